This design comes from an exercise in tuning for small area and a short achievable clock period on the open sky130 flow, not from production work.
At most, simulation tests tie the RTL to the original design; equivalence was not proved.
The runs stand in the order in which they began. Some may have run side by side, so a run need not build on the results above it, and the first need not be the original design.
Not every run is shown, and edits may drop behaviour that the tests do not exercise.
The RTL of runs 2 and 9 to 16 was laid out without a check of its function.
Power figures rest on the tool's default switching activity, not on a simulated workload.

$ cat flow/run.sh
#!/bin/bash
# synth_recipe.tcl (not shown) runs the flow's synth.tcl, then flattens the netlist and writes it again
# the make line also repeats each setting of config.mk as NAME=value (left out here)
make -C /OpenROAD-flow-scripts/flow DESIGN_CONFIG=/design/flow/config.mk WORK_HOME=/design/flow/orfs CLKGATE_MAP_FILE= SYNTH_SCRIPT=/design/flow/synth_recipe.tcl finish
$ cat flow/config.mk
export PLATFORM = sky130hd
export DESIGN_NAME = dft_bin_acc
export DESIGN_NICKNAME = dft_bin_acc
export VERILOG_FILES = /design/flow/design.v
export SDC_FILE = /design/flow/constraint.sdc
export NUM_CORES = 4
export LEC_CHECK = 0
export CAP_MARGIN = 20
export CORE_MARGIN = 2
export CORE_UTILIZATION = 40
export SLEW_MARGIN = 20
$ cat flow/constraint.sdc
create_clock -name core_clock -period 9.5 [get_ports {CK}]
set_input_delay 1.9000 -clock core_clock [delete_from_list [all_inputs] [get_ports {CK}]]
set_output_delay 1.9000 -clock core_clock [all_outputs]
set_load 0.01 [all_outputs]
$ cat flow/design.v
package dft_pkg;
    localparam int SMP_W     = 18;
    localparam int PH_W      = 18;
    localparam int PROD_W    = SMP_W + PH_W;
    localparam int ADDR_W    = 9;
    localparam int ACC_W_DEF = 48;
    typedef enum logic [1:0] {
        IDLE = 2'd0,
        WAIT = 2'd1,
        ACC  = 2'd2,
        DONE = 2'd3
    } state_t;
endpackage
module cplx_mac
#(
    parameter int ACC_W = dft_pkg::ACC_W_DEF
) (
    input  logic                    clk,
    input  logic                    rst,
    input  logic                    clr,
    input  logic                    en,
    input  logic signed [dft_pkg::SMP_W-1:0] smp,
    input  logic signed [dft_pkg::PH_W-1:0]  cos_ph,
    input  logic signed [dft_pkg::PH_W-1:0]  sin_ph,
    output logic signed [ACC_W-1:0] re,
    output logic signed [ACC_W-1:0] im
);
    logic signed [dft_pkg::PROD_W-1:0] p_re;
    logic signed [dft_pkg::PROD_W-1:0] p_im;
    assign p_re = smp * cos_ph;
    assign p_im = smp * sin_ph;
    always_ff @(posedge clk or posedge rst) begin
        if (rst) begin
            re <= '0;
            im <= '0;
        end else if (clr) begin
            re <= '0;
            im <= '0;
        end else if (en) begin
            re <= re + ACC_W'(p_re);
            im <= im - ACC_W'(p_im);
        end
    end
endmodule
module dft_bin_acc
#(
    parameter int N      = 256,
    parameter int PH_LAT = 6,
    parameter int ACC_W  = dft_pkg::ACC_W_DEF
) (
    input  logic                     CK,
    input  logic                     RST,
    input  logic                     START,
    input  logic signed [dft_pkg::PH_W-1:0]   cos0,
    input  logic signed [dft_pkg::PH_W-1:0]   sin0,
    input  logic signed [dft_pkg::PH_W-1:0]   cos1,
    input  logic signed [dft_pkg::PH_W-1:0]   sin1,
    output logic [dft_pkg::ADDR_W-1:0]        smp_addr,
    input  logic signed [dft_pkg::SMP_W-1:0]  smp_data,
    output logic signed [ACC_W-1:0]  re0,
    output logic signed [ACC_W-1:0]  im0,
    output logic signed [ACC_W-1:0]  re1,
    output logic signed [ACC_W-1:0]  im1,
    output logic                     busy,
    output logic                     done
    ,
    output logic [ACC_W-1:0]         mag0,
    output logic [ACC_W-1:0]         mag1
);
    localparam int CNT_W = 16;
    localparam logic [CNT_W-1:0] WAIT_LAST = CNT_W'(PH_LAT - 2);
    localparam logic [CNT_W-1:0] LAST_K    = CNT_W'(N - 1);
    dft_pkg::state_t           state, state_nxt;
    logic [CNT_W-1:0] cnt, cnt_nxt;
    logic             acc_clr;
    logic             acc_en;
    always_ff @(posedge CK or posedge RST) begin
        if (RST) begin
            state <= dft_pkg::IDLE;
            cnt   <= '0;
        end else begin
            state <= state_nxt;
            cnt   <= cnt_nxt;
        end
    end
    always_comb begin
        state_nxt = state;
        cnt_nxt   = cnt;
        acc_clr   = 1'b0;
        acc_en    = 1'b0;
        if (START) begin
            state_nxt = dft_pkg::WAIT;
            cnt_nxt   = '0;
            acc_clr   = 1'b1;
        end else begin
            case (state)
                dft_pkg::IDLE: begin
                    state_nxt = dft_pkg::IDLE;
                end
                dft_pkg::WAIT: begin
                    if (cnt == WAIT_LAST) begin
                        state_nxt = dft_pkg::ACC;
                        cnt_nxt   = '0;
                    end else begin
                        cnt_nxt = cnt + 1'b1;
                    end
                end
                dft_pkg::ACC: begin
                    acc_en = 1'b1;
                    if (cnt == LAST_K) begin
                        state_nxt = dft_pkg::DONE;
                        cnt_nxt   = '0;
                    end else begin
                        cnt_nxt = cnt + 1'b1;
                    end
                end
                dft_pkg::DONE: begin
                    if (cnt == '0) begin
                        cnt_nxt = cnt + 1'b1;
                    end else begin
                        state_nxt = dft_pkg::IDLE;
                        cnt_nxt   = '0;
                    end
                end
                default: begin
                    state_nxt = dft_pkg::IDLE;
                    cnt_nxt   = '0;
                end
            endcase
        end
    end
    assign smp_addr = (state == dft_pkg::ACC && cnt != LAST_K) ? dft_pkg::ADDR_W'(cnt + 1'b1) : '0;
    assign busy     = (state != dft_pkg::IDLE);
    assign done = (state == dft_pkg::DONE) && (cnt != '0) && !START;
    cplx_mac #(.ACC_W(ACC_W)) u_bin0 (
        .clk    (CK),
        .rst    (RST),
        .clr    (acc_clr),
        .en     (acc_en),
        .smp    (smp_data),
        .cos_ph (cos0),
        .sin_ph (sin0),
        .re     (re0),
        .im     (im0)
    );
    cplx_mac #(.ACC_W(ACC_W)) u_bin1 (
        .clk    (CK),
        .rst    (RST),
        .clr    (acc_clr),
        .en     (acc_en),
        .smp    (smp_data),
        .cos_ph (cos1),
        .sin_ph (sin1),
        .re     (re1),
        .im     (im1)
    );
    function automatic logic [ACC_W-1:0] abs_v(input logic signed [ACC_W-1:0] v);
        abs_v = v[ACC_W-1] ? -v : v;
    endfunction
    function automatic logic [ACC_W-1:0] mag_est(input logic signed [ACC_W-1:0] a,
                                                 input logic signed [ACC_W-1:0] b);
        logic [ACC_W-1:0] aa;
        logic [ACC_W-1:0] bb;
        aa = abs_v(a);
        bb = abs_v(b);
        mag_est = (aa > bb) ? (aa + (bb >> 1)) : (bb + (aa >> 1));
    endfunction
    always_ff @(posedge CK or posedge RST) begin
        if (RST) begin
            mag0 <= '0;
            mag1 <= '0;
        end else if (state == dft_pkg::DONE && cnt == '0) begin
            mag0 <= mag_est(re0, im0);
            mag1 <= mag_est(re1, im1);
        end
    end
endmodule
==> key figures, run 1 <==
Outcome
  – Status: timing/DRC/antenna clean

Placement
  – GPL Wtd Cong: 0.955
  – Placed Area: 0.0982 mm2
  – HPWL Detailed: 238 mm
  – Port Buffers: 391
  – Placed Cells incl. Taps: 13400

Worst setup path
  – WP data required: 9960 ps
  – Setup CP Type: input pin to flip-flop
  – Slowest cell on crit path: fa_1
  – Critical Path Max Stage Delay: about 620 ps
  – Crit end category: flip-flop
  – CP startpoint kind: input pin
  – CP dominant cell by count: fa_1
  – Critical path peak fanout: 6
  – CP Data Arrival Time: 9560 ps

Routing
  – DRT iter0 DRCs: 4407
  – Vias/cell: 5.23
  – Routed len/inst: 20.6 um
  – Number of routed nets with antenna violations: 0
  – Total Routed Length: 278 mm
  – Vias: 70400
  – Detailed Routing Iterations Pass 1: 8
  – Remaining DRCs: 0

STA
  – # setup viols final: 0
  – Min cycle time layout: 9100 ps
  – Max Slew Vio Count: 0
  – Final setup TNS: 0 ps
  – RSZ-0062 raised after global routing: no
  – Highest clock rate: about 0.11 GHz
  – Skew final: roughly 32 ps
  – Final hold violations: 0
  – Final period utilization: 95.8%
  – Slew margin rel.: 21.3%
  – Slew @ Worst Pin: 1170 ps

Layout
  – Fill count: 21100
  – Multi-input gate area: 0.0712 mm2
  – Final Cell Area: roughly 0.1 mm2
  – Syn-to-layout area delta: 13.6%
  – Finished Layout Cells: 13500
  – Sequential cell area: 0.00766 mm2
  – Nets@finish: roughly 13000
  – Share of layout cells above drive strength 1: 6.25%

Synthesis
  – Post-synthesis sequential area ratio: between 8 and 9%
  – Post-synth EDFFs: 0
  – Yosys cell types: 81
  – Mean Syn Cell Area: about 8.7 um2
  – Fraction of registers with async set/reset: 100%
  – Dominant synthesized flop cell: dfrtp_1
  – Synth Warn #: 2
  – Yosys reg bits: 306
  – Synth Cell Area: 0.0877 mm2
  – Cells after Synth: 10000

GRT
  – Largest net degree at the start of global routing: 113
  – Vias in the first global route: 74000
  – Antenna violations before repair: 13
  – Met3 Use GR: under 10%
  – Most crowded layer after global routing: met2
  – Congestion Overflow GR: 0
  – GRT met2 Usage: 43.4%
  – GR Util All Layers: between 20 and 25%
  – First-pass GRT wire length: 433 mm
  – M1 GR Usage: approximately a third

Floorplanning
  – Rows: 171
  – Starting Density: 40.3%
  – Ports: 392
  – Die ar.: approximately 0.22 mm2
  – Width of the die: about 470 um
  – Die height: 472 um
  – Core area: 0.218 mm2

Clock network
  – Post-CTS setup buffers: 0
  – CTS tree: built
  – CTS clk-pin slew, worst paths: approximately 60 ps
  – Clk sinks: 306
  – Bufs on Longest Clock Path: 3
  – TritonCTS buffer count: 41
  – Worst skew pair latency: 630 ps
  – CTS H-Tree Depth: 2
  – Clock root buffer: clkbuf_16

Hold path
  – Worst Hold Class: flip-flop to flip-flop

Job
  – Max-cap viol count: 0
==> layout make-up <==
type,count,share of cell area (%)
multi-input combinational,7354,71.4
timing repair buffer,907,8.44
sequential,306,7.68
inverter,1983,7.47
tap,2854,3.58
clock buffer,53,1.11
clock inverter,20,0.319
antenna,4,0.0100
==> cell usage after synthesis, types with 9 or more instances <==
cell type | count | area, um2
xnor2_1 | 416 | 3640
a21o_1 | 231 | 1730
fa_1 | 1608 | 32200
and3_1 | 50 | 313
nor2_1 | 381 | 1430
mux2_2 | 10 | 113
or3_1 | 33 | 206
dfrtp_1 | 306 | 7660
clkbuf_1 | 384 | 1440
a211oi_1 | 38 | 285
nand4_1 | 73 | 457
a21oi_1 | 463 | 2320
o41ai_1 | 32 | 280
nor3_1 | 58 | 290
o31ai_1 | 61 | 458
ha_1 | 801 | 10000
or4_1 | 22 | 165
a21boi_0 | 14 | 105
nand2_1 | 1104 | 4140
a31oi_1 | 48 | 300
xor2_1 | 137 | 1200
nor2b_1 | 116 | 726
or2_2 | 15 | 93.8
o21a_1 | 49 | 368
o2111ai_1 | 9 | 78.8
mux2i_1 | 119 | 1190
a221oi_1 | 13 | 114
inv_1 | 1982 | 7440
buf_1 | 17 | 63.8
o21ai_0 | 472 | 2360
o21bai_1 | 65 | 488
nand2b_1 | 73 | 457
o211ai_1 | 18 | 135
nor4_1 | 24 | 150
nand3_1 | 91 | 455
and2_1 | 584 | 3650
==> final timing paths <==
| check | from | endpoint | slack (ps) | depth (start not counted) |
|---|---|---|---|---|
| max | sin0[4] | u_bin0.im[47] | 400 | 29 |
| min | mag1[28] | mag1[28] | 480 | 2 |
| max reg2reg | u_bin0.im[4] | mag0[44] | 1610 | 26 |
| min reg2reg | mag1[28] | mag1[28] | 480 | 2 |
| max in group asynchronous | RST | mag1[38] | 6100 | 4 |
| min in group asynchronous | RST | mag0[41] | 1690 | 2 |
==> cells by family after synthesis <==
kind of cell,count (synthesis),synth area share [%]
AOI/OAI and AO/OA,1610,11.3
adders and majority gates,2409,48.1
and+or+nand+nor,2653,14.6
xor gates and xnor gates,553,5.52
muxes,129,1.49
DFF,306,8.73
buffers and inverters,2387,10.2
==> critical path, delay by kind of cell <==
family	cells	cell delay [ps]
fa+ha+maj	8	3830
compound gates	7	1830
buf+inv	7	1190
simple gates	5	410
xor+xnor	2	370
==> layer usage <==
| metal | wire (um) | up-vias |
|---|---|---|
| li1 | - | 32600 |
| met4 | 12100 | 2 |
| met3 | 14500 | 371 |
| met5 | 8 | - |
| met1 | 114000 | 35500 |
| met2 | 137000 | 1937 |
==> placed cells by master, fill, tap and decap left out, types with 10 or more instances in the layout <==
cell type and n:
a211oi_1 38, a21boi_0 14, a21o_1 231, a21oi_1 462, a221oi_1 13, a31oi_1 48
and2_1 583, and3_1 50, buf_12 57, buf_2 18, buf_4 460, clkbuf_16 41
clkdlybuf4s50_1 371, dfrtp_1 305, fa_1 1608, ha_1 800, inv_1 1981, mux2_2 10
mux2i_1 119, nand2_1 1103, nand2b_1 72, nand3_1 91, nand4_1 73, nor2_1 380
nor2b_1 116, nor3_1 58, nor4_1 24, o211ai_1 18, o21a_1 48, o21ai_0 472
o21bai_1 65, o31ai_1 61, o41ai_1 32, or2_2 15, or3_1 33, or4_1 22
xnor2_1 416, xor2_1 137
==> repair_timing <==
item                                    in CTS  in global routing
hold buffers                                 0                  0
endpoints found under the setup margin       1                  5
resized for setup                            1                  4
==> state kept, by name, indices dropped and copies added (netlist names) <==
register	cells
mag0	48
mag1	48
u_bin0.im	48
u_bin0.re	48
u_bin1.im	48
u_bin1.re	48
cnt	16
state	2
==> through the flow <==
stage	hold WS (ps)	worst slack, ps	util (%)
2_1_floorplan	476	327	-
3_3_place_gp	461	-506	45.1
3_5_place_dp	468	-636	45.1
4_1_cts	482	180	45.8
5_1_grt	507	13.6	45.8
6_report	479	402	45.8
Power of run 1 is left out: the tool's default activity adds up to more than one toggle a clock period on the data nets, which glitch-free logic cannot reach.
==> inputs of run 2 (changes only) <==
==> flow/design.v (replaced) <==
package dft_pkg;
    localparam int SMP_W     = 18;
    localparam int PH_W      = 18;
    localparam int ADDR_W    = 9;
    localparam int ACC_W_DEF = 48;
endpackage
module cplx_mac (
    input  logic        clk,
    input  logic        rst,
    input  logic        init,
    input  logic        en,
    input  logic [8:0]  one,
    input  logic [8:0]  two,
    input  logic [8:0]  neg,
    input  logic [17:0] c,
    output logic [43:0] acc,
    output logic [43:0] sum
);
    localparam logic [43:0] INIT = 44'haaaac000000;
    localparam logic [43:0] CMASK = 44'hfffffffffff;
    logic [43:0] s_q, c_q;
    logic [43:0] r0, r1;
    logic [18:0] pp0;
    logic [18:0] pp1;
    logic [18:0] pp2;
    logic [18:0] pp3;
    logic [18:0] pp4;
    logic [18:0] pp5;
    logic [18:0] pp6;
    logic [18:0] pp7;
    logic [18:0] pp8;
    logic th0_12_0;
    logic tk0_12_0;
    logic th0_13_1;
    logic tk0_13_1;
    logic ts0_14_0;
    logic tc0_14_0;
    logic th0_14_2;
    logic tk0_14_2;
    logic ts0_15_1;
    logic tc0_15_1;
    logic th0_15_3;
    logic tk0_15_3;
    logic ts0_16_2;
    logic tc0_16_2;
    logic ts0_16_3;
    logic tc0_16_3;
    logic th0_16_4;
    logic tk0_16_4;
    logic ts0_17_4;
    logic tc0_17_4;
    logic ts0_17_5;
    logic tc0_17_5;
    logic th0_17_5;
    logic tk0_17_5;
    logic ts0_18_6;
    logic tc0_18_6;
    logic ts0_18_7;
    logic tc0_18_7;
    logic th0_18_6;
    logic tk0_18_6;
    logic ts0_19_8;
    logic tc0_19_8;
    logic ts0_19_9;
    logic tc0_19_9;
    logic ts0_20_10;
    logic tc0_20_10;
    logic th0_20_7;
    logic tk0_20_7;
    logic ts0_21_11;
    logic tc0_21_11;
    logic th0_22_8;
    logic tk0_22_8;
    logic th1_6_9;
    logic tk1_6_9;
    logic th1_7_10;
    logic tk1_7_10;
    logic ts1_8_12;
    logic tc1_8_12;
    logic th1_8_11;
    logic tk1_8_11;
    logic ts1_9_13;
    logic tc1_9_13;
    logic th1_9_12;
    logic tk1_9_12;
    logic ts1_10_14;
    logic tc1_10_14;
    logic ts1_10_15;
    logic tc1_10_15;
    logic th1_10_13;
    logic tk1_10_13;
    logic ts1_11_16;
    logic tc1_11_16;
    logic ts1_11_17;
    logic tc1_11_17;
    logic th1_11_14;
    logic tk1_11_14;
    logic ts1_12_18;
    logic tc1_12_18;
    logic ts1_12_19;
    logic tc1_12_19;
    logic ts1_12_20;
    logic tc1_12_20;
    logic ts1_13_21;
    logic tc1_13_21;
    logic ts1_13_22;
    logic tc1_13_22;
    logic ts1_13_23;
    logic tc1_13_23;
    logic ts1_14_24;
    logic tc1_14_24;
    logic ts1_14_25;
    logic tc1_14_25;
    logic ts1_14_26;
    logic tc1_14_26;
    logic ts1_15_27;
    logic tc1_15_27;
    logic ts1_15_28;
    logic tc1_15_28;
    logic ts1_15_29;
    logic tc1_15_29;
    logic ts1_16_30;
    logic tc1_16_30;
    logic ts1_16_31;
    logic tc1_16_31;
    logic ts1_16_32;
    logic tc1_16_32;
    logic ts1_17_33;
    logic tc1_17_33;
    logic ts1_17_34;
    logic tc1_17_34;
    logic ts1_17_35;
    logic tc1_17_35;
    logic ts1_18_36;
    logic tc1_18_36;
    logic ts1_18_37;
    logic tc1_18_37;
    logic ts1_18_38;
    logic tc1_18_38;
    logic ts1_19_39;
    logic tc1_19_39;
    logic ts1_19_40;
    logic tc1_19_40;
    logic ts1_19_41;
    logic tc1_19_41;
    logic ts1_20_42;
    logic tc1_20_42;
    logic ts1_20_43;
    logic tc1_20_43;
    logic ts1_20_44;
    logic tc1_20_44;
    logic ts1_21_45;
    logic tc1_21_45;
    logic ts1_21_46;
    logic tc1_21_46;
    logic ts1_21_47;
    logic tc1_21_47;
    logic ts1_22_48;
    logic tc1_22_48;
    logic ts1_22_49;
    logic tc1_22_49;
    logic ts1_22_50;
    logic tc1_22_50;
    logic ts1_23_51;
    logic tc1_23_51;
    logic ts1_23_52;
    logic tc1_23_52;
    logic ts1_23_53;
    logic tc1_23_53;
    logic ts1_24_54;
    logic tc1_24_54;
    logic ts1_24_55;
    logic tc1_24_55;
    logic th1_24_15;
    logic tk1_24_15;
    logic ts1_25_56;
    logic tc1_25_56;
    logic ts1_25_57;
    logic tc1_25_57;
    logic ts1_26_58;
    logic tc1_26_58;
    logic th1_26_16;
    logic tk1_26_16;
    logic ts1_27_59;
    logic tc1_27_59;
    logic th1_28_17;
    logic tk1_28_17;
    logic th2_2_18;
    logic tk2_2_18;
    logic th2_3_19;
    logic tk2_3_19;
    logic ts2_4_60;
    logic tc2_4_60;
    logic th2_4_20;
    logic tk2_4_20;
    logic ts2_5_61;
    logic tc2_5_61;
    logic th2_5_21;
    logic tk2_5_21;
    logic ts2_6_62;
    logic tc2_6_62;
    logic ts2_6_63;
    logic tc2_6_63;
    logic ts2_7_64;
    logic tc2_7_64;
    logic ts2_7_65;
    logic tc2_7_65;
    logic ts2_8_66;
    logic tc2_8_66;
    logic ts2_8_67;
    logic tc2_8_67;
    logic ts2_9_68;
    logic tc2_9_68;
    logic ts2_9_69;
    logic tc2_9_69;
    logic ts2_10_70;
    logic tc2_10_70;
    logic ts2_10_71;
    logic tc2_10_71;
    logic ts2_11_72;
    logic tc2_11_72;
    logic ts2_11_73;
    logic tc2_11_73;
    logic ts2_12_74;
    logic tc2_12_74;
    logic ts2_12_75;
    logic tc2_12_75;
    logic ts2_13_76;
    logic tc2_13_76;
    logic ts2_13_77;
    logic tc2_13_77;
    logic ts2_14_78;
    logic tc2_14_78;
    logic ts2_14_79;
    logic tc2_14_79;
    logic ts2_15_80;
    logic tc2_15_80;
    logic ts2_15_81;
    logic tc2_15_81;
    logic ts2_16_82;
    logic tc2_16_82;
    logic ts2_16_83;
    logic tc2_16_83;
    logic ts2_17_84;
    logic tc2_17_84;
    logic ts2_17_85;
    logic tc2_17_85;
    logic ts2_18_86;
    logic tc2_18_86;
    logic ts2_18_87;
    logic tc2_18_87;
    logic ts2_19_88;
    logic tc2_19_88;
    logic ts2_19_89;
    logic tc2_19_89;
    logic ts2_20_90;
    logic tc2_20_90;
    logic ts2_20_91;
    logic tc2_20_91;
    logic ts2_21_92;
    logic tc2_21_92;
    logic ts2_21_93;
    logic tc2_21_93;
    logic ts2_22_94;
    logic tc2_22_94;
    logic ts2_22_95;
    logic tc2_22_95;
    logic ts2_23_96;
    logic tc2_23_96;
    logic ts2_23_97;
    logic tc2_23_97;
    logic ts2_24_98;
    logic tc2_24_98;
    logic ts2_24_99;
    logic tc2_24_99;
    logic ts2_25_100;
    logic tc2_25_100;
    logic ts2_25_101;
    logic tc2_25_101;
    logic ts2_26_102;
    logic tc2_26_102;
    logic ts2_26_103;
    logic tc2_26_103;
    logic ts2_27_104;
    logic tc2_27_104;
    logic ts2_27_105;
    logic tc2_27_105;
    logic ts2_28_106;
    logic tc2_28_106;
    logic ts2_28_107;
    logic tc2_28_107;
    logic ts2_29_108;
    logic tc2_29_108;
    logic ts2_29_109;
    logic tc2_29_109;
    logic ts2_30_110;
    logic tc2_30_110;
    logic th2_30_22;
    logic tk2_30_22;
    logic ts2_31_111;
    logic tc2_31_111;
    logic th2_32_23;
    logic tk2_32_23;
    logic th3_0_24;
    logic tk3_0_24;
    logic th3_1_25;
    logic tk3_1_25;
    logic ts3_2_112;
    logic tc3_2_112;
    logic ts3_3_113;
    logic tc3_3_113;
    logic ts3_4_114;
    logic tc3_4_114;
    logic ts3_5_115;
    logic tc3_5_115;
    logic ts3_6_116;
    logic tc3_6_116;
    logic ts3_7_117;
    logic tc3_7_117;
    logic ts3_8_118;
    logic tc3_8_118;
    logic ts3_9_119;
    logic tc3_9_119;
    logic ts3_10_120;
    logic tc3_10_120;
    logic ts3_11_121;
    logic tc3_11_121;
    logic ts3_12_122;
    logic tc3_12_122;
    logic ts3_13_123;
    logic tc3_13_123;
    logic ts3_14_124;
    logic tc3_14_124;
    logic ts3_15_125;
    logic tc3_15_125;
    logic ts3_16_126;
    logic tc3_16_126;
    logic ts3_17_127;
    logic tc3_17_127;
    logic ts3_18_128;
    logic tc3_18_128;
    logic ts3_19_129;
    logic tc3_19_129;
    logic ts3_20_130;
    logic tc3_20_130;
    logic ts3_21_131;
    logic tc3_21_131;
    logic ts3_22_132;
    logic tc3_22_132;
    logic ts3_23_133;
    logic tc3_23_133;
    logic ts3_24_134;
    logic tc3_24_134;
    logic ts3_25_135;
    logic tc3_25_135;
    logic ts3_26_136;
    logic tc3_26_136;
    logic ts3_27_137;
    logic tc3_27_137;
    logic ts3_28_138;
    logic tc3_28_138;
    logic ts3_29_139;
    logic tc3_29_139;
    logic ts3_30_140;
    logic tc3_30_140;
    logic ts3_31_141;
    logic tc3_31_141;
    logic ts3_32_142;
    logic tc3_32_142;
    logic ts3_33_143;
    logic tc3_33_143;
    logic th3_34_26;
    logic tk3_34_26;
    logic th4_0_27;
    logic tk4_0_27;
    logic ts4_1_144;
    logic tc4_1_144;
    logic ts4_2_145;
    logic tc4_2_145;
    logic ts4_3_146;
    logic tc4_3_146;
    logic ts4_4_147;
    logic tc4_4_147;
    logic ts4_5_148;
    logic tc4_5_148;
    logic ts4_6_149;
    logic tc4_6_149;
    logic ts4_7_150;
    logic tc4_7_150;
    logic ts4_8_151;
    logic tc4_8_151;
    logic ts4_9_152;
    logic tc4_9_152;
    logic ts4_10_153;
    logic tc4_10_153;
    logic ts4_11_154;
    logic tc4_11_154;
    logic ts4_12_155;
    logic tc4_12_155;
    logic ts4_13_156;
    logic tc4_13_156;
    logic ts4_14_157;
    logic tc4_14_157;
    logic ts4_15_158;
    logic tc4_15_158;
    logic ts4_16_159;
    logic tc4_16_159;
    logic ts4_17_160;
    logic tc4_17_160;
    logic ts4_18_161;
    logic tc4_18_161;
    logic ts4_19_162;
    logic tc4_19_162;
    logic ts4_20_163;
    logic tc4_20_163;
    logic ts4_21_164;
    logic tc4_21_164;
    logic ts4_22_165;
    logic tc4_22_165;
    logic ts4_23_166;
    logic tc4_23_166;
    logic ts4_24_167;
    logic tc4_24_167;
    logic ts4_25_168;
    logic tc4_25_168;
    logic ts4_26_169;
    logic tc4_26_169;
    logic ts4_27_170;
    logic tc4_27_170;
    logic ts4_28_171;
    logic tc4_28_171;
    logic ts4_29_172;
    logic tc4_29_172;
    logic ts4_30_173;
    logic tc4_30_173;
    logic ts4_31_174;
    logic tc4_31_174;
    logic ts4_32_175;
    logic tc4_32_175;
    logic ts4_33_176;
    logic tc4_33_176;
    logic ts4_34_177;
    logic tc4_34_177;
    logic ts4_35_178;
    logic tc4_35_178;
    logic th4_36_28;
    logic tk4_36_28;
    logic th4_37_29;
    logic tk4_37_29;
    logic th4_38_30;
    logic tk4_38_30;
    logic th4_39_31;
    logic tk4_39_31;
    logic th4_40_32;
    logic tk4_40_32;
    logic th4_41_33;
    logic tk4_41_33;
    logic th4_42_34;
    logic tk4_42_34;
    logic th4_43_35;
    logic tk4_43_35;
    assign pp0[0] = ((one[0] & c[0])) ^ neg[0];
    assign pp0[1] = ((one[0] & c[1]) | (two[0] & c[0])) ^ neg[0];
    assign pp0[2] = ((one[0] & c[2]) | (two[0] & c[1])) ^ neg[0];
    assign pp0[3] = ((one[0] & c[3]) | (two[0] & c[2])) ^ neg[0];
    assign pp0[4] = ((one[0] & c[4]) | (two[0] & c[3])) ^ neg[0];
    assign pp0[5] = ((one[0] & c[5]) | (two[0] & c[4])) ^ neg[0];
    assign pp0[6] = ((one[0] & c[6]) | (two[0] & c[5])) ^ neg[0];
    assign pp0[7] = ((one[0] & c[7]) | (two[0] & c[6])) ^ neg[0];
    assign pp0[8] = ((one[0] & c[8]) | (two[0] & c[7])) ^ neg[0];
    assign pp0[9] = ((one[0] & c[9]) | (two[0] & c[8])) ^ neg[0];
    assign pp0[10] = ((one[0] & c[10]) | (two[0] & c[9])) ^ neg[0];
    assign pp0[11] = ((one[0] & c[11]) | (two[0] & c[10])) ^ neg[0];
    assign pp0[12] = ((one[0] & c[12]) | (two[0] & c[11])) ^ neg[0];
    assign pp0[13] = ((one[0] & c[13]) | (two[0] & c[12])) ^ neg[0];
    assign pp0[14] = ((one[0] & c[14]) | (two[0] & c[13])) ^ neg[0];
    assign pp0[15] = ((one[0] & c[15]) | (two[0] & c[14])) ^ neg[0];
    assign pp0[16] = ((one[0] & c[16]) | (two[0] & c[15])) ^ neg[0];
    assign pp0[17] = ((one[0] & c[17]) | (two[0] & c[16])) ^ neg[0];
    assign pp0[18] = en & ~(((one[0] | two[0]) & c[17]) ^ neg[0]);
    assign pp1[0] = ((one[1] & c[0])) ^ neg[1];
    assign pp1[1] = ((one[1] & c[1]) | (two[1] & c[0])) ^ neg[1];
    assign pp1[2] = ((one[1] & c[2]) | (two[1] & c[1])) ^ neg[1];
    assign pp1[3] = ((one[1] & c[3]) | (two[1] & c[2])) ^ neg[1];
    assign pp1[4] = ((one[1] & c[4]) | (two[1] & c[3])) ^ neg[1];
    assign pp1[5] = ((one[1] & c[5]) | (two[1] & c[4])) ^ neg[1];
    assign pp1[6] = ((one[1] & c[6]) | (two[1] & c[5])) ^ neg[1];
    assign pp1[7] = ((one[1] & c[7]) | (two[1] & c[6])) ^ neg[1];
    assign pp1[8] = ((one[1] & c[8]) | (two[1] & c[7])) ^ neg[1];
    assign pp1[9] = ((one[1] & c[9]) | (two[1] & c[8])) ^ neg[1];
    assign pp1[10] = ((one[1] & c[10]) | (two[1] & c[9])) ^ neg[1];
    assign pp1[11] = ((one[1] & c[11]) | (two[1] & c[10])) ^ neg[1];
    assign pp1[12] = ((one[1] & c[12]) | (two[1] & c[11])) ^ neg[1];
    assign pp1[13] = ((one[1] & c[13]) | (two[1] & c[12])) ^ neg[1];
    assign pp1[14] = ((one[1] & c[14]) | (two[1] & c[13])) ^ neg[1];
    assign pp1[15] = ((one[1] & c[15]) | (two[1] & c[14])) ^ neg[1];
    assign pp1[16] = ((one[1] & c[16]) | (two[1] & c[15])) ^ neg[1];
    assign pp1[17] = ((one[1] & c[17]) | (two[1] & c[16])) ^ neg[1];
    assign pp1[18] = en & ~(((one[1] | two[1]) & c[17]) ^ neg[1]);
    assign pp2[0] = ((one[2] & c[0])) ^ neg[2];
    assign pp2[1] = ((one[2] & c[1]) | (two[2] & c[0])) ^ neg[2];
    assign pp2[2] = ((one[2] & c[2]) | (two[2] & c[1])) ^ neg[2];
    assign pp2[3] = ((one[2] & c[3]) | (two[2] & c[2])) ^ neg[2];
    assign pp2[4] = ((one[2] & c[4]) | (two[2] & c[3])) ^ neg[2];
    assign pp2[5] = ((one[2] & c[5]) | (two[2] & c[4])) ^ neg[2];
    assign pp2[6] = ((one[2] & c[6]) | (two[2] & c[5])) ^ neg[2];
    assign pp2[7] = ((one[2] & c[7]) | (two[2] & c[6])) ^ neg[2];
    assign pp2[8] = ((one[2] & c[8]) | (two[2] & c[7])) ^ neg[2];
    assign pp2[9] = ((one[2] & c[9]) | (two[2] & c[8])) ^ neg[2];
    assign pp2[10] = ((one[2] & c[10]) | (two[2] & c[9])) ^ neg[2];
    assign pp2[11] = ((one[2] & c[11]) | (two[2] & c[10])) ^ neg[2];
    assign pp2[12] = ((one[2] & c[12]) | (two[2] & c[11])) ^ neg[2];
    assign pp2[13] = ((one[2] & c[13]) | (two[2] & c[12])) ^ neg[2];
    assign pp2[14] = ((one[2] & c[14]) | (two[2] & c[13])) ^ neg[2];
    assign pp2[15] = ((one[2] & c[15]) | (two[2] & c[14])) ^ neg[2];
    assign pp2[16] = ((one[2] & c[16]) | (two[2] & c[15])) ^ neg[2];
    assign pp2[17] = ((one[2] & c[17]) | (two[2] & c[16])) ^ neg[2];
    assign pp2[18] = en & ~(((one[2] | two[2]) & c[17]) ^ neg[2]);
    assign pp3[0] = ((one[3] & c[0])) ^ neg[3];
    assign pp3[1] = ((one[3] & c[1]) | (two[3] & c[0])) ^ neg[3];
    assign pp3[2] = ((one[3] & c[2]) | (two[3] & c[1])) ^ neg[3];
    assign pp3[3] = ((one[3] & c[3]) | (two[3] & c[2])) ^ neg[3];
    assign pp3[4] = ((one[3] & c[4]) | (two[3] & c[3])) ^ neg[3];
    assign pp3[5] = ((one[3] & c[5]) | (two[3] & c[4])) ^ neg[3];
    assign pp3[6] = ((one[3] & c[6]) | (two[3] & c[5])) ^ neg[3];
    assign pp3[7] = ((one[3] & c[7]) | (two[3] & c[6])) ^ neg[3];
    assign pp3[8] = ((one[3] & c[8]) | (two[3] & c[7])) ^ neg[3];
    assign pp3[9] = ((one[3] & c[9]) | (two[3] & c[8])) ^ neg[3];
    assign pp3[10] = ((one[3] & c[10]) | (two[3] & c[9])) ^ neg[3];
    assign pp3[11] = ((one[3] & c[11]) | (two[3] & c[10])) ^ neg[3];
    assign pp3[12] = ((one[3] & c[12]) | (two[3] & c[11])) ^ neg[3];
    assign pp3[13] = ((one[3] & c[13]) | (two[3] & c[12])) ^ neg[3];
    assign pp3[14] = ((one[3] & c[14]) | (two[3] & c[13])) ^ neg[3];
    assign pp3[15] = ((one[3] & c[15]) | (two[3] & c[14])) ^ neg[3];
    assign pp3[16] = ((one[3] & c[16]) | (two[3] & c[15])) ^ neg[3];
    assign pp3[17] = ((one[3] & c[17]) | (two[3] & c[16])) ^ neg[3];
    assign pp3[18] = en & ~(((one[3] | two[3]) & c[17]) ^ neg[3]);
    assign pp4[0] = ((one[4] & c[0])) ^ neg[4];
    assign pp4[1] = ((one[4] & c[1]) | (two[4] & c[0])) ^ neg[4];
    assign pp4[2] = ((one[4] & c[2]) | (two[4] & c[1])) ^ neg[4];
    assign pp4[3] = ((one[4] & c[3]) | (two[4] & c[2])) ^ neg[4];
    assign pp4[4] = ((one[4] & c[4]) | (two[4] & c[3])) ^ neg[4];
    assign pp4[5] = ((one[4] & c[5]) | (two[4] & c[4])) ^ neg[4];
    assign pp4[6] = ((one[4] & c[6]) | (two[4] & c[5])) ^ neg[4];
    assign pp4[7] = ((one[4] & c[7]) | (two[4] & c[6])) ^ neg[4];
    assign pp4[8] = ((one[4] & c[8]) | (two[4] & c[7])) ^ neg[4];
    assign pp4[9] = ((one[4] & c[9]) | (two[4] & c[8])) ^ neg[4];
    assign pp4[10] = ((one[4] & c[10]) | (two[4] & c[9])) ^ neg[4];
    assign pp4[11] = ((one[4] & c[11]) | (two[4] & c[10])) ^ neg[4];
    assign pp4[12] = ((one[4] & c[12]) | (two[4] & c[11])) ^ neg[4];
    assign pp4[13] = ((one[4] & c[13]) | (two[4] & c[12])) ^ neg[4];
    assign pp4[14] = ((one[4] & c[14]) | (two[4] & c[13])) ^ neg[4];
    assign pp4[15] = ((one[4] & c[15]) | (two[4] & c[14])) ^ neg[4];
    assign pp4[16] = ((one[4] & c[16]) | (two[4] & c[15])) ^ neg[4];
    assign pp4[17] = ((one[4] & c[17]) | (two[4] & c[16])) ^ neg[4];
    assign pp4[18] = en & ~(((one[4] | two[4]) & c[17]) ^ neg[4]);
    assign pp5[0] = ((one[5] & c[0])) ^ neg[5];
    assign pp5[1] = ((one[5] & c[1]) | (two[5] & c[0])) ^ neg[5];
    assign pp5[2] = ((one[5] & c[2]) | (two[5] & c[1])) ^ neg[5];
    assign pp5[3] = ((one[5] & c[3]) | (two[5] & c[2])) ^ neg[5];
    assign pp5[4] = ((one[5] & c[4]) | (two[5] & c[3])) ^ neg[5];
    assign pp5[5] = ((one[5] & c[5]) | (two[5] & c[4])) ^ neg[5];
    assign pp5[6] = ((one[5] & c[6]) | (two[5] & c[5])) ^ neg[5];
    assign pp5[7] = ((one[5] & c[7]) | (two[5] & c[6])) ^ neg[5];
    assign pp5[8] = ((one[5] & c[8]) | (two[5] & c[7])) ^ neg[5];
    assign pp5[9] = ((one[5] & c[9]) | (two[5] & c[8])) ^ neg[5];
    assign pp5[10] = ((one[5] & c[10]) | (two[5] & c[9])) ^ neg[5];
    assign pp5[11] = ((one[5] & c[11]) | (two[5] & c[10])) ^ neg[5];
    assign pp5[12] = ((one[5] & c[12]) | (two[5] & c[11])) ^ neg[5];
    assign pp5[13] = ((one[5] & c[13]) | (two[5] & c[12])) ^ neg[5];
    assign pp5[14] = ((one[5] & c[14]) | (two[5] & c[13])) ^ neg[5];
    assign pp5[15] = ((one[5] & c[15]) | (two[5] & c[14])) ^ neg[5];
    assign pp5[16] = ((one[5] & c[16]) | (two[5] & c[15])) ^ neg[5];
    assign pp5[17] = ((one[5] & c[17]) | (two[5] & c[16])) ^ neg[5];
    assign pp5[18] = en & ~(((one[5] | two[5]) & c[17]) ^ neg[5]);
    assign pp6[0] = ((one[6] & c[0])) ^ neg[6];
    assign pp6[1] = ((one[6] & c[1]) | (two[6] & c[0])) ^ neg[6];
    assign pp6[2] = ((one[6] & c[2]) | (two[6] & c[1])) ^ neg[6];
    assign pp6[3] = ((one[6] & c[3]) | (two[6] & c[2])) ^ neg[6];
    assign pp6[4] = ((one[6] & c[4]) | (two[6] & c[3])) ^ neg[6];
    assign pp6[5] = ((one[6] & c[5]) | (two[6] & c[4])) ^ neg[6];
    assign pp6[6] = ((one[6] & c[6]) | (two[6] & c[5])) ^ neg[6];
    assign pp6[7] = ((one[6] & c[7]) | (two[6] & c[6])) ^ neg[6];
    assign pp6[8] = ((one[6] & c[8]) | (two[6] & c[7])) ^ neg[6];
    assign pp6[9] = ((one[6] & c[9]) | (two[6] & c[8])) ^ neg[6];
    assign pp6[10] = ((one[6] & c[10]) | (two[6] & c[9])) ^ neg[6];
    assign pp6[11] = ((one[6] & c[11]) | (two[6] & c[10])) ^ neg[6];
    assign pp6[12] = ((one[6] & c[12]) | (two[6] & c[11])) ^ neg[6];
    assign pp6[13] = ((one[6] & c[13]) | (two[6] & c[12])) ^ neg[6];
    assign pp6[14] = ((one[6] & c[14]) | (two[6] & c[13])) ^ neg[6];
    assign pp6[15] = ((one[6] & c[15]) | (two[6] & c[14])) ^ neg[6];
    assign pp6[16] = ((one[6] & c[16]) | (two[6] & c[15])) ^ neg[6];
    assign pp6[17] = ((one[6] & c[17]) | (two[6] & c[16])) ^ neg[6];
    assign pp6[18] = en & ~(((one[6] | two[6]) & c[17]) ^ neg[6]);
    assign pp7[0] = ((one[7] & c[0])) ^ neg[7];
    assign pp7[1] = ((one[7] & c[1]) | (two[7] & c[0])) ^ neg[7];
    assign pp7[2] = ((one[7] & c[2]) | (two[7] & c[1])) ^ neg[7];
    assign pp7[3] = ((one[7] & c[3]) | (two[7] & c[2])) ^ neg[7];
    assign pp7[4] = ((one[7] & c[4]) | (two[7] & c[3])) ^ neg[7];
    assign pp7[5] = ((one[7] & c[5]) | (two[7] & c[4])) ^ neg[7];
    assign pp7[6] = ((one[7] & c[6]) | (two[7] & c[5])) ^ neg[7];
    assign pp7[7] = ((one[7] & c[7]) | (two[7] & c[6])) ^ neg[7];
    assign pp7[8] = ((one[7] & c[8]) | (two[7] & c[7])) ^ neg[7];
    assign pp7[9] = ((one[7] & c[9]) | (two[7] & c[8])) ^ neg[7];
    assign pp7[10] = ((one[7] & c[10]) | (two[7] & c[9])) ^ neg[7];
    assign pp7[11] = ((one[7] & c[11]) | (two[7] & c[10])) ^ neg[7];
    assign pp7[12] = ((one[7] & c[12]) | (two[7] & c[11])) ^ neg[7];
    assign pp7[13] = ((one[7] & c[13]) | (two[7] & c[12])) ^ neg[7];
    assign pp7[14] = ((one[7] & c[14]) | (two[7] & c[13])) ^ neg[7];
    assign pp7[15] = ((one[7] & c[15]) | (two[7] & c[14])) ^ neg[7];
    assign pp7[16] = ((one[7] & c[16]) | (two[7] & c[15])) ^ neg[7];
    assign pp7[17] = ((one[7] & c[17]) | (two[7] & c[16])) ^ neg[7];
    assign pp7[18] = en & ~(((one[7] | two[7]) & c[17]) ^ neg[7]);
    assign pp8[0] = ((one[8] & c[0])) ^ neg[8];
    assign pp8[1] = ((one[8] & c[1]) | (two[8] & c[0])) ^ neg[8];
    assign pp8[2] = ((one[8] & c[2]) | (two[8] & c[1])) ^ neg[8];
    assign pp8[3] = ((one[8] & c[3]) | (two[8] & c[2])) ^ neg[8];
    assign pp8[4] = ((one[8] & c[4]) | (two[8] & c[3])) ^ neg[8];
    assign pp8[5] = ((one[8] & c[5]) | (two[8] & c[4])) ^ neg[8];
    assign pp8[6] = ((one[8] & c[6]) | (two[8] & c[5])) ^ neg[8];
    assign pp8[7] = ((one[8] & c[7]) | (two[8] & c[6])) ^ neg[8];
    assign pp8[8] = ((one[8] & c[8]) | (two[8] & c[7])) ^ neg[8];
    assign pp8[9] = ((one[8] & c[9]) | (two[8] & c[8])) ^ neg[8];
    assign pp8[10] = ((one[8] & c[10]) | (two[8] & c[9])) ^ neg[8];
    assign pp8[11] = ((one[8] & c[11]) | (two[8] & c[10])) ^ neg[8];
    assign pp8[12] = ((one[8] & c[12]) | (two[8] & c[11])) ^ neg[8];
    assign pp8[13] = ((one[8] & c[13]) | (two[8] & c[12])) ^ neg[8];
    assign pp8[14] = ((one[8] & c[14]) | (two[8] & c[13])) ^ neg[8];
    assign pp8[15] = ((one[8] & c[15]) | (two[8] & c[14])) ^ neg[8];
    assign pp8[16] = ((one[8] & c[16]) | (two[8] & c[15])) ^ neg[8];
    assign pp8[17] = ((one[8] & c[17]) | (two[8] & c[16])) ^ neg[8];
    assign pp8[18] = en & ~(((one[8] | two[8]) & c[17]) ^ neg[8]);
    ha u_th0_12_0 (.a(pp0[12]), .b(pp1[10]), .s(th0_12_0), .co(tk0_12_0));
    ha u_th0_13_1 (.a(pp0[13]), .b(pp1[11]), .s(th0_13_1), .co(tk0_13_1));
    fa u_ts0_14_0 (.a(pp0[14]), .b(pp1[12]), .c(pp2[10]), .s(ts0_14_0), .co(tc0_14_0));
    ha u_th0_14_2 (.a(pp3[8]), .b(pp4[6]), .s(th0_14_2), .co(tk0_14_2));
    fa u_ts0_15_1 (.a(pp0[15]), .b(pp1[13]), .c(pp2[11]), .s(ts0_15_1), .co(tc0_15_1));
    ha u_th0_15_3 (.a(pp3[9]), .b(pp4[7]), .s(th0_15_3), .co(tk0_15_3));
    fa u_ts0_16_2 (.a(pp0[16]), .b(pp1[14]), .c(pp2[12]), .s(ts0_16_2), .co(tc0_16_2));
    fa u_ts0_16_3 (.a(pp3[10]), .b(pp4[8]), .c(pp5[6]), .s(ts0_16_3), .co(tc0_16_3));
    ha u_th0_16_4 (.a(pp6[4]), .b(pp7[2]), .s(th0_16_4), .co(tk0_16_4));
    fa u_ts0_17_4 (.a(pp0[17]), .b(pp1[15]), .c(pp2[13]), .s(ts0_17_4), .co(tc0_17_4));
    fa u_ts0_17_5 (.a(pp3[11]), .b(pp4[9]), .c(pp5[7]), .s(ts0_17_5), .co(tc0_17_5));
    ha u_th0_17_5 (.a(pp6[5]), .b(pp7[3]), .s(th0_17_5), .co(tk0_17_5));
    fa u_ts0_18_6 (.a(pp0[18]), .b(pp1[16]), .c(pp2[14]), .s(ts0_18_6), .co(tc0_18_6));
    fa u_ts0_18_7 (.a(pp3[12]), .b(pp4[10]), .c(pp5[8]), .s(ts0_18_7), .co(tc0_18_7));
    ha u_th0_18_6 (.a(pp6[6]), .b(pp7[4]), .s(th0_18_6), .co(tk0_18_6));
    fa u_ts0_19_8 (.a(pp1[17]), .b(pp2[15]), .c(pp3[13]), .s(ts0_19_8), .co(tc0_19_8));
    fa u_ts0_19_9 (.a(pp4[11]), .b(pp5[9]), .c(pp6[7]), .s(ts0_19_9), .co(tc0_19_9));
    fa u_ts0_20_10 (.a(pp1[18]), .b(pp2[16]), .c(pp3[14]), .s(ts0_20_10), .co(tc0_20_10));
    ha u_th0_20_7 (.a(pp4[12]), .b(pp5[10]), .s(th0_20_7), .co(tk0_20_7));
    fa u_ts0_21_11 (.a(pp2[17]), .b(pp3[15]), .c(pp4[13]), .s(ts0_21_11), .co(tc0_21_11));
    ha u_th0_22_8 (.a(pp2[18]), .b(pp3[16]), .s(th0_22_8), .co(tk0_22_8));
    ha u_th1_6_9 (.a(pp0[6]), .b(pp1[4]), .s(th1_6_9), .co(tk1_6_9));
    ha u_th1_7_10 (.a(pp0[7]), .b(pp1[5]), .s(th1_7_10), .co(tk1_7_10));
    fa u_ts1_8_12 (.a(pp0[8]), .b(pp1[6]), .c(pp2[4]), .s(ts1_8_12), .co(tc1_8_12));
    ha u_th1_8_11 (.a(pp3[2]), .b(pp4[0]), .s(th1_8_11), .co(tk1_8_11));
    fa u_ts1_9_13 (.a(pp0[9]), .b(pp1[7]), .c(pp2[5]), .s(ts1_9_13), .co(tc1_9_13));
    ha u_th1_9_12 (.a(pp3[3]), .b(pp4[1]), .s(th1_9_12), .co(tk1_9_12));
    fa u_ts1_10_14 (.a(pp0[10]), .b(pp1[8]), .c(pp2[6]), .s(ts1_10_14), .co(tc1_10_14));
    fa u_ts1_10_15 (.a(pp3[4]), .b(pp4[2]), .c(pp5[0]), .s(ts1_10_15), .co(tc1_10_15));
    ha u_th1_10_13 (.a(neg[5]), .b(s_q[10]), .s(th1_10_13), .co(tk1_10_13));
    fa u_ts1_11_16 (.a(pp0[11]), .b(pp1[9]), .c(pp2[7]), .s(ts1_11_16), .co(tc1_11_16));
    fa u_ts1_11_17 (.a(pp3[5]), .b(pp4[3]), .c(pp5[1]), .s(ts1_11_17), .co(tc1_11_17));
    ha u_th1_11_14 (.a(s_q[11]), .b(c_q[11]), .s(th1_11_14), .co(tk1_11_14));
    fa u_ts1_12_18 (.a(pp2[8]), .b(pp3[6]), .c(pp4[4]), .s(ts1_12_18), .co(tc1_12_18));
    fa u_ts1_12_19 (.a(pp5[2]), .b(pp6[0]), .c(neg[6]), .s(ts1_12_19), .co(tc1_12_19));
    fa u_ts1_12_20 (.a(s_q[12]), .b(c_q[12]), .c(th0_12_0), .s(ts1_12_20), .co(tc1_12_20));
    fa u_ts1_13_21 (.a(pp2[9]), .b(pp3[7]), .c(pp4[5]), .s(ts1_13_21), .co(tc1_13_21));
    fa u_ts1_13_22 (.a(pp5[3]), .b(pp6[1]), .c(s_q[13]), .s(ts1_13_22), .co(tc1_13_22));
    fa u_ts1_13_23 (.a(c_q[13]), .b(th0_13_1), .c(tk0_12_0), .s(ts1_13_23), .co(tc1_13_23));
    fa u_ts1_14_24 (.a(pp5[4]), .b(pp6[2]), .c(pp7[0]), .s(ts1_14_24), .co(tc1_14_24));
    fa u_ts1_14_25 (.a(neg[7]), .b(s_q[14]), .c(c_q[14]), .s(ts1_14_25), .co(tc1_14_25));
    fa u_ts1_14_26 (.a(ts0_14_0), .b(th0_14_2), .c(tk0_13_1), .s(ts1_14_26), .co(tc1_14_26));
    fa u_ts1_15_27 (.a(pp5[5]), .b(pp6[3]), .c(pp7[1]), .s(ts1_15_27), .co(tc1_15_27));
    fa u_ts1_15_28 (.a(s_q[15]), .b(c_q[15]), .c(ts0_15_1), .s(ts1_15_28), .co(tc1_15_28));
    fa u_ts1_15_29 (.a(th0_15_3), .b(tc0_14_0), .c(tk0_14_2), .s(ts1_15_29), .co(tc1_15_29));
    fa u_ts1_16_30 (.a(pp8[0]), .b(neg[8]), .c(s_q[16]), .s(ts1_16_30), .co(tc1_16_30));
    fa u_ts1_16_31 (.a(c_q[16]), .b(ts0_16_2), .c(ts0_16_3), .s(ts1_16_31), .co(tc1_16_31));
    fa u_ts1_16_32 (.a(th0_16_4), .b(tc0_15_1), .c(tk0_15_3), .s(ts1_16_32), .co(tc1_16_32));
    fa u_ts1_17_33 (.a(pp8[1]), .b(s_q[17]), .c(c_q[17]), .s(ts1_17_33), .co(tc1_17_33));
    fa u_ts1_17_34 (.a(ts0_17_4), .b(ts0_17_5), .c(th0_17_5), .s(ts1_17_34), .co(tc1_17_34));
    fa u_ts1_17_35 (.a(tc0_16_2), .b(tc0_16_3), .c(tk0_16_4), .s(ts1_17_35), .co(tc1_17_35));
    fa u_ts1_18_36 (.a(pp8[2]), .b(s_q[18]), .c(c_q[18]), .s(ts1_18_36), .co(tc1_18_36));
    fa u_ts1_18_37 (.a(ts0_18_6), .b(ts0_18_7), .c(th0_18_6), .s(ts1_18_37), .co(tc1_18_37));
    fa u_ts1_18_38 (.a(tc0_17_4), .b(tc0_17_5), .c(tk0_17_5), .s(ts1_18_38), .co(tc1_18_38));
    fa u_ts1_19_39 (.a(pp7[5]), .b(pp8[3]), .c(s_q[19]), .s(ts1_19_39), .co(tc1_19_39));
    fa u_ts1_19_40 (.a(c_q[19]), .b(ts0_19_8), .c(ts0_19_9), .s(ts1_19_40), .co(tc1_19_40));
    fa u_ts1_19_41 (.a(tc0_18_6), .b(tc0_18_7), .c(tk0_18_6), .s(ts1_19_41), .co(tc1_19_41));
    fa u_ts1_20_42 (.a(pp6[8]), .b(pp7[6]), .c(pp8[4]), .s(ts1_20_42), .co(tc1_20_42));
    fa u_ts1_20_43 (.a(s_q[20]), .b(c_q[20]), .c(ts0_20_10), .s(ts1_20_43), .co(tc1_20_43));
    fa u_ts1_20_44 (.a(th0_20_7), .b(tc0_19_8), .c(tc0_19_9), .s(ts1_20_44), .co(tc1_20_44));
    fa u_ts1_21_45 (.a(pp5[11]), .b(pp6[9]), .c(pp7[7]), .s(ts1_21_45), .co(tc1_21_45));
    fa u_ts1_21_46 (.a(pp8[5]), .b(s_q[21]), .c(c_q[21]), .s(ts1_21_46), .co(tc1_21_46));
    fa u_ts1_21_47 (.a(ts0_21_11), .b(tc0_20_10), .c(tk0_20_7), .s(ts1_21_47), .co(tc1_21_47));
    fa u_ts1_22_48 (.a(pp4[14]), .b(pp5[12]), .c(pp6[10]), .s(ts1_22_48), .co(tc1_22_48));
    fa u_ts1_22_49 (.a(pp7[8]), .b(pp8[6]), .c(s_q[22]), .s(ts1_22_49), .co(tc1_22_49));
    fa u_ts1_22_50 (.a(c_q[22]), .b(th0_22_8), .c(tc0_21_11), .s(ts1_22_50), .co(tc1_22_50));
    fa u_ts1_23_51 (.a(pp3[17]), .b(pp4[15]), .c(pp5[13]), .s(ts1_23_51), .co(tc1_23_51));
    fa u_ts1_23_52 (.a(pp6[11]), .b(pp7[9]), .c(pp8[7]), .s(ts1_23_52), .co(tc1_23_52));
    fa u_ts1_23_53 (.a(s_q[23]), .b(c_q[23]), .c(tk0_22_8), .s(ts1_23_53), .co(tc1_23_53));
    fa u_ts1_24_54 (.a(pp3[18]), .b(pp4[16]), .c(pp5[14]), .s(ts1_24_54), .co(tc1_24_54));
    fa u_ts1_24_55 (.a(pp6[12]), .b(pp7[10]), .c(pp8[8]), .s(ts1_24_55), .co(tc1_24_55));
    ha u_th1_24_15 (.a(s_q[24]), .b(c_q[24]), .s(th1_24_15), .co(tk1_24_15));
    fa u_ts1_25_56 (.a(pp4[17]), .b(pp5[15]), .c(pp6[13]), .s(ts1_25_56), .co(tc1_25_56));
    fa u_ts1_25_57 (.a(pp7[11]), .b(pp8[9]), .c(s_q[25]), .s(ts1_25_57), .co(tc1_25_57));
    fa u_ts1_26_58 (.a(pp4[18]), .b(pp5[16]), .c(pp6[14]), .s(ts1_26_58), .co(tc1_26_58));
    ha u_th1_26_16 (.a(pp7[12]), .b(pp8[10]), .s(th1_26_16), .co(tk1_26_16));
    fa u_ts1_27_59 (.a(pp5[17]), .b(pp6[15]), .c(pp7[13]), .s(ts1_27_59), .co(tc1_27_59));
    ha u_th1_28_17 (.a(pp5[18]), .b(pp6[16]), .s(th1_28_17), .co(tk1_28_17));
    ha u_th2_2_18 (.a(pp0[2]), .b(pp1[0]), .s(th2_2_18), .co(tk2_2_18));
    ha u_th2_3_19 (.a(pp0[3]), .b(pp1[1]), .s(th2_3_19), .co(tk2_3_19));
    fa u_ts2_4_60 (.a(pp0[4]), .b(pp1[2]), .c(pp2[0]), .s(ts2_4_60), .co(tc2_4_60));
    ha u_th2_4_20 (.a(neg[2]), .b(s_q[4]), .s(th2_4_20), .co(tk2_4_20));
    fa u_ts2_5_61 (.a(pp0[5]), .b(pp1[3]), .c(pp2[1]), .s(ts2_5_61), .co(tc2_5_61));
    ha u_th2_5_21 (.a(s_q[5]), .b(c_q[5]), .s(th2_5_21), .co(tk2_5_21));
    fa u_ts2_6_62 (.a(pp2[2]), .b(pp3[0]), .c(neg[3]), .s(ts2_6_62), .co(tc2_6_62));
    fa u_ts2_6_63 (.a(s_q[6]), .b(c_q[6]), .c(th1_6_9), .s(ts2_6_63), .co(tc2_6_63));
    fa u_ts2_7_64 (.a(pp2[3]), .b(pp3[1]), .c(s_q[7]), .s(ts2_7_64), .co(tc2_7_64));
    fa u_ts2_7_65 (.a(c_q[7]), .b(th1_7_10), .c(tk1_6_9), .s(ts2_7_65), .co(tc2_7_65));
    fa u_ts2_8_66 (.a(neg[4]), .b(s_q[8]), .c(c_q[8]), .s(ts2_8_66), .co(tc2_8_66));
    fa u_ts2_8_67 (.a(ts1_8_12), .b(th1_8_11), .c(tk1_7_10), .s(ts2_8_67), .co(tc2_8_67));
    fa u_ts2_9_68 (.a(s_q[9]), .b(c_q[9]), .c(ts1_9_13), .s(ts2_9_68), .co(tc2_9_68));
    fa u_ts2_9_69 (.a(th1_9_12), .b(tc1_8_12), .c(tk1_8_11), .s(ts2_9_69), .co(tc2_9_69));
    fa u_ts2_10_70 (.a(c_q[10]), .b(ts1_10_14), .c(ts1_10_15), .s(ts2_10_70), .co(tc2_10_70));
    fa u_ts2_10_71 (.a(th1_10_13), .b(tc1_9_13), .c(tk1_9_12), .s(ts2_10_71), .co(tc2_10_71));
    fa u_ts2_11_72 (.a(ts1_11_16), .b(ts1_11_17), .c(th1_11_14), .s(ts2_11_72), .co(tc2_11_72));
    fa u_ts2_11_73 (.a(tc1_10_14), .b(tc1_10_15), .c(tk1_10_13), .s(ts2_11_73), .co(tc2_11_73));
    fa u_ts2_12_74 (.a(ts1_12_18), .b(ts1_12_19), .c(ts1_12_20), .s(ts2_12_74), .co(tc2_12_74));
    fa u_ts2_12_75 (.a(tc1_11_16), .b(tc1_11_17), .c(tk1_11_14), .s(ts2_12_75), .co(tc2_12_75));
    fa u_ts2_13_76 (.a(ts1_13_21), .b(ts1_13_22), .c(ts1_13_23), .s(ts2_13_76), .co(tc2_13_76));
    fa u_ts2_13_77 (.a(tc1_12_18), .b(tc1_12_19), .c(tc1_12_20), .s(ts2_13_77), .co(tc2_13_77));
    fa u_ts2_14_78 (.a(ts1_14_24), .b(ts1_14_25), .c(ts1_14_26), .s(ts2_14_78), .co(tc2_14_78));
    fa u_ts2_14_79 (.a(tc1_13_21), .b(tc1_13_22), .c(tc1_13_23), .s(ts2_14_79), .co(tc2_14_79));
    fa u_ts2_15_80 (.a(ts1_15_27), .b(ts1_15_28), .c(ts1_15_29), .s(ts2_15_80), .co(tc2_15_80));
    fa u_ts2_15_81 (.a(tc1_14_24), .b(tc1_14_25), .c(tc1_14_26), .s(ts2_15_81), .co(tc2_15_81));
    fa u_ts2_16_82 (.a(ts1_16_30), .b(ts1_16_31), .c(ts1_16_32), .s(ts2_16_82), .co(tc2_16_82));
    fa u_ts2_16_83 (.a(tc1_15_27), .b(tc1_15_28), .c(tc1_15_29), .s(ts2_16_83), .co(tc2_16_83));
    fa u_ts2_17_84 (.a(ts1_17_33), .b(ts1_17_34), .c(ts1_17_35), .s(ts2_17_84), .co(tc2_17_84));
    fa u_ts2_17_85 (.a(tc1_16_30), .b(tc1_16_31), .c(tc1_16_32), .s(ts2_17_85), .co(tc2_17_85));
    fa u_ts2_18_86 (.a(ts1_18_36), .b(ts1_18_37), .c(ts1_18_38), .s(ts2_18_86), .co(tc2_18_86));
    fa u_ts2_18_87 (.a(tc1_17_33), .b(tc1_17_34), .c(tc1_17_35), .s(ts2_18_87), .co(tc2_18_87));
    fa u_ts2_19_88 (.a(ts1_19_39), .b(ts1_19_40), .c(ts1_19_41), .s(ts2_19_88), .co(tc2_19_88));
    fa u_ts2_19_89 (.a(tc1_18_36), .b(tc1_18_37), .c(tc1_18_38), .s(ts2_19_89), .co(tc2_19_89));
    fa u_ts2_20_90 (.a(ts1_20_42), .b(ts1_20_43), .c(ts1_20_44), .s(ts2_20_90), .co(tc2_20_90));
    fa u_ts2_20_91 (.a(tc1_19_39), .b(tc1_19_40), .c(tc1_19_41), .s(ts2_20_91), .co(tc2_20_91));
    fa u_ts2_21_92 (.a(ts1_21_45), .b(ts1_21_46), .c(ts1_21_47), .s(ts2_21_92), .co(tc2_21_92));
    fa u_ts2_21_93 (.a(tc1_20_42), .b(tc1_20_43), .c(tc1_20_44), .s(ts2_21_93), .co(tc2_21_93));
    fa u_ts2_22_94 (.a(ts1_22_48), .b(ts1_22_49), .c(ts1_22_50), .s(ts2_22_94), .co(tc2_22_94));
    fa u_ts2_22_95 (.a(tc1_21_45), .b(tc1_21_46), .c(tc1_21_47), .s(ts2_22_95), .co(tc2_22_95));
    fa u_ts2_23_96 (.a(ts1_23_51), .b(ts1_23_52), .c(ts1_23_53), .s(ts2_23_96), .co(tc2_23_96));
    fa u_ts2_23_97 (.a(tc1_22_48), .b(tc1_22_49), .c(tc1_22_50), .s(ts2_23_97), .co(tc2_23_97));
    fa u_ts2_24_98 (.a(ts1_24_54), .b(ts1_24_55), .c(th1_24_15), .s(ts2_24_98), .co(tc2_24_98));
    fa u_ts2_24_99 (.a(tc1_23_51), .b(tc1_23_52), .c(tc1_23_53), .s(ts2_24_99), .co(tc2_24_99));
    fa u_ts2_25_100 (.a(c_q[25]), .b(ts1_25_56), .c(ts1_25_57), .s(ts2_25_100), .co(tc2_25_100));
    fa u_ts2_25_101 (.a(tc1_24_54), .b(tc1_24_55), .c(tk1_24_15), .s(ts2_25_101), .co(tc2_25_101));
    fa u_ts2_26_102 (.a(s_q[26]), .b(c_q[26]), .c(ts1_26_58), .s(ts2_26_102), .co(tc2_26_102));
    fa u_ts2_26_103 (.a(th1_26_16), .b(tc1_25_56), .c(tc1_25_57), .s(ts2_26_103), .co(tc2_26_103));
    fa u_ts2_27_104 (.a(pp8[11]), .b(s_q[27]), .c(c_q[27]), .s(ts2_27_104), .co(tc2_27_104));
    fa u_ts2_27_105 (.a(ts1_27_59), .b(tc1_26_58), .c(tk1_26_16), .s(ts2_27_105), .co(tc2_27_105));
    fa u_ts2_28_106 (.a(pp7[14]), .b(pp8[12]), .c(s_q[28]), .s(ts2_28_106), .co(tc2_28_106));
    fa u_ts2_28_107 (.a(c_q[28]), .b(th1_28_17), .c(tc1_27_59), .s(ts2_28_107), .co(tc2_28_107));
    fa u_ts2_29_108 (.a(pp6[17]), .b(pp7[15]), .c(pp8[13]), .s(ts2_29_108), .co(tc2_29_108));
    fa u_ts2_29_109 (.a(s_q[29]), .b(c_q[29]), .c(tk1_28_17), .s(ts2_29_109), .co(tc2_29_109));
    fa u_ts2_30_110 (.a(pp6[18]), .b(pp7[16]), .c(pp8[14]), .s(ts2_30_110), .co(tc2_30_110));
    ha u_th2_30_22 (.a(s_q[30]), .b(c_q[30]), .s(th2_30_22), .co(tk2_30_22));
    fa u_ts2_31_111 (.a(pp7[17]), .b(pp8[15]), .c(s_q[31]), .s(ts2_31_111), .co(tc2_31_111));
    ha u_th2_32_23 (.a(pp7[18]), .b(pp8[16]), .s(th2_32_23), .co(tk2_32_23));
    ha u_th3_0_24 (.a(pp0[0]), .b(neg[0]), .s(th3_0_24), .co(tk3_0_24));
    ha u_th3_1_25 (.a(pp0[1]), .b(s_q[1]), .s(th3_1_25), .co(tk3_1_25));
    fa u_ts3_2_112 (.a(neg[1]), .b(s_q[2]), .c(c_q[2]), .s(ts3_2_112), .co(tc3_2_112));
    fa u_ts3_3_113 (.a(s_q[3]), .b(c_q[3]), .c(th2_3_19), .s(ts3_3_113), .co(tc3_3_113));
    fa u_ts3_4_114 (.a(c_q[4]), .b(ts2_4_60), .c(th2_4_20), .s(ts3_4_114), .co(tc3_4_114));
    fa u_ts3_5_115 (.a(ts2_5_61), .b(th2_5_21), .c(tc2_4_60), .s(ts3_5_115), .co(tc3_5_115));
    fa u_ts3_6_116 (.a(ts2_6_62), .b(ts2_6_63), .c(tc2_5_61), .s(ts3_6_116), .co(tc3_6_116));
    fa u_ts3_7_117 (.a(ts2_7_64), .b(ts2_7_65), .c(tc2_6_62), .s(ts3_7_117), .co(tc3_7_117));
    fa u_ts3_8_118 (.a(ts2_8_66), .b(ts2_8_67), .c(tc2_7_64), .s(ts3_8_118), .co(tc3_8_118));
    fa u_ts3_9_119 (.a(ts2_9_68), .b(ts2_9_69), .c(tc2_8_66), .s(ts3_9_119), .co(tc3_9_119));
    fa u_ts3_10_120 (.a(ts2_10_70), .b(ts2_10_71), .c(tc2_9_68), .s(ts3_10_120), .co(tc3_10_120));
    fa u_ts3_11_121 (.a(ts2_11_72), .b(ts2_11_73), .c(tc2_10_70), .s(ts3_11_121), .co(tc3_11_121));
    fa u_ts3_12_122 (.a(ts2_12_74), .b(ts2_12_75), .c(tc2_11_72), .s(ts3_12_122), .co(tc3_12_122));
    fa u_ts3_13_123 (.a(ts2_13_76), .b(ts2_13_77), .c(tc2_12_74), .s(ts3_13_123), .co(tc3_13_123));
    fa u_ts3_14_124 (.a(ts2_14_78), .b(ts2_14_79), .c(tc2_13_76), .s(ts3_14_124), .co(tc3_14_124));
    fa u_ts3_15_125 (.a(ts2_15_80), .b(ts2_15_81), .c(tc2_14_78), .s(ts3_15_125), .co(tc3_15_125));
    fa u_ts3_16_126 (.a(ts2_16_82), .b(ts2_16_83), .c(tc2_15_80), .s(ts3_16_126), .co(tc3_16_126));
    fa u_ts3_17_127 (.a(ts2_17_84), .b(ts2_17_85), .c(tc2_16_82), .s(ts3_17_127), .co(tc3_17_127));
    fa u_ts3_18_128 (.a(ts2_18_86), .b(ts2_18_87), .c(tc2_17_84), .s(ts3_18_128), .co(tc3_18_128));
    fa u_ts3_19_129 (.a(ts2_19_88), .b(ts2_19_89), .c(tc2_18_86), .s(ts3_19_129), .co(tc3_19_129));
    fa u_ts3_20_130 (.a(ts2_20_90), .b(ts2_20_91), .c(tc2_19_88), .s(ts3_20_130), .co(tc3_20_130));
    fa u_ts3_21_131 (.a(ts2_21_92), .b(ts2_21_93), .c(tc2_20_90), .s(ts3_21_131), .co(tc3_21_131));
    fa u_ts3_22_132 (.a(ts2_22_94), .b(ts2_22_95), .c(tc2_21_92), .s(ts3_22_132), .co(tc3_22_132));
    fa u_ts3_23_133 (.a(ts2_23_96), .b(ts2_23_97), .c(tc2_22_94), .s(ts3_23_133), .co(tc3_23_133));
    fa u_ts3_24_134 (.a(ts2_24_98), .b(ts2_24_99), .c(tc2_23_96), .s(ts3_24_134), .co(tc3_24_134));
    fa u_ts3_25_135 (.a(ts2_25_100), .b(ts2_25_101), .c(tc2_24_98), .s(ts3_25_135), .co(tc3_25_135));
    fa u_ts3_26_136 (.a(ts2_26_102), .b(ts2_26_103), .c(tc2_25_100), .s(ts3_26_136), .co(tc3_26_136));
    fa u_ts3_27_137 (.a(ts2_27_104), .b(ts2_27_105), .c(tc2_26_102), .s(ts3_27_137), .co(tc3_27_137));
    fa u_ts3_28_138 (.a(ts2_28_106), .b(ts2_28_107), .c(tc2_27_104), .s(ts3_28_138), .co(tc3_28_138));
    fa u_ts3_29_139 (.a(ts2_29_108), .b(ts2_29_109), .c(tc2_28_106), .s(ts3_29_139), .co(tc3_29_139));
    fa u_ts3_30_140 (.a(ts2_30_110), .b(th2_30_22), .c(tc2_29_108), .s(ts3_30_140), .co(tc3_30_140));
    fa u_ts3_31_141 (.a(c_q[31]), .b(ts2_31_111), .c(tc2_30_110), .s(ts3_31_141), .co(tc3_31_141));
    fa u_ts3_32_142 (.a(s_q[32]), .b(c_q[32]), .c(th2_32_23), .s(ts3_32_142), .co(tc3_32_142));
    fa u_ts3_33_143 (.a(pp8[17]), .b(s_q[33]), .c(c_q[33]), .s(ts3_33_143), .co(tc3_33_143));
    ha u_th3_34_26 (.a(pp8[18]), .b(s_q[34]), .s(th3_34_26), .co(tk3_34_26));
    ha u_th4_0_27 (.a(s_q[0]), .b(c_q[0]), .s(th4_0_27), .co(tk4_0_27));
    fa u_ts4_1_144 (.a(c_q[1]), .b(th3_1_25), .c(tk3_0_24), .s(ts4_1_144), .co(tc4_1_144));
    fa u_ts4_2_145 (.a(th2_2_18), .b(ts3_2_112), .c(tk3_1_25), .s(ts4_2_145), .co(tc4_2_145));
    fa u_ts4_3_146 (.a(tk2_2_18), .b(ts3_3_113), .c(tc3_2_112), .s(ts4_3_146), .co(tc4_3_146));
    fa u_ts4_4_147 (.a(tk2_3_19), .b(ts3_4_114), .c(tc3_3_113), .s(ts4_4_147), .co(tc4_4_147));
    fa u_ts4_5_148 (.a(tk2_4_20), .b(ts3_5_115), .c(tc3_4_114), .s(ts4_5_148), .co(tc4_5_148));
    fa u_ts4_6_149 (.a(tk2_5_21), .b(ts3_6_116), .c(tc3_5_115), .s(ts4_6_149), .co(tc4_6_149));
    fa u_ts4_7_150 (.a(tc2_6_63), .b(ts3_7_117), .c(tc3_6_116), .s(ts4_7_150), .co(tc4_7_150));
    fa u_ts4_8_151 (.a(tc2_7_65), .b(ts3_8_118), .c(tc3_7_117), .s(ts4_8_151), .co(tc4_8_151));
    fa u_ts4_9_152 (.a(tc2_8_67), .b(ts3_9_119), .c(tc3_8_118), .s(ts4_9_152), .co(tc4_9_152));
    fa u_ts4_10_153 (.a(tc2_9_69), .b(ts3_10_120), .c(tc3_9_119), .s(ts4_10_153), .co(tc4_10_153));
    fa u_ts4_11_154 (.a(tc2_10_71), .b(ts3_11_121), .c(tc3_10_120), .s(ts4_11_154), .co(tc4_11_154));
    fa u_ts4_12_155 (.a(tc2_11_73), .b(ts3_12_122), .c(tc3_11_121), .s(ts4_12_155), .co(tc4_12_155));
    fa u_ts4_13_156 (.a(tc2_12_75), .b(ts3_13_123), .c(tc3_12_122), .s(ts4_13_156), .co(tc4_13_156));
    fa u_ts4_14_157 (.a(tc2_13_77), .b(ts3_14_124), .c(tc3_13_123), .s(ts4_14_157), .co(tc4_14_157));
    fa u_ts4_15_158 (.a(tc2_14_79), .b(ts3_15_125), .c(tc3_14_124), .s(ts4_15_158), .co(tc4_15_158));
    fa u_ts4_16_159 (.a(tc2_15_81), .b(ts3_16_126), .c(tc3_15_125), .s(ts4_16_159), .co(tc4_16_159));
    fa u_ts4_17_160 (.a(tc2_16_83), .b(ts3_17_127), .c(tc3_16_126), .s(ts4_17_160), .co(tc4_17_160));
    fa u_ts4_18_161 (.a(tc2_17_85), .b(ts3_18_128), .c(tc3_17_127), .s(ts4_18_161), .co(tc4_18_161));
    fa u_ts4_19_162 (.a(tc2_18_87), .b(ts3_19_129), .c(tc3_18_128), .s(ts4_19_162), .co(tc4_19_162));
    fa u_ts4_20_163 (.a(tc2_19_89), .b(ts3_20_130), .c(tc3_19_129), .s(ts4_20_163), .co(tc4_20_163));
    fa u_ts4_21_164 (.a(tc2_20_91), .b(ts3_21_131), .c(tc3_20_130), .s(ts4_21_164), .co(tc4_21_164));
    fa u_ts4_22_165 (.a(tc2_21_93), .b(ts3_22_132), .c(tc3_21_131), .s(ts4_22_165), .co(tc4_22_165));
    fa u_ts4_23_166 (.a(tc2_22_95), .b(ts3_23_133), .c(tc3_22_132), .s(ts4_23_166), .co(tc4_23_166));
    fa u_ts4_24_167 (.a(tc2_23_97), .b(ts3_24_134), .c(tc3_23_133), .s(ts4_24_167), .co(tc4_24_167));
    fa u_ts4_25_168 (.a(tc2_24_99), .b(ts3_25_135), .c(tc3_24_134), .s(ts4_25_168), .co(tc4_25_168));
    fa u_ts4_26_169 (.a(tc2_25_101), .b(ts3_26_136), .c(tc3_25_135), .s(ts4_26_169), .co(tc4_26_169));
    fa u_ts4_27_170 (.a(tc2_26_103), .b(ts3_27_137), .c(tc3_26_136), .s(ts4_27_170), .co(tc4_27_170));
    fa u_ts4_28_171 (.a(tc2_27_105), .b(ts3_28_138), .c(tc3_27_137), .s(ts4_28_171), .co(tc4_28_171));
    fa u_ts4_29_172 (.a(tc2_28_107), .b(ts3_29_139), .c(tc3_28_138), .s(ts4_29_172), .co(tc4_29_172));
    fa u_ts4_30_173 (.a(tc2_29_109), .b(ts3_30_140), .c(tc3_29_139), .s(ts4_30_173), .co(tc4_30_173));
    fa u_ts4_31_174 (.a(tk2_30_22), .b(ts3_31_141), .c(tc3_30_140), .s(ts4_31_174), .co(tc4_31_174));
    fa u_ts4_32_175 (.a(tc2_31_111), .b(ts3_32_142), .c(tc3_31_141), .s(ts4_32_175), .co(tc4_32_175));
    fa u_ts4_33_176 (.a(tk2_32_23), .b(ts3_33_143), .c(tc3_32_142), .s(ts4_33_176), .co(tc4_33_176));
    fa u_ts4_34_177 (.a(c_q[34]), .b(th3_34_26), .c(tc3_33_143), .s(ts4_34_177), .co(tc4_34_177));
    fa u_ts4_35_178 (.a(s_q[35]), .b(c_q[35]), .c(tk3_34_26), .s(ts4_35_178), .co(tc4_35_178));
    ha u_th4_36_28 (.a(s_q[36]), .b(c_q[36]), .s(th4_36_28), .co(tk4_36_28));
    ha u_th4_37_29 (.a(s_q[37]), .b(c_q[37]), .s(th4_37_29), .co(tk4_37_29));
    ha u_th4_38_30 (.a(s_q[38]), .b(c_q[38]), .s(th4_38_30), .co(tk4_38_30));
    ha u_th4_39_31 (.a(s_q[39]), .b(c_q[39]), .s(th4_39_31), .co(tk4_39_31));
    ha u_th4_40_32 (.a(s_q[40]), .b(c_q[40]), .s(th4_40_32), .co(tk4_40_32));
    ha u_th4_41_33 (.a(s_q[41]), .b(c_q[41]), .s(th4_41_33), .co(tk4_41_33));
    ha u_th4_42_34 (.a(s_q[42]), .b(c_q[42]), .s(th4_42_34), .co(tk4_42_34));
    ha u_th4_43_35 (.a(s_q[43]), .b(c_q[43]), .s(th4_43_35), .co(tk4_43_35));
    assign r0 = {th4_43_35, th4_42_34, th4_41_33, th4_40_32, th4_39_31, th4_38_30, th4_37_29, th4_36_28, ts4_35_178, ts4_34_177, ts4_33_176, ts4_32_175, ts4_31_174, ts4_30_173, ts4_29_172, ts4_28_171, ts4_27_170, ts4_26_169, ts4_25_168, ts4_24_167, ts4_23_166, ts4_22_165, ts4_21_164, ts4_20_163, ts4_19_162, ts4_18_161, ts4_17_160, ts4_16_159, ts4_15_158, ts4_14_157, ts4_13_156, ts4_12_155, ts4_11_154, ts4_10_153, ts4_9_152, ts4_8_151, ts4_7_150, ts4_6_149, ts4_5_148, ts4_4_147, ts4_3_146, ts4_2_145, ts4_1_144, th3_0_24};
    assign r1 = {tk4_42_34, tk4_41_33, tk4_40_32, tk4_39_31, tk4_38_30, tk4_37_29, tk4_36_28, tc4_35_178, tc4_34_177, tc4_33_176, tc4_32_175, tc4_31_174, tc4_30_173, tc4_29_172, tc4_28_171, tc4_27_170, tc4_26_169, tc4_25_168, tc4_24_167, tc4_23_166, tc4_22_165, tc4_21_164, tc4_20_163, tc4_19_162, tc4_18_161, tc4_17_160, tc4_16_159, tc4_15_158, tc4_14_157, tc4_13_156, tc4_12_155, tc4_11_154, tc4_10_153, tc4_9_152, tc4_8_151, tc4_7_150, tc4_6_149, tc4_5_148, tc4_4_147, tc4_3_146, tc4_2_145, tc4_1_144, tk4_0_27, th4_0_27};
    assign sum = s_q + c_q;
    assign acc = s_q;
    always_ff @(posedge clk or posedge rst) begin
        if (rst) begin
            s_q <= '0;
            c_q <= '0;
        end else if (en) begin
            s_q <= r0;
            c_q <= r1 & CMASK;
        end else begin
            s_q <= init ? INIT : sum;
            c_q <= '0;
        end
    end
endmodule
module fa (input logic a, input logic b, input logic c, output logic s, output logic co);
    assign s  = a ^ b ^ c;
    assign co = (a & b) | (a & c) | (b & c);
endmodule
module ha (input logic a, input logic b, output logic s, output logic co);
    assign s  = a ^ b;
    assign co = a & b;
endmodule
module dft_bin_acc
#(
    parameter int N      = 256,
    parameter int PH_LAT = 6,
    parameter int ACC_W  = dft_pkg::ACC_W_DEF
) (
    input  logic                     CK,
    input  logic                     RST,
    input  logic                     START,
    input  logic signed [dft_pkg::PH_W-1:0]   cos0,
    input  logic signed [dft_pkg::PH_W-1:0]   sin0,
    input  logic signed [dft_pkg::PH_W-1:0]   cos1,
    input  logic signed [dft_pkg::PH_W-1:0]   sin1,
    output logic [dft_pkg::ADDR_W-1:0]        smp_addr,
    input  logic signed [dft_pkg::SMP_W-1:0]  smp_data,
    output logic signed [ACC_W-1:0]  re0,
    output logic signed [ACC_W-1:0]  im0,
    output logic signed [ACC_W-1:0]  re1,
    output logic signed [ACC_W-1:0]  im1,
    output logic                     busy,
    output logic                     done
    ,
    output logic [ACC_W-1:0]         mag0,
    output logic [ACC_W-1:0]         mag1
);
    localparam int W = 44;      
    localparam int MW = 43;     
    logic [8:0] cnt;
    logic       done_q;
    logic       init_q;      
    logic       en_q;        
    logic       ld;          
    logic [8:0] one_q, two_q, neg_q;
    logic [8:0] one_d, two_d, neg_d;
    logic [8:0] negs;
    logic [W-1:0] a_re0, a_im0, a_re1, a_im1;
    logic [W-1:0] s_re0, s_im0, s_re1, s_im1;
    logic [MW-1:0] mag0_q, mag1_q;
    always_ff @(posedge CK or posedge RST) begin
        if (RST) begin
            cnt    <= '0;
            busy   <= 1'b0;
            done_q <= 1'b0;
            init_q <= 1'b0;
        end else begin
            if (START)     cnt <= 9'd509;
            else if (busy) cnt <= cnt + 9'd1;
            busy   <= START | (busy & (cnt != 9'd259));
            done_q <= ~START & busy & (cnt == 9'd258);
            init_q <= START;
        end
    end
    assign smp_addr = cnt;
    assign done     = done_q & ~START;
    assign ld = busy & ~START & (cnt >= 9'd1) & (cnt <= 9'd256);
    always_comb begin
        logic [18:0] xe;
        xe = {smp_data, 1'b0};
        for (int j = 0; j < 9; j++) begin
            one_d[j] = xe[2*j+1] ^ xe[2*j];
            two_d[j] = (xe[2*j+2] & ~xe[2*j+1] & ~xe[2*j]) | (~xe[2*j+2] & xe[2*j+1] & xe[2*j]);
            neg_d[j] = xe[2*j+2];
        end
    end
    always_ff @(posedge CK or posedge RST) begin
        if (RST) begin
            one_q <= '0;
            two_q <= '0;
            neg_q <= '0;
            en_q  <= 1'b0;
        end else begin
            one_q <= ld ? one_d : 9'd0;
            two_q <= ld ? two_d : 9'd0;
            neg_q <= ld ? neg_d : 9'd0;
            en_q  <= ld;
        end
    end
    assign negs = ~neg_q & {9{en_q}};
    cplx_mac u_re0 (.clk(CK), .rst(RST), .init(init_q), .en(en_q), .one(one_q), .two(two_q),
                    .neg(neg_q), .c(cos0), .acc(a_re0), .sum(s_re0));
    cplx_mac u_im0 (.clk(CK), .rst(RST), .init(init_q), .en(en_q), .one(one_q), .two(two_q),
                    .neg(negs),  .c(sin0), .acc(a_im0), .sum(s_im0));
    cplx_mac u_re1 (.clk(CK), .rst(RST), .init(init_q), .en(en_q), .one(one_q), .two(two_q),
                    .neg(neg_q), .c(cos1), .acc(a_re1), .sum(s_re1));
    cplx_mac u_im1 (.clk(CK), .rst(RST), .init(init_q), .en(en_q), .one(one_q), .two(two_q),
                    .neg(negs),  .c(sin1), .acc(a_im1), .sum(s_im1));
    assign re0 = {{(ACC_W-W){a_re0[W-1]}}, a_re0};
    assign im0 = {{(ACC_W-W){a_im0[W-1]}}, a_im0};
    assign re1 = {{(ACC_W-W){a_re1[W-1]}}, a_re1};
    assign im1 = {{(ACC_W-W){a_im1[W-1]}}, a_im1};
    function automatic logic [MW-1:0] mag_est(input logic [W-1:0] a, input logic [W-1:0] b);
        logic [MW-1:0] aa;
        logic [MW-1:0] bb;
        aa = (a[MW-1:0] ^ {MW{a[W-1]}}) + MW'(a[W-1]);
        bb = (b[MW-1:0] ^ {MW{b[W-1]}}) + MW'(b[W-1]);
        mag_est = (aa > bb) ? (aa + (bb >> 1)) : (bb + (aa >> 1));
    endfunction
    always_ff @(posedge CK or posedge RST) begin
        if (RST) begin
            mag0_q <= '0;
            mag1_q <= '0;
        end else begin
            mag0_q <= mag_est(s_re0, s_im0);
            mag1_q <= mag_est(s_re1, s_im1);
        end
    end
    assign mag0 = {{(ACC_W-MW){1'b0}}, mag0_q};
    assign mag1 = {{(ACC_W-MW){1'b0}}, mag1_q};
endmodule
==> run 2 against run 1 <==
Clock skew fell by 2.6 ps. Critical path depth rose by 1. Via count fell by 2.6%. Hold slack improved by 140 ps. Synthesized cell count fell by 8.9%.
==> key figures, run 2 <==
Clock network
  – Worst skew pair latency: 720 ps
  – Bufs on Longest Clock Path: 3
  – Hold Buf Count CTS: 0
  – Clock root buffer: clkbuf_16
  – CTS H-Tree Depth: 3
  – CTS clk-pin slew, worst paths: around 60 ps
  – Post-CTS setup buffers: 0
  – Clk sinks: 478
  – CTS tree: built
  – Post-CTS Resized: 0
  – TritonCTS buffer count: 67

Synthesis
  – Share of the synthesized area in the top cell type: 17.9%
  – Dominant synthesized flop cell: dfrtp_1
  – Top cells by area, synth: fa_1 (18%), dfrtp_1 (15%), xnor2_1 (8.4%)
  – Synth Cell Area: 0.0791 mm2
  – Post-synth EDFFs: 0
  – Cells after Synth: 9155
  – Top post-synthesis cells by count: inv_1 (1004), xnor2_1 (754), fa_1 (708)
  – Synth Warn #: 2
  – Most frequent cell after synthesis: inv_1
  – Fraction of registers with async set/reset: 100%
  – Yosys reg bits: 478
  – Post-synthesis cell type with the largest combined area: fa_1
  – Yosys cell types: 131
  – Post-synthesis sequential area ratio: 15.1%
  – Mean Syn Cell Area: 8.64 um2

Routing
  – Routed len/inst: 24.9 um
  – DRT iter0 DRCs: 6144
  – WL met2: ~140 mm
  – Top sig layer: met4
  – Number of routed nets with antenna violations: 0
  – Detailed Routing Iterations Pass 1: 6
  – Total Routed Length: 292 mm
  – Vias: 68600
  – DRT met1 WL: 121 mm
  – Metal3 WL: 21.4 mm
  – Vias/cell: 5.86
  – Remaining DRCs: 0

Worst setup path
  – Critical Path Max Stage Delay: roughly 860 ps
  – Worst Path Buf+Inv: 1
  – R2R setup slack: 360 ps
  – Setup CP Type: flip-flop to flip-flop
  – Critical path peak fanout: 7
  – Crit end category: flip-flop
  – CP Data Arrival Time: 9710 ps
  – Slowest cell on crit path: o41ai_1
  – WP data required: between 10000 and 15000 ps
  – Worst path top cell family by delay: compound AO/OA/AOI/OAI gates
  – CP startpoint kind: flip-flop

GRT
  – Antenna violations before repair: 34
  – First-pass GRT wire length: roughly 440 mm
  – Largest net degree at the start of global routing: approximately 140
  – GR Util All Layers: 28.4%
  – Vias in the first global route: 70200
  – Congestion Overflow GR: 0

Floorplanning
  – Width of the die: between 400 and 500 um
  – Rows: 163
  – Starting Density: 40.2%
  – Core area: 0.197 mm2
  – Ports: 392
  – Die ar.: 0.201 mm2
  – Die height: 449 um

STA
  – Highest clock rate: 0.109 GHz
  – Slew margin rel.: 19.4%
  – Slew @ Worst Pin: between 1000 and 1500 ps
  – Final period utilization: between 90% and 100%
  – Max Slew Vio Count: 0
  – Skew final: 29.8 ps
  – Min cycle time layout: ~9000 ps
  – # setup viols final: 0
  – Final hold violations: 0

Placement
  – Placed Area: between 0.08 and 0.09 mm2
  – HPWL Detailed: 226 mm
  – Port Buffers: 381
  – Placed Cells incl. Taps: 11600
  – GPL Wtd Cong: 0.976

Layout
  – Syn-to-layout area delta: 9.23%
  – Share of layout cells above drive strength 1: about 6.4%
  – Nets@finish: approximately 10000
  – Final Cell Area: 0.0864 mm2
  – Most frequent cells in the layout: inv_1 (1002), xnor2_1 (752), fa_1 (708)
  – Finished Layout Cells: between 10000 and 15000
  – Commonest non-fill, non-tap cell in the layout: inv_1

Job
  – Max-cap viol count: 0

Hold path
  – Worst Hold Class: flip-flop to flip-flop

Power
  – Pwr dens: 283 mW/mm2
  – Leak: roughly 36 nW
  – Max VDD drop: 0.492 mV

Outcome
  – Status: timing/DRC/antenna clean
-- run 2: cell types whose count changed in the layout (fill, tap and decap cells not counted), sizes merged, moves of 351 or more --
cell / before / now
and2: 584 / 185
xnor2: 416 / 767
xor2: 137 / 518
fa: 1608 / 708
nand2: 1105 / 459
a22oi: 2 / 632
inv: 1982 / 1013
-- run 2: final timing paths --
path,from,end,cells past startpoint
max in group asynchronous,RST,u_re1.s_q[38],4
max,u_re0.s_q[32],mag0_q[42],30
min in group asynchronous,RST,u_im0.c_q[38],3
min reg2reg,cnt[6],cnt[6],2
max reg2reg,u_re0.s_q[32],mag0_q[42],30
min,cnt[6],cnt[6],2
-- run 2: per-layer routing --
metal | GRT usage, % | up-vias
met5 | 0 | -
met2 | 46.1 | 2764
met4 | 13.0 | 0
li1 | - | 31000
met3 | 4.97 | 491
met1 | 36.8 | 34400
-- run 2: layout make-up --
class | instances | area (um2)
fillers | 19400 | 110000
multi-input cells | 6872 | 59600
flip-flops and latches | 478 | 12000
repair buffers | 575 | 5320
inverters | 1009 | 3800
well taps | 2640 | 3300
clock buffers | 90 | 1940
clock inverters | 32 | 349
diodes | 24 | 60.1
-- run 2: worst register-to-register path: cells and delay by family (launching register included) --
| kind | cells | cell delay (ps) |
|---|---|---|
| compound gates | 17 | 5020 |
| simple gates | 4 | 1590 |
| fa+ha+maj | 3 | 1010 |
| mux | 3 | 450 |
| flops | 1 | 410 |
| xor+xnor | 2 | 340 |
| buf+inv | 1 | 160 |
-- run 2: power breakdown --
part | switching [mW] | total [mW] | internal, mW
Clock | 1.12 | 2.69 | 1.58
Combinational | 11.3 | 19.2 | 7.86
Sequential | 0.179 | 2.60 | 2.42
-- run 2: logic make-up (layout without fill, tap and decap cells) --
| kind of cell | Yosys count | count (layout) | share of synthesized area (%) |
|---|---|---|---|
| flops | 478 | 478 | 15.1 |
| fa+ha+maj | 1190 | 1190 | 25.5 |
| buf+inv | 1814 | 1706 | 9.79 |
| compound gates | 2322 | 2322 | 20.7 |
| simple gates | 1931 | 1931 | 12.6 |
| other cells | 1 | 34 | 0.00474 |
| mux | 125 | 125 | 1.66 |
| xor+xnor | 1294 | 1294 | 14.7 |
-- run 2: through the flow --
step                      power (mW)  setup WS, ps  TNS, ps  hold slack (ps)  util [%]
after floorplan                 16.3           934        0              577         -
after global placement          21.5           592        0              593      42.6
after detailed placement        21.6           358        0              588      42.6
after CTS                       24.5           302        0              619      43.8
after global routing            26.5         -45.2    -85.4              642      43.9
final                           24.5           364        0              616      43.9
## Run 3: large edit since run 2, in outline
flow/design.v: 981 -> 2144 lines; modules unchanged: 2
  cplx_mac: edited, 858 -> 859 lines
  cadd44: new, 494 lines, shown in part
  mag43: new, 12 lines
  add43: new, 351 lines, not shown
  gt43: new, 309 lines
  dft_bin_acc: edited, 109 -> 105 lines
==> module cplx_mac, changes in run 3 <==
@@ -8,7 +8,7 @@
     input  logic [8:0]  neg,
     input  logic [17:0] c,
     output logic [43:0] acc,
-    output logic [43:0] sum
+    output logic [42:0] mabs
 );
     localparam logic [43:0] INIT = 44'haaaac000000;
     localparam logic [43:0] CMASK = 44'hfffffffffff;
@@ -841,18 +841,19 @@
     ha u_th4_43_35 (.a(s_q[43]), .b(c_q[43]), .s(th4_43_35), .co(tk4_43_35));
     assign r0 = {th4_43_35, th4_42_34, th4_41_33, th4_40_32, th4_39_31, th4_38_30, th4_37_29, th4_36_28, ts4_35_178, ts4_34_177, ts4_33_176, ts4_32_175, ts4_31_174, ts4_30_173, ts4_29_172, ts4_28_171, ts4_27_170, ts4_26_169, ts4_25_168, ts4_24_167, ts4_23_166, ts4_22_165, ts4_21_164, ts4_20_163, ts4_19_162, ts4_18_161, ts4_17_160, ts4_16_159, ts4_15_158, ts4_14_157, ts4_13_156, ts4_12_155, ts4_11_154, ts4_10_153, ts4_9_152, ts4_8_151, ts4_7_150, ts4_6_149, ts4_5_148, ts4_4_147, ts4_3_146, ts4_2_145, ts4_1_144, th3_0_24};
     assign r1 = {tk4_42_34, tk4_41_33, tk4_40_32, tk4_39_31, tk4_38_30, tk4_37_29, tk4_36_28, tc4_35_178, tc4_34_177, tc4_33_176, tc4_32_175, tc4_31_174, tc4_30_173, tc4_29_172, tc4_28_171, tc4_27_170, tc4_26_169, tc4_25_168, tc4_24_167, tc4_23_166, tc4_22_165, tc4_21_164, tc4_20_163, tc4_19_162, tc4_18_161, tc4_17_160, tc4_16_159, tc4_15_158, tc4_14_157, tc4_13_156, tc4_12_155, tc4_11_154, tc4_10_153, tc4_9_152, tc4_8_151, tc4_7_150, tc4_6_149, tc4_5_148, tc4_4_147, tc4_3_146, tc4_2_145, tc4_1_144, tk4_0_27, th4_0_27};
-    assign sum = s_q + c_q;
+    logic [43:0] v;
+    cadd44 u_cpa (.s(s_q), .c(c_q), .v(v), .m(mabs));
     assign acc = s_q;
     always_ff @(posedge clk or posedge rst) begin
         if (rst) begin
             s_q <= '0;
-            c_q <= '0;
+            c_q <= '1;
         end else if (en) begin
             s_q <= r0;
             c_q <= r1 & CMASK;
         end else begin
-            s_q <= init ? INIT : sum;
-            c_q <= '0;
+            s_q <= init ? INIT : v;
+            c_q <= '1;
         end
     end
 endmodule
==> module cadd44 as of run 3, first 63 of 494 lines <==
module cadd44 (
    input  logic [43:0] s,
    input  logic [43:0] c,
    output logic [43:0] v,
    output logic [42:0] m
);
    wire g0 = s[0] & c[0];
    wire p0 = s[0] ^ c[0];
    wire g1 = s[1] & c[1];
    wire p1 = s[1] ^ c[1];
    wire g2 = s[2] & c[2];
    wire p2 = s[2] ^ c[2];
    wire g3 = s[3] & c[3];
    wire p3 = s[3] ^ c[3];
    wire g4 = s[4] & c[4];
    wire p4 = s[4] ^ c[4];
    wire g5 = s[5] & c[5];
    wire p5 = s[5] ^ c[5];
    wire g6 = s[6] & c[6];
    wire p6 = s[6] ^ c[6];
    wire g7 = s[7] & c[7];
    wire p7 = s[7] ^ c[7];
    wire g8 = s[8] & c[8];
    wire p8 = s[8] ^ c[8];
    wire g9 = s[9] & c[9];
    wire p9 = s[9] ^ c[9];
    wire g10 = s[10] & c[10];
    wire p10 = s[10] ^ c[10];
    wire g11 = s[11] & c[11];
    wire p11 = s[11] ^ c[11];
    wire g12 = s[12] & c[12];
    wire p12 = s[12] ^ c[12];
    wire g13 = s[13] & c[13];
    wire p13 = s[13] ^ c[13];
    wire g14 = s[14] & c[14];
    wire p14 = s[14] ^ c[14];
    wire g15 = s[15] & c[15];
    wire p15 = s[15] ^ c[15];
    wire g16 = s[16] & c[16];
    wire p16 = s[16] ^ c[16];
    wire g17 = s[17] & c[17];
    wire p17 = s[17] ^ c[17];
    wire g18 = s[18] & c[18];
    wire p18 = s[18] ^ c[18];
    wire g19 = s[19] & c[19];
    wire p19 = s[19] ^ c[19];
    wire g20 = s[20] & c[20];
    wire p20 = s[20] ^ c[20];
    wire g21 = s[21] & c[21];
    wire p21 = s[21] ^ c[21];
    wire g22 = s[22] & c[22];
    wire p22 = s[22] ^ c[22];
    wire g23 = s[23] & c[23];
    wire p23 = s[23] ^ c[23];
    wire g24 = s[24] & c[24];
    wire p24 = s[24] ^ c[24];
    wire g25 = s[25] & c[25];
    wire p25 = s[25] ^ c[25];
    wire g26 = s[26] & c[26];
    wire p26 = s[26] ^ c[26];
    wire g27 = s[27] & c[27];
    wire p27 = s[27] ^ c[27];
    wire g28 = s[28] & c[28];
==> module mag43 as of run 3 <==
module mag43 (
    input  logic [42:0] a,
    input  logic [42:0] b,
    output logic [42:0] m
);
    logic [42:0] s1, s2;
    logic gt;
    add43 u_s1 (.a(a), .b({1'b0, b[42:1]}), .y(s1));
    add43 u_s2 (.a(b), .b({1'b0, a[42:1]}), .y(s2));
    gt43 u_gt (.a(a), .b(b), .gt(gt));
    assign m = gt ? s1 : s2;
endmodule
==> module gt43 as of run 3 <==
module gt43 (
    input  logic [42:0] a,
    input  logic [42:0] b,
    output logic           gt
);
    wire g0 = a[0] & ~b[0];
    wire p0 = a[0] | ~b[0];
    wire g1 = a[1] & ~b[1];
    wire p1 = a[1] | ~b[1];
    wire g2 = a[2] & ~b[2];
    wire p2 = a[2] | ~b[2];
    wire g3 = a[3] & ~b[3];
    wire p3 = a[3] | ~b[3];
    wire g4 = a[4] & ~b[4];
    wire p4 = a[4] | ~b[4];
    wire g5 = a[5] & ~b[5];
    wire p5 = a[5] | ~b[5];
    wire g6 = a[6] & ~b[6];
    wire p6 = a[6] | ~b[6];
    wire g7 = a[7] & ~b[7];
    wire p7 = a[7] | ~b[7];
    wire g8 = a[8] & ~b[8];
    wire p8 = a[8] | ~b[8];
    wire g9 = a[9] & ~b[9];
    wire p9 = a[9] | ~b[9];
    wire g10 = a[10] & ~b[10];
    wire p10 = a[10] | ~b[10];
    wire g11 = a[11] & ~b[11];
    wire p11 = a[11] | ~b[11];
    wire g12 = a[12] & ~b[12];
    wire p12 = a[12] | ~b[12];
    wire g13 = a[13] & ~b[13];
    wire p13 = a[13] | ~b[13];
    wire g14 = a[14] & ~b[14];
    wire p14 = a[14] | ~b[14];
    wire g15 = a[15] & ~b[15];
    wire p15 = a[15] | ~b[15];
    wire g16 = a[16] & ~b[16];
    wire p16 = a[16] | ~b[16];
    wire g17 = a[17] & ~b[17];
    wire p17 = a[17] | ~b[17];
    wire g18 = a[18] & ~b[18];
    wire p18 = a[18] | ~b[18];
    wire g19 = a[19] & ~b[19];
    wire p19 = a[19] | ~b[19];
    wire g20 = a[20] & ~b[20];
    wire p20 = a[20] | ~b[20];
    wire g21 = a[21] & ~b[21];
    wire p21 = a[21] | ~b[21];
    wire g22 = a[22] & ~b[22];
    wire p22 = a[22] | ~b[22];
    wire g23 = a[23] & ~b[23];
    wire p23 = a[23] | ~b[23];
    wire g24 = a[24] & ~b[24];
    wire p24 = a[24] | ~b[24];
    wire g25 = a[25] & ~b[25];
    wire p25 = a[25] | ~b[25];
    wire g26 = a[26] & ~b[26];
    wire p26 = a[26] | ~b[26];
    wire g27 = a[27] & ~b[27];
    wire p27 = a[27] | ~b[27];
    wire g28 = a[28] & ~b[28];
    wire p28 = a[28] | ~b[28];
    wire g29 = a[29] & ~b[29];
    wire p29 = a[29] | ~b[29];
    wire g30 = a[30] & ~b[30];
    wire p30 = a[30] | ~b[30];
    wire g31 = a[31] & ~b[31];
    wire p31 = a[31] | ~b[31];
    wire g32 = a[32] & ~b[32];
    wire p32 = a[32] | ~b[32];
    wire g33 = a[33] & ~b[33];
    wire p33 = a[33] | ~b[33];
    wire g34 = a[34] & ~b[34];
    wire p34 = a[34] | ~b[34];
    wire g35 = a[35] & ~b[35];
    wire p35 = a[35] | ~b[35];
    wire g36 = a[36] & ~b[36];
    wire p36 = a[36] | ~b[36];
    wire g37 = a[37] & ~b[37];
    wire p37 = a[37] | ~b[37];
    wire g38 = a[38] & ~b[38];
    wire p38 = a[38] | ~b[38];
    wire g39 = a[39] & ~b[39];
    wire p39 = a[39] | ~b[39];
    wire g40 = a[40] & ~b[40];
    wire p40 = a[40] | ~b[40];
    wire g41 = a[41] & ~b[41];
    wire p41 = a[41] | ~b[41];
    wire g42 = a[42] & ~b[42];
    wire p42 = a[42] | ~b[42];
    wire xG0_1 = g1 | (p1 & g0);
    wire xP0_1 = p1 & p0;
    wire xG0_3 = g3 | (p3 & g2);
    wire xP0_3 = p3 & p2;
    wire xG0_5 = g5 | (p5 & g4);
    wire xP0_5 = p5 & p4;
    wire xG0_7 = g7 | (p7 & g6);
    wire xP0_7 = p7 & p6;
    wire xG0_9 = g9 | (p9 & g8);
    wire xP0_9 = p9 & p8;
    wire xG0_11 = g11 | (p11 & g10);
    wire xP0_11 = p11 & p10;
    wire xG0_13 = g13 | (p13 & g12);
    wire xP0_13 = p13 & p12;
    wire xG0_15 = g15 | (p15 & g14);
    wire xP0_15 = p15 & p14;
    wire xG0_17 = g17 | (p17 & g16);
    wire xP0_17 = p17 & p16;
    wire xG0_19 = g19 | (p19 & g18);
    wire xP0_19 = p19 & p18;
    wire xG0_21 = g21 | (p21 & g20);
    wire xP0_21 = p21 & p20;
    wire xG0_23 = g23 | (p23 & g22);
    wire xP0_23 = p23 & p22;
    wire xG0_25 = g25 | (p25 & g24);
    wire xP0_25 = p25 & p24;
    wire xG0_27 = g27 | (p27 & g26);
    wire xP0_27 = p27 & p26;
    wire xG0_29 = g29 | (p29 & g28);
    wire xP0_29 = p29 & p28;
    wire xG0_31 = g31 | (p31 & g30);
    wire xP0_31 = p31 & p30;
    wire xG0_33 = g33 | (p33 & g32);
    wire xP0_33 = p33 & p32;
    wire xG0_35 = g35 | (p35 & g34);
    wire xP0_35 = p35 & p34;
    wire xG0_37 = g37 | (p37 & g36);
    wire xP0_37 = p37 & p36;
    wire xG0_39 = g39 | (p39 & g38);
    wire xP0_39 = p39 & p38;
    wire xG0_41 = g41 | (p41 & g40);
    wire xP0_41 = p41 & p40;
    wire xG1_2 = g2 | (p2 & xG0_1);
    wire xP1_2 = p2 & xP0_1;
    wire xG1_3 = xG0_3 | (xP0_3 & xG0_1);
    wire xP1_3 = xP0_3 & xP0_1;
    wire xG1_6 = g6 | (p6 & xG0_5);
    wire xP1_6 = p6 & xP0_5;
    wire xG1_7 = xG0_7 | (xP0_7 & xG0_5);
    wire xP1_7 = xP0_7 & xP0_5;
    wire xG1_10 = g10 | (p10 & xG0_9);
    wire xP1_10 = p10 & xP0_9;
    wire xG1_11 = xG0_11 | (xP0_11 & xG0_9);
    wire xP1_11 = xP0_11 & xP0_9;
    wire xG1_14 = g14 | (p14 & xG0_13);
    wire xP1_14 = p14 & xP0_13;
    wire xG1_15 = xG0_15 | (xP0_15 & xG0_13);
    wire xP1_15 = xP0_15 & xP0_13;
    wire xG1_18 = g18 | (p18 & xG0_17);
    wire xP1_18 = p18 & xP0_17;
    wire xG1_19 = xG0_19 | (xP0_19 & xG0_17);
    wire xP1_19 = xP0_19 & xP0_17;
    wire xG1_22 = g22 | (p22 & xG0_21);
    wire xP1_22 = p22 & xP0_21;
    wire xG1_23 = xG0_23 | (xP0_23 & xG0_21);
    wire xP1_23 = xP0_23 & xP0_21;
    wire xG1_26 = g26 | (p26 & xG0_25);
    wire xP1_26 = p26 & xP0_25;
    wire xG1_27 = xG0_27 | (xP0_27 & xG0_25);
    wire xP1_27 = xP0_27 & xP0_25;
    wire xG1_30 = g30 | (p30 & xG0_29);
    wire xP1_30 = p30 & xP0_29;
    wire xG1_31 = xG0_31 | (xP0_31 & xG0_29);
    wire xP1_31 = xP0_31 & xP0_29;
    wire xG1_34 = g34 | (p34 & xG0_33);
    wire xP1_34 = p34 & xP0_33;
    wire xG1_35 = xG0_35 | (xP0_35 & xG0_33);
    wire xP1_35 = xP0_35 & xP0_33;
    wire xG1_38 = g38 | (p38 & xG0_37);
    wire xP1_38 = p38 & xP0_37;
    wire xG1_39 = xG0_39 | (xP0_39 & xG0_37);
    wire xP1_39 = xP0_39 & xP0_37;
    wire xG1_42 = g42 | (p42 & xG0_41);
    wire xP1_42 = p42 & xP0_41;
    wire xG2_4 = g4 | (p4 & xG1_3);
    wire xP2_4 = p4 & xP1_3;
    wire xG2_5 = xG0_5 | (xP0_5 & xG1_3);
    wire xP2_5 = xP0_5 & xP1_3;
    wire xG2_6 = xG1_6 | (xP1_6 & xG1_3);
    wire xP2_6 = xP1_6 & xP1_3;
    wire xG2_7 = xG1_7 | (xP1_7 & xG1_3);
    wire xP2_7 = xP1_7 & xP1_3;
    wire xG2_12 = g12 | (p12 & xG1_11);
    wire xP2_12 = p12 & xP1_11;
    wire xG2_13 = xG0_13 | (xP0_13 & xG1_11);
    wire xP2_13 = xP0_13 & xP1_11;
    wire xG2_14 = xG1_14 | (xP1_14 & xG1_11);
    wire xP2_14 = xP1_14 & xP1_11;
    wire xG2_15 = xG1_15 | (xP1_15 & xG1_11);
    wire xP2_15 = xP1_15 & xP1_11;
    wire xG2_20 = g20 | (p20 & xG1_19);
    wire xP2_20 = p20 & xP1_19;
    wire xG2_21 = xG0_21 | (xP0_21 & xG1_19);
    wire xP2_21 = xP0_21 & xP1_19;
    wire xG2_22 = xG1_22 | (xP1_22 & xG1_19);
    wire xP2_22 = xP1_22 & xP1_19;
    wire xG2_23 = xG1_23 | (xP1_23 & xG1_19);
    wire xP2_23 = xP1_23 & xP1_19;
    wire xG2_28 = g28 | (p28 & xG1_27);
    wire xP2_28 = p28 & xP1_27;
    wire xG2_29 = xG0_29 | (xP0_29 & xG1_27);
    wire xP2_29 = xP0_29 & xP1_27;
    wire xG2_30 = xG1_30 | (xP1_30 & xG1_27);
    wire xP2_30 = xP1_30 & xP1_27;
    wire xG2_31 = xG1_31 | (xP1_31 & xG1_27);
    wire xP2_31 = xP1_31 & xP1_27;
    wire xG2_36 = g36 | (p36 & xG1_35);
    wire xP2_36 = p36 & xP1_35;
    wire xG2_37 = xG0_37 | (xP0_37 & xG1_35);
    wire xP2_37 = xP0_37 & xP1_35;
    wire xG2_38 = xG1_38 | (xP1_38 & xG1_35);
    wire xP2_38 = xP1_38 & xP1_35;
    wire xG2_39 = xG1_39 | (xP1_39 & xG1_35);
    wire xP2_39 = xP1_39 & xP1_35;
    wire xG3_8 = g8 | (p8 & xG2_7);
    wire xP3_8 = p8 & xP2_7;
    wire xG3_9 = xG0_9 | (xP0_9 & xG2_7);
    wire xP3_9 = xP0_9 & xP2_7;
    wire xG3_10 = xG1_10 | (xP1_10 & xG2_7);
    wire xP3_10 = xP1_10 & xP2_7;
    wire xG3_11 = xG1_11 | (xP1_11 & xG2_7);
    wire xP3_11 = xP1_11 & xP2_7;
    wire xG3_12 = xG2_12 | (xP2_12 & xG2_7);
    wire xP3_12 = xP2_12 & xP2_7;
    wire xG3_13 = xG2_13 | (xP2_13 & xG2_7);
    wire xP3_13 = xP2_13 & xP2_7;
    wire xG3_14 = xG2_14 | (xP2_14 & xG2_7);
    wire xP3_14 = xP2_14 & xP2_7;
    wire xG3_15 = xG2_15 | (xP2_15 & xG2_7);
    wire xP3_15 = xP2_15 & xP2_7;
    wire xG3_24 = g24 | (p24 & xG2_23);
    wire xP3_24 = p24 & xP2_23;
    wire xG3_25 = xG0_25 | (xP0_25 & xG2_23);
    wire xP3_25 = xP0_25 & xP2_23;
    wire xG3_26 = xG1_26 | (xP1_26 & xG2_23);
    wire xP3_26 = xP1_26 & xP2_23;
    wire xG3_27 = xG1_27 | (xP1_27 & xG2_23);
    wire xP3_27 = xP1_27 & xP2_23;
    wire xG3_28 = xG2_28 | (xP2_28 & xG2_23);
    wire xP3_28 = xP2_28 & xP2_23;
    wire xG3_29 = xG2_29 | (xP2_29 & xG2_23);
    wire xP3_29 = xP2_29 & xP2_23;
    wire xG3_30 = xG2_30 | (xP2_30 & xG2_23);
    wire xP3_30 = xP2_30 & xP2_23;
    wire xG3_31 = xG2_31 | (xP2_31 & xG2_23);
    wire xP3_31 = xP2_31 & xP2_23;
    wire xG3_40 = g40 | (p40 & xG2_39);
    wire xP3_40 = p40 & xP2_39;
    wire xG3_41 = xG0_41 | (xP0_41 & xG2_39);
    wire xP3_41 = xP0_41 & xP2_39;
    wire xG3_42 = xG1_42 | (xP1_42 & xG2_39);
    wire xP3_42 = xP1_42 & xP2_39;
    wire xG4_16 = g16 | (p16 & xG3_15);
    wire xP4_16 = p16 & xP3_15;
    wire xG4_17 = xG0_17 | (xP0_17 & xG3_15);
    wire xP4_17 = xP0_17 & xP3_15;
    wire xG4_18 = xG1_18 | (xP1_18 & xG3_15);
    wire xP4_18 = xP1_18 & xP3_15;
    wire xG4_19 = xG1_19 | (xP1_19 & xG3_15);
    wire xP4_19 = xP1_19 & xP3_15;
    wire xG4_20 = xG2_20 | (xP2_20 & xG3_15);
    wire xP4_20 = xP2_20 & xP3_15;
    wire xG4_21 = xG2_21 | (xP2_21 & xG3_15);
    wire xP4_21 = xP2_21 & xP3_15;
    wire xG4_22 = xG2_22 | (xP2_22 & xG3_15);
    wire xP4_22 = xP2_22 & xP3_15;
    wire xG4_23 = xG2_23 | (xP2_23 & xG3_15);
    wire xP4_23 = xP2_23 & xP3_15;
    wire xG4_24 = xG3_24 | (xP3_24 & xG3_15);
    wire xP4_24 = xP3_24 & xP3_15;
    wire xG4_25 = xG3_25 | (xP3_25 & xG3_15);
    wire xP4_25 = xP3_25 & xP3_15;
    wire xG4_26 = xG3_26 | (xP3_26 & xG3_15);
    wire xP4_26 = xP3_26 & xP3_15;
    wire xG4_27 = xG3_27 | (xP3_27 & xG3_15);
    wire xP4_27 = xP3_27 & xP3_15;
    wire xG4_28 = xG3_28 | (xP3_28 & xG3_15);
    wire xP4_28 = xP3_28 & xP3_15;
    wire xG4_29 = xG3_29 | (xP3_29 & xG3_15);
    wire xP4_29 = xP3_29 & xP3_15;
    wire xG4_30 = xG3_30 | (xP3_30 & xG3_15);
    wire xP4_30 = xP3_30 & xP3_15;
    wire xG4_31 = xG3_31 | (xP3_31 & xG3_15);
    wire xP4_31 = xP3_31 & xP3_15;
    wire xG5_32 = g32 | (p32 & xG4_31);
    wire xP5_32 = p32 & xP4_31;
    wire xG5_33 = xG0_33 | (xP0_33 & xG4_31);
    wire xP5_33 = xP0_33 & xP4_31;
    wire xG5_34 = xG1_34 | (xP1_34 & xG4_31);
    wire xP5_34 = xP1_34 & xP4_31;
    wire xG5_35 = xG1_35 | (xP1_35 & xG4_31);
    wire xP5_35 = xP1_35 & xP4_31;
    wire xG5_36 = xG2_36 | (xP2_36 & xG4_31);
    wire xP5_36 = xP2_36 & xP4_31;
    wire xG5_37 = xG2_37 | (xP2_37 & xG4_31);
    wire xP5_37 = xP2_37 & xP4_31;
    wire xG5_38 = xG2_38 | (xP2_38 & xG4_31);
    wire xP5_38 = xP2_38 & xP4_31;
    wire xG5_39 = xG2_39 | (xP2_39 & xG4_31);
    wire xP5_39 = xP2_39 & xP4_31;
    wire xG5_40 = xG3_40 | (xP3_40 & xG4_31);
    wire xP5_40 = xP3_40 & xP4_31;
    wire xG5_41 = xG3_41 | (xP3_41 & xG4_31);
    wire xP5_41 = xP3_41 & xP4_31;
    wire xG5_42 = xG3_42 | (xP3_42 & xG4_31);
    wire xP5_42 = xP3_42 & xP4_31;
    assign gt = xG5_42;
endmodule
==> module dft_bin_acc, changes in run 3 <==
@@ -34,7 +34,8 @@
     logic [8:0] one_d, two_d, neg_d;
     logic [8:0] negs;
     logic [W-1:0] a_re0, a_im0, a_re1, a_im1;
-    logic [W-1:0] s_re0, s_im0, s_re1, s_im1;
+    logic [MW-1:0] m_re0, m_im0, m_re1, m_im1;
+    logic [MW-1:0] mag0_d, mag1_d;
     logic [MW-1:0] mag0_q, mag1_q;
     always_ff @(posedge CK or posedge RST) begin
         if (RST) begin
@@ -77,31 +78,26 @@
     end
     assign negs = ~neg_q & {9{en_q}};
     cplx_mac u_re0 (.clk(CK), .rst(RST), .init(init_q), .en(en_q), .one(one_q), .two(two_q),
-                    .neg(neg_q), .c(cos0), .acc(a_re0), .sum(s_re0));
+                    .neg(neg_q), .c(cos0), .acc(a_re0), .mabs(m_re0));
     cplx_mac u_im0 (.clk(CK), .rst(RST), .init(init_q), .en(en_q), .one(one_q), .two(two_q),
-                    .neg(negs),  .c(sin0), .acc(a_im0), .sum(s_im0));
+                    .neg(negs),  .c(sin0), .acc(a_im0), .mabs(m_im0));
     cplx_mac u_re1 (.clk(CK), .rst(RST), .init(init_q), .en(en_q), .one(one_q), .two(two_q),
-                    .neg(neg_q), .c(cos1), .acc(a_re1), .sum(s_re1));
+                    .neg(neg_q), .c(cos1), .acc(a_re1), .mabs(m_re1));
     cplx_mac u_im1 (.clk(CK), .rst(RST), .init(init_q), .en(en_q), .one(one_q), .two(two_q),
-                    .neg(negs),  .c(sin1), .acc(a_im1), .sum(s_im1));
+                    .neg(negs),  .c(sin1), .acc(a_im1), .mabs(m_im1));
     assign re0 = {{(ACC_W-W){a_re0[W-1]}}, a_re0};
     assign im0 = {{(ACC_W-W){a_im0[W-1]}}, a_im0};
     assign re1 = {{(ACC_W-W){a_re1[W-1]}}, a_re1};
     assign im1 = {{(ACC_W-W){a_im1[W-1]}}, a_im1};
-    function automatic logic [MW-1:0] mag_est(input logic [W-1:0] a, input logic [W-1:0] b);
-        logic [MW-1:0] aa;
-        logic [MW-1:0] bb;
-        aa = (a[MW-1:0] ^ {MW{a[W-1]}}) + MW'(a[W-1]);
-        bb = (b[MW-1:0] ^ {MW{b[W-1]}}) + MW'(b[W-1]);
-        mag_est = (aa > bb) ? (aa + (bb >> 1)) : (bb + (aa >> 1));
-    endfunction
+    mag43 u_mag0 (.a(m_re0), .b(m_im0), .m(mag0_d));
+    mag43 u_mag1 (.a(m_re1), .b(m_im1), .m(mag1_d));
     always_ff @(posedge CK or posedge RST) begin
         if (RST) begin
             mag0_q <= '0;
             mag1_q <= '0;
         end else begin
-            mag0_q <= mag_est(s_re0, s_im0);
-            mag1_q <= mag_est(s_re1, s_im1);
+            mag0_q <= mag0_d;
+            mag1_q <= mag1_d;
         end
     end
     assign mag0 = {{(ACC_W-MW){1'b0}}, mag0_q};
--- a/flow/config.mk
+++ b/flow/config.mk
@@ -9,3 +9,4 @@
 export CORE_MARGIN = 2
 export CORE_UTILIZATION = 40
 export SLEW_MARGIN = 20
+export SYNTH_HIERARCHICAL = 1
==> run 3 against run 2 <==
Critical path type unchanged. Synthesized cell count decreased by 27%. First-iteration DRC count shrank 35%. Still clean. Synthesized area fell by 7.8%. Critical endpoint is now mag0_q[40].
==> key figures, run 3 <==
Synthesis
  – Dominant synthesized flop cell: dfrtp_1
  – Share of the synthesized area in the top cell type: between 20% and 30%
  – Yosys reg bits: 478
  – Post-synthesis sequential area ratio: 16.7%
  – Top post-synthesis cells by count: xnor2_1 (945), fa_1 (740), ha_1 (488)
  – Yosys cell types: 94
  – Post-synthesis cell type with the largest combined area: fa_1
  – Synth Cell Area: 0.0729 mm2
  – Synth Warn #: 8
  – Top cells by area, synth: fa_1 (20%), xnor2_1 (11%), dfrtp_1 (10%)
  – Cells after Synth: approximately 6700
  – Mean Syn Cell Area: 10.8 um2
  – Fraction of registers with async set/reset: 100%
  – Most frequent cell after synthesis: xnor2_1
  – Post-synth EDFFs: 0

Floorplanning
  – Die height: ~430 um
  – Starting Density: 40.3%
  – Width of the die: 431 um
  – Die ar.: 0.186 mm2
  – Ports: 392
  – Rows: roughly 160
  – Core area: 0.181 mm2

Routing
  – Vias: 53500
  – Number of routed nets with antenna violations: 0
  – Routed len/inst: 25.6 um
  – Vias/cell: 5.84
  – Total Routed Length: roughly 230 mm
  – DRT iter0 DRCs: approximately 4000
  – Detailed Routing Iterations Pass 1: 5
  – Remaining DRCs: 0

STA
  – # setup viols final: 0
  – Slew margin rel.: around 22%
  – RSZ-0062 raised after global routing: no
  – Highest clock rate: 0.127 GHz
  – Skew final: 44.6 ps
  – Min cycle time layout: slightly below 8000 ps
  – Final period utilization: 83.1%
  – Final hold violations: 0
  – Slew @ Worst Pin: 1170 ps
  – Final setup TNS: 0 ps
  – Max Slew Vio Count: 0

Clock network
  – Hold Buf Count CTS: 0
  – Clock root buffer: clkbuf_16
  – Post-CTS Resized: 0
  – Bufs on Longest Clock Path: 3
  – Post-CTS setup buffers: 0
  – TritonCTS buffer count: 67
  – CTS tree: built
  – CTS H-Tree Depth: 3
  – Clk sinks: 478
  – CTS clk-pin slew, worst paths: roughly 60 ps
  – Worst skew pair latency: about 700 ps

GRT
  – GR Util All Layers: about a quarter
  – Largest net degree at the start of global routing: 76
  – First-pass GRT wire length: 358 mm
  – Congestion Overflow GR: 0
  – Vias in the first global route: 56000
  – Antenna violations before repair: 12

Worst setup path
  – Slowest cell on crit path: a2111oi_0
  – CP dominant cell by count: buf_4
  – Critical path peak fanout: 26
  – CP startpoint kind: flip-flop
  – Crit end category: flip-flop
  – WP data required: 10050 ps
  – Critical Path Max Stage Delay: 870 ps
  – Crit-path cells: ha_1 -> a21oi_1 -> o21ai_0 -> a22oi_1 -> a211oi_2 -> a21o_1 -> a21oi_4 -> xnor2_4 -> buf_4 -> mux2i_1 -> xor2_1 -> inv_1 -> a222oi_1 -> o2111ai_1 -> a2111oi_0 -> o311ai_1 -> o2111ai_4 -> buf_16 -> buf_4 -> mux2_2
  – CP Data Arrival Time: 8450 ps
  – Setup CP Type: flip-flop to flip-flop

Outcome
  – Status: timing/DRC/antenna clean

Layout
  – Nets@finish: 8047
  – Fill count: 17100
  – Syn-to-layout area delta: 6.97%
  – Sequential cell area: 0.0123 mm2
  – Multi-input gate area: 0.0546 mm2
  – Commonest non-fill, non-tap cell in the layout: xnor2_1
  – Most frequent cells in the layout: xnor2_1 (945), fa_1 (740), ha_1 (488)
  – Share of layout cells above drive strength 1: 16.4%

Hold path
  – Worst Hold Class: flip-flop to flip-flop

Placement
  – GPL Wtd Cong: 0.933
  – Port Buffers: between 300 and 400
  – HPWL Detailed: 176 mm

Job
  – Max-cap viol count: 0
[run 3: cell count changes in the layout (fill, tap and decap cells not counted), sizes merged, moves of 176 or more]
cell	change
dfstp	+176
nand2b	+192
dfrtp	-176
inv	-750
xor2	-332
nor2	-219
xnor2	+182
nand2	-217
[run 3: area by class of cell]
| type | count | area share [%] |
|---|---|---|
| inverters | 263 | 1.28 |
| repair buffers | 495 | 6.01 |
| well taps | 2370 | 3.80 |
| diodes | 7 | 0.0225 |
| multi-input cells | 5421 | 70.0 |
| clock buffers | 93 | 2.50 |
| clock inverters | 31 | 0.653 |
| flip-flops and latches | 478 | 15.7 |
[run 3: modules after synthesis, one instance, submodules excluded]
module	flops+latches	times used	area [um2]
add43	0	4	1880
cadd44	0	4	3070
cplx_mac	88	4	7440
dft_bin_acc	126	1	4150
fa	0	716	20.0
gt43	0	2	768
ha	0	144	12.5
mag43	0	2	729
[run 3: cell families (layout without fill, tap and decap cells)]
kind of cell	count (synthesis)	in the layout	share of synthesized area (%)
buf+inv	832	882	8.63
xor+xnor	1135	1135	13.7
flops	478	478	16.7
fa+ha+maj	1248	1248	29.0
compound gates	1677	1677	19.9
mux	291	291	4.56
other cells	3	21	0.0155
simple gates	1056	1056	7.49
[run 3: worst paths after layout]
check | endpoint | from | slack, ps | cells after the start
worst max register to register | mag0_q[40] | u_re0.s_q[17] | 1600 | 20
worst min register to register | done_q | cnt[8] | 630 | 2
worst max-delay path | mag0_q[40] | u_re0.s_q[17] | 1600 | 20
min in group asynchronous | u_im1.s_q[37] | RST | 1700 | 3
worst min-delay path | done_q | cnt[8] | 630 | 2
max in group asynchronous | init_q | RST | 6100 | 4
[run 3: metrics by stage]
| step | utilization [%] | cells | setup slack, ps | area (um2) | hold slack [ps] |
|---|---|---|---|---|---|
| after floorplan | - | 6731 | 3900 | 72900 | 610 |
| after global placement | 41.7 | 9026 | 1940 | 75500 | 599 |
| after detailed placement | 41.7 | 9026 | 1770 | 75500 | 621 |
| after CTS | 43.1 | 9150 | 1720 | 77900 | 633 |
| after global routing | 43.1 | 9158 | 1300 | 78000 | 667 |
| final | 43.1 | 9158 | 1600 | 78000 | 635 |
[run 3: critical path: cells and delay by family, from the launching register on]
kind | cells | cell delay [ps]
flip-flops | 1 | 410
adder cells (fa/ha/maj) | 1 | 430
buffers and inverters | 4 | 1280
multiplexers | 2 | 660
AO/OA/AOI/OAI | 11 | 3690
XOR/XNOR | 2 | 1200
[run 3: metal layers]
layer	share of wire (%)	GRT usage [%]	routed length [um]
met1	42	32.8	98800
met2	48	41.8	113000
met3	5.9	3.58	13900
met4	4.0	10.4	9390
met5	0	0	0
Power of run 3 is left out: the tool's default activity adds up to more than one toggle a clock period on the data nets, which glitch-free logic cannot reach.
==> inputs of run 4 (changes only) <==
--- a/flow/config.mk
+++ b/flow/config.mk
@@ -8,5 +8,6 @@
 export CAP_MARGIN = 20
 export CORE_MARGIN = 2
 export CORE_UTILIZATION = 40
+export SETUP_SLACK_MARGIN = 4.5
 export SLEW_MARGIN = 20
 export SYNTH_HIERARCHICAL = 1
==> run 4 against run 3 <==
Still clean on timing, DRC and antenna. Die area is the same. Synthesized cell count did not move. Synthesized area stayed put. Non-clock buffer count rose by 536. Final area up 14%. First-iteration DRC count up 8.4%. Register-to-register slack improved by 2000 ps. Cell count up 5.9%. Hold slack got worse by 3.0 ps. Clock skew decreased by 2.5 ps. Routed wire length is 9.5% higher. Worst setup slack gained 2000 ps. Critical endpoint is now mag1_q[33]. Largest cell class unchanged. Highest routed layer unchanged.
==> key figures, run 4 <==
Outcome
  – Status: timing/DRC/antenna clean

Routing
  – Total Routed Length: 257 mm
  – DRT iter0 DRCs: 4319
  – Vias: 56300
  – Routed len/inst: 26.5 um
  – Remaining DRCs: 0
  – Number of routed nets with antenna violations: 0
  – Detailed Routing Iterations Pass 1: 6
  – Vias/cell: 5.81

Layout
  – Util after Layout: 49.2%
  – Commonest non-fill, non-tap cell in the layout: xnor2_1
  – Share of layout cells above drive strength 1: 32.5%
  – Final Cell Area: 0.0890 mm2
  – Multi-input gate area: ~0.06 mm2
  – Sequential cell area: 0.0123 mm2
  – Fill count: 16000
  – Nets@finish: 8587
  – Syn-to-layout area delta: 22.2%
  – Most frequent cells in the layout: xnor2_1 (836), fa_1 (663), a22oi_2 (478)

STA
  – Highest clock rate: 0.171 GHz
  – Final period utilization: 61.6%
  – Final setup TNS: 0 ps
  – # setup viols final: 0
  – RSZ-0062 raised after global routing: yes
  – Min cycle time layout: between 5000 and 6000 ps
  – Slew margin rel.: 25.2%
  – Slew @ Worst Pin: 1120 ps
  – Max Slew Vio Count: 0
  – Skew final: roughly 42 ps
  – Final hold violations: 0

Hold path
  – Hold-critical path depth: 2
  – HP Start: u_im0.s_q[36]
  – Hold Path End: u_im0.c_q[37]
  – Worst Hold Class: flip-flop to flip-flop

Worst setup path
  – CP startpoint kind: flip-flop
  – Crit end category: flip-flop
  – WP data required: 10070 ps
  – CP Data Arrival Time: roughly 6400 ps
  – Reg-to-reg startpoint: u_im1.c_q[4]
  – Crit-path cells: ha_4 -> nand4_1 -> nor3_2 -> a221oi_4 -> nand3_4 -> a21o_4 -> a21oi_4 -> xnor2_4 -> buf_12 -> buf_6 -> clkbuf_16 -> mux2i_1 -> xnor2_2 -> ha_1 -> nand4_2 -> o22ai_2 -> o2111ai_4 -> a21oi_4 -> a31oi_4 -> buf_6 -> inv_4 -> fa_1 -> xor2_1 -> mux2_4
  – Setup CP Type: flip-flop to flip-flop
  – Slowest cell on crit path: dfstp_2
  – Critical path peak fanout: 8
  – FF-to-FF End: mag1_q[33]
  – Worst Path Buf+Inv: 5
  – R2R setup slack: 3650 ps
  – Worst path top cell family by delay: compound AO/OA/AOI/OAI gates
  – Worst r2r path cells: 24
  – Critical Path Max Stage Delay: 560 ps

Synthesis
  – Yosys reg bits: roughly 480
  – Post-synthesis sequential area ratio: 16.7%
  – Cells after Synth: 6720
  – Mean Syn Cell Area: 10.8 um2
  – Share of the synthesized area in the top cell type: 20.3%
  – Post-synthesis cell type with the largest combined area: fa_1
  – Most frequent cell after synthesis: xnor2_1
  – Synth Warn #: 8
  – Dominant synthesized flop cell: dfrtp_1
  – Synth Cell Area: 0.0729 mm2
  – Top post-synthesis cells by count: xnor2_1 (945), fa_1 (740), ha_1 (488)
  – Fraction of registers with async set/reset: 100%
  – Top cells by area, synth: fa_1 (20%), xnor2_1 (11%), dfrtp_1 (10%)
  – Post-synth EDFFs: 0
  – Yosys cell types: 94

GRT
  – Vias in the first global route: 59500
  – First-pass GRT wire length: 381 mm
  – Largest net degree at the start of global routing: 138
  – GR Util All Layers: about 27%
  – Congestion Overflow GR: 0
  – Antenna violations before repair: 11

Floorplanning
  – Ports: just under 400
  – Rows: 156
  – Die ar.: approximately 0.19 mm2
  – Width of the die: between 400 and 500 um
  – Die height: approximately 430 um
  – Core area: 0.181 mm2
  – Starting Density: between 40% and 50%

Placement
  – Placed Area: 0.0761 mm2
  – GPL Wtd Cong: 0.911
  – HPWL Detailed: 178 mm
  – Port Buffers: ~380

Clock network
  – CTS H-Tree Depth: 3
  – CTS clk-pin slew, worst paths: 60 ps
  – CTS tree: built
  – TritonCTS buffer count: 68
  – Clock root buffer: clkbuf_16
  – Bufs on Longest Clock Path: 3
  – Worst skew pair latency: approximately 730 ps
  – Clk sinks: 478

Job
  – Max-cap viol count: 0
## run 4: cell counts after synthesis
No cell type changed its count.
## run 4: worst min-delay path, stage by stage, from the launching register on
cell and delay [ps]:
dfrtp_1 370, ha_1 140, nand2b_1 90
## run 4: stage by stage
stage	instances	hold WS [ps]	worst slack, ps
6_report	9698	632	3650
5_1_grt	9695	664	3490
3_5_place_dp	9032	629	2150
3_3_place_gp	9032	603	2360
4_1_cts	9560	641	3730
2_1_floorplan	6731	610	3930
## run 4: timing repair
item / 4_1_cts / 5_1_grt
pin swaps: 242 / 199
hold buffers: 0 / 0
gates cloned: 18 / 7
setup endpoints to repair: 235 / 128
setup buffers: 384 / 123
gates resized for setup: 873 / 360
## run 4: Yosys stat by module, one instance, submodules excluded, excerpt
module | area (um2) | cells
dft_bin_acc | 4150 | 278
mag43 | 729 | 49
ha | 12.5 | 1
fa | 20.0 | 1
cplx_mac | 7440 | 667
cadd44 | 3070 | 402
add43 | 1880 | 241
## run 4: kinds of logic after synthesis
kind of cell,synth area share (%)
mux,4.56
compound gates,19.9
flops,16.7
xor+xnor,13.7
simple gates,7.49
other cells,0.0155
buf+inv,8.63
fa+ha+maj,29.0
## run 4: how the worst max path moves through the flow
| stage | slack [ps] | to | cells past startpoint | from |
|---|---|---|---|---|
| floorplan | 3930 | mag1_q[37] | 24 | u_re1.c_q[13] |
| global placement | 2360 | mag0_q[40] | 19 | u_re0.s_q[17] |
| detailed placement | 2150 | mag0_q[42] | 19 | u_re0.s_q[17] |
| CTS | 3730 | mag1_q[42] | 24 | u_re1.c_q[13] |
| global route | 3490 | mag0_q[38] | 24 | u_im0.c_q[13] |
| finish | 3650 | mag1_q[33] | 24 | u_im1.c_q[4] |
## run 4: final cells by class
type | instances | area share (%)
multi-input cells | 5424 | 67.3
flip-flops and latches | 478 | 13.8
repair buffers | 1031 | 11.9
well taps | 2370 | 3.33
clock buffers | 99 | 2.21
inverters | 263 | 1.13
clock inverters | 27 | 0.308
diodes | 6 | 0.0169
## run 4: routing by layer
metal  GRT usage (%)  vias up  routed length (um)
met5               0        -                   0
met4            15.0        0               16500
met3            4.82      569               15400
met2            44.9     2108              123000
met1            33.0    29100              102000
li1                -    24600                   -
Power of run 4 is left out for the same reason.
==> inputs of run 5 (changes only) <==
--- a/flow/config.mk
+++ b/flow/config.mk
@@ -8,6 +8,6 @@
 export CAP_MARGIN = 20
 export CORE_MARGIN = 2
 export CORE_UTILIZATION = 40
-export SETUP_SLACK_MARGIN = 4.5
+export SETUP_SLACK_MARGIN = 3.5
 export SLEW_MARGIN = 20
 export SYNTH_HIERARCHICAL = 1
==> run 5 against run 4 <==
Cell count shrank 4.0%. Synthesized cell count unchanged. Non-clock buffer count decreased by 389. First-iteration DRC count fell by 3.7%. Highest routed layer unchanged. Clock skew is 2.8 ps higher. Die area did not move. Sequential cell count is the same.
==> key figures, run 5 <==
Floorplanning
  – Width of the die: 431 um
  – Die ar.: approximately 0.19 mm2
  – Starting Density: 40.3%
  – Ports: 392
  – Rows: about 160
  – Core area: 0.181 mm2
  – Die height: 431 um

Clock network
  – Clk sinks: 478
  – TritonCTS buffer count: 67
  – CTS H-Tree Depth: 3
  – Worst skew pair latency: 710 ps
  – CTS tree: built
  – CTS clk-pin slew, worst paths: 60 ps
  – Hold Buf Count CTS: 0
  – Bufs on Longest Clock Path: 3
  – Clock root buffer: clkbuf_16

Placement
  – HPWL Detailed: 176 mm
  – Port Buffers: 381
  – GPL Wtd Cong: between 0.9 and 1
  – Placed Cells incl. Taps: approximately 9000

Synthesis
  – Top cells by area, synth: fa_1 (20%), xnor2_1 (11%), dfrtp_1 (10%)
  – Mean Syn Cell Area: 10.8 um2
  – Post-synthesis cell type with the largest combined area: fa_1
  – Post-synth EDFFs: 0
  – Yosys cell types: 94
  – Cells after Synth: 6720
  – Dominant synthesized flop cell: dfrtp_1
  – Fraction of registers with async set/reset: 100%
  – Synth Warn #: 8
  – Synth Cell Area: 0.0729 mm2
  – Share of the synthesized area in the top cell type: 20.3%
  – Yosys reg bits: 478
  – Post-synthesis sequential area ratio: 16.7%
  – Top post-synthesis cells by count: xnor2_1 (945), fa_1 (740), ha_1 (488)
  – Most frequent cell after synthesis: xnor2_1

Routing
  – Vias: 54500
  – Routed len/inst: 25.9 um
  – Vias/cell: 5.85
  – Detailed Routing Iterations Pass 1: 8
  – Number of routed nets with antenna violations: 0
  – Remaining DRCs: 0
  – Total Routed Length: between 200 and 250 mm
  – DRT iter0 DRCs: 4158

Job
  – Max-cap viol count: 0

GRT
  – Antenna violations before repair: 13
  – Largest net degree at the start of global routing: 76
  – GR Util All Layers: around a quarter
  – Vias in the first global route: 56800
  – Congestion Overflow GR: 0
  – First-pass GRT wire length: 363 mm

STA
  – Final setup TNS: 0 ps
  – Max Slew Vio Count: 0
  – Slew @ Worst Pin: between 1000 and 1500 ps
  – Slew margin rel.: 24.4%
  – Highest clock rate: 0.169 GHz
  – Final hold violations: 0
  – RSZ-0062 raised after global routing: yes
  – Skew final: 44.9 ps
  – Min cycle time layout: roughly 5900 ps
  – # setup viols final: 0
  – Fin Hold WS: 635 ps
  – Final period utilization: 62.4%

Layout
  – Util after Layout: 45.1%
  – Most frequent cells in the layout: xnor2_1 (898), fa_1 (736), a22oi_2 (428)
  – Finished Layout Cells: 9306
  – Fill count: 16700
  – Share of layout cells above drive strength 1: 22.4%
  – Commonest non-fill, non-tap cell in the layout: xnor2_1
  – Nets@finish: 8195
  – Syn-to-layout area delta: 12.1%

Outcome
  – Status: timing/DRC/antenna clean

Worst setup path
  – Worst r2r path cells: 24
  – Worst Path Buf+Inv: 4
  – CP startpoint kind: flip-flop
  – Crit-path cells: ha_1 -> nand4_1 -> nor3_2 -> nand3_1 -> inv_1 -> a21o_4 -> a21oi_4 -> xnor2_4 -> buf_12 -> mux2i_1 -> xor2_1 -> ha_2 -> inv_1 -> fa_2 -> or2b_1 -> a211oi_4 -> o2111ai_2 -> a21oi_4 -> a31oi_4 -> buf_4 -> o31ai_4 -> a21oi_1 -> xnor2_1 -> mux2_4
  – CP Data Arrival Time: 6480 ps
  – Slowest cell on crit path: ha_1
  – WP data required: 10050 ps
  – Reg-to-reg startpoint: u_re0.s_q[16]
  – R2R setup slack: around 3600 ps
  – Critical path peak fanout: 7
  – Crit path from: u_re0.s_q[16]
  – Crit end category: flip-flop
  – Critical Path Max Stage Delay: 430 ps
  – Worst path top cell family by delay: compound AO/OA/AOI/OAI gates
  – Setup CP Type: flip-flop to flip-flop
  – Critical path depth in cells: 24

Hold path
  – Hold-critical path depth: 2
  – HP Start: cnt[7]
  – Worst Hold Class: flip-flop to flip-flop
## run 5: cell types whose count changed in the layout (fill, tap and decap cells not counted), sizes merged, moves of 2 or more
cell           change
nor2b              -2
bufbuf             +7
clkdlybuf4s15      -3
dlygate4sd2       -14
dlymetal6s2s      -22
inv                -5
clkbuf            -19
bufinv            +10
clkdlybuf4s50     +51
buf              -395
## run 5: cell type report
class                   count  area, um2  area share (%)
repair buffers            642       6150            7.53
clock buffers              93       1950            2.38
multi-input cells        5422      56800            69.6
diodes                      7       17.5          0.0214
flip-flops and latches    478      12300            15.0
inverters                 263        998            1.22
well taps                2370       2970            3.63
clock inverters            31        509           0.623
## run 5: worst min-delay path, stage by stage, from the launching register on
cell and delay [ps]:
dfrtp_1 430, o31ai_1 100, nand3_1 70
## run 5: Yosys stat by module, one instance, submodules excluded, a selection
module / cells inside / flops+latches / times used
cadd44: 402 / 0 / 4
gt43: 122 / 0 / 2
add43: 241 / 0 / 4
ha: 1 / 0 / 144
cplx_mac: 667 / 88 / 4
mag43: 49 / 0 / 2
fa: 1 / 0 / 716
## run 5: routing by layer
layer | track usage, % | vias to the layer above | wire length [um] | part of all wire, %
met5 | 0 | - | 0 | 0
met2 | 42.5 | 2120 | 116000 | 48
met1 | 33.2 | 28100 | 99700 | 41
li1 | - | 23700 | - | -
met3 | 3.69 | 486 | 14700 | 6.1
met4 | 10.6 | 0 | 10600 | 4.4
## run 5: kinds of logic (layout without fill, tap and decap cells)
kind of cell | Yosys count | count (layout) | synth area share, %
other | 3 | 21 | 0.0155
xor gates and xnor gates | 1135 | 1135 | 13.7
and+or+nand+nor | 1056 | 1056 | 7.49
muxes | 291 | 291 | 4.56
DFF | 478 | 478 | 16.7
buffers and inverters | 832 | 1029 | 8.63
adders and majority gates | 1248 | 1248 | 29.0
AOI/OAI and AO/OA | 1677 | 1678 | 19.9
## run 5: stage by stage
stage               setup slack [ps]  cell area (um2)
floorplan                       3900            72900
global placement                1940            75500
detailed placement              1770            75500
CTS                             3490            79700
global route                    3410            81700
finish                          3570            81700
## run 5: repair_timing
item                                    CTS  global route
setup buffers                            68            71
cloned                                    8             2
endpoints found under the setup margin   86            86
resized for setup                       168           261
pin swaps                                48           106
## run 5: final timing paths
path,end
worst max-delay path,mag0_q[37]
worst min-delay path,cnt[7]
worst max register to register,mag0_q[37]
worst min register to register,cnt[7]
max in group asynchronous,init_q
min in group asynchronous,u_im1.s_q[37]
Power of run 5 is left out for the same reason.
==> inputs of run 6 (changes only) <==
--- a/flow/design.v
+++ b/flow/design.v
@@ -1365,17 +1365,16 @@
     assign m[41] = p41 ^ (v[43] ? ~c0_41 : c1_41);
     assign m[42] = p42 ^ (v[43] ? ~c0_42 : c1_42);
 endmodule
-module mag43 (
+module magsel43 (
     input  logic [42:0] a,
     input  logic [42:0] b,
-    output logic [42:0] m
+    output logic [42:0] hi,
+    output logic [41:0] lo
 );
-    logic [42:0] s1, s2;
     logic gt;
-    add43 u_s1 (.a(a), .b({1'b0, b[42:1]}), .y(s1));
-    add43 u_s2 (.a(b), .b({1'b0, a[42:1]}), .y(s2));
     gt43 u_gt (.a(a), .b(b), .gt(gt));
-    assign m = gt ? s1 : s2;
+    assign hi = gt ? a : b;
+    assign lo = gt ? b[42:1] : a[42:1];
 endmodule
 module add43 (
     input  logic [42:0] a,
@@ -2074,8 +2073,7 @@
     logic [8:0] negs;
     logic [W-1:0] a_re0, a_im0, a_re1, a_im1;
     logic [MW-1:0] m_re0, m_im0, m_re1, m_im1;
-    logic [MW-1:0] mag0_d, mag1_d;
-    logic [MW-1:0] mag0_q, mag1_q;
+    logic [MW-1:0] mag0_s, mag1_s;
     always_ff @(posedge CK or posedge RST) begin
         if (RST) begin
             cnt    <= '0;
@@ -2128,17 +2126,25 @@
     assign im0 = {{(ACC_W-W){a_im0[W-1]}}, a_im0};
     assign re1 = {{(ACC_W-W){a_re1[W-1]}}, a_re1};
     assign im1 = {{(ACC_W-W){a_im1[W-1]}}, a_im1};
-    mag43 u_mag0 (.a(m_re0), .b(m_im0), .m(mag0_d));
-    mag43 u_mag1 (.a(m_re1), .b(m_im1), .m(mag1_d));
+    logic [MW-1:0] hi0_d, hi1_d, hi0_q, hi1_q;
+    logic [MW-2:0] lo0_d, lo1_d, lo0_q, lo1_q;
+    magsel43 u_sel0 (.a(m_re0), .b(m_im0), .hi(hi0_d), .lo(lo0_d));
+    magsel43 u_sel1 (.a(m_re1), .b(m_im1), .hi(hi1_d), .lo(lo1_d));
     always_ff @(posedge CK or posedge RST) begin
         if (RST) begin
-            mag0_q <= '0;
-            mag1_q <= '0;
+            hi0_q <= '0;
+            lo0_q <= '0;
+            hi1_q <= '0;
+            lo1_q <= '0;
         end else begin
-            mag0_q <= mag0_d;
-            mag1_q <= mag1_d;
+            hi0_q <= hi0_d;
+            lo0_q <= lo0_d;
+            hi1_q <= hi1_d;
+            lo1_q <= lo1_d;
         end
     end
-    assign mag0 = {{(ACC_W-MW){1'b0}}, mag0_q};
-    assign mag1 = {{(ACC_W-MW){1'b0}}, mag1_q};
+    add43 u_mag0 (.a(hi0_q), .b({1'b0, lo0_q}), .y(mag0_s));
+    add43 u_mag1 (.a(hi1_q), .b({1'b0, lo1_q}), .y(mag1_s));
+    assign mag0 = {{(ACC_W-MW){1'b0}}, mag0_s};
+    assign mag1 = {{(ACC_W-MW){1'b0}}, mag1_s};
 endmodule
--- a/flow/config.mk
+++ b/flow/config.mk
@@ -8,6 +8,6 @@
 export CAP_MARGIN = 20
 export CORE_MARGIN = 2
 export CORE_UTILIZATION = 40
-export SETUP_SLACK_MARGIN = 3.5
+export SETUP_SLACK_MARGIN = 4.2
 export SLEW_MARGIN = 20
 export SYNTH_HIERARCHICAL = 1
==> run 6 against run 5 <==
Still clean. Die area fell by 1.4%. Utilization rose by 3.3 points. Via count barely moved. Synthesized cell count fell by 4.6%. Global-route usage rose by 2.1 points. Maximum frequency rose by 4.1%. Routed wire length rose by 7.7%. Clock skew fell by 18 ps. Worst setup slack improved by 230 ps. Sequential share of layout area rose by 1.6 points. Final area rose by 5.8%. Largest cell class unchanged.
==> key figures, run 6 <==
Outcome
  – Status: timing/DRC/antenna clean

Hold path
  – Hold-critical path depth: 2
  – Worst Hold Class: flip-flop to flip-flop

Job
  – Max-cap viol count: 0

Routing
  – Number of routed nets with antenna violations: 0
  – Total Routed Length: 259 mm
  – Detailed Routing Iterations Pass 1: 6
  – DRT iter0 DRCs: 4548
  – Vias/cell: 5.92
  – Vias: approximately 54000
  – Remaining DRCs: 0
  – Routed len/inst: 28.2 um

Worst setup path
  – Worst r2r path cells: 24
  – WP data required: 7600 ps
  – Critical path depth in cells: 13
  – Critical path peak fanout: 5
  – CP Data Arrival Time: 3800 ps
  – CP dominant cell by count: buf_6
  – Setup CP Type: flip-flop to output pin
  – Worst path top cell family by delay: compound AO/OA/AOI/OAI gates
  – Crit end category: output pin
  – Critical Path Max Stage Delay: 340 ps
  – CP startpoint kind: flip-flop
  – Slowest cell on crit path: dfrtp_1
  – Crit-path cells: ha_2 -> inv_2 -> fa_2 -> nand2b_4 -> a211oi_4 -> o2111ai_4 -> a21oi_4 -> a31oi_4 -> buf_6 -> nor3_2 -> o221a_1 -> xor2_4 -> buf_6
  – Worst Path Buf+Inv: 3

STA
  – Min cycle time layout: ~5700 ps
  – # setup viols final: 0
  – Final hold violations: 0
  – Max Slew Vio Count: 0
  – Highest clock rate: about 0.18 GHz
  – Final period utilization: 60.0%
  – Final setup TNS: 0 ps
  – Skew final: ~27 ps
  – Slew @ Worst Pin: 1150 ps
  – Slew margin rel.: 22.9%
  – RSZ-0062 raised after global routing: yes

Synthesis
  – Cells after Synth: 6412
  – Most frequent cell after synthesis: xnor2_1
  – Share of the synthesized area in the top cell type: about a fifth
  – Yosys cell types: 92
  – Fraction of registers with async set/reset: 100%
  – Dominant synthesized flop cell: dfrtp_1
  – Yosys reg bits: 562
  – Synth Cell Area: a little over 0.07 mm2
  – Synth Warn #: 8
  – Top cells by area, synth: fa_1 (20%), dfrtp_1 (13%), xnor2_1 (11%)
  – Post-synthesis cell type with the largest combined area: fa_1
  – Mean Syn Cell Area: 11.2 um2
  – Post-synthesis sequential area ratio: around 20%
  – Top post-synthesis cells by count: xnor2_1 (901), fa_1 (728), a22oi_2 (428)
  – Post-synth EDFFs: 0

Placement
  – Port Buffers: 381
  – GPL Wtd Cong: 0.893
  – HPWL Detailed: 176 mm

GRT
  – First-pass GRT wire length: 377 mm
  – GR Util All Layers: 27.6%
  – Vias in the first global route: 57200
  – Congestion Overflow GR: 0
  – Largest net degree at the start of global routing: 140
  – Antenna violations before repair: 13

Layout
  – Nets@finish: 8011
  – Share of layout cells above drive strength 1: 31.1%
  – Syn-to-layout area delta: 20.4%
  – Commonest non-fill, non-tap cell in the layout: xnor2_1
  – Multi-input gate area: ~0.057 mm2
  – Sequential cell area: ~0.014 mm2
  – Fill count: 15800
  – Most frequent cells in the layout: xnor2_1 (817), fa_1 (722), a22oi_2 (431)

Clock network
  – Hold Buf Count CTS: 0
  – CTS clk-pin slew, worst paths: 60 ps
  – Bufs on Longest Clock Path: 3
  – Clock root buffer: clkbuf_16
  – Clk sinks: 562
  – CTS tree: built
  – CTS H-Tree Depth: 3
  – TritonCTS buffer count: 76
  – Worst skew pair latency: 710 ps

Floorplanning
  – Width of the die: 428 um
  – Die ar.: 0.183 mm2
  – Starting Density: between 40% and 50%
  – Die height: 428 um
  – Ports: 392
  – Core area: roughly 0.18 mm2
  – Rows: 155
## run 6: logic make-up after synthesis
| logic type | count (synthesis) | synth area share [%] |
|---|---|---|
| buffers and inverters | 780 | 8.40 |
| flip-flops | 562 | 19.9 |
| XOR/XNOR | 1069 | 13.1 |
| adder cells (fa/ha/maj) | 1154 | 27.6 |
| AND/OR/NAND/NOR | 924 | 6.71 |
| other | 1 | 0.00522 |
| AO/OA/AOI/OAI | 1547 | 18.7 |
| multiplexers | 375 | 5.52 |
## run 6: final timing paths
check	start	endpoint	slack, ps
hold / removal	cnt[3]	cnt[3]	620
min in group asynchronous	RST	u_im1.s_q[0]	2300
setup reg to reg	u_re1.s_q[12]	lo1_q[41]	3860
setup / recovery	hi1_q[0]	mag1[38]	3800
max in group asynchronous	RST	lo0_q[31]	5850
hold reg to reg	cnt[3]	cnt[3]	620
## run 6: per-layer routing
metal  vias to the layer above  wire length, um  global-route usage [%]  part of all wire (%)
met4                         2            18700                    17.6                   7.2
li1                      23100                -                       -                     -
met1                     28400            99700                    33.6                    38
met5                         -                7                       0                0.0027
met3                       647            16500                    4.14                   6.4
met2                      2406           124000                    45.7                    48
## run 6: cell type report
type                            count  share of cell area [%]
Sequential cell                   562                    16.7
Timing Repair Buffer              851                    10.1
Tap cell                         2355                    3.41
Multi-Input combinational cell   5088                    65.6
Clock buffer                      102                    2.51
Clock inverter                     40                   0.711
Inverter                          205                   0.906
Antenna cell                        5                  0.0145
## run 6: metrics by stage
step           hold slack, ps  utilization [%]  cells  cell area [um2]  worst slack, ps
3_5_place_dp              616             41.8   8708            74600             1740
4_1_cts                   634             46.5   9081            83000             3770
5_1_grt                   648             48.5   9207            86500             3700
3_3_place_gp              609             41.8   8708            74600             1870
2_1_floorplan             610                -   6423            71900             4210
6_report                  623             48.5   9208            86500             3800
## run 6: repair_timing
| item | CTS | global route |
|---|---|---|
| pin swaps | 179 | 196 |
| setup buffers | 205 | 111 |
| setup endpoints to repair | 336 | 273 |
| resized for setup | 906 | 524 |
| gates cloned | 26 | 10 |
## run 6: Yosys stat by module (local to each module, per instance), a selection
module	flip-flops and latches	times used
add43	0	2
cadd44	0	4
cplx_mac	88	4
dft_bin_acc	210	1
fa	0	716
gt43	0	2
magsel43	0	2
## run 6: worst min-delay path: cells and delay by family, from the launching register on
family / cells / cell delay [ps]
flip-flops: 1 / 440
XOR/XNOR: 1 / 90
AND/OR/NAND/NOR: 1 / 50
Power of run 6 is not shown: the default activity estimate is doubtful for this run.
==> inputs of run 7 (changes only) <==
--- a/flow/config.mk
+++ b/flow/config.mk
@@ -8,6 +8,6 @@
 export CAP_MARGIN = 20
 export CORE_MARGIN = 2
 export CORE_UTILIZATION = 40
-export SETUP_SLACK_MARGIN = 4.2
+export SETUP_SLACK_MARGIN = 3.5
 export SLEW_MARGIN = 20
 export SYNTH_HIERARCHICAL = 1
==> run 7 against run 6 <==
Synthesized area stayed put. Die area did not move. First-iteration DRC count down 21%. Cell count shrank 3.0%. Sequential cell count unchanged. Global-route usage is 1.7 points lower. Clock skew hardly changed. Worst setup slack got worse by 230 ps. Utilization down 4.1 points. Hold slack improved by 8.5 ps. Critical path depth shrank 1. Maximum frequency is 3.9% lower. Largest cell class unchanged. Highest routed layer unchanged.
==> key figures, run 7 <==
Outcome
  – Status: timing/DRC/antenna clean

Worst setup path
  – Crit-path cells: ha_1 -> inv_1 -> fa_2 -> nand2b_2 -> a211oi_4 -> o2111ai_2 -> a21oi_4 -> buf_4 -> buf_4 -> o41ai_2 -> xnor2_1 -> clkdlybuf4s50_1
  – Setup CP Type: flip-flop to output pin
  – CP Data Arrival Time: 4030 ps
  – Critical Path Max Stage Delay: 650 ps
  – Critical path peak fanout: 3
  – CP dominant cell by count: buf_4
  – Crit end category: output pin
  – Slowest cell on crit path: clkdlybuf4s50_1
  – CP startpoint kind: flip-flop
  – Worst Path Buf+Inv: 4
  – WP data required: 7600 ps
  – R2R setup slack: 3630 ps
  – Worst path top cell family by delay: buffers and inverters

Routing
  – Detailed Routing Iterations Pass 1: 7
  – Number of routed nets with antenna violations: 0
  – Total Routed Length: 238 mm
  – Vias: 51600
  – Routed len/inst: 26.6 um
  – DRT iter0 DRCs: between 3000 and 4000
  – Remaining DRCs: 0
  – Vias/cell: just under 6

STA
  – Min cycle time layout: 5930 ps
  – Final period utilization: 62.4%
  – Final setup TNS: 0 ps
  – Highest clock rate: approximately 0.17 GHz
  – RSZ-0062 raised after global routing: yes
  – Final hold violations: 0
  – Skew final: 27.3 ps
  – Slew margin rel.: a little under a quarter
  – Max Slew Vio Count: 0
  – # setup viols final: 0
  – Slew @ Worst Pin: 1140 ps

Hold path
  – Worst Hold Class: flip-flop to flip-flop

Floorplanning
  – Rows: 155
  – Starting Density: 40.3%
  – Width of the die: between 400 and 500 um
  – Ports: 392
  – Die height: 428 um
  – Core area: between 0.15 and 0.2 mm2
  – Die ar.: roughly 0.18 mm2

Clock network
  – Clk sinks: 562
  – TritonCTS buffer count: 78
  – CTS clk-pin slew, worst paths: 60 ps
  – CTS H-Tree Depth: 3
  – Hold Buf Count CTS: 0
  – CTS tree: built
  – Clock root buffer: clkbuf_16
  – Worst skew pair latency: 710 ps
  – Bufs on Longest Clock Path: 3

Placement
  – HPWL Detailed: 173 mm
  – Port Buffers: 381
  – GPL Wtd Cong: 0.910

GRT
  – Most crowded layer after global routing: met2
  – Congestion Overflow GR: 0
  – GR Util All Layers: 25.8%
  – M1 GR Usage: between 30% and 40%
  – Vias in the first global route: 55200
  – GRT met2 Usage: 43.3%
  – Largest net degree at the start of global routing: roughly 160
  – Antenna violations before repair: 6
  – First-pass GRT wire length: around 360 mm
  – Met3 Use GR: 4.26%

Synthesis
  – Top cells by area, synth: fa_1 (20%), dfrtp_1 (13%), xnor2_1 (11%)
  – Mean Syn Cell Area: 11.2 um2
  – Cells after Synth: approximately 6400
  – Post-synthesis sequential area ratio: between 15 and 20%
  – Share of the synthesized area in the top cell type: 20.3%
  – Top post-synthesis cells by count: xnor2_1 (901), fa_1 (728), a22oi_2 (428)
  – Adder-cell share of the synthesized area: 27.6%
  – Post-synth EDFFs: 0
  – Fraction of registers with async set/reset: 100%
  – Post-synthesis cell type with the largest combined area: fa_1
  – Compound-cell area share of the yosys netlist: 18.7%
  – Synth Warn #: 8
  – Most frequent cell after synthesis: xnor2_1
  – Yosys reg bits: 562
  – Simple-Gate Fraction of Synth Area: 6.71%
  – Yosys cell types: slightly above 90
  – Largest family of logic cells by synthesized area: adder cells
  – Multiplexer share of the synthesized area: under 10%
  – Post-synthesis xor/xnor area fraction: between 10% and 20%
  – Dominant synthesized flop cell: dfrtp_1
  – Synth Cell Area: 0.0718 mm2

Layout
  – Commonest non-fill, non-tap cell in the layout: xnor2_1
  – Util after Layout: between 40 and 50%
  – Syn-to-layout area delta: 10.1%
  – Fill count: 16700
  – Most frequent cells in the layout: xnor2_1 (871), fa_1 (727), a22oi_2 (428)
  – Nets@finish: 7739
  – Share of layout cells above drive strength 1: 19.5%

Job
  – Max-cap viol count: 0
## run 7: cell counts after synthesis
No cell type changed its count.
## run 7: cell type report
cell class              instances  area, um2  area share (%)
inverters                     205        781           0.987
repair buffers                583       5640            7.13
clock inverters                29        404           0.511
multi-input cells            5082      52600            66.6
well taps                    2355       2950            3.73
diodes                          3       7.51         0.00949
clock buffers                 116       2300            2.91
flip-flops and latches        562      14400            18.2
## run 7: cells by family (layout without fill, tap and decap cells)
group,after synthesis,after routing
AOI/OAI and AO/OA,1547,1548
xor gates and xnor gates,1069,1069
adders and majority gates,1154,1154
buffers and inverters,780,933
DFF,562,562
muxes,375,375
other,1,15
and+or+nand+nor,924,924
## run 7: path summary, 6_finish.rpt
kind / from / end / depth (start not counted)
setup / recovery: lo1_q[0] / mag1[20] / 12
hold / removal: cnt[7] / cnt[7] / 2
setup reg to reg: u_re0.c_q[13] / lo0_q[34] / 20
hold reg to reg: cnt[7] / cnt[7] / 2
max in group asynchronous: RST / init_q / 5
min in group asynchronous: RST / u_im1.s_q[10] / 3
## run 7: what timing repair did
item / CTS / global route
pin swaps: 32 / 41
setup endpoints to repair: 207 / 215
cloned: 5 / 4
setup buffers: 29 / 33
resized for setup: 109 / 121
## run 7: routing by layer
metal  vias to the layer above  part of all wire [%]
met5                         -                 0.011
met3                       506                   5.7
met1                     26700                    40
met2                      1932                    48
met4                         4                   6.2
li1                      22500                     -
## run 7: stage by stage
step                cell area [um2]  setup WS (ps)  hold WS [ps]  std cells
global route                  79100           3420           674       8933
finish                        79100           3570           632       8935
floorplan                     71900           4180           610       6423
detailed placement            74600           2210           616       8714
CTS                           78100           3360           634       8893
global placement              74600           2380           598       8714
## run 7: worst reg2reg max path, cell delays in order, from the launching register on
cell and delay [ps]:
dfstp_2 580, ha_2 360, a21o_1 220, a21o_1 240, a221oi_4 290, nand3_4 220
a21o_2 330, a21oi_4 200, xnor2_4 210, buf_4 240, mux2i_2 280, xor2_2 280
inv_1 70, a222oi_1 440, o2111ai_2 300, a2111oi_4 430, o311ai_2 180, o2111ai_4 140
buf_4 190, buf_16 190, mux2_1 340
## run 7: Yosys stat by module, one instance, submodules excluded
module       cells  copies in the design  flip-flops and latches
ha               1                   144                       0
magsel43        94                     2                       0
add43          241                     2                       0
dft_bin_acc    362                     1                     210
cadd44         402                     4                       0
cplx_mac       667                     4                      88
fa               1                   716                       0
gt43           122                     2                       0
Power of run 7 is not shown: the default activity estimate is doubtful for this run.
==> inputs of run 8 (changes only) <==
==> flow/flow/run.sh (new file) <==
#!/bin/bash
# The standard layout (standard.sh, unchanged synthesis), except that the
# buffers placed on the ports are plain buffers (buf_2, which timing repair may
# upsize) instead of the delay-type buffer buffer_ports picks by default.
set -euo pipefail
bash standard.sh synth > synth.log 2>&1
bash standard.sh "BUFFER_PORTS_ARGS=-buffer_cell sky130_fd_sc_hd__buf_2" finish > layout.log 2>&1
==> flow/standard.sh (new file) <==
#!/bin/bash
# synth_recipe.tcl (not shown) runs the flow's synth.tcl, then flattens the netlist and writes it again
# the make line also repeats each setting of config.mk as NAME=value (left out here)
make -C /OpenROAD-flow-scripts/flow DESIGN_CONFIG=/design/flow/config.mk WORK_HOME=/design/flow/orfs CLKGATE_MAP_FILE= SYNTH_SCRIPT=/design/flow/synth_recipe.tcl "${@:-finish}"
removed: flow/run.sh
==> run 8 against run 7 <==
Still clean. Via count down 0.85%. First-iteration DRC count increased by 4.6%. Critical path depth up 8. Critical path type is now flip-flop to flip-flop.
==> key figures, run 8 <==
Outcome
  – Status: timing/DRC/antenna clean

Layout
  – Final Cell Area: roughly 0.076 mm2
  – Most frequent cells in the layout: xnor2_1 (891), fa_1 (728), a22oi_2 (428)
  – Share of layout cells above drive strength 1: about a quarter
  – Sequential cell area: 0.0144 mm2
  – Multi-input gate area: 0.0522 mm2
  – Fill count: 16900
  – Finished Layout Cells: 8835
  – Syn-to-layout area delta: 5.76%
  – Nets@finish: between 7000 and 8000
  – Commonest non-fill, non-tap cell in the layout: xnor2_1

GRT
  – Vias in the first global route: 54000
  – GR Util All Layers: 25.2%
  – Antenna violations before repair: 8
  – Largest net degree at the start of global routing: ~150
  – Congestion Overflow GR: 0
  – First-pass GRT wire length: 350 mm

Routing
  – Vias/cell: 5.79
  – Metal3 WL: 12.6 mm
  – Remaining DRCs: 0
  – Vias: 51200
  – Number of routed nets with antenna violations: 0
  – WL met2: 113 mm
  – Routed len/inst: roughly 26 um
  – Detailed Routing Iterations Pass 1: 6
  – Total Routed Length: 233 mm
  – DRT met1 WL: ~94 mm
  – Top sig layer: met5
  – DRT iter0 DRCs: approximately 3800

Synthesis
  – Most frequent cell after synthesis: xnor2_1
  – Synth Warn #: 8
  – Post-synthesis sequential area ratio: 19.9%
  – Post-synth EDFFs: 0
  – Adder-cell share of the synthesized area: 27.6%
  – Simple-Gate Fraction of Synth Area: 6.71%
  – Top post-synthesis cells by count: xnor2_1 (901), fa_1 (728), a22oi_2 (428)
  – Cells after Synth: approximately 6400
  – Fraction of registers with async set/reset: 100%
  – Compound-cell area share of the yosys netlist: a little under a fifth
  – Top cells by area, synth: fa_1 (20%), dfrtp_1 (13%), xnor2_1 (11%)
  – Largest family of logic cells by synthesized area: adder cells
  – Mean Syn Cell Area: 11.2 um2
  – Post-synthesis cell type with the largest combined area: fa_1
  – Post-synthesis xor/xnor area fraction: 13.1%
  – Dominant synthesized flop cell: dfrtp_1
  – Yosys reg bits: 562
  – Yosys cell types: 92
  – Share of the synthesized area in the top cell type: 20.3%
  – Multiplexer share of the synthesized area: 5.52%
  – Synth Cell Area: about 0.07 mm2

STA
  – Slew margin rel.: 28.2%
  – Skew final: ~38 ps
  – # setup viols final: 0
  – Final hold violations: 0
  – Final setup TNS: 0 ps
  – Min cycle time layout: 5810 ps
  – Highest clock rate: 0.172 GHz
  – RSZ-0062 raised after global routing: no
  – Slew @ Worst Pin: 1080 ps
  – Max Slew Vio Count: 0
  – Final period utilization: 61.2%

Worst setup path
  – Worst Path Buf+Inv: 4
  – Slowest cell on crit path: dfrtp_1
  – CP dominant cell by count: buf_12
  – FF-to-FF End: hi0_q[36]
  – Worst r2r path cells: 20
  – Worst Setup EP: hi0_q[36]
  – Critical path depth in cells: 20
  – CP Data Arrival Time: 6350 ps
  – R2R setup slack: between 3000 and 4000 ps
  – WP data required: ~10000 ps
  – Setup CP Type: flip-flop to flip-flop
  – Crit path from: u_im0.s_q[13]
  – Reg-to-reg startpoint: u_im0.s_q[13]
  – Critical Path Max Stage Delay: 470 ps
  – Crit end category: flip-flop
  – Critical path peak fanout: 24
  – CP startpoint kind: flip-flop
  – Worst path top cell family by delay: compound AO/OA/AOI/OAI gates
  – Crit-path cells: ha_1 -> a21o_1 -> a21o_1 -> a221oi_2 -> nand3_4 -> a21o_2 -> a21oi_4 -> xnor2_4 -> buf_12 -> mux2i_2 -> xor2_2 -> inv_1 -> maj3_2 -> maj3_2 -> o21a_1 -> o311ai_2 -> o2111ai_4 -> buf_12 -> buf_12 -> mux2_1

Placement
  – GPL Wtd Cong: 0.907
  – Placed Cells incl. Taps: 8657
  – Placed Area: 0.0723 mm2
  – HPWL Detailed: 173 mm
  – Port Buffers: 381

Floorplanning
  – Core area: 0.178 mm2
  – Width of the die: 428 um
  – Die ar.: 0.183 mm2
  – Starting Density: 40.3%
  – Die height: about 430 um
  – Rows: 155
  – Ports: between 300 and 400

Hold path
  – Worst Hold Class: flip-flop to flip-flop
  – Hold-critical path depth: 2

Clock network
  – Clock root buffer: clkbuf_16
  – Hold Buf Count CTS: 0
  – CTS clk-pin slew, worst paths: 80 ps
  – CTS tree: built
  – CTS H-Tree Depth: 3
  – Bufs on Longest Clock Path: 3
  – Clk sinks: 562
  – Worst skew pair latency: 690 ps
  – TritonCTS buffer count: 76

Job
  – Max-cap viol count: 0
-- run 8: metrics by stage --
step	setup WS, ps	utilization [%]	hold WS (ps)
after floorplan	4180	-	610
after global placement	2630	40.5	603
after detailed placement	2530	40.5	623
after CTS	3500	42.1	635
after global routing	3450	42.6	669
final	3690	42.6	628
-- run 8: cells by family after synthesis --
logic type,after synthesis
AO/OA/AOI/OAI,1547
adder cells (fa/ha/maj),1154
XOR/XNOR,1069
AND/OR/NAND/NOR,924
buffers and inverters,780
flip-flops,562
multiplexers,375
other,1
-- run 8: final cells by class --
type	instances	area share [%]
Timing Repair Buffer	487	4.08
Sequential cell	562	18.9
Clock inverter	29	0.466
Inverter	205	1.03
Clock buffer	110	2.93
Antenna cell	6	0.0198
Tap cell	2355	3.88
Multi-Input combinational cell	5081	68.7
-- run 8: worst min path at each step --
stage | startpoint | to
CTS | u_re0.s_q[42] | u_re0.c_q[43]
floorplan | cnt[8] | done_q
finish | u_re1.s_q[36] | u_re1.c_q[37]
global route | u_re0.s_q[37] | u_re0.s_q[37]
global placement | u_re1.s_q[37] | u_re1.c_q[38]
detailed placement | u_re0.s_q[42] | u_re0.c_q[43]
-- run 8: tightest hold or removal path, stage by stage (launching register included) --
cell      delay [ps]
dfrtp_1          360
ha_1             140
nand2b_1         100
-- run 8: what timing repair did --
item | in CTS | in global routing
setup buffers | 7 | 15
gates cloned | 1 | 9
setup endpoints to repair | 171 | 179
gates resized for setup | 49 | 76
pin swaps | 6 | 21
-- run 8: Yosys stat by module (local to each module, per instance) --
| module | area, um2 | times used | cells | flops+latches |
|---|---|---|---|---|
| cplx_mac | 7440 | 4 | 667 | 88 |
| cadd44 | 3070 | 4 | 402 | 0 |
| dft_bin_acc | 6260 | 1 | 362 | 210 |
| ha | 12.5 | 144 | 1 | 0 |
| fa | 20.0 | 716 | 1 | 0 |
| magsel43 | 1040 | 2 | 94 | 0 |
| add43 | 1880 | 2 | 241 | 0 |
| gt43 | 768 | 2 | 122 | 0 |
-- run 8: per-layer routing --
layer / vias up / global-route usage [%]
met5: - / 0
met4: 2 / 13.7
met3: 469 / 3.67
met2: 1773 / 42.3
met1: 26600 / 31.3
li1: 22300 / -
Power of run 8 is not shown: the default activity estimate is doubtful for this run.
==> inputs of run 9 (changes only) <==
--- a/flow/design.v
+++ b/flow/design.v
@@ -17,8 +17,7 @@
     output logic [42:0] mabs
 );
     localparam logic [43:0] INIT = 44'haaaac000000;
-    localparam logic [43:0] CMASK = 44'hfffffffffff;
-    logic [43:0] s_q, c_q;
+    logic [43:0] pn_q, g_q, p_q;
     logic [43:0] r0, r1;
     logic [18:0] pp0;
     logic [18:0] pp1;
@@ -301,164 +300,160 @@
     logic tc2_31_111;
     logic th2_32_23;
     logic tk2_32_23;
-    logic th3_0_24;
-    logic tk3_0_24;
-    logic th3_1_25;
-    logic tk3_1_25;
-    logic ts3_2_112;
-    logic tc3_2_112;
-    logic ts3_3_113;
-    logic tc3_3_113;
-    logic ts3_4_114;
-    logic tc3_4_114;
-    logic ts3_5_115;
-    logic tc3_5_115;
-    logic ts3_6_116;
-    logic tc3_6_116;
-    logic ts3_7_117;
-    logic tc3_7_117;
-    logic ts3_8_118;
-    logic tc3_8_118;
-    logic ts3_9_119;
-    logic tc3_9_119;
-    logic ts3_10_120;
-    logic tc3_10_120;
-    logic ts3_11_121;
-    logic tc3_11_121;
-    logic ts3_12_122;
-    logic tc3_12_122;
-    logic ts3_13_123;
-    logic tc3_13_123;
-    logic ts3_14_124;
-    logic tc3_14_124;
-    logic ts3_15_125;
-    logic tc3_15_125;
-    logic ts3_16_126;
-    logic tc3_16_126;
-    logic ts3_17_127;
-    logic tc3_17_127;
-    logic ts3_18_128;
-    logic tc3_18_128;
-    logic ts3_19_129;
-    logic tc3_19_129;
-    logic ts3_20_130;
-    logic tc3_20_130;
-    logic ts3_21_131;
-    logic tc3_21_131;
-    logic ts3_22_132;
-    logic tc3_22_132;
-    logic ts3_23_133;
-    logic tc3_23_133;
-    logic ts3_24_134;
-    logic tc3_24_134;
-    logic ts3_25_135;
-    logic tc3_25_135;
-    logic ts3_26_136;
-    logic tc3_26_136;
-    logic ts3_27_137;
-    logic tc3_27_137;
-    logic ts3_28_138;
-    logic tc3_28_138;
-    logic ts3_29_139;
-    logic tc3_29_139;
-    logic ts3_30_140;
-    logic tc3_30_140;
-    logic ts3_31_141;
-    logic tc3_31_141;
-    logic ts3_32_142;
-    logic tc3_32_142;
-    logic ts3_33_143;
-    logic tc3_33_143;
-    logic th3_34_26;
-    logic tk3_34_26;
-    logic th4_0_27;
-    logic tk4_0_27;
-    logic ts4_1_144;
-    logic tc4_1_144;
-    logic ts4_2_145;
-    logic tc4_2_145;
-    logic ts4_3_146;
-    logic tc4_3_146;
-    logic ts4_4_147;
-    logic tc4_4_147;
-    logic ts4_5_148;
-    logic tc4_5_148;
-    logic ts4_6_149;
-    logic tc4_6_149;
-    logic ts4_7_150;
-    logic tc4_7_150;
-    logic ts4_8_151;
-    logic tc4_8_151;
-    logic ts4_9_152;
-    logic tc4_9_152;
-    logic ts4_10_153;
-    logic tc4_10_153;
-    logic ts4_11_154;
-    logic tc4_11_154;
-    logic ts4_12_155;
-    logic tc4_12_155;
-    logic ts4_13_156;
-    logic tc4_13_156;
-    logic ts4_14_157;
-    logic tc4_14_157;
-    logic ts4_15_158;
-    logic tc4_15_158;
-    logic ts4_16_159;
-    logic tc4_16_159;
-    logic ts4_17_160;
-    logic tc4_17_160;
-    logic ts4_18_161;
-    logic tc4_18_161;
-    logic ts4_19_162;
-    logic tc4_19_162;
-    logic ts4_20_163;
-    logic tc4_20_163;
-    logic ts4_21_164;
-    logic tc4_21_164;
-    logic ts4_22_165;
-    logic tc4_22_165;
-    logic ts4_23_166;
-    logic tc4_23_166;
-    logic ts4_24_167;
-    logic tc4_24_167;
-    logic ts4_25_168;
-    logic tc4_25_168;
-    logic ts4_26_169;
-    logic tc4_26_169;
-    logic ts4_27_170;
-    logic tc4_27_170;
-    logic ts4_28_171;
-    logic tc4_28_171;
-    logic ts4_29_172;
-    logic tc4_29_172;
-    logic ts4_30_173;
-    logic tc4_30_173;
-    logic ts4_31_174;
-    logic tc4_31_174;
-    logic ts4_32_175;
-    logic tc4_32_175;
-    logic ts4_33_176;
-    logic tc4_33_176;
-    logic ts4_34_177;
-    logic tc4_34_177;
-    logic ts4_35_178;
-    logic tc4_35_178;
-    logic th4_36_28;
-    logic tk4_36_28;
-    logic th4_37_29;
-    logic tk4_37_29;
-    logic th4_38_30;
-    logic tk4_38_30;
-    logic th4_39_31;
-    logic tk4_39_31;
-    logic th4_40_32;
-    logic tk4_40_32;
-    logic th4_41_33;
-    logic tk4_41_33;
-    logic th4_42_34;
-    logic tk4_42_34;
-    logic th4_43_35;
-    logic tk4_43_35;
+    logic th3_2_24;
+    logic tk3_2_24;
+    logic ts3_3_112;
+    logic tc3_3_112;
+    logic ts3_4_113;
+    logic tc3_4_113;
+    logic ts3_5_114;
+    logic tc3_5_114;
+    logic ts3_6_115;
+    logic tc3_6_115;
+    logic ts3_7_116;
+    logic tc3_7_116;
+    logic ts3_8_117;
+    logic tc3_8_117;
+    logic ts3_9_118;
+    logic tc3_9_118;
+    logic ts3_10_119;
+    logic tc3_10_119;
+    logic ts3_11_120;
+    logic tc3_11_120;
+    logic ts3_12_121;
+    logic tc3_12_121;
+    logic ts3_13_122;
+    logic tc3_13_122;
+    logic ts3_14_123;
+    logic tc3_14_123;
+    logic ts3_15_124;
+    logic tc3_15_124;
+    logic ts3_16_125;
+    logic tc3_16_125;
+    logic ts3_17_126;
+    logic tc3_17_126;
+    logic ts3_18_127;
+    logic tc3_18_127;
+    logic ts3_19_128;
+    logic tc3_19_128;
+    logic ts3_20_129;
+    logic tc3_20_129;
+    logic ts3_21_130;
+    logic tc3_21_130;
+    logic ts3_22_131;
+    logic tc3_22_131;
+    logic ts3_23_132;
+    logic tc3_23_132;
+    logic ts3_24_133;
+    logic tc3_24_133;
+    logic ts3_25_134;
+    logic tc3_25_134;
+    logic ts3_26_135;
+    logic tc3_26_135;
+    logic ts3_27_136;
+    logic tc3_27_136;
+    logic ts3_28_137;
+    logic tc3_28_137;
+    logic ts3_29_138;
+    logic tc3_29_138;
+    logic ts3_30_139;
+    logic tc3_30_139;
+    logic ts3_31_140;
+    logic tc3_31_140;
+    logic ts3_32_141;
+    logic tc3_32_141;
+    logic ts3_33_142;
+    logic tc3_33_142;
+    logic th3_34_25;
+    logic tk3_34_25;
+    logic th4_0_26;
+    logic tk4_0_26;
+    logic ts4_1_143;
+    logic tc4_1_143;
+    logic ts4_2_144;
+    logic tc4_2_144;
+    logic ts4_3_145;
+    logic tc4_3_145;
+    logic ts4_4_146;
+    logic tc4_4_146;
+    logic ts4_5_147;
+    logic tc4_5_147;
+    logic ts4_6_148;
+    logic tc4_6_148;
+    logic ts4_7_149;
+    logic tc4_7_149;
+    logic ts4_8_150;
+    logic tc4_8_150;
+    logic ts4_9_151;
+    logic tc4_9_151;
+    logic ts4_10_152;
+    logic tc4_10_152;
+    logic ts4_11_153;
+    logic tc4_11_153;
+    logic ts4_12_154;
+    logic tc4_12_154;
+    logic ts4_13_155;
+    logic tc4_13_155;
+    logic ts4_14_156;
+    logic tc4_14_156;
+    logic ts4_15_157;
+    logic tc4_15_157;
+    logic ts4_16_158;
+    logic tc4_16_158;
+    logic ts4_17_159;
+    logic tc4_17_159;
+    logic ts4_18_160;
+    logic tc4_18_160;
+    logic ts4_19_161;
+    logic tc4_19_161;
+    logic ts4_20_162;
+    logic tc4_20_162;
+    logic ts4_21_163;
+    logic tc4_21_163;
+    logic ts4_22_164;
+    logic tc4_22_164;
+    logic ts4_23_165;
+    logic tc4_23_165;
+    logic ts4_24_166;
+    logic tc4_24_166;
+    logic ts4_25_167;
+    logic tc4_25_167;
+    logic ts4_26_168;
+    logic tc4_26_168;
+    logic ts4_27_169;
+    logic tc4_27_169;
+    logic ts4_28_170;
+    logic tc4_28_170;
+    logic ts4_29_171;
+    logic tc4_29_171;
+    logic ts4_30_172;
+    logic tc4_30_172;
+    logic ts4_31_173;
+    logic tc4_31_173;
+    logic ts4_32_174;
+    logic tc4_32_174;
+    logic ts4_33_175;
+    logic tc4_33_175;
+    logic ts4_34_176;
+    logic tc4_34_176;
+    logic ts4_35_177;
+    logic tc4_35_177;
+    logic th4_36_27;
+    logic tk4_36_27;
+    logic th4_37_28;
+    logic tk4_37_28;
+    logic th4_38_29;
+    logic tk4_38_29;
+    logic th4_39_30;
+    logic tk4_39_30;
+    logic th4_40_31;
+    logic tk4_40_31;
+    logic th4_41_32;
+    logic tk4_41_32;
+    logic th4_42_33;
+    logic tk4_42_33;
+    logic th4_43_34;
+    logic tk4_43_34;
     assign pp0[0] = ((one[0] & c[0])) ^ neg[0];
     assign pp0[1] = ((one[0] & c[1]) | (two[0] & c[0])) ^ neg[0];
     assign pp0[2] = ((one[0] & c[2]) | (two[0] & c[1])) ^ neg[0];
@@ -659,51 +654,51 @@
     ha u_th1_9_12 (.a(pp3[3]), .b(pp4[1]), .s(th1_9_12), .co(tk1_9_12));
     fa u_ts1_10_14 (.a(pp0[10]), .b(pp1[8]), .c(pp2[6]), .s(ts1_10_14), .co(tc1_10_14));
     fa u_ts1_10_15 (.a(pp3[4]), .b(pp4[2]), .c(pp5[0]), .s(ts1_10_15), .co(tc1_10_15));
-    ha u_th1_10_13 (.a(neg[5]), .b(s_q[10]), .s(th1_10_13), .co(tk1_10_13));
+    ha u_th1_10_13 (.a(neg[5]), .b(p_q[10]), .s(th1_10_13), .co(tk1_10_13));
     fa u_ts1_11_16 (.a(pp0[11]), .b(pp1[9]), .c(pp2[7]), .s(ts1_11_16), .co(tc1_11_16));
     fa u_ts1_11_17 (.a(pp3[5]), .b(pp4[3]), .c(pp5[1]), .s(ts1_11_17), .co(tc1_11_17));
-    ha u_th1_11_14 (.a(s_q[11]), .b(c_q[11]), .s(th1_11_14), .co(tk1_11_14));
+    ha u_th1_11_14 (.a(p_q[11]), .b(g_q[10]), .s(th1_11_14), .co(tk1_11_14));
     fa u_ts1_12_18 (.a(pp2[8]), .b(pp3[6]), .c(pp4[4]), .s(ts1_12_18), .co(tc1_12_18));
     fa u_ts1_12_19 (.a(pp5[2]), .b(pp6[0]), .c(neg[6]), .s(ts1_12_19), .co(tc1_12_19));
-    fa u_ts1_12_20 (.a(s_q[12]), .b(c_q[12]), .c(th0_12_0), .s(ts1_12_20), .co(tc1_12_20));
+    fa u_ts1_12_20 (.a(p_q[12]), .b(g_q[11]), .c(th0_12_0), .s(ts1_12_20), .co(tc1_12_20));
     fa u_ts1_13_21 (.a(pp2[9]), .b(pp3[7]), .c(pp4[5]), .s(ts1_13_21), .co(tc1_13_21));
-    fa u_ts1_13_22 (.a(pp5[3]), .b(pp6[1]), .c(s_q[13]), .s(ts1_13_22), .co(tc1_13_22));
-    fa u_ts1_13_23 (.a(c_q[13]), .b(th0_13_1), .c(tk0_12_0), .s(ts1_13_23), .co(tc1_13_23));
+    fa u_ts1_13_22 (.a(pp5[3]), .b(pp6[1]), .c(p_q[13]), .s(ts1_13_22), .co(tc1_13_22));
+    fa u_ts1_13_23 (.a(g_q[12]), .b(th0_13_1), .c(tk0_12_0), .s(ts1_13_23), .co(tc1_13_23));
     fa u_ts1_14_24 (.a(pp5[4]), .b(pp6[2]), .c(pp7[0]), .s(ts1_14_24), .co(tc1_14_24));
-    fa u_ts1_14_25 (.a(neg[7]), .b(s_q[14]), .c(c_q[14]), .s(ts1_14_25), .co(tc1_14_25));
+    fa u_ts1_14_25 (.a(neg[7]), .b(p_q[14]), .c(g_q[13]), .s(ts1_14_25), .co(tc1_14_25));
     fa u_ts1_14_26 (.a(ts0_14_0), .b(th0_14_2), .c(tk0_13_1), .s(ts1_14_26), .co(tc1_14_26));
     fa u_ts1_15_27 (.a(pp5[5]), .b(pp6[3]), .c(pp7[1]), .s(ts1_15_27), .co(tc1_15_27));
-    fa u_ts1_15_28 (.a(s_q[15]), .b(c_q[15]), .c(ts0_15_1), .s(ts1_15_28), .co(tc1_15_28));
+    fa u_ts1_15_28 (.a(p_q[15]), .b(g_q[14]), .c(ts0_15_1), .s(ts1_15_28), .co(tc1_15_28));
     fa u_ts1_15_29 (.a(th0_15_3), .b(tc0_14_0), .c(tk0_14_2), .s(ts1_15_29), .co(tc1_15_29));
-    fa u_ts1_16_30 (.a(pp8[0]), .b(neg[8]), .c(s_q[16]), .s(ts1_16_30), .co(tc1_16_30));
-    fa u_ts1_16_31 (.a(c_q[16]), .b(ts0_16_2), .c(ts0_16_3), .s(ts1_16_31), .co(tc1_16_31));
+    fa u_ts1_16_30 (.a(pp8[0]), .b(neg[8]), .c(p_q[16]), .s(ts1_16_30), .co(tc1_16_30));
+    fa u_ts1_16_31 (.a(g_q[15]), .b(ts0_16_2), .c(ts0_16_3), .s(ts1_16_31), .co(tc1_16_31));
     fa u_ts1_16_32 (.a(th0_16_4), .b(tc0_15_1), .c(tk0_15_3), .s(ts1_16_32), .co(tc1_16_32));
-    fa u_ts1_17_33 (.a(pp8[1]), .b(s_q[17]), .c(c_q[17]), .s(ts1_17_33), .co(tc1_17_33));
+    fa u_ts1_17_33 (.a(pp8[1]), .b(p_q[17]), .c(g_q[16]), .s(ts1_17_33), .co(tc1_17_33));
     fa u_ts1_17_34 (.a(ts0_17_4), .b(ts0_17_5), .c(th0_17_5), .s(ts1_17_34), .co(tc1_17_34));
     fa u_ts1_17_35 (.a(tc0_16_2), .b(tc0_16_3), .c(tk0_16_4), .s(ts1_17_35), .co(tc1_17_35));
-    fa u_ts1_18_36 (.a(pp8[2]), .b(s_q[18]), .c(c_q[18]), .s(ts1_18_36), .co(tc1_18_36));
+    fa u_ts1_18_36 (.a(pp8[2]), .b(p_q[18]), .c(g_q[17]), .s(ts1_18_36), .co(tc1_18_36));
     fa u_ts1_18_37 (.a(ts0_18_6), .b(ts0_18_7), .c(th0_18_6), .s(ts1_18_37), .co(tc1_18_37));
     fa u_ts1_18_38 (.a(tc0_17_4), .b(tc0_17_5), .c(tk0_17_5), .s(ts1_18_38), .co(tc1_18_38));
-    fa u_ts1_19_39 (.a(pp7[5]), .b(pp8[3]), .c(s_q[19]), .s(ts1_19_39), .co(tc1_19_39));
-    fa u_ts1_19_40 (.a(c_q[19]), .b(ts0_19_8), .c(ts0_19_9), .s(ts1_19_40), .co(tc1_19_40));
+    fa u_ts1_19_39 (.a(pp7[5]), .b(pp8[3]), .c(p_q[19]), .s(ts1_19_39), .co(tc1_19_39));
+    fa u_ts1_19_40 (.a(g_q[18]), .b(ts0_19_8), .c(ts0_19_9), .s(ts1_19_40), .co(tc1_19_40));
     fa u_ts1_19_41 (.a(tc0_18_6), .b(tc0_18_7), .c(tk0_18_6), .s(ts1_19_41), .co(tc1_19_41));
     fa u_ts1_20_42 (.a(pp6[8]), .b(pp7[6]), .c(pp8[4]), .s(ts1_20_42), .co(tc1_20_42));
-    fa u_ts1_20_43 (.a(s_q[20]), .b(c_q[20]), .c(ts0_20_10), .s(ts1_20_43), .co(tc1_20_43));
+    fa u_ts1_20_43 (.a(p_q[20]), .b(g_q[19]), .c(ts0_20_10), .s(ts1_20_43), .co(tc1_20_43));
     fa u_ts1_20_44 (.a(th0_20_7), .b(tc0_19_8), .c(tc0_19_9), .s(ts1_20_44), .co(tc1_20_44));
     fa u_ts1_21_45 (.a(pp5[11]), .b(pp6[9]), .c(pp7[7]), .s(ts1_21_45), .co(tc1_21_45));
-    fa u_ts1_21_46 (.a(pp8[5]), .b(s_q[21]), .c(c_q[21]), .s(ts1_21_46), .co(tc1_21_46));
+    fa u_ts1_21_46 (.a(pp8[5]), .b(p_q[21]), .c(g_q[20]), .s(ts1_21_46), .co(tc1_21_46));
     fa u_ts1_21_47 (.a(ts0_21_11), .b(tc0_20_10), .c(tk0_20_7), .s(ts1_21_47), .co(tc1_21_47));
     fa u_ts1_22_48 (.a(pp4[14]), .b(pp5[12]), .c(pp6[10]), .s(ts1_22_48), .co(tc1_22_48));
-    fa u_ts1_22_49 (.a(pp7[8]), .b(pp8[6]), .c(s_q[22]), .s(ts1_22_49), .co(tc1_22_49));
-    fa u_ts1_22_50 (.a(c_q[22]), .b(th0_22_8), .c(tc0_21_11), .s(ts1_22_50), .co(tc1_22_50));
+    fa u_ts1_22_49 (.a(pp7[8]), .b(pp8[6]), .c(p_q[22]), .s(ts1_22_49), .co(tc1_22_49));
+    fa u_ts1_22_50 (.a(g_q[21]), .b(th0_22_8), .c(tc0_21_11), .s(ts1_22_50), .co(tc1_22_50));
     fa u_ts1_23_51 (.a(pp3[17]), .b(pp4[15]), .c(pp5[13]), .s(ts1_23_51), .co(tc1_23_51));
     fa u_ts1_23_52 (.a(pp6[11]), .b(pp7[9]), .c(pp8[7]), .s(ts1_23_52), .co(tc1_23_52));
-    fa u_ts1_23_53 (.a(s_q[23]), .b(c_q[23]), .c(tk0_22_8), .s(ts1_23_53), .co(tc1_23_53));
+    fa u_ts1_23_53 (.a(p_q[23]), .b(g_q[22]), .c(tk0_22_8), .s(ts1_23_53), .co(tc1_23_53));
     fa u_ts1_24_54 (.a(pp3[18]), .b(pp4[16]), .c(pp5[14]), .s(ts1_24_54), .co(tc1_24_54));
     fa u_ts1_24_55 (.a(pp6[12]), .b(pp7[10]), .c(pp8[8]), .s(ts1_24_55), .co(tc1_24_55));
-    ha u_th1_24_15 (.a(s_q[24]), .b(c_q[24]), .s(th1_24_15), .co(tk1_24_15));
+    ha u_th1_24_15 (.a(p_q[24]), .b(g_q[23]), .s(th1_24_15), .co(tk1_24_15));
     fa u_ts1_25_56 (.a(pp4[17]), .b(pp5[15]), .c(pp6[13]), .s(ts1_25_56), .co(tc1_25_56));
-    fa u_ts1_25_57 (.a(pp7[11]), .b(pp8[9]), .c(s_q[25]), .s(ts1_25_57), .co(tc1_25_57));
+    fa u_ts1_25_57 (.a(pp7[11]), .b(pp8[9]), .c(p_q[25]), .s(ts1_25_57), .co(tc1_25_57));
     fa u_ts1_26_58 (.a(pp4[18]), .b(pp5[16]), .c(pp6[14]), .s(ts1_26_58), .co(tc1_26_58));
     ha u_th1_26_16 (.a(pp7[12]), .b(pp8[10]), .s(th1_26_16), .co(tk1_26_16));
     fa u_ts1_27_59 (.a(pp5[17]), .b(pp6[15]), .c(pp7[13]), .s(ts1_27_59), .co(tc1_27_59));
@@ -711,18 +706,18 @@
     ha u_th2_2_18 (.a(pp0[2]), .b(pp1[0]), .s(th2_2_18), .co(tk2_2_18));
     ha u_th2_3_19 (.a(pp0[3]), .b(pp1[1]), .s(th2_3_19), .co(tk2_3_19));
     fa u_ts2_4_60 (.a(pp0[4]), .b(pp1[2]), .c(pp2[0]), .s(ts2_4_60), .co(tc2_4_60));
-    ha u_th2_4_20 (.a(neg[2]), .b(s_q[4]), .s(th2_4_20), .co(tk2_4_20));
+    ha u_th2_4_20 (.a(neg[2]), .b(p_q[4]), .s(th2_4_20), .co(tk2_4_20));
     fa u_ts2_5_61 (.a(pp0[5]), .b(pp1[3]), .c(pp2[1]), .s(ts2_5_61), .co(tc2_5_61));
-    ha u_th2_5_21 (.a(s_q[5]), .b(c_q[5]), .s(th2_5_21), .co(tk2_5_21));
+    ha u_th2_5_21 (.a(p_q[5]), .b(g_q[4]), .s(th2_5_21), .co(tk2_5_21));
     fa u_ts2_6_62 (.a(pp2[2]), .b(pp3[0]), .c(neg[3]), .s(ts2_6_62), .co(tc2_6_62));
-    fa u_ts2_6_63 (.a(s_q[6]), .b(c_q[6]), .c(th1_6_9), .s(ts2_6_63), .co(tc2_6_63));
-    fa u_ts2_7_64 (.a(pp2[3]), .b(pp3[1]), .c(s_q[7]), .s(ts2_7_64), .co(tc2_7_64));
-    fa u_ts2_7_65 (.a(c_q[7]), .b(th1_7_10), .c(tk1_6_9), .s(ts2_7_65), .co(tc2_7_65));
-    fa u_ts2_8_66 (.a(neg[4]), .b(s_q[8]), .c(c_q[8]), .s(ts2_8_66), .co(tc2_8_66));
+    fa u_ts2_6_63 (.a(p_q[6]), .b(g_q[5]), .c(th1_6_9), .s(ts2_6_63), .co(tc2_6_63));
+    fa u_ts2_7_64 (.a(pp2[3]), .b(pp3[1]), .c(p_q[7]), .s(ts2_7_64), .co(tc2_7_64));
+    fa u_ts2_7_65 (.a(g_q[6]), .b(th1_7_10), .c(tk1_6_9), .s(ts2_7_65), .co(tc2_7_65));
+    fa u_ts2_8_66 (.a(neg[4]), .b(p_q[8]), .c(g_q[7]), .s(ts2_8_66), .co(tc2_8_66));
     fa u_ts2_8_67 (.a(ts1_8_12), .b(th1_8_11), .c(tk1_7_10), .s(ts2_8_67), .co(tc2_8_67));
-    fa u_ts2_9_68 (.a(s_q[9]), .b(c_q[9]), .c(ts1_9_13), .s(ts2_9_68), .co(tc2_9_68));
+    fa u_ts2_9_68 (.a(p_q[9]), .b(g_q[8]), .c(ts1_9_13), .s(ts2_9_68), .co(tc2_9_68));
     fa u_ts2_9_69 (.a(th1_9_12), .b(tc1_8_12), .c(tk1_8_11), .s(ts2_9_69), .co(tc2_9_69));
-    fa u_ts2_10_70 (.a(c_q[10]), .b(ts1_10_14), .c(ts1_10_15), .s(ts2_10_70), .co(tc2_10_70));
+    fa u_ts2_10_70 (.a(g_q[9]), .b(ts1_10_14), .c(ts1_10_15), .s(ts2_10_70), .co(tc2_10_70));
     fa u_ts2_10_71 (.a(th1_10_13), .b(tc1_9_13), .c(tk1_9_12), .s(ts2_10_71), .co(tc2_10_71));
     fa u_ts2_11_72 (.a(ts1_11_16), .b(ts1_11_17), .c(th1_11_14), .s(ts2_11_72), .co(tc2_11_72));
     fa u_ts2_11_73 (.a(tc1_10_14), .b(tc1_10_15), .c(tk1_10_13), .s(ts2_11_73), .co(tc2_11_73));
@@ -752,114 +747,113 @@
     fa u_ts2_23_97 (.a(tc1_22_48), .b(tc1_22_49), .c(tc1_22_50), .s(ts2_23_97), .co(tc2_23_97));
     fa u_ts2_24_98 (.a(ts1_24_54), .b(ts1_24_55), .c(th1_24_15), .s(ts2_24_98), .co(tc2_24_98));
     fa u_ts2_24_99 (.a(tc1_23_51), .b(tc1_23_52), .c(tc1_23_53), .s(ts2_24_99), .co(tc2_24_99));
-    fa u_ts2_25_100 (.a(c_q[25]), .b(ts1_25_56), .c(ts1_25_57), .s(ts2_25_100), .co(tc2_25_100));
+    fa u_ts2_25_100 (.a(g_q[24]), .b(ts1_25_56), .c(ts1_25_57), .s(ts2_25_100), .co(tc2_25_100));
     fa u_ts2_25_101 (.a(tc1_24_54), .b(tc1_24_55), .c(tk1_24_15), .s(ts2_25_101), .co(tc2_25_101));
-    fa u_ts2_26_102 (.a(s_q[26]), .b(c_q[26]), .c(ts1_26_58), .s(ts2_26_102), .co(tc2_26_102));
+    fa u_ts2_26_102 (.a(p_q[26]), .b(g_q[25]), .c(ts1_26_58), .s(ts2_26_102), .co(tc2_26_102));
     fa u_ts2_26_103 (.a(th1_26_16), .b(tc1_25_56), .c(tc1_25_57), .s(ts2_26_103), .co(tc2_26_103));
-    fa u_ts2_27_104 (.a(pp8[11]), .b(s_q[27]), .c(c_q[27]), .s(ts2_27_104), .co(tc2_27_104));
+    fa u_ts2_27_104 (.a(pp8[11]), .b(p_q[27]), .c(g_q[26]), .s(ts2_27_104), .co(tc2_27_104));
     fa u_ts2_27_105 (.a(ts1_27_59), .b(tc1_26_58), .c(tk1_26_16), .s(ts2_27_105), .co(tc2_27_105));
-    fa u_ts2_28_106 (.a(pp7[14]), .b(pp8[12]), .c(s_q[28]), .s(ts2_28_106), .co(tc2_28_106));
-    fa u_ts2_28_107 (.a(c_q[28]), .b(th1_28_17), .c(tc1_27_59), .s(ts2_28_107), .co(tc2_28_107));
+    fa u_ts2_28_106 (.a(pp7[14]), .b(pp8[12]), .c(p_q[28]), .s(ts2_28_106), .co(tc2_28_106));
+    fa u_ts2_28_107 (.a(g_q[27]), .b(th1_28_17), .c(tc1_27_59), .s(ts2_28_107), .co(tc2_28_107));
     fa u_ts2_29_108 (.a(pp6[17]), .b(pp7[15]), .c(pp8[13]), .s(ts2_29_108), .co(tc2_29_108));
-    fa u_ts2_29_109 (.a(s_q[29]), .b(c_q[29]), .c(tk1_28_17), .s(ts2_29_109), .co(tc2_29_109));
+    fa u_ts2_29_109 (.a(p_q[29]), .b(g_q[28]), .c(tk1_28_17), .s(ts2_29_109), .co(tc2_29_109));
     fa u_ts2_30_110 (.a(pp6[18]), .b(pp7[16]), .c(pp8[14]), .s(ts2_30_110), .co(tc2_30_110));
-    ha u_th2_30_22 (.a(s_q[30]), .b(c_q[30]), .s(th2_30_22), .co(tk2_30_22));
-    fa u_ts2_31_111 (.a(pp7[17]), .b(pp8[15]), .c(s_q[31]), .s(ts2_31_111), .co(tc2_31_111));
+    ha u_th2_30_22 (.a(p_q[30]), .b(g_q[29]), .s(th2_30_22), .co(tk2_30_22));
+    fa u_ts2_31_111 (.a(pp7[17]), .b(pp8[15]), .c(p_q[31]), .s(ts2_31_111), .co(tc2_31_111));
     ha u_th2_32_23 (.a(pp7[18]), .b(pp8[16]), .s(th2_32_23), .co(tk2_32_23));
-    ha u_th3_0_24 (.a(pp0[0]), .b(neg[0]), .s(th3_0_24), .co(tk3_0_24));
-    ha u_th3_1_25 (.a(pp0[1]), .b(s_q[1]), .s(th3_1_25), .co(tk3_1_25));
-    fa u_ts3_2_112 (.a(neg[1]), .b(s_q[2]), .c(c_q[2]), .s(ts3_2_112), .co(tc3_2_112));
-    fa u_ts3_3_113 (.a(s_q[3]), .b(c_q[3]), .c(th2_3_19), .s(ts3_3_113), .co(tc3_3_113));
-    fa u_ts3_4_114 (.a(c_q[4]), .b(ts2_4_60), .c(th2_4_20), .s(ts3_4_114), .co(tc3_4_114));
-    fa u_ts3_5_115 (.a(ts2_5_61), .b(th2_5_21), .c(tc2_4_60), .s(ts3_5_115), .co(tc3_5_115));
-    fa u_ts3_6_116 (.a(ts2_6_62), .b(ts2_6_63), .c(tc2_5_61), .s(ts3_6_116), .co(tc3_6_116));
-    fa u_ts3_7_117 (.a(ts2_7_64), .b(ts2_7_65), .c(tc2_6_62), .s(ts3_7_117), .co(tc3_7_117));
-    fa u_ts3_8_118 (.a(ts2_8_66), .b(ts2_8_67), .c(tc2_7_64), .s(ts3_8_118), .co(tc3_8_118));
-    fa u_ts3_9_119 (.a(ts2_9_68), .b(ts2_9_69), .c(tc2_8_66), .s(ts3_9_119), .co(tc3_9_119));
-    fa u_ts3_10_120 (.a(ts2_10_70), .b(ts2_10_71), .c(tc2_9_68), .s(ts3_10_120), .co(tc3_10_120));
-    fa u_ts3_11_121 (.a(ts2_11_72), .b(ts2_11_73), .c(tc2_10_70), .s(ts3_11_121), .co(tc3_11_121));
-    fa u_ts3_12_122 (.a(ts2_12_74), .b(ts2_12_75), .c(tc2_11_72), .s(ts3_12_122), .co(tc3_12_122));
-    fa u_ts3_13_123 (.a(ts2_13_76), .b(ts2_13_77), .c(tc2_12_74), .s(ts3_13_123), .co(tc3_13_123));
-    fa u_ts3_14_124 (.a(ts2_14_78), .b(ts2_14_79), .c(tc2_13_76), .s(ts3_14_124), .co(tc3_14_124));
-    fa u_ts3_15_125 (.a(ts2_15_80), .b(ts2_15_81), .c(tc2_14_78), .s(ts3_15_125), .co(tc3_15_125));
-    fa u_ts3_16_126 (.a(ts2_16_82), .b(ts2_16_83), .c(tc2_15_80), .s(ts3_16_126), .co(tc3_16_126));
-    fa u_ts3_17_127 (.a(ts2_17_84), .b(ts2_17_85), .c(tc2_16_82), .s(ts3_17_127), .co(tc3_17_127));
-    fa u_ts3_18_128 (.a(ts2_18_86), .b(ts2_18_87), .c(tc2_17_84), .s(ts3_18_128), .co(tc3_18_128));
-    fa u_ts3_19_129 (.a(ts2_19_88), .b(ts2_19_89), .c(tc2_18_86), .s(ts3_19_129), .co(tc3_19_129));
-    fa u_ts3_20_130 (.a(ts2_20_90), .b(ts2_20_91), .c(tc2_19_88), .s(ts3_20_130), .co(tc3_20_130));
-    fa u_ts3_21_131 (.a(ts2_21_92), .b(ts2_21_93), .c(tc2_20_90), .s(ts3_21_131), .co(tc3_21_131));
-    fa u_ts3_22_132 (.a(ts2_22_94), .b(ts2_22_95), .c(tc2_21_92), .s(ts3_22_132), .co(tc3_22_132));
-    fa u_ts3_23_133 (.a(ts2_23_96), .b(ts2_23_97), .c(tc2_22_94), .s(ts3_23_133), .co(tc3_23_133));
-    fa u_ts3_24_134 (.a(ts2_24_98), .b(ts2_24_99), .c(tc2_23_96), .s(ts3_24_134), .co(tc3_24_134));
-    fa u_ts3_25_135 (.a(ts2_25_100), .b(ts2_25_101), .c(tc2_24_98), .s(ts3_25_135), .co(tc3_25_135));
-    fa u_ts3_26_136 (.a(ts2_26_102), .b(ts2_26_103), .c(tc2_25_100), .s(ts3_26_136), .co(tc3_26_136));
-    fa u_ts3_27_137 (.a(ts2_27_104), .b(ts2_27_105), .c(tc2_26_102), .s(ts3_27_137), .co(tc3_27_137));
-    fa u_ts3_28_138 (.a(ts2_28_106), .b(ts2_28_107), .c(tc2_27_104), .s(ts3_28_138), .co(tc3_28_138));
-    fa u_ts3_29_139 (.a(ts2_29_108), .b(ts2_29_109), .c(tc2_28_106), .s(ts3_29_139), .co(tc3_29_139));
-    fa u_ts3_30_140 (.a(ts2_30_110), .b(th2_30_22), .c(tc2_29_108), .s(ts3_30_140), .co(tc3_30_140));
-    fa u_ts3_31_141 (.a(c_q[31]), .b(ts2_31_111), .c(tc2_30_110), .s(ts3_31_141), .co(tc3_31_141));
-    fa u_ts3_32_142 (.a(s_q[32]), .b(c_q[32]), .c(th2_32_23), .s(ts3_32_142), .co(tc3_32_142));
-    fa u_ts3_33_143 (.a(pp8[17]), .b(s_q[33]), .c(c_q[33]), .s(ts3_33_143), .co(tc3_33_143));
-    ha u_th3_34_26 (.a(pp8[18]), .b(s_q[34]), .s(th3_34_26), .co(tk3_34_26));
-    ha u_th4_0_27 (.a(s_q[0]), .b(c_q[0]), .s(th4_0_27), .co(tk4_0_27));
-    fa u_ts4_1_144 (.a(c_q[1]), .b(th3_1_25), .c(tk3_0_24), .s(ts4_1_144), .co(tc4_1_144));
-    fa u_ts4_2_145 (.a(th2_2_18), .b(ts3_2_112), .c(tk3_1_25), .s(ts4_2_145), .co(tc4_2_145));
-    fa u_ts4_3_146 (.a(tk2_2_18), .b(ts3_3_113), .c(tc3_2_112), .s(ts4_3_146), .co(tc4_3_146));
-    fa u_ts4_4_147 (.a(tk2_3_19), .b(ts3_4_114), .c(tc3_3_113), .s(ts4_4_147), .co(tc4_4_147));
-    fa u_ts4_5_148 (.a(tk2_4_20), .b(ts3_5_115), .c(tc3_4_114), .s(ts4_5_148), .co(tc4_5_148));
-    fa u_ts4_6_149 (.a(tk2_5_21), .b(ts3_6_116), .c(tc3_5_115), .s(ts4_6_149), .co(tc4_6_149));
-    fa u_ts4_7_150 (.a(tc2_6_63), .b(ts3_7_117), .c(tc3_6_116), .s(ts4_7_150), .co(tc4_7_150));
-    fa u_ts4_8_151 (.a(tc2_7_65), .b(ts3_8_118), .c(tc3_7_117), .s(ts4_8_151), .co(tc4_8_151));
-    fa u_ts4_9_152 (.a(tc2_8_67), .b(ts3_9_119), .c(tc3_8_118), .s(ts4_9_152), .co(tc4_9_152));
-    fa u_ts4_10_153 (.a(tc2_9_69), .b(ts3_10_120), .c(tc3_9_119), .s(ts4_10_153), .co(tc4_10_153));
-    fa u_ts4_11_154 (.a(tc2_10_71), .b(ts3_11_121), .c(tc3_10_120), .s(ts4_11_154), .co(tc4_11_154));
-    fa u_ts4_12_155 (.a(tc2_11_73), .b(ts3_12_122), .c(tc3_11_121), .s(ts4_12_155), .co(tc4_12_155));
-    fa u_ts4_13_156 (.a(tc2_12_75), .b(ts3_13_123), .c(tc3_12_122), .s(ts4_13_156), .co(tc4_13_156));
-    fa u_ts4_14_157 (.a(tc2_13_77), .b(ts3_14_124), .c(tc3_13_123), .s(ts4_14_157), .co(tc4_14_157));
-    fa u_ts4_15_158 (.a(tc2_14_79), .b(ts3_15_125), .c(tc3_14_124), .s(ts4_15_158), .co(tc4_15_158));
-    fa u_ts4_16_159 (.a(tc2_15_81), .b(ts3_16_126), .c(tc3_15_125), .s(ts4_16_159), .co(tc4_16_159));
-    fa u_ts4_17_160 (.a(tc2_16_83), .b(ts3_17_127), .c(tc3_16_126), .s(ts4_17_160), .co(tc4_17_160));
-    fa u_ts4_18_161 (.a(tc2_17_85), .b(ts3_18_128), .c(tc3_17_127), .s(ts4_18_161), .co(tc4_18_161));
-    fa u_ts4_19_162 (.a(tc2_18_87), .b(ts3_19_129), .c(tc3_18_128), .s(ts4_19_162), .co(tc4_19_162));
-    fa u_ts4_20_163 (.a(tc2_19_89), .b(ts3_20_130), .c(tc3_19_129), .s(ts4_20_163), .co(tc4_20_163));
-    fa u_ts4_21_164 (.a(tc2_20_91), .b(ts3_21_131), .c(tc3_20_130), .s(ts4_21_164), .co(tc4_21_164));
-    fa u_ts4_22_165 (.a(tc2_21_93), .b(ts3_22_132), .c(tc3_21_131), .s(ts4_22_165), .co(tc4_22_165));
-    fa u_ts4_23_166 (.a(tc2_22_95), .b(ts3_23_133), .c(tc3_22_132), .s(ts4_23_166), .co(tc4_23_166));
-    fa u_ts4_24_167 (.a(tc2_23_97), .b(ts3_24_134), .c(tc3_23_133), .s(ts4_24_167), .co(tc4_24_167));
-    fa u_ts4_25_168 (.a(tc2_24_99), .b(ts3_25_135), .c(tc3_24_134), .s(ts4_25_168), .co(tc4_25_168));
-    fa u_ts4_26_169 (.a(tc2_25_101), .b(ts3_26_136), .c(tc3_25_135), .s(ts4_26_169), .co(tc4_26_169));
-    fa u_ts4_27_170 (.a(tc2_26_103), .b(ts3_27_137), .c(tc3_26_136), .s(ts4_27_170), .co(tc4_27_170));
-    fa u_ts4_28_171 (.a(tc2_27_105), .b(ts3_28_138), .c(tc3_27_137), .s(ts4_28_171), .co(tc4_28_171));
-    fa u_ts4_29_172 (.a(tc2_28_107), .b(ts3_29_139), .c(tc3_28_138), .s(ts4_29_172), .co(tc4_29_172));
-    fa u_ts4_30_173 (.a(tc2_29_109), .b(ts3_30_140), .c(tc3_29_139), .s(ts4_30_173), .co(tc4_30_173));
-    fa u_ts4_31_174 (.a(tk2_30_22), .b(ts3_31_141), .c(tc3_30_140), .s(ts4_31_174), .co(tc4_31_174));
-    fa u_ts4_32_175 (.a(tc2_31_111), .b(ts3_32_142), .c(tc3_31_141), .s(ts4_32_175), .co(tc4_32_175));
-    fa u_ts4_33_176 (.a(tk2_32_23), .b(ts3_33_143), .c(tc3_32_142), .s(ts4_33_176), .co(tc4_33_176));
-    fa u_ts4_34_177 (.a(c_q[34]), .b(th3_34_26), .c(tc3_33_143), .s(ts4_34_177), .co(tc4_34_177));
-    fa u_ts4_35_178 (.a(s_q[35]), .b(c_q[35]), .c(tk3_34_26), .s(ts4_35_178), .co(tc4_35_178));
-    ha u_th4_36_28 (.a(s_q[36]), .b(c_q[36]), .s(th4_36_28), .co(tk4_36_28));
-    ha u_th4_37_29 (.a(s_q[37]), .b(c_q[37]), .s(th4_37_29), .co(tk4_37_29));
-    ha u_th4_38_30 (.a(s_q[38]), .b(c_q[38]), .s(th4_38_30), .co(tk4_38_30));
-    ha u_th4_39_31 (.a(s_q[39]), .b(c_q[39]), .s(th4_39_31), .co(tk4_39_31));
-    ha u_th4_40_32 (.a(s_q[40]), .b(c_q[40]), .s(th4_40_32), .co(tk4_40_32));
-    ha u_th4_41_33 (.a(s_q[41]), .b(c_q[41]), .s(th4_41_33), .co(tk4_41_33));
-    ha u_th4_42_34 (.a(s_q[42]), .b(c_q[42]), .s(th4_42_34), .co(tk4_42_34));
-    ha u_th4_43_35 (.a(s_q[43]), .b(c_q[43]), .s(th4_43_35), .co(tk4_43_35));
-    assign r0 = {th4_43_35, th4_42_34, th4_41_33, th4_40_32, th4_39_31, th4_38_30, th4_37_29, th4_36_28, ts4_35_178, ts4_34_177, ts4_33_176, ts4_32_175, ts4_31_174, ts4_30_173, ts4_29_172, ts4_28_171, ts4_27_170, ts4_26_169, ts4_25_168, ts4_24_167, ts4_23_166, ts4_22_165, ts4_21_164, ts4_20_163, ts4_19_162, ts4_18_161, ts4_17_160, ts4_16_159, ts4_15_158, ts4_14_157, ts4_13_156, ts4_12_155, ts4_11_154, ts4_10_153, ts4_9_152, ts4_8_151, ts4_7_150, ts4_6_149, ts4_5_148, ts4_4_147, ts4_3_146, ts4_2_145, ts4_1_144, th3_0_24};
-    assign r1 = {tk4_42_34, tk4_41_33, tk4_40_32, tk4_39_31, tk4_38_30, tk4_37_29, tk4_36_28, tc4_35_178, tc4_34_177, tc4_33_176, tc4_32_175, tc4_31_174, tc4_30_173, tc4_29_172, tc4_28_171, tc4_27_170, tc4_26_169, tc4_25_168, tc4_24_167, tc4_23_166, tc4_22_165, tc4_21_164, tc4_20_163, tc4_19_162, tc4_18_161, tc4_17_160, tc4_16_159, tc4_15_158, tc4_14_157, tc4_13_156, tc4_12_155, tc4_11_154, tc4_10_153, tc4_9_152, tc4_8_151, tc4_7_150, tc4_6_149, tc4_5_148, tc4_4_147, tc4_3_146, tc4_2_145, tc4_1_144, tk4_0_27, th4_0_27};
+    ha u_th3_2_24 (.a(neg[1]), .b(p_q[2]), .s(th3_2_24), .co(tk3_2_24));
+    fa u_ts3_3_112 (.a(p_q[3]), .b(g_q[2]), .c(th2_3_19), .s(ts3_3_112), .co(tc3_3_112));
+    fa u_ts3_4_113 (.a(g_q[3]), .b(ts2_4_60), .c(th2_4_20), .s(ts3_4_113), .co(tc3_4_113));
+    fa u_ts3_5_114 (.a(ts2_5_61), .b(th2_5_21), .c(tc2_4_60), .s(ts3_5_114), .co(tc3_5_114));
+    fa u_ts3_6_115 (.a(ts2_6_62), .b(ts2_6_63), .c(tc2_5_61), .s(ts3_6_115), .co(tc3_6_115));
+    fa u_ts3_7_116 (.a(ts2_7_64), .b(ts2_7_65), .c(tc2_6_62), .s(ts3_7_116), .co(tc3_7_116));
+    fa u_ts3_8_117 (.a(ts2_8_66), .b(ts2_8_67), .c(tc2_7_64), .s(ts3_8_117), .co(tc3_8_117));
+    fa u_ts3_9_118 (.a(ts2_9_68), .b(ts2_9_69), .c(tc2_8_66), .s(ts3_9_118), .co(tc3_9_118));
+    fa u_ts3_10_119 (.a(ts2_10_70), .b(ts2_10_71), .c(tc2_9_68), .s(ts3_10_119), .co(tc3_10_119));
+    fa u_ts3_11_120 (.a(ts2_11_72), .b(ts2_11_73), .c(tc2_10_70), .s(ts3_11_120), .co(tc3_11_120));
+    fa u_ts3_12_121 (.a(ts2_12_74), .b(ts2_12_75), .c(tc2_11_72), .s(ts3_12_121), .co(tc3_12_121));
+    fa u_ts3_13_122 (.a(ts2_13_76), .b(ts2_13_77), .c(tc2_12_74), .s(ts3_13_122), .co(tc3_13_122));
+    fa u_ts3_14_123 (.a(ts2_14_78), .b(ts2_14_79), .c(tc2_13_76), .s(ts3_14_123), .co(tc3_14_123));
+    fa u_ts3_15_124 (.a(ts2_15_80), .b(ts2_15_81), .c(tc2_14_78), .s(ts3_15_124), .co(tc3_15_124));
+    fa u_ts3_16_125 (.a(ts2_16_82), .b(ts2_16_83), .c(tc2_15_80), .s(ts3_16_125), .co(tc3_16_125));
+    fa u_ts3_17_126 (.a(ts2_17_84), .b(ts2_17_85), .c(tc2_16_82), .s(ts3_17_126), .co(tc3_17_126));
+    fa u_ts3_18_127 (.a(ts2_18_86), .b(ts2_18_87), .c(tc2_17_84), .s(ts3_18_127), .co(tc3_18_127));
+    fa u_ts3_19_128 (.a(ts2_19_88), .b(ts2_19_89), .c(tc2_18_86), .s(ts3_19_128), .co(tc3_19_128));
+    fa u_ts3_20_129 (.a(ts2_20_90), .b(ts2_20_91), .c(tc2_19_88), .s(ts3_20_129), .co(tc3_20_129));
+    fa u_ts3_21_130 (.a(ts2_21_92), .b(ts2_21_93), .c(tc2_20_90), .s(ts3_21_130), .co(tc3_21_130));
+    fa u_ts3_22_131 (.a(ts2_22_94), .b(ts2_22_95), .c(tc2_21_92), .s(ts3_22_131), .co(tc3_22_131));
+    fa u_ts3_23_132 (.a(ts2_23_96), .b(ts2_23_97), .c(tc2_22_94), .s(ts3_23_132), .co(tc3_23_132));
+    fa u_ts3_24_133 (.a(ts2_24_98), .b(ts2_24_99), .c(tc2_23_96), .s(ts3_24_133), .co(tc3_24_133));
+    fa u_ts3_25_134 (.a(ts2_25_100), .b(ts2_25_101), .c(tc2_24_98), .s(ts3_25_134), .co(tc3_25_134));
+    fa u_ts3_26_135 (.a(ts2_26_102), .b(ts2_26_103), .c(tc2_25_100), .s(ts3_26_135), .co(tc3_26_135));
+    fa u_ts3_27_136 (.a(ts2_27_104), .b(ts2_27_105), .c(tc2_26_102), .s(ts3_27_136), .co(tc3_27_136));
+    fa u_ts3_28_137 (.a(ts2_28_106), .b(ts2_28_107), .c(tc2_27_104), .s(ts3_28_137), .co(tc3_28_137));
+    fa u_ts3_29_138 (.a(ts2_29_108), .b(ts2_29_109), .c(tc2_28_106), .s(ts3_29_138), .co(tc3_29_138));
+    fa u_ts3_30_139 (.a(ts2_30_110), .b(th2_30_22), .c(tc2_29_108), .s(ts3_30_139), .co(tc3_30_139));
+    fa u_ts3_31_140 (.a(g_q[30]), .b(ts2_31_111), .c(tc2_30_110), .s(ts3_31_140), .co(tc3_31_140));
+    fa u_ts3_32_141 (.a(p_q[32]), .b(g_q[31]), .c(th2_32_23), .s(ts3_32_141), .co(tc3_32_141));
+    fa u_ts3_33_142 (.a(pp8[17]), .b(p_q[33]), .c(g_q[32]), .s(ts3_33_142), .co(tc3_33_142));
+    ha u_th3_34_25 (.a(pp8[18]), .b(p_q[34]), .s(th3_34_25), .co(tk3_34_25));
+    ha u_th4_0_26 (.a(pp0[0]), .b(neg[0]), .s(th4_0_26), .co(tk4_0_26));
+    fa u_ts4_1_143 (.a(pp0[1]), .b(p_q[1]), .c(g_q[0]), .s(ts4_1_143), .co(tc4_1_143));
+    fa u_ts4_2_144 (.a(g_q[1]), .b(th2_2_18), .c(th3_2_24), .s(ts4_2_144), .co(tc4_2_144));
+    fa u_ts4_3_145 (.a(tk2_2_18), .b(ts3_3_112), .c(tk3_2_24), .s(ts4_3_145), .co(tc4_3_145));
+    fa u_ts4_4_146 (.a(tk2_3_19), .b(ts3_4_113), .c(tc3_3_112), .s(ts4_4_146), .co(tc4_4_146));
+    fa u_ts4_5_147 (.a(tk2_4_20), .b(ts3_5_114), .c(tc3_4_113), .s(ts4_5_147), .co(tc4_5_147));
+    fa u_ts4_6_148 (.a(tk2_5_21), .b(ts3_6_115), .c(tc3_5_114), .s(ts4_6_148), .co(tc4_6_148));
+    fa u_ts4_7_149 (.a(tc2_6_63), .b(ts3_7_116), .c(tc3_6_115), .s(ts4_7_149), .co(tc4_7_149));
+    fa u_ts4_8_150 (.a(tc2_7_65), .b(ts3_8_117), .c(tc3_7_116), .s(ts4_8_150), .co(tc4_8_150));
+    fa u_ts4_9_151 (.a(tc2_8_67), .b(ts3_9_118), .c(tc3_8_117), .s(ts4_9_151), .co(tc4_9_151));
+    fa u_ts4_10_152 (.a(tc2_9_69), .b(ts3_10_119), .c(tc3_9_118), .s(ts4_10_152), .co(tc4_10_152));
+    fa u_ts4_11_153 (.a(tc2_10_71), .b(ts3_11_120), .c(tc3_10_119), .s(ts4_11_153), .co(tc4_11_153));
+    fa u_ts4_12_154 (.a(tc2_11_73), .b(ts3_12_121), .c(tc3_11_120), .s(ts4_12_154), .co(tc4_12_154));
+    fa u_ts4_13_155 (.a(tc2_12_75), .b(ts3_13_122), .c(tc3_12_121), .s(ts4_13_155), .co(tc4_13_155));
+    fa u_ts4_14_156 (.a(tc2_13_77), .b(ts3_14_123), .c(tc3_13_122), .s(ts4_14_156), .co(tc4_14_156));
+    fa u_ts4_15_157 (.a(tc2_14_79), .b(ts3_15_124), .c(tc3_14_123), .s(ts4_15_157), .co(tc4_15_157));
+    fa u_ts4_16_158 (.a(tc2_15_81), .b(ts3_16_125), .c(tc3_15_124), .s(ts4_16_158), .co(tc4_16_158));
+    fa u_ts4_17_159 (.a(tc2_16_83), .b(ts3_17_126), .c(tc3_16_125), .s(ts4_17_159), .co(tc4_17_159));
+    fa u_ts4_18_160 (.a(tc2_17_85), .b(ts3_18_127), .c(tc3_17_126), .s(ts4_18_160), .co(tc4_18_160));
+    fa u_ts4_19_161 (.a(tc2_18_87), .b(ts3_19_128), .c(tc3_18_127), .s(ts4_19_161), .co(tc4_19_161));
+    fa u_ts4_20_162 (.a(tc2_19_89), .b(ts3_20_129), .c(tc3_19_128), .s(ts4_20_162), .co(tc4_20_162));
+    fa u_ts4_21_163 (.a(tc2_20_91), .b(ts3_21_130), .c(tc3_20_129), .s(ts4_21_163), .co(tc4_21_163));
+    fa u_ts4_22_164 (.a(tc2_21_93), .b(ts3_22_131), .c(tc3_21_130), .s(ts4_22_164), .co(tc4_22_164));
+    fa u_ts4_23_165 (.a(tc2_22_95), .b(ts3_23_132), .c(tc3_22_131), .s(ts4_23_165), .co(tc4_23_165));
+    fa u_ts4_24_166 (.a(tc2_23_97), .b(ts3_24_133), .c(tc3_23_132), .s(ts4_24_166), .co(tc4_24_166));
+    fa u_ts4_25_167 (.a(tc2_24_99), .b(ts3_25_134), .c(tc3_24_133), .s(ts4_25_167), .co(tc4_25_167));
+    fa u_ts4_26_168 (.a(tc2_25_101), .b(ts3_26_135), .c(tc3_25_134), .s(ts4_26_168), .co(tc4_26_168));
+    fa u_ts4_27_169 (.a(tc2_26_103), .b(ts3_27_136), .c(tc3_26_135), .s(ts4_27_169), .co(tc4_27_169));
+    fa u_ts4_28_170 (.a(tc2_27_105), .b(ts3_28_137), .c(tc3_27_136), .s(ts4_28_170), .co(tc4_28_170));
+    fa u_ts4_29_171 (.a(tc2_28_107), .b(ts3_29_138), .c(tc3_28_137), .s(ts4_29_171), .co(tc4_29_171));
+    fa u_ts4_30_172 (.a(tc2_29_109), .b(ts3_30_139), .c(tc3_29_138), .s(ts4_30_172), .co(tc4_30_172));
+    fa u_ts4_31_173 (.a(tk2_30_22), .b(ts3_31_140), .c(tc3_30_139), .s(ts4_31_173), .co(tc4_31_173));
+    fa u_ts4_32_174 (.a(tc2_31_111), .b(ts3_32_141), .c(tc3_31_140), .s(ts4_32_174), .co(tc4_32_174));
+    fa u_ts4_33_175 (.a(tk2_32_23), .b(ts3_33_142), .c(tc3_32_141), .s(ts4_33_175), .co(tc4_33_175));
+    fa u_ts4_34_176 (.a(g_q[33]), .b(th3_34_25), .c(tc3_33_142), .s(ts4_34_176), .co(tc4_34_176));
+    fa u_ts4_35_177 (.a(p_q[35]), .b(g_q[34]), .c(tk3_34_25), .s(ts4_35_177), .co(tc4_35_177));
+    ha u_th4_36_27 (.a(p_q[36]), .b(g_q[35]), .s(th4_36_27), .co(tk4_36_27));
+    ha u_th4_37_28 (.a(p_q[37]), .b(g_q[36]), .s(th4_37_28), .co(tk4_37_28));
+    ha u_th4_38_29 (.a(p_q[38]), .b(g_q[37]), .s(th4_38_29), .co(tk4_38_29));
+    ha u_th4_39_30 (.a(p_q[39]), .b(g_q[38]), .s(th4_39_30), .co(tk4_39_30));
+    ha u_th4_40_31 (.a(p_q[40]), .b(g_q[39]), .s(th4_40_31), .co(tk4_40_31));
+    ha u_th4_41_32 (.a(p_q[41]), .b(g_q[40]), .s(th4_41_32), .co(tk4_41_32));
+    ha u_th4_42_33 (.a(p_q[42]), .b(g_q[41]), .s(th4_42_33), .co(tk4_42_33));
+    ha u_th4_43_34 (.a(p_q[43]), .b(g_q[42]), .s(th4_43_34), .co(tk4_43_34));
+    assign r0 = {th4_43_34, th4_42_33, th4_41_32, th4_40_31, th4_39_30, th4_38_29, th4_37_28, th4_36_27, ts4_35_177, ts4_34_176, ts4_33_175, ts4_32_174, ts4_31_173, ts4_30_172, ts4_29_171, ts4_28_170, ts4_27_169, ts4_26_168, ts4_25_167, ts4_24_166, ts4_23_165, ts4_22_164, ts4_21_163, ts4_20_162, ts4_19_161, ts4_18_160, ts4_17_159, ts4_16_158, ts4_15_157, ts4_14_156, ts4_13_155, ts4_12_154, ts4_11_153, ts4_10_152, ts4_9_151, ts4_8_150, ts4_7_149, ts4_6_148, ts4_5_147, ts4_4_146, ts4_3_145, ts4_2_144, ts4_1_143, p_q[0]};
+    assign r1 = {tk4_42_33, tk4_41_32, tk4_40_31, tk4_39_30, tk4_38_29, tk4_37_28, tk4_36_27, tc4_35_177, tc4_34_176, tc4_33_175, tc4_32_174, tc4_31_173, tc4_30_172, tc4_29_171, tc4_28_170, tc4_27_169, tc4_26_168, tc4_25_167, tc4_24_166, tc4_23_165, tc4_22_164, tc4_21_163, tc4_20_162, tc4_19_161, tc4_18_160, tc4_17_159, tc4_16_158, tc4_15_157, tc4_14_156, tc4_13_155, tc4_12_154, tc4_11_153, tc4_10_152, tc4_9_151, tc4_8_150, tc4_7_149, tc4_6_148, tc4_5_147, tc4_4_146, tc4_3_145, tc4_2_144, tc4_1_143, tk4_0_26, th4_0_26};
     logic [43:0] v;
-    cadd44 u_cpa (.s(s_q), .c(c_q), .v(v), .m(mabs));
-    assign acc = s_q;
+    assign p_q = ~pn_q;
+    cadd44 u_cpa (.p(p_q), .g(g_q), .v(v), .m(mabs));
+    assign acc = g_q;
     always_ff @(posedge clk or posedge rst) begin
         if (rst) begin
-            s_q <= '0;
-            c_q <= '1;
+            pn_q <= '0;
+            g_q  <= '0;
         end else if (en) begin
-            s_q <= r0;
-            c_q <= r1 & CMASK;
+            pn_q <= ~(r0 ^ r1);
+            g_q  <= r0 & r1;
         end else begin
-            s_q <= init ? INIT : v;
-            c_q <= '1;
+            pn_q <= init ? INIT : v;
+            g_q  <= init ? INIT : v;
         end
     end
 endmodule
@@ -872,99 +866,99 @@
     assign co = a & b;
 endmodule
 module cadd44 (
-    input  logic [43:0] s,
-    input  logic [43:0] c,
+    input  logic [43:0] p,
+    input  logic [43:0] g,
     output logic [43:0] v,
     output logic [42:0] m
 );
-    wire g0 = s[0] & c[0];
-    wire p0 = s[0] ^ c[0];
-    wire g1 = s[1] & c[1];
-    wire p1 = s[1] ^ c[1];
-    wire g2 = s[2] & c[2];
-    wire p2 = s[2] ^ c[2];
-    wire g3 = s[3] & c[3];
-    wire p3 = s[3] ^ c[3];
-    wire g4 = s[4] & c[4];
-    wire p4 = s[4] ^ c[4];
-    wire g5 = s[5] & c[5];
-    wire p5 = s[5] ^ c[5];
-    wire g6 = s[6] & c[6];
-    wire p6 = s[6] ^ c[6];
-    wire g7 = s[7] & c[7];
-    wire p7 = s[7] ^ c[7];
-    wire g8 = s[8] & c[8];
-    wire p8 = s[8] ^ c[8];
-    wire g9 = s[9] & c[9];
-    wire p9 = s[9] ^ c[9];
-    wire g10 = s[10] & c[10];
-    wire p10 = s[10] ^ c[10];
-    wire g11 = s[11] & c[11];
-    wire p11 = s[11] ^ c[11];
-    wire g12 = s[12] & c[12];
-    wire p12 = s[12] ^ c[12];
-    wire g13 = s[13] & c[13];
-    wire p13 = s[13] ^ c[13];
-    wire g14 = s[14] & c[14];
-    wire p14 = s[14] ^ c[14];
-    wire g15 = s[15] & c[15];
-    wire p15 = s[15] ^ c[15];
-    wire g16 = s[16] & c[16];
-    wire p16 = s[16] ^ c[16];
-    wire g17 = s[17] & c[17];
-    wire p17 = s[17] ^ c[17];
-    wire g18 = s[18] & c[18];
-    wire p18 = s[18] ^ c[18];
-    wire g19 = s[19] & c[19];
-    wire p19 = s[19] ^ c[19];
-    wire g20 = s[20] & c[20];
-    wire p20 = s[20] ^ c[20];
-    wire g21 = s[21] & c[21];
-    wire p21 = s[21] ^ c[21];
-    wire g22 = s[22] & c[22];
-    wire p22 = s[22] ^ c[22];
-    wire g23 = s[23] & c[23];
-    wire p23 = s[23] ^ c[23];
-    wire g24 = s[24] & c[24];
-    wire p24 = s[24] ^ c[24];
-    wire g25 = s[25] & c[25];
-    wire p25 = s[25] ^ c[25];
-    wire g26 = s[26] & c[26];
-    wire p26 = s[26] ^ c[26];
-    wire g27 = s[27] & c[27];
-    wire p27 = s[27] ^ c[27];
-    wire g28 = s[28] & c[28];
-    wire p28 = s[28] ^ c[28];
-    wire g29 = s[29] & c[29];
-    wire p29 = s[29] ^ c[29];
-    wire g30 = s[30] & c[30];
-    wire p30 = s[30] ^ c[30];
-    wire g31 = s[31] & c[31];
-    wire p31 = s[31] ^ c[31];
-    wire g32 = s[32] & c[32];
-    wire p32 = s[32] ^ c[32];
-    wire g33 = s[33] & c[33];
-    wire p33 = s[33] ^ c[33];
-    wire g34 = s[34] & c[34];
-    wire p34 = s[34] ^ c[34];
-    wire g35 = s[35] & c[35];
-    wire p35 = s[35] ^ c[35];
-    wire g36 = s[36] & c[36];
-    wire p36 = s[36] ^ c[36];
-    wire g37 = s[37] & c[37];
-    wire p37 = s[37] ^ c[37];
-    wire g38 = s[38] & c[38];
-    wire p38 = s[38] ^ c[38];
-    wire g39 = s[39] & c[39];
-    wire p39 = s[39] ^ c[39];
-    wire g40 = s[40] & c[40];
-    wire p40 = s[40] ^ c[40];
-    wire g41 = s[41] & c[41];
-    wire p41 = s[41] ^ c[41];
-    wire g42 = s[42] & c[42];
-    wire p42 = s[42] ^ c[42];
-    wire g43 = s[43] & c[43];
-    wire p43 = s[43] ^ c[43];
+    wire g0 = g[0];
+    wire p0 = p[0];
+    wire g1 = g[1];
+    wire p1 = p[1];
+    wire g2 = g[2];
+    wire p2 = p[2];
+    wire g3 = g[3];
+    wire p3 = p[3];
+    wire g4 = g[4];
+    wire p4 = p[4];
+    wire g5 = g[5];
+    wire p5 = p[5];
+    wire g6 = g[6];
+    wire p6 = p[6];
+    wire g7 = g[7];
+    wire p7 = p[7];
+    wire g8 = g[8];
+    wire p8 = p[8];
+    wire g9 = g[9];
+    wire p9 = p[9];
+    wire g10 = g[10];
+    wire p10 = p[10];
+    wire g11 = g[11];
+    wire p11 = p[11];
+    wire g12 = g[12];
+    wire p12 = p[12];
+    wire g13 = g[13];
+    wire p13 = p[13];
+    wire g14 = g[14];
+    wire p14 = p[14];
+    wire g15 = g[15];
+    wire p15 = p[15];
+    wire g16 = g[16];
+    wire p16 = p[16];
+    wire g17 = g[17];
+    wire p17 = p[17];
+    wire g18 = g[18];
+    wire p18 = p[18];
+    wire g19 = g[19];
+    wire p19 = p[19];
+    wire g20 = g[20];
+    wire p20 = p[20];
+    wire g21 = g[21];
+    wire p21 = p[21];
+    wire g22 = g[22];
+    wire p22 = p[22];
+    wire g23 = g[23];
+    wire p23 = p[23];
+    wire g24 = g[24];
+    wire p24 = p[24];
+    wire g25 = g[25];
+    wire p25 = p[25];
+    wire g26 = g[26];
+    wire p26 = p[26];
+    wire g27 = g[27];
+    wire p27 = p[27];
+    wire g28 = g[28];
+    wire p28 = p[28];
+    wire g29 = g[29];
+    wire p29 = p[29];
+    wire g30 = g[30];
+    wire p30 = p[30];
+    wire g31 = g[31];
+    wire p31 = p[31];
+    wire g32 = g[32];
+    wire p32 = p[32];
+    wire g33 = g[33];
+    wire p33 = p[33];
+    wire g34 = g[34];
+    wire p34 = p[34];
+    wire g35 = g[35];
+    wire p35 = p[35];
+    wire g36 = g[36];
+    wire p36 = p[36];
+    wire g37 = g[37];
+    wire p37 = p[37];
+    wire g38 = g[38];
+    wire p38 = p[38];
+    wire g39 = g[39];
+    wire p39 = p[39];
+    wire g40 = g[40];
+    wire p40 = p[40];
+    wire g41 = g[41];
+    wire p41 = p[41];
+    wire g42 = g[42];
+    wire p42 = p[42];
+    wire g43 = g[43];
+    wire p43 = p[43];
     wire xG0_1 = g1 | (p1 & g0);
     wire xP0_1 = p1 & p0;
     wire xG0_3 = g3 | (p3 & g2);
--- a/flow/config.mk
+++ b/flow/config.mk
@@ -8,6 +8,8 @@
 export CAP_MARGIN = 20
 export CORE_MARGIN = 2
 export CORE_UTILIZATION = 40
+export CTS_CLUSTER_DIAMETER = 100
+export CTS_CLUSTER_SIZE = 24
 export SETUP_SLACK_MARGIN = 3.5
 export SLEW_MARGIN = 20
 export SYNTH_HIERARCHICAL = 1
==> run 9 against run 8 <==
Sequential cell count did not move. Critical path depth down 1. Die area is 0.46% higher. Synthesized area up 0.47%. Worst setup slack better by 31 ps. Hold slack improved by 22 ps. Critical path type unchanged. Critical endpoint is now lo1_q[22]. Largest cell class unchanged.
==> key figures, run 9 <==
Synthesis
  – Post-synthesis cell type with the largest combined area: fa_1
  – Dominant synthesized flop cell: dfrtp_1
  – Share of the synthesized area in the top cell type: around 20%
  – Top post-synthesis cells by count: xnor2_1 (901), fa_1 (724), dfrtp_1 (562)
  – Fraction of registers with async set/reset: 100%
  – Yosys cell types: 91
  – Yosys reg bits: about 560
  – Post-synth EDFFs: 0
  – Cells after Synth: slightly below 7000
  – Top cells by area, synth: fa_1 (20%), dfrtp_1 (19%), xnor2_1 (11%)
  – Mean Syn Cell Area: 10.5 um2
  – Post-synthesis sequential area ratio: 19.5%
  – Synth Cell Area: 0.0722 mm2
  – Most frequent cell after synthesis: xnor2_1
  – Synth Warn #: 8

Worst setup path
  – Crit-path cells: inv_1 -> a21o_1 -> a21o_1 -> a221o_1 -> a211oi_4 -> a21oi_1 -> a211oi_4 -> buf_12 -> mux2i_1 -> xor2_2 -> inv_1 -> maj3_1 -> a221oi_1 -> a2111oi_2 -> o311ai_2 -> o2111ai_4 -> buf_16 -> clkbuf_16 -> mux2_1
  – Worst Setup EP: lo1_q[22]
  – FF-to-FF End: lo1_q[22]
  – Crit path from: u_im1.pn_q[21]
  – WP data required: 10050 ps
  – Critical Path Max Stage Delay: 450 ps
  – Worst r2r path cells: 19
  – Critical path peak fanout: 36
  – CP startpoint kind: flip-flop
  – Crit end category: flip-flop
  – Setup CP Type: flip-flop to flip-flop
  – CP Data Arrival Time: 6330 ps
  – Slowest cell on crit path: a211oi_4
  – R2R setup slack: 3720 ps
  – Reg-to-reg startpoint: u_im1.pn_q[21]

STA
  – Highest clock rate: about 0.17 GHz
  – Slew margin rel.: 17.6%
  – Final period utilization: around three fifths
  – Slew @ Worst Pin: 1240 ps
  – RSZ-0062 raised after global routing: no
  – Min cycle time layout: 5780 ps
  – Final setup TNS: 0 ps
  – Final hold violations: 0
  – Skew final: 35.3 ps
  – # setup viols final: 0
  – Max Slew Vio Count: 0

Placement
  – Port Buffers: 381
  – HPWL Detailed: ~170 mm
  – GPL Wtd Cong: ~0.9

Routing
  – Remaining DRCs: 0
  – Routed len/inst: 25.5 um
  – Detailed Routing Iterations Pass 1: 6
  – Vias/cell: around 5.8
  – Total Routed Length: 235 mm
  – Vias: between 50000 and 60000
  – Number of routed nets with antenna violations: 0
  – DRT iter0 DRCs: 4388

Floorplanning
  – Starting Density: 40.4%
  – Die ar.: 0.184 mm2
  – Core area: 0.179 mm2
  – Rows: roughly 160
  – Width of the die: 429 um
  – Ports: 392
  – Die height: 429 um

Clock network
  – CTS H-Tree Depth: 2
  – Hold Buf Count CTS: 0
  – TritonCTS buffer count: 42
  – CTS clk-pin slew, worst paths: 100 ps
  – Clock root buffer: clkbuf_16
  – CTS tree: built
  – Bufs on Longest Clock Path: 3
  – Clk sinks: 562
  – Worst skew pair latency: 670 ps

GRT
  – Antenna violations before repair: 11
  – Congestion Overflow GR: 0
  – GR Util All Layers: 25.1%
  – First-pass GRT wire length: between 300 and 400 mm
  – Vias in the first global route: 55200
  – Largest net degree at the start of global routing: 149

Layout
  – Share of layout cells above drive strength 1: 17.3%
  – Syn-to-layout area delta: 5.02%
  – Nets@finish: 8014
  – Most frequent cells in the layout: xnor2_1 (894), fa_1 (724), dfrtp_1 (533)
  – Commonest non-fill, non-tap cell in the layout: xnor2_1

Outcome
  – Status: timing/DRC/antenna clean

Job
  – Max-cap viol count: 0

Hold path
  – Worst Hold Class: flip-flop to flip-flop
-- run 9: changes by cell type in the layout (fill, tap and decap cells not counted), sizes merged, moves of 20 or more --
cell / before / now
o21bai: 46 / 26
dfstp: 176 / 0
a21oi: 225 / 329
a31oi: 37 / 17
a22o: 134 / 274
dfrtp: 386 / 562
nor3: 49 / 93
clkbuf: 117 / 46
inv: 206 / 535
nand2: 216 / 192
nand2b: 262 / 78
-- run 9: cells by family after synthesis --
kind of cell               after synthesis  share of synthesized area, %
AOI/OAI and AO/OA                     1771                          20.1
adders and majority gates             1146                          27.3
buffers and inverters                 1132                          8.86
xor gates and xnor gates              1061                          12.9
and+or+nand+nor                        808                          5.75
DFF                                    562                          19.5
muxes                                  379                          5.55
other                                    1                       0.00520
-- run 9: final cells by class --
type | count | area (um2)
clock buffer | 45 | 1130
timing repair buffer | 480 | 2820
clock inverter | 30 | 480
antenna | 4 | 10.0
fill | 17200 | 103000
sequential | 562 | 14100
multi-input combinational | 5180 | 52200
tap | 2355 | 2950
inverter | 529 | 2020
-- run 9: critical path, delay by kind of cell (launching register included) --
family                     cells  cell delay (ps)
DFF                            1              330
adders and majority gates      1              380
AOI/OAI and AO/OA             10             2890
muxes                          2              680
buffers and inverters          5              990
xor gates and xnor gates       1              330
-- run 9: modules after synthesis (local to each module, per instance) --
module       copies in the design  cells  cell area, um2
ha                            140      1            12.5
fa                            712      1            20.0
gt43                            2    122             768
magsel43                        2     94            1040
cadd44                          4    392            2710
cplx_mac                        4    791            7930
dft_bin_acc                     1    362            6260
add43                           2    241            1880
-- run 9: what timing repair did --
action | CTS | global route
gates resized for setup | 32 | 49
cloned | 1 | 3
setup endpoints to repair | 171 | 187
setup buffers | 11 | 13
pin swaps | 8 | 7
-- run 9: stage by stage --
step,std cells,instance area [um2],utilization [%],hold slack (ps),setup slack [ps]
floorplan,6871,72200,-,604,3870
global placement,9077,73500,41.1,602,2470
detailed placement,9078,73500,41.1,628,2410
CTS,9165,75400,42.2,653,3510
global route,9185,75800,42.4,692,3450
finish,9185,75800,42.4,650,3720
-- run 9: worst min path at each step --
stage | from | endpoint | slack (ps) | cells past startpoint
after floorplan | u_re0.pn_q[0] | hi0_q[0] | 600 | 3
after global placement | cnt[7] | cnt[7] | 600 | 2
after detailed placement | cnt[7] | cnt[7] | 630 | 2
after CTS | cnt[8] | done_q | 650 | 2
after global routing | cnt[8] | done_q | 690 | 2
final | cnt[7] | cnt[7] | 650 | 2
-- run 9: layer usage --
layer  share of wire (%)  GRT usage (%)  routed length, um  vias to the layer above
met5               0.014              0                 33                        -
li1                    -              -                  -                    23600
met3                 6.4           3.94              14900                      339
met4                 4.4           10.2              10300                        4
met2                  47           40.4             109000                     1992
met1                  43           33.6             100000                    27400
Power of run 9 is not shown: the default activity estimate is doubtful for this run.
==> inputs of run 10 (changes only) <==
--- a/flow/design.v
+++ b/flow/design.v
@@ -1362,231 +1362,148 @@
 module magsel43 (
     input  logic [42:0] a,
     input  logic [42:0] b,
-    output logic [42:0] hi,
-    output logic [41:0] lo
+    output logic [42:0] p,
+    output logic [42:0] g
 );
     logic gt;
+    logic [42:0] hi, lo;
     gt43 u_gt (.a(a), .b(b), .gt(gt));
     assign hi = gt ? a : b;
-    assign lo = gt ? b[42:1] : a[42:1];
+    assign lo = gt ? {1'b0, b[42:1]} : {1'b0, a[42:1]};
+    assign p = hi ^ lo;
+    assign g = hi & lo;
 endmodule
-module add43 (
-    input  logic [42:0] a,
-    input  logic [42:0] b,
+module padd43 (
+    input  logic [42:0] p,
+    input  logic [42:0] g,
     output logic [42:0] y
 );
-    wire g0 = a[0] & b[0];
-    wire p0 = a[0] ^ b[0];
-    wire g1 = a[1] & b[1];
-    wire p1 = a[1] ^ b[1];
-    wire g2 = a[2] & b[2];
-    wire p2 = a[2] ^ b[2];
-    wire g3 = a[3] & b[3];
-    wire p3 = a[3] ^ b[3];
-    wire g4 = a[4] & b[4];
-    wire p4 = a[4] ^ b[4];
-    wire g5 = a[5] & b[5];
-    wire p5 = a[5] ^ b[5];
-    wire g6 = a[6] & b[6];
-    wire p6 = a[6] ^ b[6];
-    wire g7 = a[7] & b[7];
-    wire p7 = a[7] ^ b[7];
-    wire g8 = a[8] & b[8];
-    wire p8 = a[8] ^ b[8];
-    wire g9 = a[9] & b[9];
-    wire p9 = a[9] ^ b[9];
-    wire g10 = a[10] & b[10];
-    wire p10 = a[10] ^ b[10];
-    wire g11 = a[11] & b[11];
-    wire p11 = a[11] ^ b[11];
-    wire g12 = a[12] & b[12];
-    wire p12 = a[12] ^ b[12];
-    wire g13 = a[13] & b[13];
-    wire p13 = a[13] ^ b[13];
-    wire g14 = a[14] & b[14];
-    wire p14 = a[14] ^ b[14];
-    wire g15 = a[15] & b[15];
-    wire p15 = a[15] ^ b[15];
-    wire g16 = a[16] & b[16];
-    wire p16 = a[16] ^ b[16];
-    wire g17 = a[17] & b[17];
-    wire p17 = a[17] ^ b[17];
-    wire g18 = a[18] & b[18];
-    wire p18 = a[18] ^ b[18];
-    wire g19 = a[19] & b[19];
-    wire p19 = a[19] ^ b[19];
-    wire g20 = a[20] & b[20];
-    wire p20 = a[20] ^ b[20];
-    wire g21 = a[21] & b[21];
-    wire p21 = a[21] ^ b[21];
-    wire g22 = a[22] & b[22];
-    wire p22 = a[22] ^ b[22];
-    wire g23 = a[23] & b[23];
-    wire p23 = a[23] ^ b[23];
-    wire g24 = a[24] & b[24];
-    wire p24 = a[24] ^ b[24];
-    wire g25 = a[25] & b[25];
-    wire p25 = a[25] ^ b[25];
-    wire g26 = a[26] & b[26];
-    wire p26 = a[26] ^ b[26];
-    wire g27 = a[27] & b[27];
-    wire p27 = a[27] ^ b[27];
-    wire g28 = a[28] & b[28];
-    wire p28 = a[28] ^ b[28];
-    wire g29 = a[29] & b[29];
-    wire p29 = a[29] ^ b[29];
-    wire g30 = a[30] & b[30];
-    wire p30 = a[30] ^ b[30];
-    wire g31 = a[31] & b[31];
-    wire p31 = a[31] ^ b[31];
-    wire g32 = a[32] & b[32];
-    wire p32 = a[32] ^ b[32];
-    wire g33 = a[33] & b[33];
-    wire p33 = a[33] ^ b[33];
-    wire g34 = a[34] & b[34];
-    wire p34 = a[34] ^ b[34];
-    wire g35 = a[35] & b[35];
-    wire p35 = a[35] ^ b[35];
-    wire g36 = a[36] & b[36];
-    wire p36 = a[36] ^ b[36];
-    wire g37 = a[37] & b[37];
-    wire p37 = a[37] ^ b[37];
-    wire g38 = a[38] & b[38];
-    wire p38 = a[38] ^ b[38];
-    wire g39 = a[39] & b[39];
-    wire p39 = a[39] ^ b[39];
-    wire g40 = a[40] & b[40];
-    wire p40 = a[40] ^ b[40];
-    wire g41 = a[41] & b[41];
-    wire p41 = a[41] ^ b[41];
-    wire g42 = a[42] & b[42];
-    wire p42 = a[42] ^ b[42];
-    wire xG0_1 = g1 | (p1 & g0);
-    wire xP0_1 = p1 & p0;
-    wire xG0_3 = g3 | (p3 & g2);
-    wire xP0_3 = p3 & p2;
-    wire xG0_5 = g5 | (p5 & g4);
-    wire xP0_5 = p5 & p4;
-    wire xG0_7 = g7 | (p7 & g6);
-    wire xP0_7 = p7 & p6;
-    wire xG0_9 = g9 | (p9 & g8);
-    wire xP0_9 = p9 & p8;
-    wire xG0_11 = g11 | (p11 & g10);
-    wire xP0_11 = p11 & p10;
-    wire xG0_13 = g13 | (p13 & g12);
-    wire xP0_13 = p13 & p12;
-    wire xG0_15 = g15 | (p15 & g14);
-    wire xP0_15 = p15 & p14;
-    wire xG0_17 = g17 | (p17 & g16);
-    wire xP0_17 = p17 & p16;
-    wire xG0_19 = g19 | (p19 & g18);
-    wire xP0_19 = p19 & p18;
-    wire xG0_21 = g21 | (p21 & g20);
-    wire xP0_21 = p21 & p20;
-    wire xG0_23 = g23 | (p23 & g22);
-    wire xP0_23 = p23 & p22;
-    wire xG0_25 = g25 | (p25 & g24);
-    wire xP0_25 = p25 & p24;
-    wire xG0_27 = g27 | (p27 & g26);
-    wire xP0_27 = p27 & p26;
-    wire xG0_29 = g29 | (p29 & g28);
-    wire xP0_29 = p29 & p28;
-    wire xG0_31 = g31 | (p31 & g30);
-    wire xP0_31 = p31 & p30;
-    wire xG0_33 = g33 | (p33 & g32);
-    wire xP0_33 = p33 & p32;
-    wire xG0_35 = g35 | (p35 & g34);
-    wire xP0_35 = p35 & p34;
-    wire xG0_37 = g37 | (p37 & g36);
-    wire xP0_37 = p37 & p36;
-    wire xG0_39 = g39 | (p39 & g38);
-    wire xP0_39 = p39 & p38;
-    wire xG0_41 = g41 | (p41 & g40);
-    wire xP0_41 = p41 & p40;
-    wire xG1_2 = g2 | (p2 & xG0_1);
-    wire xP1_2 = p2 & xP0_1;
+    wire xG0_1 = g[1] | (p[1] & g[0]);
+    wire xP0_1 = p[1] & p[0];
+    wire xG0_3 = g[3] | (p[3] & g[2]);
+    wire xP0_3 = p[3] & p[2];
+    wire xG0_5 = g[5] | (p[5] & g[4]);
+    wire xP0_5 = p[5] & p[4];
+    wire xG0_7 = g[7] | (p[7] & g[6]);
+    wire xP0_7 = p[7] & p[6];
+    wire xG0_9 = g[9] | (p[9] & g[8]);
+    wire xP0_9 = p[9] & p[8];
+    wire xG0_11 = g[11] | (p[11] & g[10]);
+    wire xP0_11 = p[11] & p[10];
+    wire xG0_13 = g[13] | (p[13] & g[12]);
+    wire xP0_13 = p[13] & p[12];
+    wire xG0_15 = g[15] | (p[15] & g[14]);
+    wire xP0_15 = p[15] & p[14];
+    wire xG0_17 = g[17] | (p[17] & g[16]);
+    wire xP0_17 = p[17] & p[16];
+    wire xG0_19 = g[19] | (p[19] & g[18]);
+    wire xP0_19 = p[19] & p[18];
+    wire xG0_21 = g[21] | (p[21] & g[20]);
+    wire xP0_21 = p[21] & p[20];
+    wire xG0_23 = g[23] | (p[23] & g[22]);
+    wire xP0_23 = p[23] & p[22];
+    wire xG0_25 = g[25] | (p[25] & g[24]);
+    wire xP0_25 = p[25] & p[24];
+    wire xG0_27 = g[27] | (p[27] & g[26]);
+    wire xP0_27 = p[27] & p[26];
+    wire xG0_29 = g[29] | (p[29] & g[28]);
+    wire xP0_29 = p[29] & p[28];
+    wire xG0_31 = g[31] | (p[31] & g[30]);
+    wire xP0_31 = p[31] & p[30];
+    wire xG0_33 = g[33] | (p[33] & g[32]);
+    wire xP0_33 = p[33] & p[32];
+    wire xG0_35 = g[35] | (p[35] & g[34]);
+    wire xP0_35 = p[35] & p[34];
+    wire xG0_37 = g[37] | (p[37] & g[36]);
+    wire xP0_37 = p[37] & p[36];
+    wire xG0_39 = g[39] | (p[39] & g[38]);
+    wire xP0_39 = p[39] & p[38];
+    wire xG0_41 = g[41] | (p[41] & g[40]);
+    wire xP0_41 = p[41] & p[40];
+    wire xG1_2 = g[2] | (p[2] & xG0_1);
+    wire xP1_2 = p[2] & xP0_1;
     wire xG1_3 = xG0_3 | (xP0_3 & xG0_1);
     wire xP1_3 = xP0_3 & xP0_1;
-    wire xG1_6 = g6 | (p6 & xG0_5);
-    wire xP1_6 = p6 & xP0_5;
+    wire xG1_6 = g[6] | (p[6] & xG0_5);
+    wire xP1_6 = p[6] & xP0_5;
     wire xG1_7 = xG0_7 | (xP0_7 & xG0_5);
     wire xP1_7 = xP0_7 & xP0_5;
-    wire xG1_10 = g10 | (p10 & xG0_9);
-    wire xP1_10 = p10 & xP0_9;
+    wire xG1_10 = g[10] | (p[10] & xG0_9);
+    wire xP1_10 = p[10] & xP0_9;
     wire xG1_11 = xG0_11 | (xP0_11 & xG0_9);
     wire xP1_11 = xP0_11 & xP0_9;
-    wire xG1_14 = g14 | (p14 & xG0_13);
-    wire xP1_14 = p14 & xP0_13;
+    wire xG1_14 = g[14] | (p[14] & xG0_13);
+    wire xP1_14 = p[14] & xP0_13;
     wire xG1_15 = xG0_15 | (xP0_15 & xG0_13);
     wire xP1_15 = xP0_15 & xP0_13;
-    wire xG1_18 = g18 | (p18 & xG0_17);
-    wire xP1_18 = p18 & xP0_17;
+    wire xG1_18 = g[18] | (p[18] & xG0_17);
+    wire xP1_18 = p[18] & xP0_17;
     wire xG1_19 = xG0_19 | (xP0_19 & xG0_17);
     wire xP1_19 = xP0_19 & xP0_17;
-    wire xG1_22 = g22 | (p22 & xG0_21);
-    wire xP1_22 = p22 & xP0_21;
+    wire xG1_22 = g[22] | (p[22] & xG0_21);
+    wire xP1_22 = p[22] & xP0_21;
     wire xG1_23 = xG0_23 | (xP0_23 & xG0_21);
     wire xP1_23 = xP0_23 & xP0_21;
-    wire xG1_26 = g26 | (p26 & xG0_25);
-    wire xP1_26 = p26 & xP0_25;
+    wire xG1_26 = g[26] | (p[26] & xG0_25);
+    wire xP1_26 = p[26] & xP0_25;
     wire xG1_27 = xG0_27 | (xP0_27 & xG0_25);
     wire xP1_27 = xP0_27 & xP0_25;
-    wire xG1_30 = g30 | (p30 & xG0_29);
-    wire xP1_30 = p30 & xP0_29;
+    wire xG1_30 = g[30] | (p[30] & xG0_29);
+    wire xP1_30 = p[30] & xP0_29;
     wire xG1_31 = xG0_31 | (xP0_31 & xG0_29);
     wire xP1_31 = xP0_31 & xP0_29;
-    wire xG1_34 = g34 | (p34 & xG0_33);
-    wire xP1_34 = p34 & xP0_33;
+    wire xG1_34 = g[34] | (p[34] & xG0_33);
+    wire xP1_34 = p[34] & xP0_33;
     wire xG1_35 = xG0_35 | (xP0_35 & xG0_33);
     wire xP1_35 = xP0_35 & xP0_33;
-    wire xG1_38 = g38 | (p38 & xG0_37);
-    wire xP1_38 = p38 & xP0_37;
+    wire xG1_38 = g[38] | (p[38] & xG0_37);
+    wire xP1_38 = p[38] & xP0_37;
     wire xG1_39 = xG0_39 | (xP0_39 & xG0_37);
     wire xP1_39 = xP0_39 & xP0_37;
-    wire xG1_42 = g42 | (p42 & xG0_41);
-    wire xP1_42 = p42 & xP0_41;
-    wire xG2_4 = g4 | (p4 & xG1_3);
-    wire xP2_4 = p4 & xP1_3;
+    wire xG1_42 = g[42] | (p[42] & xG0_41);
+    wire xP1_42 = p[42] & xP0_41;
+    wire xG2_4 = g[4] | (p[4] & xG1_3);
+    wire xP2_4 = p[4] & xP1_3;
     wire xG2_5 = xG0_5 | (xP0_5 & xG1_3);
     wire xP2_5 = xP0_5 & xP1_3;
     wire xG2_6 = xG1_6 | (xP1_6 & xG1_3);
     wire xP2_6 = xP1_6 & xP1_3;
     wire xG2_7 = xG1_7 | (xP1_7 & xG1_3);
     wire xP2_7 = xP1_7 & xP1_3;
-    wire xG2_12 = g12 | (p12 & xG1_11);
-    wire xP2_12 = p12 & xP1_11;
+    wire xG2_12 = g[12] | (p[12] & xG1_11);
+    wire xP2_12 = p[12] & xP1_11;
     wire xG2_13 = xG0_13 | (xP0_13 & xG1_11);
     wire xP2_13 = xP0_13 & xP1_11;
     wire xG2_14 = xG1_14 | (xP1_14 & xG1_11);
     wire xP2_14 = xP1_14 & xP1_11;
     wire xG2_15 = xG1_15 | (xP1_15 & xG1_11);
     wire xP2_15 = xP1_15 & xP1_11;
-    wire xG2_20 = g20 | (p20 & xG1_19);
-    wire xP2_20 = p20 & xP1_19;
+    wire xG2_20 = g[20] | (p[20] & xG1_19);
+    wire xP2_20 = p[20] & xP1_19;
     wire xG2_21 = xG0_21 | (xP0_21 & xG1_19);
     wire xP2_21 = xP0_21 & xP1_19;
     wire xG2_22 = xG1_22 | (xP1_22 & xG1_19);
     wire xP2_22 = xP1_22 & xP1_19;
     wire xG2_23 = xG1_23 | (xP1_23 & xG1_19);
     wire xP2_23 = xP1_23 & xP1_19;
-    wire xG2_28 = g28 | (p28 & xG1_27);
-    wire xP2_28 = p28 & xP1_27;
+    wire xG2_28 = g[28] | (p[28] & xG1_27);
+    wire xP2_28 = p[28] & xP1_27;
     wire xG2_29 = xG0_29 | (xP0_29 & xG1_27);
     wire xP2_29 = xP0_29 & xP1_27;
     wire xG2_30 = xG1_30 | (xP1_30 & xG1_27);
     wire xP2_30 = xP1_30 & xP1_27;
     wire xG2_31 = xG1_31 | (xP1_31 & xG1_27);
     wire xP2_31 = xP1_31 & xP1_27;
-    wire xG2_36 = g36 | (p36 & xG1_35);
-    wire xP2_36 = p36 & xP1_35;
+    wire xG2_36 = g[36] | (p[36] & xG1_35);
+    wire xP2_36 = p[36] & xP1_35;
     wire xG2_37 = xG0_37 | (xP0_37 & xG1_35);
     wire xP2_37 = xP0_37 & xP1_35;
     wire xG2_38 = xG1_38 | (xP1_38 & xG1_35);
     wire xP2_38 = xP1_38 & xP1_35;
     wire xG2_39 = xG1_39 | (xP1_39 & xG1_35);
     wire xP2_39 = xP1_39 & xP1_35;
-    wire xG3_8 = g8 | (p8 & xG2_7);
-    wire xP3_8 = p8 & xP2_7;
+    wire xG3_8 = g[8] | (p[8] & xG2_7);
+    wire xP3_8 = p[8] & xP2_7;
     wire xG3_9 = xG0_9 | (xP0_9 & xG2_7);
     wire xP3_9 = xP0_9 & xP2_7;
     wire xG3_10 = xG1_10 | (xP1_10 & xG2_7);
@@ -1601,8 +1518,8 @@
     wire xP3_14 = xP2_14 & xP2_7;
     wire xG3_15 = xG2_15 | (xP2_15 & xG2_7);
     wire xP3_15 = xP2_15 & xP2_7;
-    wire xG3_24 = g24 | (p24 & xG2_23);
-    wire xP3_24 = p24 & xP2_23;
+    wire xG3_24 = g[24] | (p[24] & xG2_23);
+    wire xP3_24 = p[24] & xP2_23;
     wire xG3_25 = xG0_25 | (xP0_25 & xG2_23);
     wire xP3_25 = xP0_25 & xP2_23;
     wire xG3_26 = xG1_26 | (xP1_26 & xG2_23);
@@ -1617,14 +1534,14 @@
     wire xP3_30 = xP2_30 & xP2_23;
     wire xG3_31 = xG2_31 | (xP2_31 & xG2_23);
     wire xP3_31 = xP2_31 & xP2_23;
-    wire xG3_40 = g40 | (p40 & xG2_39);
-    wire xP3_40 = p40 & xP2_39;
+    wire xG3_40 = g[40] | (p[40] & xG2_39);
+    wire xP3_40 = p[40] & xP2_39;
     wire xG3_41 = xG0_41 | (xP0_41 & xG2_39);
     wire xP3_41 = xP0_41 & xP2_39;
     wire xG3_42 = xG1_42 | (xP1_42 & xG2_39);
     wire xP3_42 = xP1_42 & xP2_39;
-    wire xG4_16 = g16 | (p16 & xG3_15);
-    wire xP4_16 = p16 & xP3_15;
+    wire xG4_16 = g[16] | (p[16] & xG3_15);
+    wire xP4_16 = p[16] & xP3_15;
     wire xG4_17 = xG0_17 | (xP0_17 & xG3_15);
     wire xP4_17 = xP0_17 & xP3_15;
     wire xG4_18 = xG1_18 | (xP1_18 & xG3_15);
@@ -1655,8 +1572,8 @@
     wire xP4_30 = xP3_30 & xP3_15;
     wire xG4_31 = xG3_31 | (xP3_31 & xG3_15);
     wire xP4_31 = xP3_31 & xP3_15;
-    wire xG5_32 = g32 | (p32 & xG4_31);
-    wire xP5_32 = p32 & xP4_31;
+    wire xG5_32 = g[32] | (p[32] & xG4_31);
+    wire xP5_32 = p[32] & xP4_31;
     wire xG5_33 = xG0_33 | (xP0_33 & xG4_31);
     wire xP5_33 = xP0_33 & xP4_31;
     wire xG5_34 = xG1_34 | (xP1_34 & xG4_31);
@@ -1677,49 +1594,49 @@
     wire xP5_41 = xP3_41 & xP4_31;
     wire xG5_42 = xG3_42 | (xP3_42 & xG4_31);
     wire xP5_42 = xP3_42 & xP4_31;
-    assign y[0] = p0;
-    assign y[1] = p1 ^ g0;
-    assign y[2] = p2 ^ xG0_1;
-    assign y[3] = p3 ^ xG1_2;
-    assign y[4] = p4 ^ xG1_3;
-    assign y[5] = p5 ^ xG2_4;
-    assign y[6] = p6 ^ xG2_5;
-    assign y[7] = p7 ^ xG2_6;
-    assign y[8] = p8 ^ xG2_7;
-    assign y[9] = p9 ^ xG3_8;
-    assign y[10] = p10 ^ xG3_9;
-    assign y[11] = p11 ^ xG3_10;
-    assign y[12] = p12 ^ xG3_11;
-    assign y[13] = p13 ^ xG3_12;
-    assign y[14] = p14 ^ xG3_13;
-    assign y[15] = p15 ^ xG3_14;
-    assign y[16] = p16 ^ xG3_15;
-    assign y[17] = p17 ^ xG4_16;
-    assign y[18] = p18 ^ xG4_17;
-    assign y[19] = p19 ^ xG4_18;
-    assign y[20] = p20 ^ xG4_19;
-    assign y[21] = p21 ^ xG4_20;
-    assign y[22] = p22 ^ xG4_21;
-    assign y[23] = p23 ^ xG4_22;
-    assign y[24] = p24 ^ xG4_23;
-    assign y[25] = p25 ^ xG4_24;
-    assign y[26] = p26 ^ xG4_25;
-    assign y[27] = p27 ^ xG4_26;
-    assign y[28] = p28 ^ xG4_27;
-    assign y[29] = p29 ^ xG4_28;
-    assign y[30] = p30 ^ xG4_29;
-    assign y[31] = p31 ^ xG4_30;
-    assign y[32] = p32 ^ xG4_31;
-    assign y[33] = p33 ^ xG5_32;
-    assign y[34] = p34 ^ xG5_33;
-    assign y[35] = p35 ^ xG5_34;
-    assign y[36] = p36 ^ xG5_35;
-    assign y[37] = p37 ^ xG5_36;
-    assign y[38] = p38 ^ xG5_37;
-    assign y[39] = p39 ^ xG5_38;
-    assign y[40] = p40 ^ xG5_39;
-    assign y[41] = p41 ^ xG5_40;
-    assign y[42] = p42 ^ xG5_41;
+    assign y[0] = p[0];
+    assign y[1] = p[1] ^ g[0];
+    assign y[2] = p[2] ^ xG0_1;
+    assign y[3] = p[3] ^ xG1_2;
+    assign y[4] = p[4] ^ xG1_3;
+    assign y[5] = p[5] ^ xG2_4;
+    assign y[6] = p[6] ^ xG2_5;
+    assign y[7] = p[7] ^ xG2_6;
+    assign y[8] = p[8] ^ xG2_7;
+    assign y[9] = p[9] ^ xG3_8;
+    assign y[10] = p[10] ^ xG3_9;
+    assign y[11] = p[11] ^ xG3_10;
+    assign y[12] = p[12] ^ xG3_11;
+    assign y[13] = p[13] ^ xG3_12;
+    assign y[14] = p[14] ^ xG3_13;
+    assign y[15] = p[15] ^ xG3_14;
+    assign y[16] = p[16] ^ xG3_15;
+    assign y[17] = p[17] ^ xG4_16;
+    assign y[18] = p[18] ^ xG4_17;
+    assign y[19] = p[19] ^ xG4_18;
+    assign y[20] = p[20] ^ xG4_19;
+    assign y[21] = p[21] ^ xG4_20;
+    assign y[22] = p[22] ^ xG4_21;
+    assign y[23] = p[23] ^ xG4_22;
+    assign y[24] = p[24] ^ xG4_23;
+    assign y[25] = p[25] ^ xG4_24;
+    assign y[26] = p[26] ^ xG4_25;
+    assign y[27] = p[27] ^ xG4_26;
+    assign y[28] = p[28] ^ xG4_27;
+    assign y[29] = p[29] ^ xG4_28;
+    assign y[30] = p[30] ^ xG4_29;
+    assign y[31] = p[31] ^ xG4_30;
+    assign y[32] = p[32] ^ xG4_31;
+    assign y[33] = p[33] ^ xG5_32;
+    assign y[34] = p[34] ^ xG5_33;
+    assign y[35] = p[35] ^ xG5_34;
+    assign y[36] = p[36] ^ xG5_35;
+    assign y[37] = p[37] ^ xG5_36;
+    assign y[38] = p[38] ^ xG5_37;
+    assign y[39] = p[39] ^ xG5_38;
+    assign y[40] = p[40] ^ xG5_39;
+    assign y[41] = p[41] ^ xG5_40;
+    assign y[42] = p[42] ^ xG5_41;
 endmodule
 module gt43 (
     input  logic [42:0] a,
@@ -2120,25 +2037,24 @@
     assign im0 = {{(ACC_W-W){a_im0[W-1]}}, a_im0};
     assign re1 = {{(ACC_W-W){a_re1[W-1]}}, a_re1};
     assign im1 = {{(ACC_W-W){a_im1[W-1]}}, a_im1};
-    logic [MW-1:0] hi0_d, hi1_d, hi0_q, hi1_q;
-    logic [MW-2:0] lo0_d, lo1_d, lo0_q, lo1_q;
-    magsel43 u_sel0 (.a(m_re0), .b(m_im0), .hi(hi0_d), .lo(lo0_d));
-    magsel43 u_sel1 (.a(m_re1), .b(m_im1), .hi(hi1_d), .lo(lo1_d));
+    logic [MW-1:0] p0_d, g0_d, p1_d, g1_d, p0_q, g0_q, p1_q, g1_q;
+    magsel43 u_sel0 (.a(m_re0), .b(m_im0), .p(p0_d), .g(g0_d));
+    magsel43 u_sel1 (.a(m_re1), .b(m_im1), .p(p1_d), .g(g1_d));
     always_ff @(posedge CK or posedge RST) begin
         if (RST) begin
-            hi0_q <= '0;
-            lo0_q <= '0;
-            hi1_q <= '0;
-            lo1_q <= '0;
+            p0_q <= '0;
+            g0_q <= '0;
+            p1_q <= '0;
+            g1_q <= '0;
         end else begin
-            hi0_q <= hi0_d;
-            lo0_q <= lo0_d;
-            hi1_q <= hi1_d;
-            lo1_q <= lo1_d;
+            p0_q <= p0_d;
+            g0_q <= g0_d;
+            p1_q <= p1_d;
+            g1_q <= g1_d;
         end
     end
-    add43 u_mag0 (.a(hi0_q), .b({1'b0, lo0_q}), .y(mag0_s));
-    add43 u_mag1 (.a(hi1_q), .b({1'b0, lo1_q}), .y(mag1_s));
+    padd43 u_mag0 (.p(p0_q), .g(g0_q), .y(mag0_s));
+    padd43 u_mag1 (.p(p1_q), .g(g1_q), .y(mag1_s));
     assign mag0 = {{(ACC_W-MW){1'b0}}, mag0_s};
     assign mag1 = {{(ACC_W-MW){1'b0}}, mag1_s};
 endmodule
==> run 10 against run 9 <==
Still clean. Synthesized cell count down 0.73%. Critical path type unchanged. Non-clock buffer count rose by 35. Via count up 0.82%. Critical path depth fell by 7. Global-route usage grew 0.086 points. Utilization grew 0.13 points. Cell count decreased by 0.26%. Sequential share of layout area barely moved. Routed wire length increased by 0.38%. Largest cell class unchanged.
==> key figures, run 10 <==
Outcome
  – Status: timing/DRC/antenna clean

Clock network
  – CTS clk-pin slew, worst paths: 100 ps
  – Clk sinks: around 560
  – Clock root buffer: clkbuf_16
  – CTS H-Tree Depth: 2
  – CTS tree: built
  – TritonCTS buffer count: 39
  – Worst skew pair latency: around 660 ps
  – Bufs on Longest Clock Path: 3

Floorplanning
  – Starting Density: ~40%
  – Die ar.: between 0.15 and 0.2 mm2
  – Width of the die: 428 um
  – Die height: 428 um
  – Core area: between 0.15 and 0.2 mm2
  – Rows: roughly 160
  – Ports: ~390

GRT
  – First-pass GRT wire length: 356 mm
  – Congestion Overflow GR: 0
  – Vias in the first global route: 56300
  – GR Util All Layers: 25.2%
  – Antenna violations before repair: 9
  – Largest net degree at the start of global routing: 126

STA
  – Slew @ Worst Pin: 1020 ps
  – Final setup TNS: 0 ps
  – RSZ-0062 raised after global routing: yes
  – # setup viols final: 0
  – Skew final: ~38 ps
  – Slew margin rel.: 32.1%
  – Min cycle time layout: 5970 ps
  – Final hold violations: 0
  – Highest clock rate: 0.167 GHz
  – Final period utilization: between 60% and 70%
  – Max Slew Vio Count: 0

Routing
  – Total Routed Length: 235 mm
  – Vias: 53700
  – Metal3 WL: 13.5 mm
  – DRT iter0 DRCs: 3992
  – WL met2: about 120 mm
  – Routed len/inst: 25.7 um
  – Detailed Routing Iterations Pass 1: 6
  – Top sig layer: met5
  – Vias/cell: 5.86
  – Number of routed nets with antenna violations: 0
  – DRT met1 WL: 94.7 mm
  – Remaining DRCs: 0

Hold path
  – Worst Hold Class: flip-flop to flip-flop
  – HP Start: cnt[3]
  – Hold-critical path depth: 2
  – Hold Path End: cnt[3]

Worst setup path
  – CP dominant cell by count: fa_1
  – Crit path from: en_q
  – Crit-path cells: nor2b_4 -> buf_4 -> nand2b_1 -> mux2i_1 -> fa_1 -> fa_1 -> fa_1 -> fa_1 -> fa_1 -> ha_1 -> inv_1 -> a22o_1
  – R2R setup slack: 3530 ps
  – Worst r2r path cells: 12
  – Reg-to-reg startpoint: en_q
  – Critical path peak fanout: 64
  – Critical Path Max Stage Delay: 930 ps
  – Setup CP Type: flip-flop to flip-flop
  – Crit end category: flip-flop
  – FF-to-FF End: u_im0.pn_q[18]
  – CP Data Arrival Time: 6530 ps
  – CP startpoint kind: flip-flop
  – WP data required: 10060 ps
  – Slowest cell on crit path: dfrtp_4

Layout
  – Commonest non-fill, non-tap cell in the layout: xnor2_1
  – Fill count: between 15000 and 20000
  – Nets@finish: around 8000
  – Most frequent cells in the layout: xnor2_1 (881), fa_1 (712), dfrtp_1 (533)
  – Share of layout cells above drive strength 1: 18.4%
  – Syn-to-layout area delta: 5.57%

Synthesis
  – Synth Cell Area: 0.0718 mm2
  – Mean Syn Cell Area: 10.6 um2
  – Cells after Synth: a little under 7000
  – Synth Warn #: 8

Job
  – Max-cap viol count: 0

Placement
  – HPWL Detailed: roughly 170 mm
  – Port Buffers: 381
  – GPL Wtd Cong: roughly 0.90
-- run 10: cell count changes in the layout (fill, tap and decap cells not counted), sizes merged, moves of 6 or more --
cell,previous run,this run
a21oi,329,335
a221oi,10,16
buf,479,511
clkinv,13,7
fa,724,712
ha,402,416
inv,535,490
nand4,30,22
nor2,163,155
o31ai,8,2
or2,19,25
-- run 10: final cells by class --
cell class                 count  area, um2  area share, %
timing repair buffer         515       3160           4.17
clock buffer                  43       1030           1.36
tap                         2355       2950           3.88
antenna                        4       10.0         0.0132
clock inverter                25        347          0.457
multi-input combinational   5174      52300           69.0
sequential                   562      14100           18.7
inverter                     483       1850           2.44
-- run 10: repair_timing --
item                                    4_1_cts  5_1_grt
hold buffers                                  0        0
endpoints found under the setup margin      170      188
hold endpoints to repair                      0        0
pin swaps                                    18       24
resized for setup                            57       79
cloned                                        4        5
setup buffers                                22       37
-- run 10: worst max-delay path, delay by kind of cell (launching register included) --
| family | cells | cell delay [ps] |
|---|---|---|
| muxes | 1 | 110 |
| DFF | 1 | 930 |
| adders and majority gates | 6 | 2870 |
| buffers and inverters | 2 | 590 |
| and+or+nand+nor | 2 | 1100 |
| AOI/OAI and AO/OA | 1 | 210 |
-- run 10: worst max path at each step --
stage	endpoint	slack, ps	cells past startpoint
after floorplan	u_im0.pn_q[17]	3870	12
after global placement	p1_q[4]	1800	19
after detailed placement	p1_q[3]	1690	19
after CTS	p1_q[26]	3500	20
after global routing	u_im1.pn_q[21]	3370	11
final	u_im0.pn_q[18]	3530	12
-- run 10: metal layers --
metal | GRT usage (%) | up-vias
li1 | - | 23500
met1 | 31.3 | 27700
met2 | 42.9 | 2021
met3 | 3.53 | 448
met4 | 11.9 | 10
met5 | 0 | -
-- run 10: through the flow --
stage / cell area (um2) / hold WS, ps / instances / utilization (%) / worst slack [ps]
after floorplan: 71900 / 610 / 6819 / - / 3870
after global placement: 73100 / 607 / 9021 / 41.0 / 1800
after detailed placement: 73100 / 603 / 9021 / 41.0 / 1690
after CTS: 75100 / 627 / 9115 / 42.1 / 3500
after global routing: 75800 / 672 / 9160 / 42.5 / 3370
final: 75800 / 633 / 9161 / 42.5 / 3530
Power of run 10 is not shown: the default activity estimate is doubtful for this run.
==> inputs of run 11 (changes only) <==
--- a/flow/config.mk
+++ b/flow/config.mk
@@ -10,6 +10,6 @@
 export CORE_UTILIZATION = 40
 export CTS_CLUSTER_DIAMETER = 100
 export CTS_CLUSTER_SIZE = 24
-export SETUP_SLACK_MARGIN = 3.5
+export SETUP_SLACK_MARGIN = 3.9
 export SLEW_MARGIN = 20
 export SYNTH_HIERARCHICAL = 1
==> run 11 against run 10 <==
Hold slack better by 26 ps. Final area is 2.8% higher. Maximum frequency is 6.5% higher. Utilization is 1.2 points higher. Via count is 0.74% higher. Clock-buffer cell count is 1 higher. Sequential cell count stayed put. Register-to-register slack better by 360 ps. Critical path depth is 9 higher. Cell count is 1.2% higher. Non-clock buffer count is 111 higher.
==> key figures, run 11 <==
STA
  – Slew margin rel.: approximately 25%
  – Skew final: 37.1 ps
  – Slew @ Worst Pin: around 1100 ps
  – RSZ-0062 raised after global routing: yes
  – Final setup TNS: 0 ps
  – Min cycle time layout: 5610 ps
  – Final hold violations: 0
  – Highest clock rate: 0.178 GHz
  – Final period utilization: 59.0%
  – # setup viols final: 0
  – Max Slew Vio Count: 0

Synthesis
  – Synth Cell Area: just over 0.07 mm2
  – Synth Warn #: 8
  – Cells after Synth: 6810
  – Mean Syn Cell Area: 10.6 um2

Layout
  – Nets@finish: 8107
  – Multi-input gate area: 0.0533 mm2
  – Commonest non-fill, non-tap cell in the layout: xnor2_1
  – Most frequent cells in the layout: xnor2_1 (861), fa_1 (712), dfrtp_1 (521)
  – Syn-to-layout area delta: 8.51%
  – Share of layout cells above drive strength 1: 22.6%
  – Fill count: 16900
  – Util after Layout: between 40% and 50%
  – Sequential cell area: 0.0142 mm2

Routing
  – Vias/cell: 5.83
  – Detailed Routing Iterations Pass 1: 8
  – Total Routed Length: 242 mm
  – Remaining DRCs: 0
  – Routed len/inst: 26.1 um
  – DRT iter0 DRCs: 4065
  – Number of routed nets with antenna violations: 0
  – Vias: 54100

GRT
  – Largest net degree at the start of global routing: 189
  – Antenna violations before repair: 9
  – GR Util All Layers: between 20% and 30%
  – Congestion Overflow GR: 0
  – Vias in the first global route: 56400
  – First-pass GRT wire length: 362 mm

Hold path
  – Worst Hold Class: flip-flop to flip-flop
  – HP Start: cnt[3]

Clock network
  – Bufs on Longest Clock Path: 3
  – CTS clk-pin slew, worst paths: 100 ps
  – Hold Buf Count CTS: 0
  – Clk sinks: 562
  – CTS tree: built
  – TritonCTS buffer count: 38
  – Clock root buffer: clkbuf_16
  – CTS H-Tree Depth: 2
  – Worst skew pair latency: 680 ps

Worst setup path
  – R2R setup slack: 3890 ps
  – Reg-to-reg startpoint: u_im0.pn_q[33]
  – Worst Setup EP: p0_q[11]
  – Crit-path cells: clkinvlp_4 -> a21oi_4 -> o22ai_2 -> o41a_1 -> or4b_2 -> nand3_2 -> a211oi_4 -> buf_4 -> buf_6 -> mux2i_2 -> xnor2_2 -> inv_1 -> maj3_2 -> maj3_2 -> o21a_1 -> o311ai_4 -> o2111ai_4 -> buf_12 -> buf_12 -> mux2_1 -> ha_1
  – Worst r2r path cells: 21
  – Slowest cell on crit path: or4b_2
  – CP startpoint kind: flip-flop
  – Critical path peak fanout: 12
  – Setup CP Type: flip-flop to flip-flop
  – Critical Path Max Stage Delay: 640 ps
  – FF-to-FF End: p0_q[11]
  – CP Data Arrival Time: a little over 6000 ps
  – WP data required: 10050 ps
  – Crit path from: u_im0.pn_q[33]
  – Crit end category: flip-flop

Job
  – Max-cap viol count: 0

Floorplanning
  – Ports: 392
  – Die ar.: 0.183 mm2
  – Width of the die: approximately 430 um
  – Die height: 428 um
  – Starting Density: 40.3%
  – Rows: roughly 160
  – Core area: 0.178 mm2

Placement
  – HPWL Detailed: roughly 170 mm
  – GPL Wtd Cong: between 0.9 and 1
  – Port Buffers: 381

Outcome
  – Status: timing/DRC/antenna clean
## run 11: metal layers
| layer | routed length (um) | track usage, % | vias up |
|---|---|---|---|
| li1 | - | - | 23700 |
| met1 | 96000 | 31.7 | 27800 |
| met2 | 116000 | 42.8 | 2006 |
| met3 | 13200 | 3.53 | 542 |
| met4 | 16700 | 15.9 | 14 |
| met5 | 105 | 0 | - |
## run 11: worst min path at each step
stage,endpoint,depth (start not counted)
4_1_cts,cnt[3],2
2_1_floorplan,done_q,2
3_5_place_dp,cnt[3],2
6_report,cnt[3],2
5_1_grt,cnt[7],2
3_3_place_gp,cnt[7],2
## run 11: worst max-delay path: cells and delay by family (launching register included)
family / cells / cell delay, ps
and+or+nand+nor: 2 / 760
adders and majority gates: 3 / 960
buffers and inverters: 6 / 1010
DFF: 1 / 390
xor gates and xnor gates: 1 / 340
AOI/OAI and AO/OA: 7 / 1540
muxes: 2 / 510
## run 11: final cells by class
| cell class | instances | share of cell area [%] |
|---|---|---|
| Antenna cell | 2 | 0.00642 |
| Clock buffer | 44 | 1.30 |
| Clock inverter | 23 | 0.363 |
| Inverter | 483 | 2.46 |
| Multi-Input combinational cell | 5175 | 68.3 |
| Sequential cell | 562 | 18.2 |
| Tap cell | 2355 | 3.78 |
| Timing Repair Buffer | 626 | 5.58 |
## run 11: through the flow
step / instances / hold slack, ps / setup WS [ps] / area, um2
2_1_floorplan: 6819 / 610 / 3900 / 71900
3_3_place_gp: 9031 / 588 / 2060 / 73200
3_5_place_dp: 9032 / 626 / 2340 / 73200
4_1_cts: 9161 / 654 / 3820 / 76000
5_1_grt: 9269 / 685 / 3750 / 78000
6_report: 9270 / 660 / 3890 / 78000
## run 11: repair_timing
item	CTS	global route
cloned	8	12
endpoints found under the setup margin	242	199
pin swaps	37	71
setup buffers	54	94
gates resized for setup	167	242
Power of run 11 is not shown: the default activity estimate is doubtful for this run.
==> inputs of run 12 (changes only) <==
--- a/flow/design.v
+++ b/flow/design.v
@@ -16,8 +16,8 @@
     output logic [43:0] acc,
     output logic [42:0] mabs
 );
-    localparam logic [43:0] INIT = 44'haaaac000000;
-    logic [43:0] pn_q, g_q, p_q;
+    localparam logic [43:0] INITP = 44'haaaabffffff;   
+    logic [43:0] pn_q, g_q, p_q, p_in, g_in;
     logic [43:0] r0, r1;
     logic [18:0] pp0;
     logic [18:0] pp1;
@@ -654,51 +654,51 @@
     ha u_th1_9_12 (.a(pp3[3]), .b(pp4[1]), .s(th1_9_12), .co(tk1_9_12));
     fa u_ts1_10_14 (.a(pp0[10]), .b(pp1[8]), .c(pp2[6]), .s(ts1_10_14), .co(tc1_10_14));
     fa u_ts1_10_15 (.a(pp3[4]), .b(pp4[2]), .c(pp5[0]), .s(ts1_10_15), .co(tc1_10_15));
-    ha u_th1_10_13 (.a(neg[5]), .b(p_q[10]), .s(th1_10_13), .co(tk1_10_13));
+    ha u_th1_10_13 (.a(neg[5]), .b(p_in[10]), .s(th1_10_13), .co(tk1_10_13));
     fa u_ts1_11_16 (.a(pp0[11]), .b(pp1[9]), .c(pp2[7]), .s(ts1_11_16), .co(tc1_11_16));
     fa u_ts1_11_17 (.a(pp3[5]), .b(pp4[3]), .c(pp5[1]), .s(ts1_11_17), .co(tc1_11_17));
-    ha u_th1_11_14 (.a(p_q[11]), .b(g_q[10]), .s(th1_11_14), .co(tk1_11_14));
+    ha u_th1_11_14 (.a(p_in[11]), .b(g_in[10]), .s(th1_11_14), .co(tk1_11_14));
     fa u_ts1_12_18 (.a(pp2[8]), .b(pp3[6]), .c(pp4[4]), .s(ts1_12_18), .co(tc1_12_18));
     fa u_ts1_12_19 (.a(pp5[2]), .b(pp6[0]), .c(neg[6]), .s(ts1_12_19), .co(tc1_12_19));
-    fa u_ts1_12_20 (.a(p_q[12]), .b(g_q[11]), .c(th0_12_0), .s(ts1_12_20), .co(tc1_12_20));
+    fa u_ts1_12_20 (.a(p_in[12]), .b(g_in[11]), .c(th0_12_0), .s(ts1_12_20), .co(tc1_12_20));
     fa u_ts1_13_21 (.a(pp2[9]), .b(pp3[7]), .c(pp4[5]), .s(ts1_13_21), .co(tc1_13_21));
-    fa u_ts1_13_22 (.a(pp5[3]), .b(pp6[1]), .c(p_q[13]), .s(ts1_13_22), .co(tc1_13_22));
-    fa u_ts1_13_23 (.a(g_q[12]), .b(th0_13_1), .c(tk0_12_0), .s(ts1_13_23), .co(tc1_13_23));
+    fa u_ts1_13_22 (.a(pp5[3]), .b(pp6[1]), .c(p_in[13]), .s(ts1_13_22), .co(tc1_13_22));
+    fa u_ts1_13_23 (.a(g_in[12]), .b(th0_13_1), .c(tk0_12_0), .s(ts1_13_23), .co(tc1_13_23));
     fa u_ts1_14_24 (.a(pp5[4]), .b(pp6[2]), .c(pp7[0]), .s(ts1_14_24), .co(tc1_14_24));
-    fa u_ts1_14_25 (.a(neg[7]), .b(p_q[14]), .c(g_q[13]), .s(ts1_14_25), .co(tc1_14_25));
+    fa u_ts1_14_25 (.a(neg[7]), .b(p_in[14]), .c(g_in[13]), .s(ts1_14_25), .co(tc1_14_25));
     fa u_ts1_14_26 (.a(ts0_14_0), .b(th0_14_2), .c(tk0_13_1), .s(ts1_14_26), .co(tc1_14_26));
     fa u_ts1_15_27 (.a(pp5[5]), .b(pp6[3]), .c(pp7[1]), .s(ts1_15_27), .co(tc1_15_27));
-    fa u_ts1_15_28 (.a(p_q[15]), .b(g_q[14]), .c(ts0_15_1), .s(ts1_15_28), .co(tc1_15_28));
+    fa u_ts1_15_28 (.a(p_in[15]), .b(g_in[14]), .c(ts0_15_1), .s(ts1_15_28), .co(tc1_15_28));
     fa u_ts1_15_29 (.a(th0_15_3), .b(tc0_14_0), .c(tk0_14_2), .s(ts1_15_29), .co(tc1_15_29));
-    fa u_ts1_16_30 (.a(pp8[0]), .b(neg[8]), .c(p_q[16]), .s(ts1_16_30), .co(tc1_16_30));
-    fa u_ts1_16_31 (.a(g_q[15]), .b(ts0_16_2), .c(ts0_16_3), .s(ts1_16_31), .co(tc1_16_31));
+    fa u_ts1_16_30 (.a(pp8[0]), .b(neg[8]), .c(p_in[16]), .s(ts1_16_30), .co(tc1_16_30));
+    fa u_ts1_16_31 (.a(g_in[15]), .b(ts0_16_2), .c(ts0_16_3), .s(ts1_16_31), .co(tc1_16_31));
     fa u_ts1_16_32 (.a(th0_16_4), .b(tc0_15_1), .c(tk0_15_3), .s(ts1_16_32), .co(tc1_16_32));
-    fa u_ts1_17_33 (.a(pp8[1]), .b(p_q[17]), .c(g_q[16]), .s(ts1_17_33), .co(tc1_17_33));
+    fa u_ts1_17_33 (.a(pp8[1]), .b(p_in[17]), .c(g_in[16]), .s(ts1_17_33), .co(tc1_17_33));
     fa u_ts1_17_34 (.a(ts0_17_4), .b(ts0_17_5), .c(th0_17_5), .s(ts1_17_34), .co(tc1_17_34));
     fa u_ts1_17_35 (.a(tc0_16_2), .b(tc0_16_3), .c(tk0_16_4), .s(ts1_17_35), .co(tc1_17_35));
-    fa u_ts1_18_36 (.a(pp8[2]), .b(p_q[18]), .c(g_q[17]), .s(ts1_18_36), .co(tc1_18_36));
+    fa u_ts1_18_36 (.a(pp8[2]), .b(p_in[18]), .c(g_in[17]), .s(ts1_18_36), .co(tc1_18_36));
     fa u_ts1_18_37 (.a(ts0_18_6), .b(ts0_18_7), .c(th0_18_6), .s(ts1_18_37), .co(tc1_18_37));
     fa u_ts1_18_38 (.a(tc0_17_4), .b(tc0_17_5), .c(tk0_17_5), .s(ts1_18_38), .co(tc1_18_38));
-    fa u_ts1_19_39 (.a(pp7[5]), .b(pp8[3]), .c(p_q[19]), .s(ts1_19_39), .co(tc1_19_39));
-    fa u_ts1_19_40 (.a(g_q[18]), .b(ts0_19_8), .c(ts0_19_9), .s(ts1_19_40), .co(tc1_19_40));
+    fa u_ts1_19_39 (.a(pp7[5]), .b(pp8[3]), .c(p_in[19]), .s(ts1_19_39), .co(tc1_19_39));
+    fa u_ts1_19_40 (.a(g_in[18]), .b(ts0_19_8), .c(ts0_19_9), .s(ts1_19_40), .co(tc1_19_40));
     fa u_ts1_19_41 (.a(tc0_18_6), .b(tc0_18_7), .c(tk0_18_6), .s(ts1_19_41), .co(tc1_19_41));
     fa u_ts1_20_42 (.a(pp6[8]), .b(pp7[6]), .c(pp8[4]), .s(ts1_20_42), .co(tc1_20_42));
-    fa u_ts1_20_43 (.a(p_q[20]), .b(g_q[19]), .c(ts0_20_10), .s(ts1_20_43), .co(tc1_20_43));
+    fa u_ts1_20_43 (.a(p_in[20]), .b(g_in[19]), .c(ts0_20_10), .s(ts1_20_43), .co(tc1_20_43));
     fa u_ts1_20_44 (.a(th0_20_7), .b(tc0_19_8), .c(tc0_19_9), .s(ts1_20_44), .co(tc1_20_44));
     fa u_ts1_21_45 (.a(pp5[11]), .b(pp6[9]), .c(pp7[7]), .s(ts1_21_45), .co(tc1_21_45));
-    fa u_ts1_21_46 (.a(pp8[5]), .b(p_q[21]), .c(g_q[20]), .s(ts1_21_46), .co(tc1_21_46));
+    fa u_ts1_21_46 (.a(pp8[5]), .b(p_in[21]), .c(g_in[20]), .s(ts1_21_46), .co(tc1_21_46));
     fa u_ts1_21_47 (.a(ts0_21_11), .b(tc0_20_10), .c(tk0_20_7), .s(ts1_21_47), .co(tc1_21_47));
     fa u_ts1_22_48 (.a(pp4[14]), .b(pp5[12]), .c(pp6[10]), .s(ts1_22_48), .co(tc1_22_48));
-    fa u_ts1_22_49 (.a(pp7[8]), .b(pp8[6]), .c(p_q[22]), .s(ts1_22_49), .co(tc1_22_49));
-    fa u_ts1_22_50 (.a(g_q[21]), .b(th0_22_8), .c(tc0_21_11), .s(ts1_22_50), .co(tc1_22_50));
+    fa u_ts1_22_49 (.a(pp7[8]), .b(pp8[6]), .c(p_in[22]), .s(ts1_22_49), .co(tc1_22_49));
+    fa u_ts1_22_50 (.a(g_in[21]), .b(th0_22_8), .c(tc0_21_11), .s(ts1_22_50), .co(tc1_22_50));
     fa u_ts1_23_51 (.a(pp3[17]), .b(pp4[15]), .c(pp5[13]), .s(ts1_23_51), .co(tc1_23_51));
     fa u_ts1_23_52 (.a(pp6[11]), .b(pp7[9]), .c(pp8[7]), .s(ts1_23_52), .co(tc1_23_52));
-    fa u_ts1_23_53 (.a(p_q[23]), .b(g_q[22]), .c(tk0_22_8), .s(ts1_23_53), .co(tc1_23_53));
+    fa u_ts1_23_53 (.a(p_in[23]), .b(g_in[22]), .c(tk0_22_8), .s(ts1_23_53), .co(tc1_23_53));
     fa u_ts1_24_54 (.a(pp3[18]), .b(pp4[16]), .c(pp5[14]), .s(ts1_24_54), .co(tc1_24_54));
     fa u_ts1_24_55 (.a(pp6[12]), .b(pp7[10]), .c(pp8[8]), .s(ts1_24_55), .co(tc1_24_55));
-    ha u_th1_24_15 (.a(p_q[24]), .b(g_q[23]), .s(th1_24_15), .co(tk1_24_15));
+    ha u_th1_24_15 (.a(p_in[24]), .b(g_in[23]), .s(th1_24_15), .co(tk1_24_15));
     fa u_ts1_25_56 (.a(pp4[17]), .b(pp5[15]), .c(pp6[13]), .s(ts1_25_56), .co(tc1_25_56));
-    fa u_ts1_25_57 (.a(pp7[11]), .b(pp8[9]), .c(p_q[25]), .s(ts1_25_57), .co(tc1_25_57));
+    fa u_ts1_25_57 (.a(pp7[11]), .b(pp8[9]), .c(p_in[25]), .s(ts1_25_57), .co(tc1_25_57));
     fa u_ts1_26_58 (.a(pp4[18]), .b(pp5[16]), .c(pp6[14]), .s(ts1_26_58), .co(tc1_26_58));
     ha u_th1_26_16 (.a(pp7[12]), .b(pp8[10]), .s(th1_26_16), .co(tk1_26_16));
     fa u_ts1_27_59 (.a(pp5[17]), .b(pp6[15]), .c(pp7[13]), .s(ts1_27_59), .co(tc1_27_59));
@@ -706,18 +706,18 @@
     ha u_th2_2_18 (.a(pp0[2]), .b(pp1[0]), .s(th2_2_18), .co(tk2_2_18));
     ha u_th2_3_19 (.a(pp0[3]), .b(pp1[1]), .s(th2_3_19), .co(tk2_3_19));
     fa u_ts2_4_60 (.a(pp0[4]), .b(pp1[2]), .c(pp2[0]), .s(ts2_4_60), .co(tc2_4_60));
-    ha u_th2_4_20 (.a(neg[2]), .b(p_q[4]), .s(th2_4_20), .co(tk2_4_20));
+    ha u_th2_4_20 (.a(neg[2]), .b(p_in[4]), .s(th2_4_20), .co(tk2_4_20));
     fa u_ts2_5_61 (.a(pp0[5]), .b(pp1[3]), .c(pp2[1]), .s(ts2_5_61), .co(tc2_5_61));
-    ha u_th2_5_21 (.a(p_q[5]), .b(g_q[4]), .s(th2_5_21), .co(tk2_5_21));
+    ha u_th2_5_21 (.a(p_in[5]), .b(g_in[4]), .s(th2_5_21), .co(tk2_5_21));
     fa u_ts2_6_62 (.a(pp2[2]), .b(pp3[0]), .c(neg[3]), .s(ts2_6_62), .co(tc2_6_62));
-    fa u_ts2_6_63 (.a(p_q[6]), .b(g_q[5]), .c(th1_6_9), .s(ts2_6_63), .co(tc2_6_63));
-    fa u_ts2_7_64 (.a(pp2[3]), .b(pp3[1]), .c(p_q[7]), .s(ts2_7_64), .co(tc2_7_64));
-    fa u_ts2_7_65 (.a(g_q[6]), .b(th1_7_10), .c(tk1_6_9), .s(ts2_7_65), .co(tc2_7_65));
-    fa u_ts2_8_66 (.a(neg[4]), .b(p_q[8]), .c(g_q[7]), .s(ts2_8_66), .co(tc2_8_66));
+    fa u_ts2_6_63 (.a(p_in[6]), .b(g_in[5]), .c(th1_6_9), .s(ts2_6_63), .co(tc2_6_63));
+    fa u_ts2_7_64 (.a(pp2[3]), .b(pp3[1]), .c(p_in[7]), .s(ts2_7_64), .co(tc2_7_64));
+    fa u_ts2_7_65 (.a(g_in[6]), .b(th1_7_10), .c(tk1_6_9), .s(ts2_7_65), .co(tc2_7_65));
+    fa u_ts2_8_66 (.a(neg[4]), .b(p_in[8]), .c(g_in[7]), .s(ts2_8_66), .co(tc2_8_66));
     fa u_ts2_8_67 (.a(ts1_8_12), .b(th1_8_11), .c(tk1_7_10), .s(ts2_8_67), .co(tc2_8_67));
-    fa u_ts2_9_68 (.a(p_q[9]), .b(g_q[8]), .c(ts1_9_13), .s(ts2_9_68), .co(tc2_9_68));
+    fa u_ts2_9_68 (.a(p_in[9]), .b(g_in[8]), .c(ts1_9_13), .s(ts2_9_68), .co(tc2_9_68));
     fa u_ts2_9_69 (.a(th1_9_12), .b(tc1_8_12), .c(tk1_8_11), .s(ts2_9_69), .co(tc2_9_69));
-    fa u_ts2_10_70 (.a(g_q[9]), .b(ts1_10_14), .c(ts1_10_15), .s(ts2_10_70), .co(tc2_10_70));
+    fa u_ts2_10_70 (.a(g_in[9]), .b(ts1_10_14), .c(ts1_10_15), .s(ts2_10_70), .co(tc2_10_70));
     fa u_ts2_10_71 (.a(th1_10_13), .b(tc1_9_13), .c(tk1_9_12), .s(ts2_10_71), .co(tc2_10_71));
     fa u_ts2_11_72 (.a(ts1_11_16), .b(ts1_11_17), .c(th1_11_14), .s(ts2_11_72), .co(tc2_11_72));
     fa u_ts2_11_73 (.a(tc1_10_14), .b(tc1_10_15), .c(tk1_10_13), .s(ts2_11_73), .co(tc2_11_73));
@@ -747,23 +747,23 @@
     fa u_ts2_23_97 (.a(tc1_22_48), .b(tc1_22_49), .c(tc1_22_50), .s(ts2_23_97), .co(tc2_23_97));
     fa u_ts2_24_98 (.a(ts1_24_54), .b(ts1_24_55), .c(th1_24_15), .s(ts2_24_98), .co(tc2_24_98));
     fa u_ts2_24_99 (.a(tc1_23_51), .b(tc1_23_52), .c(tc1_23_53), .s(ts2_24_99), .co(tc2_24_99));
-    fa u_ts2_25_100 (.a(g_q[24]), .b(ts1_25_56), .c(ts1_25_57), .s(ts2_25_100), .co(tc2_25_100));
+    fa u_ts2_25_100 (.a(g_in[24]), .b(ts1_25_56), .c(ts1_25_57), .s(ts2_25_100), .co(tc2_25_100));
     fa u_ts2_25_101 (.a(tc1_24_54), .b(tc1_24_55), .c(tk1_24_15), .s(ts2_25_101), .co(tc2_25_101));
-    fa u_ts2_26_102 (.a(p_q[26]), .b(g_q[25]), .c(ts1_26_58), .s(ts2_26_102), .co(tc2_26_102));
+    fa u_ts2_26_102 (.a(p_in[26]), .b(g_in[25]), .c(ts1_26_58), .s(ts2_26_102), .co(tc2_26_102));
     fa u_ts2_26_103 (.a(th1_26_16), .b(tc1_25_56), .c(tc1_25_57), .s(ts2_26_103), .co(tc2_26_103));
-    fa u_ts2_27_104 (.a(pp8[11]), .b(p_q[27]), .c(g_q[26]), .s(ts2_27_104), .co(tc2_27_104));
+    fa u_ts2_27_104 (.a(pp8[11]), .b(p_in[27]), .c(g_in[26]), .s(ts2_27_104), .co(tc2_27_104));
     fa u_ts2_27_105 (.a(ts1_27_59), .b(tc1_26_58), .c(tk1_26_16), .s(ts2_27_105), .co(tc2_27_105));
-    fa u_ts2_28_106 (.a(pp7[14]), .b(pp8[12]), .c(p_q[28]), .s(ts2_28_106), .co(tc2_28_106));
-    fa u_ts2_28_107 (.a(g_q[27]), .b(th1_28_17), .c(tc1_27_59), .s(ts2_28_107), .co(tc2_28_107));
+    fa u_ts2_28_106 (.a(pp7[14]), .b(pp8[12]), .c(p_in[28]), .s(ts2_28_106), .co(tc2_28_106));
+    fa u_ts2_28_107 (.a(g_in[27]), .b(th1_28_17), .c(tc1_27_59), .s(ts2_28_107), .co(tc2_28_107));
     fa u_ts2_29_108 (.a(pp6[17]), .b(pp7[15]), .c(pp8[13]), .s(ts2_29_108), .co(tc2_29_108));
-    fa u_ts2_29_109 (.a(p_q[29]), .b(g_q[28]), .c(tk1_28_17), .s(ts2_29_109), .co(tc2_29_109));
+    fa u_ts2_29_109 (.a(p_in[29]), .b(g_in[28]), .c(tk1_28_17), .s(ts2_29_109), .co(tc2_29_109));
     fa u_ts2_30_110 (.a(pp6[18]), .b(pp7[16]), .c(pp8[14]), .s(ts2_30_110), .co(tc2_30_110));
-    ha u_th2_30_22 (.a(p_q[30]), .b(g_q[29]), .s(th2_30_22), .co(tk2_30_22));
-    fa u_ts2_31_111 (.a(pp7[17]), .b(pp8[15]), .c(p_q[31]), .s(ts2_31_111), .co(tc2_31_111));
+    ha u_th2_30_22 (.a(p_in[30]), .b(g_in[29]), .s(th2_30_22), .co(tk2_30_22));
+    fa u_ts2_31_111 (.a(pp7[17]), .b(pp8[15]), .c(p_in[31]), .s(ts2_31_111), .co(tc2_31_111));
     ha u_th2_32_23 (.a(pp7[18]), .b(pp8[16]), .s(th2_32_23), .co(tk2_32_23));
-    ha u_th3_2_24 (.a(neg[1]), .b(p_q[2]), .s(th3_2_24), .co(tk3_2_24));
-    fa u_ts3_3_112 (.a(p_q[3]), .b(g_q[2]), .c(th2_3_19), .s(ts3_3_112), .co(tc3_3_112));
-    fa u_ts3_4_113 (.a(g_q[3]), .b(ts2_4_60), .c(th2_4_20), .s(ts3_4_113), .co(tc3_4_113));
+    ha u_th3_2_24 (.a(neg[1]), .b(p_in[2]), .s(th3_2_24), .co(tk3_2_24));
+    fa u_ts3_3_112 (.a(p_in[3]), .b(g_in[2]), .c(th2_3_19), .s(ts3_3_112), .co(tc3_3_112));
+    fa u_ts3_4_113 (.a(g_in[3]), .b(ts2_4_60), .c(th2_4_20), .s(ts3_4_113), .co(tc3_4_113));
     fa u_ts3_5_114 (.a(ts2_5_61), .b(th2_5_21), .c(tc2_4_60), .s(ts3_5_114), .co(tc3_5_114));
     fa u_ts3_6_115 (.a(ts2_6_62), .b(ts2_6_63), .c(tc2_5_61), .s(ts3_6_115), .co(tc3_6_115));
     fa u_ts3_7_116 (.a(ts2_7_64), .b(ts2_7_65), .c(tc2_6_62), .s(ts3_7_116), .co(tc3_7_116));
@@ -790,13 +790,13 @@
     fa u_ts3_28_137 (.a(ts2_28_106), .b(ts2_28_107), .c(tc2_27_104), .s(ts3_28_137), .co(tc3_28_137));
     fa u_ts3_29_138 (.a(ts2_29_108), .b(ts2_29_109), .c(tc2_28_106), .s(ts3_29_138), .co(tc3_29_138));
     fa u_ts3_30_139 (.a(ts2_30_110), .b(th2_30_22), .c(tc2_29_108), .s(ts3_30_139), .co(tc3_30_139));
-    fa u_ts3_31_140 (.a(g_q[30]), .b(ts2_31_111), .c(tc2_30_110), .s(ts3_31_140), .co(tc3_31_140));
-    fa u_ts3_32_141 (.a(p_q[32]), .b(g_q[31]), .c(th2_32_23), .s(ts3_32_141), .co(tc3_32_141));
-    fa u_ts3_33_142 (.a(pp8[17]), .b(p_q[33]), .c(g_q[32]), .s(ts3_33_142), .co(tc3_33_142));
-    ha u_th3_34_25 (.a(pp8[18]), .b(p_q[34]), .s(th3_34_25), .co(tk3_34_25));
+    fa u_ts3_31_140 (.a(g_in[30]), .b(ts2_31_111), .c(tc2_30_110), .s(ts3_31_140), .co(tc3_31_140));
+    fa u_ts3_32_141 (.a(p_in[32]), .b(g_in[31]), .c(th2_32_23), .s(ts3_32_141), .co(tc3_32_141));
+    fa u_ts3_33_142 (.a(pp8[17]), .b(p_in[33]), .c(g_in[32]), .s(ts3_33_142), .co(tc3_33_142));
+    ha u_th3_34_25 (.a(pp8[18]), .b(p_in[34]), .s(th3_34_25), .co(tk3_34_25));
     ha u_th4_0_26 (.a(pp0[0]), .b(neg[0]), .s(th4_0_26), .co(tk4_0_26));
-    fa u_ts4_1_143 (.a(pp0[1]), .b(p_q[1]), .c(g_q[0]), .s(ts4_1_143), .co(tc4_1_143));
-    fa u_ts4_2_144 (.a(g_q[1]), .b(th2_2_18), .c(th3_2_24), .s(ts4_2_144), .co(tc4_2_144));
+    fa u_ts4_1_143 (.a(pp0[1]), .b(p_in[1]), .c(g_in[0]), .s(ts4_1_143), .co(tc4_1_143));
+    fa u_ts4_2_144 (.a(g_in[1]), .b(th2_2_18), .c(th3_2_24), .s(ts4_2_144), .co(tc4_2_144));
     fa u_ts4_3_145 (.a(tk2_2_18), .b(ts3_3_112), .c(tk3_2_24), .s(ts4_3_145), .co(tc4_3_145));
     fa u_ts4_4_146 (.a(tk2_3_19), .b(ts3_4_113), .c(tc3_3_112), .s(ts4_4_146), .co(tc4_4_146));
     fa u_ts4_5_147 (.a(tk2_4_20), .b(ts3_5_114), .c(tc3_4_113), .s(ts4_5_147), .co(tc4_5_147));
@@ -828,32 +828,31 @@
     fa u_ts4_31_173 (.a(tk2_30_22), .b(ts3_31_140), .c(tc3_30_139), .s(ts4_31_173), .co(tc4_31_173));
     fa u_ts4_32_174 (.a(tc2_31_111), .b(ts3_32_141), .c(tc3_31_140), .s(ts4_32_174), .co(tc4_32_174));
     fa u_ts4_33_175 (.a(tk2_32_23), .b(ts3_33_142), .c(tc3_32_141), .s(ts4_33_175), .co(tc4_33_175));
-    fa u_ts4_34_176 (.a(g_q[33]), .b(th3_34_25), .c(tc3_33_142), .s(ts4_34_176), .co(tc4_34_176));
-    fa u_ts4_35_177 (.a(p_q[35]), .b(g_q[34]), .c(tk3_34_25), .s(ts4_35_177), .co(tc4_35_177));
-    ha u_th4_36_27 (.a(p_q[36]), .b(g_q[35]), .s(th4_36_27), .co(tk4_36_27));
-    ha u_th4_37_28 (.a(p_q[37]), .b(g_q[36]), .s(th4_37_28), .co(tk4_37_28));
-    ha u_th4_38_29 (.a(p_q[38]), .b(g_q[37]), .s(th4_38_29), .co(tk4_38_29));
-    ha u_th4_39_30 (.a(p_q[39]), .b(g_q[38]), .s(th4_39_30), .co(tk4_39_30));
-    ha u_th4_40_31 (.a(p_q[40]), .b(g_q[39]), .s(th4_40_31), .co(tk4_40_31));
-    ha u_th4_41_32 (.a(p_q[41]), .b(g_q[40]), .s(th4_41_32), .co(tk4_41_32));
-    ha u_th4_42_33 (.a(p_q[42]), .b(g_q[41]), .s(th4_42_33), .co(tk4_42_33));
-    ha u_th4_43_34 (.a(p_q[43]), .b(g_q[42]), .s(th4_43_34), .co(tk4_43_34));
-    assign r0 = {th4_43_34, th4_42_33, th4_41_32, th4_40_31, th4_39_30, th4_38_29, th4_37_28, th4_36_27, ts4_35_177, ts4_34_176, ts4_33_175, ts4_32_174, ts4_31_173, ts4_30_172, ts4_29_171, ts4_28_170, ts4_27_169, ts4_26_168, ts4_25_167, ts4_24_166, ts4_23_165, ts4_22_164, ts4_21_163, ts4_20_162, ts4_19_161, ts4_18_160, ts4_17_159, ts4_16_158, ts4_15_157, ts4_14_156, ts4_13_155, ts4_12_154, ts4_11_153, ts4_10_152, ts4_9_151, ts4_8_150, ts4_7_149, ts4_6_148, ts4_5_147, ts4_4_146, ts4_3_145, ts4_2_144, ts4_1_143, p_q[0]};
+    fa u_ts4_34_176 (.a(g_in[33]), .b(th3_34_25), .c(tc3_33_142), .s(ts4_34_176), .co(tc4_34_176));
+    fa u_ts4_35_177 (.a(p_in[35]), .b(g_in[34]), .c(tk3_34_25), .s(ts4_35_177), .co(tc4_35_177));
+    ha u_th4_36_27 (.a(p_in[36]), .b(g_in[35]), .s(th4_36_27), .co(tk4_36_27));
+    ha u_th4_37_28 (.a(p_in[37]), .b(g_in[36]), .s(th4_37_28), .co(tk4_37_28));
+    ha u_th4_38_29 (.a(p_in[38]), .b(g_in[37]), .s(th4_38_29), .co(tk4_38_29));
+    ha u_th4_39_30 (.a(p_in[39]), .b(g_in[38]), .s(th4_39_30), .co(tk4_39_30));
+    ha u_th4_40_31 (.a(p_in[40]), .b(g_in[39]), .s(th4_40_31), .co(tk4_40_31));
+    ha u_th4_41_32 (.a(p_in[41]), .b(g_in[40]), .s(th4_41_32), .co(tk4_41_32));
+    ha u_th4_42_33 (.a(p_in[42]), .b(g_in[41]), .s(th4_42_33), .co(tk4_42_33));
+    ha u_th4_43_34 (.a(p_in[43]), .b(g_in[42]), .s(th4_43_34), .co(tk4_43_34));
+    assign r0 = {th4_43_34, th4_42_33, th4_41_32, th4_40_31, th4_39_30, th4_38_29, th4_37_28, th4_36_27, ts4_35_177, ts4_34_176, ts4_33_175, ts4_32_174, ts4_31_173, ts4_30_172, ts4_29_171, ts4_28_170, ts4_27_169, ts4_26_168, ts4_25_167, ts4_24_166, ts4_23_165, ts4_22_164, ts4_21_163, ts4_20_162, ts4_19_161, ts4_18_160, ts4_17_159, ts4_16_158, ts4_15_157, ts4_14_156, ts4_13_155, ts4_12_154, ts4_11_153, ts4_10_152, ts4_9_151, ts4_8_150, ts4_7_149, ts4_6_148, ts4_5_147, ts4_4_146, ts4_3_145, ts4_2_144, ts4_1_143, p_in[0]};
     assign r1 = {tk4_42_33, tk4_41_32, tk4_40_31, tk4_39_30, tk4_38_29, tk4_37_28, tk4_36_27, tc4_35_177, tc4_34_176, tc4_33_175, tc4_32_174, tc4_31_173, tc4_30_172, tc4_29_171, tc4_28_170, tc4_27_169, tc4_26_168, tc4_25_167, tc4_24_166, tc4_23_165, tc4_22_164, tc4_21_163, tc4_20_162, tc4_19_161, tc4_18_160, tc4_17_159, tc4_16_158, tc4_15_157, tc4_14_156, tc4_13_155, tc4_12_154, tc4_11_153, tc4_10_152, tc4_9_151, tc4_8_150, tc4_7_149, tc4_6_148, tc4_5_147, tc4_4_146, tc4_3_145, tc4_2_144, tc4_1_143, tk4_0_26, th4_0_26};
     logic [43:0] v;
     assign p_q = ~pn_q;
+    assign p_in = init ? INITP : p_q;
+    assign g_in = g_q & ~{44{init}};
     cadd44 u_cpa (.p(p_q), .g(g_q), .v(v), .m(mabs));
-    assign acc = g_q;
+    assign acc = v;
     always_ff @(posedge clk or posedge rst) begin
         if (rst) begin
             pn_q <= '0;
             g_q  <= '0;
-        end else if (en) begin
+        end else begin
             pn_q <= ~(r0 ^ r1);
             g_q  <= r0 & r1;
-        end else begin
-            pn_q <= init ? INIT : v;
-            g_q  <= init ? INIT : v;
         end
     end
 endmodule
--- a/flow/config.mk
+++ b/flow/config.mk
@@ -10,6 +10,6 @@
 export CORE_UTILIZATION = 40
 export CTS_CLUSTER_DIAMETER = 100
 export CTS_CLUSTER_SIZE = 24
-export SETUP_SLACK_MARGIN = 3.9
+export SETUP_SLACK_MARGIN = 3.7
 export SLEW_MARGIN = 20
 export SYNTH_HIERARCHICAL = 1
==> run 12 against run 11 <==
Sequential share of layout area increased by 0.10 points. Critical path type is now flip-flop to output pin. Critical endpoint is now mag1[29]. Worst setup slack worse by 190 ps. Clock skew down 5.2 ps. Clock-buffer cell count unchanged. Largest cell class unchanged. Via count shrank 5.0%. Highest routed layer unchanged.
==> key figures, run 12 <==
Outcome
  – Status: timing/DRC/antenna clean

Layout
  – Sequential cell area: roughly 0.014 mm2
  – Fill count: 17400
  – Multi-input gate area: around 0.053 mm2
  – Most frequent cells in the layout: xnor2_1 (863), fa_1 (712), a22oi_2 (596)
  – Nets@finish: 7967
  – Syn-to-layout area delta: 5.03%
  – Share of layout cells above drive strength 1: 23.3%
  – Commonest non-fill, non-tap cell in the layout: xnor2_1

Worst setup path
  – R2R setup slack: ~3800 ps
  – Crit end category: output pin
  – FF-to-FF End: p0_q[36]
  – CP startpoint kind: flip-flop
  – Worst r2r path cells: 21
  – Worst Setup EP: mag1[29]
  – Reg-to-reg startpoint: u_re0.pn_q[20]
  – Critical path peak fanout: 7
  – WP data required: 7600 ps
  – CP Data Arrival Time: slightly below 4000 ps
  – Crit path from: p1_q[1]
  – Setup CP Type: flip-flop to output pin

Synthesis
  – Synth Cell Area: 0.0732 mm2
  – Mean Syn Cell Area: 10.9 um2
  – Cells after Synth: 6714
  – Synth Warn #: 8

Power
  – Comb power frac: 77.1%
  – Leak: 34.6 nW
  – Switching share of power: between 50 and 60%
  – Clk network pwr share: between 7 and 8%
  – P_int: 12.7 mW
  – Max VDD drop: 0.345 mV
  – Pwr dens: 338 mW/mm2
  – Sequential Power Share: 15.2%
  – P_sw: 13.3 mW

GRT
  – Congestion Overflow GR: 0
  – GR Util All Layers: 24.4%
  – First-pass GRT wire length: 346 mm
  – Antenna violations before repair: 13
  – Vias in the first global route: 54500
  – Largest net degree at the start of global routing: 141

Routing
  – Number of routed nets with antenna violations: 0
  – Detailed Routing Iterations Pass 1: 8
  – DRT iter0 DRCs: 3597
  – Routed len/inst: 25.2 um
  – Remaining DRCs: 0
  – Vias: 51400
  – Total Routed Length: around 230 mm
  – Vias/cell: 5.61

Clock network
  – Bufs on Longest Clock Path: 3
  – Clk sinks: ~560
  – TritonCTS buffer count: 40
  – CTS clk-pin slew, worst paths: 100 ps
  – CTS H-Tree Depth: 2
  – Worst skew pair latency: 670 ps
  – Hold Buf Count CTS: 0
  – Clock root buffer: clkbuf_16
  – CTS tree: built

Placement
  – Port Buffers: 381
  – HPWL Detailed: ~170 mm
  – GPL Wtd Cong: 0.898

Floorplanning
  – Width of the die: 432 um
  – Ports: 392
  – Rows: 157
  – Die ar.: 0.186 mm2
  – Core area: 0.182 mm2
  – Die height: 432 um
  – Starting Density: 40.1%

Job
  – Max-cap viol count: 0

STA
  – Fin Hold WS: 613 ps
  – Min cycle time layout: 5800 ps
  – Final setup TNS: 0 ps
  – # setup viols final: 0
  – Final hold violations: 0
  – Skew final: 31.9 ps
  – Final period utilization: 61.1%
  – Slew @ Worst Pin: 1100 ps
  – Slew margin rel.: 26.8%
  – Highest clock rate: approximately 0.17 GHz
  – RSZ-0062 raised after global routing: yes
  – Max Slew Vio Count: 0

Hold path
  – Worst Hold Class: flip-flop to flip-flop
[run 12: per-stage QoR]
stage	worst slack [ps]	instances	total power, mW	area (um2)	util, %
after floorplan	4150	6723	16.5	73300	-
after global placement	1910	8996	21.8	73400	40.2
after CTS	3690	9096	24.9	75600	41.4
after global routing	3590	9160	28.3	76900	42.1
final	3700	9162	26.0	76900	42.1
after detailed placement	1820	8996	22.0	73400	40.2
[run 12: final cells by class]
| cell class | count | area share [%] |
|---|---|---|
| clock inverter | 23 | 0.451 |
| sequential | 558 | 18.3 |
| timing repair buffer | 535 | 4.51 |
| antenna | 6 | 0.0195 |
| inverter | 483 | 2.37 |
| multi-input combinational | 5128 | 69.1 |
| clock buffer | 44 | 1.39 |
| tap | 2385 | 3.88 |
[run 12: per-layer routing]
metal	global-route usage [%]	share of wire, %	vias up	wire (um)
met4	12.8	5.9	12	13600
met5	0	0.035	-	80
met1	30.5	40	26400	92500
li1	-	-	22700	-
met2	40.3	48	1843	110000
met3	4.11	6.3	424	14600
[run 12: worst min path at each step]
stage,start,end,cells past startpoint
after global placement,u_re0.pn_q[0],u_re0.g_q[0],2
after global routing,u_im1.pn_q[0],u_im1.g_q[0],2
after detailed placement,u_im0.pn_q[0],u_im0.g_q[0],2
after CTS,u_im0.pn_q[0],u_im0.g_q[0],2
after floorplan,u_im0.pn_q[0],u_im0.g_q[0],2
final,u_im1.pn_q[0],u_im1.g_q[0],2
[run 12: worst max-delay path, cell delays in order (launching register included)]
cell	delay [ps]
dfrtp_1	360
ha_1	170
o211ai_1	170
a21oi_2	220
o21ai_1	130
a21oi_4	310
a21oi_1	200
o21ai_0	560
a21o_1	240
a21oi_1	90
xnor2_1	540
buf_2	260
[run 12: what timing repair did]
| item | in CTS | in global routing |
|---|---|---|
| pin swaps | 18 | 47 |
| endpoints found under the hold margin | 0 | 0 |
| gates resized for setup | 70 | 153 |
| cloned | 6 | 13 |
| endpoints found under the setup margin | 200 | 191 |
| setup buffers | 27 | 47 |
[run 12: power groups by stage]
stage	sequential [mW]	clock (mW)	combinational, mW
final	3.95	2.02	20.1
after global routing	4.04	2.15	22.1
after CTS	3.93	2.09	18.9
after detailed placement	3.98	0	18.0
after global placement	3.96	0	17.8
after floorplan	3.75	0	12.7
==> inputs of run 13 (changes only) <==
--- a/flow/config.mk
+++ b/flow/config.mk
@@ -7,9 +7,10 @@
 export LEC_CHECK = 0
 export CAP_MARGIN = 20
 export CORE_MARGIN = 2
-export CORE_UTILIZATION = 40
+export CORE_UTILIZATION = 65
 export CTS_CLUSTER_DIAMETER = 100
 export CTS_CLUSTER_SIZE = 24
+export PLACE_DENSITY = 0.8
 export SETUP_SLACK_MARGIN = 3.7
 export SLEW_MARGIN = 20
 export SYNTH_HIERARCHICAL = 1
==> run 13 against run 12 <==
Sequential power hardly changed. Clock skew rose by 11 ps. Power is 3.9% lower. Hold slack better by 8.0 ps. Critical path type is now flip-flop to flip-flop. Final area down 2.1%. Highest routed layer unchanged. Utilization increased by 25 points.
==> key figures, run 13 <==
Outcome
  – Status: timing/DRC/antenna clean

Worst setup path
  – WP data required: 10010 ps
  – Setup CP Type: flip-flop to flip-flop
  – CP startpoint kind: flip-flop
  – CP Data Arrival Time: 6310 ps
  – Critical Path Max Stage Delay: a little over 700 ps
  – Crit-path cells: inv_1 -> a211oi_1 -> o21ai_1 -> a21o_1 -> o21ai_0 -> and2_1 -> o221a_2 -> mux2i_2 -> xnor2_2 -> nand2b_4 -> o2111ai_1 -> or4_4 -> nor3_4 -> o311ai_4 -> o2111ai_4 -> buf_12 -> clkbuf_16 -> mux2_1 -> ha_1
  – Slowest cell on crit path: o21ai_0
  – Critical path peak fanout: 20
  – Crit end category: flip-flop

Clock network
  – Clock root buffer: clkbuf_16
  – CTS H-Tree Depth: 2
  – Clk sinks: 558
  – Bufs on Longest Clock Path: 3
  – Worst skew pair latency: 630 ps
  – TritonCTS buffer count: 35
  – CTS clk-pin slew, worst paths: 100 ps
  – Hold Buf Count CTS: 0
  – CTS tree: built

STA
  – Min cycle time layout: 5800 ps
  – Max Slew Vio Count: 0
  – RSZ-0062 raised after global routing: yes
  – Final setup TNS: 0 ps
  – Final period utilization: 61.1%
  – Final hold violations: 0
  – Skew final: 43.1 ps
  – Slew margin rel.: between 20% and 30%
  – Setup WS post-layout: ~3700 ps
  – Slew @ Worst Pin: 1090 ps
  – Highest clock rate: 0.172 GHz
  – # setup viols final: 0

GRT
  – Antenna violations before repair: 16
  – First-pass GRT wire length: 326 mm
  – Largest net degree at the start of global routing: 177
  – GR Util All Layers: 36.7%
  – Congestion Overflow GR: 0
  – Vias in the first global route: 54600

Routing
  – Top sig layer: met5
  – Total Routed Length: 216 mm
  – Remaining DRCs: 0
  – Detailed Routing Iterations Pass 1: 7
  – Vias: between 50000 and 60000
  – Routed len/inst: roughly 26 um
  – Number of routed nets with antenna violations: 0
  – Vias/cell: 6.44
  – WL met2: 99.3 mm
  – DRT iter0 DRCs: 4786
  – DRT met1 WL: 83.8 mm
  – Metal3 WL: 19.9 mm

Floorplanning
  – Die ar.: 0.115 mm2
  – Width of the die: 340 um
  – Ports: 392
  – Die height: about 340 um
  – Rows: 123
  – Core area: 0.112 mm2
  – Starting Density: 65.4%

Hold path
  – Worst Hold Class: flip-flop to flip-flop

Power
  – Leak: 34.3 nW
  – Total power: between 20 and 30 mW
  – Max VDD drop: 0.369 mV
  – Pwr dens: between 300 and 400 mW/mm2

Placement
  – Port Buffers: 381
  – GPL Wtd Cong: ~0.95
  – Setup WS pre-CTS: about 2300 ps
  – HPWL Detailed: 157 mm

Synthesis
  – Cells after Synth: 6714
  – Synth Warn #: 8
  – Synth Cell Area: 0.0732 mm2
  – Mean Syn Cell Area: 10.9 um2

Layout
  – Syn-to-layout area delta: 2.85%
  – Commonest non-fill, non-tap cell in the layout: xnor2_1
  – Most frequent cells in the layout: xnor2_1 (864), fa_1 (712), a22oi_2 (596)
  – Fill count: 8552
  – Share of layout cells above drive strength 1: 22.9%
  – Nets@finish: 7954

Job
  – Max-cap viol count: 0
==> run 13: path summary, 6_finish.rpt <==
kind,startpoint,to,slack [ps],cells past startpoint
min in group asynchronous,RST,u_re1.pn_q[0],1320,2
max in group asynchronous,RST,one_q[8],6330,4
setup / recovery,u_re1.pn_q[1],p1_q[31],3700,19
hold / removal,cnt[3],cnt[3],620,2
hold reg to reg,cnt[3],cnt[3],620,2
setup reg to reg,u_re1.pn_q[1],p1_q[31],3700,19
==> run 13: final cells by class <==
type	count	area, um2	area share (%)
Sequential cell	558	14000	18.7
Timing Repair Buffer	532	3430	4.56
Tap cell	1500	1880	2.49
Antenna cell	3	7.51	0.00997
Multi-Input combinational cell	5123	52900	70.3
Inverter	483	1830	2.43
Clock buffer	41	941	1.25
Clock inverter	17	223	0.296
==> run 13: through the flow <==
step	instance area (um2)	instances	hold WS, ps	util, %
final	75300	8257	621	67.2
after global routing	75300	8255	645	67.2
after CTS	74100	8185	624	66.1
after floorplan	73300	6723	576	-
after global placement	72200	8106	584	64.4
after detailed placement	72200	8107	602	64.5
==> run 13: critical path, delay by kind of cell, from the launching register on <==
kind | cells | cell delay, ps
fa+ha+maj | 1 | 280
mux | 2 | 440
xor+xnor | 1 | 430
simple gates | 4 | 1400
compound gates | 8 | 2250
buf+inv | 3 | 500
flops | 1 | 370
==> run 13: routing by layer <==
layer,vias up,GRT usage [%]
met2,2947,57.2
met1,27000,47.8
met3,587,7.87
met4,16,20.5
li1,22700,-
met5,-,0.123
==> run 13: what timing repair did <==
item / in CTS / in global routing
pin swaps: 15 / 43
endpoints found under the setup margin: 175 / 157
setup buffers: 18 / 60
cloned: 2 / 8
gates resized for setup: 82 / 123
==> run 13: power by group <==
group	switching (mW)	internal (mW)
Clock	0.988	0.779
Sequential	0.623	3.34
Combinational	11.1	8.15
==> inputs of run 14 (changes only) <==
--- a/flow/config.mk
+++ b/flow/config.mk
@@ -7,10 +7,10 @@
 export LEC_CHECK = 0
 export CAP_MARGIN = 20
 export CORE_MARGIN = 2
-export CORE_UTILIZATION = 65
+export CORE_UTILIZATION = 55
 export CTS_CLUSTER_DIAMETER = 100
 export CTS_CLUSTER_SIZE = 24
-export PLACE_DENSITY = 0.8
+export PLACE_DENSITY = 0.7
 export SETUP_SLACK_MARGIN = 3.7
 export SLEW_MARGIN = 20
 export SYNTH_HIERARCHICAL = 1
==> run 14 against run 13 <==
Worst setup slack improved by 72 ps. Sequential share of layout area fell by 0.11 points. Register-to-register slack improved by 70 ps. Highest routed layer unchanged.
==> key figures, run 14 <==
Worst setup path
  – Reg-to-reg startpoint: u_re1.g_q[20]
  – Slowest cell on crit path: xor2_1
  – Worst Path Buf+Inv: 3
  – Setup CP Type: flip-flop to flip-flop
  – R2R setup slack: 3770 ps
  – Worst Setup EP: p1_q[24]
  – CP startpoint kind: flip-flop
  – Crit path from: u_re1.g_q[20]
  – Critical path peak fanout: 20
  – FF-to-FF End: p1_q[24]
  – Worst r2r path cells: 18
  – Worst path top cell family by delay: compound AO/OA/AOI/OAI gates
  – CP Data Arrival Time: 6260 ps
  – Critical path depth in cells: 18
  – WP data required: 10030 ps
  – Critical Path Max Stage Delay: ~670 ps
  – Crit-path cells: a21o_1 -> a21o_1 -> a221o_2 -> a211oi_4 -> a21oi_1 -> a211oi_4 -> buf_12 -> mux2i_1 -> xor2_1 -> nand2b_1 -> o221ai_1 -> o221ai_1 -> a221oi_2 -> o2111ai_4 -> buf_12 -> buf_16 -> mux2_1 -> ha_1
  – Crit end category: flip-flop

STA
  – Max Slew Vio Count: 0
  – Final setup TNS: 0 ps
  – Final period utilization: just over 60%
  – Min cycle time layout: 5730 ps
  – RSZ-0062 raised after global routing: yes
  – Final hold violations: 0
  – # setup viols final: 0
  – Highest clock rate: 0.174 GHz
  – Slew margin rel.: 27.7%
  – Skew final: just over 40 ps
  – Slew @ Worst Pin: 1080 ps

Power
  – Leak: 34.3 nW
  – P_int: 12.3 mW
  – Clk network pwr share: 7.0%
  – Pwr dens: 330 mW/mm2
  – Comb power frac: a little under 80%
  – P_sw: between 10 and 15 mW
  – Sequential Power Share: between 10% and 20%
  – Max VDD drop: 0.369 mV
  – Switching share of power: 51.0%

Routing
  – DRT iter0 DRCs: about 4300
  – Routed len/inst: between 20 and 30 um
  – Vias: slightly above 50000
  – Detailed Routing Iterations Pass 1: 6
  – Total Routed Length: 215 mm
  – Remaining DRCs: 0
  – Number of routed nets with antenna violations: 0
  – Vias/cell: slightly above 6

GRT
  – Vias in the first global route: 53800
  – Largest net degree at the start of global routing: 86
  – Congestion Overflow GR: 0
  – GR Util All Layers: a little under a third
  – First-pass GRT wire length: 329 mm
  – Antenna violations before repair: 15

Layout
  – Finished Layout Cells: approximately 8500
  – Share of layout cells above drive strength 1: 23.4%
  – Syn-to-layout area delta: 3.49%
  – Commonest non-fill, non-tap cell in the layout: xnor2_1
  – Most frequent cells in the layout: xnor2_1 (865), fa_1 (712), a22oi_2 (596)
  – Final Cell Area: 0.0758 mm2
  – Util after Layout: 57.5%
  – Fill count: 11300
  – Nets@finish: approximately 8000

Synthesis
  – Mean Syn Cell Area: 10.9 um2
  – Synth Cell Area: 0.0732 mm2
  – Cells after Synth: 6714
  – Synth Warn #: 8

Outcome
  – Status: timing/DRC/antenna clean

Placement
  – Placed Area: 0.0726 mm2
  – Placed Cells incl. Taps: ~8400
  – Port Buffers: roughly 380
  – GPL Wtd Cong: about 0.94
  – HPWL Detailed: 159 mm

Floorplanning
  – Core area: 0.132 mm2
  – Starting Density: between 50% and 60%
  – Width of the die: approximately 370 um
  – Die ar.: 0.136 mm2
  – Die height: around 370 um
  – Ports: 392
  – Rows: between 100 and 150

Clock network
  – Clock root buffer: clkbuf_16
  – Hold Buf Count CTS: 0
  – Clk sinks: around 560
  – Worst skew pair latency: 640 ps
  – CTS tree: built
  – CTS clk-pin slew, worst paths: 100 ps
  – TritonCTS buffer count: 34
  – CTS H-Tree Depth: 2
  – Bufs on Longest Clock Path: 3

Job
  – Max-cap viol count: 0

Hold path
  – Worst Hold Class: flip-flop to flip-flop
-- run 14: power groups by stage --
stage	registers (mW)	clock network (mW)	logic, mW
2_1_floorplan	3.75	0	12.7
3_3_place_gp	3.98	0	17.3
3_5_place_dp	3.99	0	17.7
4_1_cts	3.95	1.80	18.7
5_1_grt	4.06	1.87	21.2
6_report	3.98	1.75	19.3
-- run 14: how the worst min path moves through the flow --
stage | startpoint | endpoint | depth (start not counted)
floorplan | u_im0.pn_q[0] | u_im0.g_q[0] | 2
global placement | u_re1.pn_q[0] | u_re1.g_q[0] | 2
detailed placement | u_re1.pn_q[0] | u_re1.g_q[0] | 2
CTS | u_re1.pn_q[0] | u_re1.g_q[0] | 2
global route | u_im1.pn_q[0] | u_im1.g_q[0] | 2
finish | u_re1.pn_q[0] | u_re1.g_q[0] | 2
-- run 14: timing repair --
item,4_1_cts,5_1_grt
pin swaps,18,42
endpoints found under the setup margin,174,205
cloned,6,4
setup buffers,28,56
resized for setup,66,163
-- run 14: metrics by stage --
stage	worst slack [ps]	hold slack (ps)	power, mW
floorplan	4150	576	16.5
global placement	2230	584	21.3
detailed placement	2040	602	21.7
CTS	3700	620	24.4
global route	3520	652	27.1
finish	3770	615	25.0
-- run 14: worst min-delay path: stages (launching register included) --
cell	delay [ps]
dfrtp_1	350
nand2b_1	60
ha_1	170
-- run 14: cell type report --
class | instances | area, um2 | share of cell area, %
tap | 1755 | 2200 | 2.90
sequential | 558 | 14100 | 18.5
timing repair buffer | 540 | 3490 | 4.61
clock buffer | 42 | 965 | 1.27
inverter | 483 | 1830 | 2.41
antenna | 5 | 12.5 | 0.0165
multi-input combinational | 5124 | 53000 | 70.0
clock inverter | 14 | 190 | 0.251
-- run 14: layer usage --
layer	vias up	global-route usage, %	part of all wire [%]
met1	26600	41.5	41
met2	2156	50.9	47
met4	10	12.1	4.3
met3	432	5.21	7.6
li1	22700	-	-
met5	-	0	0.028
==> inputs of run 15 (changes only) <==
--- a/flow/config.mk
+++ b/flow/config.mk
@@ -7,10 +7,9 @@
 export LEC_CHECK = 0
 export CAP_MARGIN = 20
 export CORE_MARGIN = 2
-export CORE_UTILIZATION = 55
+export CORE_UTILIZATION = 40
 export CTS_CLUSTER_DIAMETER = 100
 export CTS_CLUSTER_SIZE = 24
-export PLACE_DENSITY = 0.7
-export SETUP_SLACK_MARGIN = 3.7
+export SETUP_SLACK_MARGIN = 3.9
 export SLEW_MARGIN = 20
 export SYNTH_HIERARCHICAL = 1
==> run 15 against run 14 <==
Critical path depth is 6 higher. Die area is 37% higher. Final area is 3.8% higher. Synthesized cell count stayed put. Utilization is 14 points lower. Clock power is 15% higher. Combinational power is 11% higher. Synthesized area stayed put. Critical path type unchanged. Largest power group unchanged.
==> key figures, run 15 <==
Placement
  – Placed Cells incl. Taps: 8996
  – Placed Area: 0.0734 mm2
  – HPWL Detailed: 169 mm
  – Port Buffers: ~380
  – Setup WS pre-CTS: 1820 ps
  – GPL Wtd Cong: 0.898

Power
  – Pwr dens: 349 mW/mm2
  – Max VDD drop: 0.375 mV
  – Total power: 27.5 mW
  – Leak: 35.1 nW

Worst setup path
  – WP data required: between 10000 and 15000 ps
  – Worst r2r path cells: 24
  – Worst Path Buf+Inv: 9
  – Worst path top cell family by delay: compound AO/OA/AOI/OAI gates
  – CP startpoint kind: flip-flop
  – Critical path peak fanout: 15
  – Slowest cell on crit path: a222oi_1
  – Crit end category: flip-flop
  – Critical path depth in cells: 24
  – Reg-to-reg startpoint: u_im1.g_q[20]
  – CP Data Arrival Time: 6100 ps
  – R2R setup slack: just under 4000 ps
  – Setup CP Type: flip-flop to flip-flop
  – CP dominant cell by count: buf_4
  – Critical Path Max Stage Delay: a little over 500 ps
  – Crit-path cells: a21o_1 -> a21o_1 -> a221o_1 -> a211oi_4 -> buf_4 -> and2_4 -> a211oi_4 -> buf_4 -> buf_12 -> buf_12 -> mux2i_2 -> xnor2_2 -> a222oi_1 -> o2111ai_2 -> nor3b_2 -> buf_4 -> o311ai_2 -> buf_4 -> buf_4 -> buf_12 -> o2111ai_4 -> buf_6 -> mux2_1 -> ha_1
  – FF-to-FF End: p1_q[28]

GRT
  – M1 GR Usage: 30.7%
  – Congestion Overflow GR: 0
  – Largest net degree at the start of global routing: 141
  – GRT met2 Usage: 40.8%
  – Vias in the first global route: 55000
  – First-pass GRT wire length: about 350 mm
  – GR Util All Layers: 24.6%
  – Met3 Use GR: 4.26%
  – Antenna violations before repair: 15
  – Most crowded layer after global routing: met2

Routing
  – Detailed Routing Iterations Pass 1: 6
  – Routed len/inst: 25.2 um
  – Remaining DRCs: 0
  – Vias/cell: 5.62
  – Number of routed nets with antenna violations: 0
  – DRT iter0 DRCs: 3600
  – Total Routed Length: approximately 230 mm
  – Vias: just over 50000

STA
  – Slew @ Worst Pin: approximately 1100 ps
  – Fin Hold WS: 616 ps
  – Highest clock rate: roughly 0.18 GHz
  – RSZ-0062 raised after global routing: yes
  – Final period utilization: 58.5%
  – Slew margin rel.: 27.0%
  – Setup WS post-layout: 3950 ps
  – Min cycle time layout: 5550 ps
  – Final setup TNS: 0 ps
  – Max Slew Vio Count: 0
  – Final hold violations: 0
  – # setup viols final: 0
  – Skew final: 33.2 ps

Clock network
  – CTS tree: built
  – CTS H-Tree Depth: 2
  – Bufs on Longest Clock Path: 3
  – Clock root buffer: clkbuf_16
  – Worst skew pair latency: 660 ps
  – Clk sinks: 558
  – TritonCTS buffer count: 40
  – CTS clk-pin slew, worst paths: 100 ps
  – Hold Buf Count CTS: 0

Outcome
  – Status: timing/DRC/antenna clean

Layout
  – Final Cell Area: a little under 0.08 mm2
  – Most frequent cells in the layout: xnor2_1 (850), fa_1 (712), a22oi_2 (596)
  – Finished Layout Cells: 9238
  – Util after Layout: 43.1%
  – Syn-to-layout area delta: 7.44%
  – Nets@finish: ~8000
  – Commonest non-fill, non-tap cell in the layout: xnor2_1
  – Share of layout cells above drive strength 1: 27.0%
  – Fill count: 17200

Hold path
  – Hold-critical path depth: 2
  – HP Start: u_im1.pn_q[0]
  – Hold Path End: u_im1.g_q[0]
  – Worst Hold Class: flip-flop to flip-flop

Floorplanning
  – Die height: 432 um
  – Ports: 392
  – Rows: 157
  – Starting Density: 40.1%
  – Width of the die: 432 um
  – Core area: 0.182 mm2
  – Die ar.: 0.186 mm2

Synthesis
  – Cells after Synth: 6714
  – Mean Syn Cell Area: 10.9 um2
  – Synth Cell Area: 0.0732 mm2
  – Synth Warn #: 8

Job
  – Max-cap viol count: 0
==> run 15: what timing repair did <==
item	4_1_cts	5_1_grt
hold endpoints to repair	0	0
pin swaps	48	93
setup buffers	66	77
endpoints found under the setup margin	240	206
resized for setup	177	311
cloned	13	10
==> run 15: final cells by class <==
type	count	area, um2	share of cell area, %
Multi-Input combinational cell	5127	54100	68.8
Sequential cell	558	14100	17.9
Timing Repair Buffer	609	4220	5.37
Tap cell	2385	2980	3.79
Inverter	483	1850	2.35
Clock buffer	44	1070	1.36
Clock inverter	23	347	0.441
Antenna cell	9	22.5	0.0286
==> run 15: routing by layer <==
layer | share of wire (%) | vias to the layer above
met1 | 40 | 26700
met3 | 6.4 | 465
met4 | 6.0 | 12
met2 | 48 | 1933
li1 | - | 22900
met5 | 0.034 | -
==> run 15: worst reg2reg max path, stage by stage (launching register included) <==
cell       delay, ps
dfrtp_1          470
a21o_1           200
a21o_1           200
a221o_1          400
a211oi_4         320
buf_4            170
and2_4           160
a211oi_4          70
buf_4            160
buf_12           140
buf_12           160
mux2i_2          180
xnor2_2          200
a222oi_1         510
o2111ai_2        230
nor3b_2          240
buf_4            170
o311ai_2         110
buf_4            180
buf_4            150
buf_12           120
o2111ai_4        130
buf_6            170
mux2_1           320
ha_1             280
==> run 15: worst max path at each step <==
stage                         startpoint        endpoint  slack, ps
after global placement     u_re1.pn_q[9]         p1_q[1]       1910
after floorplan                 sin0[16]  u_im0.pn_q[18]       4150
after global routing      u_re1.pn_q[21]        p1_q[31]       3720
final                      u_im1.g_q[20]        p1_q[28]       3950
after detailed placement   u_re1.pn_q[9]         p1_q[8]       1820
after CTS                        p0_q[1]        mag0[26]       3890
==> run 15: power breakdown <==
part	internal [mW]	switching [mW]
clock network	0.908	1.11
logic	9.35	12.1
registers	3.35	0.640
==> inputs of run 16 (changes only) <==
--- a/flow/config.mk
+++ b/flow/config.mk
@@ -8,8 +8,8 @@
 export CAP_MARGIN = 20
 export CORE_MARGIN = 2
 export CORE_UTILIZATION = 40
-export CTS_CLUSTER_DIAMETER = 100
-export CTS_CLUSTER_SIZE = 24
-export SETUP_SLACK_MARGIN = 3.9
+export CTS_CLUSTER_DIAMETER = 110
+export CTS_CLUSTER_SIZE = 28
+export SETUP_SLACK_MARGIN = 3.7
 export SLEW_MARGIN = 20
 export SYNTH_HIERARCHICAL = 1
==> run 16 against run 15 <==
Still clean. Combinational power decreased by 6%. Clock skew up 27 ps. First-iteration DRC count shrank 1.1%. Critical path type is now flip-flop to output pin. Largest cell class unchanged.
==> key figures, run 16 <==
Outcome
  – Status: timing/DRC/antenna clean

Routing
  – Vias/cell: 5.60
  – DRT iter0 DRCs: 3562
  – Vias: 51400
  – Total Routed Length: 231 mm
  – Routed len/inst: between 20 and 30 um
  – Detailed Routing Iterations Pass 1: 6
  – Number of routed nets with antenna violations: 0
  – Remaining DRCs: 0

Floorplanning
  – Die ar.: 0.186 mm2
  – Core area: 0.182 mm2
  – Die height: 432 um
  – Width of the die: 432 um
  – Ports: 392
  – Rows: approximately 160
  – Starting Density: 40.1%

STA
  – Final period utilization: 60.6%
  – Highest clock rate: 0.174 GHz
  – Max Slew Vio Count: 0
  – # setup viols final: 0
  – Final setup TNS: 0 ps
  – RSZ-0062 raised after global routing: yes
  – Final hold violations: 0
  – Slew margin rel.: around 27%
  – Skew final: 59.7 ps
  – Slew @ Worst Pin: ~1100 ps
  – Min cycle time layout: roughly 5800 ps
  – Fin Hold WS: 627 ps

Layout
  – Share of layout cells above drive strength 1: between 20% and 30%
  – Sequential cell area: 0.0140 mm2
  – Most frequent cells in the layout: xnor2_1 (863), fa_1 (712), a22oi_2 (596)
  – Nets@finish: 7976
  – Finished Layout Cells: 9169
  – Syn-to-layout area delta: 5.05%
  – Fill count: 17400
  – Multi-input gate area: 0.0532 mm2
  – Commonest non-fill, non-tap cell in the layout: xnor2_1

Power
  – Pwr dens: 337 mW/mm2
  – Leak: 34.5 nW
  – Max VDD drop: 0.336 mV

Worst setup path
  – Setup CP Type: flip-flop to output pin
  – CP startpoint kind: flip-flop
  – WP data required: 7600 ps
  – CP dominant cell by count: a21oi_1
  – Critical path peak fanout: 7
  – Crit-path cells: ha_1 -> o211ai_1 -> a21oi_2 -> o21ai_1 -> a21oi_4 -> a21oi_1 -> o21ai_0 -> a21o_1 -> a21oi_1 -> xnor2_1 -> buf_2
  – Critical Path Max Stage Delay: approximately 550 ps
  – Slowest cell on crit path: o21ai_0
  – Crit end category: output pin
  – CP Data Arrival Time: approximately 3900 ps

Clock network
  – CTS tree: built
  – Hold Buf Count CTS: 0
  – Bufs on Longest Clock Path: 3
  – Worst skew pair latency: ~660 ps
  – Clk sinks: about 560
  – Clock root buffer: clkbuf_16
  – CTS H-Tree Depth: 2
  – TritonCTS buffer count: 34
  – CTS clk-pin slew, worst paths: 110 ps

Placement
  – GPL Wtd Cong: 0.898
  – Port Buffers: about 380
  – HPWL Detailed: ~170 mm
  – Placed Cells incl. Taps: 8996

GRT
  – Antenna violations before repair: 16
  – Congestion Overflow GR: 0
  – Largest net degree at the start of global routing: approximately 140
  – GR Util All Layers: between 20 and 25%
  – Vias in the first global route: roughly 54000
  – First-pass GRT wire length: 345 mm

Synthesis
  – Mean Syn Cell Area: 10.9 um2
  – Synth Warn #: 8
  – Synth Cell Area: about 0.073 mm2
  – Cells after Synth: ~6700

Hold path
  – Worst Hold Class: flip-flop to flip-flop

Job
  – Max-cap viol count: 0
-- run 16: worst paths after layout --
kind | start | end | slack [ps] | depth (start not counted)
worst max-delay path | p1_q[1] | mag1[29] | 3740 | 11
worst max register to register | u_re1.pn_q[21] | p1_q[24] | 3790 | 23
max in group asynchronous | RST | init_q | 6140 | 4
worst min-delay path | cnt[3] | cnt[3] | 630 | 2
min in group asynchronous | RST | one_q[3] | 1410 | 2
worst min register to register | cnt[3] | cnt[3] | 630 | 2
-- run 16: critical path, delay by kind of cell, from the launching register on --
family | cells | cell delay [ps]
compound gates | 8 | 1910
xor+xnor | 1 | 510
fa+ha+maj | 1 | 160
buf+inv | 1 | 250
flops | 1 | 360
-- run 16: repair_timing --
item | in CTS | in global routing
gates cloned | 6 | 12
pin swaps | 19 | 42
gates resized for setup | 73 | 168
setup buffers | 29 | 61
setup endpoints to repair | 193 | 192
-- run 16: power by group --
group | internal, mW | switching [mW] | total, mW
sequential | 3.34 | 0.611 | 3.95
clock | 0.752 | 1.06 | 1.81
combinational | 8.54 | 11.6 | 20.2
total | 12.6 | 13.3 | 25.9
-- run 16: layer usage --
layer / up-vias / share of wire (%) / GRT usage, %
met2: 1837 / 48 / 40.4
met3: 401 / 6.3 / 4.16
li1: 22700 / - / -
met4: 12 / 5.7 / 12.4
met5: - / 0.033 / 0
met1: 26400 / 40 / 30.4
-- run 16: final cells by class --
class,count,area share [%]
Sequential cell,558,18.3
Tap cell,2385,3.88
Clock inverter,22,0.420
Inverter,483,2.38
Timing Repair Buffer,552,4.71
Antenna cell,7,0.0228
Multi-Input combinational cell,5126,69.2
Clock buffer,36,1.16
-- run 16: per-stage QoR --
stage,worst slack (ps),cell area [um2],total power [mW],utilization [%]
5_1_grt,3560,76900,28.2,42.1
3_3_place_gp,1910,73400,21.8,40.2
2_1_floorplan,4150,73300,16.5,-
6_report,3740,76900,25.9,42.2
4_1_cts,3720,75400,24.7,41.3
3_5_place_dp,1820,73400,22.0,40.2
==> inputs of run 17 (changes only) <==
--- a/flow/design.v
+++ b/flow/design.v
@@ -8,11 +8,8 @@
     input  logic        clk,
     input  logic        rst,
     input  logic        init,
-    input  logic        en,
-    input  logic [8:0]  one,
-    input  logic [8:0]  two,
+    input  logic [170:0] pp,
     input  logic [8:0]  neg,
-    input  logic [17:0] c,
     output logic [43:0] acc,
     output logic [42:0] mabs
 );
@@ -454,177 +451,15 @@
     logic tk4_42_33;
     logic th4_43_34;
     logic tk4_43_34;
-    assign pp0[0] = ((one[0] & c[0])) ^ neg[0];
-    assign pp0[1] = ((one[0] & c[1]) | (two[0] & c[0])) ^ neg[0];
-    assign pp0[2] = ((one[0] & c[2]) | (two[0] & c[1])) ^ neg[0];
-    assign pp0[3] = ((one[0] & c[3]) | (two[0] & c[2])) ^ neg[0];
-    assign pp0[4] = ((one[0] & c[4]) | (two[0] & c[3])) ^ neg[0];
-    assign pp0[5] = ((one[0] & c[5]) | (two[0] & c[4])) ^ neg[0];
-    assign pp0[6] = ((one[0] & c[6]) | (two[0] & c[5])) ^ neg[0];
-    assign pp0[7] = ((one[0] & c[7]) | (two[0] & c[6])) ^ neg[0];
-    assign pp0[8] = ((one[0] & c[8]) | (two[0] & c[7])) ^ neg[0];
-    assign pp0[9] = ((one[0] & c[9]) | (two[0] & c[8])) ^ neg[0];
-    assign pp0[10] = ((one[0] & c[10]) | (two[0] & c[9])) ^ neg[0];
-    assign pp0[11] = ((one[0] & c[11]) | (two[0] & c[10])) ^ neg[0];
-    assign pp0[12] = ((one[0] & c[12]) | (two[0] & c[11])) ^ neg[0];
-    assign pp0[13] = ((one[0] & c[13]) | (two[0] & c[12])) ^ neg[0];
-    assign pp0[14] = ((one[0] & c[14]) | (two[0] & c[13])) ^ neg[0];
-    assign pp0[15] = ((one[0] & c[15]) | (two[0] & c[14])) ^ neg[0];
-    assign pp0[16] = ((one[0] & c[16]) | (two[0] & c[15])) ^ neg[0];
-    assign pp0[17] = ((one[0] & c[17]) | (two[0] & c[16])) ^ neg[0];
-    assign pp0[18] = en & ~(((one[0] | two[0]) & c[17]) ^ neg[0]);
-    assign pp1[0] = ((one[1] & c[0])) ^ neg[1];
-    assign pp1[1] = ((one[1] & c[1]) | (two[1] & c[0])) ^ neg[1];
-    assign pp1[2] = ((one[1] & c[2]) | (two[1] & c[1])) ^ neg[1];
-    assign pp1[3] = ((one[1] & c[3]) | (two[1] & c[2])) ^ neg[1];
-    assign pp1[4] = ((one[1] & c[4]) | (two[1] & c[3])) ^ neg[1];
-    assign pp1[5] = ((one[1] & c[5]) | (two[1] & c[4])) ^ neg[1];
-    assign pp1[6] = ((one[1] & c[6]) | (two[1] & c[5])) ^ neg[1];
-    assign pp1[7] = ((one[1] & c[7]) | (two[1] & c[6])) ^ neg[1];
-    assign pp1[8] = ((one[1] & c[8]) | (two[1] & c[7])) ^ neg[1];
-    assign pp1[9] = ((one[1] & c[9]) | (two[1] & c[8])) ^ neg[1];
-    assign pp1[10] = ((one[1] & c[10]) | (two[1] & c[9])) ^ neg[1];
-    assign pp1[11] = ((one[1] & c[11]) | (two[1] & c[10])) ^ neg[1];
-    assign pp1[12] = ((one[1] & c[12]) | (two[1] & c[11])) ^ neg[1];
-    assign pp1[13] = ((one[1] & c[13]) | (two[1] & c[12])) ^ neg[1];
-    assign pp1[14] = ((one[1] & c[14]) | (two[1] & c[13])) ^ neg[1];
-    assign pp1[15] = ((one[1] & c[15]) | (two[1] & c[14])) ^ neg[1];
-    assign pp1[16] = ((one[1] & c[16]) | (two[1] & c[15])) ^ neg[1];
-    assign pp1[17] = ((one[1] & c[17]) | (two[1] & c[16])) ^ neg[1];
-    assign pp1[18] = en & ~(((one[1] | two[1]) & c[17]) ^ neg[1]);
-    assign pp2[0] = ((one[2] & c[0])) ^ neg[2];
-    assign pp2[1] = ((one[2] & c[1]) | (two[2] & c[0])) ^ neg[2];
-    assign pp2[2] = ((one[2] & c[2]) | (two[2] & c[1])) ^ neg[2];
-    assign pp2[3] = ((one[2] & c[3]) | (two[2] & c[2])) ^ neg[2];
-    assign pp2[4] = ((one[2] & c[4]) | (two[2] & c[3])) ^ neg[2];
-    assign pp2[5] = ((one[2] & c[5]) | (two[2] & c[4])) ^ neg[2];
-    assign pp2[6] = ((one[2] & c[6]) | (two[2] & c[5])) ^ neg[2];
-    assign pp2[7] = ((one[2] & c[7]) | (two[2] & c[6])) ^ neg[2];
-    assign pp2[8] = ((one[2] & c[8]) | (two[2] & c[7])) ^ neg[2];
-    assign pp2[9] = ((one[2] & c[9]) | (two[2] & c[8])) ^ neg[2];
-    assign pp2[10] = ((one[2] & c[10]) | (two[2] & c[9])) ^ neg[2];
-    assign pp2[11] = ((one[2] & c[11]) | (two[2] & c[10])) ^ neg[2];
-    assign pp2[12] = ((one[2] & c[12]) | (two[2] & c[11])) ^ neg[2];
-    assign pp2[13] = ((one[2] & c[13]) | (two[2] & c[12])) ^ neg[2];
-    assign pp2[14] = ((one[2] & c[14]) | (two[2] & c[13])) ^ neg[2];
-    assign pp2[15] = ((one[2] & c[15]) | (two[2] & c[14])) ^ neg[2];
-    assign pp2[16] = ((one[2] & c[16]) | (two[2] & c[15])) ^ neg[2];
-    assign pp2[17] = ((one[2] & c[17]) | (two[2] & c[16])) ^ neg[2];
-    assign pp2[18] = en & ~(((one[2] | two[2]) & c[17]) ^ neg[2]);
-    assign pp3[0] = ((one[3] & c[0])) ^ neg[3];
-    assign pp3[1] = ((one[3] & c[1]) | (two[3] & c[0])) ^ neg[3];
-    assign pp3[2] = ((one[3] & c[2]) | (two[3] & c[1])) ^ neg[3];
-    assign pp3[3] = ((one[3] & c[3]) | (two[3] & c[2])) ^ neg[3];
-    assign pp3[4] = ((one[3] & c[4]) | (two[3] & c[3])) ^ neg[3];
-    assign pp3[5] = ((one[3] & c[5]) | (two[3] & c[4])) ^ neg[3];
-    assign pp3[6] = ((one[3] & c[6]) | (two[3] & c[5])) ^ neg[3];
-    assign pp3[7] = ((one[3] & c[7]) | (two[3] & c[6])) ^ neg[3];
-    assign pp3[8] = ((one[3] & c[8]) | (two[3] & c[7])) ^ neg[3];
-    assign pp3[9] = ((one[3] & c[9]) | (two[3] & c[8])) ^ neg[3];
-    assign pp3[10] = ((one[3] & c[10]) | (two[3] & c[9])) ^ neg[3];
-    assign pp3[11] = ((one[3] & c[11]) | (two[3] & c[10])) ^ neg[3];
-    assign pp3[12] = ((one[3] & c[12]) | (two[3] & c[11])) ^ neg[3];
-    assign pp3[13] = ((one[3] & c[13]) | (two[3] & c[12])) ^ neg[3];
-    assign pp3[14] = ((one[3] & c[14]) | (two[3] & c[13])) ^ neg[3];
-    assign pp3[15] = ((one[3] & c[15]) | (two[3] & c[14])) ^ neg[3];
-    assign pp3[16] = ((one[3] & c[16]) | (two[3] & c[15])) ^ neg[3];
-    assign pp3[17] = ((one[3] & c[17]) | (two[3] & c[16])) ^ neg[3];
-    assign pp3[18] = en & ~(((one[3] | two[3]) & c[17]) ^ neg[3]);
-    assign pp4[0] = ((one[4] & c[0])) ^ neg[4];
-    assign pp4[1] = ((one[4] & c[1]) | (two[4] & c[0])) ^ neg[4];
-    assign pp4[2] = ((one[4] & c[2]) | (two[4] & c[1])) ^ neg[4];
-    assign pp4[3] = ((one[4] & c[3]) | (two[4] & c[2])) ^ neg[4];
-    assign pp4[4] = ((one[4] & c[4]) | (two[4] & c[3])) ^ neg[4];
-    assign pp4[5] = ((one[4] & c[5]) | (two[4] & c[4])) ^ neg[4];
-    assign pp4[6] = ((one[4] & c[6]) | (two[4] & c[5])) ^ neg[4];
-    assign pp4[7] = ((one[4] & c[7]) | (two[4] & c[6])) ^ neg[4];
-    assign pp4[8] = ((one[4] & c[8]) | (two[4] & c[7])) ^ neg[4];
-    assign pp4[9] = ((one[4] & c[9]) | (two[4] & c[8])) ^ neg[4];
-    assign pp4[10] = ((one[4] & c[10]) | (two[4] & c[9])) ^ neg[4];
-    assign pp4[11] = ((one[4] & c[11]) | (two[4] & c[10])) ^ neg[4];
-    assign pp4[12] = ((one[4] & c[12]) | (two[4] & c[11])) ^ neg[4];
-    assign pp4[13] = ((one[4] & c[13]) | (two[4] & c[12])) ^ neg[4];
-    assign pp4[14] = ((one[4] & c[14]) | (two[4] & c[13])) ^ neg[4];
-    assign pp4[15] = ((one[4] & c[15]) | (two[4] & c[14])) ^ neg[4];
-    assign pp4[16] = ((one[4] & c[16]) | (two[4] & c[15])) ^ neg[4];
-    assign pp4[17] = ((one[4] & c[17]) | (two[4] & c[16])) ^ neg[4];
-    assign pp4[18] = en & ~(((one[4] | two[4]) & c[17]) ^ neg[4]);
-    assign pp5[0] = ((one[5] & c[0])) ^ neg[5];
-    assign pp5[1] = ((one[5] & c[1]) | (two[5] & c[0])) ^ neg[5];
-    assign pp5[2] = ((one[5] & c[2]) | (two[5] & c[1])) ^ neg[5];
-    assign pp5[3] = ((one[5] & c[3]) | (two[5] & c[2])) ^ neg[5];
-    assign pp5[4] = ((one[5] & c[4]) | (two[5] & c[3])) ^ neg[5];
-    assign pp5[5] = ((one[5] & c[5]) | (two[5] & c[4])) ^ neg[5];
-    assign pp5[6] = ((one[5] & c[6]) | (two[5] & c[5])) ^ neg[5];
-    assign pp5[7] = ((one[5] & c[7]) | (two[5] & c[6])) ^ neg[5];
-    assign pp5[8] = ((one[5] & c[8]) | (two[5] & c[7])) ^ neg[5];
-    assign pp5[9] = ((one[5] & c[9]) | (two[5] & c[8])) ^ neg[5];
-    assign pp5[10] = ((one[5] & c[10]) | (two[5] & c[9])) ^ neg[5];
-    assign pp5[11] = ((one[5] & c[11]) | (two[5] & c[10])) ^ neg[5];
-    assign pp5[12] = ((one[5] & c[12]) | (two[5] & c[11])) ^ neg[5];
-    assign pp5[13] = ((one[5] & c[13]) | (two[5] & c[12])) ^ neg[5];
-    assign pp5[14] = ((one[5] & c[14]) | (two[5] & c[13])) ^ neg[5];
-    assign pp5[15] = ((one[5] & c[15]) | (two[5] & c[14])) ^ neg[5];
-    assign pp5[16] = ((one[5] & c[16]) | (two[5] & c[15])) ^ neg[5];
-    assign pp5[17] = ((one[5] & c[17]) | (two[5] & c[16])) ^ neg[5];
-    assign pp5[18] = en & ~(((one[5] | two[5]) & c[17]) ^ neg[5]);
-    assign pp6[0] = ((one[6] & c[0])) ^ neg[6];
-    assign pp6[1] = ((one[6] & c[1]) | (two[6] & c[0])) ^ neg[6];
-    assign pp6[2] = ((one[6] & c[2]) | (two[6] & c[1])) ^ neg[6];
-    assign pp6[3] = ((one[6] & c[3]) | (two[6] & c[2])) ^ neg[6];
-    assign pp6[4] = ((one[6] & c[4]) | (two[6] & c[3])) ^ neg[6];
-    assign pp6[5] = ((one[6] & c[5]) | (two[6] & c[4])) ^ neg[6];
-    assign pp6[6] = ((one[6] & c[6]) | (two[6] & c[5])) ^ neg[6];
-    assign pp6[7] = ((one[6] & c[7]) | (two[6] & c[6])) ^ neg[6];
-    assign pp6[8] = ((one[6] & c[8]) | (two[6] & c[7])) ^ neg[6];
-    assign pp6[9] = ((one[6] & c[9]) | (two[6] & c[8])) ^ neg[6];
-    assign pp6[10] = ((one[6] & c[10]) | (two[6] & c[9])) ^ neg[6];
-    assign pp6[11] = ((one[6] & c[11]) | (two[6] & c[10])) ^ neg[6];
-    assign pp6[12] = ((one[6] & c[12]) | (two[6] & c[11])) ^ neg[6];
-    assign pp6[13] = ((one[6] & c[13]) | (two[6] & c[12])) ^ neg[6];
-    assign pp6[14] = ((one[6] & c[14]) | (two[6] & c[13])) ^ neg[6];
-    assign pp6[15] = ((one[6] & c[15]) | (two[6] & c[14])) ^ neg[6];
-    assign pp6[16] = ((one[6] & c[16]) | (two[6] & c[15])) ^ neg[6];
-    assign pp6[17] = ((one[6] & c[17]) | (two[6] & c[16])) ^ neg[6];
-    assign pp6[18] = en & ~(((one[6] | two[6]) & c[17]) ^ neg[6]);
-    assign pp7[0] = ((one[7] & c[0])) ^ neg[7];
-    assign pp7[1] = ((one[7] & c[1]) | (two[7] & c[0])) ^ neg[7];
-    assign pp7[2] = ((one[7] & c[2]) | (two[7] & c[1])) ^ neg[7];
-    assign pp7[3] = ((one[7] & c[3]) | (two[7] & c[2])) ^ neg[7];
-    assign pp7[4] = ((one[7] & c[4]) | (two[7] & c[3])) ^ neg[7];
-    assign pp7[5] = ((one[7] & c[5]) | (two[7] & c[4])) ^ neg[7];
-    assign pp7[6] = ((one[7] & c[6]) | (two[7] & c[5])) ^ neg[7];
-    assign pp7[7] = ((one[7] & c[7]) | (two[7] & c[6])) ^ neg[7];
-    assign pp7[8] = ((one[7] & c[8]) | (two[7] & c[7])) ^ neg[7];
-    assign pp7[9] = ((one[7] & c[9]) | (two[7] & c[8])) ^ neg[7];
-    assign pp7[10] = ((one[7] & c[10]) | (two[7] & c[9])) ^ neg[7];
-    assign pp7[11] = ((one[7] & c[11]) | (two[7] & c[10])) ^ neg[7];
-    assign pp7[12] = ((one[7] & c[12]) | (two[7] & c[11])) ^ neg[7];
-    assign pp7[13] = ((one[7] & c[13]) | (two[7] & c[12])) ^ neg[7];
-    assign pp7[14] = ((one[7] & c[14]) | (two[7] & c[13])) ^ neg[7];
-    assign pp7[15] = ((one[7] & c[15]) | (two[7] & c[14])) ^ neg[7];
-    assign pp7[16] = ((one[7] & c[16]) | (two[7] & c[15])) ^ neg[7];
-    assign pp7[17] = ((one[7] & c[17]) | (two[7] & c[16])) ^ neg[7];
-    assign pp7[18] = en & ~(((one[7] | two[7]) & c[17]) ^ neg[7]);
-    assign pp8[0] = ((one[8] & c[0])) ^ neg[8];
-    assign pp8[1] = ((one[8] & c[1]) | (two[8] & c[0])) ^ neg[8];
-    assign pp8[2] = ((one[8] & c[2]) | (two[8] & c[1])) ^ neg[8];
-    assign pp8[3] = ((one[8] & c[3]) | (two[8] & c[2])) ^ neg[8];
-    assign pp8[4] = ((one[8] & c[4]) | (two[8] & c[3])) ^ neg[8];
-    assign pp8[5] = ((one[8] & c[5]) | (two[8] & c[4])) ^ neg[8];
-    assign pp8[6] = ((one[8] & c[6]) | (two[8] & c[5])) ^ neg[8];
-    assign pp8[7] = ((one[8] & c[7]) | (two[8] & c[6])) ^ neg[8];
-    assign pp8[8] = ((one[8] & c[8]) | (two[8] & c[7])) ^ neg[8];
-    assign pp8[9] = ((one[8] & c[9]) | (two[8] & c[8])) ^ neg[8];
-    assign pp8[10] = ((one[8] & c[10]) | (two[8] & c[9])) ^ neg[8];
-    assign pp8[11] = ((one[8] & c[11]) | (two[8] & c[10])) ^ neg[8];
-    assign pp8[12] = ((one[8] & c[12]) | (two[8] & c[11])) ^ neg[8];
-    assign pp8[13] = ((one[8] & c[13]) | (two[8] & c[12])) ^ neg[8];
-    assign pp8[14] = ((one[8] & c[14]) | (two[8] & c[13])) ^ neg[8];
-    assign pp8[15] = ((one[8] & c[15]) | (two[8] & c[14])) ^ neg[8];
-    assign pp8[16] = ((one[8] & c[16]) | (two[8] & c[15])) ^ neg[8];
-    assign pp8[17] = ((one[8] & c[17]) | (two[8] & c[16])) ^ neg[8];
-    assign pp8[18] = en & ~(((one[8] | two[8]) & c[17]) ^ neg[8]);
+    assign pp0 = pp[18:0];
+    assign pp1 = pp[37:19];
+    assign pp2 = pp[56:38];
+    assign pp3 = pp[75:57];
+    assign pp4 = pp[94:76];
+    assign pp5 = pp[113:95];
+    assign pp6 = pp[132:114];
+    assign pp7 = pp[151:133];
+    assign pp8 = pp[170:152];
     ha u_th0_12_0 (.a(pp0[12]), .b(pp1[10]), .s(th0_12_0), .co(tk0_12_0));
     ha u_th0_13_1 (.a(pp0[13]), .b(pp1[11]), .s(th0_13_1), .co(tk0_13_1));
     fa u_ts0_14_0 (.a(pp0[14]), .b(pp1[12]), .c(pp2[10]), .s(ts0_14_0), .co(tc0_14_0));
@@ -2024,14 +1859,31 @@
         end
     end
     assign negs = ~neg_q & {9{en_q}};
-    cplx_mac u_re0 (.clk(CK), .rst(RST), .init(init_q), .en(en_q), .one(one_q), .two(two_q),
-                    .neg(neg_q), .c(cos0), .acc(a_re0), .mabs(m_re0));
-    cplx_mac u_im0 (.clk(CK), .rst(RST), .init(init_q), .en(en_q), .one(one_q), .two(two_q),
-                    .neg(negs),  .c(sin0), .acc(a_im0), .mabs(m_im0));
-    cplx_mac u_re1 (.clk(CK), .rst(RST), .init(init_q), .en(en_q), .one(one_q), .two(two_q),
-                    .neg(neg_q), .c(cos1), .acc(a_re1), .mabs(m_re1));
-    cplx_mac u_im1 (.clk(CK), .rst(RST), .init(init_q), .en(en_q), .one(one_q), .two(two_q),
-                    .neg(negs),  .c(sin1), .acc(a_im1), .mabs(m_im1));
+    function automatic logic [170:0] booth_rows(input logic [8:0] one, input logic [8:0] two,
+                                                input logic [8:0] neg, input logic en,
+                                                input logic [17:0] c);
+        logic [18:0] r;
+        for (int j = 0; j < 9; j++) begin
+            r[0] = (one[j] & c[0]) ^ neg[j];
+            for (int i = 1; i < 18; i++)
+                r[i] = ((one[j] & c[i]) | (two[j] & c[i-1])) ^ neg[j];
+            r[18] = en & ~(((one[j] | two[j]) & c[17]) ^ neg[j]);
+            booth_rows[19*j +: 19] = r;
+        end
+    endfunction
+    logic [170:0] pp_re0, pp_im0, pp_re1, pp_im1;
+    assign pp_re0 = booth_rows(one_q, two_q, neg_q, en_q, cos0);
+    assign pp_im0 = booth_rows(one_q, two_q, negs,  en_q, sin0);
+    assign pp_re1 = booth_rows(one_q, two_q, neg_q, en_q, cos1);
+    assign pp_im1 = booth_rows(one_q, two_q, negs,  en_q, sin1);
+    cplx_mac u_re0 (.clk(CK), .rst(RST), .init(init_q), .pp(pp_re0), .neg(neg_q),
+                    .acc(a_re0), .mabs(m_re0));
+    cplx_mac u_im0 (.clk(CK), .rst(RST), .init(init_q), .pp(pp_im0), .neg(negs),
+                    .acc(a_im0), .mabs(m_im0));
+    cplx_mac u_re1 (.clk(CK), .rst(RST), .init(init_q), .pp(pp_re1), .neg(neg_q),
+                    .acc(a_re1), .mabs(m_re1));
+    cplx_mac u_im1 (.clk(CK), .rst(RST), .init(init_q), .pp(pp_im1), .neg(negs),
+                    .acc(a_im1), .mabs(m_im1));
     assign re0 = {{(ACC_W-W){a_re0[W-1]}}, a_re0};
     assign im0 = {{(ACC_W-W){a_im0[W-1]}}, a_im0};
     assign re1 = {{(ACC_W-W){a_re1[W-1]}}, a_re1};
--- a/flow/config.mk
+++ b/flow/config.mk
@@ -8,8 +8,8 @@
 export CAP_MARGIN = 20
 export CORE_MARGIN = 2
 export CORE_UTILIZATION = 40
-export CTS_CLUSTER_DIAMETER = 110
-export CTS_CLUSTER_SIZE = 28
-export SETUP_SLACK_MARGIN = 3.7
+export CTS_CLUSTER_DIAMETER = 100
+export CTS_CLUSTER_SIZE = 24
+export SETUP_SLACK_MARGIN = 3.5
 export SLEW_MARGIN = 20
 export SYNTH_HIERARCHICAL = 1
==> run 17 against run 16 <==
Critical endpoint is now u_im1.pn_q[17]. Worst setup slack lost 230 ps. Clock skew decreased by 17 ps. Largest cell class unchanged. Synthesized area decreased by 8.0%. Still clean on timing, DRC and antenna. Critical path type is now flip-flop to flip-flop. Routed wire length decreased by 3.3%. Highest routed layer unchanged.
==> key figures, run 17 <==
Outcome
  – Status: timing/DRC/antenna clean

Synthesis
  – Synth Warn #: 8
  – Mean Syn Cell Area: 10.1 um2
  – Synth Cell Area: 0.0673 mm2
  – Cells after Synth: 6684

Floorplanning
  – Ports: 392
  – Rows: 150
  – Die ar.: 0.172 mm2
  – Core area: around 0.17 mm2
  – Die height: 414 um
  – Starting Density: 40.3%
  – Width of the die: 414 um

Hold path
  – Worst Hold Class: flip-flop to flip-flop
  – Hold Path End: u_re0.g_q[0]
  – HP Start: u_re0.pn_q[0]
  – Hold-critical path depth: 2

Layout
  – Syn-to-layout area delta: 7.56%
  – Nets@finish: 7879
  – Share of layout cells above drive strength 1: 13.0%
  – Most frequent cells in the layout: xnor2_1 (892), fa_1 (712), a22oi_1 (618)
  – Finished Layout Cells: 8900
  – Commonest non-fill, non-tap cell in the layout: xnor2_1

STA
  – Min cycle time layout: 5990 ps
  – Fin Hold WS: 625 ps
  – Slew margin rel.: 25.2%
  – Slew @ Worst Pin: around 1100 ps
  – # setup viols final: 0
  – Highest clock rate: 0.167 GHz
  – Max Slew Vio Count: 0
  – RSZ-0062 raised after global routing: yes
  – Final period utilization: 63.0%
  – Setup WS post-layout: 3510 ps
  – Final setup TNS: 0 ps
  – Skew final: 42.6 ps
  – Final hold violations: 0

Clock network
  – CTS clk-pin slew, worst paths: 100 ps
  – TritonCTS buffer count: 35
  – CTS H-Tree Depth: 2
  – Clock root buffer: clkbuf_16
  – Clk sinks: 558
  – Bufs on Longest Clock Path: 3
  – CTS tree: built
  – Hold Buf Count CTS: 0
  – Worst skew pair latency: 650 ps

Routing
  – Routed len/inst: 25.1 um
  – Number of routed nets with antenna violations: 0
  – Remaining DRCs: 0
  – Detailed Routing Iterations Pass 1: 6
  – Total Routed Length: 223 mm
  – Vias/cell: between 5 and 6
  – DRT iter0 DRCs: approximately 4400
  – Vias: just over 50000

Worst setup path
  – Crit end category: flip-flop
  – Setup CP Type: flip-flop to flip-flop
  – CP dominant cell by count: fa_1
  – CP Data Arrival Time: 6500 ps
  – Critical path peak fanout: 29
  – FF-to-FF End: u_im1.pn_q[17]
  – Slowest cell on crit path: nor2b_4
  – CP startpoint kind: flip-flop
  – Reg-to-reg startpoint: en_q
  – Crit-path cells: buf_4 -> nor2b_4 -> buf_4 -> xnor2_1 -> fa_1 -> fa_1 -> fa_1 -> fa_1 -> fa_1 -> ha_1 -> inv_1
  – Worst r2r path cells: 11
  – WP data required: 10020 ps
  – R2R setup slack: 3510 ps
  – Critical Path Max Stage Delay: 850 ps

GRT
  – Antenna violations before repair: 33
  – Vias in the first global route: 54200
  – GR Util All Layers: 25.4%
  – Largest net degree at the start of global routing: between 150 and 200
  – Congestion Overflow GR: 0
  – First-pass GRT wire length: 337 mm

Placement
  – GPL Wtd Cong: 0.919
  – Port Buffers: 381
  – Setup WS pre-CTS: between 2000 and 2500 ps
  – Placed Cells incl. Taps: 8778
  – HPWL Detailed: 163 mm

Power
  – Max VDD drop: 0.334 mV
  – Leak: 33.6 nW
  – Pwr dens: around 340 mW/mm2

Job
  – Max-cap viol count: 0
-- run 17: changes by cell type in the layout (fill, tap and decap cells not counted), moves of 23 or more --
| cell | previous run | this run |
|---|---|---|
| a22oi_1 | 22 | 618 |
| a22oi_2 | 596 | 0 |
| buf_4 | 128 | 85 |
| nand2_1 | 196 | 155 |
| and2_1 | 16 | 53 |
| o21ai_0 | 113 | 149 |
| o21ai_1 | 54 | 21 |
| xor2_1 | 121 | 151 |
| nand2b_1 | 212 | 183 |
| xnor2_1 | 863 | 892 |
| mux2i_1 | 191 | 168 |
-- run 17: timing repair --
| item | CTS | global route |
|---|---|---|
| gates resized for setup | 43 | 92 |
| pin swaps | 10 | 25 |
| setup buffers | 9 | 28 |
| endpoints found under the setup margin | 172 | 184 |
| gates cloned | 3 | 6 |
-- run 17: report_power, final --
group	total (mW)	leakage (nW)	internal, mW	switching (mW)
sequential	3.93	7.02	3.34	0.592
combinational	18.7	26.0	7.85	10.8
clock	1.79	0.578	0.788	0.999
total	24.4	33.6	12.0	12.4
-- run 17: layer usage --
layer  up-vias  GRT usage [%]  share of wire (%)
met5         -              0               0.14
met4        28           9.45                3.7
met3       434           4.80                7.2
met2      2072           42.1                 48
met1     26500           33.0                 41
li1      22400              -                  -
-- run 17: how the worst max path moves through the flow --
stage / start / endpoint / slack (ps) / cells past startpoint
after detailed placement: u_im1.pn_q[1] / p1_q[25] / 2110 / 19
after CTS: en_q / u_im1.pn_q[19] / 3500 / 11
final: en_q / u_im1.pn_q[17] / 3510 / 11
after global placement: u_im1.pn_q[3] / p1_q[11] / 2260 / 19
after floorplan: cos1[13] / u_re1.pn_q[14] / 3860 / 11
after global routing: en_q / u_im1.pn_q[17] / 3350 / 11
-- run 17: layout make-up --
type	count	area (um2)
Tap cell	2204	2760
Clock inverter	19	230
Timing Repair Buffer	489	2940
Clock buffer	41	960
Fill cell	16000	94800
Sequential cell	558	14000
Inverter	483	1830
Multi-Input combinational cell	5091	49700
Antenna cell	15	37.5
-- run 17: worst max-delay path: cells and delay by family (launching register included) --
kind                       cells  cell delay [ps]
DFF                            1              730
buffers and inverters          3             1100
xor gates and xnor gates       1              180
and+or+nand+nor                1              850
adders and majority gates      6             2940
-- run 17: stage by stage --
stage / total power [mW] / cell area [um2] / utilization (%)
finish: 24.4 / 72400 / 43.3
global route: 26.6 / 72400 / 43.3
CTS: 23.7 / 71500 / 42.8
detailed placement: 21.4 / 69900 / 41.8
global placement: 21.1 / 69900 / 41.8
floorplan: 16.2 / 67400 / -
==> inputs of run 18 (changes only) <==
--- a/flow/config.mk
+++ b/flow/config.mk
@@ -10,6 +10,6 @@
 export CORE_UTILIZATION = 40
 export CTS_CLUSTER_DIAMETER = 100
 export CTS_CLUSTER_SIZE = 24
-export SETUP_SLACK_MARGIN = 3.5
+export SETUP_SLACK_MARGIN = 3.7
 export SLEW_MARGIN = 20
 export SYNTH_HIERARCHICAL = 1
==> run 18 against run 17 <==
Clock-buffer cell count unchanged. Final area rose by 1.4%. Routed wire length is 1.3% higher. Power rose by 2.7%. Utilization rose by 0.61 points. Still clean on timing, DRC and antenna. Hold slack about the same. Largest cell class unchanged.
==> key figures, run 18 <==
Synthesis
  – Synth Warn #: 8
  – Mean Syn Cell Area: around 10 um2
  – Cells after Synth: 6684
  – Synth Cell Area: between 0.06 and 0.07 mm2

Routing
  – DRT iter0 DRCs: 4385
  – Routed len/inst: 25.2 um
  – Total Routed Length: roughly 230 mm
  – Detailed Routing Iterations Pass 1: 6
  – Number of routed nets with antenna violations: 0
  – Remaining DRCs: 0
  – Vias/cell: 5.81
  – Vias: 52100

STA
  – Highest clock rate: 0.175 GHz
  – RSZ-0062 raised after global routing: no
  – # setup viols final: 0
  – Max Slew Vio Count: 0
  – Final setup TNS: 0 ps
  – Min cycle time layout: 5720 ps
  – Slew @ Worst Pin: about 1100 ps
  – Setup WS post-layout: ~3800 ps
  – Final period utilization: around 60%
  – Final hold violations: 0
  – Skew final: 38.9 ps
  – Slew margin rel.: 25.7%
  – Fin Hold WS: ~630 ps

GRT
  – First-pass GRT wire length: 341 mm
  – Vias in the first global route: 54500
  – Largest net degree at the start of global routing: 175
  – Congestion Overflow GR: 0
  – Antenna violations before repair: 33
  – GR Util All Layers: 25.7%

Floorplanning
  – Starting Density: 40.3%
  – Die ar.: 0.172 mm2
  – Rows: 150
  – Core area: 0.167 mm2
  – Die height: between 400 and 500 um
  – Width of the die: a little over 400 um
  – Ports: slightly below 400

Worst setup path
  – Critical Path Max Stage Delay: roughly 550 ps
  – CP Data Arrival Time: 6260 ps
  – Setup CP Type: flip-flop to flip-flop
  – Slowest cell on crit path: xnor2_1
  – WP data required: around 10000 ps
  – CP startpoint kind: flip-flop
  – Worst path top cell family by delay: compound AO/OA/AOI/OAI gates
  – CP dominant cell by count: buf_4
  – Crit-path cells: inv_1 -> a21o_1 -> a21o_1 -> a221o_2 -> a211oi_4 -> and2_1 -> a211oi_4 -> buf_4 -> buf_6 -> buf_4 -> mux2i_1 -> xnor2_1 -> inv_1 -> o221ai_1 -> a2111oi_4 -> o311ai_4 -> o2111ai_4 -> buf_4 -> clkbuf_16 -> mux2_1 -> ha_1
  – Worst Path Buf+Inv: 7
  – Crit end category: flip-flop
  – Critical path peak fanout: 12

Placement
  – Placed Area: 0.0699 mm2
  – GPL Wtd Cong: between 0.9 and 1
  – Port Buffers: 381
  – HPWL Detailed: between 150 and 200 mm
  – Setup WS pre-CTS: 2110 ps

Layout
  – Syn-to-layout area delta: 9.08%
  – Commonest non-fill, non-tap cell in the layout: xnor2_1
  – Share of layout cells above drive strength 1: 14.7%
  – Final Cell Area: between 0.07 and 0.08 mm2
  – Nets@finish: 7932
  – Most frequent cells in the layout: xnor2_1 (871), fa_1 (712), a22oi_1 (618)

Clock network
  – CTS tree: built
  – TritonCTS buffer count: 35
  – Clock root buffer: clkbuf_16
  – Bufs on Longest Clock Path: 3
  – CTS clk-pin slew, worst paths: 100 ps
  – Worst skew pair latency: 650 ps
  – Clk sinks: between 500 and 600
  – Hold Buf Count CTS: 0
  – CTS H-Tree Depth: 2

Power
  – Pwr dens: between 300 and 400 mW/mm2
  – Total power: 25.0 mW
  – Max VDD drop: roughly 0.35 mV
  – Leak: 34.0 nW

Job
  – Max-cap viol count: 0

Hold path
  – Worst Hold Class: flip-flop to flip-flop

Outcome
  – Status: timing/DRC/antenna clean
## run 18: cell types whose count changed in the layout (fill, tap and decap cells not counted), moves of 8 or more
cell,previous run,this run
xnor2_1,892,871
inv_1,473,461
xor2_1,151,140
mux2i_2,5,13
inv_2,4,16
buf_4,85,121
buf_12,9,17
xnor2_2,23,41
xor2_2,27,38
mux2i_1,168,154
## run 18: layer usage
metal	vias to the layer above	part of all wire (%)	global-route usage [%]
met5	-	0.078	0
met4	26	4.0	10.1
met3	465	7.9	4.78
met2	2232	48	42.3
met1	26800	40	33.6
li1	22500	-	-
## run 18: where the power goes
group / switching [mW] / internal (mW)
combinational: 11.0 / 8.27
sequential: 0.603 / 3.34
clock: 1.00 / 0.788
total: 12.6 / 12.4
## run 18: worst paths after layout
path / startpoint / end / slack [ps] / cells past startpoint
min in group asynchronous: RST / u_im0.g_q[11] / 1360 / 2
max reg2reg: u_im1.pn_q[21] / p1_q[13] / 3780 / 21
max in group asynchronous: RST / u_im1.g_q[7] / 6840 / 3
min reg2reg: u_re0.pn_q[0] / u_re0.g_q[0] / 630 / 2
min: u_re0.pn_q[0] / u_re0.g_q[0] / 630 / 2
max: u_im1.pn_q[21] / p1_q[13] / 3780 / 21
## run 18: through the flow
stage,util (%),std cells
floorplan,-,6693
global placement,41.8,8778
detailed placement,41.8,8778
CTS,43.1,8876
global route,43.9,8951
finish,43.9,8955
## run 18: cell type report
cell class	count	area [um2]
Timing Repair Buffer	537	3480
Sequential cell	558	14000
Inverter	483	1830
Multi-Input combinational cell	5096	50100
Tap cell	2204	2760
Antenna cell	17	42.5
Clock inverter	19	230
Clock buffer	41	960
Fill cell	15800	93800
## run 18: timing repair
action	CTS	global route
resized for setup	86	143
cloned	13	4
endpoints found under the setup margin	194	191
setup buffers	25	57
pin swaps	19	48
## run 18: worst min-delay path, cell delays in order, from the launching register on
cell and delay (ps):
dfrtp_1 390, nand2b_1 70, ha_1 140
==> inputs of run 19 (changes only) <==
--- a/flow/config.mk
+++ b/flow/config.mk
@@ -10,6 +10,6 @@
 export CORE_UTILIZATION = 40
 export CTS_CLUSTER_DIAMETER = 100
 export CTS_CLUSTER_SIZE = 24
-export SETUP_SLACK_MARGIN = 3.7
+export SETUP_SLACK_MARGIN = 4.0
 export SLEW_MARGIN = 20
 export SYNTH_HIERARCHICAL = 1
==> run 19 against run 18 <==
Maximum frequency is 4.2% higher. Die area unchanged. Hold slack lost 4.5 ps. Still clean. Cell count grew 1.0%. Final area up 4.2%. Clock power about the same. First-iteration DRC count increased by 7.9%. Sequential cell count unchanged.
==> key figures, run 19 <==
Clock network
  – Worst skew pair latency: 660 ps
  – TritonCTS buffer count: 35
  – Clk sinks: 558
  – Hold Buf Count CTS: 0
  – Bufs on Longest Clock Path: 3
  – CTS clk-pin slew, worst paths: about 100 ps
  – CTS H-Tree Depth: 2
  – Clock root buffer: clkbuf_16
  – CTS tree: built

Hold path
  – Hold Path End: u_re0.g_q[0]
  – Worst Hold Class: flip-flop to flip-flop
  – HP Start: u_re0.pn_q[0]
  – Hold-critical path depth: 2

Floorplanning
  – Starting Density: 40.3%
  – Rows: 150
  – Die ar.: 0.172 mm2
  – Width of the die: about 410 um
  – Core area: 0.167 mm2
  – Ports: approximately 400
  – Die height: ~410 um

Worst setup path
  – Reg-to-reg startpoint: u_re0.g_q[20]
  – Critical path peak fanout: 8
  – CP startpoint kind: flip-flop
  – Slowest cell on crit path: a222oi_1
  – WP data required: 10030 ps
  – Setup CP Type: flip-flop to flip-flop
  – Worst r2r path cells: 21
  – R2R setup slack: between 4000 and 5000 ps
  – FF-to-FF End: p0_q[27]
  – Critical Path Max Stage Delay: 460 ps
  – Crit end category: flip-flop
  – Worst path top cell family by delay: compound AO/OA/AOI/OAI gates
  – Worst Path Buf+Inv: 6
  – Crit-path cells: a21o_1 -> a21o_1 -> a221o_1 -> a211oi_4 -> a21oi_2 -> a211oi_4 -> buf_6 -> buf_12 -> mux2i_4 -> xnor2_2 -> inv_1 -> a222oi_1 -> o2111ai_2 -> nor3b_4 -> buf_6 -> o311ai_4 -> o2111ai_4 -> buf_12 -> clkbuf_16 -> mux2_2 -> ha_1
  – CP Data Arrival Time: 6010 ps

Layout
  – Fill count: 15500
  – Syn-to-layout area delta: 13.6%
  – Most frequent cells in the layout: xnor2_1 (857), fa_1 (712), a22oi_1 (618)
  – Finished Layout Cells: just over 9000
  – Multi-input gate area: roughly 0.052 mm2
  – Sequential cell area: 0.0140 mm2
  – Commonest non-fill, non-tap cell in the layout: xnor2_1
  – Util after Layout: about 46%
  – Share of layout cells above drive strength 1: about a fifth
  – Nets@finish: 8023

Power
  – Pwr dens: 381 mW/mm2
  – Leak: 35.1 nW
  – Max VDD drop: 0.390 mV

Placement
  – GPL Wtd Cong: 0.929
  – Placed Cells incl. Taps: 8779
  – HPWL Detailed: 162 mm
  – Port Buffers: 381
  – Setup WS pre-CTS: 1880 ps

Routing
  – Total Routed Length: 230 mm
  – Routed len/inst: 25.4 um
  – Remaining DRCs: 0
  – Vias: roughly 53000
  – Vias/cell: between 5 and 6
  – Detailed Routing Iterations Pass 1: 6
  – DRT iter0 DRCs: about 4700
  – Number of routed nets with antenna violations: 0

Outcome
  – Status: timing/DRC/antenna clean

GRT
  – Vias in the first global route: 54700
  – GR Util All Layers: between 20% and 30%
  – Largest net degree at the start of global routing: 175
  – First-pass GRT wire length: 342 mm
  – Antenna violations before repair: 35
  – Congestion Overflow GR: 0

STA
  – Final hold violations: 0
  – Final setup TNS: 0 ps
  – Min cycle time layout: 5480 ps
  – RSZ-0062 raised after global routing: yes
  – Highest clock rate: 0.182 GHz
  – # setup viols final: 0
  – Slew margin rel.: 27.3%
  – Max Slew Vio Count: 0
  – Fin Hold WS: 621 ps
  – Setup WS post-layout: 4020 ps
  – Final period utilization: 57.7%
  – Skew final: 39.2 ps
  – Slew @ Worst Pin: 1090 ps

Synthesis
  – Cells after Synth: 6684
  – Synth Cell Area: 0.0673 mm2
  – Mean Syn Cell Area: 10.1 um2
  – Synth Warn #: 8

Job
  – Max-cap viol count: 0
==> run 19: how the worst max path moves through the flow <==
stage                         startpoint              to  slack, ps  cells past startpoint
after floorplan                 sin1[12]  u_im1.pn_q[18]       4000                     11
after global placement     u_re0.pn_q[1]         p0_q[1]       1810                     20
after detailed placement   u_re0.pn_q[1]         p0_q[3]       1880                     20
after CTS                 u_im1.pn_q[21]        p1_q[11]       4000                     22
after global routing       u_re1.pn_q[9]        p1_q[16]       3800                     23
final                      u_re0.g_q[20]        p0_q[27]       4020                     21
==> run 19: repair_timing <==
| action | in CTS | in global routing |
|---|---|---|
| gates resized for setup | 235 | 428 |
| gates cloned | 19 | 12 |
| pin swaps | 71 | 88 |
| setup buffers | 87 | 72 |
| setup endpoints to repair | 245 | 211 |
==> run 19: through the flow <==
step / cell area (um2) / total power [mW]
6_report: 76500 / 29.1
5_1_grt: 76500 / 31.3
4_1_cts: 73400 / 25.1
3_5_place_dp: 69900 / 21.3
3_3_place_gp: 69900 / 20.9
2_1_floorplan: 67500 / 16.2
==> run 19: final cells by class <==
class	instances	share of cell area [%]
Multi-Input combinational cell	5094	68.1
Sequential cell	558	18.3
Timing Repair Buffer	630	6.02
Tap cell	2204	3.60
Inverter	483	2.41
Clock buffer	43	1.25
Clock inverter	20	0.286
Antenna cell	17	0.0556
==> run 19: per-layer routing <==
layer  vias to the layer above  track usage [%]  part of all wire, %
met4                        34             9.85                  3.9
met5                         -                0                0.099
li1                      22800                -                    -
met2                      2297             41.9                   48
met3                       471             4.75                  7.6
met1                     27400             34.2                   41
==> run 19: power breakdown <==
part,internal (mW),leakage (nW),switching (mW),total [mW]
clock,0.764,0.573,1.01,1.78
sequential,3.35,7.02,0.640,3.99
combinational,10.8,27.5,12.6,23.4
total,14.9,35.1,14.2,29.1
==> run 19: tightest hold or removal path: stages (launching register included) <==
cell and delay (ps):
dfrtp_1 380, nand2b_1 70, ha_1 130
==> inputs of run 20 (changes only) <==
--- a/flow/design.v
+++ b/flow/design.v
@@ -1196,148 +1196,231 @@
 module magsel43 (
     input  logic [42:0] a,
     input  logic [42:0] b,
-    output logic [42:0] p,
-    output logic [42:0] g
+    output logic [42:0] hi,
+    output logic [41:0] lo
 );
     logic gt;
-    logic [42:0] hi, lo;
     gt43 u_gt (.a(a), .b(b), .gt(gt));
     assign hi = gt ? a : b;
-    assign lo = gt ? {1'b0, b[42:1]} : {1'b0, a[42:1]};
-    assign p = hi ^ lo;
-    assign g = hi & lo;
+    assign lo = gt ? b[42:1] : a[42:1];
 endmodule
-module padd43 (
-    input  logic [42:0] p,
-    input  logic [42:0] g,
+module add43 (
+    input  logic [42:0] a,
+    input  logic [42:0] b,
     output logic [42:0] y
 );
-    wire xG0_1 = g[1] | (p[1] & g[0]);
-    wire xP0_1 = p[1] & p[0];
-    wire xG0_3 = g[3] | (p[3] & g[2]);
-    wire xP0_3 = p[3] & p[2];
-    wire xG0_5 = g[5] | (p[5] & g[4]);
-    wire xP0_5 = p[5] & p[4];
-    wire xG0_7 = g[7] | (p[7] & g[6]);
-    wire xP0_7 = p[7] & p[6];
-    wire xG0_9 = g[9] | (p[9] & g[8]);
-    wire xP0_9 = p[9] & p[8];
-    wire xG0_11 = g[11] | (p[11] & g[10]);
-    wire xP0_11 = p[11] & p[10];
-    wire xG0_13 = g[13] | (p[13] & g[12]);
-    wire xP0_13 = p[13] & p[12];
-    wire xG0_15 = g[15] | (p[15] & g[14]);
-    wire xP0_15 = p[15] & p[14];
-    wire xG0_17 = g[17] | (p[17] & g[16]);
-    wire xP0_17 = p[17] & p[16];
-    wire xG0_19 = g[19] | (p[19] & g[18]);
-    wire xP0_19 = p[19] & p[18];
-    wire xG0_21 = g[21] | (p[21] & g[20]);
-    wire xP0_21 = p[21] & p[20];
-    wire xG0_23 = g[23] | (p[23] & g[22]);
-    wire xP0_23 = p[23] & p[22];
-    wire xG0_25 = g[25] | (p[25] & g[24]);
-    wire xP0_25 = p[25] & p[24];
-    wire xG0_27 = g[27] | (p[27] & g[26]);
-    wire xP0_27 = p[27] & p[26];
-    wire xG0_29 = g[29] | (p[29] & g[28]);
-    wire xP0_29 = p[29] & p[28];
-    wire xG0_31 = g[31] | (p[31] & g[30]);
-    wire xP0_31 = p[31] & p[30];
-    wire xG0_33 = g[33] | (p[33] & g[32]);
-    wire xP0_33 = p[33] & p[32];
-    wire xG0_35 = g[35] | (p[35] & g[34]);
-    wire xP0_35 = p[35] & p[34];
-    wire xG0_37 = g[37] | (p[37] & g[36]);
-    wire xP0_37 = p[37] & p[36];
-    wire xG0_39 = g[39] | (p[39] & g[38]);
-    wire xP0_39 = p[39] & p[38];
-    wire xG0_41 = g[41] | (p[41] & g[40]);
-    wire xP0_41 = p[41] & p[40];
-    wire xG1_2 = g[2] | (p[2] & xG0_1);
-    wire xP1_2 = p[2] & xP0_1;
+    wire g0 = a[0] & b[0];
+    wire p0 = a[0] ^ b[0];
+    wire g1 = a[1] & b[1];
+    wire p1 = a[1] ^ b[1];
+    wire g2 = a[2] & b[2];
+    wire p2 = a[2] ^ b[2];
+    wire g3 = a[3] & b[3];
+    wire p3 = a[3] ^ b[3];
+    wire g4 = a[4] & b[4];
+    wire p4 = a[4] ^ b[4];
+    wire g5 = a[5] & b[5];
+    wire p5 = a[5] ^ b[5];
+    wire g6 = a[6] & b[6];
+    wire p6 = a[6] ^ b[6];
+    wire g7 = a[7] & b[7];
+    wire p7 = a[7] ^ b[7];
+    wire g8 = a[8] & b[8];
+    wire p8 = a[8] ^ b[8];
+    wire g9 = a[9] & b[9];
+    wire p9 = a[9] ^ b[9];
+    wire g10 = a[10] & b[10];
+    wire p10 = a[10] ^ b[10];
+    wire g11 = a[11] & b[11];
+    wire p11 = a[11] ^ b[11];
+    wire g12 = a[12] & b[12];
+    wire p12 = a[12] ^ b[12];
+    wire g13 = a[13] & b[13];
+    wire p13 = a[13] ^ b[13];
+    wire g14 = a[14] & b[14];
+    wire p14 = a[14] ^ b[14];
+    wire g15 = a[15] & b[15];
+    wire p15 = a[15] ^ b[15];
+    wire g16 = a[16] & b[16];
+    wire p16 = a[16] ^ b[16];
+    wire g17 = a[17] & b[17];
+    wire p17 = a[17] ^ b[17];
+    wire g18 = a[18] & b[18];
+    wire p18 = a[18] ^ b[18];
+    wire g19 = a[19] & b[19];
+    wire p19 = a[19] ^ b[19];
+    wire g20 = a[20] & b[20];
+    wire p20 = a[20] ^ b[20];
+    wire g21 = a[21] & b[21];
+    wire p21 = a[21] ^ b[21];
+    wire g22 = a[22] & b[22];
+    wire p22 = a[22] ^ b[22];
+    wire g23 = a[23] & b[23];
+    wire p23 = a[23] ^ b[23];
+    wire g24 = a[24] & b[24];
+    wire p24 = a[24] ^ b[24];
+    wire g25 = a[25] & b[25];
+    wire p25 = a[25] ^ b[25];
+    wire g26 = a[26] & b[26];
+    wire p26 = a[26] ^ b[26];
+    wire g27 = a[27] & b[27];
+    wire p27 = a[27] ^ b[27];
+    wire g28 = a[28] & b[28];
+    wire p28 = a[28] ^ b[28];
+    wire g29 = a[29] & b[29];
+    wire p29 = a[29] ^ b[29];
+    wire g30 = a[30] & b[30];
+    wire p30 = a[30] ^ b[30];
+    wire g31 = a[31] & b[31];
+    wire p31 = a[31] ^ b[31];
+    wire g32 = a[32] & b[32];
+    wire p32 = a[32] ^ b[32];
+    wire g33 = a[33] & b[33];
+    wire p33 = a[33] ^ b[33];
+    wire g34 = a[34] & b[34];
+    wire p34 = a[34] ^ b[34];
+    wire g35 = a[35] & b[35];
+    wire p35 = a[35] ^ b[35];
+    wire g36 = a[36] & b[36];
+    wire p36 = a[36] ^ b[36];
+    wire g37 = a[37] & b[37];
+    wire p37 = a[37] ^ b[37];
+    wire g38 = a[38] & b[38];
+    wire p38 = a[38] ^ b[38];
+    wire g39 = a[39] & b[39];
+    wire p39 = a[39] ^ b[39];
+    wire g40 = a[40] & b[40];
+    wire p40 = a[40] ^ b[40];
+    wire g41 = a[41] & b[41];
+    wire p41 = a[41] ^ b[41];
+    wire g42 = a[42] & b[42];
+    wire p42 = a[42] ^ b[42];
+    wire xG0_1 = g1 | (p1 & g0);
+    wire xP0_1 = p1 & p0;
+    wire xG0_3 = g3 | (p3 & g2);
+    wire xP0_3 = p3 & p2;
+    wire xG0_5 = g5 | (p5 & g4);
+    wire xP0_5 = p5 & p4;
+    wire xG0_7 = g7 | (p7 & g6);
+    wire xP0_7 = p7 & p6;
+    wire xG0_9 = g9 | (p9 & g8);
+    wire xP0_9 = p9 & p8;
+    wire xG0_11 = g11 | (p11 & g10);
+    wire xP0_11 = p11 & p10;
+    wire xG0_13 = g13 | (p13 & g12);
+    wire xP0_13 = p13 & p12;
+    wire xG0_15 = g15 | (p15 & g14);
+    wire xP0_15 = p15 & p14;
+    wire xG0_17 = g17 | (p17 & g16);
+    wire xP0_17 = p17 & p16;
+    wire xG0_19 = g19 | (p19 & g18);
+    wire xP0_19 = p19 & p18;
+    wire xG0_21 = g21 | (p21 & g20);
+    wire xP0_21 = p21 & p20;
+    wire xG0_23 = g23 | (p23 & g22);
+    wire xP0_23 = p23 & p22;
+    wire xG0_25 = g25 | (p25 & g24);
+    wire xP0_25 = p25 & p24;
+    wire xG0_27 = g27 | (p27 & g26);
+    wire xP0_27 = p27 & p26;
+    wire xG0_29 = g29 | (p29 & g28);
+    wire xP0_29 = p29 & p28;
+    wire xG0_31 = g31 | (p31 & g30);
+    wire xP0_31 = p31 & p30;
+    wire xG0_33 = g33 | (p33 & g32);
+    wire xP0_33 = p33 & p32;
+    wire xG0_35 = g35 | (p35 & g34);
+    wire xP0_35 = p35 & p34;
+    wire xG0_37 = g37 | (p37 & g36);
+    wire xP0_37 = p37 & p36;
+    wire xG0_39 = g39 | (p39 & g38);
+    wire xP0_39 = p39 & p38;
+    wire xG0_41 = g41 | (p41 & g40);
+    wire xP0_41 = p41 & p40;
+    wire xG1_2 = g2 | (p2 & xG0_1);
+    wire xP1_2 = p2 & xP0_1;
     wire xG1_3 = xG0_3 | (xP0_3 & xG0_1);
     wire xP1_3 = xP0_3 & xP0_1;
-    wire xG1_6 = g[6] | (p[6] & xG0_5);
-    wire xP1_6 = p[6] & xP0_5;
+    wire xG1_6 = g6 | (p6 & xG0_5);
+    wire xP1_6 = p6 & xP0_5;
     wire xG1_7 = xG0_7 | (xP0_7 & xG0_5);
     wire xP1_7 = xP0_7 & xP0_5;
-    wire xG1_10 = g[10] | (p[10] & xG0_9);
-    wire xP1_10 = p[10] & xP0_9;
+    wire xG1_10 = g10 | (p10 & xG0_9);
+    wire xP1_10 = p10 & xP0_9;
     wire xG1_11 = xG0_11 | (xP0_11 & xG0_9);
     wire xP1_11 = xP0_11 & xP0_9;
-    wire xG1_14 = g[14] | (p[14] & xG0_13);
-    wire xP1_14 = p[14] & xP0_13;
+    wire xG1_14 = g14 | (p14 & xG0_13);
+    wire xP1_14 = p14 & xP0_13;
     wire xG1_15 = xG0_15 | (xP0_15 & xG0_13);
     wire xP1_15 = xP0_15 & xP0_13;
-    wire xG1_18 = g[18] | (p[18] & xG0_17);
-    wire xP1_18 = p[18] & xP0_17;
+    wire xG1_18 = g18 | (p18 & xG0_17);
+    wire xP1_18 = p18 & xP0_17;
     wire xG1_19 = xG0_19 | (xP0_19 & xG0_17);
     wire xP1_19 = xP0_19 & xP0_17;
-    wire xG1_22 = g[22] | (p[22] & xG0_21);
-    wire xP1_22 = p[22] & xP0_21;
+    wire xG1_22 = g22 | (p22 & xG0_21);
+    wire xP1_22 = p22 & xP0_21;
     wire xG1_23 = xG0_23 | (xP0_23 & xG0_21);
     wire xP1_23 = xP0_23 & xP0_21;
-    wire xG1_26 = g[26] | (p[26] & xG0_25);
-    wire xP1_26 = p[26] & xP0_25;
+    wire xG1_26 = g26 | (p26 & xG0_25);
+    wire xP1_26 = p26 & xP0_25;
     wire xG1_27 = xG0_27 | (xP0_27 & xG0_25);
     wire xP1_27 = xP0_27 & xP0_25;
-    wire xG1_30 = g[30] | (p[30] & xG0_29);
-    wire xP1_30 = p[30] & xP0_29;
+    wire xG1_30 = g30 | (p30 & xG0_29);
+    wire xP1_30 = p30 & xP0_29;
     wire xG1_31 = xG0_31 | (xP0_31 & xG0_29);
     wire xP1_31 = xP0_31 & xP0_29;
-    wire xG1_34 = g[34] | (p[34] & xG0_33);
-    wire xP1_34 = p[34] & xP0_33;
+    wire xG1_34 = g34 | (p34 & xG0_33);
+    wire xP1_34 = p34 & xP0_33;
     wire xG1_35 = xG0_35 | (xP0_35 & xG0_33);
     wire xP1_35 = xP0_35 & xP0_33;
-    wire xG1_38 = g[38] | (p[38] & xG0_37);
-    wire xP1_38 = p[38] & xP0_37;
+    wire xG1_38 = g38 | (p38 & xG0_37);
+    wire xP1_38 = p38 & xP0_37;
     wire xG1_39 = xG0_39 | (xP0_39 & xG0_37);
     wire xP1_39 = xP0_39 & xP0_37;
-    wire xG1_42 = g[42] | (p[42] & xG0_41);
-    wire xP1_42 = p[42] & xP0_41;
-    wire xG2_4 = g[4] | (p[4] & xG1_3);
-    wire xP2_4 = p[4] & xP1_3;
+    wire xG1_42 = g42 | (p42 & xG0_41);
+    wire xP1_42 = p42 & xP0_41;
+    wire xG2_4 = g4 | (p4 & xG1_3);
+    wire xP2_4 = p4 & xP1_3;
     wire xG2_5 = xG0_5 | (xP0_5 & xG1_3);
     wire xP2_5 = xP0_5 & xP1_3;
     wire xG2_6 = xG1_6 | (xP1_6 & xG1_3);
     wire xP2_6 = xP1_6 & xP1_3;
     wire xG2_7 = xG1_7 | (xP1_7 & xG1_3);
     wire xP2_7 = xP1_7 & xP1_3;
-    wire xG2_12 = g[12] | (p[12] & xG1_11);
-    wire xP2_12 = p[12] & xP1_11;
+    wire xG2_12 = g12 | (p12 & xG1_11);
+    wire xP2_12 = p12 & xP1_11;
     wire xG2_13 = xG0_13 | (xP0_13 & xG1_11);
     wire xP2_13 = xP0_13 & xP1_11;
     wire xG2_14 = xG1_14 | (xP1_14 & xG1_11);
     wire xP2_14 = xP1_14 & xP1_11;
     wire xG2_15 = xG1_15 | (xP1_15 & xG1_11);
     wire xP2_15 = xP1_15 & xP1_11;
-    wire xG2_20 = g[20] | (p[20] & xG1_19);
-    wire xP2_20 = p[20] & xP1_19;
+    wire xG2_20 = g20 | (p20 & xG1_19);
+    wire xP2_20 = p20 & xP1_19;
     wire xG2_21 = xG0_21 | (xP0_21 & xG1_19);
     wire xP2_21 = xP0_21 & xP1_19;
     wire xG2_22 = xG1_22 | (xP1_22 & xG1_19);
     wire xP2_22 = xP1_22 & xP1_19;
     wire xG2_23 = xG1_23 | (xP1_23 & xG1_19);
     wire xP2_23 = xP1_23 & xP1_19;
-    wire xG2_28 = g[28] | (p[28] & xG1_27);
-    wire xP2_28 = p[28] & xP1_27;
+    wire xG2_28 = g28 | (p28 & xG1_27);
+    wire xP2_28 = p28 & xP1_27;
     wire xG2_29 = xG0_29 | (xP0_29 & xG1_27);
     wire xP2_29 = xP0_29 & xP1_27;
     wire xG2_30 = xG1_30 | (xP1_30 & xG1_27);
     wire xP2_30 = xP1_30 & xP1_27;
     wire xG2_31 = xG1_31 | (xP1_31 & xG1_27);
     wire xP2_31 = xP1_31 & xP1_27;
-    wire xG2_36 = g[36] | (p[36] & xG1_35);
-    wire xP2_36 = p[36] & xP1_35;
+    wire xG2_36 = g36 | (p36 & xG1_35);
+    wire xP2_36 = p36 & xP1_35;
     wire xG2_37 = xG0_37 | (xP0_37 & xG1_35);
     wire xP2_37 = xP0_37 & xP1_35;
     wire xG2_38 = xG1_38 | (xP1_38 & xG1_35);
     wire xP2_38 = xP1_38 & xP1_35;
     wire xG2_39 = xG1_39 | (xP1_39 & xG1_35);
     wire xP2_39 = xP1_39 & xP1_35;
-    wire xG3_8 = g[8] | (p[8] & xG2_7);
-    wire xP3_8 = p[8] & xP2_7;
+    wire xG3_8 = g8 | (p8 & xG2_7);
+    wire xP3_8 = p8 & xP2_7;
     wire xG3_9 = xG0_9 | (xP0_9 & xG2_7);
     wire xP3_9 = xP0_9 & xP2_7;
     wire xG3_10 = xG1_10 | (xP1_10 & xG2_7);
@@ -1352,8 +1435,8 @@
     wire xP3_14 = xP2_14 & xP2_7;
     wire xG3_15 = xG2_15 | (xP2_15 & xG2_7);
     wire xP3_15 = xP2_15 & xP2_7;
-    wire xG3_24 = g[24] | (p[24] & xG2_23);
-    wire xP3_24 = p[24] & xP2_23;
+    wire xG3_24 = g24 | (p24 & xG2_23);
+    wire xP3_24 = p24 & xP2_23;
     wire xG3_25 = xG0_25 | (xP0_25 & xG2_23);
     wire xP3_25 = xP0_25 & xP2_23;
     wire xG3_26 = xG1_26 | (xP1_26 & xG2_23);
@@ -1368,14 +1451,14 @@
     wire xP3_30 = xP2_30 & xP2_23;
     wire xG3_31 = xG2_31 | (xP2_31 & xG2_23);
     wire xP3_31 = xP2_31 & xP2_23;
-    wire xG3_40 = g[40] | (p[40] & xG2_39);
-    wire xP3_40 = p[40] & xP2_39;
+    wire xG3_40 = g40 | (p40 & xG2_39);
+    wire xP3_40 = p40 & xP2_39;
     wire xG3_41 = xG0_41 | (xP0_41 & xG2_39);
     wire xP3_41 = xP0_41 & xP2_39;
     wire xG3_42 = xG1_42 | (xP1_42 & xG2_39);
     wire xP3_42 = xP1_42 & xP2_39;
-    wire xG4_16 = g[16] | (p[16] & xG3_15);
-    wire xP4_16 = p[16] & xP3_15;
+    wire xG4_16 = g16 | (p16 & xG3_15);
+    wire xP4_16 = p16 & xP3_15;
     wire xG4_17 = xG0_17 | (xP0_17 & xG3_15);
     wire xP4_17 = xP0_17 & xP3_15;
     wire xG4_18 = xG1_18 | (xP1_18 & xG3_15);
@@ -1406,8 +1489,8 @@
     wire xP4_30 = xP3_30 & xP3_15;
     wire xG4_31 = xG3_31 | (xP3_31 & xG3_15);
     wire xP4_31 = xP3_31 & xP3_15;
-    wire xG5_32 = g[32] | (p[32] & xG4_31);
-    wire xP5_32 = p[32] & xP4_31;
+    wire xG5_32 = g32 | (p32 & xG4_31);
+    wire xP5_32 = p32 & xP4_31;
     wire xG5_33 = xG0_33 | (xP0_33 & xG4_31);
     wire xP5_33 = xP0_33 & xP4_31;
     wire xG5_34 = xG1_34 | (xP1_34 & xG4_31);
@@ -1428,49 +1511,49 @@
     wire xP5_41 = xP3_41 & xP4_31;
     wire xG5_42 = xG3_42 | (xP3_42 & xG4_31);
     wire xP5_42 = xP3_42 & xP4_31;
-    assign y[0] = p[0];
-    assign y[1] = p[1] ^ g[0];
-    assign y[2] = p[2] ^ xG0_1;
-    assign y[3] = p[3] ^ xG1_2;
-    assign y[4] = p[4] ^ xG1_3;
-    assign y[5] = p[5] ^ xG2_4;
-    assign y[6] = p[6] ^ xG2_5;
-    assign y[7] = p[7] ^ xG2_6;
-    assign y[8] = p[8] ^ xG2_7;
-    assign y[9] = p[9] ^ xG3_8;
-    assign y[10] = p[10] ^ xG3_9;
-    assign y[11] = p[11] ^ xG3_10;
-    assign y[12] = p[12] ^ xG3_11;
-    assign y[13] = p[13] ^ xG3_12;
-    assign y[14] = p[14] ^ xG3_13;
-    assign y[15] = p[15] ^ xG3_14;
-    assign y[16] = p[16] ^ xG3_15;
-    assign y[17] = p[17] ^ xG4_16;
-    assign y[18] = p[18] ^ xG4_17;
-    assign y[19] = p[19] ^ xG4_18;
-    assign y[20] = p[20] ^ xG4_19;
-    assign y[21] = p[21] ^ xG4_20;
-    assign y[22] = p[22] ^ xG4_21;
-    assign y[23] = p[23] ^ xG4_22;
-    assign y[24] = p[24] ^ xG4_23;
-    assign y[25] = p[25] ^ xG4_24;
-    assign y[26] = p[26] ^ xG4_25;
-    assign y[27] = p[27] ^ xG4_26;
-    assign y[28] = p[28] ^ xG4_27;
-    assign y[29] = p[29] ^ xG4_28;
-    assign y[30] = p[30] ^ xG4_29;
-    assign y[31] = p[31] ^ xG4_30;
-    assign y[32] = p[32] ^ xG4_31;
-    assign y[33] = p[33] ^ xG5_32;
-    assign y[34] = p[34] ^ xG5_33;
-    assign y[35] = p[35] ^ xG5_34;
-    assign y[36] = p[36] ^ xG5_35;
-    assign y[37] = p[37] ^ xG5_36;
-    assign y[38] = p[38] ^ xG5_37;
-    assign y[39] = p[39] ^ xG5_38;
-    assign y[40] = p[40] ^ xG5_39;
-    assign y[41] = p[41] ^ xG5_40;
-    assign y[42] = p[42] ^ xG5_41;
+    assign y[0] = p0;
+    assign y[1] = p1 ^ g0;
+    assign y[2] = p2 ^ xG0_1;
+    assign y[3] = p3 ^ xG1_2;
+    assign y[4] = p4 ^ xG1_3;
+    assign y[5] = p5 ^ xG2_4;
+    assign y[6] = p6 ^ xG2_5;
+    assign y[7] = p7 ^ xG2_6;
+    assign y[8] = p8 ^ xG2_7;
+    assign y[9] = p9 ^ xG3_8;
+    assign y[10] = p10 ^ xG3_9;
+    assign y[11] = p11 ^ xG3_10;
+    assign y[12] = p12 ^ xG3_11;
+    assign y[13] = p13 ^ xG3_12;
+    assign y[14] = p14 ^ xG3_13;
+    assign y[15] = p15 ^ xG3_14;
+    assign y[16] = p16 ^ xG3_15;
+    assign y[17] = p17 ^ xG4_16;
+    assign y[18] = p18 ^ xG4_17;
+    assign y[19] = p19 ^ xG4_18;
+    assign y[20] = p20 ^ xG4_19;
+    assign y[21] = p21 ^ xG4_20;
+    assign y[22] = p22 ^ xG4_21;
+    assign y[23] = p23 ^ xG4_22;
+    assign y[24] = p24 ^ xG4_23;
+    assign y[25] = p25 ^ xG4_24;
+    assign y[26] = p26 ^ xG4_25;
+    assign y[27] = p27 ^ xG4_26;
+    assign y[28] = p28 ^ xG4_27;
+    assign y[29] = p29 ^ xG4_28;
+    assign y[30] = p30 ^ xG4_29;
+    assign y[31] = p31 ^ xG4_30;
+    assign y[32] = p32 ^ xG4_31;
+    assign y[33] = p33 ^ xG5_32;
+    assign y[34] = p34 ^ xG5_33;
+    assign y[35] = p35 ^ xG5_34;
+    assign y[36] = p36 ^ xG5_35;
+    assign y[37] = p37 ^ xG5_36;
+    assign y[38] = p38 ^ xG5_37;
+    assign y[39] = p39 ^ xG5_38;
+    assign y[40] = p40 ^ xG5_39;
+    assign y[41] = p41 ^ xG5_40;
+    assign y[42] = p42 ^ xG5_41;
 endmodule
 module gt43 (
     input  logic [42:0] a,
@@ -1888,24 +1971,25 @@
     assign im0 = {{(ACC_W-W){a_im0[W-1]}}, a_im0};
     assign re1 = {{(ACC_W-W){a_re1[W-1]}}, a_re1};
     assign im1 = {{(ACC_W-W){a_im1[W-1]}}, a_im1};
-    logic [MW-1:0] p0_d, g0_d, p1_d, g1_d, p0_q, g0_q, p1_q, g1_q;
-    magsel43 u_sel0 (.a(m_re0), .b(m_im0), .p(p0_d), .g(g0_d));
-    magsel43 u_sel1 (.a(m_re1), .b(m_im1), .p(p1_d), .g(g1_d));
+    logic [MW-1:0] hi0_d, hi1_d, hi0_q, hi1_q;
+    logic [MW-2:0] lo0_d, lo1_d, lo0_q, lo1_q;
+    magsel43 u_sel0 (.a(m_re0), .b(m_im0), .hi(hi0_d), .lo(lo0_d));
+    magsel43 u_sel1 (.a(m_re1), .b(m_im1), .hi(hi1_d), .lo(lo1_d));
     always_ff @(posedge CK or posedge RST) begin
         if (RST) begin
-            p0_q <= '0;
-            g0_q <= '0;
-            p1_q <= '0;
-            g1_q <= '0;
+            hi0_q <= '0;
+            lo0_q <= '0;
+            hi1_q <= '0;
+            lo1_q <= '0;
         end else begin
-            p0_q <= p0_d;
-            g0_q <= g0_d;
-            p1_q <= p1_d;
-            g1_q <= g1_d;
+            hi0_q <= hi0_d;
+            lo0_q <= lo0_d;
+            hi1_q <= hi1_d;
+            lo1_q <= lo1_d;
         end
     end
-    padd43 u_mag0 (.p(p0_q), .g(g0_q), .y(mag0_s));
-    padd43 u_mag1 (.p(p1_q), .g(g1_q), .y(mag1_s));
+    add43 u_mag0 (.a(hi0_q), .b({1'b0, lo0_q}), .y(mag0_s));
+    add43 u_mag1 (.a(hi1_q), .b({1'b0, lo1_q}), .y(mag1_s));
     assign mag0 = {{(ACC_W-MW){1'b0}}, mag0_s};
     assign mag1 = {{(ACC_W-MW){1'b0}}, mag1_s};
 endmodule
--- a/flow/config.mk
+++ b/flow/config.mk
@@ -10,6 +10,6 @@
 export CORE_UTILIZATION = 40
 export CTS_CLUSTER_DIAMETER = 100
 export CTS_CLUSTER_SIZE = 24
-export SETUP_SLACK_MARGIN = 4.0
+export SETUP_SLACK_MARGIN = 3.8
 export SLEW_MARGIN = 20
 export SYNTH_HIERARCHICAL = 1
==> run 20 against run 19 <==
Sequential cell count stayed put. Combinational power is 18% lower. Non-clock buffer count is 156 lower. Clock skew is 9.7 ps higher. Power is 15% lower. First-iteration DRC count is 4.1% lower. Routed wire length is 2.4% lower. Critical path type is now flip-flop to output pin.
==> key figures, run 20 <==
Worst setup path
  – Critical Path Max Stage Delay: roughly 420 ps
  – CP startpoint kind: flip-flop
  – Setup CP Type: flip-flop to output pin
  – Crit-path cells: ha_1 -> a21oi_1 -> o22ai_1 -> o21ai_1 -> nand3_1 -> a31o_2 -> a21o_1 -> a21oi_1 -> xnor2_1 -> buf_2
  – Critical path peak fanout: 4
  – Slowest cell on crit path: o21ai_1
  – Crit end category: output pin
  – CP dominant cell by count: a21oi_1
  – CP Data Arrival Time: approximately 3600 ps
  – WP data required: 7600 ps

STA
  – Skew final: 49.0 ps
  – Slew @ Worst Pin: 1110 ps
  – Min cycle time layout: approximately 5500 ps
  – Max Slew Vio Count: 0
  – # setup viols final: 0
  – Highest clock rate: approximately 0.18 GHz
  – RSZ-0062 raised after global routing: no
  – Setup WS post-layout: around 4000 ps
  – Final hold violations: 0
  – Final period utilization: between 50% and 60%
  – Slew margin rel.: between 20% and 30%
  – Final setup TNS: 0 ps

Routing
  – Vias/cell: 5.78
  – Number of routed nets with antenna violations: 0
  – Routed len/inst: 25.1 um
  – Vias: between 50000 and 60000
  – Remaining DRCs: 0
  – Detailed Routing Iterations Pass 1: 6
  – Total Routed Length: around 220 mm
  – DRT iter0 DRCs: between 4000 and 5000

Power
  – P_int: 12.1 mW
  – Total power: about 25 mW
  – Switching share of power: 51.4%
  – Pwr dens: 342 mW/mm2
  – Max VDD drop: 0.364 mV
  – Leak: between 30 and 40 nW
  – Sequential Power Share: 15.2%
  – P_sw: 12.8 mW
  – Comb power frac: 77.0%
  – Clk network pwr share: 7.8%

Clock network
  – Clk sinks: 558
  – CTS clk-pin slew, worst paths: approximately 110 ps
  – Bufs on Longest Clock Path: 3
  – CTS tree: built
  – Worst skew pair latency: about 670 ps
  – Clock root buffer: clkbuf_16
  – CTS H-Tree Depth: 2
  – TritonCTS buffer count: 38

Floorplanning
  – Die ar.: roughly 0.17 mm2
  – Die height: 415 um
  – Rows: 150
  – Ports: about 390
  – Starting Density: 40.3%
  – Core area: 0.167 mm2
  – Width of the die: slightly above 400 um

Placement
  – Port Buffers: 381
  – Setup WS pre-CTS: 2280 ps
  – HPWL Detailed: 166 mm
  – GPL Wtd Cong: 0.944

Synthesis
  – Synth Warn #: 8
  – Mean Syn Cell Area: ~10 um2
  – Synth Cell Area: 0.0675 mm2
  – Cells after Synth: 6722

GRT
  – Congestion Overflow GR: 0
  – Antenna violations before repair: 37
  – First-pass GRT wire length: 338 mm
  – Largest net degree at the start of global routing: 124
  – Vias in the first global route: 53800
  – GR Util All Layers: roughly a quarter

Job
  – Max-cap viol count: 0

Outcome
  – Status: timing/DRC/antenna clean

Hold path
  – Worst Hold Class: flip-flop to flip-flop

Layout
  – Most frequent cells in the layout: xnor2_1 (899), fa_1 (724), a22oi_1 (618)
  – Syn-to-layout area delta: 7.46%
  – Nets@finish: 7905
  – Util after Layout: 43.4%
  – Commonest non-fill, non-tap cell in the layout: xnor2_1
  – Share of layout cells above drive strength 1: 12.5%
-- run 20: critical path, delay by kind of cell, from the launching register on --
| family | cells | cell delay, ps |
|---|---|---|
| compound gates | 6 | 1590 |
| xor+xnor | 1 | 210 |
| simple gates | 1 | 220 |
| flops | 1 | 410 |
| fa+ha+maj | 1 | 350 |
| buf+inv | 1 | 200 |
-- run 20: metal layers --
layer	part of all wire (%)	wire length, um	track usage, %
met4	3.8	8630	9.78
met2	48	109000	42.5
met1	42	93500	33.2
met3	5.9	13200	3.70
met5	0.050	112	0
-- run 20: final timing paths --
| path | startpoint | end | slack, ps | cells past startpoint |
|---|---|---|---|---|
| min | u_re1.pn_q[0] | u_re1.g_q[0] | 620 | 2 |
| min in group asynchronous | RST | u_re0.g_q[9] | 1440 | 2 |
| max reg2reg | u_re1.pn_q[14] | hi1_q[23] | 3970 | 19 |
| max | lo1_q[5] | mag1[22] | 3960 | 10 |
| max in group asynchronous | RST | init_q | 6590 | 3 |
| min reg2reg | u_re1.pn_q[0] | u_re1.g_q[0] | 620 | 2 |
-- run 20: area by class of cell --
class	count	area (um2)
multi-input combinational	5102	49600
inverter	512	1930
antenna	19	47.5
timing repair buffer	474	2830
clock buffer	43	1010
clock inverter	24	360
tap	2204	2760
sequential	558	14000
fill	16100	94800
-- run 20: per-stage QoR --
stage                     hold slack, ps  instance area, um2  cells
after global placement               595               70100   8813
after CTS                            625               71900   8894
after global routing                 657               72600   8933
after floorplan                      583               67600   6733
final                                621               72600   8936
after detailed placement             600               70100   8813
-- run 20: power by group through the flow --
stage / combinational, mW / sequential, mW / clock [mW]
6_report: 19.1 / 3.78 / 1.94
5_1_grt: 20.8 / 3.85 / 2.07
4_1_cts: 18.6 / 3.77 / 1.99
3_5_place_dp: 18.0 / 3.82 / 0
3_3_place_gp: 17.7 / 3.82 / 0
2_1_floorplan: 12.7 / 3.61 / 0
-- run 20: timing repair --
action                     in CTS  in global routing
setup endpoints to repair     191                176
hold buffers                    0                  0
setup buffers                  11                 15
pin swaps                      12                 18
resized for setup              48                 66
cloned                          3                  8
hold endpoints to repair        0                  0
==> inputs of run 21 (changes only) <==
--- a/flow/config.mk
+++ b/flow/config.mk
@@ -10,6 +10,6 @@
 export CORE_UTILIZATION = 40
 export CTS_CLUSTER_DIAMETER = 100
 export CTS_CLUSTER_SIZE = 24
-export SETUP_SLACK_MARGIN = 3.8
+export SETUP_SLACK_MARGIN = 4.0
 export SLEW_MARGIN = 20
 export SYNTH_HIERARCHICAL = 1
==> run 21 against run 20 <==
Still clean. Sequential cell count did not move. First-iteration DRC count down 2.3%. Die area unchanged. Synthesized cell count is the same. Clock skew down 0.65 ps. Final area up 1.3%. Maximum frequency up 2.4%. Clock power is 3% higher.
==> key figures, run 21 <==
Outcome
  – Status: timing/DRC/antenna clean

Worst setup path
  – CP dominant cell by count: buf_4
  – R2R setup slack: 4100 ps
  – WP data required: 7600 ps
  – Slowest cell on crit path: fa_1
  – Worst r2r path cells: 19
  – Critical path peak fanout: 3
  – FF-to-FF End: lo0_q[21]
  – Critical Path Max Stage Delay: ~400 ps
  – Setup CP Type: flip-flop to output pin
  – CP Data Arrival Time: 3510 ps
  – CP startpoint kind: flip-flop
  – Reg-to-reg startpoint: u_im0.pn_q[21]
  – Crit-path cells: ha_1 -> inv_1 -> fa_1 -> nand2b_4 -> a211oi_4 -> buf_4 -> buf_4 -> o31ai_1 -> a21o_1 -> a21boi_2 -> o21a_1 -> nor2_1 -> xnor2_2 -> buf_2
  – Crit end category: output pin

Placement
  – Placed Cells incl. Taps: ~9000
  – Port Buffers: ~380
  – GPL Wtd Cong: 0.960
  – Setup WS pre-CTS: ~2300 ps
  – HPWL Detailed: 168 mm

Clock network
  – Clock root buffer: clkbuf_16
  – Clk sinks: 558
  – Bufs on Longest Clock Path: 3
  – TritonCTS buffer count: 39
  – Worst skew pair latency: 650 ps
  – CTS H-Tree Depth: 2
  – CTS clk-pin slew, worst paths: approximately 100 ps
  – Hold Buf Count CTS: 0
  – CTS tree: built

STA
  – Setup WS post-layout: 4090 ps
  – Slew margin rel.: 26.0%
  – Slew @ Worst Pin: between 1000 and 1500 ps
  – Final hold violations: 0
  – Fin Hold WS: 583 ps
  – Final setup TNS: 0 ps
  – Min cycle time layout: 5410 ps
  – Max Slew Vio Count: 0
  – # setup viols final: 0
  – Skew final: 48.3 ps
  – RSZ-0062 raised after global routing: yes
  – Final period utilization: 56.9%
  – Highest clock rate: 0.185 GHz

Routing
  – Detailed Routing Iterations Pass 1: 6
  – DRT iter0 DRCs: around 4400
  – Vias: 52100
  – Routed len/inst: 25.3 um
  – Remaining DRCs: 0
  – Vias/cell: 5.79
  – Number of routed nets with antenna violations: 0
  – Total Routed Length: 227 mm

Power
  – Pwr dens: 347 mW/mm2
  – Switching share of power: 51.0%
  – P_sw: 13.0 mW
  – P_int: 12.5 mW
  – Leak: 34.1 nW
  – Clk network pwr share: 7.8%
  – Max VDD drop: 0.369 mV
  – Total power: 25.5 mW
  – Sequential Power Share: 14.9%
  – Comb power frac: between 70 and 80%

Layout
  – Finished Layout Cells: ~9000
  – Share of layout cells above drive strength 1: 14.2%
  – Commonest non-fill, non-tap cell in the layout: xnor2_1
  – Most frequent cells in the layout: xnor2_1 (889), fa_1 (724), a22oi_1 (618)
  – Nets@finish: between 7000 and 8000
  – Syn-to-layout area delta: 8.84%

Floorplanning
  – Starting Density: 40.3%
  – Width of the die: slightly above 400 um
  – Die height: slightly above 400 um
  – Die ar.: about 0.17 mm2
  – Rows: 150
  – Ports: 392
  – Core area: between 0.15 and 0.2 mm2

GRT
  – First-pass GRT wire length: between 300 and 400 mm
  – GR Util All Layers: 25.7%
  – Congestion Overflow GR: 0
  – Largest net degree at the start of global routing: 197
  – Vias in the first global route: 54200
  – Antenna violations before repair: 47

Hold path
  – Worst Hold Class: flip-flop to flip-flop
  – HP Start: u_re0.pn_q[0]
  – Hold Path End: u_re0.g_q[0]
  – Hold-critical path depth: 2

Job
  – Max-cap viol count: 0

Synthesis
  – Synth Cell Area: just under 0.07 mm2
  – Mean Syn Cell Area: 10.0 um2
  – Synth Warn #: 8
  – Cells after Synth: between 6000 and 7000
run 21: cell types whose count changed in the layout (fill, tap and decap cells not counted), sizes merged:
cell | previous run | this run
inv | 518 | 522
buf | 469 | 515
clkinv | 13 | 12
clkinvlp | 3 | 1
clkbuf | 48 | 54
o2111ai | 10 | 9
diode | 19 | 27
run 21: timing repair:
item | CTS | global route
gates resized for setup | 73 | 143
setup buffers | 21 | 47
gates cloned | 4 | 11
endpoints found under the setup margin | 223 | 220
pin swaps | 14 | 45
run 21: per-layer routing:
layer	vias up	global-route usage [%]	wire length (um)	share of wire (%)
li1	22600	-	-	-
met5	-	0	131	0.058
met2	2050	42.3	109000	48
met4	26	10.5	8980	4.0
met1	26900	34.1	94700	42
met3	408	3.43	14200	6.2
run 21: per-stage QoR:
step	area (um2)	util (%)
2_1_floorplan	67700	-
3_3_place_gp	70100	41.9
3_5_place_dp	70200	41.9
4_1_cts	72200	43.1
5_1_grt	73500	43.9
6_report	73500	43.9
run 21: area by class of cell:
type	count	area [um2]
diodes	27	67.6
clock buffers	44	1020
clock inverters	25	380
fillers	16100	93900
inverters	512	1930
multi-input cells	5101	49900
flip-flops and latches	558	14000
well taps	2204	2760
repair buffers	525	3420
run 21: power groups by stage:
stage / Combinational (mW) / Sequential [mW] / Clock, mW
2_1_floorplan: 12.7 / 3.61 / 0
3_3_place_gp: 17.7 / 3.84 / 0
3_5_place_dp: 18.0 / 3.84 / 0
4_1_cts: 18.7 / 3.80 / 2.05
5_1_grt: 21.5 / 3.87 / 2.12
6_report: 19.7 / 3.81 / 1.99
run 21: worst max path at each step:
| stage | end | from | cells past startpoint | slack, ps |
|---|---|---|---|---|
| floorplan | u_im1.pn_q[18] | sin1[12] | 11 | 4000 |
| global placement | hi1_q[1] | u_re1.pn_q[3] | 18 | 1720 |
| detailed placement | hi0_q[1] | u_re0.pn_q[3] | 18 | 2290 |
| CTS | lo0_q[12] | u_im0.pn_q[16] | 18 | 3970 |
| global route | lo0_q[0] | u_im0.pn_q[17] | 19 | 3930 |
| finish | mag1[15] | hi1_q[0] | 14 | 4090 |
run 21: critical path, delay by kind of cell (launching register included):
family,cells,cell delay (ps)
simple gates,2,260
flops,1,340
buf+inv,4,570
xor+xnor,1,300
fa+ha+maj,2,550
compound gates,5,840
==> inputs of run 22 (changes only) <==
--- a/flow/config.mk
+++ b/flow/config.mk
@@ -10,6 +10,6 @@
 export CORE_UTILIZATION = 40
 export CTS_CLUSTER_DIAMETER = 100
 export CTS_CLUSTER_SIZE = 24
-export SETUP_SLACK_MARGIN = 4.0
+export SETUP_SLACK_MARGIN = 4.3
 export SLEW_MARGIN = 20
 export SYNTH_HIERARCHICAL = 1
==> run 22 against run 21 <==
Routed wire length is 2.0% higher. Clock power is 6% lower. Worst setup slack better by 160 ps. Power is 11% higher. Critical endpoint is now hi1_q[1]. Largest cell class unchanged.
==> key figures, run 22 <==
Outcome
  – Status: timing/DRC/antenna clean

Routing
  – Detailed Routing Iterations Pass 1: 5
  – Vias/cell: between 5 and 6
  – Number of routed nets with antenna violations: 0
  – Total Routed Length: 232 mm
  – Routed len/inst: 25.3 um
  – Vias: 53100
  – DRT iter0 DRCs: 4818
  – Remaining DRCs: 0

STA
  – Highest clock rate: 0.191 GHz
  – # setup viols final: 0
  – Slew margin rel.: 25.9%
  – Min cycle time layout: 5240 ps
  – Fin Hold WS: 623 ps
  – Final hold violations: 0
  – Slew @ Worst Pin: 1110 ps
  – Final setup TNS: 0 ps
  – Final period utilization: about 55%
  – RSZ-0062 raised after global routing: yes
  – Max Slew Vio Count: 0
  – Skew final: roughly 50 ps

Worst setup path
  – Reg-to-reg startpoint: u_re1.pn_q[32]
  – Crit path from: u_re1.pn_q[32]
  – Worst r2r path cells: 19
  – WP data required: 10020 ps
  – Crit-path cells: inv_4 -> and4_4 -> and2_1 -> and3_4 -> or4b_2 -> nand3_2 -> a211oi_4 -> buf_6 -> clkbuf_16 -> mux2i_1 -> xnor2_2 -> o22ai_1 -> or4_4 -> nor3_4 -> o311ai_4 -> o2111ai_4 -> buf_12 -> clkbuf_16 -> mux2_2
  – CP Data Arrival Time: 5760 ps
  – Critical path peak fanout: 9
  – Critical Path Max Stage Delay: about 650 ps
  – Crit end category: flip-flop
  – Worst Setup EP: hi1_q[1]
  – Setup CP Type: flip-flop to flip-flop
  – FF-to-FF End: hi1_q[1]
  – Slowest cell on crit path: or4b_2
  – CP startpoint kind: flip-flop
  – CP dominant cell by count: clkbuf_16
  – R2R setup slack: between 4000 and 5000 ps

Power
  – P_sw: 14.0 mW
  – Pwr dens: 364 mW/mm2
  – Leak: ~35 nW
  – Clk network pwr share: 6.6%
  – Comb power frac: about 80%
  – Max VDD drop: 0.390 mV
  – P_int: 14.5 mW
  – Switching share of power: 49.2%
  – Total power: roughly 28 mW
  – Sequential Power Share: roughly 14%

GRT
  – Antenna violations before repair: 37
  – First-pass GRT wire length: 344 mm
  – Congestion Overflow GR: 0
  – Vias in the first global route: 55300
  – GR Util All Layers: 25.9%
  – Largest net degree at the start of global routing: between 150 and 200

Layout
  – Most frequent cells in the layout: xnor2_1 (851), fa_1 (672), dfrtp_1 (525)
  – Final Cell Area: ~0.078 mm2
  – Finished Layout Cells: roughly 9000
  – Share of layout cells above drive strength 1: 23.9%
  – Multi-input gate area: 0.0529 mm2
  – Syn-to-layout area delta: 15.7%
  – Sequential cell area: between 0.01 and 0.015 mm2
  – Fill count: roughly 16000
  – Nets@finish: 8125
  – Commonest non-fill, non-tap cell in the layout: xnor2_1

Synthesis
  – Synth Cell Area: 0.0675 mm2
  – Mean Syn Cell Area: 10.0 um2
  – Cells after Synth: 6722
  – Synth Warn #: 8

Clock network
  – Clk sinks: between 500 and 600
  – Hold Buf Count CTS: 0
  – CTS clk-pin slew, worst paths: 100 ps
  – CTS tree: built
  – CTS H-Tree Depth: 2
  – Worst skew pair latency: 650 ps
  – Bufs on Longest Clock Path: 3
  – Clock root buffer: clkbuf_16
  – TritonCTS buffer count: 37

Floorplanning
  – Core area: 0.167 mm2
  – Die ar.: 0.172 mm2
  – Width of the die: 415 um
  – Rows: 150
  – Ports: slightly below 400
  – Die height: just over 400 um
  – Starting Density: between 40 and 50%

Placement
  – Placed Area: 0.0710 mm2
  – HPWL Detailed: 165 mm
  – GPL Wtd Cong: 0.934
  – Placed Cells incl. Taps: 8816
  – Port Buffers: approximately 380

Hold path
  – Worst Hold Class: flip-flop to flip-flop

Job
  – Max-cap viol count: 0
[run 22: how the worst min path moves through the flow]
stage	startpoint	endpoint	slack [ps]	depth (start not counted)
after detailed placement	cnt[8]	done_q	610	2
after floorplan	u_im0.pn_q[0]	u_im0.g_q[0]	580	2
after global placement	u_im1.pn_q[0]	u_im1.g_q[0]	600	2
after global routing	u_im1.pn_q[0]	u_im1.g_q[0]	650	2
after CTS	cnt[8]	done_q	620	2
final	cnt[8]	done_q	620	2
[run 22: final cells by class]
cell class                 instances  area share, %
antenna                           25         0.0801
clock buffer                      40           1.21
clock inverter                    23          0.434
inverter                         512           2.49
multi-input combinational       5106           67.7
sequential                       558           18.0
tap                             2204           3.53
timing repair buffer             691           6.63
[run 22: metal layers]
layer,vias up,GRT usage (%),share of wire [%]
li1,23000,-,-
met1,27600,33.9,41
met2,2100,43.1,49
met3,427,3.87,6.4
met4,22,10.1,3.7
met5,-,0,0.057
[run 22: power groups by stage]
stage | Clock, mW | Combinational, mW | Sequential (mW)
finish | 1.87 | 22.7 | 3.86
global route | 1.99 | 24.4 | 3.93
CTS | 1.92 | 20.2 | 3.81
detailed placement | 0 | 17.9 | 3.83
global placement | 0 | 17.7 | 3.82
floorplan | 0 | 12.8 | 3.61
[run 22: critical path, delay by kind of cell, from the launching register on]
family / cells / cell delay (ps)
AOI/OAI and AO/OA: 4 / 610
xor gates and xnor gates: 1 / 440
buffers and inverters: 5 / 840
DFF: 1 / 430
muxes: 2 / 480
and+or+nand+nor: 7 / 2310
[run 22: timing repair]
| action | 4_1_cts | 5_1_grt |
|---|---|---|
| endpoints found under the setup margin | 334 | 305 |
| endpoints found under the hold margin | 0 | 0 |
| gates resized for setup | 289 | 434 |
| gates cloned | 22 | 13 |
| pin swaps | 88 | 139 |
| setup buffers | 114 | 106 |
[run 22: stage by stage]
step	setup WS [ps]	utilization [%]
floorplan	4130	-
global placement	2010	42.4
global route	4090	46.7
finish	4260	46.7
detailed placement	1920	42.4
CTS	4230	44.9
==> inputs of run 23 (changes only) <==
--- a/flow/config.mk
+++ b/flow/config.mk
@@ -8,8 +8,8 @@
 export CAP_MARGIN = 20
 export CORE_MARGIN = 2
 export CORE_UTILIZATION = 40
-export CTS_CLUSTER_DIAMETER = 100
-export CTS_CLUSTER_SIZE = 24
-export SETUP_SLACK_MARGIN = 4.3
+export CTS_CLUSTER_DIAMETER = 110
+export CTS_CLUSTER_SIZE = 28
+export SETUP_SLACK_MARGIN = 4.0
 export SLEW_MARGIN = 20
 export SYNTH_HIERARCHICAL = 1
==> run 23 against run 22 <==
Still clean. Combinational power down 13%. Final area fell by 6.1%. Die area unchanged. Hold slack better by 2.8 ps. Critical path type unchanged. Highest routed layer unchanged.
==> key figures, run 23 <==
Power
  – Max VDD drop: 0.373 mV
  – Leak: 34.0 nW
  – Pwr dens: 346 mW/mm2

GRT
  – Vias in the first global route: 54000
  – Antenna violations before repair: 46
  – First-pass GRT wire length: 341 mm
  – Congestion Overflow GR: 0
  – GR Util All Layers: around 26%
  – Largest net degree at the start of global routing: between 150 and 200

Placement
  – HPWL Detailed: around 170 mm
  – Port Buffers: 381
  – Setup WS pre-CTS: 2290 ps
  – GPL Wtd Cong: 0.960

Clock network
  – CTS clk-pin slew, worst paths: 120 ps
  – Clk sinks: ~560
  – Worst skew pair latency: 720 ps
  – TritonCTS buffer count: 31
  – CTS tree: built
  – CTS H-Tree Depth: 1
  – Bufs on Longest Clock Path: 3
  – Clock root buffer: clkbuf_16

Routing
  – Routed len/inst: 25.2 um
  – Vias: 52000
  – Vias/cell: 5.78
  – Total Routed Length: between 200 and 250 mm
  – DRT iter0 DRCs: 4565
  – Number of routed nets with antenna violations: 0
  – Detailed Routing Iterations Pass 1: 6
  – Remaining DRCs: 0

Synthesis
  – Cells after Synth: 6722
  – Mean Syn Cell Area: 10.0 um2
  – Synth Cell Area: 0.0675 mm2
  – Synth Warn #: 8

Worst setup path
  – WP data required: 10100 ps
  – Setup CP Type: flip-flop to flip-flop
  – Crit-path cells: inv_1 -> nand4_1 -> buf_4 -> o2bb2ai_4 -> o21ai_1 -> and2_4 -> a211oi_4 -> buf_4 -> buf_12 -> mux2i_1 -> xnor2_2 -> inv_1 -> a222oi_1 -> o2111ai_2 -> a2111oi_2 -> buf_4 -> o311ai_4 -> o2111ai_4 -> buf_12 -> buf_16 -> mux2_2
  – R2R setup slack: 4100 ps
  – CP Data Arrival Time: 5990 ps
  – Worst Path Buf+Inv: 8
  – CP dominant cell by count: buf_4
  – Worst path top cell family by delay: compound AO/OA/AOI/OAI gates
  – CP startpoint kind: flip-flop
  – Critical Path Max Stage Delay: 470 ps
  – Critical path peak fanout: 23
  – Slowest cell on crit path: a222oi_1
  – Crit end category: flip-flop

STA
  – RSZ-0062 raised after global routing: yes
  – Final period utilization: 56.8%
  – Final hold violations: 0
  – Min cycle time layout: 5400 ps
  – Highest clock rate: 0.185 GHz
  – Final setup TNS: 0 ps
  – Slew @ Worst Pin: roughly 1100 ps
  – Max Slew Vio Count: 0
  – Skew final: 42.7 ps
  – # setup viols final: 0
  – Setup WS post-layout: 4100 ps
  – Slew margin rel.: ~25%

Floorplanning
  – Rows: 150
  – Die height: 415 um
  – Die ar.: 0.172 mm2
  – Ports: 392
  – Core area: 0.167 mm2
  – Width of the die: between 400 and 500 um
  – Starting Density: 40.3%

Layout
  – Commonest non-fill, non-tap cell in the layout: xnor2_1
  – Syn-to-layout area delta: 8.63%
  – Most frequent cells in the layout: xnor2_1 (889), fa_1 (723), a22oi_1 (618)
  – Fill count: 16100
  – Nets@finish: 7959
  – Share of layout cells above drive strength 1: 14.2%

Hold path
  – Worst Hold Class: flip-flop to flip-flop

Job
  – Max-cap viol count: 0

Outcome
  – Status: timing/DRC/antenna clean
run 23: worst register-to-register path, cell delays in order, from the launching register on:
cell,delay (ps)
dfrtp_1,390
inv_1,200
nand4_1,230
buf_4,210
o2bb2ai_4,270
o21ai_1,220
and2_4,230
a211oi_4,320
buf_4,190
buf_12,160
mux2i_1,310
xnor2_2,190
inv_1,70
a222oi_1,470
o2111ai_2,250
a2111oi_2,340
buf_4,240
o311ai_4,130
o2111ai_4,130
buf_12,180
buf_16,190
mux2_2,400
run 23: final timing paths:
path / startpoint / endpoint / cells after the start
setup / recovery: u_re1.pn_q[14] / hi1_q[2] / 21
hold / removal: u_re0.pn_q[0] / u_re0.g_q[0] / 2
setup reg to reg: u_re1.pn_q[14] / hi1_q[2] / 21
hold reg to reg: u_re0.pn_q[0] / u_re0.g_q[0] / 2
max in group asynchronous: RST / init_q / 3
min in group asynchronous: RST / u_im0.pn_q[25] / 2
run 23: timing repair:
item | in CTS | in global routing
resized for setup | 77 | 138
setup buffers | 24 | 55
gates cloned | 4 | 11
pin swaps | 15 | 51
hold buffers | 0 | 0
setup endpoints to repair | 238 | 243
run 23: metrics by stage:
stage	power, mW	hold slack (ps)	area, um2	util, %	std cells
global placement	21.6	597	70100	41.9	8816
finish	25.4	626	73400	43.8	8991
global route	27.3	651	73400	43.8	8985
CTS	24.4	628	72000	43.0	8899
floorplan	16.3	583	67700	-	6733
detailed placement	21.8	600	70200	41.9	8817
run 23: power by group:
group,switching (mW),internal (mW)
Sequential,0.506,3.30
Combinational,11.5,8.36
Clock,1.02,0.732
Total,13.0,12.4
run 23: final cells by class:
class / count / area (um2) / area share, %
Clock inverter: 22 / 359 / 0.489
Tap cell: 2204 / 2760 / 3.76
Inverter: 512 / 1930 / 2.63
Multi-Input combinational cell: 5101 / 50000 / 68.1
Timing Repair Buffer: 536 / 3500 / 4.77
Clock buffer: 32 / 779 / 1.06
Sequential cell: 558 / 14000 / 19.1
Antenna cell: 26 / 65.1 / 0.0887
run 23: routing by layer:
| layer | up-vias | GRT usage (%) | share of wire [%] |
|---|---|---|---|
| li1 | 22600 | - | - |
| met1 | 26800 | 34.1 | 41 |
| met5 | - | 0 | 0.063 |
| met4 | 26 | 9.90 | 3.8 |
| met2 | 2161 | 42.3 | 48 |
| met3 | 407 | 3.29 | 6.5 |
==> inputs of run 24 (changes only) <==
--- a/flow/config.mk
+++ b/flow/config.mk
@@ -8,8 +8,8 @@
 export CAP_MARGIN = 20
 export CORE_MARGIN = 2
 export CORE_UTILIZATION = 40
-export CTS_CLUSTER_DIAMETER = 110
-export CTS_CLUSTER_SIZE = 28
-export SETUP_SLACK_MARGIN = 4.0
+export CTS_CLUSTER_DIAMETER = 100
+export CTS_CLUSTER_SIZE = 24
+export SETUP_SLACK_MARGIN = 4.1
 export SLEW_MARGIN = 20
 export SYNTH_HIERARCHICAL = 1
==> run 24 against run 23 <==
Clock skew rose by 3.2 ps. Via count rose by 0.31%. Clock power barely moved. Final area rose by 0.91%. Combinational power rose by 2%. First-iteration DRC count fell by 0.44%. Utilization rose by 0.40 points. Non-clock buffer count rose by 16. Synthesized cell count did not move. Critical path type unchanged. Critical endpoint is now lo0_q[20]. Largest cell class unchanged. Largest power group unchanged.
==> key figures, run 24 <==
Synthesis
  – Synth Warn #: 8
  – Mean Syn Cell Area: 10.0 um2
  – Cells after Synth: just under 7000
  – Synth Cell Area: roughly 0.068 mm2

GRT
  – Vias in the first global route: 53900
  – Antenna violations before repair: 50
  – Largest net degree at the start of global routing: 189
  – GR Util All Layers: about a quarter
  – First-pass GRT wire length: 337 mm
  – Congestion Overflow GR: 0

Layout
  – Share of layout cells above drive strength 1: ~15%
  – Commonest non-fill, non-tap cell in the layout: xnor2_1
  – Fill count: 16100
  – Syn-to-layout area delta: 9.61%
  – Most frequent cells in the layout: xnor2_1 (879), fa_1 (723), a22oi_1 (613)
  – Final Cell Area: 0.0740 mm2
  – Nets@finish: 7982

Routing
  – Total Routed Length: about 230 mm
  – Number of routed nets with antenna violations: 0
  – Vias: 52200
  – Detailed Routing Iterations Pass 1: 6
  – Vias/cell: roughly 5.8
  – Routed len/inst: 25.0 um
  – DRT iter0 DRCs: about 4500
  – Remaining DRCs: 0

Floorplanning
  – Die height: 415 um
  – Die ar.: 0.172 mm2
  – Core area: about 0.17 mm2
  – Rows: 150
  – Width of the die: between 400 and 500 um
  – Ports: 392
  – Starting Density: 40.3%

Job
  – Max-cap viol count: 0

STA
  – Fin Hold WS: 620 ps
  – Skew final: 45.9 ps
  – Final setup TNS: 0 ps
  – Final period utilization: a little under three fifths
  – # setup viols final: 0
  – Final hold violations: 0
  – Slew @ Worst Pin: 1150 ps
  – Min cycle time layout: between 5000 and 6000 ps
  – Setup WS post-layout: 4170 ps
  – Highest clock rate: approximately 0.19 GHz
  – Max Slew Vio Count: 0
  – RSZ-0062 raised after global routing: yes
  – Slew margin rel.: 23.2%

Placement
  – Port Buffers: 381
  – GPL Wtd Cong: between 0.9 and 1
  – HPWL Detailed: between 150 and 200 mm
  – Placed Area: 0.0701 mm2
  – Setup WS pre-CTS: approximately 2700 ps

Power
  – Comb power frac: 78.3%
  – Switching share of power: 50.4%
  – Leak: 34.2 nW
  – Clk network pwr share: 6.9%
  – Pwr dens: around 350 mW/mm2
  – Max VDD drop: approximately 0.37 mV
  – Sequential Power Share: 14.7%
  – P_int: between 10 and 15 mW
  – P_sw: 13.0 mW

Clock network
  – Worst skew pair latency: 650 ps
  – Hold Buf Count CTS: 0
  – Clk sinks: approximately 560
  – CTS tree: built
  – TritonCTS buffer count: 35
  – Clock root buffer: clkbuf_16
  – CTS H-Tree Depth: 2
  – CTS clk-pin slew, worst paths: 100 ps
  – Bufs on Longest Clock Path: 3

Outcome
  – Status: timing/DRC/antenna clean

Worst setup path
  – CP startpoint kind: flip-flop
  – Setup CP Type: flip-flop to flip-flop
  – WP data required: 10020 ps
  – Crit end category: flip-flop
  – Critical path peak fanout: 11
  – CP Data Arrival Time: 5850 ps

Hold path
  – Worst Hold Class: flip-flop to flip-flop
run 24: metrics by stage:
stage | utilization (%) | instances | power, mW
after floorplan | - | 6733 | 16.3
after CTS | 43.3 | 8908 | 24.6
final | 44.2 | 9020 | 25.8
after global placement | 41.9 | 8815 | 21.4
after global routing | 44.2 | 9014 | 27.7
after detailed placement | 41.9 | 8815 | 21.6
run 24: critical path: stages, from the launching register on:
cell and delay, ps:
dfrtp_1 360, inv_1 140, a21o_1 230, a21o_1 230
a221o_2 490, a211oi_4 330, a21oi_1 160, a211oi_4 220
buf_12 160, buf_12 140, mux2i_2 260, xor2_2 340
inv_1 110, maj3_1 390, a221oi_2 280, a2111oi_4 150
o311ai_4 280, o2111ai_4 230, buf_12 210, clkbuf_16 170
mux2_1 320
run 24: power by group through the flow:
stage | combinational [mW] | clock (mW) | sequential [mW]
after detailed placement | 17.8 | 0 | 3.84
after floorplan | 12.7 | 0 | 3.61
after global routing | 22.0 | 1.91 | 3.87
after global placement | 17.5 | 0 | 3.83
after CTS | 19.0 | 1.84 | 3.79
final | 20.2 | 1.78 | 3.80
run 24: cell type report:
class	instances	area [um2]	area share, %
Multi-Input combinational cell	5104	50400	68.0
Sequential cell	558	14000	18.9
Timing Repair Buffer	552	3710	5.02
Tap cell	2204	2760	3.72
Inverter	512	1930	2.61
Clock buffer	44	941	1.27
Clock inverter	18	235	0.318
Antenna cell	28	70.1	0.0946
run 24: final timing paths:
| kind | cells past startpoint | startpoint | end | slack (ps) |
|---|---|---|---|---|
| setup / recovery | 20 | u_im0.pn_q[21] | lo0_q[20] | 4170 |
| hold reg to reg | 2 | u_re0.pn_q[0] | u_re0.g_q[0] | 620 |
| min in group asynchronous | 2 | RST | u_im0.g_q[26] | 1290 |
| hold / removal | 2 | u_re0.pn_q[0] | u_re0.g_q[0] | 620 |
| max in group asynchronous | 4 | RST | hi0_q[25] | 6310 |
| setup reg to reg | 20 | u_im0.pn_q[21] | lo0_q[20] | 4170 |
run 24: repair_timing:
action | in CTS | in global routing
setup endpoints to repair | 223 | 273
setup buffers | 22 | 72
cloned | 9 | 12
resized for setup | 127 | 142
pin swaps | 26 | 64
run 24: routing by layer:
metal	global-route usage [%]	vias to the layer above	share of wire, %
met1	32.6	27000	41
met2	42.8	2022	49
met4	10.0	22	3.8
met5	0	-	0.057
met3	3.80	420	6.4
li1	-	22700	-

## separate check: timing with driven ports
Ports are ideal in the flow. The routed layouts listed here were re-timed in OpenROAD.
Step 1: set_driving_cell puts a clkbuf_16 on CK and a buf_2 on each other input, an assumption about the parent block.
Step 2 also shifts input and output timing later by t, the mid clock arrival at the registers, as if the neighbouring blocks saw the same clock.
a / b / c = ideal / step 1 / step 2; a / b = the first two.
run | t (ns) | setup slack, ns | worst slew at a driven data input, ns
run 1 | 0.704 | 0.402 / 0.457 / -0.246 | 0.16
run 2 | 0.792 | 0.364 / 0.364 / 0.364 | 0.20
run 3 | 0.764 | 1.601 / 1.601 / 1.601 | 0.21
run 4 | 0.790 | 3.651 / 3.651 / 3.651 | 0.08
run 5 | 0.766 | 3.567 / 3.567 / 2.805 | 0.21
run 6 | 0.790 | 3.802 / 3.711 / 3.426 | 0.16
run 7 | 0.782 | 3.571 / 3.481 / 2.840 | 0.09
run 8 | 0.756 | 3.687 / 3.628 / 3.593 | 0.15
run 9 | 0.742 | 3.718 / 3.718 / 3.262 | 0.21
run 10 | 0.728 | 3.528 / 3.528 / 3.302 | 0.11
run 11 | 0.742 | 3.891 / 3.891 / 3.334 | 0.08
run 12 | 0.728 | 3.698 / 3.620 / 3.293 | 0.10
run 13 | 0.694 | 3.696 / 3.696 / 3.487 | 0.18
run 14 | 0.699 | 3.768 / 3.768 / 3.535 | 0.19
run 15 | 0.725 | 3.945 / 3.939 / 3.301 | 0.10
run 16 | 0.710 | 3.744 / 3.662 / 3.304 | 0.09
run 17 | 0.721 | 3.513 / 3.513 / 3.375 | 0.20
run 18 | 0.722 | 3.784 / 3.784 / 3.366 | 0.19
run 19 | 0.726 | 4.016 / 4.016 / 3.401 | 0.23
run 20 | 0.718 | 3.960 / 3.883 / 3.390 | 0.20
run 21 | 0.718 | 4.092 / 4.006 / 3.292 | 0.21
run 22 | 0.718 | 4.256 / 4.208 / 3.573 | 0.26
run 23 | 0.781 | 4.104 / 4.032 / 3.272 | 0.21
run 24 | 0.720 | 4.174 / 4.128 / 3.408 | 0.19
With both steps, setup timing fails in run 1, where it was met with ideal ports. The setup slack of run 23, which loses most, moves by -0.072 ns with the drivers and by -0.832 ns with both steps.
